What follows belongs to an exercise in optimizing a design on an open flow for small area, a short achievable clock period and few clock cycles per item; a production flow would make more cautious choices. RTL that was checked went through simulation tests only; none was proved equivalent to the original. Order is by start time. A run may have started before the one above it ended, and the first run may already hold edits. The series may have gaps, and a smaller design here may also do less where the tests do not look. Function not checked in runs 2 to 4, 7, 8, 10 to 12, 16 to 19 and 25: the RTL went through the layout flow alone. No activity file was given, so power comes from the tool's default toggle rates.

## flow/run.sh

```bash
#!/bin/bash
# synth_recipe.tcl (not shown) runs the flow's synth.tcl, then flattens the netlist and writes it again
# the make line also repeats each setting of config.mk as NAME=value (left out here)
make -C /OpenROAD-flow-scripts/flow DESIGN_CONFIG=/design/flow/config.mk WORK_HOME=/design/flow/orfs CLKGATE_MAP_FILE= SYNTH_SCRIPT=/design/flow/synth_recipe.tcl finish
```

## flow/config.mk

```make
export PLATFORM = sky130hd
export DESIGN_NAME = ems_mapper_top
export DESIGN_NICKNAME = ems_mapper_top
export VERILOG_FILES = /design/flow/design.v
export SDC_FILE = /design/flow/constraint.sdc
export NUM_CORES = 4
export LEC_CHECK = 0
export CAP_MARGIN = 20
export CORE_MARGIN = 2
export CORE_UTILIZATION = 40
export SLEW_MARGIN = 20
```

## flow/constraint.sdc

```tcl
create_clock -name core_clock -period 5.0 [get_ports {clock}]
set_input_delay 1.0000 -clock core_clock [delete_from_list [all_inputs] [get_ports {clock}]]
set_output_delay 1.0000 -clock core_clock [all_outputs]
set_load 0.01 [all_outputs]
```

## flow/design.v

```verilog
package epfmm_pkg;
   localparam int unsigned MAP_PAGES  = 512;
   localparam int unsigned MAP_AW     = 9;
   localparam int unsigned PAGE_SHIFT = 11;
   localparam int unsigned CODE_W     = 3;
   localparam logic [MAP_AW-1:0] CONV_PAGES = 9'd320;
   localparam logic [CODE_W-1:0] RG_UNUSED  = 3'd0;
   localparam logic [CODE_W-1:0] RG_RAM     = 3'd1;
   localparam logic [CODE_W-1:0] RG_BOOTROM = 3'd2;
   localparam logic [CODE_W-1:0] RG_SDCARD  = 3'd3;
   localparam logic [CODE_W-1:0] RG_EMS     = 3'd4;
   localparam logic [1:0] MODE_IO_RD   = 2'd0;
   localparam logic [1:0] MODE_IO_WR   = 2'd1;
   localparam logic [1:0] MODE_LOOKUP  = 2'd2;
   localparam logic [1:0] MODE_REBUILD = 2'd3;
   localparam logic [15:0] OFS_FP_FIRST = 16'd0;
   localparam logic [15:0] OFS_FP_LAST  = 16'd7;
   localparam logic [15:0] OFS_EMS_LO   = 16'd10;
   localparam logic [15:0] OFS_EMS_HI   = 16'd11;
   localparam logic [15:0] OFS_EMS_FILL = 16'd12;
   localparam logic [15:0] OFS_UMB_LO   = 16'd13;
   localparam logic [15:0] OFS_UMB_HI   = 16'd14;
   localparam logic [15:0] OFS_UMB_FILL = 16'd15;
   localparam logic [7:0] CSR_NO_CONV   = 8'd0;
   localparam logic [7:0] CSR_NO_BOOT   = 8'd1;
   localparam logic [7:0] CSR_BOOT_ADDR = 8'd2;
   localparam logic [7:0] CSR_BOOT_SIZE = 8'd3;
   localparam logic [19:0] BOOT_ADDR_RST = 20'hF0000;
   localparam logic [20:0] BOOT_SIZE_RST = 21'h08000;
   localparam logic [15:0] FP_RST        = 16'hFFFF;
   localparam logic [MAP_AW-1:0] BLD_FIRST_RST = BOOT_ADDR_RST[19:11];
   localparam logic [10:0] BLD_LAST_RST =
      11'((22'(BOOT_ADDR_RST) + 22'(BOOT_SIZE_RST)) >> PAGE_SHIFT);
   localparam logic [18:0] SEG_LOW       = 19'h0A000;
   localparam logic [18:0] SEG_HIGH      = 19'h0F000;
   localparam logic [19:0] FRAME_MASK    = 20'hFC000;
   localparam logic [19:0] FRAME_OFS_MAX = 20'h0C000;
   localparam logic [7:0]  BYTE_NONE     = 8'hFF;
   typedef struct packed {
      logic [1:0]  mode;
      logic [15:0] io_port;
      logic [7:0]  write_data;
      logic [19:0] mem_address;
   } req_type;
   typedef struct packed {
      logic [7:0]        read_data;
      logic [CODE_W-1:0] region;
      logic              ems_hit;
      logic [29:0]       ems_address;
   } rsp_type;
   typedef struct packed {
      logic              en;
      logic [MAP_AW-1:0] addr;
      logic [CODE_W-1:0] data;
   } map_wr_type;
endpackage
module epfmm_page_ram (
   input  logic                                    clock,
   input  epfmm_pkg::map_wr_type                   wr,
   input  logic [epfmm_pkg::MAP_AW-1:0]            rd_addr,
   output logic [epfmm_pkg::CODE_W-1:0]            rd_data
);
   logic [epfmm_pkg::CODE_W-1:0] mem [epfmm_pkg::MAP_PAGES];
   logic [epfmm_pkg::CODE_W-1:0] rd_data_ff;
   always_ff @(posedge clock) begin
      if (wr.en) begin
         mem[wr.addr] <= wr.data;
      end
   end
   always_ff @(posedge clock) begin
      rd_data_ff <= mem[rd_addr];
   end
   assign rd_data = rd_data_ff;
endmodule
module ems_page_frame_memory_mapper_unit #(
   parameter int unsigned PORT_BASE = 608
) (
   input  logic               clock,
   input  logic               reset,
   input  logic               req_valid,
   output logic               req_ready,
   input  epfmm_pkg::req_type req_data,
   output logic               rsp_valid,
   input  logic               rsp_ready,
   output epfmm_pkg::rsp_type rsp_data,
   input  logic               csr_valid,
   output logic               csr_ready,
   input  logic [7:0]         csr_index,
   input  logic [31:0]        csr_wdata
);
   localparam logic [15:0] PORT_BASE_W = 16'(PORT_BASE);
   localparam int unsigned AW = epfmm_pkg::MAP_AW;
   localparam int unsigned CW = epfmm_pkg::CODE_W;
   typedef enum logic [4:0] {
      ST_BUILD = 5'b00001,    
      ST_IDLE  = 5'b00010,    
      ST_LOOK  = 5'b00100,    
      ST_FILL  = 5'b01000,    
      ST_PUSH  = 5'b10000     
   } state_type;
   state_type state_ff, state_in;
   logic [15:0] fp_ff [4];
   logic [15:0] fp_in [4];
   logic [15:0] ems_seg_ff, ems_seg_in;
   logic [15:0] umb_seg_ff, umb_seg_in;
   logic        ncm_ff, nbr_ff;
   logic [19:0] boot_addr_ff;
   logic [20:0] boot_size_ff;
   logic          bld_ncm_ff, bld_ncm_in;
   logic          bld_nbr_ff, bld_nbr_in;
   logic [AW-1:0] bld_first_ff, bld_first_in;
   logic [10:0]   bld_last_ff, bld_last_in;
   logic [AW-1:0] bld_idx_ff, bld_idx_in;
   logic          bld_item_ff, bld_item_in;
   logic [AW:0]   fill_idx_ff, fill_idx_in;
   logic [10:0]   fill_left_ff, fill_left_in;
   logic [CW-1:0] fill_code_ff, fill_code_in;
   logic          look_io_ff, look_io_in;
   epfmm_pkg::rsp_type res_ff, res_in;
   epfmm_pkg::rsp_type rsp_data_ff, rsp_data_in;
   logic          rsp_valid_ff, rsp_valid_in;
   epfmm_pkg::map_wr_type map_wr;
   logic [AW-1:0] map_rd_addr;
   logic [CW-1:0] map_rd_data;
   epfmm_page_ram u_page_ram (
      .clock   (clock),
      .wr      (map_wr),
      .rd_addr (map_rd_addr),
      .rd_data (map_rd_data)
   );
   logic        req_fire;
   logic        in_range;
   logic [15:0] port_ofs;
   logic [15:0] fp_sel;
   logic [18:0] ems_end, umb_end;
   logic        ems_fill_ok, umb_fill_ok;
   logic [21:0] boot_end;
   logic [19:0] frame_page, ems_base, frame_ofs;
   logic        frame_hit;
   logic [10:0]   bld_idx_wide;
   logic [CW-1:0] bld_code;
   assign req_ready = (state_ff == ST_IDLE);
   assign req_fire  = req_valid && req_ready;
   assign csr_ready = 1'b1;
   assign rsp_valid = rsp_valid_ff;
   assign rsp_data  = rsp_data_ff;
   assign in_range = (req_data.io_port >= PORT_BASE_W);
   assign port_ofs = req_data.io_port - PORT_BASE_W;
   assign fp_sel   = fp_ff[port_ofs[2:1]];
   assign ems_end     = 19'(ems_seg_ff) + {1'b0, req_data.write_data, 10'd0};
   assign umb_end     = 19'(umb_seg_ff) + {4'd0, req_data.write_data, 7'd0};
   assign ems_fill_ok = (19'(ems_seg_ff) >= epfmm_pkg::SEG_LOW) &&
                        (ems_end <= epfmm_pkg::SEG_HIGH);
   assign umb_fill_ok = (19'(umb_seg_ff) >= epfmm_pkg::SEG_LOW) &&
                        (umb_end <= epfmm_pkg::SEG_HIGH);
   assign boot_end = 22'(boot_addr_ff) + 22'(boot_size_ff);
   assign frame_page = req_data.mem_address & epfmm_pkg::FRAME_MASK;
   assign ems_base   = {ems_seg_ff, 4'd0};
   assign frame_ofs  = frame_page - ems_base;
   assign frame_hit  = (frame_page >= ems_base) && (frame_ofs[13:0] == 14'd0) &&
                       (frame_ofs <= epfmm_pkg::FRAME_OFS_MAX);
   assign bld_idx_wide = {2'd0, bld_idx_ff};
   always_comb begin
      if (!bld_nbr_ff && (bld_idx_wide >= {2'd0, bld_first_ff}) &&
          (bld_idx_wide < bld_last_ff)) begin
         bld_code = epfmm_pkg::RG_BOOTROM;
      end else if (!bld_nbr_ff && (bld_idx_wide == bld_last_ff)) begin
         bld_code = epfmm_pkg::RG_SDCARD;
      end else if (!bld_ncm_ff && (bld_idx_ff < epfmm_pkg::CONV_PAGES)) begin
         bld_code = epfmm_pkg::RG_RAM;
      end else begin
         bld_code = epfmm_pkg::RG_UNUSED;
      end
   end
   always_comb begin
      map_wr.en   = 1'b0;
      map_wr.addr = bld_idx_ff;
      map_wr.data = bld_code;
      if (state_ff == ST_BUILD) begin
         map_wr.en = 1'b1;
      end else if (state_ff == ST_FILL) begin
         map_wr.en   = (fill_left_ff != 11'd0) && !fill_idx_ff[AW];
         map_wr.addr = fill_idx_ff[AW-1:0];
         map_wr.data = fill_code_ff;
      end
   end
   assign map_rd_addr = (req_data.mode == epfmm_pkg::MODE_LOOKUP) ?
                        req_data.mem_address[19:11] : umb_seg_ff[15:7];
   always_comb begin
      state_in     = state_ff;
      for (int s = 0; s < 4; s++) begin
         fp_in[s] = fp_ff[s];
      end
      ems_seg_in   = ems_seg_ff;
      umb_seg_in   = umb_seg_ff;
      bld_ncm_in   = bld_ncm_ff;
      bld_nbr_in   = bld_nbr_ff;
      bld_first_in = bld_first_ff;
      bld_last_in  = bld_last_ff;
      bld_idx_in   = bld_idx_ff;
      bld_item_in  = bld_item_ff;
      fill_idx_in  = fill_idx_ff;
      fill_left_in = fill_left_ff;
      fill_code_in = fill_code_ff;
      look_io_in   = look_io_ff;
      res_in       = res_ff;
      rsp_data_in  = rsp_data_ff;
      rsp_valid_in = rsp_valid_ff && !rsp_ready;
      unique case (state_ff)
         ST_BUILD: begin
            bld_idx_in = bld_idx_ff + 1'b1;
            if (&bld_idx_ff) begin
               state_in = bld_item_ff ? ST_PUSH : ST_IDLE;
            end
         end
         ST_IDLE: begin
            if (req_fire) begin
               res_in     = '0;
               look_io_in = 1'b0;
               state_in   = ST_PUSH;
               unique case (req_data.mode)
                  epfmm_pkg::MODE_IO_RD: begin
                     res_in.read_data = epfmm_pkg::BYTE_NONE;
                     if (in_range && (port_ofs <= epfmm_pkg::OFS_FP_LAST)) begin
                        res_in.read_data = port_ofs[0] ? fp_sel[15:8] : fp_sel[7:0];
                     end else if (in_range && (port_ofs == epfmm_pkg::OFS_UMB_FILL)) begin
                        look_io_in = 1'b1;
                        state_in   = ST_LOOK;
                     end
                  end
                  epfmm_pkg::MODE_IO_WR: begin
                     if (in_range) begin
                        unique case (port_ofs)
                           16'd0, 16'd1, 16'd2, 16'd3, 16'd4, 16'd5, 16'd6, 16'd7: begin
                              if (port_ofs[0]) begin
                                 fp_in[port_ofs[2:1]] = {req_data.write_data, fp_sel[7:0]};
                              end else begin
                                 fp_in[port_ofs[2:1]] = {fp_sel[15:8], req_data.write_data};
                              end
                           end
                           epfmm_pkg::OFS_EMS_LO:
                              ems_seg_in = {ems_seg_ff[15:8], req_data.write_data};
                           epfmm_pkg::OFS_EMS_HI:
                              ems_seg_in = {req_data.write_data, ems_seg_ff[7:0]};
                           epfmm_pkg::OFS_UMB_LO:
                              umb_seg_in = {umb_seg_ff[15:8], req_data.write_data};
                           epfmm_pkg::OFS_UMB_HI:
                              umb_seg_in = {req_data.write_data, umb_seg_ff[7:0]};
                           epfmm_pkg::OFS_EMS_FILL: begin
                              if (ems_fill_ok) begin
                                 fill_idx_in  = {1'b0, ems_seg_ff[15:7]};
                                 fill_left_in = {req_data.write_data, 3'd0};
                                 fill_code_in = epfmm_pkg::RG_EMS;
                                 state_in     = ST_FILL;
                              end
                           end
                           epfmm_pkg::OFS_UMB_FILL: begin
                              if (umb_fill_ok) begin
                                 fill_idx_in  = {1'b0, umb_seg_ff[15:7]};
                                 fill_left_in = {3'd0, req_data.write_data};
                                 fill_code_in = epfmm_pkg::RG_RAM;
                                 state_in     = ST_FILL;
                              end
                           end
                           default: ;
                        endcase
                     end
                  end
                  epfmm_pkg::MODE_LOOKUP: begin
                     res_in.ems_hit = frame_hit;
                     if (frame_hit) begin
                        res_in.ems_address = {fp_ff[frame_ofs[15:14]],
                                              req_data.mem_address[13:0]};
                     end
                     state_in = ST_LOOK;
                  end
                  epfmm_pkg::MODE_REBUILD: begin
                     for (int s = 0; s < 4; s++) begin
                        fp_in[s] = epfmm_pkg::FP_RST;
                     end
                     ems_seg_in   = '0;
                     umb_seg_in   = '0;
                     bld_ncm_in   = ncm_ff;
                     bld_nbr_in   = nbr_ff;
                     bld_first_in = boot_addr_ff[19:11];
                     bld_last_in  = boot_end[21:11];
                     bld_idx_in   = '0;
                     bld_item_in  = 1'b1;
                     state_in     = ST_BUILD;
                  end
                  default: ;
               endcase
            end
         end
         ST_LOOK: begin
            if (look_io_ff) begin
               res_in.read_data = 8'(map_rd_data);
            end else begin
               res_in.region = map_rd_data;
            end
            state_in = ST_PUSH;
         end
         ST_FILL: begin
            if ((fill_left_ff == 11'd0) || fill_idx_ff[AW]) begin
               state_in = ST_PUSH;
            end else begin
               fill_idx_in  = fill_idx_ff + 1'b1;
               fill_left_in = fill_left_ff - 1'b1;
            end
         end
         ST_PUSH: begin
            if (!rsp_valid_ff || rsp_ready) begin
               rsp_data_in  = res_ff;
               rsp_valid_in = 1'b1;
               state_in     = ST_IDLE;
            end
         end
         default: state_in = ST_IDLE;
      endcase
   end
   always_ff @(posedge clock) begin
      if (reset) begin
         state_ff     <= ST_BUILD;
         for (int s = 0; s < 4; s++) begin
            fp_ff[s] <= epfmm_pkg::FP_RST;
         end
         ems_seg_ff   <= '0;
         umb_seg_ff   <= '0;
         bld_ncm_ff   <= 1'b0;
         bld_nbr_ff   <= 1'b0;
         bld_first_ff <= epfmm_pkg::BLD_FIRST_RST;
         bld_last_ff  <= epfmm_pkg::BLD_LAST_RST;
         bld_idx_ff   <= '0;
         bld_item_ff  <= 1'b0;
         fill_idx_ff  <= '0;
         fill_left_ff <= '0;
         look_io_ff   <= 1'b0;
         rsp_valid_ff <= 1'b0;
      end else begin
         state_ff     <= state_in;
         for (int s = 0; s < 4; s++) begin
            fp_ff[s] <= fp_in[s];
         end
         ems_seg_ff   <= ems_seg_in;
         umb_seg_ff   <= umb_seg_in;
         bld_ncm_ff   <= bld_ncm_in;
         bld_nbr_ff   <= bld_nbr_in;
         bld_first_ff <= bld_first_in;
         bld_last_ff  <= bld_last_in;
         bld_idx_ff   <= bld_idx_in;
         bld_item_ff  <= bld_item_in;
         fill_idx_ff  <= fill_idx_in;
         fill_left_ff <= fill_left_in;
         look_io_ff   <= look_io_in;
         rsp_valid_ff <= rsp_valid_in;
      end
   end
   always_ff @(posedge clock) begin
      fill_code_ff <= fill_code_in;
      res_ff       <= res_in;
      rsp_data_ff  <= rsp_data_in;
   end
   always_ff @(posedge clock) begin
      if (reset) begin
         ncm_ff       <= 1'b0;
         nbr_ff       <= 1'b0;
         boot_addr_ff <= epfmm_pkg::BOOT_ADDR_RST;
         boot_size_ff <= epfmm_pkg::BOOT_SIZE_RST;
      end else if (csr_valid && csr_ready) begin
         case (csr_index)
            epfmm_pkg::CSR_NO_CONV:   ncm_ff       <= csr_wdata[0];
            epfmm_pkg::CSR_NO_BOOT:   nbr_ff       <= csr_wdata[0];
            epfmm_pkg::CSR_BOOT_ADDR: boot_addr_ff <= csr_wdata[19:0];
            epfmm_pkg::CSR_BOOT_SIZE: boot_size_ff <= csr_wdata[20:0];
            default: ;
         endcase
      end
   end
endmodule
module ems_mapper_top (
   input  logic        clock,
   input  logic        reset,
   input  logic        req_valid,
   output logic        req_ready,
   input  logic [1:0]  req_mode,
   input  logic [15:0] req_io_port,
   input  logic [7:0]  req_write_data,
   input  logic [19:0] req_mem_address,
   output logic        rsp_valid,
   input  logic        rsp_ready,
   output logic [7:0]  rsp_read_data,
   output logic [2:0]  rsp_region,
   output logic        rsp_ems_hit,
   output logic [29:0] rsp_ems_address,
   input  logic        csr_valid,
   output logic        csr_ready,
   input  logic [7:0]  csr_index,
   input  logic [31:0] csr_wdata
);
   epfmm_pkg::req_type req_data;
   epfmm_pkg::rsp_type rsp_data;
   assign req_data.mode        = req_mode;
   assign req_data.io_port     = req_io_port;
   assign req_data.write_data  = req_write_data;
   assign req_data.mem_address = req_mem_address;
   assign rsp_read_data   = rsp_data.read_data;
   assign rsp_region      = rsp_data.region;
   assign rsp_ems_hit     = rsp_data.ems_hit;
   assign rsp_ems_address = rsp_data.ems_address;
   ems_page_frame_memory_mapper_unit #(.PORT_BASE(608)) u_unit (
      .clock     (clock),
      .reset     (reset),
      .req_valid (req_valid),
      .req_ready (req_ready),
      .req_data  (req_data),
      .rsp_valid (rsp_valid),
      .rsp_ready (rsp_ready),
      .rsp_data  (rsp_data),
      .csr_valid (csr_valid),
      .csr_ready (csr_ready),
      .csr_index (csr_index),
      .csr_wdata (csr_wdata)
   );
endmodule
```

==> notes.md, run 1 <==
----------------------------------------------------
[Logic synthesis]
  Area fraction in compound gates after synthesis ... 7.152%
  Seq cells post-synth ... roughly 1800
  Dominant combinational cell family by area after synthesis ... simple AND/OR/NAND/NOR gates
  Post-synthesis adder-cell area fraction ... 1.082%
  Fraction of registers with async set/reset ... 0%
  Fraction of the yosys area taken by sequential cells ... between 60 and 70%
  Xor and xnor fraction of the mapped netlist area ... 0.2640%
  Syn Area/Cell ... 13.19 um2
  Yosys warnings ... 4
  Area share of and/or/nand/nor cells after synthesis ... 13.04%
  Post-synthesis mux area share ... 6.542%
  Synthesized cell area ... ~76000 um2
  Ys flop type ... sky130_fd_sc_hd__edfxtp_1
  Unique masters post-synth ... 97
  Number of instances in the synthesized netlist ... about 5800
  Number of flops mapped to enable cells by yosys ... 1622
  Post-Syn Nets ... just under 6000

[Floorplan]
  Die outline width ... ~440 um
  Chip Height ... between 400 and 500 um
  Row cnt ... 160
  IO Pins ... between 100 and 150
  Core area ... ~190000 um2
  Initial core utilization ... 40.21%
  Die area ... 194300 um2

[Place]
  PortBufs ... about 120
  Final weighted congestion of routability-driven global placement ... approximately 0.87
  HPWL after DPL ... roughly 140000 um

[Clock network]
  Maximum count of clock buffers along a single path ... 3
  Clock tree from TritonCTS ... done
  Post-cts repair resize count ... 0
  Number of setup buffers added after CTS ... 0
  Number of buffers inserted by hold repair at cts ... 0
  Worst-path clk slew ... roughly 0.060 ns
  Number of buffers created by CTS ... roughly 190
  Clock Latency Late Sink ... about 0.84 ns
  Root buf cell ... sky130_fd_sc_hd__clkbuf_16
  TritonCTS Sinks ... 1824
  # H-tree levels ... 4

[Timing]
  Max-slew violation count ... 0
  RSZ-0062 raised after global routing ... false
  Final hold violation count ... 0
  Final setup TNS ... 0 ns
  Max-Slew Margin vs Limit ... a little over a fifth
  Maximum clock skew at final layout ... between 0.04 and 0.05 ns
  Clock period minus worst slack ... 4.170 ns
  Worst hold slack ... between 0.4 and 0.5 ns
  Peak clock frequency supported by timing ... 0.2398 GHz
  Post-route fraction of the period consumed by the critical path ... 83.40%
  Finish-stage setup viols ... 0
  Least-Margin Pin Slew ... 1.177 ns

[Critical path]
  Required @ worst endpoint ... between 5 and 6 ns
  Worst-path fanout max ... 35
  Startpoint type of the worst setup path ... input pin
  Endpoint of the worst setup timing path ... u_unit.u_page_ram.rd_data_ff[1]
  Endpoint of the lowest-slack register-to-register path ... u_unit.u_page_ram.mem[11][1]
  Signal arrival time at the worst endpoint ... 4.90 ns
  Critical path origin ... req_mode[1]
  Start-to-end type of the worst setup path ... input pin to flip-flop
  Worst R2R Path Depth ... 11
  Nature of the critical path endpoint ... flip-flop
  Source of the worst register-to-register timing path ... u_unit.fill_left_ff[0]
  Register-to-Register Setup Slack ... about 0.85 ns

[GRT]
  Maximum number of pins on one net before global-route repair ... approximately 170
  Global-route usage over all layers ... between 20 and 25%
  Residual overflow from global routing ... 0
  Number of antenna violations at the first check in global routing ... 6
  Wire length of the first global-routing pass ... ~330000 um
  Via count of the first global-routing pass ... 48560

[Outcome]
  Result of the run ... finished clean

[Min path]
  Origin of the worst min-delay path ... u_unit.res_ff[21]
  Hold WC Path Type ... flip-flop to flip-flop
  Worst hold path depth ... 0

[Route]
  Initial DRT Pass Iterations ... 7
  Antenna Nets Post-Route ... 0
  Routed wire length ... roughly 220000 um
  DR vias ... roughly 50000
  DRC violation count after routing ... 0
  Post-detailed-route via-to-cell ratio ... ~5.8
  Drt first-iter violations ... 5483
  Wirelength per Cell ... about 25 um

[Power]
  Maximum resistive drop on vdd ... 359.9 uV
  Leakage power figure ... around 0.029 uW
  Cell-internal power ... approximately 25000 uW
  Combinational group share of total power ... ~5.5%
  Clock share of power ... a little over two fifths
  Power density normalized to cell area ... about 360 nW/um2
  Net switching component of the power ... roughly 7300 uW
  Switching share of power ... between 20% and 30%
  Power share of the sequential group ... about half

[Finish]
  Top library cells by usage in the layout, fill and taps aside ... sky130_fd_sc_hd__edfxtp_1 (1622), sky130_fd_sc_hd__nand2_1 (1087), sky130_fd_sc_hd__nor2_1 (609)
  Final Net Count ... 6152
  Most common cell after layout, fill and taps aside ... sky130_fd_sc_hd__edfxtp_1
  Ratio of cells with drive above 1 in the final layout ... between 10% and 20%
  Area delta synth->final ... 15.71%

[Run]
  Max-capacitance violation count ... 0

----------------------------------------------------
## routing by layer
metal / part of all wire [%] / GRT usage [%]
met1: 42 / 31.51
met2: 46 / 35.27
met3: 9.2 / 4.246
met4: 3.0 / 7.195
met5: 0.010 / 0
## worst max-delay path, cell delays in order
cell and delay (ns):
sky130_fd_sc_hd__clkdlybuf4s50_1 0.60, sky130_fd_sc_hd__nand2b_1 0.28, sky130_fd_sc_hd__a21oi_4 0.31, sky130_fd_sc_hd__buf_12 0.22
sky130_fd_sc_hd__buf_12 0.31, sky130_fd_sc_hd__buf_4 0.31, sky130_fd_sc_hd__mux4_2 0.52, sky130_fd_sc_hd__a221oi_1 0.52
sky130_fd_sc_hd__o22ai_1 0.25, sky130_fd_sc_hd__nor4b_1 0.30, sky130_fd_sc_hd__and4b_1 0.22
## synth_stat cells, types with 11 or more instances
master	count	area share, %
sky130_fd_sc_hd__o22ai_1	21	0.17
sky130_fd_sc_hd__buf_4	21	0.21
sky130_fd_sc_hd__o211ai_1	81	0.80
sky130_fd_sc_hd__nand4_1	75	0.61
sky130_fd_sc_hd__a311oi_1	20	0.23
sky130_fd_sc_hd__inv_1	36	0.18
sky130_fd_sc_hd__xnor2_1	11	0.13
sky130_fd_sc_hd__buf_6	21	0.31
sky130_fd_sc_hd__nand2_1	1099	5.4
sky130_fd_sc_hd__a22oi_1	44	0.43
sky130_fd_sc_hd__o2111ai_1	11	0.13
sky130_fd_sc_hd__a21oi_1	251	1.6
sky130_fd_sc_hd__dfxtp_1	202	5.3
sky130_fd_sc_hd__mux4_2	141	4.2
sky130_fd_sc_hd__a211oi_1	36	0.35
sky130_fd_sc_hd__mux2i_1	143	1.9
sky130_fd_sc_hd__nor4_1	24	0.20
sky130_fd_sc_hd__ha_1	62	1.0
sky130_fd_sc_hd__a32oi_1	96	1.1
sky130_fd_sc_hd__and3_1	23	0.19
sky130_fd_sc_hd__nand3_1	268	1.8
sky130_fd_sc_hd__buf_2	116	0.76
sky130_fd_sc_hd__a221oi_1	15	0.17
sky130_fd_sc_hd__nor3_1	71	0.47
sky130_fd_sc_hd__nor2b_1	29	0.24
sky130_fd_sc_hd__mux4_1	12	0.41
sky130_fd_sc_hd__and2_1	43	0.35
sky130_fd_sc_hd__a21o_1	13	0.13
sky130_fd_sc_hd__o21ai_1	11	0.072
sky130_fd_sc_hd__o21ai_0	57	0.37
sky130_fd_sc_hd__nor2_1	618	3.0
sky130_fd_sc_hd__a31oi_1	70	0.57
sky130_fd_sc_hd__nand3b_1	16	0.16
sky130_fd_sc_hd__clkbuf_1	211	1.0
sky130_fd_sc_hd__buf_1	20	0.098
sky130_fd_sc_hd__xor2_1	12	0.14
sky130_fd_sc_hd__edfxtp_1	1622	64
## state kept, by name (all words and copies together) (netlist names), 16 cells and up
name and count:
u_unit.ems_seg_ff 16, u_unit.rsp_data_ff 42, u_unit.res_ff 42, u_unit.u_page_ram.mem 1536
u_unit.boot_size_ff 21, u_unit.boot_addr_ff 20, u_unit.umb_seg_ff 16, u_unit.fp_ff 64
## power by group through the flow
stage                     clock (uW)  sequential (uW)  combinational (uW)
after global routing           14800            16400                1850
after CTS                      14100            16400                1760
after detailed placement           0            16700                1750
after global placement             0            16700                1750
final                          13900            16400                1780
after floorplan                    0            16700                 863
## stage by stage
stage	std cells	worst slack (ns)	total power (uW)	utilization, %	cell area [um2]
2_1_floorplan	5784	-2.273	17590	-	76350
3_3_place_gp	8320	0.1054	18490	43.29	82150
3_5_place_dp	8320	0.09058	18500	43.29	82150
4_1_cts	8671	0.8770	32320	46.53	88300
5_1_grt	8672	0.5356	33030	46.53	88300
6_report	8674	0.8299	32150	46.53	88310
## worst min-delay path by stage
stage                              to  slack, ns
3_3_place_gp    u_unit.rsp_data_ff[3]       0.40
3_5_place_dp   u_unit.rsp_data_ff[13]       0.40
6_report       u_unit.rsp_data_ff[21]       0.41
2_1_floorplan   u_unit.rsp_data_ff[0]       0.40
5_1_grt        u_unit.rsp_data_ff[36]       0.42
4_1_cts        u_unit.rsp_data_ff[21]       0.42
## cell type report
class,instances,area [um2]
inverter,37,138.9
sequential,1824,52760
tap,2511,3142
clock inverter,126,1303
antenna,3,7.507
fill,16730,101500
clock buffer,225,4842
multi-input combinational,3526,21730
timing repair buffer,422,4387
## kinds of logic (layout without fill, tap and decap cells)
logic type,count (synthesis),count (layout)
AND/OR/NAND/NOR,2326,2326
AO/OA/AOI/OAI,809,809
adder cells (fa/ha/maj),65,65
other,1,4
XOR/XNOR,23,23
buffers and inverters,434,810
flip-flops,1824,1824
multiplexers,302,302
Testbench counts, summed over its fixed seeds: cycles 30,567, items 7,085.
==> inputs of run 2 (changes only) <==
==> flow/design.v (replaced) <==
package epfmm_pkg;
   localparam int unsigned MAP_PAGES  = 512;
   localparam int unsigned MAP_AW     = 9;
   localparam int unsigned PAGE_SHIFT = 11;
   localparam int unsigned CODE_W     = 3;
   localparam logic [MAP_AW-1:0] CONV_PAGES = 9'd320;
   localparam int unsigned FILL_FIRST = 320;
   localparam int unsigned FILL_PAGES = 160;
   localparam logic [CODE_W-1:0] RG_UNUSED  = 3'd0;
   localparam logic [CODE_W-1:0] RG_RAM     = 3'd1;
   localparam logic [CODE_W-1:0] RG_BOOTROM = 3'd2;
   localparam logic [CODE_W-1:0] RG_SDCARD  = 3'd3;
   localparam logic [CODE_W-1:0] RG_EMS     = 3'd4;
   localparam logic [1:0] MODE_IO_RD   = 2'd0;
   localparam logic [1:0] MODE_IO_WR   = 2'd1;
   localparam logic [1:0] MODE_LOOKUP  = 2'd2;
   localparam logic [1:0] MODE_REBUILD = 2'd3;
   localparam logic [3:0] OFS_EMS_LO   = 4'd10;
   localparam logic [3:0] OFS_EMS_HI   = 4'd11;
   localparam logic [3:0] OFS_EMS_FILL = 4'd12;
   localparam logic [3:0] OFS_UMB_LO   = 4'd13;
   localparam logic [3:0] OFS_UMB_HI   = 4'd14;
   localparam logic [3:0] OFS_UMB_FILL = 4'd15;
   localparam logic [7:0] CSR_NO_CONV   = 8'd0;
   localparam logic [7:0] CSR_NO_BOOT   = 8'd1;
   localparam logic [7:0] CSR_BOOT_ADDR = 8'd2;
   localparam logic [7:0] CSR_BOOT_SIZE = 8'd3;
   localparam logic [19:0] BOOT_ADDR_RST = 20'hF0000;
   localparam logic [20:0] BOOT_SIZE_RST = 21'h08000;
   localparam logic [15:0] FP_RST        = 16'hFFFF;
   localparam logic [MAP_AW-1:0] BLD_FIRST_RST = BOOT_ADDR_RST[19:11];
   localparam logic [10:0] BLD_LAST_RST =
      11'((22'(BOOT_ADDR_RST) + 22'(BOOT_SIZE_RST)) >> PAGE_SHIFT);
   localparam logic [18:0] SEG_LOW       = 19'h0A000;
   localparam logic [18:0] SEG_HIGH      = 19'h0F000;
   localparam logic [7:0]  BYTE_NONE     = 8'hFF;
   typedef struct packed {
      logic [1:0]  mode;
      logic [15:0] io_port;
      logic [7:0]  write_data;
      logic [19:0] mem_address;
   } req_type;
   typedef struct packed {
      logic [7:0]        read_data;
      logic [CODE_W-1:0] region;
      logic              ems_hit;
      logic [29:0]       ems_address;
   } rsp_type;
endpackage
module epfmm_page_ram (
   input  logic       clock,
   input  logic       clear,
   input  logic       fill_en,
   input  logic       fill_ems,
   input  logic [8:0] fill_s,      
   input  logic [9:0] fill_e,      
   input  logic [8:0] rd_page,
   output logic       rd_ovr,
   output logic       rd_ems
);
   localparam int unsigned FIRST = epfmm_pkg::FILL_FIRST;
   localparam int unsigned N     = epfmm_pkg::FILL_PAGES;
   localparam int unsigned G0    = FIRST / 8;
   localparam int unsigned NG    = N / 8;
   logic [N-1:0] ovr_ff, ems_ff;
   logic [NG-1:0] s_gt, s_eq, e_lt, e_eq;
   logic [7:0]    s_ge_l, e_lt_l;
   logic [N-1:0]  we;
   always_comb begin
      for (int g = 0; g < NG; g++) begin
         s_gt[g] = (6'(G0 + g) > fill_s[8:3]);
         s_eq[g] = (6'(G0 + g) == fill_s[8:3]);
         e_lt[g] = (7'(G0 + g) < fill_e[9:3]);
         e_eq[g] = (7'(G0 + g) == fill_e[9:3]);
      end
      for (int l = 0; l < 8; l++) begin
         s_ge_l[l] = (3'(l) >= fill_s[2:0]);
         e_lt_l[l] = (3'(l) < fill_e[2:0]);
      end
      for (int i = 0; i < N; i++) begin
         we[i] = fill_en && (s_gt[i/8] || (s_eq[i/8] && s_ge_l[i%8])) &&
                            (e_lt[i/8] || (e_eq[i/8] && e_lt_l[i%8]));
      end
   end
   always_ff @(posedge clock) begin
      for (int i = 0; i < N; i++) begin
         if (clear) begin
            ovr_ff[i] <= 1'b0;
         end else if (we[i]) begin
            ovr_ff[i] <= 1'b1;
         end
         if (we[i]) begin
            ems_ff[i] <= fill_ems;
         end
      end
   end
   logic [511:0] ovr_all, ems_all;
   assign ovr_all = {32'd0, ovr_ff, 320'd0};
   assign ems_all = {32'd0, ems_ff, 320'd0};
   assign rd_ovr  = ovr_all[rd_page];
   assign rd_ems  = ems_all[rd_page];
endmodule
module ems_page_frame_memory_mapper_unit #(
   parameter int unsigned PORT_BASE = 608    
) (
   input  logic               clock,
   input  logic               reset,
   input  logic               req_valid,
   output logic               req_ready,
   input  epfmm_pkg::req_type req_data,
   output logic               rsp_valid,
   input  logic               rsp_ready,
   output epfmm_pkg::rsp_type rsp_data,
   input  logic               csr_valid,
   output logic               csr_ready,
   input  logic [7:0]         csr_index,
   input  logic [31:0]        csr_wdata
);
   localparam logic [15:0] PORT_BASE_W = 16'(PORT_BASE);
   logic [15:0] fp_ff [4];
   logic [15:0] fp_in [4];
   logic [15:0] ems_seg_ff, ems_seg_in;
   logic [15:0] umb_seg_ff, umb_seg_in;
   logic        ncm_ff, nbr_ff;
   logic [19:0] boot_addr_ff;
   logic [20:0] boot_size_ff;
   logic [21:0] boot_end;
   logic        bld_ncm_ff, bld_nbr_ff;
   logic [8:0]  bld_first_ff;
   logic [10:0] bld_last_ff;
   logic        e_valid;
   logic [1:0]  e_mode;
   logic        e_pv;       
   logic [3:0]  e_ofs;
   logic [7:0]  e_wd;
   logic [19:0] e_addr;     
   logic        o_valid, s_valid;
   epfmm_pkg::rsp_type o_data, s_data, res;
   logic        e_go, req_fire, taken;
   assign csr_ready = 1'b1;
   assign e_go      = e_valid && !s_valid;
   assign req_ready = !e_valid || !s_valid;
   assign req_fire  = req_valid && req_ready;
   assign taken     = o_valid && rsp_ready;
   assign rsp_valid = o_valid;
   assign rsp_data  = o_data;
   logic       a_pv, a_io15;
   assign a_pv   = (req_data.io_port[15:4] == PORT_BASE_W[15:4]);
   assign a_io15 = (req_data.mode == epfmm_pkg::MODE_IO_RD) && a_pv &&
                   (req_data.io_port[3:0] == epfmm_pkg::OFS_UMB_FILL);
   assign boot_end = 22'(boot_addr_ff) + 22'(boot_size_ff);
   always_ff @(posedge clock) begin
      if (reset) begin
         e_valid <= 1'b0;
      end else if (req_ready) begin
         e_valid <= req_valid;
      end
   end
   always_ff @(posedge clock) begin
      if (req_ready) begin
         e_mode         <= req_data.mode;
         e_pv           <= a_pv;
         e_ofs          <= req_data.io_port[3:0];
         e_wd           <= req_data.write_data;
         e_addr[10:0]   <= req_data.mem_address[10:0];
         e_addr[19:11]  <= a_io15 ? umb_seg_in[15:7] : req_data.mem_address[19:11];
      end
   end
   always_ff @(posedge clock) begin
      if (reset) begin
         bld_ncm_ff   <= 1'b0;
         bld_nbr_ff   <= 1'b0;
         bld_first_ff <= epfmm_pkg::BLD_FIRST_RST;
         bld_last_ff  <= epfmm_pkg::BLD_LAST_RST;
      end else if (req_fire && (req_data.mode == epfmm_pkg::MODE_REBUILD)) begin
         bld_ncm_ff   <= ncm_ff;
         bld_nbr_ff   <= nbr_ff;
         bld_first_ff <= boot_addr_ff[19:11];
         bld_last_ff  <= boot_end[21:11];
      end
   end
   logic [8:0]  page;
   logic        rd_ovr, rd_ems;
   logic [2:0]  scode, code;
   logic [15:0] fp_sel;
   logic [6:0]  fdiff;
   logic        frame_hit;
   logic        is_wr, is_rb;
   logic        ems_fill, umb_fill, ems_ok, umb_ok;
   logic [18:0] ems_end, umb_end;
   logic        fill_en, fill_ems;
   logic [8:0]  fill_s;
   logic [9:0]  fill_e;
   assign page = e_addr[19:11];
   always_comb begin
      if (!bld_nbr_ff && ({2'd0, page} >= {2'd0, bld_first_ff}) &&
          ({2'd0, page} < bld_last_ff)) begin
         scode = epfmm_pkg::RG_BOOTROM;
      end else if (!bld_nbr_ff && ({2'd0, page} == bld_last_ff)) begin
         scode = epfmm_pkg::RG_SDCARD;
      end else if (!bld_ncm_ff && (page < epfmm_pkg::CONV_PAGES)) begin
         scode = epfmm_pkg::RG_RAM;
      end else begin
         scode = epfmm_pkg::RG_UNUSED;
      end
   end
   assign code = rd_ovr ? (rd_ems ? epfmm_pkg::RG_EMS : epfmm_pkg::RG_RAM) : scode;
   assign fdiff     = {1'b0, e_addr[19:14]} - {1'b0, ems_seg_ff[15:10]};
   assign frame_hit = (ems_seg_ff[9:0] == 10'd0) && (fdiff[6:2] == 5'd0);
   assign fp_sel = fp_ff[e_ofs[2:1]];
   always_comb begin
      res = '0;
      unique case (e_mode)
         epfmm_pkg::MODE_IO_RD: begin
            if (e_pv && !e_ofs[3]) begin
               res.read_data = e_ofs[0] ? fp_sel[15:8] : fp_sel[7:0];
            end else if (e_pv && (e_ofs == epfmm_pkg::OFS_UMB_FILL)) begin
               res.read_data = 8'(code);
            end else begin
               res.read_data = epfmm_pkg::BYTE_NONE;
            end
         end
         epfmm_pkg::MODE_LOOKUP: begin
            res.region  = code;
            res.ems_hit = frame_hit;
            if (frame_hit) begin
               res.ems_address = {fp_ff[fdiff[1:0]], e_addr[13:0]};
            end
         end
         default: ;
      endcase
   end
   assign is_wr    = e_go && (e_mode == epfmm_pkg::MODE_IO_WR) && e_pv;
   assign is_rb    = e_go && (e_mode == epfmm_pkg::MODE_REBUILD);
   assign ems_end  = 19'(ems_seg_ff) + {1'b0, e_wd, 10'd0};
   assign umb_end  = 19'(umb_seg_ff) + {4'd0, e_wd, 7'd0};
   assign ems_ok   = (19'(ems_seg_ff) >= epfmm_pkg::SEG_LOW) && (ems_end <= epfmm_pkg::SEG_HIGH);
   assign umb_ok   = (19'(umb_seg_ff) >= epfmm_pkg::SEG_LOW) && (umb_end <= epfmm_pkg::SEG_HIGH);
   assign ems_fill = (e_ofs == epfmm_pkg::OFS_EMS_FILL);
   assign umb_fill = (e_ofs == epfmm_pkg::OFS_UMB_FILL);
   assign fill_en  = is_wr && ((ems_fill && ems_ok) || (umb_fill && umb_ok));
   assign fill_ems = ems_fill;
   assign fill_s   = ems_fill ? ems_seg_ff[15:7] : umb_seg_ff[15:7];
   assign fill_e   = ems_fill ? (10'(ems_seg_ff[15:7]) + {e_wd, 3'd0}) :
                                (10'(umb_seg_ff[15:7]) + 10'(e_wd));
   epfmm_page_ram u_page_ram (
      .clock    (clock),
      .clear    (reset || is_rb),
      .fill_en  (fill_en),
      .fill_ems (fill_ems),
      .fill_s   (fill_s),
      .fill_e   (fill_e),
      .rd_page  (page),
      .rd_ovr   (rd_ovr),
      .rd_ems   (rd_ems)
   );
   always_comb begin
      for (int s = 0; s < 4; s++) begin
         fp_in[s] = fp_ff[s];
      end
      ems_seg_in = ems_seg_ff;
      umb_seg_in = umb_seg_ff;
      if (is_rb) begin
         for (int s = 0; s < 4; s++) begin
            fp_in[s] = epfmm_pkg::FP_RST;
         end
         ems_seg_in = '0;
         umb_seg_in = '0;
      end else if (is_wr) begin
         if (!e_ofs[3]) begin
            if (e_ofs[0]) begin
               fp_in[e_ofs[2:1]][15:8] = e_wd;
            end else begin
               fp_in[e_ofs[2:1]][7:0] = e_wd;
            end
         end
         unique case (e_ofs)
            epfmm_pkg::OFS_EMS_LO: ems_seg_in[7:0]  = e_wd;
            epfmm_pkg::OFS_EMS_HI: ems_seg_in[15:8] = e_wd;
            epfmm_pkg::OFS_UMB_LO: umb_seg_in[7:0]  = e_wd;
            epfmm_pkg::OFS_UMB_HI: umb_seg_in[15:8] = e_wd;
            default: ;
         endcase
      end
   end
   always_ff @(posedge clock) begin
      if (reset) begin
         for (int s = 0; s < 4; s++) begin
            fp_ff[s] <= epfmm_pkg::FP_RST;
         end
         ems_seg_ff <= '0;
         umb_seg_ff <= '0;
      end else begin
         for (int s = 0; s < 4; s++) begin
            fp_ff[s] <= fp_in[s];
         end
         ems_seg_ff <= ems_seg_in;
         umb_seg_ff <= umb_seg_in;
      end
   end
   always_ff @(posedge clock) begin
      if (reset) begin
         o_valid <= 1'b0;
         s_valid <= 1'b0;
      end else begin
         if (!o_valid || rsp_ready) begin
            o_valid <= s_valid || e_go;
            s_valid <= 1'b0;
         end else if (e_go) begin
            s_valid <= 1'b1;
         end
      end
   end
   always_ff @(posedge clock) begin
      if (!o_valid || rsp_ready) begin
         o_data <= s_valid ? s_data : res;
      end
      if (e_go && o_valid) begin
         s_data <= res;
      end
   end
   always_ff @(posedge clock) begin
      if (reset) begin
         ncm_ff       <= 1'b0;
         nbr_ff       <= 1'b0;
         boot_addr_ff <= epfmm_pkg::BOOT_ADDR_RST;
         boot_size_ff <= epfmm_pkg::BOOT_SIZE_RST;
      end else if (csr_valid && csr_ready) begin
         case (csr_index)
            epfmm_pkg::CSR_NO_CONV:   ncm_ff       <= csr_wdata[0];
            epfmm_pkg::CSR_NO_BOOT:   nbr_ff       <= csr_wdata[0];
            epfmm_pkg::CSR_BOOT_ADDR: boot_addr_ff <= csr_wdata[19:0];
            epfmm_pkg::CSR_BOOT_SIZE: boot_size_ff <= csr_wdata[20:0];
            default: ;
         endcase
      end
   end
endmodule
module ems_mapper_top (
   input  logic        clock,
   input  logic        reset,
   input  logic        req_valid,
   output logic        req_ready,
   input  logic [1:0]  req_mode,
   input  logic [15:0] req_io_port,
   input  logic [7:0]  req_write_data,
   input  logic [19:0] req_mem_address,
   output logic        rsp_valid,
   input  logic        rsp_ready,
   output logic [7:0]  rsp_read_data,
   output logic [2:0]  rsp_region,
   output logic        rsp_ems_hit,
   output logic [29:0] rsp_ems_address,
   input  logic        csr_valid,
   output logic        csr_ready,
   input  logic [7:0]  csr_index,
   input  logic [31:0] csr_wdata
);
   epfmm_pkg::req_type req_data;
   epfmm_pkg::rsp_type rsp_data;
   assign req_data.mode        = req_mode;
   assign req_data.io_port     = req_io_port;
   assign req_data.write_data  = req_write_data;
   assign req_data.mem_address = req_mem_address;
   assign rsp_read_data   = rsp_data.read_data;
   assign rsp_region      = rsp_data.region;
   assign rsp_ems_hit     = rsp_data.ems_hit;
   assign rsp_ems_address = rsp_data.ems_address;
   ems_page_frame_memory_mapper_unit #(.PORT_BASE(608)) u_unit (
      .clock     (clock),
      .reset     (reset),
      .req_valid (req_valid),
      .req_ready (req_ready),
      .req_data  (req_data),
      .rsp_valid (rsp_valid),
      .rsp_ready (rsp_ready),
      .rsp_data  (rsp_data),
      .csr_valid (csr_valid),
      .csr_ready (csr_ready),
      .csr_index (csr_index),
      .csr_wdata (csr_wdata)
   );
endmodule
==> run 2 against run 1 <==
Effect of this change: first-iteration DRC count is 47% lower; power is 65% lower; worst setup slack worse by 0.44 ns; highest routed layer unchanged.
==> notes.md, run 2 <==
----------------------------------------------------
[Floorplan]
  Initial core utilization ... 40.27% (+0.056 points)
  Chip Height ... 282.6 um (-36%)
  Core area ... 77080 um2 (-59%)
  Row cnt ... 102 (-36%)
  IO Pins ... 136 (unchanged)
  Die outline width ... 282.6 um (-36%)
  Die area ... 79840 um2 (-59%)

[Timing]
  Clock period minus worst slack ... 4.613 ns (+0.4433 ns)
  Final hold violation count ... 0 (unchanged)
  Finish-stage setup viols ... 0 (unchanged)
  Least-Margin Pin Slew ... 1.232 ns (+0.05491 ns)
  Maximum clock skew at final layout ... 0.04795 ns (+0.006439 ns)
  Worst hold slack ... 0.4374 ns (+0.02293 ns)
  Post-route fraction of the period consumed by the critical path ... 92.27% (+8.9 points)
  Final setup TNS ... 0 ns (unchanged)
  RSZ-0062 raised after global routing ... false
  Peak clock frequency supported by timing ... 0.2168 GHz (-9.6%)
  Max-slew violation count ... 0 (unchanged)
  Max-Slew Margin vs Limit ... 17.31% (-3.8 points)

[Critical path]
  Required @ worst endpoint ... 5.25 ns (-0.48 ns)
  Nature of the critical path endpoint ... flip-flop
  Signal arrival time at the worst endpoint ... 4.86 ns (-0.04 ns)
  Delay of the slowest cell on the worst path ... 0.57 ns (-0.03 ns)
  Library cell appearing most often on the critical path ... sky130_fd_sc_hd__a21oi_1
  Worst-path fanout max ... 9 (-74%)
  Endpoint of the lowest-slack register-to-register path ... u_unit.u_page_ram.ems_ff[112]
  Worst R2R Path Depth ... 11 (unchanged)
  Source of the worst register-to-register timing path ... u_unit.e_wd[0]
  Dominant delay contributor by cell family on the critical path ... compound AO/OA/AOI/OAI gates
  Critical Path Slowest Stage Cell ... sky130_fd_sc_hd__edfxtp_1
  Register-to-Register Setup Slack ... 0.39 ns (-0.46 ns)
  Start-to-end type of the worst setup path ... flip-flop to flip-flop
  Startpoint type of the worst setup path ... flip-flop
  Critical path origin ... u_unit.e_wd[0]
  Crit path cell chain ... ha_1 -> fa_1 -> a21oi_1 -> o221ai_2 -> mux2i_1 -> a221o_1 -> a21oi_4 -> nand3_2 -> nor2_2 -> a21oi_1 -> a2111oi_0
  Buf+Inv Stages, Crit Path ... 0 (-4)

[Clock network]
  Number of buffers created by CTS ... 70 (-62%)
  # H-tree levels ... 3 (-1)
  Clock Latency Late Sink ... 0.65 ns (-0.19 ns)
  TritonCTS Sinks ... 603 (-67%)
  Number of setup buffers added after CTS ... 0 (unchanged)
  Worst-path clk slew ... 0.06 ns (about the same)
  Root buf cell ... sky130_fd_sc_hd__clkbuf_16
  Post-cts repair resize count ... 0 (unchanged)
  Clock tree from TritonCTS ... done
  Maximum count of clock buffers along a single path ... 3 (unchanged)
  Number of buffers inserted by hold repair at cts ... 0 (unchanged)

[Place]
  Final weighted congestion of routability-driven global placement ... 0.9779 (+12%)
  PortBufs ... 123 (unchanged)
  HPWL after DPL ... 68750 um (-50%)

[Finish]
  Area delta synth->final ... 16.25%
  Biggest registers after layout ... u_unit.u_page_ram.ems_ff (160), u_unit.u_page_ram.ovr_ff (160), u_unit.fp_ff (64)
  Ratio of cells with drive above 1 in the final layout ... 13.16% (+0.37 points)
  Number of antenna cells inserted ... 0 (-3)
  Final Net Count ... 3368 (-45%)
  Most common cell after layout, fill and taps aside ... sky130_fd_sc_hd__nand2_1
  Top library cells by usage in the layout, fill and taps aside ... sky130_fd_sc_hd__nand2_1 (484), sky130_fd_sc_hd__dfxtp_1 (323), sky130_fd_sc_hd__edfxtp_1 (279)

[Logic synthesis]
  Area share of and/or/nand/nor cells after synthesis ... 17.02% (+4.0 points)
  Post-synthesis adder-cell area fraction ... 2.491% (+1.4 points)
  Most common library cells after synthesis ... sky130_fd_sc_hd__nand2_1 (486), sky130_fd_sc_hd__dfxtp_1 (324), sky130_fd_sc_hd__edfxtp_1 (279)
  Area leader, netlist ... sky130_fd_sc_hd__edfxtp_1
  Unique masters post-synth ... 87 (-10%)
  Number of flops mapped to enable cells by yosys ... 279 (-83%)
  Xor and xnor fraction of the mapped netlist area ... 0.5643% (+0.30 points)
  Fraction of registers with async set/reset ... 0% (unchanged)
  Ys flop type ... sky130_fd_sc_hd__dfxtp_1
  Fraction of the yosys area taken by sequential cells ... 47.89% (-21 points)
  Top cell type's share of synthesized area ... 26.99% (-37 points)
  Post-Syn Nets ... 3273 (-45%)
  Post-synthesis mux area share ... 12.15% (+5.6 points)
  Syn Area/Cell ... 9.942 um2 (-25%)
  Synthesized cell area ... 31040 um2 (-59%)
  Dominant combinational cell family by area after synthesis ... simple AND/OR/NAND/NOR gates
  Area fraction in compound gates after synthesis ... 16.14% (+9.0 points)
  Most numerous cell in the Yosys netlist ... sky130_fd_sc_hd__nand2_1
  Yosys warnings ... 4 (unchanged)
  Number of instances in the synthesized netlist ... 3122 (-46%)
  Seq cells post-synth ... 603 (-67%)
  Cell types with the largest area share after synthesis ... sky130_fd_sc_hd__edfxtp_1 (27%), sky130_fd_sc_hd__dfxtp_1 (21%), sky130_fd_sc_hd__mux4_2 (7.5%)

[GRT]
  Residual overflow from global routing ... 0 (unchanged)
  Wire length of the first global-routing pass ... 153400 um (-53%)
  Global-route usage over all layers ... 25.24% (+2.8 points)
  Number of antenna violations at the first check in global routing ... 3 (-3)
  Via count of the first global-routing pass ... 24790 (-49%)
  Maximum number of pins on one net before global-route repair ... 86 (-48%)

[Route]
  Routed wire length ... 101800 um (-54%)
  Drt first-iter violations ... 2893 (-47%)
  DRC violation count after routing ... 0 (unchanged)
  Initial DRT Pass Iterations ... 8 (+1)
  Wirelength per Cell ... 23.60 um (-7.2%)
  DR vias ... 25910 (-49%)
  Post-detailed-route via-to-cell ratio ... 6.006 (+3.5%)
  Antenna Nets Post-Route ... 0 (unchanged)

[Min path]
  Endpoint of the worst hold-timing path ... u_unit.u_page_ram.ovr_ff[111]
  Hold WC Path Type ... flip-flop to flip-flop
  Worst hold path depth ... 2 (+2)
  Origin of the worst min-delay path ... u_unit.u_page_ram.ovr_ff[111]

[Power]
  Power density normalized to cell area ... 311.9 nW/um2 (-14%)
  Leakage power figure ... 0.01252 uW (-57%)
  Maximum resistive drop on vdd ... 278.7 uV (-23%)

[Outcome]
  Result of the run ... finished clean

[Run]
  Max-capacitance violation count ... 0 (unchanged)

----------------------------------------------------
-- run 2: through the flow --
step / std cells / util [%] / cell area, um2 / total power (uW) / setup WS, ns
after global routing: 4314 / 46.81 / 36080 / 11580 / 0.1009
final: 4314 / 46.81 / 36080 / 11260 / 0.3866
after floorplan: 3122 / - / 31040 / 5765 / 1.015
after CTS: 4312 / 46.78 / 36060 / 11330 / 0.5135
after global placement: 4182 / 43.70 / 33690 / 6132 / 0.6077
after detailed placement: 4183 / 43.71 / 33700 / 6137 / 0.5352
-- run 2: cells by family after synthesis --
| group | Yosys count |
|---|---|
| AO/OA/AOI/OAI | 776 |
| XOR/XNOR | 20 |
| adder cells (fa/ha/maj) | 60 |
| buffers and inverters | 279 |
| flip-flops | 603 |
| multiplexers | 242 |
| other | 1 |
| AND/OR/NAND/NOR | 1141 |
-- run 2: worst max path at each step --
| stage | cells past startpoint | slack, ns | to |
|---|---|---|---|
| after floorplan | 11 | 1.01 | u_unit.u_page_ram.ems_ff[150] |
| after CTS | 11 | 0.51 | u_unit.u_page_ram.ems_ff[124] |
| after global placement | 11 | 0.61 | u_unit.u_page_ram.ems_ff[116] |
| after detailed placement | 11 | 0.54 | u_unit.u_page_ram.ems_ff[124] |
| after global routing | 11 | 0.10 | u_unit.u_page_ram.ems_ff[112] |
| final | 11 | 0.39 | u_unit.u_page_ram.ems_ff[112] |
-- run 2: final cells by class --
cell class                 count  area (um2)
fill                        7293       41000
clock inverter                30       369.1
clock buffer                  99        1993
multi-input combinational   2240       15070
inverter                      48       182.7
tap                         1040        1301
timing repair buffer         254        2305
sequential                   603       14870
-- run 2: worst min-delay path: stages, from the launching register on --
cell and delay (ns):
sky130_fd_sc_hd__dfxtp_1 0.31, sky130_fd_sc_hd__nand2_1 0.05, sky130_fd_sc_hd__nand2_1 0.04
-- run 2: per-layer routing --
layer / vias up / global-route usage (%) / routed length [um]
met3: 279 / 5.245 / 8613
li1: 11920 / - / -
met2: 1196 / 38.76 / 44990
met1: 12510 / 34.50 / 43940
met5: - / 0 / 29
met4: 4 / 10.81 / 4235
-- run 2: report_power, final --
group | leakage, uW | internal (uW) | switching (uW)
registers | 0.00536 | 5190 | 30.5
logic | 0.00603 | 301 | 529
clock network | 0.00114 | 2990 | 2220
==> inputs of run 3 (changes only) <==
--- a/flow/config.mk
+++ b/flow/config.mk
@@ -7,2 +7,3 @@
 export LEC_CHECK = 0
+export ABC_CLOCK_PERIOD_IN_PS = 2000
 export CAP_MARGIN = 20
@@ -10,2 +11,3 @@
 export CORE_UTILIZATION = 40
+export SETUP_SLACK_MARGIN = 2.8
 export SLEW_MARGIN = 20
==> run 3 against run 2 <==
Effect of this change: register-to-register slack gained 0.69 ns; worst hold slack gained 0.0061 ns; sequential cell count is the same; via count grew 17%; sequential power is essentially flat; wire length grew 29%; sequential share of layout area shrank 9.0 points; synthesized cell count is the same; non-clock buffer count grew 322; maximum frequency grew 18%; final cell count grew 8.0%; worst setup slack gained 0.69 ns; highest routed layer unchanged.
==> notes.md, run 3 <==
----------------------------------------------------
[Outcome]
  Result of the run ... finished clean

[Power]
  Power Total ... 11650 uW (+3.5%)
  Clock share of power ... 44.5% (-1.8 points)
  Maximum resistive drop on vdd ... 204.7 uV (-27%)
  Leakage power figure ... 0.01590 uW (+27%)
  Power density normalized to cell area ... 252.2 nW/um2 (-19%)
  Cell-internal power ... 8588 uW (+1.3%)
  Power share of the sequential group ... 44.8% (-1.6 points)
  Switching share of power ... 26.28% (+1.6 points)
  Net switching component of the power ... 3062 uW (+10%)
  Combinational group share of total power ... 10.7% (+3.3 points)

[Finish]
  Biggest registers after layout ... u_unit.u_page_ram.ems_ff (160), u_unit.u_page_ram.ovr_ff (160), u_unit.fp_ff (64)
  Area delta synth->final ... 48.82%
  Number of filler instances in the final layout ... 5943 (-19%)
  Top library cells by usage in the layout, fill and taps aside ... sky130_fd_sc_hd__nand2_1 (435), sky130_fd_sc_hd__dfxtp_1 (312), sky130_fd_sc_hd__edfxtp_1 (279)
  Ratio of cells with drive above 1 in the final layout ... 41.27% (+28 points)
  Most common cell after layout, fill and taps aside ... sky130_fd_sc_hd__nand2_1
  Final Net Count ... 3714 (+10%)

[Timing]
  Worst hold slack ... 0.4435 ns (+0.006139 ns)
  Final setup TNS ... 0 ns (unchanged)
  Peak clock frequency supported by timing ... 0.2548 GHz (+18%)
  Max-slew violation count ... 0 (unchanged)
  Least-Margin Pin Slew ... 1.170 ns (-0.06223 ns)
  Clock period minus worst slack ... 3.925 ns (-0.6883 ns)
  Setup slack of the critical path after layout ... 1.075 ns (+0.6883 ns)
  Finish-stage setup viols ... 0 (unchanged)
  Maximum clock skew at final layout ... 0.03834 ns (-0.009612 ns)
  RSZ-0062 raised after global routing ... true
  Post-route fraction of the period consumed by the critical path ... 78.50% (-14 points)
  Max-Slew Margin vs Limit ... 22.01% (+4.7 points)
  Final hold violation count ... 0 (unchanged)

[Floorplan]
  Die outline width ... 282.6 um (unchanged)
  Row cnt ... 102 (unchanged)
  Core area ... 77080 um2 (unchanged)
  Die area ... 79840 um2 (unchanged)
  Initial core utilization ... 40.27% (unchanged)
  Chip Height ... 282.6 um (unchanged)
  IO Pins ... 136 (unchanged)

[Place]
  HPWL after DPL ... 69950 um (+1.8%)
  Setup slack after placement ... 0.3777 ns (-0.1575 ns)
  Final weighted congestion of routability-driven global placement ... 0.9444 (-3.4%)
  PortBufs ... 123 (unchanged)

[Clock network]
  TritonCTS Sinks ... 603 (unchanged)
  Clock tree from TritonCTS ... done
  # H-tree levels ... 3 (unchanged)
  Number of buffers created by CTS ... 68 (-2.9%)
  Number of buffers inserted by hold repair at cts ... 0 (unchanged)
  Clock Latency Late Sink ... 0.66 ns (about the same)
  Worst-path clk slew ... 0.07 ns (about the same)
  Maximum count of clock buffers along a single path ... 3 (unchanged)
  Root buf cell ... sky130_fd_sc_hd__clkbuf_16

[Route]
  Drt first-iter violations ... 4021 (+39%)
  Post-detailed-route via-to-cell ratio ... 6.517 (+8.5%)
  Wirelength per Cell ... 28.19 um (+19%)
  Routed wire length ... 131400 um (+29%)
  DRC violation count after routing ... 0 (unchanged)
  DR vias ... 30370 (+17%)
  Antenna Nets Post-Route ... 0 (unchanged)
  Initial DRT Pass Iterations ... 7 (-1)

[Logic synthesis]
  Xor and xnor fraction of the mapped netlist area ... 0.5643% (unchanged)
  Yosys warnings ... 4 (unchanged)
  Synthesized cell area ... 31040 um2 (unchanged)
  Most numerous cell in the Yosys netlist ... sky130_fd_sc_hd__nand2_1
  Number of instances in the synthesized netlist ... 3122 (unchanged)
  Number of flops mapped to enable cells by yosys ... 279 (unchanged)
  Seq cells post-synth ... 603 (unchanged)
  Area share of and/or/nand/nor cells after synthesis ... 17.02% (unchanged)
  Most common library cells after synthesis ... sky130_fd_sc_hd__nand2_1 (486), sky130_fd_sc_hd__dfxtp_1 (324), sky130_fd_sc_hd__edfxtp_1 (279)
  Dominant combinational cell family by area after synthesis ... simple AND/OR/NAND/NOR gates
  Area leader, netlist ... sky130_fd_sc_hd__edfxtp_1
  Fraction of registers with async set/reset ... 0% (unchanged)
  Syn Area/Cell ... 9.942 um2 (unchanged)
  Top cell type's share of synthesized area ... 26.99% (unchanged)
  Post-Syn Nets ... 3273 (unchanged)
  Fraction of the yosys area taken by sequential cells ... 47.89% (unchanged)
  Cell types with the largest area share after synthesis ... sky130_fd_sc_hd__edfxtp_1 (27%), sky130_fd_sc_hd__dfxtp_1 (21%), sky130_fd_sc_hd__mux4_2 (7.5%)
  Post-synthesis mux area share ... 12.15% (unchanged)
  Post-synthesis adder-cell area fraction ... 2.491% (unchanged)
  Unique masters post-synth ... 87 (unchanged)
  Area fraction in compound gates after synthesis ... 16.14% (unchanged)
  Ys flop type ... sky130_fd_sc_hd__dfxtp_1

[Critical path]
  Required @ worst endpoint ... 5.30 ns (+0.05 ns)
  Delay of the slowest cell on the worst path ... 0.57 ns (about the same)
  Library cell appearing most often on the critical path ... sky130_fd_sc_hd__buf_6
  Startpoint type of the worst setup path ... flip-flop
  Worst-path fanout max ... 5 (-4)
  Nature of the critical path endpoint ... flip-flop
  Crit path cell chain ... buf_6 -> buf_12 -> fa_2 -> a21oi_4 -> o221ai_4 -> mux2i_2 -> a221o_1 -> a21oi_4 -> buf_6 -> buf_6 -> nand3_4 -> nor2_4 -> buf_6 -> a21oi_4 -> a2111oi_4
  Dominant delay contributor by cell family on the critical path ... compound AO/OA/AOI/OAI gates
  Signal arrival time at the worst endpoint ... 4.22 ns (-0.64 ns)
  Critical Path Slowest Stage Cell ... sky130_fd_sc_hd__a2111oi_4
  Start-to-end type of the worst setup path ... flip-flop to flip-flop
  Buf+Inv Stages, Crit Path ... 5 (+5)

[GRT]
  Residual overflow from global routing ... 0 (unchanged)
  Via count of the first global-routing pass ... 29480 (+19%)
  Global-route usage over all layers ... 31.21% (+6.0 points)
  Wire length of the first global-routing pass ... 186700 um (+22%)
  Maximum number of pins on one net before global-route repair ... 101 (+17%)
  Number of antenna violations at the first check in global routing ... 7 (+4)

[Min path]
  Hold WC Path Type ... flip-flop to flip-flop

[Run]
  Max-capacitance violation count ... 0 (unchanged)

----------------------------------------------------
[run 3: metal layers]
metal	part of all wire (%)	routed length, um	GRT usage (%)
met2	44	57530	48.52
met4	7.5	9893	18.32
met3	12	16270	8.574
met5	0.049	64	0
met1	36	47600	38.88
[run 3: cell type report]
class                   count  area (um2)  share of cell area (%)
clock inverters            31       375.4                  0.8126
diodes                      2       5.005                 0.01083
inverters                  48       231.5                  0.5011
well taps                1040        1301                   2.817
flip-flops and latches    603       14890                   32.23
clock buffers              94        1911                   4.136
repair buffers            576        6528                   14.13
repair inverters            3       36.28                 0.07855
multi-input cells        2263       20920                   45.28
[run 3: kinds of logic (layout without fill, tap and decap cells)]
family                   Yosys count  count (layout)
other                              1               3
adder cells (fa/ha/maj)           60              60
XOR/XNOR                          20              20
multiplexers                     242             242
buffers and inverters            279             752
AND/OR/NAND/NOR                 1141            1163
AO/OA/AOI/OAI                    776             777
flip-flops                       603             603
[run 3: through the flow]
stage	cell area, um2	cells	utilization, %
after floorplan	32340	3122	-
after global placement	34370	4156	44.59
after detailed placement	34370	4156	44.59
after CTS	43430	4538	56.34
after global routing	46190	4658	59.92
final	46190	4660	59.93
[run 3: final timing paths]
path	from	slack, ns	to	cells after the start
min	u_unit.u_page_ram.ovr_ff[55]	0.44	u_unit.u_page_ram.ovr_ff[55]	2
min reg2reg	u_unit.u_page_ram.ovr_ff[55]	0.44	u_unit.u_page_ram.ovr_ff[55]	2
max	u_unit.e_wd[1]	1.07	u_unit.u_page_ram.ems_ff[115]	15
max reg2reg	u_unit.e_wd[1]	1.07	u_unit.u_page_ram.ems_ff[115]	15
[run 3: power groups by stage]
stage / logic [uW] / clock network [uW] / registers (uW)
floorplan: 477 / 0 / 5320
global placement: 812 / 0 / 5330
detailed placement: 823 / 0 / 5330
CTS: 1070 / 5200 / 5210
global route: 1280 / 5420 / 5220
finish: 1250 / 5190 / 5210
[run 3: repair_timing]
item | CTS | global route
setup buffers | 196 | 118
resized for setup | 1020 | 348
cloned | 61 | 1
pin swaps | 284 | 215
endpoints found under the setup margin | 722 | 507
[run 3: worst reg2reg max path: stages, from the launching register on]
cell and delay [ns]:
sky130_fd_sc_hd__edfxtp_1 0.42, sky130_fd_sc_hd__buf_6 0.15, sky130_fd_sc_hd__buf_12 0.12, sky130_fd_sc_hd__fa_2 0.42
sky130_fd_sc_hd__a21oi_4 0.19, sky130_fd_sc_hd__o221ai_4 0.14, sky130_fd_sc_hd__mux2i_2 0.19, sky130_fd_sc_hd__a221o_1 0.33
sky130_fd_sc_hd__a21oi_4 0.17, sky130_fd_sc_hd__buf_6 0.16, sky130_fd_sc_hd__buf_6 0.11, sky130_fd_sc_hd__nand3_4 0.12
sky130_fd_sc_hd__nor2_4 0.18, sky130_fd_sc_hd__buf_6 0.18, sky130_fd_sc_hd__a21oi_4 0.10, sky130_fd_sc_hd__a2111oi_4 0.57
==> inputs of run 4 (changes only) <==
--- a/flow/design.v
+++ b/flow/design.v
@@ -62,22 +62,25 @@
    localparam int unsigned N     = epfmm_pkg::FILL_PAGES;
-   localparam int unsigned G0    = FIRST / 8;
-   localparam int unsigned NG    = N / 8;
+   localparam int unsigned W     = 32;
+   localparam int unsigned G0    = FIRST / W;
+   localparam int unsigned NG    = N / W;
    logic [N-1:0] ovr_ff, ems_ff;
-   logic [NG-1:0] s_gt, s_eq, e_lt, e_eq;
-   logic [7:0]    s_ge_l, e_lt_l;
+   logic [NG-1:0] g_first, g_last, g_full;
+   logic [W-1:0]  l_ge, l_lt, l_first;
+   logic          same;
    logic [N-1:0]  we;
    always_comb begin
+      same = (fill_s[8:5] == fill_e[8:5]) && !fill_e[9];
       for (int g = 0; g < NG; g++) begin
-         s_gt[g] = (6'(G0 + g) > fill_s[8:3]);
-         s_eq[g] = (6'(G0 + g) == fill_s[8:3]);
-         e_lt[g] = (7'(G0 + g) < fill_e[9:3]);
-         e_eq[g] = (7'(G0 + g) == fill_e[9:3]);
-      end
-      for (int l = 0; l < 8; l++) begin
-         s_ge_l[l] = (3'(l) >= fill_s[2:0]);
-         e_lt_l[l] = (3'(l) < fill_e[2:0]);
+         g_first[g] = fill_en && (4'(G0 + g) == fill_s[8:5]);
+         g_last[g]  = fill_en && !same && (5'(G0 + g) == fill_e[9:5]);
+         g_full[g]  = fill_en && (4'(G0 + g) > fill_s[8:5]) && (5'(G0 + g) < fill_e[9:5]);
+      end
+      for (int l = 0; l < W; l++) begin
+         l_ge[l]    = (5'(l) >= fill_s[4:0]);
+         l_lt[l]    = (5'(l) < fill_e[4:0]);
+         l_first[l] = l_ge[l] && (l_lt[l] || !same);
       end
       for (int i = 0; i < N; i++) begin
-         we[i] = fill_en && (s_gt[i/8] || (s_eq[i/8] && s_ge_l[i%8])) &&
-                            (e_lt[i/8] || (e_eq[i/8] && e_lt_l[i%8]));
+         we[i] = g_full[i/W] || (g_first[i/W] && l_first[i%W]) ||
+                 (g_last[i/W] && l_lt[i%W]);
       end
@@ -130,53 +133,22 @@
    logic [10:0] bld_last_ff;
-   logic        e_valid;
-   logic [1:0]  e_mode;
-   logic        e_pv;       
-   logic [3:0]  e_ofs;
-   logic [7:0]  e_wd;
-   logic [19:0] e_addr;     
-   logic        o_valid, s_valid;
-   epfmm_pkg::rsp_type o_data, s_data, res;
-   logic        e_go, req_fire, taken;
+   logic        o_valid;
+   epfmm_pkg::rsp_type o_data, res;
+   logic        req_fire;
    assign csr_ready = 1'b1;
-   assign e_go      = e_valid && !s_valid;
-   assign req_ready = !e_valid || !s_valid;
+   assign req_ready = !o_valid || rsp_ready;
    assign req_fire  = req_valid && req_ready;
-   assign taken     = o_valid && rsp_ready;
    assign rsp_valid = o_valid;
    assign rsp_data  = o_data;
-   logic       a_pv, a_io15;
-   assign a_pv   = (req_data.io_port[15:4] == PORT_BASE_W[15:4]);
-   assign a_io15 = (req_data.mode == epfmm_pkg::MODE_IO_RD) && a_pv &&
-                   (req_data.io_port[3:0] == epfmm_pkg::OFS_UMB_FILL);
-   assign boot_end = 22'(boot_addr_ff) + 22'(boot_size_ff);
-   always_ff @(posedge clock) begin
-      if (reset) begin
-         e_valid <= 1'b0;
-      end else if (req_ready) begin
-         e_valid <= req_valid;
-      end
-   end
-   always_ff @(posedge clock) begin
-      if (req_ready) begin
-         e_mode         <= req_data.mode;
-         e_pv           <= a_pv;
-         e_ofs          <= req_data.io_port[3:0];
-         e_wd           <= req_data.write_data;
-         e_addr[10:0]   <= req_data.mem_address[10:0];
-         e_addr[19:11]  <= a_io15 ? umb_seg_in[15:7] : req_data.mem_address[19:11];
-      end
-   end
-   always_ff @(posedge clock) begin
-      if (reset) begin
-         bld_ncm_ff   <= 1'b0;
-         bld_nbr_ff   <= 1'b0;
-         bld_first_ff <= epfmm_pkg::BLD_FIRST_RST;
-         bld_last_ff  <= epfmm_pkg::BLD_LAST_RST;
-      end else if (req_fire && (req_data.mode == epfmm_pkg::MODE_REBUILD)) begin
-         bld_ncm_ff   <= ncm_ff;
-         bld_nbr_ff   <= nbr_ff;
-         bld_first_ff <= boot_addr_ff[19:11];
-         bld_last_ff  <= boot_end[21:11];
-      end
-   end
+   logic [1:0]  mode;
+   logic        pv;        
+   logic [3:0]  ofs;
+   logic [7:0]  wd;
+   logic [19:0] addr;
+   logic        io15;
+   assign mode = req_data.mode;
+   assign pv   = (req_data.io_port[15:4] == PORT_BASE_W[15:4]);
+   assign ofs  = req_data.io_port[3:0];
+   assign wd   = req_data.write_data;
+   assign addr = req_data.mem_address;
+   assign io15 = (mode == epfmm_pkg::MODE_IO_RD) && pv && (ofs == epfmm_pkg::OFS_UMB_FILL);
    logic [8:0]  page;
@@ -187,9 +159,3 @@
    logic        frame_hit;
-   logic        is_wr, is_rb;
-   logic        ems_fill, umb_fill, ems_ok, umb_ok;
-   logic [18:0] ems_end, umb_end;
-   logic        fill_en, fill_ems;
-   logic [8:0]  fill_s;
-   logic [9:0]  fill_e;
-   assign page = e_addr[19:11];
+   assign page = io15 ? umb_seg_ff[15:7] : addr[19:11];
    always_comb begin
@@ -207,12 +173,12 @@
    assign code = rd_ovr ? (rd_ems ? epfmm_pkg::RG_EMS : epfmm_pkg::RG_RAM) : scode;
-   assign fdiff     = {1'b0, e_addr[19:14]} - {1'b0, ems_seg_ff[15:10]};
+   assign fdiff     = {1'b0, addr[19:14]} - {1'b0, ems_seg_ff[15:10]};
    assign frame_hit = (ems_seg_ff[9:0] == 10'd0) && (fdiff[6:2] == 5'd0);
-   assign fp_sel = fp_ff[e_ofs[2:1]];
+   assign fp_sel = fp_ff[ofs[2:1]];
    always_comb begin
       res = '0;
-      unique case (e_mode)
+      unique case (mode)
          epfmm_pkg::MODE_IO_RD: begin
-            if (e_pv && !e_ofs[3]) begin
-               res.read_data = e_ofs[0] ? fp_sel[15:8] : fp_sel[7:0];
-            end else if (e_pv && (e_ofs == epfmm_pkg::OFS_UMB_FILL)) begin
+            if (pv && !ofs[3]) begin
+               res.read_data = ofs[0] ? fp_sel[15:8] : fp_sel[7:0];
+            end else if (io15) begin
                res.read_data = 8'(code);
@@ -226,3 +192,3 @@
             if (frame_hit) begin
-               res.ems_address = {fp_ff[fdiff[1:0]], e_addr[13:0]};
+               res.ems_address = {fp_ff[fdiff[1:0]], addr[13:0]};
             end
@@ -232,10 +198,16 @@
    end
-   assign is_wr    = e_go && (e_mode == epfmm_pkg::MODE_IO_WR) && e_pv;
-   assign is_rb    = e_go && (e_mode == epfmm_pkg::MODE_REBUILD);
-   assign ems_end  = 19'(ems_seg_ff) + {1'b0, e_wd, 10'd0};
-   assign umb_end  = 19'(umb_seg_ff) + {4'd0, e_wd, 7'd0};
+   logic        is_wr, is_rb;
+   logic        ems_fill, umb_fill, ems_ok, umb_ok;
+   logic [18:0] ems_end, umb_end;
+   logic        fill_en, fill_ems;
+   logic [8:0]  fill_s;
+   logic [9:0]  fill_e;
+   assign is_wr    = req_fire && (mode == epfmm_pkg::MODE_IO_WR) && pv;
+   assign is_rb    = req_fire && (mode == epfmm_pkg::MODE_REBUILD);
+   assign ems_end  = 19'(ems_seg_ff) + {1'b0, wd, 10'd0};
+   assign umb_end  = 19'(umb_seg_ff) + {4'd0, wd, 7'd0};
    assign ems_ok   = (19'(ems_seg_ff) >= epfmm_pkg::SEG_LOW) && (ems_end <= epfmm_pkg::SEG_HIGH);
    assign umb_ok   = (19'(umb_seg_ff) >= epfmm_pkg::SEG_LOW) && (umb_end <= epfmm_pkg::SEG_HIGH);
-   assign ems_fill = (e_ofs == epfmm_pkg::OFS_EMS_FILL);
-   assign umb_fill = (e_ofs == epfmm_pkg::OFS_UMB_FILL);
+   assign ems_fill = (ofs == epfmm_pkg::OFS_EMS_FILL);
+   assign umb_fill = (ofs == epfmm_pkg::OFS_UMB_FILL);
    assign fill_en  = is_wr && ((ems_fill && ems_ok) || (umb_fill && umb_ok));
@@ -243,4 +215,4 @@
    assign fill_s   = ems_fill ? ems_seg_ff[15:7] : umb_seg_ff[15:7];
-   assign fill_e   = ems_fill ? (10'(ems_seg_ff[15:7]) + {e_wd, 3'd0}) :
-                                (10'(umb_seg_ff[15:7]) + 10'(e_wd));
+   assign fill_e   = ems_fill ? (10'(ems_seg_ff[15:7]) + {wd, 3'd0}) :
+                                (10'(umb_seg_ff[15:7]) + 10'(wd));
    epfmm_page_ram u_page_ram (
@@ -269,14 +241,14 @@
       end else if (is_wr) begin
-         if (!e_ofs[3]) begin
-            if (e_ofs[0]) begin
-               fp_in[e_ofs[2:1]][15:8] = e_wd;
+         if (!ofs[3]) begin
+            if (ofs[0]) begin
+               fp_in[ofs[2:1]][15:8] = wd;
             end else begin
-               fp_in[e_ofs[2:1]][7:0] = e_wd;
+               fp_in[ofs[2:1]][7:0] = wd;
             end
          end
-         unique case (e_ofs)
-            epfmm_pkg::OFS_EMS_LO: ems_seg_in[7:0]  = e_wd;
-            epfmm_pkg::OFS_EMS_HI: ems_seg_in[15:8] = e_wd;
-            epfmm_pkg::OFS_UMB_LO: umb_seg_in[7:0]  = e_wd;
-            epfmm_pkg::OFS_UMB_HI: umb_seg_in[15:8] = e_wd;
+         unique case (ofs)
+            epfmm_pkg::OFS_EMS_LO: ems_seg_in[7:0]  = wd;
+            epfmm_pkg::OFS_EMS_HI: ems_seg_in[15:8] = wd;
+            epfmm_pkg::OFS_UMB_LO: umb_seg_in[7:0]  = wd;
+            epfmm_pkg::OFS_UMB_HI: umb_seg_in[15:8] = wd;
             default: ;
@@ -300,2 +272,16 @@
    end
+   assign boot_end = 22'(boot_addr_ff) + 22'(boot_size_ff);
+   always_ff @(posedge clock) begin
+      if (reset) begin
+         bld_ncm_ff   <= 1'b0;
+         bld_nbr_ff   <= 1'b0;
+         bld_first_ff <= epfmm_pkg::BLD_FIRST_RST;
+         bld_last_ff  <= epfmm_pkg::BLD_LAST_RST;
+      end else if (is_rb) begin
+         bld_ncm_ff   <= ncm_ff;
+         bld_nbr_ff   <= nbr_ff;
+         bld_first_ff <= boot_addr_ff[19:11];
+         bld_last_ff  <= boot_end[21:11];
+      end
+   end
    always_ff @(posedge clock) begin
@@ -303,10 +289,4 @@
          o_valid <= 1'b0;
-         s_valid <= 1'b0;
       end else begin
-         if (!o_valid || rsp_ready) begin
-            o_valid <= s_valid || e_go;
-            s_valid <= 1'b0;
-         end else if (e_go) begin
-            s_valid <= 1'b1;
-         end
+         o_valid <= req_fire || (o_valid && !rsp_ready);
       end
@@ -314,7 +294,4 @@
    always_ff @(posedge clock) begin
-      if (!o_valid || rsp_ready) begin
-         o_data <= s_valid ? s_data : res;
-      end
-      if (e_go && o_valid) begin
-         s_data <= res;
+      if (req_fire) begin
+         o_data <= res;
       end
==> run 4 against run 3 <==
Effect of this change: utilization grew 3.1 points; sequential share of layout area shrank 1.9 points; sequential cell count shrank 79; wire length shrank 11%; largest power group unchanged; final cell count shrank 6.9%; synthesized area shrank 15%; die area shrank 15%; maximum frequency shrank 4.9%; combinational power is essentially flat; critical endpoint is now u_unit.u_page_ram.ems_ff[111]; register-to-register slack lost 0.06 ns.
==> notes.md, run 4 <==
----------------------------------------------------
[Floorplan]
  Die outline width ... 260.6 um (-7.8%)
  Initial core utilization ... 40.19% (-0.075 points)
  IO Pins ... 136 (unchanged)
  Chip Height ... 260.6 um (-7.8%)
  Die area ... 67890 um2 (-15%)
  Core area ... 65510 um2 (-15%)
  Row cnt ... 94 (-7.8%)

[Route]
  Wirelength per Cell ... 27.01 um (-4.2%)
  Routed wire length ... 117100 um (-11%)
  DRC violation count after routing ... 0 (unchanged)
  Antenna Nets Post-Route ... 0 (unchanged)
  DR vias ... 26790 (-12%)
  Drt first-iter violations ... 2450 (-39%)
  Post-detailed-route via-to-cell ratio ... 6.178 (-5.2%)
  Initial DRT Pass Iterations ... 8 (+1)

[Critical path]
  Source of the worst register-to-register timing path ... u_unit.umb_seg_ff[7]
  Nature of the critical path endpoint ... flip-flop
  Start-to-end type of the worst setup path ... input pin to flip-flop
  Endpoint of the worst setup timing path ... u_unit.u_page_ram.ems_ff[111]
  Worst-path fanout max ... 8 (+3)
  Endpoint of the lowest-slack register-to-register path ... u_unit.u_page_ram.ems_ff[54]
  Required @ worst endpoint ... 5.35 ns (+0.05 ns)
  Startpoint type of the worst setup path ... input pin
  Critical path origin ... req_write_data[0]
  Worst R2R Path Depth ... 17 (+2)
  Signal arrival time at the worst endpoint ... 4.48 ns (+0.26 ns)
  Register-to-Register Setup Slack ... 1.01 ns (-0.06 ns)

[Logic synthesis]
  Most common library cells after synthesis ... sky130_fd_sc_hd__nand2_1 (530), sky130_fd_sc_hd__dfxtp_1 (322), sky130_fd_sc_hd__edfxtp_1 (202), sky130_fd_sc_hd__nor2_1 (202), sky130_fd_sc_hd__a21oi_1 (168)
  Ys flop type ... sky130_fd_sc_hd__dfxtp_1
  Cell types with the largest area share after synthesis ... sky130_fd_sc_hd__dfxtp_1 (24%), sky130_fd_sc_hd__edfxtp_1 (23%), sky130_fd_sc_hd__nand2_1 (7.6%)
  Fraction of the yosys area taken by sequential cells ... 47.52% (-0.37 points)
  Yosys warnings ... 4 (unchanged)
  Number of instances in the synthesized netlist ... 2833 (-9.3%)
  Seq cells post-synth ... 524 (-13%)
  Most numerous cell in the Yosys netlist ... sky130_fd_sc_hd__nand2_1
  Area leader, netlist ... sky130_fd_sc_hd__dfxtp_1
  Top cell type's share of synthesized area ... 24.48% (-2.5 points)
  Number of flops mapped to enable cells by yosys ... 202 (-28%)
  Syn Area/Cell ... 9.294 um2 (-6.5%)
  Unique masters post-synth ... 91 (+4.6%)
  Post-Syn Nets ... 2984 (-8.8%)
  Synthesized cell area ... 26330 um2 (-15%)
  Fraction of registers with async set/reset ... 0% (unchanged)

[Place]
  HPWL after DPL ... 73330 um (+4.8%)
  Final weighted congestion of routability-driven global placement ... 0.9748 (+3.2%)
  PortBufs ... 123 (unchanged)
  # placed instances ... 3980 (-4.2%)
  Setup slack after placement ... -0.3524 ns (-0.7301 ns)

[Timing]
  Max-Slew Margin vs Limit ... 35.62% (+14 points)
  Finish-stage setup viols ... 0 (unchanged)
  Setup slack of the critical path after layout ... 0.8710 ns (-0.2039 ns)
  Worst hold slack ... 0.4529 ns (+0.009322 ns)
  Maximum clock skew at final layout ... 0.01896 ns (-0.01939 ns)
  Least-Margin Pin Slew ... 0.9626 ns (-0.2072 ns)
  Peak clock frequency supported by timing ... 0.2422 GHz (-4.9%)
  RSZ-0062 raised after global routing ... true
  Clock period minus worst slack ... 4.129 ns (+0.2039 ns)
  Post-route fraction of the period consumed by the critical path ... 82.58% (+4.1 points)
  Max-slew violation count ... 0 (unchanged)
  Final setup TNS ... 0 ns (unchanged)
  Final hold violation count ... 0 (unchanged)

[Clock network]
  Maximum count of clock buffers along a single path ... 3 (unchanged)
  TritonCTS Sinks ... 524 (-13%)
  Clock Latency Late Sink ... 0.63 ns (-0.03 ns)
  Number of buffers created by CTS ... 56 (-18%)
  # H-tree levels ... 2 (-1)
  Clock tree from TritonCTS ... done
  Root buf cell ... sky130_fd_sc_hd__clkbuf_16
  Worst-path clk slew ... 0.06 ns (about the same)

[GRT]
  Number of antenna violations at the first check in global routing ... 6 (-1)
  Wire length of the first global-routing pass ... 166000 um (-11%)
  Residual overflow from global routing ... 0 (unchanged)
  Global-route usage over all layers ... 32.53% (+1.3 points)
  Via count of the first global-routing pass ... 26250 (-11%)
  Maximum number of pins on one net before global-route repair ... 56 (-45%)

[Power]
  Power density normalized to cell area ... 243.9 nW/um2 (-3.3%)
  Power share of the sequential group ... 44.2% (-0.6 points)
  Switching share of power ... 25.71% (-0.57 points)
  Maximum resistive drop on vdd ... 273.8 uV (+34%)
  Power Total ... 10070 uW (-14%)
  Combinational group share of total power ... 12.6% (+1.9 points)
  Cell-internal power ... 7478 uW (-13%)
  Leakage power figure ... 0.01592 uW (+0.18%)
  Clock share of power ... 43.2% (-1.3 points)
  Net switching component of the power ... 2588 uW (-15%)

[Finish]
  Post-route insts no fill ... 4337 (-6.9%)
  Number of filler instances in the final layout ... 5019 (-16%)
  Most common cell after layout, fill and taps aside ... sky130_fd_sc_hd__nand2_1
  Area delta synth->final ... 56.73%
  Biggest registers after layout ... u_unit.u_page_ram.ems_ff (160), u_unit.u_page_ram.ovr_ff (160), u_unit.fp_ff (64)
  Top library cells by usage in the layout, fill and taps aside ... sky130_fd_sc_hd__nand2_1 (488), sky130_fd_sc_hd__buf_4 (362), sky130_fd_sc_hd__dfxtp_1 (319)
  Final Net Count ... 3573 (-3.8%)
  Ratio of cells with drive above 1 in the final layout ... 38.69% (-2.6 points)

[Min path]
  Hold WC Path Type ... flip-flop to flip-flop

[Outcome]
  Result of the run ... finished clean

[Run]
  Max-capacitance violation count ... 0 (unchanged)

----------------------------------------------------
-- run 4: how the worst min path moves through the flow --
stage / startpoint / to / slack [ns] / cells past startpoint
after floorplan: u_unit.u_page_ram.ovr_ff[132] / u_unit.u_page_ram.ovr_ff[132] / 0.42 / 1
after global placement: u_unit.u_page_ram.ovr_ff[122] / u_unit.u_page_ram.ovr_ff[122] / 0.43 / 1
after detailed placement: u_unit.u_page_ram.ovr_ff[122] / u_unit.u_page_ram.ovr_ff[122] / 0.44 / 1
after CTS: u_unit.ems_seg_ff[5] / u_unit.ems_seg_ff[5] / 0.45 / 2
after global routing: u_unit.umb_seg_ff[1] / u_unit.umb_seg_ff[1] / 0.47 / 2
final: u_unit.umb_seg_ff[1] / u_unit.umb_seg_ff[1] / 0.45 / 2
-- run 4: kinds of logic after synthesis --
| logic type | count (synthesis) | synth area share [%] |
|---|---|---|
| simple gates | 1094 | 18.65 |
| compound gates | 760 | 20.04 |
| flops | 524 | 47.52 |
| buf+inv | 258 | 4.186 |
| mux | 115 | 5.949 |
| fa+ha+maj | 61 | 2.975 |
| xor+xnor | 20 | 0.6653 |
| other cells | 1 | 0.01424 |
-- run 4: metrics by stage --
step	area [um2]	util, %
floorplan	28430	-
global placement	32620	49.79
detailed placement	32620	49.79
CTS	39070	59.64
global route	41270	62.99
finish	41270	62.99
-- run 4: cell type report --
type / instances / area, um2 / share of cell area (%)
inverter: 53 / 267.8 / 0.6488
clock inverter: 35 / 376.6 / 0.9126
multi-input combinational: 2070 / 17740 / 42.98
antenna: 4 / 10.01 / 0.02426
clock buffer: 70 / 1515 / 3.672
sequential: 524 / 12520 / 30.33
timing repair buffer: 717 / 7762 / 18.81
tap: 864 / 1081 / 2.620
-- run 4: worst max-delay path, stage by stage --
cell                      delay [ns]
sky130_fd_sc_hd__buf_6          0.09
sky130_fd_sc_hd__buf_6          0.12
sky130_fd_sc_hd__ha_4           0.15
sky130_fd_sc_hd__inv_2          0.05
sky130_fd_sc_hd__fa_2           0.21
sky130_fd_sc_hd__nor2b_1        0.05
sky130_fd_sc_hd__o21a_1         0.18
sky130_fd_sc_hd__o21a_1         0.21
sky130_fd_sc_hd__o221a_4        0.25
sky130_fd_sc_hd__buf_6          0.12
sky130_fd_sc_hd__nor3_4         0.15
sky130_fd_sc_hd__nor4b_4        0.08
sky130_fd_sc_hd__maj3_2         0.33
sky130_fd_sc_hd__o32a_1         0.24
sky130_fd_sc_hd__buf_4          0.16
sky130_fd_sc_hd__or3_4          0.42
sky130_fd_sc_hd__buf_12         0.17
sky130_fd_sc_hd__buf_12         0.15
sky130_fd_sc_hd__o21ai_2        0.13
sky130_fd_sc_hd__o21ai_2        0.11
sky130_fd_sc_hd__nand2_1        0.08
-- run 4: repair_timing --
| action | 4_1_cts | 5_1_grt |
|---|---|---|
| pin swaps | 144 | 131 |
| endpoints found under the hold margin | 0 | 0 |
| setup buffers | 128 | 56 |
| cloned | 47 | 17 |
| gates resized for setup | 778 | 283 |
| hold buffers | 0 | 0 |
| setup endpoints to repair | 727 | 644 |
-- run 4: per-layer routing --
| layer | GRT usage (%) | vias to the layer above | share of wire [%] |
|---|---|---|---|
| met5 | 0 | - | 0.023 |
| met4 | 18.27 | 4 | 7.1 |
| met3 | 6.527 | 402 | 9.1 |
| met2 | 53.38 | 1509 | 47 |
| met1 | 40.01 | 13130 | 37 |
| li1 | - | 11750 | - |
-- run 4: power by group through the flow --
| stage | clock (uW) | sequential (uW) | combinational [uW] |
|---|---|---|---|
| after CTS | 4360 | 4450 | 1150 |
| after floorplan | 0 | 4550 | 459 |
| final | 4350 | 4450 | 1270 |
| after detailed placement | 0 | 4540 | 942 |
| after global placement | 0 | 4540 | 934 |
| after global routing | 4540 | 4450 | 1310 |
==> inputs of run 5 (changes only) <==
==> flow/design.v (replaced) <==
package epfmm_pkg;
   localparam int unsigned MAP_PAGES  = 512;
   localparam int unsigned MAP_AW     = 9;
   localparam int unsigned PAGE_SHIFT = 11;
   localparam int unsigned CODE_W     = 3;
   localparam logic [MAP_AW-1:0] CONV_PAGES = 9'd320;
   localparam int unsigned FILL_FIRST = 320;
   localparam int unsigned FILL_PAGES = 160;
   localparam logic [CODE_W-1:0] RG_UNUSED  = 3'd0;
   localparam logic [CODE_W-1:0] RG_RAM     = 3'd1;
   localparam logic [CODE_W-1:0] RG_BOOTROM = 3'd2;
   localparam logic [CODE_W-1:0] RG_SDCARD  = 3'd3;
   localparam logic [CODE_W-1:0] RG_EMS     = 3'd4;
   localparam logic [1:0] MODE_IO_RD   = 2'd0;
   localparam logic [1:0] MODE_IO_WR   = 2'd1;
   localparam logic [1:0] MODE_LOOKUP  = 2'd2;
   localparam logic [1:0] MODE_REBUILD = 2'd3;
   localparam logic [3:0] OFS_EMS_LO   = 4'd10;
   localparam logic [3:0] OFS_EMS_HI   = 4'd11;
   localparam logic [3:0] OFS_EMS_FILL = 4'd12;
   localparam logic [3:0] OFS_UMB_LO   = 4'd13;
   localparam logic [3:0] OFS_UMB_HI   = 4'd14;
   localparam logic [3:0] OFS_UMB_FILL = 4'd15;
   localparam logic [7:0] CSR_NO_CONV   = 8'd0;
   localparam logic [7:0] CSR_NO_BOOT   = 8'd1;
   localparam logic [7:0] CSR_BOOT_ADDR = 8'd2;
   localparam logic [7:0] CSR_BOOT_SIZE = 8'd3;
   localparam logic [19:0] BOOT_ADDR_RST = 20'hF0000;
   localparam logic [20:0] BOOT_SIZE_RST = 21'h08000;
   localparam logic [15:0] FP_RST        = 16'hFFFF;
   localparam logic [MAP_AW-1:0] BLD_FIRST_RST = BOOT_ADDR_RST[19:11];
   localparam logic [10:0] BLD_LAST_RST =
      11'((22'(BOOT_ADDR_RST) + 22'(BOOT_SIZE_RST)) >> PAGE_SHIFT);
   localparam logic [18:0] SEG_LOW       = 19'h0A000;
   localparam logic [18:0] SEG_HIGH      = 19'h0F000;
   localparam logic [7:0]  BYTE_NONE     = 8'hFF;
   typedef struct packed {
      logic [1:0]  mode;
      logic [15:0] io_port;
      logic [7:0]  write_data;
      logic [19:0] mem_address;
   } req_type;
   typedef struct packed {
      logic [7:0]        read_data;
      logic [CODE_W-1:0] region;
      logic              ems_hit;
      logic [29:0]       ems_address;
   } rsp_type;
endpackage
module epfmm_page_ram (
   input  logic       clock,
   input  logic       clear,         
   input  logic       fill_go,       
   input  logic       clear_pend,    
   input  logic       fill_pend,     
   input  logic       fill_ems,
   input  logic [8:0] fill_s,        
   input  logic [8:0] fill_e,        
   input  logic [4:0] rd_lane,
   output logic [4:0] rd_ovr,        
   output logic [4:0] rd_ems
);
   localparam int unsigned FIRST = epfmm_pkg::FILL_FIRST;
   localparam int unsigned N     = epfmm_pkg::FILL_PAGES;
   localparam int unsigned W     = 32;
   localparam int unsigned G0    = FIRST / W;
   localparam int unsigned NG    = N / W;
   logic [N-1:0] ovr_ff, ems_ff;
   logic [NG-1:0] g_first, g_last, g_full;
   logic [W-1:0]  l_first, l_lt;
   logic          same;
   logic [N-1:0]  we;
   always_comb begin
      same = (fill_s[8:5] == fill_e[8:5]);
      for (int g = 0; g < NG; g++) begin
         g_first[g] = (4'(G0 + g) == fill_s[8:5]);
         g_last[g]  = !same && (4'(G0 + g) == fill_e[8:5]);
         g_full[g]  = (4'(G0 + g) > fill_s[8:5]) && (4'(G0 + g) < fill_e[8:5]);
      end
      for (int l = 0; l < W; l++) begin
         l_lt[l]    = (5'(l) < fill_e[4:0]);
         l_first[l] = (5'(l) >= fill_s[4:0]) && (l_lt[l] || !same);
      end
      for (int i = 0; i < N; i++) begin
         we[i] = fill_go && (g_full[i/W] || (g_first[i/W] && l_first[i%W]) ||
                             (g_last[i/W] && l_lt[i%W]));
      end
   end
   always_ff @(posedge clock) begin
      for (int i = 0; i < N; i++) begin
         if (clear) begin
            ovr_ff[i] <= 1'b0;
         end else if (we[i]) begin
            ovr_ff[i] <= 1'b1;
         end
         if (we[i]) begin
            ems_ff[i] <= fill_ems;
         end
      end
   end
   logic          r_lt, r_first;
   logic [NG-1:0] r_we;
   assign r_lt    = (rd_lane < fill_e[4:0]);
   assign r_first = (rd_lane >= fill_s[4:0]) && (r_lt || !same);
   always_comb begin
      for (int g = 0; g < NG; g++) begin
         r_we[g]   = fill_pend && (g_full[g] || (g_first[g] && r_first) ||
                                   (g_last[g] && r_lt));
         rd_ovr[g] = !clear_pend && (r_we[g] || ovr_ff[g*W + 32'(rd_lane)]);
         rd_ems[g] = r_we[g] ? fill_ems : ems_ff[g*W + 32'(rd_lane)];
      end
   end
endmodule
module ems_page_frame_memory_mapper_unit #(
   parameter int unsigned PORT_BASE = 608    
) (
   input  logic               clock,
   input  logic               reset,
   input  logic               req_valid,
   output logic               req_ready,
   input  epfmm_pkg::req_type req_data,
   output logic               rsp_valid,
   input  logic               rsp_ready,
   output epfmm_pkg::rsp_type rsp_data,
   input  logic               csr_valid,
   output logic               csr_ready,
   input  logic [7:0]         csr_index,
   input  logic [31:0]        csr_wdata
);
   localparam logic [15:0] PORT_BASE_W = 16'(PORT_BASE);
   localparam int unsigned NG = epfmm_pkg::FILL_PAGES / 32;
   logic [15:0] fp_ff [4];
   logic [15:0] ems_seg_ff, ems_seg_in;
   logic [15:0] umb_seg_ff, umb_seg_in;
   logic        ncm_ff, nbr_ff;
   logic [19:0] boot_addr_ff;
   logic [20:0] boot_size_ff;
   logic [21:0] boot_end;
   logic        bld_ncm_ff, bld_nbr_ff;
   logic [8:0]  bld_first_ff;
   logic [10:0] bld_last_ff;
   logic          e_valid;
   logic          e_lk;        
   logic          e_rd;        
   logic          e_rd_fp;     
   logic          e_rd_map;    
   logic          e_wfp;       
   logic [3:0]    e_wseg;      
   logic          e_fill;      
   logic          e_rb;        
   logic [2:0]    e_ofs;
   logic [7:0]    e_wd;
   logic [19:0]   e_addr;      
   logic [1:0]    e_scode;     
   logic [NG-1:0] e_govr, e_gems;    
   logic        o_valid;
   epfmm_pkg::rsp_type o_data, res;
   logic        hold, e_go, req_fire;
   assign csr_ready = 1'b1;
   assign hold      = o_valid && !rsp_ready;
   assign req_ready = !hold;
   assign req_fire  = req_valid && !hold;
   assign e_go      = e_valid && !hold;
   assign rsp_valid = o_valid;
   assign rsp_data  = o_data;
   logic [1:0]  a_mode;
   logic        a_pv;
   logic [3:0]  a_ofs;
   logic [7:0]  a_wd;
   logic        a_wr;
   logic [8:0]  a_sp;          
   logic [6:0]  a_sr;
   logic [10:0] a_cnt;
   logic [11:0] a_e;
   logic        a_ok;
   logic [8:0]  a_page;
   logic [1:0]  a_scode;
   logic [NG-1:0] a_govr, a_gems;
   assign a_mode = req_data.mode;
   assign a_pv   = (req_data.io_port[15:4] == PORT_BASE_W[15:4]);
   assign a_ofs  = req_data.io_port[3:0];
   assign a_wd   = req_data.write_data;
   assign a_wr   = (a_mode == epfmm_pkg::MODE_IO_WR) && a_pv;
   assign a_sp  = a_ofs[0] ? umb_seg_in[15:7] : ems_seg_in[15:7];
   assign a_sr  = a_ofs[0] ? umb_seg_in[6:0]  : ems_seg_in[6:0];
   assign a_cnt = a_ofs[0] ? {3'd0, a_wd} : {a_wd, 3'd0};
   assign a_e   = {3'd0, a_sp} + {1'b0, a_cnt};
   assign a_ok  = (a_sp >= 9'd320) && ((a_e < 12'd480) || ((a_e == 12'd480) && (a_sr == 7'd0)));
   assign a_page = a_mode[1] ? req_data.mem_address[19:11] : a_sp;
   always_comb begin
      if (!bld_nbr_ff && ({2'd0, a_page} >= {2'd0, bld_first_ff}) &&
          ({2'd0, a_page} < bld_last_ff)) begin
         a_scode = 2'(epfmm_pkg::RG_BOOTROM);
      end else if (!bld_nbr_ff && ({2'd0, a_page} == bld_last_ff)) begin
         a_scode = 2'(epfmm_pkg::RG_SDCARD);
      end else if (!bld_ncm_ff && (a_page < epfmm_pkg::CONV_PAGES)) begin
         a_scode = 2'(epfmm_pkg::RG_RAM);
      end else begin
         a_scode = 2'(epfmm_pkg::RG_UNUSED);
      end
   end
   always_ff @(posedge clock) begin
      if (reset) begin
         e_valid <= 1'b0;
      end else if (!hold) begin
         e_valid <= req_valid;
      end
   end
   always_ff @(posedge clock) begin
      if (!hold) begin
         e_lk     <= (a_mode == epfmm_pkg::MODE_LOOKUP);
         e_rd     <= (a_mode == epfmm_pkg::MODE_IO_RD);
         e_rd_fp  <= (a_mode == epfmm_pkg::MODE_IO_RD) && a_pv && !a_ofs[3];
         e_rd_map <= (a_mode == epfmm_pkg::MODE_IO_RD) && a_pv &&
                     (a_ofs == epfmm_pkg::OFS_UMB_FILL);
         e_wfp    <= a_wr && !a_ofs[3];
         e_wseg   <= {a_wr && (a_ofs == epfmm_pkg::OFS_UMB_HI),
                      a_wr && (a_ofs == epfmm_pkg::OFS_UMB_LO),
                      a_wr && (a_ofs == epfmm_pkg::OFS_EMS_HI),
                      a_wr && (a_ofs == epfmm_pkg::OFS_EMS_LO)};
         e_fill   <= a_wr && a_ok && ((a_ofs == epfmm_pkg::OFS_EMS_FILL) ||
                                      (a_ofs == epfmm_pkg::OFS_UMB_FILL));
         e_rb     <= (a_mode == epfmm_pkg::MODE_REBUILD);
         e_ofs    <= a_ofs[2:0];
         e_wd     <= a_wd;
         e_addr   <= a_mode[1] ? req_data.mem_address : {a_sp, 2'd0, a_e[8:0]};
         e_scode  <= a_scode;
         e_govr   <= a_govr;
         e_gems   <= a_gems;
      end
   end
   assign boot_end = 22'(boot_addr_ff) + 22'(boot_size_ff);
   always_ff @(posedge clock) begin
      if (reset) begin
         bld_ncm_ff   <= 1'b0;
         bld_nbr_ff   <= 1'b0;
         bld_first_ff <= epfmm_pkg::BLD_FIRST_RST;
         bld_last_ff  <= epfmm_pkg::BLD_LAST_RST;
      end else if (req_fire && (a_mode == epfmm_pkg::MODE_REBUILD)) begin
         bld_ncm_ff   <= ncm_ff;
         bld_nbr_ff   <= nbr_ff;
         bld_first_ff <= boot_addr_ff[19:11];
         bld_last_ff  <= boot_end[21:11];
      end
   end
   logic       x_fill, x_rb;
   assign x_fill = e_valid && e_fill;
   assign x_rb   = e_valid && e_rb;
   epfmm_page_ram u_page_ram (
      .clock      (clock),
      .clear      (reset || (x_rb && !hold)),
      .fill_go    (x_fill && !hold),
      .clear_pend (x_rb),
      .fill_pend  (x_fill),
      .fill_ems   (!e_ofs[0]),
      .fill_s     (e_addr[19:11]),
      .fill_e     (e_addr[8:0]),
      .rd_lane    (a_page[4:0]),
      .rd_ovr     (a_govr),
      .rd_ems     (a_gems)
   );
   logic [8:0]  page;
   logic        ovr, ems;
   logic [2:0]  code;
   logic [15:0] fp_sel;
   logic [6:0]  fdiff;
   logic        frame_hit;
   assign page = e_addr[19:11];
   always_comb begin
      ovr = 1'b0;
      ems = 1'b0;
      for (int g = 0; g < NG; g++) begin
         if (page[8:5] == 4'(epfmm_pkg::FILL_FIRST / 32 + g)) begin
            ovr = e_govr[g];
            ems = e_gems[g];
         end
      end
   end
   assign code = ovr ? (ems ? epfmm_pkg::RG_EMS : epfmm_pkg::RG_RAM) : {1'b0, e_scode};
   assign fdiff     = {1'b0, e_addr[19:14]} - {1'b0, ems_seg_ff[15:10]};
   assign frame_hit = (ems_seg_ff[9:0] == 10'd0) && (fdiff[6:2] == 5'd0);
   assign fp_sel = fp_ff[e_ofs[2:1]];
   always_comb begin
      res = '0;
      if (e_rd) begin
         if (e_rd_fp) begin
            res.read_data = e_ofs[0] ? fp_sel[15:8] : fp_sel[7:0];
         end else if (e_rd_map) begin
            res.read_data = 8'(code);
         end else begin
            res.read_data = epfmm_pkg::BYTE_NONE;
         end
      end
      if (e_lk) begin
         res.region  = code;
         res.ems_hit = frame_hit;
         if (frame_hit) begin
            res.ems_address = {fp_ff[fdiff[1:0]], e_addr[13:0]};
         end
      end
   end
   always_comb begin
      ems_seg_in = ems_seg_ff;
      umb_seg_in = umb_seg_ff;
      if (e_valid) begin
         if (e_rb) begin
            ems_seg_in = '0;
            umb_seg_in = '0;
         end
         if (e_wseg[0]) ems_seg_in[7:0]  = e_wd;
         if (e_wseg[1]) ems_seg_in[15:8] = e_wd;
         if (e_wseg[2]) umb_seg_in[7:0]  = e_wd;
         if (e_wseg[3]) umb_seg_in[15:8] = e_wd;
      end
   end
   always_ff @(posedge clock) begin
      if (reset) begin
         for (int s = 0; s < 4; s++) begin
            fp_ff[s] <= epfmm_pkg::FP_RST;
         end
         ems_seg_ff <= '0;
         umb_seg_ff <= '0;
      end else if (e_go) begin
         if (e_rb) begin
            for (int s = 0; s < 4; s++) begin
               fp_ff[s] <= epfmm_pkg::FP_RST;
            end
         end else if (e_wfp) begin
            if (e_ofs[0]) begin
               fp_ff[e_ofs[2:1]][15:8] <= e_wd;
            end else begin
               fp_ff[e_ofs[2:1]][7:0] <= e_wd;
            end
         end
         ems_seg_ff <= ems_seg_in;
         umb_seg_ff <= umb_seg_in;
      end
   end
   always_ff @(posedge clock) begin
      if (reset) begin
         o_valid <= 1'b0;
      end else if (!hold) begin
         o_valid <= e_valid;
      end
   end
   always_ff @(posedge clock) begin
      if (!hold) begin
         o_data <= res;
      end
   end
   always_ff @(posedge clock) begin
      if (reset) begin
         ncm_ff       <= 1'b0;
         nbr_ff       <= 1'b0;
         boot_addr_ff <= epfmm_pkg::BOOT_ADDR_RST;
         boot_size_ff <= epfmm_pkg::BOOT_SIZE_RST;
      end else if (csr_valid && csr_ready) begin
         case (csr_index)
            epfmm_pkg::CSR_NO_CONV:   ncm_ff       <= csr_wdata[0];
            epfmm_pkg::CSR_NO_BOOT:   nbr_ff       <= csr_wdata[0];
            epfmm_pkg::CSR_BOOT_ADDR: boot_addr_ff <= csr_wdata[19:0];
            epfmm_pkg::CSR_BOOT_SIZE: boot_size_ff <= csr_wdata[20:0];
            default: ;
         endcase
      end
   end
endmodule
module ems_mapper_top (
   input  logic        clock,
   input  logic        reset,
   input  logic        req_valid,
   output logic        req_ready,
   input  logic [1:0]  req_mode,
   input  logic [15:0] req_io_port,
   input  logic [7:0]  req_write_data,
   input  logic [19:0] req_mem_address,
   output logic        rsp_valid,
   input  logic        rsp_ready,
   output logic [7:0]  rsp_read_data,
   output logic [2:0]  rsp_region,
   output logic        rsp_ems_hit,
   output logic [29:0] rsp_ems_address,
   input  logic        csr_valid,
   output logic        csr_ready,
   input  logic [7:0]  csr_index,
   input  logic [31:0] csr_wdata
);
   epfmm_pkg::req_type req_data;
   epfmm_pkg::rsp_type rsp_data;
   assign req_data.mode        = req_mode;
   assign req_data.io_port     = req_io_port;
   assign req_data.write_data  = req_write_data;
   assign req_data.mem_address = req_mem_address;
   assign rsp_read_data   = rsp_data.read_data;
   assign rsp_region      = rsp_data.region;
   assign rsp_ems_hit     = rsp_data.ems_hit;
   assign rsp_ems_address = rsp_data.ems_address;
   ems_page_frame_memory_mapper_unit #(.PORT_BASE(608)) u_unit (
      .clock     (clock),
      .reset     (reset),
      .req_valid (req_valid),
      .req_ready (req_ready),
      .req_data  (req_data),
      .rsp_valid (rsp_valid),
      .rsp_ready (rsp_ready),
      .rsp_data  (rsp_data),
      .csr_valid (csr_valid),
      .csr_ready (csr_ready),
      .csr_index (csr_index),
      .csr_wdata (csr_wdata)
   );
endmodule
--- a/flow/config.mk
+++ b/flow/config.mk
@@ -7,3 +7,2 @@
 export LEC_CHECK = 0
-export ABC_CLOCK_PERIOD_IN_PS = 2000
 export CAP_MARGIN = 20
@@ -11,3 +10,2 @@
 export CORE_UTILIZATION = 40
-export SETUP_SLACK_MARGIN = 2.8
 export SLEW_MARGIN = 20
==> run 5 against run 4 <==
Effect of this change: still clean; largest cell class is now sequential cells; utilization is 17 points lower; combinational power grew 18%; worst hold slack better by 0.0030 ns.
==> notes.md, run 5 <==
----------------------------------------------------
[Route]
  Post-detailed-route via-to-cell ratio ... 5.964 (-3.5%)
  DRC violation count after routing ... 0 (unchanged)
  Antenna Nets Post-Route ... 0 (unchanged)
  Initial DRT Pass Iterations ... 8 (unchanged)
  DR vias ... 21460 (-20%)
  Routed wire length ... 82840 um (-29%)
  Drt first-iter violations ... 2013 (-18%)
  Wirelength per Cell ... 23.02 um (-15%)

[Timing]
  Least-Margin Pin Slew ... 1.461 ns (+0.4986 ns)
  Max-Slew Margin vs Limit ... 2.581% (-33 points)
  Finish-stage setup viols ... 0 (unchanged)
  Setup slack of the critical path after layout ... 0.7882 ns (-0.08281 ns)
  Clock period minus worst slack ... 4.212 ns (+0.08281 ns)
  Final setup TNS ... 0 ns (unchanged)
  Peak clock frequency supported by timing ... 0.2374 GHz (-2.0%)
  Maximum clock skew at final layout ... 0.02818 ns (+0.009222 ns)
  Max-slew violation count ... 0 (unchanged)
  Worst hold slack ... 0.4558 ns (+0.002975 ns)
  Post-route fraction of the period consumed by the critical path ... 84.24% (+1.7 points)
  Final hold violation count ... 0 (unchanged)
  RSZ-0062 raised after global routing ... false

[Logic synthesis]
  Most common library cells after synthesis ... sky130_fd_sc_hd__edfxtp_1 (320), sky130_fd_sc_hd__nand2_1 (306), sky130_fd_sc_hd__a21oi_1 (266)
  Post-Syn Nets ... 2709 (-9.2%)
  Top cell type's share of synthesized area ... 34.31% (+9.8 points)
  Seq cells post-synth ... 581 (+11%)
  Cell types with the largest area share after synthesis ... sky130_fd_sc_hd__edfxtp_1 (34%), sky130_fd_sc_hd__dfxtp_1 (19%), sky130_fd_sc_hd__mux4_2 (7.2%)
  Fraction of the yosys area taken by sequential cells ... 52.97% (+5.5 points)
  Syn Area/Cell ... 10.96 um2 (+18%)
  Number of instances in the synthesized netlist ... 2555 (-9.8%)
  Yosys warnings ... 2 (-2)
  Area leader, netlist ... sky130_fd_sc_hd__edfxtp_1
  Number of flops mapped to enable cells by yosys ... 320 (+58%)
  Synthesized cell area ... 28000 um2 (+6.4%)
  Most numerous cell in the Yosys netlist ... sky130_fd_sc_hd__edfxtp_1
  Fraction of registers with async set/reset ... 0% (unchanged)
  Unique masters post-synth ... 69 (-24%)
  Ys flop type ... sky130_fd_sc_hd__edfxtp_1

[Critical path]
  Critical Path Slowest Stage Cell ... sky130_fd_sc_hd__dfxtp_1
  Required @ worst endpoint ... 5.39 ns (+0.04 ns)
  Buf+Inv Stages, Crit Path ... 1 (-6)
  Nature of the critical path endpoint ... flip-flop
  Startpoint type of the worst setup path ... flip-flop
  Worst-path fanout max ... 13 (+5)
  Start-to-end type of the worst setup path ... flip-flop to flip-flop
  Dominant delay contributor by cell family on the critical path ... simple AND/OR/NAND/NOR gates
  Crit path cell chain ... buf_4 -> o21ai_1 -> a32oi_2 -> mux2i_1 -> ha_1 -> fa_1 -> a21oi_1 -> nor2_1 -> nor2_1 -> o21bai_1 -> a21oi_1 -> o21ai_0 -> or4_1 -> and2_1 -> nor4_1
  Delay of the slowest cell on the worst path ... 0.59 ns (+0.17 ns)
  Signal arrival time at the worst endpoint ... 4.60 ns (+0.12 ns)

[Floorplan]
  Die area ... 72140 um2 (+6.3%)
  Row cnt ... 97 (+3.2%)
  Die outline width ... 268.6 um (+3.1%)
  Chip Height ... 268.6 um (+3.1%)
  Core area ... 69660 um2 (+6.3%)
  Initial core utilization ... 40.20% (about the same)
  IO Pins ... 136 (unchanged)

[GRT]
  Global-route usage over all layers ... 22.73% (-9.8 points)
  Number of antenna violations at the first check in global routing ... 2 (-4)
  Maximum number of pins on one net before global-route repair ... 161 (+190%)
  Met2 usage ... 36.62% (-17 points)
  Wire length of the first global-routing pass ... 125800 um (-24%)
  Met1 demand-to-capacity share in global routing ... 30.57% (-9.4 points)
  Busiest grt layer ... met2
  Met3 track demand over resource ... 3.781% (-2.7 points)
  Residual overflow from global routing ... 0 (unchanged)
  Via count of the first global-routing pass ... 21110 (-20%)

[Finish]
  Most common cell after layout, fill and taps aside ... sky130_fd_sc_hd__edfxtp_1
  Area delta synth->final ... 15.65%
  Top library cells by usage in the layout, fill and taps aside ... sky130_fd_sc_hd__edfxtp_1 (320), sky130_fd_sc_hd__nand2_1 (305), sky130_fd_sc_hd__a21oi_1 (266)
  Post-route insts no fill ... 3598 (-17%)
  Final Net Count ... 2760 (-23%)
  Ratio of cells with drive above 1 in the final layout ... 11.66% (-27 points)
  Number of filler instances in the final layout ... 6417 (+28%)
  Biggest registers after layout ... u_unit.u_page_ram.ems_ff (160), u_unit.u_page_ram.ovr_ff (160), u_unit.fp_ff (64)
  Number of antenna cells inserted ... 0 (-4)

[Clock network]
  TritonCTS Sinks ... 581 (+11%)
  Clock Latency Late Sink ... 0.64 ns (about the same)
  Clock tree from TritonCTS ... done
  Post-cts repair resize count ... 0 (-100%)
  Worst-path clk slew ... 0.06 ns (about the same)
  # H-tree levels ... 2 (unchanged)
  Number of buffers inserted by hold repair at cts ... 0 (unchanged)
  Maximum count of clock buffers along a single path ... 3 (unchanged)
  Root buf cell ... sky130_fd_sc_hd__clkbuf_16
  Number of buffers created by CTS ... 61 (+8.9%)
  Number of setup buffers added after CTS ... 0 (-100%)

[Power]
  Power share of the sequential group ... 45.8% (+1.6 points)
  Cell-internal power ... 8454 uW (+13%)
  Clock share of power ... 41.2% (-2.0 points)
  Power density normalized to cell area ... 355.7 nW/um2 (+46%)
  Leakage power figure ... 0.01081 uW (-32%)
  Combinational group share of total power ... 13.0% (+0.4 points)
  Net switching component of the power ... 3066 uW (+18%)
  Maximum resistive drop on vdd ... 245.6 uV (-10%)
  Switching share of power ... 26.62% (+0.90 points)

[Run]
  Max-capacitance violation count ... 0 (unchanged)

[Place]
  PortBufs ... 123 (unchanged)
  HPWL after DPL ... 54680 um (-25%)
  # placed instances ... 3483 (-12%)
  Final weighted congestion of routability-driven global placement ... 0.9690 (-0.59%)
  Setup slack after placement ... 0.2159 ns (+0.5683 ns)

[Min path]
  Hold WC Path Type ... flip-flop to flip-flop

[Outcome]
  Result of the run ... finished clean

----------------------------------------------------
[run 5: changes by cell type after synthesis, moves of 60 or more]
cell / delta
sky130_fd_sc_hd__a21oi_1: +98
sky130_fd_sc_hd__nand2b_1: +60
sky130_fd_sc_hd__o21a_1: +60
sky130_fd_sc_hd__nand3_1: -88
sky130_fd_sc_hd__dfxtp_1: -61
sky130_fd_sc_hd__a22oi_1: +150
sky130_fd_sc_hd__nand2_1: -224
sky130_fd_sc_hd__o221ai_1: -107
sky130_fd_sc_hd__edfxtp_1: +118
sky130_fd_sc_hd__nor2_1: -96
[run 5: final timing paths]
path,startpoint,endpoint,slack (ns),depth (start not counted)
worst max-delay path,u_unit.e_valid,u_unit.e_fill,0.79,15
worst min-delay path,u_unit.nbr_ff,u_unit.bld_nbr_ff,0.46,2
worst max register to register,u_unit.e_valid,u_unit.e_fill,0.79,15
worst min register to register,u_unit.nbr_ff,u_unit.bld_nbr_ff,0.46,2
[run 5: kinds of logic (layout without fill, tap and decap cells)]
kind of cell    Yosys count  in the layout  share of synthesized area [%]
flops                   581            581                          52.97
other cells               1              1                        0.01339
mux                     134            134                          9.043
xor+xnor                 22             22                         0.6881
buf+inv                 265            368                          3.892
fa+ha+maj                63             63                          2.869
simple gates            678            678                          11.44
compound gates          811            811                          19.08
[run 5: power groups by stage]
stage | clock network, uW | registers, uW | logic, uW
after floorplan | 0 | 5300 | 908
after global placement | 0 | 5370 | 1440
after detailed placement | 0 | 5370 | 1460
after CTS | 4820 | 5270 | 1470
after global routing | 5030 | 5280 | 1590
final | 4750 | 5270 | 1500
[run 5: cell type report]
cell class,count,area [um2],area share (%)
Clock buffer,89,1792,5.533
Inverter,67,256.5,0.7920
Tap cell,940,1176,3.632
Timing Repair Buffer,186,1794,5.540
Clock inverter,26,335.3,1.035
Sequential cell,581,14840,45.81
Multi-Input combinational cell,1709,12200,37.66
[run 5: tightest hold or removal path: cells and delay by family, from the launching register on]
family	cells	cell delay [ns]
compound gates	1	0.05
flops	1	0.31
simple gates	1	0.05
[run 5: through the flow]
stage	util, %	cell area (um2)	total power, uW
after floorplan	-	28000	6204
after global placement	43.42	30250	6810
after detailed placement	43.43	30260	6834
after CTS	46.49	32380	11560
after global routing	46.49	32380	11890
final	46.49	32380	11520
[run 5: per-layer routing]
metal	share of wire, %	vias to the layer above	wire length [um]
li1	-	9675	-
met1	41	10570	34030
met2	46	997	38520
met5	0.016	-	13
met4	4.0	2	3303
met3	8.4	218	6972
Testbench counts for the RTL of run 5, summed over its fixed seeds: cycles 7,101, items 7,085.
==> inputs of run 6 (changes only) <==
--- a/flow/config.mk
+++ b/flow/config.mk
@@ -10,2 +10,3 @@
 export CORE_UTILIZATION = 40
+export SETUP_SLACK_MARGIN = 1.5
 export SLEW_MARGIN = 20
==> run 6 against run 5 <==
Effect of this change: combinational power grew 9%; sequential share of layout area shrank 1.2 points; final cell count rose by 1.4%; largest cell class unchanged; register-to-register slack better by 0.66 ns; wire length up 2.0%; die area stayed put; critical endpoint is now u_unit.e_scode[1]; utilization grew 1.3 points; sequential cell count unchanged; still clean on timing, DRC and antenna; worst hold slack worse by 0.0026 ns; count of clock-buffer cells in the layout is 5 lower.
==> notes.md, run 6 <==
----------------------------------------------------
[Floorplan]
  Die area ... 72140 um2 (unchanged)
  Die outline width ... 268.6 um (unchanged)
  Row cnt ... 97 (unchanged)
  Chip Height ... 268.6 um (unchanged)
  Initial core utilization ... 40.20% (unchanged)
  IO Pins ... 136 (unchanged)
  Core area ... 69660 um2 (unchanged)

[Critical path]
  Source of the worst register-to-register timing path ... u_unit.e_wseg[0]
  Worst-path fanout max ... 5 (-8)
  Signal arrival time at the worst endpoint ... 3.93 ns (-0.67 ns)
  Required @ worst endpoint ... 5.38 ns (about the same)
  Endpoint of the lowest-slack register-to-register path ... u_unit.e_scode[1]
  Nature of the critical path endpoint ... flip-flop
  Startpoint type of the worst setup path ... input pin
  Worst R2R Path Depth ... 14 (-1)
  Start-to-end type of the worst setup path ... input pin to flip-flop
  Register-to-Register Setup Slack ... 1.45 ns (+0.66 ns)

[Outcome]
  Result of the run ... finished clean

[Clock network]
  Maximum count of clock buffers along a single path ... 3 (unchanged)
  Clock Latency Late Sink ... 0.65 ns (about the same)
  Root buf cell ... sky130_fd_sc_hd__clkbuf_16
  Number of buffers created by CTS ... 61 (unchanged)
  TritonCTS Sinks ... 581 (unchanged)
  # H-tree levels ... 2 (unchanged)
  Number of buffers inserted by hold repair at cts ... 0 (unchanged)
  Worst-path clk slew ... 0.06 ns (about the same)
  Clock tree from TritonCTS ... done

[Place]
  Final weighted congestion of routability-driven global placement ... 0.9105 (-6.0%)
  Setup slack after placement ... 0.4114 ns (+0.1955 ns)
  PortBufs ... 123 (unchanged)
  HPWL after DPL ... 54620 um (-0.11%)
  Standard cell area after detailed placement ... 30380 um2 (+0.41%)

[Power]
  Leakage power figure ... 0.01118 uW (+3.5%)
  Maximum resistive drop on vdd ... 245.1 uV (-0.21%)
  Power density normalized to cell area ... 345.1 nW/um2 (-3.0%)

[GRT]
  Maximum number of pins on one net before global-route repair ... 161 (unchanged)
  Residual overflow from global routing ... 0 (unchanged)
  Via count of the first global-routing pass ... 21210 (+0.47%)
  Global-route usage over all layers ... 22.90% (+0.18 points)
  Number of antenna violations at the first check in global routing ... 0 (-2)
  Wire length of the first global-routing pass ... 126300 um (+0.37%)

[Finish]
  Most common cell after layout, fill and taps aside ... sky130_fd_sc_hd__edfxtp_1
  Final Net Count ... 2808 (+1.7%)
  Area delta synth->final ... 18.90%
  Biggest registers after layout ... u_unit.u_page_ram.ems_ff (160), u_unit.u_page_ram.ovr_ff (160), u_unit.fp_ff (64)
  Core occupancy in the finished layout ... 47.80% (+1.3 points)
  Top library cells by usage in the layout, fill and taps aside ... sky130_fd_sc_hd__edfxtp_1 (320), sky130_fd_sc_hd__nand2_1 (305), sky130_fd_sc_hd__dfxtp_1 (259)
  Ratio of cells with drive above 1 in the final layout ... 15.81% (+4.1 points)
  Summed area of non-filler cells in the final layout ... 33300 um2 (+2.8%)

[Timing]
  Final hold violation count ... 0 (unchanged)
  Least-Margin Pin Slew ... 1.272 ns (-0.1893 ns)
  Max-slew violation count ... 0 (unchanged)
  RSZ-0062 raised after global routing ... true
  Finish-stage setup viols ... 0 (unchanged)
  Maximum clock skew at final layout ... 0.03561 ns (+0.007434 ns)
  Setup slack of the critical path after layout ... 1.453 ns (+0.6643 ns)
  Worst hold slack ... 0.4532 ns (-0.002630 ns)
  Peak clock frequency supported by timing ... 0.2819 GHz (+19%)
  Clock period minus worst slack ... 3.547 ns (-0.6643 ns)
  Final setup TNS ... 0 ns (unchanged)
  Post-route fraction of the period consumed by the critical path ... 70.95% (-13 points)
  Max-Slew Margin vs Limit ... 15.20% (+13 points)

[Logic synthesis]
  Seq cells post-synth ... 581 (unchanged)
  Area leader, netlist ... sky130_fd_sc_hd__edfxtp_1
  Top cell type's share of synthesized area ... 34.31% (unchanged)
  Number of flops mapped to enable cells by yosys ... 320 (unchanged)
  Syn Area/Cell ... 10.96 um2 (unchanged)
  Synthesized cell area ... 28000 um2 (unchanged)
  Yosys warnings ... 2 (unchanged)
  Number of instances in the synthesized netlist ... 2555 (unchanged)
  Fraction of the yosys area taken by sequential cells ... 52.97% (unchanged)
  Ys flop type ... sky130_fd_sc_hd__edfxtp_1
  Most numerous cell in the Yosys netlist ... sky130_fd_sc_hd__edfxtp_1
  Most common library cells after synthesis ... sky130_fd_sc_hd__edfxtp_1 (320), sky130_fd_sc_hd__nand2_1 (306), sky130_fd_sc_hd__a21oi_1 (266)
  Cell types with the largest area share after synthesis ... sky130_fd_sc_hd__edfxtp_1 (34%), sky130_fd_sc_hd__dfxtp_1 (19%), sky130_fd_sc_hd__mux4_2 (7.2%)
  Fraction of registers with async set/reset ... 0% (unchanged)
  Post-Syn Nets ... 2709 (unchanged)
  Unique masters post-synth ... 69 (unchanged)

[Route]
  Post-detailed-route via-to-cell ratio ... 5.955 (-0.14%)
  Wirelength per Cell ... 23.16 um (+0.58%)
  Antenna Nets Post-Route ... 0 (unchanged)
  Drt first-iter violations ... 2239 (+11%)
  DR vias ... 21730 (+1.3%)
  Routed wire length ... 84500 um (+2.0%)
  DRC violation count after routing ... 0 (unchanged)
  Initial DRT Pass Iterations ... 6 (-2)

[Min path]
  Hold WC Path Type ... flip-flop to flip-flop
  Worst hold path depth ... 2 (unchanged)
  Origin of the worst min-delay path ... u_unit.bld_first_ff[4]
  Endpoint of the worst hold-timing path ... u_unit.bld_first_ff[4]

[Run]
  Max-capacitance violation count ... 0 (unchanged)

----------------------------------------------------
[run 6: area by class of cell]
cell class	count	area [um2]
sequential	581	14840
timing repair inverter	2	13.76
fill	6287	36370
timing repair buffer	232	2328
inverter	67	275.3
multi-input combinational	1709	12610
tap	940	1176
antenna	2	5.005
clock buffer	84	1735
clock inverter	32	315.3
[run 6: timing repair]
action                                 4_1_cts  5_1_grt
setup buffers                               13       27
pin swaps                                   10       22
resized for setup                           34       54
setup endpoints to repair                   47       49
endpoints found under the hold margin        0        0
cloned                                       3        3
[run 6: power by group]
group / leakage [uW] / internal (uW) / switching, uW
combinational: 0.00510 / 597 / 1050
sequential: 0.00508 / 5140 / 131
clock: 0.00100 / 2600 / 1970
[run 6: layer usage]
metal / vias up / routed length, um / GRT usage, %
met5: - / 0 / 0
met4: 0 / 3191 / 9.309
met3: 209 / 7358 / 4.457
met2: 1020 / 39400 / 36.87
met1: 10730 / 34550 / 30.37
li1: 9768 / - / -
[run 6: kinds of logic (layout without fill, tap and decap cells)]
group                    after synthesis  in the layout  share of synthesized area (%)
AO/OA/AOI/OAI                        811            811                          19.08
AND/OR/NAND/NOR                      678            678                          11.44
flip-flops                           581            581                          52.97
buffers and inverters                265            417                          3.892
multiplexers                         134            134                          9.043
adder cells (fa/ha/maj)               63             63                          2.869
XOR/XNOR                              22             22                         0.6881
other                                  1              3                        0.01339
[run 6: critical path, cell delays in order]
cell                              delay (ns)
sky130_fd_sc_hd__clkdlybuf4s15_1        0.30
sky130_fd_sc_hd__nand2b_4               0.19
sky130_fd_sc_hd__a211oi_2               0.05
sky130_fd_sc_hd__a221o_2                0.43
sky130_fd_sc_hd__buf_6                  0.17
sky130_fd_sc_hd__ha_4                   0.22
sky130_fd_sc_hd__nand2b_4               0.13
sky130_fd_sc_hd__a21o_1                 0.15
sky130_fd_sc_hd__a21o_1                 0.15
sky130_fd_sc_hd__a21o_1                 0.15
sky130_fd_sc_hd__a21o_1                 0.19
sky130_fd_sc_hd__a21o_1                 0.20
sky130_fd_sc_hd__a2111oi_4              0.35
sky130_fd_sc_hd__nor3_2                 0.09
sky130_fd_sc_hd__nand2b_1               0.14
[run 6: through the flow]
step | total power, uW | std cells
2_1_floorplan | 6225 | 2555
3_3_place_gp | 6821 | 3485
3_5_place_dp | 6844 | 3485
4_1_cts | 11440 | 3617
5_1_grt | 11860 | 3647
6_report | 11490 | 3649
[run 6: worst max-delay path by stage]
| stage | from | endpoint | depth (start not counted) |
|---|---|---|---|
| 2_1_floorplan | req_mode[1] | u_unit.e_gems[4] | 16 |
| 3_3_place_gp | req_mode[1] | u_unit.e_gems[0] | 12 |
| 3_5_place_dp | req_mode[1] | u_unit.e_gems[0] | 12 |
| 4_1_cts | u_unit.e_wd[7] | u_unit.e_fill | 14 |
| 5_1_grt | u_unit.e_rb | u_unit.e_scode[1] | 15 |
| 6_report | req_mode[1] | u_unit.e_scode[1] | 15 |
==> inputs of run 7 (changes only) <==
--- a/flow/design.v
+++ b/flow/design.v
@@ -188,3 +188,3 @@
    assign a_ok  = (a_sp >= 9'd320) && ((a_e < 12'd480) || ((a_e == 12'd480) && (a_sr == 7'd0)));
-   assign a_page = a_mode[1] ? req_data.mem_address[19:11] : a_sp;
+   assign a_page = a_mode[1] ? req_data.mem_address[19:11] : umb_seg_in[15:7];
    always_comb begin
--- a/flow/config.mk
+++ b/flow/config.mk
@@ -10,3 +10,3 @@
 export CORE_UTILIZATION = 40
-export SETUP_SLACK_MARGIN = 1.5
+export SETUP_SLACK_MARGIN = 2.0
 export SLEW_MARGIN = 20
==> run 7 against run 6 <==
Effect of this change: cell area rose by 1.5%; critical endpoint is now u_unit.e_fill; critical path type is now flip-flop to flip-flop; final cell count fell by 1.5%; combinational power fell by 9%.
==> notes.md, run 7 <==
----------------------------------------------------
[Logic synthesis]
  Yosys warnings ... 2 (unchanged)
  Number of flops mapped to enable cells by yosys ... 320 (unchanged)
  Post-Syn Nets ... 2618 (-3.4%)
  Number of instances in the synthesized netlist ... 2464 (-3.6%)
  Fraction of the yosys area taken by sequential cells ... 53.14% (+0.16 points)
  Top cell type's share of synthesized area ... 34.42% (+0.11 points)
  Syn Area/Cell ... 11.33 um2 (+3.4%)
  Fraction of registers with async set/reset ... 0% (unchanged)
  Unique masters post-synth ... 74 (+7.2%)
  Area leader, netlist ... sky130_fd_sc_hd__edfxtp_1
  Most common library cells after synthesis ... sky130_fd_sc_hd__edfxtp_1 (320), sky130_fd_sc_hd__a21oi_1 (261), sky130_fd_sc_hd__dfxtp_1 (261)
  Most numerous cell in the Yosys netlist ... sky130_fd_sc_hd__edfxtp_1
  Cell types with the largest area share after synthesis ... sky130_fd_sc_hd__edfxtp_1 (34%), sky130_fd_sc_hd__dfxtp_1 (19%), sky130_fd_sc_hd__mux4_2 (9.0%)
  Ys flop type ... sky130_fd_sc_hd__edfxtp_1
  Synthesized cell area ... 27920 um2 (-0.31%)
  Seq cells post-synth ... 581 (unchanged)

[Critical path]
  Worst-path fanout max ... 8 (+3)
  Start-to-end type of the worst setup path ... flip-flop to flip-flop
  Endpoint of the lowest-slack register-to-register path ... u_unit.e_fill
  Critical Path Slowest Stage Cell ... sky130_fd_sc_hd__edfxtp_1
  Required @ worst endpoint ... 5.53 ns (+0.15 ns)
  Nature of the critical path endpoint ... flip-flop
  Worst R2R Path Depth ... 14 (unchanged)
  Register-to-Register Setup Slack ... 1.55 ns (+0.10 ns)
  Signal arrival time at the worst endpoint ... 3.98 ns (+0.05 ns)
  Delay of the slowest cell on the worst path ... 0.49 ns (+0.06 ns)
  Source of the worst register-to-register timing path ... u_unit.e_rb
  Crit path cell chain ... buf_6 -> o21ai_4 -> a22o_1 -> nand2_1 -> o21ai_2 -> ha_1 -> a21o_1 -> a21oi_4 -> o21bai_4 -> a2111oi_4 -> nor3_2 -> or3b_4 -> mux2i_1 -> o311a_1
  Startpoint type of the worst setup path ... flip-flop

[Timing]
  Peak clock frequency supported by timing ... 0.2901 GHz (+2.9%)
  Post-route fraction of the period consumed by the critical path ... 68.94% (-2.0 points)
  Maximum clock skew at final layout ... 0.04981 ns (+0.01419 ns)
  Max-Slew Margin vs Limit ... 26.15% (+11 points)
  Final setup TNS ... 0 ns (unchanged)
  Clock period minus worst slack ... 3.447 ns (-0.1004 ns)
  Worst hold slack ... 0.4508 ns (-0.002413 ns)
  RSZ-0062 raised after global routing ... true
  Setup slack of the critical path after layout ... 1.553 ns (+0.1004 ns)
  Max-slew violation count ... 0 (unchanged)
  Finish-stage setup viols ... 0 (unchanged)
  Least-Margin Pin Slew ... 1.104 ns (-0.1683 ns)
  Final hold violation count ... 0 (unchanged)

[Floorplan]
  Initial core utilization ... 40.56% (+0.36 points)
  Chip Height ... 268.2 um (-0.15%)
  Core area ... 68830 um2 (-1.2%)
  Die outline width ... 268.2 um (-0.15%)
  Die area ... 71920 um2 (-0.31%)
  Row cnt ... 96 (-1.0%)
  IO Pins ... 136 (unchanged)

[Place]
  Setup slack after placement ... 0.3862 ns (-0.02522 ns)
  PortBufs ... 123 (unchanged)
  Final weighted congestion of routability-driven global placement ... 0.9310 (+2.3%)
  Standard cell area after detailed placement ... 30310 um2 (-0.23%)
  HPWL after DPL ... 54020 um (-1.1%)

[Outcome]
  Result of the run ... finished clean

[Clock network]
  Number of buffers created by CTS ... 60 (-1.6%)
  TritonCTS Sinks ... 581 (unchanged)
  # H-tree levels ... 2 (unchanged)
  Root buf cell ... sky130_fd_sc_hd__clkbuf_16
  Number of buffers inserted by hold repair at cts ... 0 (unchanged)
  Worst-path clk slew ... 0.06 ns (about the same)
  Maximum count of clock buffers along a single path ... 3 (unchanged)
  Clock Latency Late Sink ... 0.66 ns (about the same)
  Clock tree from TritonCTS ... done

[Power]
  Power density normalized to cell area ... 338.7 nW/um2 (-1.9%)
  Leakage power figure ... 0.01130 uW (+1.1%)
  Net switching component of the power ... 3002 uW (-4.7%)
  Switching share of power ... 26.22% (-1.2 points)
  Power Total ... 11450 uW (-0.36%)
  Cell-internal power ... 8448 uW (+1.3%)
  Combinational group share of total power ... 13.1% (-1.2 points)
  Power share of the sequential group ... 45.8% (about the same)
  Clock share of power ... 41.1% (+1.3 points)
  Maximum resistive drop on vdd ... 321.7 uV (+31%)

[Route]
  Initial DRT Pass Iterations ... 5 (-1)
  Post-detailed-route via-to-cell ratio ... 5.977 (+0.36%)
  Routed wire length ... 84600 um (+0.12%)
  Wirelength per Cell ... 23.55 um (+1.7%)
  DRC violation count after routing ... 0 (unchanged)
  Antenna Nets Post-Route ... 0 (unchanged)
  Drt first-iter violations ... 2253 (+0.63%)
  DR vias ... 21470 (-1.2%)

[GRT]
  Maximum number of pins on one net before global-route repair ... 161 (unchanged)
  Via count of the first global-routing pass ... 21190 (-0.10%)
  Global-route usage over all layers ... 23.02% (+0.12 points)
  Wire length of the first global-routing pass ... 126700 um (+0.33%)
  Number of antenna violations at the first check in global routing ... 0 (unchanged)
  Residual overflow from global routing ... 0 (unchanged)

[Run]
  Max-capacitance violation count ... 0 (unchanged)

[Finish]
  Most common cell after layout, fill and taps aside ... sky130_fd_sc_hd__edfxtp_1
  Top library cells by usage in the layout, fill and taps aside ... sky130_fd_sc_hd__edfxtp_1 (320), sky130_fd_sc_hd__dfxtp_1 (259), sky130_fd_sc_hd__a21oi_1 (239)
  Final Net Count ... 2764 (-1.6%)
  Summed area of non-filler cells in the final layout ... 33810 um2 (+1.5%)
  Ratio of cells with drive above 1 in the final layout ... 20.02% (+4.2 points)
  Number of filler instances in the final layout ... 5993 (-4.7%)
  Biggest registers after layout ... u_unit.u_page_ram.ems_ff (160), u_unit.u_page_ram.ovr_ff (160), u_unit.fp_ff (64)
  Number of antenna cells inserted ... 0 (-2)
  Area delta synth->final ... 21.11%

[Min path]
  Hold WC Path Type ... flip-flop to flip-flop
  Worst hold path depth ... 2 (unchanged)
  Endpoint of the worst hold-timing path ... u_unit.bld_last_ff[10]
  Origin of the worst min-delay path ... u_unit.bld_last_ff[10]

----------------------------------------------------
## run 7: cell types whose count changed after synthesis, moves of 10 or more
cell	before	now
sky130_fd_sc_hd__and3_1	21	5
sky130_fd_sc_hd__a31oi_1	35	17
sky130_fd_sc_hd__mux4_2	89	112
sky130_fd_sc_hd__nand3b_1	0	10
sky130_fd_sc_hd__nand2b_1	77	65
sky130_fd_sc_hd__a22oi_1	167	200
sky130_fd_sc_hd__a221oi_1	25	0
sky130_fd_sc_hd__nand3_1	37	52
sky130_fd_sc_hd__clkbuf_1	156	140
sky130_fd_sc_hd__inv_1	62	47
sky130_fd_sc_hd__nand2_1	306	220
sky130_fd_sc_hd__nor2_1	106	123
sky130_fd_sc_hd__nor3_1	17	32
sky130_fd_sc_hd__o211ai_1	16	3
## run 7: logic make-up after synthesis
| group | Yosys count | synth area share (%) |
|---|---|---|
| flip-flops | 581 | 53.14 |
| adder cells (fa/ha/maj) | 63 | 2.877 |
| multiplexers | 155 | 10.74 |
| XOR/XNOR | 19 | 0.5961 |
| other | 1 | 0.01343 |
| buffers and inverters | 243 | 3.590 |
| AND/OR/NAND/NOR | 619 | 10.70 |
| AO/OA/AOI/OAI | 783 | 18.35 |
## run 7: worst max-delay path by stage
| stage | to | start | slack [ns] |
|---|---|---|---|
| after floorplan | u_unit.e_fill | req_io_port[0] | 1.36 |
| after global placement | u_unit.e_scode[1] | req_mode[1] | 0.39 |
| after detailed placement | u_unit.e_govr[1] | req_mode[1] | 0.39 |
| after CTS | u_unit.e_fill | u_unit.e_rb | 1.55 |
| after global routing | u_unit.e_fill | u_unit.e_rb | 1.46 |
| final | u_unit.e_fill | u_unit.e_rb | 1.55 |
## run 7: per-layer routing
metal | part of all wire [%] | up-vias | GRT usage (%)
li1 | - | 9617 | -
met2 | 46 | 1041 | 36.76
met4 | 3.3 | 0 | 8.546
met1 | 42 | 10630 | 31.53
met3 | 8.4 | 186 | 3.839
met5 | 0 | - | 0
## run 7: repair_timing
| item | 4_1_cts | 5_1_grt |
|---|---|---|
| endpoints found under the setup margin | 223 | 248 |
| gates resized for setup | 78 | 77 |
| pin swaps | 26 | 30 |
| gates cloned | 6 | 3 |
| setup buffers | 38 | 38 |
## run 7: cell type report
cell class	instances	area, um2	area share [%]
Clock buffer	82	1748	5.170
Clock inverter	32	356.6	1.055
Inverter	52	235.2	0.6957
Multi-Input combinational cell	1643	12820	37.92
Sequential cell	581	14840	43.89
Tap cell	931	1165	3.445
Timing Repair Buffer	271	2636	7.797
Timing Repair inverter	1	7.507	0.02220
## run 7: worst max-delay path, delay by kind of cell (launching register included)
family          cells  cell delay [ns]
mux                 1             0.17
fa+ha+maj           1             0.28
simple gates        3             0.57
buf+inv             1             0.17
flops               1             0.49
compound gates      8             1.65
## run 7: per-stage QoR
step | utilization (%) | cells
2_1_floorplan | - | 2464
3_3_place_gp | 44.04 | 3394
3_5_place_dp | 44.04 | 3394
4_1_cts | 48.05 | 3552
5_1_grt | 49.12 | 3593
6_report | 49.12 | 3593
## run 7: power by group through the flow
stage | clock, uW | combinational (uW) | sequential [uW]
finish | 4710 | 1500 | 5240
global route | 4960 | 1580 | 5250
CTS | 4780 | 1360 | 5250
detailed placement | 0 | 1270 | 5360
global placement | 0 | 1250 | 5360
floorplan | 0 | 801 | 5290
==> inputs of run 8 (changes only) <==
--- a/flow/config.mk
+++ b/flow/config.mk
@@ -10,3 +10,3 @@
 export CORE_UTILIZATION = 40
-export SETUP_SLACK_MARGIN = 2.0
+export SETUP_SLACK_MARGIN = 2.5
 export SLEW_MARGIN = 20
==> run 8 against run 7 <==
Effect of this change: sequential power about the same; synthesized cell count unchanged; register-to-register slack improved by 0.07 ns; worst hold slack improved by 0.0015 ns.
==> notes.md, run 8 <==
----------------------------------------------------
[Outcome]
  Result of the run ... finished clean

[Logic synthesis]
  Fraction of the yosys area taken by sequential cells ... 53.14% (unchanged)
  Fraction of registers with async set/reset ... 0% (unchanged)
  Synthesized cell area ... 27920 um2 (unchanged)
  Most numerous cell in the Yosys netlist ... sky130_fd_sc_hd__edfxtp_1
  Ys flop type ... sky130_fd_sc_hd__edfxtp_1
  Syn Area/Cell ... 11.33 um2 (unchanged)
  Seq cells post-synth ... 581 (unchanged)
  Post-Syn Nets ... 2618 (unchanged)
  Cell types with the largest area share after synthesis ... sky130_fd_sc_hd__edfxtp_1 (34%), sky130_fd_sc_hd__dfxtp_1 (19%), sky130_fd_sc_hd__mux4_2 (9.0%)
  Yosys warnings ... 2 (unchanged)
  Number of flops mapped to enable cells by yosys ... 320 (unchanged)
  Top cell type's share of synthesized area ... 34.42% (unchanged)
  Most common library cells after synthesis ... sky130_fd_sc_hd__edfxtp_1 (320), sky130_fd_sc_hd__a21oi_1 (261), sky130_fd_sc_hd__dfxtp_1 (261)
  Number of instances in the synthesized netlist ... 2464 (unchanged)
  Area leader, netlist ... sky130_fd_sc_hd__edfxtp_1
  Unique masters post-synth ... 74 (unchanged)

[Critical path]
  Nature of the critical path endpoint ... flip-flop
  Required @ worst endpoint ... 5.51 ns (-0.02 ns)
  Library cell appearing most often on the critical path ... sky130_fd_sc_hd__a21oi_2
  Crit path cell chain ... buf_12 -> o21ai_2 -> a32o_2 -> nor2_2 -> a21oi_2 -> ha_2 -> fa_2 -> a21o_1 -> a21oi_2 -> o21bai_2 -> a2111oi_4 -> nor3_2 -> or3b_4 -> mux2i_1 -> o311a_1
  Register-to-Register Setup Slack ... 1.62 ns (+0.07 ns)
  Worst R2R Path Depth ... 15 (+1)
  Worst-path fanout max ... 6 (-2)
  Start-to-end type of the worst setup path ... flip-flop to flip-flop
  Startpoint type of the worst setup path ... flip-flop
  Critical path origin ... u_unit.e_valid
  Endpoint of the lowest-slack register-to-register path ... u_unit.e_fill
  Critical Path Slowest Stage Cell ... sky130_fd_sc_hd__dfxtp_4
  Signal arrival time at the worst endpoint ... 3.89 ns (-0.09 ns)
  Delay of the slowest cell on the worst path ... 0.40 ns (-0.09 ns)
  Source of the worst register-to-register timing path ... u_unit.e_valid

[Timing]
  Peak clock frequency supported by timing ... 0.2959 GHz (+2.0%)
  Max-slew violation count ... 0 (unchanged)
  Final setup TNS ... 0 ns (unchanged)
  Final hold violation count ... 0 (unchanged)
  Finish-stage setup viols ... 0 (unchanged)
  Clock period minus worst slack ... 3.379 ns (-0.06763 ns)
  Max-Slew Margin vs Limit ... 49.63% (+23 points)
  Maximum clock skew at final layout ... 0.02463 ns (-0.02517 ns)
  Post-route fraction of the period consumed by the critical path ... 67.59% (-1.4 points)
  Setup slack of the critical path after layout ... 1.621 ns (+0.06763 ns)
  Least-Margin Pin Slew ... 0.7544 ns (-0.3492 ns)
  RSZ-0062 raised after global routing ... true

[Min path]
  Hold WC Path Type ... flip-flop to flip-flop
  Endpoint of the worst hold-timing path ... u_unit.bld_last_ff[10]
  Worst hold path depth ... 2 (unchanged)
  Origin of the worst min-delay path ... u_unit.bld_last_ff[10]

[Finish]
  Most common cell after layout, fill and taps aside ... sky130_fd_sc_hd__edfxtp_1
  Biggest registers after layout ... u_unit.u_page_ram.ems_ff (160), u_unit.u_page_ram.ovr_ff (160), u_unit.fp_ff (64)
  Number of antenna cells inserted ... 0 (unchanged)
  Final Net Count ... 2812 (+1.7%)
  Area delta synth->final ... 25.93%
  Ratio of cells with drive above 1 in the final layout ... 25.60% (+5.6 points)
  Core occupancy in the finished layout ... 51.08% (+2.0 points)
  Top library cells by usage in the layout, fill and taps aside ... sky130_fd_sc_hd__edfxtp_1 (320), sky130_fd_sc_hd__dfxtp_1 (259), sky130_fd_sc_hd__a21oi_1 (222)

[Floorplan]
  Die outline width ... 268.2 um (unchanged)
  IO Pins ... 136 (unchanged)
  Die area ... 71920 um2 (unchanged)
  Chip Height ... 268.2 um (unchanged)
  Core area ... 68830 um2 (unchanged)
  Initial core utilization ... 40.56% (unchanged)
  Row cnt ... 96 (unchanged)

[Clock network]
  Root buf cell ... sky130_fd_sc_hd__clkbuf_16
  Clock tree from TritonCTS ... done
  # H-tree levels ... 2 (unchanged)
  Number of buffers inserted by hold repair at cts ... 0 (unchanged)
  Number of buffers created by CTS ... 61 (+1.7%)
  Clock Latency Late Sink ... 0.64 ns (-0.02 ns)
  Worst-path clk slew ... 0.06 ns (about the same)
  TritonCTS Sinks ... 581 (unchanged)
  Maximum count of clock buffers along a single path ... 3 (unchanged)

[GRT]
  Global-route usage over all layers ... 23.71% (+0.69 points)
  Residual overflow from global routing ... 0 (unchanged)
  Maximum number of pins on one net before global-route repair ... 113 (-30%)
  Number of antenna violations at the first check in global routing ... 1 (+1)
  Wire length of the first global-routing pass ... 130300 um (+2.8%)
  Via count of the first global-routing pass ... 21550 (+1.7%)

[Route]
  Antenna Nets Post-Route ... 0 (unchanged)
  DR vias ... 21940 (+2.2%)
  Drt first-iter violations ... 2161 (-4.1%)
  Initial DRT Pass Iterations ... 6 (+1)
  DRC violation count after routing ... 0 (unchanged)
  Wirelength per Cell ... 24.26 um (+3.0%)
  Routed wire length ... 88360 um (+4.4%)
  Post-detailed-route via-to-cell ratio ... 6.024 (+0.79%)

[Run]
  Max-capacitance violation count ... 0 (unchanged)

[Place]
  PortBufs ... 123 (unchanged)
  Final weighted congestion of routability-driven global placement ... 0.9427 (+1.3%)
  HPWL after DPL ... 54330 um (+0.58%)
  Setup slack after placement ... 0.3821 ns (-0.004133 ns)

[Power]
  Power Total ... 12150 uW (+6.1%)
  Power density normalized to cell area ... 345.7 nW/um2 (+2.1%)
  Maximum resistive drop on vdd ... 296.2 uV (-7.9%)
  Leakage power figure ... 0.01199 uW (+6.1%)

----------------------------------------------------
## run 8: cell counts after synthesis
Identical to the previous run, type by type.
## run 8: worst max-delay path by stage
stage,end,slack [ns]
3_3_place_gp,u_unit.e_govr[2],0.40
5_1_grt,u_unit.e_fill,1.50
2_1_floorplan,u_unit.e_fill,1.36
6_report,u_unit.e_fill,1.62
4_1_cts,u_unit.e_fill,1.63
3_5_place_dp,u_unit.e_govr[4],0.38
## run 8: logic make-up after synthesis
group,Yosys count,share of synthesized area [%]
AOI/OAI and AO/OA,783,18.35
and+or+nand+nor,619,10.70
DFF,581,53.14
buffers and inverters,243,3.590
muxes,155,10.74
adders and majority gates,63,2.877
xor gates and xnor gates,19,0.5961
other,1,0.01343
## run 8: routing by layer
metal	vias up	wire, um	global-route usage [%]	share of wire (%)
li1	9717	-	-	-
met1	10830	36520	32.26	41
met2	1113	39910	37.27	45
met3	280	7949	4.673	9.0
met4	2	3962	9.392	4.5
met5	-	13	0	0.015
## run 8: area by class of cell
| class | count | area (um2) |
|---|---|---|
| inverter | 52 | 242.7 |
| clock inverter | 38 | 619.3 |
| multi-input combinational | 1644 | 13430 |
| tap | 931 | 1165 |
| clock buffer | 78 | 1723 |
| timing repair buffer | 317 | 3131 |
| fill | 5976 | 33670 |
| timing repair inverter | 1 | 7.507 |
| sequential | 581 | 14840 |
## run 8: through the flow
step	area, um2	cells	hold slack [ns]
after detailed placement	30370	3382	0.4476
after floorplan	28410	2464	0.4312
final	35160	3642	0.4523
after CTS	34290	3600	0.4550
after global placement	30370	3382	0.4411
after global routing	35160	3642	0.4720
## run 8: repair_timing
item / 4_1_cts / 5_1_grt
setup endpoints to repair: 771 / 391
resized for setup: 244 / 113
setup buffers: 97 / 35
cloned: 5 / 6
pin swaps: 46 / 41
## run 8: critical path: cells and delay by family (launching register included)
kind,cells,cell delay [ns]
compound gates,8,1.41
simple gates,3,0.60
fa+ha+maj,2,0.57
flops,1,0.40
buf+inv,1,0.13
mux,1,0.13
## run 8: report_power, final
part	leakage [uW]	total, uW	switching, uW	internal, uW
registers	0.00508	5220	86.3	5130
logic	0.00577	1720	1080	635
clock network	0.00114	5220	1990	3220
==> inputs of run 9 (changes only) <==
--- a/flow/design.v
+++ b/flow/design.v
@@ -68,3 +68,18 @@
    logic [N-1:0] ovr_ff, ems_ff;
+   function automatic logic lt5(input logic [4:0] a, input logic [4:0] b);
+      logic [4:0] g, e;
+      g = ~a & b;
+      e = ~(a ^ b);
+      for (int k = 0; k < 3; k++) begin
+         for (int i = 4; i >= 0; i--) begin
+            if (i >= (1 << k)) begin
+               g[i] = g[i] | (e[i] & g[i - (1 << k)]);
+               e[i] = e[i] & e[i - (1 << k)];
+            end
+         end
+      end
+      lt5 = g[4];
+   endfunction
    logic [NG-1:0] g_first, g_last, g_full;
+   logic [NG-1:0] w_first, w_last, w_full;
    logic [W-1:0]  l_first, l_lt;
@@ -78,2 +93,5 @@
          g_full[g]  = (4'(G0 + g) > fill_s[8:5]) && (4'(G0 + g) < fill_e[8:5]);
+         w_first[g] = fill_go && g_first[g];
+         w_last[g]  = fill_go && g_last[g];
+         w_full[g]  = fill_go && g_full[g];
       end
@@ -84,4 +102,4 @@
       for (int i = 0; i < N; i++) begin
-         we[i] = fill_go && (g_full[i/W] || (g_first[i/W] && l_first[i%W]) ||
-                             (g_last[i/W] && l_lt[i%W]));
+         we[i] = w_full[i/W] || (w_first[i/W] && l_first[i%W]) ||
+                 (w_last[i/W] && l_lt[i%W]);
       end
@@ -102,4 +120,4 @@
    logic [NG-1:0] r_we;
-   assign r_lt    = (rd_lane < fill_e[4:0]);
-   assign r_first = (rd_lane >= fill_s[4:0]) && (r_lt || !same);
+   assign r_lt    = lt5(rd_lane, fill_e[4:0]);
+   assign r_first = !lt5(rd_lane, fill_s[4:0]) && (r_lt || !same);
    always_comb begin
@@ -131,5 +149,35 @@
    localparam int unsigned NG = epfmm_pkg::FILL_PAGES / 32;
+   function automatic logic lt9(input logic [8:0] a, input logic [8:0] b);
+      logic [8:0] g, e;
+      g = ~a & b;
+      e = ~(a ^ b);
+      for (int k = 0; k < 4; k++) begin
+         for (int i = 8; i >= 0; i--) begin
+            if (i >= (1 << k)) begin
+               g[i] = g[i] | (e[i] & g[i - (1 << k)]);
+               e[i] = e[i] & e[i - (1 << k)];
+            end
+         end
+      end
+      lt9 = g[8];
+   endfunction
+   function automatic logic [11:0] add12(input logic [11:0] a, input logic [11:0] b);
+      logic [11:0] p, g, gg, pp;
+      p  = a ^ b;
+      g  = a & b;
+      gg = g;
+      pp = p;
+      for (int k = 0; k < 4; k++) begin
+         for (int i = 11; i >= 0; i--) begin
+            if (i >= (1 << k)) begin
+               gg[i] = gg[i] | (pp[i] & gg[i - (1 << k)]);
+               pp[i] = pp[i] & pp[i - (1 << k)];
+            end
+         end
+      end
+      add12 = p ^ {gg[10:0], 1'b0};
+   endfunction
    logic [15:0] fp_ff [4];
-   logic [15:0] ems_seg_ff, ems_seg_in;
-   logic [15:0] umb_seg_ff, umb_seg_in;
+   logic [15:0] ems_seg_ff;
+   logic [15:0] umb_seg_ff;
    logic        ncm_ff, nbr_ff;
@@ -140,3 +188,4 @@
    logic [8:0]  bld_first_ff;
-   logic [10:0] bld_last_ff;
+   logic [8:0]  bld_last_ff;     
+   logic        bld_big_ff;      
    logic          e_valid;
@@ -147,5 +196,6 @@
    logic          e_wfp;       
-   logic [3:0]    e_wseg;      
    logic          e_fill;      
    logic          e_rb;        
+   logic          e_hit;       
+   logic [1:0]    e_frame;     
    logic [2:0]    e_ofs;
@@ -157,3 +207,3 @@
    epfmm_pkg::rsp_type o_data, res;
-   logic        hold, e_go, req_fire;
+   logic        hold, req_fire;
    assign csr_ready = 1'b1;
@@ -162,3 +212,2 @@
    assign req_fire  = req_valid && !hold;
-   assign e_go      = e_valid && !hold;
    assign rsp_valid = o_valid;
@@ -169,11 +218,4 @@
    logic [7:0]  a_wd;
+   logic [19:0] a_addr;
    logic        a_wr;
-   logic [8:0]  a_sp;          
-   logic [6:0]  a_sr;
-   logic [10:0] a_cnt;
-   logic [11:0] a_e;
-   logic        a_ok;
-   logic [8:0]  a_page;
-   logic [1:0]  a_scode;
-   logic [NG-1:0] a_govr, a_gems;
    assign a_mode = req_data.mode;
@@ -182,16 +224,58 @@
    assign a_wd   = req_data.write_data;
+   assign a_addr = req_data.mem_address;
    assign a_wr   = (a_mode == epfmm_pkg::MODE_IO_WR) && a_pv;
-   assign a_sp  = a_ofs[0] ? umb_seg_in[15:7] : ems_seg_in[15:7];
-   assign a_sr  = a_ofs[0] ? umb_seg_in[6:0]  : ems_seg_in[6:0];
+   always_ff @(posedge clock) begin
+      if (reset) begin
+         ems_seg_ff <= '0;
+         umb_seg_ff <= '0;
+      end else if (req_fire) begin
+         if (a_mode == epfmm_pkg::MODE_REBUILD) begin
+            ems_seg_ff <= '0;
+            umb_seg_ff <= '0;
+         end else if (a_wr) begin
+            unique case (a_ofs)
+               epfmm_pkg::OFS_EMS_LO: ems_seg_ff[7:0]  <= a_wd;
+               epfmm_pkg::OFS_EMS_HI: ems_seg_ff[15:8] <= a_wd;
+               epfmm_pkg::OFS_UMB_LO: umb_seg_ff[7:0]  <= a_wd;
+               epfmm_pkg::OFS_UMB_HI: umb_seg_ff[15:8] <= a_wd;
+               default: ;
+            endcase
+         end
+      end
+   end
+   logic [8:0]  a_sp;
+   logic [6:0]  a_sr;
+   logic [10:0] a_cnt;
+   logic [11:0] a_e;
+   logic        a_ok;
+   assign a_sp  = a_ofs[0] ? umb_seg_ff[15:7] : ems_seg_ff[15:7];
+   assign a_sr  = a_ofs[0] ? umb_seg_ff[6:0]  : ems_seg_ff[6:0];
    assign a_cnt = a_ofs[0] ? {3'd0, a_wd} : {a_wd, 3'd0};
-   assign a_e   = {3'd0, a_sp} + {1'b0, a_cnt};
-   assign a_ok  = (a_sp >= 9'd320) && ((a_e < 12'd480) || ((a_e == 12'd480) && (a_sr == 7'd0)));
-   assign a_page = a_mode[1] ? req_data.mem_address[19:11] : umb_seg_in[15:7];
+   assign a_e   = add12({3'd0, a_sp}, {1'b0, a_cnt});
+   assign a_ok  = a_sp[8] && (a_sp[7] || a_sp[6]) && (a_e[11:9] == 3'd0) &&
+                  ((a_e[8:5] != 4'hF) || ((a_e[4:0] == 5'd0) && (a_sr == 7'd0)));
+   logic [5:0] a_fa, a_fb;
+   logic [4:0] a_fb_p1;
+   logic       a_lo_lt, a_hit;
+   assign a_fa    = a_addr[19:14];
+   assign a_fb    = ems_seg_ff[15:10];
+   assign a_fb_p1 = 5'(a_fb[5:2]) + 5'd1;
+   assign a_lo_lt = (a_fa[1:0] < a_fb[1:0]);
+   assign a_hit = (ems_seg_ff[9:0] == 10'd0) &&
+                  (((a_fa[5:2] == a_fb[5:2]) && !a_lo_lt) ||
+                   (({1'b0, a_fa[5:2]} == a_fb_p1) && a_lo_lt));
+   logic [8:0]    a_page;
+   logic [1:0]    a_scode;
+   logic [NG-1:0] a_govr, a_gems;
+   logic          a_ge_first, a_lt_last, a_eq_last;
+   assign a_page = a_mode[1] ? a_addr[19:11] : umb_seg_ff[15:7];
+   assign a_ge_first = !lt9(a_page, bld_first_ff);
+   assign a_lt_last  = bld_big_ff || lt9(a_page, bld_last_ff);
+   assign a_eq_last  = !bld_big_ff && (a_page == bld_last_ff);
    always_comb begin
-      if (!bld_nbr_ff && ({2'd0, a_page} >= {2'd0, bld_first_ff}) &&
-          ({2'd0, a_page} < bld_last_ff)) begin
+      if (!bld_nbr_ff && a_ge_first && a_lt_last) begin
          a_scode = 2'(epfmm_pkg::RG_BOOTROM);
-      end else if (!bld_nbr_ff && ({2'd0, a_page} == bld_last_ff)) begin
+      end else if (!bld_nbr_ff && a_eq_last) begin
          a_scode = 2'(epfmm_pkg::RG_SDCARD);
-      end else if (!bld_ncm_ff && (a_page < epfmm_pkg::CONV_PAGES)) begin
+      end else if (!bld_ncm_ff && !(a_page[8] && (a_page[7] || a_page[6]))) begin
          a_scode = 2'(epfmm_pkg::RG_RAM);
@@ -216,6 +300,2 @@
          e_wfp    <= a_wr && !a_ofs[3];
-         e_wseg   <= {a_wr && (a_ofs == epfmm_pkg::OFS_UMB_HI),
-                      a_wr && (a_ofs == epfmm_pkg::OFS_UMB_LO),
-                      a_wr && (a_ofs == epfmm_pkg::OFS_EMS_HI),
-                      a_wr && (a_ofs == epfmm_pkg::OFS_EMS_LO)};
          e_fill   <= a_wr && a_ok && ((a_ofs == epfmm_pkg::OFS_EMS_FILL) ||
@@ -223,5 +303,7 @@
          e_rb     <= (a_mode == epfmm_pkg::MODE_REBUILD);
+         e_hit    <= a_hit;
+         e_frame  <= a_fa[1:0] - a_fb[1:0];
          e_ofs    <= a_ofs[2:0];
          e_wd     <= a_wd;
-         e_addr   <= a_mode[1] ? req_data.mem_address : {a_sp, 2'd0, a_e[8:0]};
+         e_addr   <= a_mode[1] ? a_addr : {a_sp, 2'd0, a_e[8:0]};
          e_scode  <= a_scode;
@@ -237,3 +319,4 @@
          bld_first_ff <= epfmm_pkg::BLD_FIRST_RST;
-         bld_last_ff  <= epfmm_pkg::BLD_LAST_RST;
+         bld_last_ff  <= epfmm_pkg::BLD_LAST_RST[8:0];
+         bld_big_ff   <= (epfmm_pkg::BLD_LAST_RST[10:9] != 2'd0);
       end else if (req_fire && (a_mode == epfmm_pkg::MODE_REBUILD)) begin
@@ -242,3 +325,4 @@
          bld_first_ff <= boot_addr_ff[19:11];
-         bld_last_ff  <= boot_end[21:11];
+         bld_last_ff  <= boot_end[19:11];
+         bld_big_ff   <= (boot_end[21:20] != 2'd0);
       end
@@ -265,4 +349,2 @@
    logic [15:0] fp_sel;
-   logic [6:0]  fdiff;
-   logic        frame_hit;
    assign page = e_addr[19:11];
@@ -279,4 +361,2 @@
    assign code = ovr ? (ems ? epfmm_pkg::RG_EMS : epfmm_pkg::RG_RAM) : {1'b0, e_scode};
-   assign fdiff     = {1'b0, e_addr[19:14]} - {1'b0, ems_seg_ff[15:10]};
-   assign frame_hit = (ems_seg_ff[9:0] == 10'd0) && (fdiff[6:2] == 5'd0);
    assign fp_sel = fp_ff[e_ofs[2:1]];
@@ -295,20 +375,6 @@
          res.region  = code;
-         res.ems_hit = frame_hit;
-         if (frame_hit) begin
-            res.ems_address = {fp_ff[fdiff[1:0]], e_addr[13:0]};
-         end
-      end
-   end
-   always_comb begin
-      ems_seg_in = ems_seg_ff;
-      umb_seg_in = umb_seg_ff;
-      if (e_valid) begin
-         if (e_rb) begin
-            ems_seg_in = '0;
-            umb_seg_in = '0;
+         res.ems_hit = e_hit;
+         if (e_hit) begin
+            res.ems_address = {fp_ff[e_frame], e_addr[13:0]};
          end
-         if (e_wseg[0]) ems_seg_in[7:0]  = e_wd;
-         if (e_wseg[1]) ems_seg_in[15:8] = e_wd;
-         if (e_wseg[2]) umb_seg_in[7:0]  = e_wd;
-         if (e_wseg[3]) umb_seg_in[15:8] = e_wd;
       end
@@ -320,5 +386,3 @@
          end
-         ems_seg_ff <= '0;
-         umb_seg_ff <= '0;
-      end else if (e_go) begin
+      end else if (e_valid && !hold) begin
          if (e_rb) begin
@@ -334,4 +398,2 @@
          end
-         ems_seg_ff <= ems_seg_in;
-         umb_seg_ff <= umb_seg_in;
       end
==> run 9 against run 8 <==
Effect of this change: sequential share of layout area decreased by 0.83 points; synthesized cell count is 4.5% higher; via count is 3.6% higher; critical path depth down 4; final cell count increased by 3.2%; clock power decreased by 12%; critical path type is now input pin to flip-flop; critical endpoint unchanged; largest cell class unchanged; largest power group unchanged.
==> notes.md, run 9 <==
----------------------------------------------------
[Outcome]
  Result of the run ... finished clean

[Place]
  Final weighted congestion of routability-driven global placement ... 0.9193 (-2.5%)
  Setup slack after placement ... 0.7322 ns (+0.3501 ns)
  HPWL after DPL ... 59900 um (+10%)
  PortBufs ... 123 (unchanged)

[Route]
  Initial DRT Pass Iterations ... 5 (-1)
  Antenna Nets Post-Route ... 0 (unchanged)
  DR vias ... 22730 (+3.6%)
  DRC violation count after routing ... 0 (unchanged)
  Post-detailed-route via-to-cell ratio ... 6.049 (+0.42%)
  Wirelength per Cell ... 25.79 um (+6.3%)
  Routed wire length ... 96930 um (+9.7%)
  Drt first-iter violations ... 2469 (+14%)

[Logic synthesis]
  Number of instances in the synthesized netlist ... 2576 (+4.5%)
  Number of flops mapped to enable cells by yosys ... 319 (-0.31%)
  Most common library cells after synthesis ... sky130_fd_sc_hd__nand2_1 (413), sky130_fd_sc_hd__edfxtp_1 (319), sky130_fd_sc_hd__dfxtp_1 (260)
  Yosys warnings ... 2 (unchanged)
  Synthesized cell area ... 27930 um2 (about the same)
  Fraction of registers with async set/reset ... 0% (unchanged)
  Fraction of the yosys area taken by sequential cells ... 52.93% (-0.21 points)
  Post-Syn Nets ... 2724 (+4.0%)
  Area leader, netlist ... sky130_fd_sc_hd__edfxtp_1
  Top cell type's share of synthesized area ... 34.30% (-0.12 points)
  Most numerous cell in the Yosys netlist ... sky130_fd_sc_hd__nand2_1
  Ys flop type ... sky130_fd_sc_hd__edfxtp_1
  Syn Area/Cell ... 10.84 um2 (-4.3%)
  Cell types with the largest area share after synthesis ... sky130_fd_sc_hd__edfxtp_1 (34%), sky130_fd_sc_hd__dfxtp_1 (19%), sky130_fd_sc_hd__nand2_1 (5.6%)
  Unique masters post-synth ... 86 (+16%)
  Seq cells post-synth ... 579 (-0.34%)

[Floorplan]
  IO Pins ... 136 (unchanged)
  Initial core utilization ... 40.58% (about the same)
  Core area ... 68830 um2 (unchanged)
  Chip Height ... 268.2 um (about the same)
  Row cnt ... 96 (unchanged)
  Die area ... 71960 um2 (about the same)
  Die outline width ... 268.2 um (about the same)

[Critical path]
  Worst-path fanout max ... 6 (unchanged)
  Critical path origin ... req_io_port[0]
  Startpoint type of the worst setup path ... input pin
  Signal arrival time at the worst endpoint ... 3.36 ns (-0.53 ns)
  Source of the worst register-to-register timing path ... u_unit.umb_seg_ff[7]
  Required @ worst endpoint ... 5.47 ns (-0.04 ns)
  Nature of the critical path endpoint ... flip-flop
  Start-to-end type of the worst setup path ... input pin to flip-flop
  Worst R2R Path Depth ... 10 (-5)

[Clock network]
  Number of buffers inserted by hold repair at cts ... 0 (unchanged)
  Clock tree from TritonCTS ... done
  Root buf cell ... sky130_fd_sc_hd__clkbuf_16
  Worst-path clk slew ... 0.06 ns (about the same)
  Maximum count of clock buffers along a single path ... 3 (unchanged)
  TritonCTS Sinks ... 579 (-0.34%)
  # H-tree levels ... 2 (unchanged)
  Clock Latency Late Sink ... 0.66 ns (+0.02 ns)
  Number of buffers created by CTS ... 60 (-1.6%)

[Finish]
  Area delta synth->final ... 27.94%
  Final Net Count ... 2924 (+4.0%)
  Most common cell after layout, fill and taps aside ... sky130_fd_sc_hd__nand2_1
  Top library cells by usage in the layout, fill and taps aside ... sky130_fd_sc_hd__nand2_1 (391), sky130_fd_sc_hd__edfxtp_1 (319), sky130_fd_sc_hd__dfxtp_1 (258)
  Biggest registers after layout ... u_unit.u_page_ram.ems_ff (160), u_unit.u_page_ram.ovr_ff (160), u_unit.fp_ff (64)
  Number of filler instances in the final layout ... 5922 (-0.90%)
  Ratio of cells with drive above 1 in the final layout ... 25.41% (-0.19 points)

[Timing]
  Final hold violation count ... 0 (unchanged)
  Max-Slew Margin vs Limit ... 27.76% (-22 points)
  Max-slew violation count ... 0 (unchanged)
  Clock period minus worst slack ... 2.887 ns (-0.4927 ns)
  Worst hold slack ... 0.4600 ns (+0.007776 ns)
  Maximum clock skew at final layout ... 0.02800 ns (+0.003363 ns)
  Finish-stage setup viols ... 0 (unchanged)
  Setup slack of the critical path after layout ... 2.113 ns (+0.4927 ns)
  Peak clock frequency supported by timing ... 0.3464 GHz (+17%)
  Least-Margin Pin Slew ... 1.080 ns (+0.3258 ns)
  RSZ-0062 raised after global routing ... true
  Post-route fraction of the period consumed by the critical path ... 57.73% (-9.9 points)
  Final setup TNS ... 0 ns (unchanged)

[GRT]
  Residual overflow from global routing ... 0 (unchanged)
  Wire length of the first global-routing pass ... 142700 um (+9.6%)
  Global-route usage over all layers ... 26.52% (+2.8 points)
  Via count of the first global-routing pass ... 22150 (+2.8%)
  Number of antenna violations at the first check in global routing ... 0 (-1)
  Maximum number of pins on one net before global-route repair ... 125 (+11%)

[Power]
  Power Total ... 11260 uW (-7.4%)
  Maximum resistive drop on vdd ... 292.9 uV (-1.1%)
  Power density normalized to cell area ... 315.0 nW/um2 (-8.9%)
  Leakage power figure ... 0.01278 uW (+6.6%)

[Min path]
  Worst hold path depth ... 1 (-1)
  Origin of the worst min-delay path ... u_unit.u_page_ram.ovr_ff[89]
  Hold WC Path Type ... flip-flop to flip-flop

[Run]
  Max-capacitance violation count ... 0 (unchanged)

----------------------------------------------------
-- run 9: cell count changes after synthesis, moves of 32 or more --
cell and delta:
sky130_fd_sc_hd__buf_2 +32, sky130_fd_sc_hd__o221ai_1 +110, sky130_fd_sc_hd__mux4_2 -54, sky130_fd_sc_hd__a21oi_1 -139, sky130_fd_sc_hd__mux2i_1 +36, sky130_fd_sc_hd__and3_1 +41
sky130_fd_sc_hd__nand2_1 +193, sky130_fd_sc_hd__nand3_1 +59, sky130_fd_sc_hd__a22oi_1 -185
-- run 9: final cells by class --
cell class / count / area (um2) / area share (%)
Antenna cell: 1 / 2.502 / 0.007003
Clock buffer: 89 / 1740 / 4.870
Clock inverter: 23 / 282.8 / 0.7913
Inverter: 23 / 166.4 / 0.4657
Multi-Input combinational cell: 1787 / 14030 / 39.25
Sequential cell: 579 / 14790 / 41.38
Tap cell: 931 / 1165 / 3.260
Timing Repair Buffer: 320 / 3506 / 9.811
Timing Repair inverter: 5 / 58.81 / 0.1646
-- run 9: logic make-up after synthesis --
logic type / Yosys count / share of synthesized area, %
XOR/XNOR: 23 / 0.7212
flip-flops: 579 / 52.93
adder cells (fa/ha/maj): 57 / 2.607
multiplexers: 142 / 7.875
AO/OA/AOI/OAI: 645 / 17.01
AND/OR/NAND/NOR: 916 / 15.43
buffers and inverters: 213 / 3.409
other: 1 / 0.01343
-- run 9: final timing paths --
kind	end	slack (ns)
min reg2reg	u_unit.u_page_ram.ovr_ff[89]	0.46
min	u_unit.u_page_ram.ovr_ff[89]	0.46
max reg2reg	u_unit.e_fill	2.22
max	u_unit.e_fill	2.11
-- run 9: critical path: stages --
cell                       delay (ns)
sky130_fd_sc_hd__buf_12          0.11
sky130_fd_sc_hd__mux2_4          0.31
sky130_fd_sc_hd__ha_4            0.17
sky130_fd_sc_hd__fa_2            0.35
sky130_fd_sc_hd__a21oi_2         0.17
sky130_fd_sc_hd__o211ai_1        0.15
sky130_fd_sc_hd__or3_4           0.36
sky130_fd_sc_hd__a31oi_4         0.19
sky130_fd_sc_hd__xor2_1          0.20
sky130_fd_sc_hd__nor3_1          0.07
sky130_fd_sc_hd__a311oi_1        0.27
-- run 9: what timing repair did --
| action | CTS | global route |
|---|---|---|
| endpoints found under the hold margin | 0 | 0 |
| endpoints found under the setup margin | 610 | 300 |
| setup buffers | 95 | 43 |
| cloned | 19 | 1 |
| pin swaps | 39 | 42 |
| gates resized for setup | 303 | 105 |
-- run 9: routing by layer --
metal	global-route usage, %	up-vias	routed length, um	share of wire [%]
li1	-	10080	-	-
met5	0	-	0	0
met3	5.471	248	8829	9.1
met1	34.81	11240	39210	40
met2	41.83	1169	44160	46
met4	12.88	0	4731	4.9
-- run 9: stage by stage --
step | util (%) | cells | instance area [um2]
floorplan | - | 2576 | 28920
CTS | 50.56 | 3712 | 34800
global route | 51.92 | 3757 | 35730
detailed placement | 44.42 | 3486 | 30580
finish | 51.92 | 3758 | 35730
global placement | 44.42 | 3486 | 30570
-- run 9: power by group --
part	switching, uW	internal (uW)
combinational	917	561
sequential	89.8	5120
clock	1950	2620
Testbench counts for the RTL of run 9, summed over its fixed seeds: cycles 7,101, items 7,085.
==> inputs of run 10 (changes only) <==
--- a/flow/design.v
+++ b/flow/design.v
@@ -180,4 +180,6 @@
    logic [15:0] fp_ff [4];
-   logic [15:0] ems_seg_ff;
-   logic [15:0] umb_seg_ff;
+   logic [15:0] ems_seg_ff, ems_seg_nx;
+   logic [15:0] umb_seg_ff, umb_seg_nx;
+   logic        ems_okb_ff, umb_okb_ff;
+   logic [7:0]  ems_room_ff, umb_room_ff;
    logic        ncm_ff, nbr_ff;
@@ -191,2 +193,3 @@
    logic          e_valid;
+   logic          e_new;       
    logic          e_lk;        
@@ -226,16 +229,15 @@
    assign a_wr   = (a_mode == epfmm_pkg::MODE_IO_WR) && a_pv;
-   always_ff @(posedge clock) begin
-      if (reset) begin
-         ems_seg_ff <= '0;
-         umb_seg_ff <= '0;
-      end else if (req_fire) begin
+   always_comb begin
+      ems_seg_nx = ems_seg_ff;
+      umb_seg_nx = umb_seg_ff;
+      if (req_fire) begin
          if (a_mode == epfmm_pkg::MODE_REBUILD) begin
-            ems_seg_ff <= '0;
-            umb_seg_ff <= '0;
+            ems_seg_nx = '0;
+            umb_seg_nx = '0;
          end else if (a_wr) begin
             unique case (a_ofs)
-               epfmm_pkg::OFS_EMS_LO: ems_seg_ff[7:0]  <= a_wd;
-               epfmm_pkg::OFS_EMS_HI: ems_seg_ff[15:8] <= a_wd;
-               epfmm_pkg::OFS_UMB_LO: umb_seg_ff[7:0]  <= a_wd;
-               epfmm_pkg::OFS_UMB_HI: umb_seg_ff[15:8] <= a_wd;
+               epfmm_pkg::OFS_EMS_LO: ems_seg_nx[7:0]  = a_wd;
+               epfmm_pkg::OFS_EMS_HI: ems_seg_nx[15:8] = a_wd;
+               epfmm_pkg::OFS_UMB_LO: umb_seg_nx[7:0]  = a_wd;
+               epfmm_pkg::OFS_UMB_HI: umb_seg_nx[15:8] = a_wd;
                default: ;
@@ -245,4 +247,22 @@
    end
+   always_ff @(posedge clock) begin
+      if (reset) begin
+         ems_seg_ff  <= '0;
+         umb_seg_ff  <= '0;
+         ems_okb_ff  <= 1'b0;
+         umb_okb_ff  <= 1'b0;
+         ems_room_ff <= '0;
+         umb_room_ff <= '0;
+      end else begin
+         ems_seg_ff  <= ems_seg_nx;
+         umb_seg_ff  <= umb_seg_nx;
+         ems_okb_ff  <= ems_seg_nx[15] && (ems_seg_nx[14] || ems_seg_nx[13]);
+         umb_okb_ff  <= umb_seg_nx[15] && (umb_seg_nx[14] || umb_seg_nx[13]);
+         ems_room_ff <= 8'(add12({3'd0, ~ems_seg_nx[15:7]},
+                                 12'd480 + {11'd0, (ems_seg_nx[6:0] == 7'd0)}));
+         umb_room_ff <= 8'(add12({3'd0, ~umb_seg_nx[15:7]},
+                                 12'd480 + {11'd0, (umb_seg_nx[6:0] == 7'd0)}));
+      end
+   end
    logic [8:0]  a_sp;
-   logic [6:0]  a_sr;
    logic [10:0] a_cnt;
@@ -251,7 +271,7 @@
    assign a_sp  = a_ofs[0] ? umb_seg_ff[15:7] : ems_seg_ff[15:7];
-   assign a_sr  = a_ofs[0] ? umb_seg_ff[6:0]  : ems_seg_ff[6:0];
    assign a_cnt = a_ofs[0] ? {3'd0, a_wd} : {a_wd, 3'd0};
    assign a_e   = add12({3'd0, a_sp}, {1'b0, a_cnt});
-   assign a_ok  = a_sp[8] && (a_sp[7] || a_sp[6]) && (a_e[11:9] == 3'd0) &&
-                  ((a_e[8:5] != 4'hF) || ((a_e[4:0] == 5'd0) && (a_sr == 7'd0)));
+   assign a_ok  = a_ofs[0] ? (umb_okb_ff && !lt9({1'b0, umb_room_ff}, {1'b0, a_wd})) :
+                             (ems_okb_ff && (a_wd[7:5] == 3'd0) &&
+                              !lt9({4'd0, ems_room_ff[7:3]}, {4'd0, a_wd[4:0]}));
    logic [5:0] a_fa, a_fb;
@@ -288,4 +308,8 @@
          e_valid <= 1'b0;
-      end else if (!hold) begin
-         e_valid <= req_valid;
+         e_new   <= 1'b0;
+      end else begin
+         if (!hold) begin
+            e_valid <= req_valid;
+         end
+         e_new <= req_valid && !hold;
       end
@@ -334,4 +358,4 @@
       .clock      (clock),
-      .clear      (reset || (x_rb && !hold)),
-      .fill_go    (x_fill && !hold),
+      .clear      (reset || (e_new && e_rb)),
+      .fill_go    (e_new && e_fill),
       .clear_pend (x_rb),
@@ -386,3 +410,3 @@
          end
-      end else if (e_valid && !hold) begin
+      end else if (e_new) begin
          if (e_rb) begin
--- a/flow/config.mk
+++ b/flow/config.mk
@@ -10,3 +10,3 @@
 export CORE_UTILIZATION = 40
-export SETUP_SLACK_MARGIN = 2.5
+export SETUP_SLACK_MARGIN = 2.0
 export SLEW_MARGIN = 20
==> run 10 against run 9 <==
Effect of this change: first-iteration DRC count is 0.77% higher; still clean on timing, DRC and antenna; critical path depth is 1 lower; synthesized area is 2.7% higher; count of clock-buffer cells in the layout is 9 higher; clock power is 9.0% higher; maximum frequency is 3.3% lower; non-clock buffer count is 84 lower; largest cell class unchanged; worst setup slack worse by 0.099 ns; via count is 2.5% higher; largest power group unchanged; sequential share of layout area is 2.8 points higher; sequential cell count is 16 higher; synthesized cell count is 8.3% higher.
==> notes.md, run 10 <==
----------------------------------------------------
[Place]
  Setup slack after placement ... 0.4468 ns (-0.2854 ns)
  Final weighted congestion of routability-driven global placement ... 0.9232 (+0.42%)
  # placed instances ... 3713 (+6.5%)
  Standard cell area after detailed placement ... 31050 um2 (+1.6%)
  PortBufs ... 123 (unchanged)
  HPWL after DPL ... 56880 um (-5.0%)

[Logic synthesis]
  Number of flops mapped to enable cells by yosys ... 319 (unchanged)
  Top cell type's share of synthesized area ... 33.39% (-0.91 points)
  Syn Area/Cell ... 10.28 um2 (-5.2%)
  Seq cells post-synth ... 595 (+2.8%)
  Cell types with the largest area share after synthesis ... sky130_fd_sc_hd__edfxtp_1 (33%), sky130_fd_sc_hd__dfxtp_1 (19%), sky130_fd_sc_hd__nand2_1 (6.6%)
  Fraction of the yosys area taken by sequential cells ... 52.64% (-0.29 points)
  Area leader, netlist ... sky130_fd_sc_hd__edfxtp_1
  Most numerous cell in the Yosys netlist ... sky130_fd_sc_hd__nand2_1
  Fraction of registers with async set/reset ... 0% (unchanged)
  Ys flop type ... sky130_fd_sc_hd__edfxtp_1
  Most common library cells after synthesis ... sky130_fd_sc_hd__nand2_1 (508), sky130_fd_sc_hd__edfxtp_1 (319), sky130_fd_sc_hd__dfxtp_1 (276)
  Synthesized cell area ... 28690 um2 (+2.7%)
  Yosys warnings ... 2 (unchanged)
  Post-Syn Nets ... 2950 (+8.3%)
  Unique masters post-synth ... 92 (+7.0%)
  Number of instances in the synthesized netlist ... 2790 (+8.3%)

[Clock network]
  Maximum count of clock buffers along a single path ... 3 (unchanged)
  Number of buffers created by CTS ... 68 (+13%)
  # H-tree levels ... 3 (+1)
  Clock tree from TritonCTS ... done
  TritonCTS Sinks ... 595 (+2.8%)
  Root buf cell ... sky130_fd_sc_hd__clkbuf_16
  Clock Latency Late Sink ... 0.62 ns (-0.04 ns)
  Number of buffers inserted by hold repair at cts ... 0 (unchanged)
  Worst-path clk slew ... 0.06 ns (about the same)

[Critical path]
  Delay of the slowest cell on the worst path ... 0.47 ns (+0.11 ns)
  Critical Path Slowest Stage Cell ... sky130_fd_sc_hd__o41a_1
  Required @ worst endpoint ... 5.36 ns (-0.11 ns)
  Signal arrival time at the worst endpoint ... 3.34 ns (-0.02 ns)
  Startpoint type of the worst setup path ... input pin
  Crit path cell chain ... buf_16 -> buf_4 -> mux2_4 -> inv_4 -> buf_12 -> and3_1 -> a311oi_1 -> a311oi_2 -> a211oi_1 -> o41a_1
  Buf+Inv Stages, Crit Path ... 4 (+3)
  Dominant delay contributor by cell family on the critical path ... compound AO/OA/AOI/OAI gates
  Nature of the critical path endpoint ... flip-flop
  Start-to-end type of the worst setup path ... input pin to flip-flop
  Worst-path fanout max ... 42 (+36)

[Finish]
  Summed area of non-filler cells in the final layout ... 34190 um2 (-4.3%)
  Biggest registers after layout ... u_unit.u_page_ram.ems_ff (160), u_unit.u_page_ram.ovr_ff (160), u_unit.fp_ff (64)
  Number of filler instances in the final layout ... 6423 (+8.5%)
  Top library cells by usage in the layout, fill and taps aside ... sky130_fd_sc_hd__nand2_1 (502), sky130_fd_sc_hd__edfxtp_1 (319), sky130_fd_sc_hd__dfxtp_1 (275)
  Area delta synth->final ... 19.17%
  Core occupancy in the finished layout ... 48.00% (-3.9 points)
  Final Net Count ... 3050 (+4.3%)
  Post-route insts no fill ... 3897 (+3.7%)
  Ratio of cells with drive above 1 in the final layout ... 14.15% (-11 points)
  Most common cell after layout, fill and taps aside ... sky130_fd_sc_hd__nand2_1

[GRT]
  Number of antenna violations at the first check in global routing ... 5 (+5)
  Global-route usage over all layers ... 23.87% (-2.7 points)
  Via count of the first global-routing pass ... 22510 (+1.6%)
  Maximum number of pins on one net before global-route repair ... 161 (+29%)
  Residual overflow from global routing ... 0 (unchanged)
  Wire length of the first global-routing pass ... 136600 um (-4.3%)

[Run]
  Max-capacitance violation count ... 0 (unchanged)

[Floorplan]
  Row cnt ... 98 (+2.1%)
  Die outline width ... 271.8 um (+1.3%)
  Chip Height ... 271.8 um (+1.3%)
  Initial core utilization ... 40.27% (-0.31 points)
  Core area ... 71240 um2 (+3.5%)
  IO Pins ... 136 (unchanged)
  Die area ... 73890 um2 (+2.7%)

[Timing]
  Post-route fraction of the period consumed by the critical path ... 59.72% (+2.0 points)
  Max-slew violation count ... 0 (unchanged)
  RSZ-0062 raised after global routing ... true
  Finish-stage setup viols ... 0 (unchanged)
  Final hold violation count ... 0 (unchanged)
  Least-Margin Pin Slew ... 1.042 ns (-0.03823 ns)
  Max-Slew Margin vs Limit ... 29.80% (+2.0 points)
  Clock period minus worst slack ... 2.986 ns (+0.09914 ns)
  Setup slack of the critical path after layout ... 2.014 ns (-0.09914 ns)
  Final setup TNS ... 0 ns (unchanged)
  Maximum clock skew at final layout ... 0.01967 ns (-0.008328 ns)
  Peak clock frequency supported by timing ... 0.3349 GHz (-3.3%)

[Route]
  DR vias ... 23290 (+2.5%)
  Initial DRT Pass Iterations ... 6 (+1)
  Wirelength per Cell ... 23.11 um (-10%)
  Antenna Nets Post-Route ... 0 (unchanged)
  Drt first-iter violations ... 2488 (+0.77%)
  Routed wire length ... 90070 um (-7.1%)
  DRC violation count after routing ... 0 (unchanged)
  Post-detailed-route via-to-cell ratio ... 5.976 (-1.2%)

[Outcome]
  Result of the run ... finished clean

[Power]
  Power density normalized to cell area ... 333.3 nW/um2 (+5.8%)
  Maximum resistive drop on vdd ... 216.6 uV (-26%)
  Leakage power figure ... 0.01228 uW (-3.9%)

[Min path]
  Hold WC Path Type ... flip-flop to flip-flop

----------------------------------------------------
run 10: worst paths after layout:
| kind | from | end | slack, ns | cells past startpoint |
|---|---|---|---|---|
| worst min-delay path | u_unit.boot_size_ff[20] | u_unit.boot_size_ff[20] | 0.46 | 2 |
| worst min register to register | u_unit.boot_size_ff[20] | u_unit.boot_size_ff[20] | 0.46 | 2 |
| worst max-delay path | req_mode[1] | u_unit.e_gems[3] | 2.01 | 10 |
| worst max register to register | u_unit.e_addr[7] | u_unit.u_page_ram.ems_ff[56] | 2.04 | 6 |
run 10: power breakdown:
part / internal [uW] / switching (uW) / total, uW
logic: 379 / 700 / 1080
registers: 5240 / 97.6 / 5330
clock network: 2910 / 2070 / 4980
total: 8520 / 2870 / 11400
run 10: cells by family (layout without fill, tap and decap cells):
group | after synthesis | in the layout | share of synthesized area, %
AO/OA/AOI/OAI | 666 | 666 | 16.92
other | 1 | 2 | 0.01307
multiplexers | 124 | 126 | 5.974
XOR/XNOR | 21 | 21 | 0.6411
adder cells (fa/ha/maj) | 69 | 69 | 3.061
flip-flops | 595 | 595 | 52.64
buffers and inverters | 251 | 404 | 3.436
AND/OR/NAND/NOR | 1063 | 1064 | 17.31
run 10: stage by stage:
step,hold WS [ns],total power (uW)
2_1_floorplan,0.4330,5980
3_3_place_gp,0.4453,6399
3_5_place_dp,0.4516,6412
4_1_cts,0.4597,11420
5_1_grt,0.4776,11730
6_report,0.4588,11400
run 10: worst min-delay path, delay by kind of cell, from the launching register on:
family          cells  cell delay (ns)
compound gates      1             0.05
flops               1             0.31
simple gates        1             0.05
run 10: routing by layer:
layer	wire length [um]	vias up	GRT usage [%]
met5	24	-	0
met4	3117	4	8.285
met3	7457	205	4.329
met2	40870	1080	37.55
met1	38600	11410	33.09
li1	-	10590	-
run 10: cell type report:
class | count | area (um2) | area share (%)
Timing Repair Buffer | 236 | 2302 | 6.733
Clock buffer | 98 | 1914 | 5.599
Timing Repair inverter | 1 | 8.758 | 0.02561
Antenna cell | 1 | 2.502 | 0.007318
Sequential cell | 595 | 15110 | 44.18
Clock inverter | 28 | 311.5 | 0.9112
Inverter | 41 | 186.4 | 0.5452
Tap cell | 950 | 1189 | 3.476
Multi-Input combinational cell | 1947 | 13170 | 38.52
run 10: timing repair:
action | CTS | global route
setup buffers | 35 | 13
gates resized for setup | 97 | 44
cloned | 8 | 0
setup endpoints to repair | 281 | 151
pin swaps | 19 | 16
==> inputs of run 11 (changes only) <==
==> flow/flow/run.sh (new file) <==
#!/bin/bash
# Layout flow: the standard flow (standard synthesis unchanged), with two
# placement/sizing settings changed after synthesis:
#  - the port buffers are buf_2 cells rather than the resizer's default pick
#    (a delay cell on this platform), so ports still get a buffer each;
#  - timing repair may swap a cell for one of another footprint (another
#    drive strength), not only for one of the same footprint.
# Each step's full output goes to a log file of its own in this folder.
set -euo pipefail
bash standard.sh synth > synth.log 2>&1
bash standard.sh MATCH_CELL_FOOTPRINT=0 \
   "BUFFER_PORTS_ARGS=-buffer_cell sky130_fd_sc_hd__buf_2" finish > layout.log 2>&1
==> flow/standard.sh (new file) <==
#!/bin/bash
# synth_recipe.tcl (not shown) runs the flow's synth.tcl, then flattens the netlist and writes it again
# the make line also repeats each setting of config.mk as NAME=value (left out here)
make -C /OpenROAD-flow-scripts/flow DESIGN_CONFIG=/design/flow/config.mk WORK_HOME=/design/flow/orfs CLKGATE_MAP_FILE= SYNTH_SCRIPT=/design/flow/synth_recipe.tcl "${@:-finish}"
removed: flow/run.sh
==> run 11 against run 10 <==
Effect of this change: sequential share of layout area up 1.3 points; wire length down 1.5%; maximum frequency down 2.1%; sequential cell count unchanged; utilization down 1.4 points; synthesized area unchanged; first-iteration DRC count up 3.3%; critical endpoint is now u_unit.umb_room_ff[6]; register-to-register slack about the same; critical path type unchanged.
==> notes.md, run 11 <==
----------------------------------------------------
[Critical path]
  Start-to-end type of the worst setup path ... input pin to flip-flop
  Register-to-Register Setup Slack ... 2.04 ns (about the same)
  Nature of the critical path endpoint ... flip-flop
  Worst-path fanout max ... 5 (-88%)
  Signal arrival time at the worst endpoint ... 3.57 ns (+0.23 ns)
  Startpoint type of the worst setup path ... input pin
  Required @ worst endpoint ... 5.52 ns (+0.16 ns)

[Logic synthesis]
  Ys flop type ... sky130_fd_sc_hd__edfxtp_1
  Yosys warnings ... 2 (unchanged)
  Number of flops mapped to enable cells by yosys ... 319 (unchanged)
  Syn Area/Cell ... 10.28 um2 (unchanged)
  Area share of and/or/nand/nor cells after synthesis ... 17.31% (unchanged)
  Synthesized cell area ... 28690 um2 (unchanged)
  Fraction of the yosys area taken by sequential cells ... 52.64% (unchanged)
  Post-Syn Nets ... 2950 (unchanged)
  Post-synthesis adder-cell area fraction ... 3.061% (unchanged)
  Unique masters post-synth ... 92 (unchanged)
  Top cell type's share of synthesized area ... 33.39% (unchanged)
  Dominant combinational cell family by area after synthesis ... simple AND/OR/NAND/NOR gates
  Fraction of registers with async set/reset ... 0% (unchanged)
  Xor and xnor fraction of the mapped netlist area ... 0.6411% (unchanged)
  Number of instances in the synthesized netlist ... 2790 (unchanged)
  Area fraction in compound gates after synthesis ... 16.92% (unchanged)
  Seq cells post-synth ... 595 (unchanged)
  Area leader, netlist ... sky130_fd_sc_hd__edfxtp_1
  Most common library cells after synthesis ... sky130_fd_sc_hd__nand2_1 (508), sky130_fd_sc_hd__edfxtp_1 (319), sky130_fd_sc_hd__dfxtp_1 (276)
  Most numerous cell in the Yosys netlist ... sky130_fd_sc_hd__nand2_1
  Post-synthesis mux area share ... 5.974% (unchanged)
  Cell types with the largest area share after synthesis ... sky130_fd_sc_hd__edfxtp_1 (33%), sky130_fd_sc_hd__dfxtp_1 (19%), sky130_fd_sc_hd__nand2_1 (6.6%)

[Clock network]
  Clock tree from TritonCTS ... done
  Clock Latency Late Sink ... 0.61 ns (about the same)
  Worst-path clk slew ... 0.05 ns (about the same)
  TritonCTS Sinks ... 595 (unchanged)
  Root buf cell ... sky130_fd_sc_hd__clkbuf_16
  Maximum count of clock buffers along a single path ... 3 (unchanged)
  Number of buffers created by CTS ... 69 (+1.5%)
  # H-tree levels ... 3 (unchanged)

[Floorplan]
  Core area ... 71240 um2 (unchanged)
  Die outline width ... 271.8 um (unchanged)
  Initial core utilization ... 40.27% (unchanged)
  IO Pins ... 136 (unchanged)
  Die area ... 73890 um2 (unchanged)
  Chip Height ... 271.8 um (unchanged)
  Row cnt ... 98 (unchanged)

[Route]
  DRC violation count after routing ... 0 (unchanged)
  Wirelength per Cell ... 22.93 um (-0.79%)
  Initial DRT Pass Iterations ... 6 (unchanged)
  Post-detailed-route via-to-cell ratio ... 5.999 (+0.38%)
  Drt first-iter violations ... 2571 (+3.3%)
  DR vias ... 23200 (-0.36%)
  Antenna Nets Post-Route ... 0 (unchanged)
  Routed wire length ... 88690 um (-1.5%)

[GRT]
  Number of antenna violations at the first check in global routing ... 2 (-3)
  Met1 demand-to-capacity share in global routing ... 31.42% (-1.7 points)
  Maximum number of pins on one net before global-route repair ... 162 (+0.62%)
  Global-route usage over all layers ... 23.20% (-0.67 points)
  Busiest grt layer ... met2
  Met2 usage ... 36.73% (-0.82 points)
  Met3 track demand over resource ... 4.196% (-0.13 points)
  Via count of the first global-routing pass ... 22510 (+0.022%)
  Residual overflow from global routing ... 0 (unchanged)
  Wire length of the first global-routing pass ... 133300 um (-2.5%)

[Place]
  PortBufs ... 123 (unchanged)
  Final weighted congestion of routability-driven global placement ... 0.9228 (about the same)
  # placed instances ... 3704 (-0.24%)
  HPWL after DPL ... 56740 um (-0.26%)

[Finish]
  Post-route insts no fill ... 3868 (-0.74%)
  Area delta synth->final ... 15.72%
  Final Net Count ... 3022 (-0.92%)
  Most common cell after layout, fill and taps aside ... sky130_fd_sc_hd__nand2_1
  Ratio of cells with drive above 1 in the final layout ... 16.80% (+2.6 points)
  Biggest registers after layout ... u_unit.u_page_ram.ems_ff (160), u_unit.u_page_ram.ovr_ff (160), u_unit.fp_ff (64)
  Top library cells by usage in the layout, fill and taps aside ... sky130_fd_sc_hd__nand2_1 (503), sky130_fd_sc_hd__edfxtp_1 (319), sky130_fd_sc_hd__dfxtp_1 (275)

[Power]
  Maximum resistive drop on vdd ... 225.8 uV (+4.3%)
  Power Total ... 11230 uW (-1.4%)
  Power density normalized to cell area ... 338.4 nW/um2 (+1.5%)
  Leakage power figure ... 0.01209 uW (-1.6%)
  Power share of the sequential group ... 47.5% (+0.7 points)
  Combinational group share of total power ... 8.9% (-0.6 points)
  Clock share of power ... 43.6% (about the same)
  Switching share of power ... 25.23% (+0.028 points)
  Net switching component of the power ... 2834 uW (-1.3%)
  Cell-internal power ... 8400 uW (-1.5%)

[Timing]
  RSZ-0062 raised after global routing ... true
  Least-Margin Pin Slew ... 1.039 ns (-0.003446 ns)
  Final hold violation count ... 0 (unchanged)
  Max-slew violation count ... 0 (unchanged)
  Clock period minus worst slack ... 3.050 ns (+0.06417 ns)
  Post-route fraction of the period consumed by the critical path ... 61.00% (+1.3 points)
  Finish-stage setup viols ... 0 (unchanged)
  Peak clock frequency supported by timing ... 0.3279 GHz (-2.1%)
  Max-Slew Margin vs Limit ... 30.03% (+0.23 points)
  Final setup TNS ... 0 ns (unchanged)
  Maximum clock skew at final layout ... 0.01603 ns (-0.003637 ns)

[Run]
  Max-capacitance violation count ... 0 (unchanged)

[Outcome]
  Result of the run ... finished clean

[Min path]
  Hold WC Path Type ... flip-flop to flip-flop

----------------------------------------------------
-- run 11: cells by family (layout without fill, tap and decap cells) --
group,Yosys count,count (layout)
other cells,1,2
mux,124,125
buf+inv,251,377
flops,595,595
fa+ha+maj,69,69
simple gates,1063,1063
xor+xnor,21,21
compound gates,666,666
-- run 11: cell type report --
cell class / instances / area (um2)
clock inverter: 29 / 269.0
timing repair inverter: 2 / 22.52
multi-input combinational: 1945 / 13010
timing repair buffer: 208 / 1464
tap: 950 / 1189
inverter: 41 / 191.4
fill: 6544 / 38040
clock buffer: 97 / 1943
antenna: 1 / 2.502
sequential: 595 / 15110
-- run 11: worst max-delay path, cell delays in order --
cell and delay, ns:
sky130_fd_sc_hd__buf_2 0.11, sky130_fd_sc_hd__nor4b_4 0.37, sky130_fd_sc_hd__nand4_2 0.16, sky130_fd_sc_hd__or4_4 0.62
sky130_fd_sc_hd__mux2i_2 0.19, sky130_fd_sc_hd__or2_4 0.25, sky130_fd_sc_hd__ha_4 0.18, sky130_fd_sc_hd__ha_4 0.17
sky130_fd_sc_hd__a311oi_2 0.22, sky130_fd_sc_hd__nor3_1 0.07, sky130_fd_sc_hd__a211oi_1 0.22
-- run 11: repair_timing --
item	4_1_cts	5_1_grt
resized for setup	39	23
setup buffers	10	19
pin swaps	5	14
gates cloned	4	3
hold buffers	0	0
setup endpoints to repair	137	125
-- run 11: power by group through the flow --
stage	clock [uW]	combinational (uW)	sequential [uW]
4_1_cts	4980	940	5340
6_report	4900	1000	5330
5_1_grt	5160	1060	5340
2_1_floorplan	0	591	5390
3_3_place_gp	0	876	5450
3_5_place_dp	0	891	5460
-- run 11: metal layers --
metal | vias to the layer above | part of all wire [%] | routed length [um]
met5 | - | 0.015 | 13
met4 | 2 | 3.4 | 3004
met3 | 193 | 8.6 | 7590
met2 | 1099 | 46 | 40710
met1 | 11370 | 42 | 37370
li1 | 10540 | - | -
-- run 11: stage by stage --
stage / utilization, % / hold slack (ns) / setup slack [ns] / cell area (um2)
after detailed placement: 42.61 / 0.4497 / 0.5310 / 30350
final: 46.60 / 0.4596 / 1.950 / 33200
after global routing: 46.60 / 0.4731 / 1.841 / 33200
after floorplan: - / 0.4312 / 0.6055 / 29020
after CTS: 46.17 / 0.4610 / 1.885 / 32890
after global placement: 42.60 / 0.4457 / 0.6243 / 30350
-- run 11: worst paths after layout --
| kind | from | to | cells past startpoint |
|---|---|---|---|
| setup reg to reg | u_unit.e_addr[15] | u_unit.u_page_ram.ems_ff[5] | 4 |
| hold reg to reg | u_unit.boot_size_ff[10] | u_unit.boot_size_ff[10] | 2 |
| setup / recovery | req_io_port[10] | u_unit.umb_room_ff[6] | 11 |
| hold / removal | u_unit.boot_size_ff[10] | u_unit.boot_size_ff[10] | 2 |
==> inputs of run 12 (changes only) <==
--- a/flow/config.mk
+++ b/flow/config.mk
@@ -10,3 +10,3 @@
 export CORE_UTILIZATION = 40
-export SETUP_SLACK_MARGIN = 2.0
+export SETUP_SLACK_MARGIN = 2.5
 export SLEW_MARGIN = 20
==> run 12 against run 11 <==
Effect of this change: worst setup slack better by 0.13 ns; cell area increased by 6.2%; largest power group unchanged; synthesized cell count unchanged; critical endpoint is now u_unit.e_gems[4]; final cell count rose by 2.4%; clock skew grew 0.013 ns; count of clock-buffer cells in the layout decreased by 2; still clean.
==> notes.md, run 12 <==
----------------------------------------------------
[Logic synthesis]
  Number of instances in the synthesized netlist ... 2790 (unchanged)
  Fraction of registers with async set/reset ... 0% (unchanged)
  Seq cells post-synth ... 595 (unchanged)
  Unique masters post-synth ... 92 (unchanged)
  Area leader, netlist ... sky130_fd_sc_hd__edfxtp_1
  Fraction of the yosys area taken by sequential cells ... 52.64% (unchanged)
  Syn Area/Cell ... 10.28 um2 (unchanged)
  Cell types with the largest area share after synthesis ... sky130_fd_sc_hd__edfxtp_1 (33%), sky130_fd_sc_hd__dfxtp_1 (19%), sky130_fd_sc_hd__nand2_1 (6.6%)
  Most numerous cell in the Yosys netlist ... sky130_fd_sc_hd__nand2_1
  Synthesized cell area ... 28690 um2 (unchanged)
  Post-Syn Nets ... 2950 (unchanged)
  Number of flops mapped to enable cells by yosys ... 319 (unchanged)
  Ys flop type ... sky130_fd_sc_hd__edfxtp_1
  Top cell type's share of synthesized area ... 33.39% (unchanged)
  Yosys warnings ... 2 (unchanged)
  Most common library cells after synthesis ... sky130_fd_sc_hd__nand2_1 (508), sky130_fd_sc_hd__edfxtp_1 (319), sky130_fd_sc_hd__dfxtp_1 (276)

[Timing]
  Clock period minus worst slack ... 2.920 ns (-0.1296 ns)
  Max-Slew Margin vs Limit ... 43.26% (+13 points)
  Least-Margin Pin Slew ... 0.8510 ns (-0.1875 ns)
  Final hold violation count ... 0 (unchanged)
  RSZ-0062 raised after global routing ... true
  Final setup TNS ... 0 ns (unchanged)
  Finish-stage setup viols ... 0 (unchanged)
  Maximum clock skew at final layout ... 0.02940 ns (+0.01337 ns)
  Worst hold slack ... 0.4587 ns (-0.0009700 ns)
  Max-slew violation count ... 0 (unchanged)
  Post-route fraction of the period consumed by the critical path ... 58.41% (-2.6 points)
  Peak clock frequency supported by timing ... 0.3424 GHz (+4.4%)

[Route]
  Drt first-iter violations ... 2617 (+1.8%)
  Initial DRT Pass Iterations ... 5 (-1)
  Post-detailed-route via-to-cell ratio ... 6.025 (+0.44%)
  DRC violation count after routing ... 0 (unchanged)
  Routed wire length ... 93900 um (+5.9%)
  DR vias ... 23850 (+2.8%)
  Antenna Nets Post-Route ... 0 (unchanged)
  Wirelength per Cell ... 23.72 um (+3.4%)

[Power]
  Power density normalized to cell area ... 329.5 nW/um2 (-2.6%)
  Maximum resistive drop on vdd ... 242.7 uV (+7.5%)
  Power Total ... 11610 uW (+3.4%)
  Leakage power figure ... 0.01295 uW (+7.2%)

[Floorplan]
  Die outline width ... 271.8 um (unchanged)
  Chip Height ... 271.8 um (unchanged)
  Die area ... 73890 um2 (unchanged)
  IO Pins ... 136 (unchanged)
  Initial core utilization ... 40.27% (unchanged)
  Row cnt ... 98 (unchanged)
  Core area ... 71240 um2 (unchanged)

[Critical path]
  Delay of the slowest cell on the worst path ... 0.47 ns (-0.15 ns)
  Register-to-Register Setup Slack ... 2.17 ns (+0.13 ns)
  Worst-path fanout max ... 16 (+11)
  Critical path origin ... req_mode[1]
  Source of the worst register-to-register timing path ... u_unit.umb_seg_ff[8]
  Start-to-end type of the worst setup path ... input pin to flip-flop
  Startpoint type of the worst setup path ... input pin
  Buf+Inv Stages, Crit Path ... 5 (+4)
  Nature of the critical path endpoint ... flip-flop
  Required @ worst endpoint ... 5.34 ns (-0.18 ns)
  Stages on worst setup path ... 11 (unchanged)
  Signal arrival time at the worst endpoint ... 3.26 ns (-0.31 ns)
  Crit path cell chain ... buf_16 -> mux2_8 -> clkinv_8 -> buf_12 -> buf_4 -> clkbuf_16 -> nand2_1 -> nand3_2 -> a311oi_4 -> a211oi_2 -> o41a_1
  Endpoint of the lowest-slack register-to-register path ... u_unit.e_gems[4]
  Worst R2R Path Depth ... 10 (+6)
  Endpoint of the worst setup timing path ... u_unit.e_gems[4]
  Dominant delay contributor by cell family on the critical path ... compound AO/OA/AOI/OAI gates
  Critical Path Slowest Stage Cell ... sky130_fd_sc_hd__a311oi_4

[Clock network]
  Worst-path clk slew ... 0.05 ns (about the same)
  # H-tree levels ... 3 (unchanged)
  Maximum count of clock buffers along a single path ... 3 (unchanged)
  TritonCTS Sinks ... 595 (unchanged)
  Number of buffers created by CTS ... 68 (-1.4%)
  Clock tree from TritonCTS ... done
  Clock Latency Late Sink ... 0.62 ns (about the same)
  Root buf cell ... sky130_fd_sc_hd__clkbuf_16

[Min path]
  Hold WC Path Type ... flip-flop to flip-flop

[Finish]
  Summed area of non-filler cells in the final layout ... 35250 um2 (+6.2%)
  Top library cells by usage in the layout, fill and taps aside ... sky130_fd_sc_hd__nand2_1 (493), sky130_fd_sc_hd__edfxtp_1 (319), sky130_fd_sc_hd__dfxtp_1 (274)
  Most common cell after layout, fill and taps aside ... sky130_fd_sc_hd__nand2_1
  Number of filler instances in the final layout ... 6306 (-3.6%)
  Ratio of cells with drive above 1 in the final layout ... 23.43% (+6.6 points)
  Number of antenna cells inserted ... 0 (-1)
  Biggest registers after layout ... u_unit.u_page_ram.ems_ff (160), u_unit.u_page_ram.ovr_ff (160), u_unit.fp_ff (64)
  Final Net Count ... 3114 (+3.0%)
  Area delta synth->final ... 22.86%

[GRT]
  Global-route usage over all layers ... 24.64% (+1.4 points)
  Maximum number of pins on one net before global-route repair ... 161 (-0.62%)
  Via count of the first global-routing pass ... 22680 (+0.75%)
  Wire length of the first global-routing pass ... 140100 um (+5.2%)
  Residual overflow from global routing ... 0 (unchanged)
  Number of antenna violations at the first check in global routing ... 2 (unchanged)

[Place]
  Final weighted congestion of routability-driven global placement ... 0.9478 (+2.7%)
  Standard cell area after detailed placement ... 30520 um2 (+0.53%)
  PortBufs ... 123 (unchanged)
  HPWL after DPL ... 57690 um (+1.7%)

[Run]
  Max-capacitance violation count ... 0 (unchanged)

[Outcome]
  Result of the run ... finished clean

----------------------------------------------------
[run 12: tightest hold or removal path: stages, from the launching register on]
cell and delay, ns:
sky130_fd_sc_hd__dfxtp_1 0.31, sky130_fd_sc_hd__nand2_1 0.05, sky130_fd_sc_hd__a21oi_1 0.05
[run 12: what timing repair did]
| item | 4_1_cts | 5_1_grt |
|---|---|---|
| gates resized for setup | 191 | 101 |
| hold buffers | 0 | 0 |
| gates cloned | 11 | 4 |
| setup buffers | 80 | 29 |
| pin swaps | 42 | 45 |
| setup endpoints to repair | 540 | 273 |
[run 12: layout make-up]
| cell class | count | area, um2 | share of cell area (%) |
|---|---|---|---|
| Timing Repair Buffer | 302 | 2638 | 7.483 |
| Clock inverter | 30 | 374.1 | 1.061 |
| Tap cell | 950 | 1189 | 3.372 |
| Sequential cell | 595 | 15110 | 42.86 |
| Multi-Input combinational cell | 1946 | 13850 | 39.28 |
| Clock buffer | 95 | 1894 | 5.374 |
| Inverter | 41 | 201.4 | 0.5715 |
[run 12: kinds of logic after synthesis]
kind of cell | synth area share (%)
adder cells (fa/ha/maj) | 3.061
AND/OR/NAND/NOR | 17.31
XOR/XNOR | 0.6411
flip-flops | 52.64
AO/OA/AOI/OAI | 16.92
multiplexers | 5.974
other | 0.01307
buffers and inverters | 3.436
[run 12: metrics by stage]
step | instances | worst slack, ns | utilization [%]
2_1_floorplan | 2790 | 0.6055 | -
3_3_place_gp | 3709 | 0.7065 | 42.83
3_5_place_dp | 3709 | 0.6633 | 42.83
4_1_cts | 3925 | 2.105 | 48.36
5_1_grt | 3959 | 2.058 | 49.48
6_report | 3959 | 2.080 | 49.48
[run 12: worst min-delay path by stage]
stage	start	to	slack, ns	cells after the start
after CTS	u_unit.ncm_ff	u_unit.bld_ncm_ff	0.46	2
final	u_unit.ncm_ff	u_unit.bld_ncm_ff	0.46	2
after global routing	u_unit.u_page_ram.ovr_ff[120]	u_unit.u_page_ram.ovr_ff[120]	0.47	1
after detailed placement	u_unit.ncm_ff	u_unit.bld_ncm_ff	0.45	2
after global placement	u_unit.u_page_ram.ovr_ff[132]	u_unit.u_page_ram.ovr_ff[132]	0.45	1
after floorplan	u_unit.nbr_ff	u_unit.bld_nbr_ff	0.43	2
[run 12: layer usage]
layer  part of all wire (%)  global-route usage (%)  up-vias
met5                  0.014                       0        -
met4                    4.0                   9.442        2
li1                       -                       -    10730
met3                    8.9                   4.690      235
met1                     41                   33.43    11720
met2                     46                   39.08     1166
[run 12: power breakdown]
| part | switching, uW | internal, uW | leakage (uW) |
|---|---|---|---|
| Clock | 2070 | 2990 | 0.00111 |
| Combinational | 802 | 434 | 0.00666 |
| Sequential | 81.1 | 5240 | 0.00519 |
| Total | 2950 | 8660 | 0.0130 |
==> inputs of run 13 (changes only) <==
==> flow/design.v: back to that of run 9 <==
==> run 13 against run 12 <==
Effect of this change: count of clock-buffer cells in the layout is 5 higher; highest routed layer unchanged; largest power group unchanged; sequential cell count is 16 lower; sequential share of layout area is 0.053 points lower; synthesized cell count is 7.7% lower.
==> notes.md, run 13 <==
----------------------------------------------------
[Min path]
  Endpoint of the worst hold-timing path ... u_unit.boot_size_ff[18]
  Hold WC Path Type ... flip-flop to flip-flop
  Worst hold path depth ... 2 (unchanged)
  Origin of the worst min-delay path ... u_unit.boot_size_ff[18]

[Logic synthesis]
  Post-Syn Nets ... 2724 (-7.7%)
  Fraction of the yosys area taken by sequential cells ... 52.93% (+0.29 points)
  Fraction of registers with async set/reset ... 0% (unchanged)
  Ys flop type ... sky130_fd_sc_hd__edfxtp_1
  Cell types with the largest area share after synthesis ... sky130_fd_sc_hd__edfxtp_1 (34%), sky130_fd_sc_hd__dfxtp_1 (19%), sky130_fd_sc_hd__nand2_1 (5.6%)
  Area leader, netlist ... sky130_fd_sc_hd__edfxtp_1
  Synthesized cell area ... 27930 um2 (-2.7%)
  Top cell type's share of synthesized area ... 34.30% (+0.91 points)
  Unique masters post-synth ... 86 (-6.5%)
  Number of flops mapped to enable cells by yosys ... 319 (unchanged)
  Most common library cells after synthesis ... sky130_fd_sc_hd__nand2_1 (413), sky130_fd_sc_hd__edfxtp_1 (319), sky130_fd_sc_hd__dfxtp_1 (260)
  Most numerous cell in the Yosys netlist ... sky130_fd_sc_hd__nand2_1
  Number of instances in the synthesized netlist ... 2576 (-7.7%)
  Syn Area/Cell ... 10.84 um2 (+5.4%)
  Yosys warnings ... 2 (unchanged)
  Seq cells post-synth ... 579 (-2.7%)

[Critical path]
  Source of the worst register-to-register timing path ... u_unit.umb_seg_ff[7]
  Worst-path fanout max ... 6 (-10)
  Startpoint type of the worst setup path ... input pin
  Signal arrival time at the worst endpoint ... 3.37 ns (+0.11 ns)
  Register-to-Register Setup Slack ... 2.24 ns (+0.07 ns)
  Nature of the critical path endpoint ... flip-flop
  Endpoint of the lowest-slack register-to-register path ... u_unit.e_fill
  Required @ worst endpoint ... 5.44 ns (+0.10 ns)
  Start-to-end type of the worst setup path ... input pin to flip-flop
  Worst R2R Path Depth ... 10 (unchanged)

[Outcome]
  Result of the run ... finished clean

[Route]
  Routed wire length ... 94490 um (+0.63%)
  Drt first-iter violations ... 2825 (+7.9%)
  Post-detailed-route via-to-cell ratio ... 6.139 (+1.9%)
  DRC violation count after routing ... 0 (unchanged)
  Wirelength per Cell ... 25.35 um (+6.9%)
  Initial DRT Pass Iterations ... 6 (+1)
  Antenna Nets Post-Route ... 0 (unchanged)
  DR vias ... 22880 (-4.1%)

[Floorplan]
  Die outline width ... 268.2 um (-1.3%)
  Die area ... 71960 um2 (-2.6%)
  IO Pins ... 136 (unchanged)
  Row cnt ... 96 (-2.0%)
  Core area ... 68830 um2 (-3.4%)
  Initial core utilization ... 40.58% (+0.31 points)
  Chip Height ... 268.2 um (-1.3%)

[Finish]
  Most common cell after layout, fill and taps aside ... sky130_fd_sc_hd__nand2_1
  Ratio of cells with drive above 1 in the final layout ... 26.93% (+3.5 points)
  Final Net Count ... 2890 (-7.2%)
  Area delta synth->final ... 23.68%
  Number of filler instances in the final layout ... 6063 (-3.9%)
  Number of antenna cells inserted ... 0 (unchanged)
  Top library cells by usage in the layout, fill and taps aside ... sky130_fd_sc_hd__nand2_1 (392), sky130_fd_sc_hd__edfxtp_1 (319), sky130_fd_sc_hd__dfxtp_1 (258)
  Biggest registers after layout ... u_unit.u_page_ram.ems_ff (160), u_unit.u_page_ram.ovr_ff (160), u_unit.fp_ff (64)

[GRT]
  Maximum number of pins on one net before global-route repair ... 107 (-34%)
  Wire length of the first global-routing pass ... 139500 um (-0.46%)
  Residual overflow from global routing ... 0 (unchanged)
  Number of antenna violations at the first check in global routing ... 3 (+1)
  Via count of the first global-routing pass ... 22180 (-2.2%)
  Global-route usage over all layers ... 25.64% (+1.0 points)

[Run]
  Max-capacitance violation count ... 0 (unchanged)

[Clock network]
  Worst-path clk slew ... 0.06 ns (about the same)
  TritonCTS Sinks ... 579 (-2.7%)
  Number of buffers inserted by hold repair at cts ... 0 (unchanged)
  Number of buffers created by CTS ... 68 (unchanged)
  Root buf cell ... sky130_fd_sc_hd__clkbuf_16
  Clock tree from TritonCTS ... done
  Clock Latency Late Sink ... 0.61 ns (about the same)
  Maximum count of clock buffers along a single path ... 3 (unchanged)
  # H-tree levels ... 3 (unchanged)

[Power]
  Clock share of power ... 43.7% (about the same)
  Power Total ... 11580 uW (-0.30%)
  Switching share of power ... 25.52% (+0.080 points)
  Power share of the sequential group ... 45.0% (-0.8 points)
  Cell-internal power ... 8625 uW (-0.41%)
  Power density normalized to cell area ... 335.2 nW/um2 (+1.7%)
  Combinational group share of total power ... 11.4% (+0.8 points)
  Leakage power figure ... 0.01242 uW (-4.2%)
  Net switching component of the power ... 2955 uW (about the same)
  Maximum resistive drop on vdd ... 208.8 uV (-14%)

[Timing]
  Post-route fraction of the period consumed by the critical path ... 58.61% (+0.21 points)
  Finish-stage setup viols ... 0 (unchanged)
  Clock period minus worst slack ... 2.931 ns (+0.01043 ns)
  RSZ-0062 raised after global routing ... true
  Max-Slew Margin vs Limit ... 39.57% (-3.7 points)
  Least-Margin Pin Slew ... 0.9065 ns (+0.05549 ns)
  Final hold violation count ... 0 (unchanged)
  Peak clock frequency supported by timing ... 0.3412 GHz (-0.36%)
  Final setup TNS ... 0 ns (unchanged)
  Maximum clock skew at final layout ... 0.02346 ns (-0.005946 ns)
  Max-slew violation count ... 0 (unchanged)

[Place]
  PortBufs ... 123 (unchanged)
  Final weighted congestion of routability-driven global placement ... 0.9159 (-3.4%)
  HPWL after DPL ... 59510 um (+3.2%)

----------------------------------------------------
## run 13: kinds of logic (layout without fill, tap and decap cells)
| kind of cell | Yosys count | after routing | synth area share, % |
|---|---|---|---|
| simple gates | 916 | 918 | 15.43 |
| compound gates | 645 | 645 | 17.01 |
| flops | 579 | 579 | 52.93 |
| buf+inv | 213 | 430 | 3.409 |
| mux | 142 | 143 | 7.875 |
| fa+ha+maj | 57 | 57 | 2.607 |
| xor+xnor | 23 | 23 | 0.7212 |
| other cells | 1 | 1 | 0.01343 |
## run 13: timing repair
item                                    in CTS  in global routing
pin swaps                                   38                 38
endpoints found under the setup margin     542                255
resized for setup                          179                 93
setup buffers                               70                 23
cloned                                      11                  3
## run 13: final cells by class
cell class | count | area [um2] | share of cell area [%]
Multi-Input combinational cell | 1787 | 13690 | 39.62
Clock inverter | 24 | 304.0 | 0.8801
Timing Repair inverter | 3 | 38.79 | 0.1123
Tap cell | 931 | 1165 | 3.372
Clock buffer | 100 | 1964 | 5.687
Inverter | 23 | 188.9 | 0.5469
Sequential cell | 579 | 14790 | 42.80
Timing Repair Buffer | 280 | 2409 | 6.972
## run 13: layer usage
layer | share of wire (%) | up-vias | global-route usage [%]
li1 | - | 10030 | -
met1 | 41 | 11320 | 34.58
met2 | 46 | 1260 | 40.35
met3 | 9.1 | 266 | 4.609
met4 | 4.7 | 6 | 11.48
met5 | 0.040 | - | 0
## run 13: power by group through the flow
stage	combinational, uW	clock (uW)	sequential [uW]
finish	1310	5060	5210
global route	1370	5300	5210
CTS	1200	5130	5210
detailed placement	1010	0	5330
global placement	996	0	5330
floorplan	666	0	5270
## run 13: worst max-delay path by stage
| stage | start | to | slack [ns] | cells past startpoint |
|---|---|---|---|---|
| 2_1_floorplan | req_io_port[0] | u_unit.e_fill | 1.43 | 12 |
| 3_3_place_gp | req_mode[1] | u_unit.e_gems[3] | 0.93 | 9 |
| 3_5_place_dp | req_mode[1] | u_unit.e_gems[0] | 0.90 | 11 |
| 4_1_cts | req_io_port[0] | u_unit.e_fill | 2.07 | 11 |
| 5_1_grt | req_io_port[0] | u_unit.e_fill | 1.92 | 11 |
| 6_report | req_io_port[0] | u_unit.e_fill | 2.07 | 11 |
## run 13: worst max-delay path, stage by stage
cell and delay, ns:
sky130_fd_sc_hd__buf_12 0.12, sky130_fd_sc_hd__mux2_4 0.31, sky130_fd_sc_hd__ha_4 0.17, sky130_fd_sc_hd__fa_2 0.34, sky130_fd_sc_hd__a21oi_2 0.16, sky130_fd_sc_hd__o211ai_1 0.12
sky130_fd_sc_hd__or3_4 0.36, sky130_fd_sc_hd__a31oi_4 0.22, sky130_fd_sc_hd__mux2i_1 0.22, sky130_fd_sc_hd__o21ai_1 0.10, sky130_fd_sc_hd__a311oi_1 0.25
## run 13: per-stage QoR
stage / hold WS [ns] / area, um2 / worst slack, ns / std cells / util, %
after global placement: 0.4432 / 30010 / 0.9295 / 3495 / 43.60
after detailed placement: 0.4502 / 30010 / 0.8956 / 3495 / 43.60
after floorplan: 0.4312 / 28860 / 1.426 / 2576 / -
after CTS: 0.4630 / 33840 / 2.074 / 3700 / 49.16
final: 0.4616 / 34540 / 2.069 / 3727 / 50.19
after global routing: 0.4749 / 34540 / 1.917 / 3727 / 50.19
Testbench counts for the RTL of run 13, summed over its fixed seeds: cycles 7,101, items 7,085.
==> inputs of run 14 (changes only) <==
==> flow/run.sh (new file) <==
#!/bin/bash
# synth_recipe.tcl (not shown) runs the flow's synth.tcl, then flattens the netlist and writes it again
# the make line also repeats each setting of config.mk as NAME=value (left out here)
make -C /OpenROAD-flow-scripts/flow DESIGN_CONFIG=/design/flow/config.mk WORK_HOME=/design/flow/orfs CLKGATE_MAP_FILE= SYNTH_SCRIPT=/design/flow/synth_recipe.tcl finish
--- a/flow/config.mk
+++ b/flow/config.mk
@@ -10,3 +10,3 @@
 export CORE_UTILIZATION = 40
-export SETUP_SLACK_MARGIN = 2.5
+export SETUP_SLACK_MARGIN = 2.0
 export SLEW_MARGIN = 20
removed: flow/flow/run.sh
removed: flow/standard.sh
==> run 14 against run 13 <==
Effect of this change: power decreased by 3.9%; critical path depth decreased by 3; maximum frequency shrank 2.3%; via count is 3.2% lower; cell area fell by 4.6%; critical endpoint is now u_unit.e_gems[0]; largest cell class unchanged; highest routed layer unchanged.
==> notes.md, run 14 <==
----------------------------------------------------
[Outcome]
  Result of the run ... finished clean

[Logic synthesis]
  Number of instances in the synthesized netlist ... 2576 (unchanged)
  Top cell type's share of synthesized area ... 34.30% (unchanged)
  Number of flops mapped to enable cells by yosys ... 319 (unchanged)
  Post-Syn Nets ... 2724 (unchanged)
  Most common library cells after synthesis ... sky130_fd_sc_hd__nand2_1 (413), sky130_fd_sc_hd__edfxtp_1 (319), sky130_fd_sc_hd__dfxtp_1 (260)
  Area leader, netlist ... sky130_fd_sc_hd__edfxtp_1
  Seq cells post-synth ... 579 (unchanged)
  Fraction of the yosys area taken by sequential cells ... 52.93% (unchanged)
  Ys flop type ... sky130_fd_sc_hd__edfxtp_1
  Yosys warnings ... 2 (unchanged)
  Unique masters post-synth ... 86 (unchanged)
  Most numerous cell in the Yosys netlist ... sky130_fd_sc_hd__nand2_1
  Synthesized cell area ... 27930 um2 (unchanged)
  Fraction of registers with async set/reset ... 0% (unchanged)
  Syn Area/Cell ... 10.84 um2 (unchanged)
  Cell types with the largest area share after synthesis ... sky130_fd_sc_hd__edfxtp_1 (34%), sky130_fd_sc_hd__dfxtp_1 (19%), sky130_fd_sc_hd__nand2_1 (5.6%)

[Timing]
  Peak clock frequency supported by timing ... 0.3335 GHz (-2.3%)
  Final setup TNS ... 0 ns (unchanged)
  Max-slew violation count ... 0 (unchanged)
  Maximum clock skew at final layout ... 0.02338 ns (-0.00007820 ns)
  Finish-stage setup viols ... 0 (unchanged)
  Final hold violation count ... 0 (unchanged)
  Least-Margin Pin Slew ... 1.077 ns (+0.1709 ns)
  Max-Slew Margin vs Limit ... 27.41% (-12 points)
  Worst hold slack ... 0.4567 ns (-0.004924 ns)
  RSZ-0062 raised after global routing ... true
  Clock period minus worst slack ... 2.998 ns (+0.06767 ns)
  Post-route fraction of the period consumed by the critical path ... 59.97% (+1.4 points)

[Floorplan]
  Core area ... 68830 um2 (unchanged)
  Die area ... 71960 um2 (unchanged)
  Die outline width ... 268.2 um (unchanged)
  IO Pins ... 136 (unchanged)
  Chip Height ... 268.2 um (unchanged)
  Row cnt ... 96 (unchanged)
  Initial core utilization ... 40.58% (unchanged)

[Place]
  PortBufs ... 123 (unchanged)
  HPWL after DPL ... 58860 um (-1.1%)
  Final weighted congestion of routability-driven global placement ... 0.9145 (-0.15%)

[Power]
  Maximum resistive drop on vdd ... 201.3 uV (-3.6%)
  Switching share of power ... 25.27% (-0.25 points)
  Clock share of power ... 42.8% (-0.9 points)
  Cell-internal power ... 8314 uW (-3.6%)
  Power density normalized to cell area ... 337.6 nW/um2 (+0.73%)
  Leakage power figure ... 0.01151 uW (-7.3%)
  Power share of the sequential group ... 46.9% (+1.9 points)
  Combinational group share of total power ... 10.2% (-1.2 points)
  Net switching component of the power ... 2812 uW (-4.8%)

[Clock network]
  Clock Latency Late Sink ... 0.60 ns (about the same)
  # H-tree levels ... 3 (unchanged)
  Worst-path clk slew ... 0.06 ns (about the same)
  TritonCTS Sinks ... 579 (unchanged)
  Number of buffers created by CTS ... 66 (-2.9%)
  Clock tree from TritonCTS ... done
  Root buf cell ... sky130_fd_sc_hd__clkbuf_16
  Maximum count of clock buffers along a single path ... 3 (unchanged)

[Critical path]
  Delay of the slowest cell on the worst path ... 0.57 ns (+0.21 ns)
  Buf+Inv Stages, Crit Path ... 3 (+2)
  Source of the worst register-to-register timing path ... u_unit.e_addr[17]
  Critical path origin ... req_mem_address[13]
  Signal arrival time at the worst endpoint ... 3.35 ns (-0.02 ns)
  Required @ worst endpoint ... 5.35 ns (-0.09 ns)
  Dominant delay contributor by cell family on the critical path ... multiplexers
  Start-to-end type of the worst setup path ... input pin to flip-flop
  Nature of the critical path endpoint ... flip-flop
  Crit path cell chain ... dlygate4sd2_1 -> mux2_4 -> buf_12 -> buf_16 -> mux4_2 -> a22oi_2 -> nand4_1 -> mux2_2
  Startpoint type of the worst setup path ... input pin
  Worst-path fanout max ... 36 (+30)
  Critical Path Slowest Stage Cell ... sky130_fd_sc_hd__mux4_2

[Route]
  Wirelength per Cell ... 24.50 um (-3.4%)
  Routed wire length ... 89510 um (-5.3%)
  DRC violation count after routing ... 0 (unchanged)
  Post-detailed-route via-to-cell ratio ... 6.059 (-1.3%)
  Antenna Nets Post-Route ... 0 (unchanged)
  Initial DRT Pass Iterations ... 6 (unchanged)
  Drt first-iter violations ... 2577 (-8.8%)
  DR vias ... 22140 (-3.2%)

[Finish]
  Area delta synth->final ... 17.98%
  Final Net Count ... 2822 (-2.4%)
  Biggest registers after layout ... u_unit.u_page_ram.ems_ff (160), u_unit.u_page_ram.ovr_ff (160), u_unit.fp_ff (64)
  Top library cells by usage in the layout, fill and taps aside ... sky130_fd_sc_hd__nand2_1 (406), sky130_fd_sc_hd__edfxtp_1 (319), sky130_fd_sc_hd__dfxtp_1 (259)
  Most common cell after layout, fill and taps aside ... sky130_fd_sc_hd__nand2_1
  Ratio of cells with drive above 1 in the final layout ... 15.83% (-11 points)
  Number of antenna cells inserted ... 0 (unchanged)

[GRT]
  Via count of the first global-routing pass ... 21290 (-4.0%)
  Wire length of the first global-routing pass ... 134100 um (-3.8%)
  Maximum number of pins on one net before global-route repair ... 161 (+50%)
  Number of antenna violations at the first check in global routing ... 2 (-1)
  Residual overflow from global routing ... 0 (unchanged)
  Global-route usage over all layers ... 24.64% (-1.0 points)

[Min path]
  Hold WC Path Type ... flip-flop to flip-flop
  Origin of the worst min-delay path ... u_unit.bld_first_ff[0]

[Run]
  Max-capacitance violation count ... 0 (unchanged)

----------------------------------------------------
==> run 14: cell counts after synthesis <==
No cell type changed its count.
==> run 14: cell type report <==
type	count	area, um2
Multi-Input combinational cell	1784	12600
Clock buffer	87	1802
Timing Repair Buffer	215	2074
Timing Repair inverter	5	68.82
Sequential cell	579	14790
Tap cell	931	1165
Inverter	23	167.7
Clock inverter	30	285.3
Fill cell	6197	35870
==> run 14: path summary, 6_finish.rpt <==
kind / endpoint / slack (ns) / depth (start not counted)
min: u_unit.bld_first_ff[0] / 0.46 / 2
min reg2reg: u_unit.bld_first_ff[0] / 0.46 / 2
max: u_unit.e_gems[0] / 2.00 / 8
max reg2reg: u_unit.o_data[34] / 2.03 / 7
==> run 14: layer usage <==
layer	routed length, um	GRT usage, %
met5	7	0
met4	3179	9.422
met3	8105	4.508
met2	40430	38.59
met1	37800	33.93
==> run 14: tightest hold or removal path: stages, from the launching register on <==
cell,delay (ns)
sky130_fd_sc_hd__dfxtp_1,0.31
sky130_fd_sc_hd__nand2_1,0.05
sky130_fd_sc_hd__a21oi_1,0.05
==> run 14: power by group through the flow <==
stage / clock network [uW] / logic [uW] / registers [uW]
6_report: 4760 / 1140 / 5220
5_1_grt: 5010 / 1200 / 5230
4_1_cts: 4830 / 1090 / 5220
3_5_place_dp: 0 / 1040 / 5330
3_3_place_gp: 0 / 1030 / 5330
2_1_floorplan: 0 / 642 / 5270
==> run 14: timing repair <==
item	in CTS	in global routing
endpoints found under the setup margin	361	159
hold buffers	0	0
gates resized for setup	73	34
cloned	5	2
pin swaps	11	16
setup buffers	27	5
==> run 14: kinds of logic (layout without fill, tap and decap cells) <==
group,Yosys count,after routing,share of synthesized area (%)
simple gates,916,916,15.43
compound gates,645,645,17.01
flops,579,579,52.93
buf+inv,213,360,3.409
mux,142,142,7.875
fa+ha+maj,57,57,2.607
xor+xnor,23,23,0.7212
other cells,1,1,0.01343
==> run 14: stage by stage <==
step,utilization (%),cell area [um2],total power (uW),cells,setup slack [ns]
2_1_floorplan,-,28250,5910,2576,1.395
3_3_place_gp,43.76,30120,6354,3496,0.7339
3_5_place_dp,43.76,30120,6368,3496,0.6526
4_1_cts,47.53,32710,11150,3645,1.932
5_1_grt,47.88,32950,11440,3654,1.896
6_report,47.88,32950,11130,3654,2.002
==> inputs of run 15 (changes only) <==
--- a/flow/config.mk
+++ b/flow/config.mk
@@ -10,3 +10,3 @@
 export CORE_UTILIZATION = 40
-export SETUP_SLACK_MARGIN = 2.0
+export SETUP_SLACK_MARGIN = 2.2
 export SLEW_MARGIN = 20
==> run 15 against run 14 <==
Effect of this change: still clean on timing, DRC and antenna; combinational power grew 7%; first-iteration DRC count down 5.4%; worst setup slack improved by 0.13 ns; maximum frequency increased by 4.6%; critical path depth grew 3; sequential power about the same; wire length increased by 1.1%; sequential cell count unchanged; largest power group unchanged; highest routed layer is now met4.
==> notes.md, run 15 <==
----------------------------------------------------
[Route]
  Drt first-iter violations ... 2438 (-5.4%)
  Routed wire length ... 90470 um (+1.1%)
  DRC violation count after routing ... 0 (unchanged)
  DR vias ... 22230 (+0.39%)
  Post-detailed-route via-to-cell ratio ... 6.054 (about the same)
  Initial DRT Pass Iterations ... 6 (unchanged)
  Antenna Nets Post-Route ... 0 (unchanged)
  Wirelength per Cell ... 24.64 um (+0.60%)

[Logic synthesis]
  Syn Area/Cell ... 10.84 um2 (unchanged)
  Synthesized cell area ... 27930 um2 (unchanged)
  Yosys warnings ... 2 (unchanged)
  Area leader, netlist ... sky130_fd_sc_hd__edfxtp_1
  Unique masters post-synth ... 86 (unchanged)
  Top cell type's share of synthesized area ... 34.30% (unchanged)
  Cell types with the largest area share after synthesis ... sky130_fd_sc_hd__edfxtp_1 (34%), sky130_fd_sc_hd__dfxtp_1 (19%), sky130_fd_sc_hd__nand2_1 (5.6%)
  Fraction of registers with async set/reset ... 0% (unchanged)
  Ys flop type ... sky130_fd_sc_hd__edfxtp_1
  Seq cells post-synth ... 579 (unchanged)
  Number of flops mapped to enable cells by yosys ... 319 (unchanged)
  Post-Syn Nets ... 2724 (unchanged)
  Most numerous cell in the Yosys netlist ... sky130_fd_sc_hd__nand2_1
  Number of instances in the synthesized netlist ... 2576 (unchanged)
  Most common library cells after synthesis ... sky130_fd_sc_hd__nand2_1 (413), sky130_fd_sc_hd__edfxtp_1 (319), sky130_fd_sc_hd__dfxtp_1 (260)
  Fraction of the yosys area taken by sequential cells ... 52.93% (unchanged)

[Outcome]
  Result of the run ... finished clean

[GRT]
  Number of antenna violations at the first check in global routing ... 2 (unchanged)
  Met1 demand-to-capacity share in global routing ... 33.94% (about the same)
  Met2 usage ... 38.83% (+0.24 points)
  Via count of the first global-routing pass ... 21450 (+0.74%)
  Residual overflow from global routing ... 0 (unchanged)
  Maximum number of pins on one net before global-route repair ... 133 (-17%)
  Busiest grt layer ... met2
  Met3 track demand over resource ... 5.086% (+0.58 points)
  Wire length of the first global-routing pass ... 135200 um (+0.81%)
  Global-route usage over all layers ... 24.93% (+0.30 points)

[Finish]
  Biggest registers after layout ... u_unit.u_page_ram.ems_ff (160), u_unit.u_page_ram.ovr_ff (160), u_unit.fp_ff (64)
  Core occupancy in the finished layout ... 48.75% (+0.88 points)
  Area delta synth->final ... 20.14%
  Seq. cell area ... 14790 um2 (unchanged)
  Number of filler instances in the final layout ... 6152 (-0.73%)
  Ratio of cells with drive above 1 in the final layout ... 17.37% (+1.5 points)
  Number of antenna cells inserted ... 0 (unchanged)
  Most common cell after layout, fill and taps aside ... sky130_fd_sc_hd__nand2_1
  Post-route insts no fill ... 3671 (+0.47%)
  Top library cells by usage in the layout, fill and taps aside ... sky130_fd_sc_hd__nand2_1 (405), sky130_fd_sc_hd__edfxtp_1 (319), sky130_fd_sc_hd__dfxtp_1 (259)
  Final Net Count ... 2837 (+0.53%)
  Multi-input gate area in the final layout ... 12810 um2 (+1.7%)

[Power]
  Power density normalized to cell area ... 334.5 nW/um2 (-0.94%)
  Net switching component of the power ... 2911 uW (+3.5%)
  Combinational group share of total power ... 10.9% (+0.7 points)
  Switching share of power ... 25.94% (+0.66 points)
  Power share of the sequential group ... 46.5% (-0.4 points)
  Maximum resistive drop on vdd ... 220.8 uV (+9.7%)
  Leakage power figure ... 0.01168 uW (+1.5%)
  Cell-internal power ... 8312 uW (about the same)
  Clock share of power ... 42.6% (-0.2 points)

[Clock network]
  Number of buffers created by CTS ... 66 (unchanged)
  Clock tree from TritonCTS ... done
  TritonCTS Sinks ... 579 (unchanged)
  Root buf cell ... sky130_fd_sc_hd__clkbuf_16
  Worst-path clk slew ... 0.06 ns (about the same)
  Number of buffers inserted by hold repair at cts ... 0 (unchanged)
  Clock Latency Late Sink ... 0.62 ns (+0.02 ns)
  # H-tree levels ... 3 (unchanged)
  Maximum count of clock buffers along a single path ... 3 (unchanged)

[Critical path]
  Nature of the critical path endpoint ... flip-flop
  Worst-path fanout max ... 4 (-89%)
  Startpoint type of the worst setup path ... input pin
  Source of the worst register-to-register timing path ... u_unit.e_addr[17]
  Signal arrival time at the worst endpoint ... 3.31 ns (-0.04 ns)
  Required @ worst endpoint ... 5.45 ns (+0.10 ns)
  Endpoint of the lowest-slack register-to-register path ... u_unit.u_page_ram.ovr_ff[29]
  Worst R2R Path Depth ... 7 (unchanged)
  Start-to-end type of the worst setup path ... input pin to flip-flop
  Register-to-Register Setup Slack ... 2.20 ns (+0.17 ns)

[Floorplan]
  IO Pins ... 136 (unchanged)
  Die area ... 71960 um2 (unchanged)
  Chip Height ... 268.2 um (unchanged)
  Row cnt ... 96 (unchanged)
  Die outline width ... 268.2 um (unchanged)
  Initial core utilization ... 40.58% (unchanged)
  Core area ... 68830 um2 (unchanged)

[Place]
  Setup slack after placement ... 0.5591 ns (-0.09345 ns)
  Final weighted congestion of routability-driven global placement ... 0.9199 (+0.59%)
  # placed instances ... 3492 (-0.11%)
  PortBufs ... 123 (unchanged)
  HPWL after DPL ... 58860 um (about the same)

[Timing]
  Setup slack of the critical path after layout ... 2.135 ns (+0.1330 ns)
  Final hold violation count ... 0 (unchanged)
  RSZ-0062 raised after global routing ... true
  Least-Margin Pin Slew ... 1.026 ns (-0.05102 ns)
  Final setup TNS ... 0 ns (unchanged)
  Peak clock frequency supported by timing ... 0.3490 GHz (+4.6%)
  Finish-stage setup viols ... 0 (unchanged)
  Clock period minus worst slack ... 2.865 ns (-0.1330 ns)
  Post-route fraction of the period consumed by the critical path ... 57.31% (-2.7 points)
  Max-slew violation count ... 0 (unchanged)
  Max-Slew Margin vs Limit ... 31.57% (+4.2 points)
  Worst hold slack ... 0.4602 ns (+0.003485 ns)
  Maximum clock skew at final layout ... 0.01888 ns (-0.004499 ns)

[Min path]
  Hold WC Path Type ... flip-flop to flip-flop
  Endpoint of the worst hold-timing path ... u_unit.u_page_ram.ovr_ff[65]
  Worst hold path depth ... 1 (-1)
  Origin of the worst min-delay path ... u_unit.u_page_ram.ovr_ff[65]

[Run]
  Max-capacitance violation count ... 0 (unchanged)

----------------------------------------------------
-- run 15: final cells by class --
| cell class | count | area share (%) |
|---|---|---|
| well taps | 931 | 3.471 |
| clock buffers | 98 | 5.731 |
| multi-input cells | 1784 | 38.19 |
| inverters | 23 | 0.4959 |
| repair buffers | 230 | 7.178 |
| clock inverters | 21 | 0.6749 |
| repair inverters | 5 | 0.1976 |
| flip-flops and latches | 579 | 44.06 |
-- run 15: cells by family after synthesis --
group / count (synthesis) / share of synthesized area [%]
AND/OR/NAND/NOR: 916 / 15.43
AO/OA/AOI/OAI: 645 / 17.01
flip-flops: 579 / 52.93
buffers and inverters: 213 / 3.409
multiplexers: 142 / 7.875
adder cells (fa/ha/maj): 57 / 2.607
XOR/XNOR: 23 / 0.7212
other: 1 / 0.01343
-- run 15: critical path, stage by stage --
cell and delay [ns]:
sky130_fd_sc_hd__buf_12 0.11, sky130_fd_sc_hd__mux2_4 0.31, sky130_fd_sc_hd__ha_4 0.16, sky130_fd_sc_hd__fa_2 0.35, sky130_fd_sc_hd__a21oi_2 0.15, sky130_fd_sc_hd__o211ai_1 0.14, sky130_fd_sc_hd__or3_4 0.35, sky130_fd_sc_hd__a31oi_4 0.22
sky130_fd_sc_hd__xor2_2 0.20, sky130_fd_sc_hd__nor3_2 0.07, sky130_fd_sc_hd__a311oi_1 0.24
-- run 15: timing repair --
| item | 4_1_cts | 5_1_grt |
|---|---|---|
| pin swaps | 20 | 20 |
| setup buffers | 42 | 9 |
| cloned | 8 | 1 |
| resized for setup | 118 | 67 |
| setup endpoints to repair | 513 | 182 |
-- run 15: stage by stage --
step | cell area, um2 | total power, uW
6_report | 33560 | 11220
2_1_floorplan | 28300 | 5913
3_3_place_gp | 30130 | 6367
5_1_grt | 33560 | 11540
3_5_place_dp | 30150 | 6382
4_1_cts | 33210 | 11240
-- run 15: worst max-delay path by stage --
stage / depth (start not counted) / start / end / slack (ns)
after floorplan: 12 / req_io_port[0] / u_unit.e_fill / 1.40
after global placement: 11 / req_io_port[0] / u_unit.e_fill / 0.55
after detailed placement: 11 / req_io_port[0] / u_unit.e_fill / 0.56
after CTS: 11 / req_io_port[0] / u_unit.e_fill / 2.10
after global routing: 11 / req_io_port[0] / u_unit.e_fill / 2.04
final: 11 / req_io_port[0] / u_unit.e_fill / 2.13
-- run 15: power groups by stage --
| stage | Combinational (uW) | Sequential [uW] | Clock (uW) |
|---|---|---|---|
| 2_1_floorplan | 645 | 5270 | 0 |
| 3_3_place_gp | 1050 | 5320 | 0 |
| 3_5_place_dp | 1060 | 5320 | 0 |
| 4_1_cts | 1170 | 5220 | 4850 |
| 5_1_grt | 1280 | 5220 | 5030 |
| 6_report | 1220 | 5220 | 4780 |
-- run 15: metal layers --
layer | share of wire (%) | vias up | wire length (um)
met3 | 9.3 | 196 | 8441
met1 | 41 | 11010 | 37440
li1 | - | 9899 | -
met4 | 3.8 | 0 | 3413
met5 | 0 | - | 0
met2 | 46 | 1116 | 41170
==> inputs of run 16 (changes only) <==
--- a/flow/design.v
+++ b/flow/design.v
@@ -68,16 +68,2 @@
    logic [N-1:0] ovr_ff, ems_ff;
-   function automatic logic lt5(input logic [4:0] a, input logic [4:0] b);
-      logic [4:0] g, e;
-      g = ~a & b;
-      e = ~(a ^ b);
-      for (int k = 0; k < 3; k++) begin
-         for (int i = 4; i >= 0; i--) begin
-            if (i >= (1 << k)) begin
-               g[i] = g[i] | (e[i] & g[i - (1 << k)]);
-               e[i] = e[i] & e[i - (1 << k)];
-            end
-         end
-      end
-      lt5 = g[4];
-   endfunction
    logic [NG-1:0] g_first, g_last, g_full;
@@ -118,12 +104,18 @@
    end
+   logic [W-1:0]  r_hot;
    logic          r_lt, r_first;
-   logic [NG-1:0] r_we;
-   assign r_lt    = lt5(rd_lane, fill_e[4:0]);
-   assign r_first = !lt5(rd_lane, fill_s[4:0]) && (r_lt || !same);
+   logic [NG-1:0] r_we, r_ovr, r_ems;
    always_comb begin
+      for (int l = 0; l < W; l++) begin
+         r_hot[l] = (rd_lane == 5'(l));
+      end
+      r_lt    = |(r_hot & l_lt);
+      r_first = |(r_hot & l_first);
       for (int g = 0; g < NG; g++) begin
+         r_ovr[g]  = |(r_hot & ovr_ff[g*W +: W]);
+         r_ems[g]  = |(r_hot & ems_ff[g*W +: W]);
          r_we[g]   = fill_pend && (g_full[g] || (g_first[g] && r_first) ||
                                    (g_last[g] && r_lt));
-         rd_ovr[g] = !clear_pend && (r_we[g] || ovr_ff[g*W + 32'(rd_lane)]);
-         rd_ems[g] = r_we[g] ? fill_ems : ems_ff[g*W + 32'(rd_lane)];
+         rd_ovr[g] = !clear_pend && (r_we[g] || r_ovr[g]);
+         rd_ems[g] = r_we[g] ? fill_ems : r_ems[g];
       end
--- a/flow/config.mk
+++ b/flow/config.mk
@@ -10,3 +10,3 @@
 export CORE_UTILIZATION = 40
-export SETUP_SLACK_MARGIN = 2.2
+export SETUP_SLACK_MARGIN = 2.0
 export SLEW_MARGIN = 20
==> run 16 against run 15 <==
Effect of this change: critical path depth decreased by 1; synthesized area decreased by 1.0%; non-clock buffer count increased by 94; clock skew increased by 0.0043 ns; sequential share of layout area decreased by 0.27 points; clock power decreased by 1%; die area decreased by 1.0%; global-route usage increased by 2.5 points; sequential cell count unchanged; sequential power about the same; via count increased by 4.2%; largest power group unchanged; largest cell class unchanged.
==> notes.md, run 16 <==
----------------------------------------------------
[Place]
  Standard cell area after detailed placement ... 30300 um2 (+0.49%)
  HPWL after DPL ... 66820 um (+14%)
  PortBufs ... 123 (unchanged)
  Final weighted congestion of routability-driven global placement ... 0.9557 (+3.9%)
  Setup slack after placement ... 0.3697 ns (-0.1895 ns)

[Outcome]
  Result of the run ... finished clean

[Logic synthesis]
  Most numerous cell in the Yosys netlist ... sky130_fd_sc_hd__edfxtp_1
  Number of flops mapped to enable cells by yosys ... 319 (unchanged)
  Post-Syn Nets ... 2606 (-4.3%)
  Syn Area/Cell ... 11.21 um2 (+3.4%)
  Area leader, netlist ... sky130_fd_sc_hd__edfxtp_1
  Cell types with the largest area share after synthesis ... sky130_fd_sc_hd__edfxtp_1 (35%), sky130_fd_sc_hd__dfxtp_1 (19%), sky130_fd_sc_hd__o21a_1 (4.7%)
  Ys flop type ... sky130_fd_sc_hd__edfxtp_1
  Most common library cells after synthesis ... sky130_fd_sc_hd__edfxtp_1 (319), sky130_fd_sc_hd__dfxtp_1 (260), sky130_fd_sc_hd__nand2_1 (219)
  Synthesized cell area ... 27640 um2 (-1.0%)
  Seq cells post-synth ... 579 (unchanged)
  Number of instances in the synthesized netlist ... 2466 (-4.3%)
  Top cell type's share of synthesized area ... 34.66% (+0.36 points)
  Unique masters post-synth ... 89 (+3.5%)
  Fraction of registers with async set/reset ... 0% (unchanged)
  Yosys warnings ... 2 (unchanged)
  Fraction of the yosys area taken by sequential cells ... 53.49% (+0.56 points)

[Critical path]
  Critical Path Slowest Stage Cell ... sky130_fd_sc_hd__edfxtp_1
  Startpoint type of the worst setup path ... flip-flop
  Dominant delay contributor by cell family on the critical path ... simple AND/OR/NAND/NOR gates
  Worst-path fanout max ... 5 (+1)
  Buf+Inv Stages, Crit Path ... 1 (unchanged)
  Signal arrival time at the worst endpoint ... 3.79 ns (+0.48 ns)
  Delay of the slowest cell on the worst path ... 0.50 ns (+0.15 ns)
  Crit path cell chain ... xnor2_4 -> buf_4 -> and4_2 -> a221oi_1 -> a221o_1 -> nor4_2 -> nand3_2 -> mux2_4 -> o21a_1 -> mux2_4
  Required @ worst endpoint ... 5.39 ns (-0.06 ns)
  Nature of the critical path endpoint ... flip-flop
  Library cell appearing most often on the critical path ... sky130_fd_sc_hd__mux2_4
  Start-to-end type of the worst setup path ... flip-flop to flip-flop

[Floorplan]
  Row cnt ... 96 (unchanged)
  IO Pins ... 136 (unchanged)
  Initial core utilization ... 40.37% (-0.21 points)
  Die area ... 71220 um2 (-1.0%)
  Chip Height ... 266.9 um (-0.51%)
  Die outline width ... 266.9 um (-0.51%)
  Core area ... 68470 um2 (-0.52%)

[Route]
  DRC violation count after routing ... 0 (unchanged)
  Wirelength per Cell ... 27.70 um (+12%)
  Drt first-iter violations ... 2783 (+14%)
  Antenna Nets Post-Route ... 0 (unchanged)
  Initial DRT Pass Iterations ... 6 (unchanged)
  DR vias ... 23150 (+4.2%)
  Routed wire length ... 99780 um (+10%)
  Post-detailed-route via-to-cell ratio ... 6.428 (+6.2%)

[Power]
  Net switching component of the power ... 2873 uW (-1.3%)
  Cell-internal power ... 8329 uW (+0.20%)
  Switching share of power ... 25.65% (-0.29 points)
  Maximum resistive drop on vdd ... 295.5 uV (+34%)
  Power Total ... 11200 uW (-0.18%)
  Power density normalized to cell area ... 331.7 nW/um2 (-0.83%)
  Clock share of power ... 42.0% (-0.6 points)
  Combinational group share of total power ... 11.7% (+0.8 points)
  Power share of the sequential group ... 46.3% (-0.2 points)
  Leakage power figure ... 0.01212 uW (+3.7%)

[Timing]
  Max-slew violation count ... 0 (unchanged)
  Least-Margin Pin Slew ... 1.267 ns (+0.2410 ns)
  Setup slack of the critical path after layout ... 1.599 ns (-0.5353 ns)
  Final hold violation count ... 0 (unchanged)
  Clock period minus worst slack ... 3.401 ns (+0.5353 ns)
  Peak clock frequency supported by timing ... 0.2941 GHz (-16%)
  Finish-stage setup viols ... 0 (unchanged)
  Final setup TNS ... 0 ns (unchanged)
  Post-route fraction of the period consumed by the critical path ... 68.01% (+11 points)
  Max-Slew Margin vs Limit ... 15.11% (-16 points)
  RSZ-0062 raised after global routing ... true
  Maximum clock skew at final layout ... 0.02318 ns (+0.004303 ns)

[Finish]
  Number of filler instances in the final layout ... 6096 (-0.91%)
  Area delta synth->final ... 22.20%
  Top library cells by usage in the layout, fill and taps aside ... sky130_fd_sc_hd__edfxtp_1 (319), sky130_fd_sc_hd__dfxtp_1 (255), sky130_fd_sc_hd__nand2_1 (211)
  Final Net Count ... 2806 (-1.1%)
  Ratio of cells with drive above 1 in the final layout ... 20.45% (+3.1 points)
  Biggest registers after layout ... u_unit.u_page_ram.ems_ff (160), u_unit.u_page_ram.ovr_ff (160), u_unit.fp_ff (64)
  Summed area of non-filler cells in the final layout ... 33770 um2 (+0.65%)
  Core occupancy in the finished layout ... 49.33% (+0.58 points)
  Most common cell after layout, fill and taps aside ... sky130_fd_sc_hd__edfxtp_1

[Clock network]
  Root buf cell ... sky130_fd_sc_hd__clkbuf_16
  TritonCTS Sinks ... 579 (unchanged)
  # H-tree levels ... 2 (-1)
  Maximum count of clock buffers along a single path ... 3 (unchanged)
  Clock tree from TritonCTS ... done
  Number of buffers created by CTS ... 61 (-7.6%)
  Worst-path clk slew ... 0.06 ns (about the same)
  Clock Latency Late Sink ... 0.64 ns (+0.02 ns)

[GRT]
  Via count of the first global-routing pass ... 22580 (+5.3%)
  Maximum number of pins on one net before global-route repair ... 100 (-25%)
  Residual overflow from global routing ... 0 (unchanged)
  Global-route usage over all layers ... 27.47% (+2.5 points)
  Number of antenna violations at the first check in global routing ... 4 (+2)
  Wire length of the first global-routing pass ... 145600 um (+7.7%)

[Run]
  Max-capacitance violation count ... 0 (unchanged)

[Min path]
  Hold WC Path Type ... flip-flop to flip-flop

----------------------------------------------------
[run 16: cell count changes after synthesis, moves of 18 or more]
cell                       previous run  this run
sky130_fd_sc_hd__a221o_1              5        25
sky130_fd_sc_hd__a222oi_1             0        20
sky130_fd_sc_hd__a22o_1               5        31
sky130_fd_sc_hd__a22oi_1             15        96
sky130_fd_sc_hd__a311oi_1            18         0
sky130_fd_sc_hd__a31oi_1             32        12
sky130_fd_sc_hd__and3_1              46        27
sky130_fd_sc_hd__buf_2               56        18
sky130_fd_sc_hd__clkbuf_1           111       157
sky130_fd_sc_hd__mux4_2              58        32
sky130_fd_sc_hd__nand2_1            413       219
sky130_fd_sc_hd__nand3_1            111        39
sky130_fd_sc_hd__o221ai_1           110       145
sky130_fd_sc_hd__o221ai_2            20         0
[run 16: power by group through the flow]
stage	clock network (uW)	logic, uW	registers (uW)
floorplan	0	567	5250
global placement	0	1050	5310
detailed placement	0	1050	5310
CTS	4770	1230	5190
global route	4960	1340	5190
finish	4710	1310	5190
[run 16: worst reg2reg max path, cell delays in order (launching register included)]
cell and delay, ns:
sky130_fd_sc_hd__edfxtp_1 0.50, sky130_fd_sc_hd__xnor2_4 0.26, sky130_fd_sc_hd__buf_4 0.18, sky130_fd_sc_hd__and4_2 0.37, sky130_fd_sc_hd__a221oi_1 0.15, sky130_fd_sc_hd__a221o_1 0.36
sky130_fd_sc_hd__nor4_2 0.29, sky130_fd_sc_hd__nand3_2 0.20, sky130_fd_sc_hd__mux2_4 0.32, sky130_fd_sc_hd__o21a_1 0.22, sky130_fd_sc_hd__mux2_4 0.30
[run 16: logic make-up after synthesis]
family,Yosys count,share of synthesized area [%]
adders and majority gates,50,2.309
xor gates and xnor gates,22,0.9280
DFF,579,53.49
buffers and inverters,211,3.083
other,1,0.01357
AOI/OAI and AO/OA,801,21.52
muxes,113,5.708
and+or+nand+nor,689,12.95
[run 16: layout make-up]
type	instances	area, um2	share of cell area (%)
Timing Repair Buffer	324	2967	8.783
Clock inverter	31	365.4	1.082
Tap cell	882	1104	3.267
Timing Repair inverter	2	17.52	0.05186
Sequential cell	579	14790	43.79
Multi-Input combinational cell	1679	12720	37.66
Inverter	19	90.09	0.2667
Antenna cell	1	2.502	0.007409
Clock buffer	85	1718	5.086
[run 16: repair_timing]
item                                    4_1_cts  5_1_grt
hold buffers                                  0        0
hold endpoints to repair                      0        0
resized for setup                           143       51
pin swaps                                    48       15
endpoints found under the setup margin      339      192
gates cloned                                  4        2
setup buffers                                75        7
[run 16: metal layers]
metal | track usage, % | vias to the layer above | part of all wire, %
met5 | 0 | - | 0.022
met4 | 13.77 | 4 | 5.8
met3 | 5.637 | 317 | 9.3
met2 | 42.98 | 1270 | 45
met1 | 36.17 | 11520 | 40
li1 | - | 10040 | -
[run 16: worst paths after layout]
kind,from,endpoint,slack (ns),cells after the start
hold / removal,u_unit.bld_last_ff[1],u_unit.bld_last_ff[1],0.46,2
hold reg to reg,u_unit.bld_last_ff[1],u_unit.bld_last_ff[1],0.46,2
setup / recovery,u_unit.e_addr[17],u_unit.e_gems[1],1.60,10
setup reg to reg,u_unit.e_addr[17],u_unit.e_gems[1],1.60,10
[run 16: per-stage QoR]
stage | instances | hold WS, ns
floorplan | 2466 | 0.4312
global placement | 3396 | 0.4456
detailed placement | 3396 | 0.4486
CTS | 3591 | 0.4569
global route | 3601 | 0.4781
finish | 3602 | 0.4592
==> inputs of run 17 (changes only) <==
--- a/flow/config.mk
+++ b/flow/config.mk
@@ -10,3 +10,3 @@
 export CORE_UTILIZATION = 40
-export SETUP_SLACK_MARGIN = 2.0
+export SETUP_SLACK_MARGIN = 2.2
 export SLEW_MARGIN = 20
==> run 17 against run 16 <==
Effect of this change: largest power group unchanged; via count fell by 0.95%; first-iteration DRC count fell by 8.1%; worst hold slack got worse by 0.0044 ns; highest routed layer is now met4; synthesized cell count did not move; clock power barely moved; sequential power barely moved; synthesized area did not move.
==> notes.md, run 17 <==
----------------------------------------------------
[Critical path]
  Startpoint type of the worst setup path ... flip-flop
  Signal arrival time at the worst endpoint ... 3.73 ns (-0.06 ns)
  Start-to-end type of the worst setup path ... flip-flop to flip-flop
  Worst R2R Path Depth ... 10 (unchanged)
  Required @ worst endpoint ... 5.38 ns (about the same)
  Nature of the critical path endpoint ... flip-flop
  Worst-path fanout max ... 5 (unchanged)

[Finish]
  Seq. cell area ... 14790 um2 (unchanged)
  Number of filler instances in the final layout ... 6078 (-0.30%)
  Summed area of non-filler cells in the final layout ... 34030 um2 (+0.77%)
  Multi-input gate area in the final layout ... 12920 um2 (+1.6%)
  Number of antenna cells inserted ... 0 (-1)
  Most common cell after layout, fill and taps aside ... sky130_fd_sc_hd__edfxtp_1
  Biggest registers after layout ... u_unit.u_page_ram.ems_ff (160), u_unit.u_page_ram.ovr_ff (160), u_unit.fp_ff (64)
  Area delta synth->final ... 23.14%
  Final Net Count ... 2800 (-0.21%)
  Ratio of cells with drive above 1 in the final layout ... 20.94% (+0.49 points)
  Top library cells by usage in the layout, fill and taps aside ... sky130_fd_sc_hd__edfxtp_1 (319), sky130_fd_sc_hd__dfxtp_1 (255), sky130_fd_sc_hd__nand2_1 (210)
  Post-route insts no fill ... 3595 (-0.19%)

[Place]
  PortBufs ... 123 (unchanged)
  Standard cell area after detailed placement ... 30320 um2 (about the same)
  # placed instances ... 3384 (-0.35%)
  HPWL after DPL ... 66560 um (-0.40%)
  Final weighted congestion of routability-driven global placement ... 0.9268 (-3.0%)

[Power]
  Clock share of power ... 41.9% (about the same)
  Cell-internal power ... 8318 uW (-0.14%)
  Combinational group share of total power ... 11.8% (about the same)
  Leakage power figure ... 0.01213 uW (+0.11%)
  Net switching component of the power ... 2885 uW (+0.40%)
  Switching share of power ... 25.75% (+0.10 points)
  Power share of the sequential group ... 46.4% (about the same)
  Maximum resistive drop on vdd ... 333.2 uV (+13%)
  Power density normalized to cell area ... 329.1 nW/um2 (-0.76%)

[Clock network]
  Clock Latency Late Sink ... 0.64 ns (about the same)
  Maximum count of clock buffers along a single path ... 3 (unchanged)
  Root buf cell ... sky130_fd_sc_hd__clkbuf_16
  Worst-path clk slew ... 0.06 ns (about the same)
  Clock tree from TritonCTS ... done
  Number of buffers inserted by hold repair at cts ... 0 (unchanged)
  TritonCTS Sinks ... 579 (unchanged)
  # H-tree levels ... 2 (unchanged)
  Number of buffers created by CTS ... 61 (unchanged)

[Timing]
  Peak clock frequency supported by timing ... 0.2985 GHz (+1.5%)
  Max-Slew Margin vs Limit ... 13.63% (-1.5 points)
  Post-route fraction of the period consumed by the critical path ... 67.00% (-1.0 points)
  Least-Margin Pin Slew ... 1.296 ns (+0.02822 ns)
  Finish-stage setup viols ... 0 (unchanged)
  Clock period minus worst slack ... 3.350 ns (-0.05045 ns)
  Maximum clock skew at final layout ... 0.01847 ns (-0.004710 ns)
  RSZ-0062 raised after global routing ... true
  Final setup TNS ... 0 ns (unchanged)
  Final hold violation count ... 0 (unchanged)
  Max-slew violation count ... 0 (unchanged)

[GRT]
  Via count of the first global-routing pass ... 22590 (+0.022%)
  Residual overflow from global routing ... 0 (unchanged)
  Global-route usage over all layers ... 27.81% (+0.35 points)
  Wire length of the first global-routing pass ... 146700 um (+0.71%)
  Number of antenna violations at the first check in global routing ... 0 (-4)
  Maximum number of pins on one net before global-route repair ... 161 (+61%)

[Logic synthesis]
  Yosys warnings ... 2 (unchanged)
  Post-Syn Nets ... 2606 (unchanged)
  Most common library cells after synthesis ... sky130_fd_sc_hd__edfxtp_1 (319), sky130_fd_sc_hd__dfxtp_1 (260), sky130_fd_sc_hd__nand2_1 (219)
  Top cell type's share of synthesized area ... 34.66% (unchanged)
  Cell types with the largest area share after synthesis ... sky130_fd_sc_hd__edfxtp_1 (35%), sky130_fd_sc_hd__dfxtp_1 (19%), sky130_fd_sc_hd__o21a_1 (4.7%)
  Most numerous cell in the Yosys netlist ... sky130_fd_sc_hd__edfxtp_1
  Area leader, netlist ... sky130_fd_sc_hd__edfxtp_1
  Unique masters post-synth ... 89 (unchanged)
  Ys flop type ... sky130_fd_sc_hd__edfxtp_1
  Fraction of registers with async set/reset ... 0% (unchanged)
  Syn Area/Cell ... 11.21 um2 (unchanged)
  Number of instances in the synthesized netlist ... 2466 (unchanged)
  Seq cells post-synth ... 579 (unchanged)
  Number of flops mapped to enable cells by yosys ... 319 (unchanged)
  Fraction of the yosys area taken by sequential cells ... 53.49% (unchanged)
  Synthesized cell area ... 27640 um2 (unchanged)

[Route]
  Post-detailed-route via-to-cell ratio ... 6.379 (-0.75%)
  Routed wire length ... 101100 um (+1.3%)
  Initial DRT Pass Iterations ... 8 (+2)
  Drt first-iter violations ... 2558 (-8.1%)
  DR vias ... 22930 (-0.95%)
  DRC violation count after routing ... 0 (unchanged)
  Antenna Nets Post-Route ... 0 (unchanged)
  Wirelength per Cell ... 28.12 um (+1.5%)

[Floorplan]
  IO Pins ... 136 (unchanged)
  Die outline width ... 266.9 um (unchanged)
  Chip Height ... 266.9 um (unchanged)
  Core area ... 68470 um2 (unchanged)
  Row cnt ... 96 (unchanged)
  Die area ... 71220 um2 (unchanged)
  Initial core utilization ... 40.37% (unchanged)

[Min path]
  Hold WC Path Type ... flip-flop to flip-flop
  Worst hold path depth ... 2 (unchanged)

[Run]
  Max-capacitance violation count ... 0 (unchanged)

[Outcome]
  Result of the run ... finished clean

----------------------------------------------------
## run 17: changes by cell type in the layout (fill, tap and decap cells not counted), sizes merged, moves of 2 or more
cell | before | now
clkdlybuf4s15 | 3 | 5
buf | 208 | 198
clkbuf | 86 | 100
clkinv | 18 | 13
bufinv | 7 | 1
inv | 24 | 26
clkinvlp | 3 | 0
## run 17: cell type report
cell class / count / share of cell area (%)
clock inverter: 18 / 0.4338
tap: 882 / 3.243
timing repair buffer: 318 / 8.772
inverter: 19 / 0.2720
multi-input combinational: 1678 / 37.97
timing repair inverter: 3 / 0.07720
clock buffer: 98 / 5.772
sequential: 579 / 43.46
## run 17: worst paths after layout
path / endpoint / slack, ns / start
min reg2reg: u_unit.boot_size_ff[0] / 0.45 / u_unit.boot_size_ff[0]
max reg2reg: u_unit.e_gems[1] / 1.65 / u_unit.e_addr[18]
max: u_unit.e_gems[1] / 1.65 / u_unit.e_addr[18]
min: u_unit.boot_size_ff[0] / 0.45 / u_unit.boot_size_ff[0]
## run 17: critical path, stage by stage (launching register included)
cell,delay [ns]
sky130_fd_sc_hd__edfxtp_1,0.47
sky130_fd_sc_hd__xnor2_4,0.25
sky130_fd_sc_hd__nand4_4,0.14
sky130_fd_sc_hd__buf_12,0.16
sky130_fd_sc_hd__o311a_1,0.30
sky130_fd_sc_hd__a2111o_1,0.45
sky130_fd_sc_hd__nor4_4,0.35
sky130_fd_sc_hd__nand3_4,0.17
sky130_fd_sc_hd__mux2_4,0.30
sky130_fd_sc_hd__o21a_1,0.21
sky130_fd_sc_hd__mux2_4,0.30
## run 17: repair_timing
action | in CTS | in global routing
gates cloned | 7 | 2
setup buffers | 68 | 17
resized for setup | 173 | 57
setup endpoints to repair | 517 | 175
pin swaps | 43 | 23
## run 17: power by group through the flow
| stage | sequential, uW | clock, uW | combinational [uW] |
|---|---|---|---|
| CTS | 5190 | 4740 | 1230 |
| floorplan | 5250 | 0 | 574 |
| detailed placement | 5310 | 0 | 1060 |
| global route | 5200 | 4920 | 1360 |
| finish | 5190 | 4690 | 1320 |
| global placement | 5310 | 0 | 1050 |
## run 17: metrics by stage
stage / power [uW] / setup slack, ns / util, % / hold slack [ns]
CTS: 11170 / 1.686 / 49.08 / 0.4549
floorplan: 5827 / 1.269 / - / 0.4312
detailed placement: 6374 / 0.4108 / 44.28 / 0.4464
global placement: 6365 / 0.4167 / 44.24 / 0.4454
global route: 11480 / 1.566 / 49.71 / 0.4759
finish: 11200 / 1.650 / 49.71 / 0.4547
## run 17: metal layers
| layer | part of all wire (%) | up-vias | global-route usage, % | wire [um] |
|---|---|---|---|---|
| li1 | - | 10040 | - | - |
| met1 | 40 | 11380 | 36.41 | 40270 |
| met2 | 45 | 1232 | 43.20 | 45160 |
| met3 | 9.7 | 288 | 6.200 | 9807 |
| met4 | 5.8 | 0 | 14.33 | 5861 |
| met5 | 0 | - | 0 | 0 |
## run 17: cells by family (layout without fill, tap and decap cells)
| family | after synthesis | after routing | synth area share, % |
|---|---|---|---|
| and+or+nand+nor | 689 | 691 | 12.95 |
| adders and majority gates | 50 | 50 | 2.309 |
| buffers and inverters | 211 | 456 | 3.083 |
| xor gates and xnor gates | 22 | 22 | 0.9280 |
| AOI/OAI and AO/OA | 801 | 801 | 21.52 |
| other | 1 | 1 | 0.01357 |
| DFF | 579 | 579 | 53.49 |
| muxes | 113 | 113 | 5.708 |
==> inputs of run 18 (changes only) <==
--- a/flow/design.v
+++ b/flow/design.v
@@ -68,2 +68,16 @@
    logic [N-1:0] ovr_ff, ems_ff;
+   function automatic logic lt5(input logic [4:0] a, input logic [4:0] b);
+      logic [4:0] g, e;
+      g = ~a & b;
+      e = ~(a ^ b);
+      for (int k = 0; k < 3; k++) begin
+         for (int i = 4; i >= 0; i--) begin
+            if (i >= (1 << k)) begin
+               g[i] = g[i] | (e[i] & g[i - (1 << k)]);
+               e[i] = e[i] & e[i - (1 << k)];
+            end
+         end
+      end
+      lt5 = g[4];
+   endfunction
    logic [NG-1:0] g_first, g_last, g_full;
@@ -111,4 +125,4 @@
       end
-      r_lt    = |(r_hot & l_lt);
-      r_first = |(r_hot & l_first);
+      r_lt    = lt5(rd_lane, fill_e[4:0]);
+      r_first = !lt5(rd_lane, fill_s[4:0]) && (r_lt || !same);
       for (int g = 0; g < NG; g++) begin
==> run 18 against run 17 <==
Effect of this change: final cell count down 0.61%; largest power group unchanged; critical path type is now input pin to flip-flop; cell area is 0.40% lower; worst hold slack improved by 0.0025 ns; combinational power decreased by 15%; wire length is 3.4% lower; synthesized area shrank 0.24%; count of clock-buffer cells in the layout decreased by 14.
==> notes.md, run 18 <==
----------------------------------------------------
[Outcome]
  Result of the run ... finished clean

[Floorplan]
  Chip Height ... 266.6 um (-0.12%)
  Core area ... 68470 um2 (unchanged)
  Row cnt ... 96 (unchanged)
  Die outline width ... 266.6 um (-0.12%)
  Die area ... 71050 um2 (-0.24%)
  IO Pins ... 136 (unchanged)
  Initial core utilization ... 40.27% (-0.097 points)

[Place]
  Standard cell area after detailed placement ... 30010 um2 (-1.0%)
  # placed instances ... 3334 (-1.5%)
  Final weighted congestion of routability-driven global placement ... 0.9448 (+1.9%)
  PortBufs ... 123 (unchanged)
  HPWL after DPL ... 65130 um (-2.1%)

[Power]
  Power density normalized to cell area ... 322.3 nW/um2 (-2.1%)
  Maximum resistive drop on vdd ... 296.1 uV (-11%)
  Leakage power figure ... 0.01192 uW (-1.7%)
  Power Total ... 10920 uW (-2.5%)

[Finish]
  Post-route insts no fill ... 3573 (-0.61%)
  Ratio of cells with drive above 1 in the final layout ... 21.61% (+0.68 points)
  Final Net Count ... 2785 (-0.54%)
  Area delta synth->final ... 22.94%
  Seq. cell area ... 14800 um2 (about the same)
  Number of filler instances in the final layout ... 6052 (-0.43%)
  Multi-input gate area in the final layout ... 12740 um2 (-1.4%)
  Most common cell after layout, fill and taps aside ... sky130_fd_sc_hd__edfxtp_1
  Summed area of non-filler cells in the final layout ... 33900 um2 (-0.40%)
  Top library cells by usage in the layout, fill and taps aside ... sky130_fd_sc_hd__edfxtp_1 (319), sky130_fd_sc_hd__dfxtp_1 (254), sky130_fd_sc_hd__nand2_1 (210)
  Biggest registers after layout ... u_unit.u_page_ram.ems_ff (160), u_unit.u_page_ram.ovr_ff (160), u_unit.fp_ff (64)

[Logic synthesis]
  Syn Area/Cell ... 11.44 um2 (+2.0%)
  Number of flops mapped to enable cells by yosys ... 319 (unchanged)
  Yosys warnings ... 2 (unchanged)
  Unique masters post-synth ... 102 (+15%)
  Fraction of registers with async set/reset ... 0% (unchanged)
  Ys flop type ... sky130_fd_sc_hd__edfxtp_1
  Post-Syn Nets ... 2559 (-1.8%)
  Area fraction in compound gates after synthesis ... 21.86% (+0.34 points)
  Dominant combinational cell family by area after synthesis ... compound AO/OA/AOI/OAI gates
  Post-synthesis mux area share ... 5.668% (-0.041 points)
  Most numerous cell in the Yosys netlist ... sky130_fd_sc_hd__edfxtp_1
  Most common library cells after synthesis ... sky130_fd_sc_hd__edfxtp_1 (319), sky130_fd_sc_hd__dfxtp_1 (260), sky130_fd_sc_hd__nand2_1 (217)
  Xor and xnor fraction of the mapped netlist area ... 0.6353% (-0.29 points)
  Top cell type's share of synthesized area ... 34.74% (+0.083 points)
  Seq cells post-synth ... 579 (unchanged)
  Area share of and/or/nand/nor cells after synthesis ... 12.59% (-0.35 points)
  Post-synthesis adder-cell area fraction ... 2.641% (+0.33 points)
  Area leader, netlist ... sky130_fd_sc_hd__edfxtp_1
  Cell types with the largest area share after synthesis ... sky130_fd_sc_hd__edfxtp_1 (35%), sky130_fd_sc_hd__dfxtp_1 (19%), sky130_fd_sc_hd__o21a_1 (4.6%)
  Synthesized cell area ... 27570 um2 (-0.24%)
  Fraction of the yosys area taken by sequential cells ... 53.62% (+0.13 points)
  Number of instances in the synthesized netlist ... 2411 (-2.2%)

[Route]
  Routed wire length ... 97700 um (-3.4%)
  DR vias ... 22690 (-1.1%)
  Antenna Nets Post-Route ... 0 (unchanged)
  Initial DRT Pass Iterations ... 7 (-1)
  Wirelength per Cell ... 27.34 um (-2.8%)
  Post-detailed-route via-to-cell ratio ... 6.349 (-0.47%)
  Drt first-iter violations ... 3094 (+21%)
  DRC violation count after routing ... 0 (unchanged)

[Timing]
  Max-slew violation count ... 0 (unchanged)
  Worst hold slack ... 0.4572 ns (+0.002450 ns)
  Post-route fraction of the period consumed by the critical path ... 58.95% (-8.1 points)
  Max-Slew Margin vs Limit ... 26.84% (+13 points)
  Maximum clock skew at final layout ... 0.03232 ns (+0.01385 ns)
  RSZ-0062 raised after global routing ... true
  Finish-stage setup viols ... 0 (unchanged)
  Final setup TNS ... 0 ns (unchanged)
  Final hold violation count ... 0 (unchanged)
  Least-Margin Pin Slew ... 1.097 ns (-0.1983 ns)
  Peak clock frequency supported by timing ... 0.3393 GHz (+14%)
  Clock period minus worst slack ... 2.948 ns (-0.4026 ns)

[Clock network]
  Worst-path clk slew ... 0.06 ns (about the same)
  Root buf cell ... sky130_fd_sc_hd__clkbuf_16
  Number of buffers created by CTS ... 60 (-1.6%)
  # H-tree levels ... 2 (unchanged)
  Maximum count of clock buffers along a single path ... 3 (unchanged)
  TritonCTS Sinks ... 579 (unchanged)
  Clock Latency Late Sink ... 0.66 ns (+0.02 ns)
  Clock tree from TritonCTS ... done

[Critical path]
  Endpoint of the lowest-slack register-to-register path ... u_unit.e_gems[0]
  Stages on worst setup path ... 10 (unchanged)
  Register-to-Register Setup Slack ... 2.10 ns (+0.45 ns)
  Signal arrival time at the worst endpoint ... 3.43 ns (-0.30 ns)
  Required @ worst endpoint ... 5.48 ns (+0.10 ns)
  Start-to-end type of the worst setup path ... input pin to flip-flop
  Buf+Inv Stages, Crit Path ... 3 (+2)
  Dominant delay contributor by cell family on the critical path ... simple AND/OR/NAND/NOR gates
  Delay of the slowest cell on the worst path ... 0.63 ns (+0.16 ns)
  Worst-path fanout max ... 16 (+11)
  Startpoint type of the worst setup path ... input pin
  Critical Path Slowest Stage Cell ... sky130_fd_sc_hd__a22oi_2
  Nature of the critical path endpoint ... flip-flop
  Endpoint of the worst setup timing path ... u_unit.e_gems[0]
  Critical path origin ... req_mode[1]
  Crit path cell chain ... buf_16 -> or3b_4 -> buf_4 -> a22oi_2 -> buf_4 -> a22oi_1 -> and4_1 -> nand4_1 -> nor4_4 -> mux2i_1
  Source of the worst register-to-register timing path ... u_unit.umb_seg_ff[7]
  Library cell appearing most often on the critical path ... sky130_fd_sc_hd__buf_4
  Worst R2R Path Depth ... 9 (-1)

[GRT]
  Number of antenna violations at the first check in global routing ... 6 (+6)
  Via count of the first global-routing pass ... 21530 (-4.7%)
  Residual overflow from global routing ... 0 (unchanged)
  Maximum number of pins on one net before global-route repair ... 161 (unchanged)
  Wire length of the first global-routing pass ... 142100 um (-3.1%)
  Global-route usage over all layers ... 26.91% (-0.90 points)

[Min path]
  Hold WC Path Type ... flip-flop to flip-flop
  Worst hold path depth ... 2 (unchanged)

[Run]
  Max-capacitance violation count ... 0 (unchanged)

----------------------------------------------------
## run 18: cell families (layout without fill, tap and decap cells)
| kind of cell | Yosys count | in the layout |
|---|---|---|
| AOI/OAI and AO/OA | 797 | 798 |
| and+or+nand+nor | 659 | 659 |
| DFF | 579 | 579 |
| buffers and inverters | 185 | 461 |
| muxes | 113 | 113 |
| adders and majority gates | 57 | 57 |
| xor gates and xnor gates | 20 | 20 |
| other | 1 | 4 |
## run 18: metrics by stage
step	worst slack [ns]	util, %
floorplan	1.422	-
global placement	0.5962	43.82
detailed placement	0.6004	43.82
CTS	2.157	48.53
global route	2.045	49.50
finish	2.052	49.51
## run 18: cell type report
type	count	share of cell area (%)
diodes	3	0.02215
multi-input cells	1648	37.59
repair buffers	322	9.047
flip-flops and latches	579	43.65
repair inverters	3	0.07751
clock inverters	29	1.078
well taps	882	3.256
clock buffers	84	4.972
inverters	23	0.3101
## run 18: routing by layer
metal  share of wire [%]  GRT usage (%)  vias up
li1                    -              -     9848
met4                 4.8          11.37        6
met2                  44          40.93     1345
met1                  40          36.08    11220
met5               0.044              0        -
met3                  11          7.362      271
## run 18: how the worst min path moves through the flow
stage,startpoint,endpoint,slack (ns)
CTS,u_unit.boot_addr_ff[6],u_unit.boot_addr_ff[6],0.46
detailed placement,u_unit.boot_addr_ff[6],u_unit.boot_addr_ff[6],0.45
global placement,u_unit.u_page_ram.ovr_ff[86],u_unit.u_page_ram.ovr_ff[86],0.45
floorplan,u_unit.ncm_ff,u_unit.bld_ncm_ff,0.43
finish,u_unit.boot_addr_ff[6],u_unit.boot_addr_ff[6],0.46
global route,u_unit.u_page_ram.ovr_ff[10],u_unit.u_page_ram.ovr_ff[10],0.48
## run 18: timing repair
item,4_1_cts,5_1_grt
hold buffers,0,0
cloned,7,1
resized for setup,154,56
endpoints found under the setup margin,539,252
pin swaps,38,20
setup buffers,69,45
## run 18: report_power, final
group	internal, uW	switching, uW
logic	406	714
registers	5100	83.8
clock network	2670	1950
## run 18: worst min-delay path: stages (launching register included)
cell                      delay [ns]
sky130_fd_sc_hd__dfxtp_1        0.31
sky130_fd_sc_hd__nand2_1        0.05
sky130_fd_sc_hd__a21oi_1        0.05
==> inputs of run 19 (changes only) <==
--- a/flow/design.v
+++ b/flow/design.v
@@ -83,4 +83,4 @@
    logic [NG-1:0] g_first, g_last, g_full;
-   logic [NG-1:0] w_first, w_last, w_full;
-   logic [W-1:0]  l_first, l_lt;
+   logic [NG-1:0] w_first, w_both, w_last, w_full;
+   logic [W-1:0]  l_ge, l_lt, l_both, l_first;
    logic          same;
@@ -93,3 +93,4 @@
          g_full[g]  = (4'(G0 + g) > fill_s[8:5]) && (4'(G0 + g) < fill_e[8:5]);
-         w_first[g] = fill_go && g_first[g];
+         w_first[g] = fill_go && g_first[g] && !same;
+         w_both[g]  = fill_go && g_first[g] && same;
          w_last[g]  = fill_go && g_last[g];
@@ -98,8 +99,10 @@
       for (int l = 0; l < W; l++) begin
+         l_ge[l]    = (5'(l) >= fill_s[4:0]);
          l_lt[l]    = (5'(l) < fill_e[4:0]);
-         l_first[l] = (5'(l) >= fill_s[4:0]) && (l_lt[l] || !same);
+         l_both[l]  = l_ge[l] && l_lt[l];
+         l_first[l] = l_ge[l] && (l_lt[l] || !same);
       end
       for (int i = 0; i < N; i++) begin
-         we[i] = w_full[i/W] || (w_first[i/W] && l_first[i%W]) ||
-                 (w_last[i/W] && l_lt[i%W]);
+         we[i] = w_full[i/W] || (w_first[i/W] && l_ge[i%W]) ||
+                 (w_both[i/W] && l_both[i%W]) || (w_last[i/W] && l_lt[i%W]);
       end
@@ -186,4 +189,6 @@
    logic [15:0] fp_ff [4];
-   logic [15:0] ems_seg_ff;
-   logic [15:0] umb_seg_ff;
+   logic [15:0] ems_seg_ff, ems_seg_nx;
+   logic [15:0] umb_seg_ff, umb_seg_nx;
+   logic        ems_okb_ff, umb_okb_ff;
+   logic [7:0]  ems_room_ff, umb_room_ff;
    logic        ncm_ff, nbr_ff;
@@ -197,2 +202,3 @@
    logic          e_valid;
+   logic          e_new;       
    logic          e_lk;        
@@ -232,16 +238,15 @@
    assign a_wr   = (a_mode == epfmm_pkg::MODE_IO_WR) && a_pv;
-   always_ff @(posedge clock) begin
-      if (reset) begin
-         ems_seg_ff <= '0;
-         umb_seg_ff <= '0;
-      end else if (req_fire) begin
+   always_comb begin
+      ems_seg_nx = ems_seg_ff;
+      umb_seg_nx = umb_seg_ff;
+      if (req_fire) begin
          if (a_mode == epfmm_pkg::MODE_REBUILD) begin
-            ems_seg_ff <= '0;
-            umb_seg_ff <= '0;
+            ems_seg_nx = '0;
+            umb_seg_nx = '0;
          end else if (a_wr) begin
             unique case (a_ofs)
-               epfmm_pkg::OFS_EMS_LO: ems_seg_ff[7:0]  <= a_wd;
-               epfmm_pkg::OFS_EMS_HI: ems_seg_ff[15:8] <= a_wd;
-               epfmm_pkg::OFS_UMB_LO: umb_seg_ff[7:0]  <= a_wd;
-               epfmm_pkg::OFS_UMB_HI: umb_seg_ff[15:8] <= a_wd;
+               epfmm_pkg::OFS_EMS_LO: ems_seg_nx[7:0]  = a_wd;
+               epfmm_pkg::OFS_EMS_HI: ems_seg_nx[15:8] = a_wd;
+               epfmm_pkg::OFS_UMB_LO: umb_seg_nx[7:0]  = a_wd;
+               epfmm_pkg::OFS_UMB_HI: umb_seg_nx[15:8] = a_wd;
                default: ;
@@ -251,4 +256,24 @@
    end
+   always_ff @(posedge clock) begin
+      if (reset) begin
+         ems_seg_ff  <= '0;
+         umb_seg_ff  <= '0;
+         ems_okb_ff  <= 1'b0;
+         umb_okb_ff  <= 1'b0;
+         ems_room_ff <= '0;
+         umb_room_ff <= '0;
+      end else begin
+         ems_seg_ff  <= ems_seg_nx;
+         umb_seg_ff  <= umb_seg_nx;
+         ems_okb_ff  <= ems_seg_nx[15] && (ems_seg_nx[14] || ems_seg_nx[13]) &&
+                        (ems_seg_nx[15:12] != 4'hF);
+         umb_okb_ff  <= umb_seg_nx[15] && (umb_seg_nx[14] || umb_seg_nx[13]) &&
+                        (umb_seg_nx[15:12] != 4'hF);
+         ems_room_ff <= 8'(add12({3'd0, ~ems_seg_nx[15:7]},
+                                 12'd480 + {11'd0, (ems_seg_nx[6:0] == 7'd0)}));
+         umb_room_ff <= 8'(add12({3'd0, ~umb_seg_nx[15:7]},
+                                 12'd480 + {11'd0, (umb_seg_nx[6:0] == 7'd0)}));
+      end
+   end
    logic [8:0]  a_sp;
-   logic [6:0]  a_sr;
    logic [10:0] a_cnt;
@@ -257,7 +282,7 @@
    assign a_sp  = a_ofs[0] ? umb_seg_ff[15:7] : ems_seg_ff[15:7];
-   assign a_sr  = a_ofs[0] ? umb_seg_ff[6:0]  : ems_seg_ff[6:0];
    assign a_cnt = a_ofs[0] ? {3'd0, a_wd} : {a_wd, 3'd0};
    assign a_e   = add12({3'd0, a_sp}, {1'b0, a_cnt});
-   assign a_ok  = a_sp[8] && (a_sp[7] || a_sp[6]) && (a_e[11:9] == 3'd0) &&
-                  ((a_e[8:5] != 4'hF) || ((a_e[4:0] == 5'd0) && (a_sr == 7'd0)));
+   assign a_ok  = a_ofs[0] ? (umb_okb_ff && !lt9({1'b0, umb_room_ff}, {1'b0, a_wd})) :
+                             (ems_okb_ff && (a_wd[7:5] == 3'd0) &&
+                              !lt9({4'd0, ems_room_ff[7:3]}, {4'd0, a_wd[4:0]}));
    logic [5:0] a_fa, a_fb;
@@ -294,4 +319,8 @@
          e_valid <= 1'b0;
-      end else if (!hold) begin
-         e_valid <= req_valid;
+         e_new   <= 1'b0;
+      end else begin
+         if (!hold) begin
+            e_valid <= req_valid;
+         end
+         e_new <= req_valid && !hold;
       end
@@ -340,4 +369,4 @@
       .clock      (clock),
-      .clear      (reset || (x_rb && !hold)),
-      .fill_go    (x_fill && !hold),
+      .clear      (reset || (e_new && e_rb)),
+      .fill_go    (e_new && e_fill),
       .clear_pend (x_rb),
@@ -392,3 +421,3 @@
          end
-      end else if (e_valid && !hold) begin
+      end else if (e_new) begin
          if (e_rb) begin
==> run 19 against run 18 <==
Effect of this change: die area increased by 1.9%; power increased by 6.4%; first-iteration DRC count decreased by 6.9%; clock power increased by 11%; sequential cell count grew 16; final cell count increased by 8.3%; critical path depth unchanged; maximum frequency decreased by 9.7%; worst setup slack got worse by 0.32 ns; combinational power up 6%; worst hold slack got worse by 0.0015 ns; cell area rose by 4.5%; critical endpoint is now u_unit.ems_room_ff[6]; largest power group unchanged.
==> notes.md, run 19 <==
----------------------------------------------------
[Finish]
  Biggest registers after layout ... u_unit.u_page_ram.ems_ff (160), u_unit.u_page_ram.ovr_ff (160), u_unit.fp_ff (64)
  Most common cell after layout, fill and taps aside ... sky130_fd_sc_hd__edfxtp_1
  Final Net Count ... 3036 (+9.0%)
  Area delta synth->final ... 26.06%
  Top library cells by usage in the layout, fill and taps aside ... sky130_fd_sc_hd__edfxtp_1 (319), sky130_fd_sc_hd__dfxtp_1 (271), sky130_fd_sc_hd__nand2_1 (232)
  Summed area of non-filler cells in the final layout ... 35440 um2 (+4.5%)
  Ratio of cells with drive above 1 in the final layout ... 22.73% (+1.1 points)
  Number of antenna cells inserted ... 0 (-3)
  Post-route insts no fill ... 3870 (+8.3%)

[Logic synthesis]
  Cell types with the largest area share after synthesis ... sky130_fd_sc_hd__edfxtp_1 (34%), sky130_fd_sc_hd__dfxtp_1 (20%), sky130_fd_sc_hd__o21a_1 (4.4%)
  Post-Syn Nets ... 2793 (+9.1%)
  Fraction of registers with async set/reset ... 0% (unchanged)
  Yosys warnings ... 2 (unchanged)
  Synthesized cell area ... 28110 um2 (+2.0%)
  Number of flops mapped to enable cells by yosys ... 319 (unchanged)
  Most numerous cell in the Yosys netlist ... sky130_fd_sc_hd__edfxtp_1
  Most common library cells after synthesis ... sky130_fd_sc_hd__edfxtp_1 (319), sky130_fd_sc_hd__dfxtp_1 (276), sky130_fd_sc_hd__nand2_1 (241)
  Top cell type's share of synthesized area ... 34.08% (-0.66 points)
  Ys flop type ... sky130_fd_sc_hd__edfxtp_1
  Fraction of the yosys area taken by sequential cells ... 53.73% (+0.11 points)
  Number of instances in the synthesized netlist ... 2633 (+9.2%)
  Syn Area/Cell ... 10.68 um2 (-6.6%)
  Area leader, netlist ... sky130_fd_sc_hd__edfxtp_1
  Unique masters post-synth ... 80 (-22%)
  Seq cells post-synth ... 595 (+2.8%)

[Timing]
  Clock period minus worst slack ... 3.264 ns (+0.3162 ns)
  Peak clock frequency supported by timing ... 0.3064 GHz (-9.7%)
  Final hold violation count ... 0 (unchanged)
  Max-Slew Margin vs Limit ... 27.10% (+0.25 points)
  Least-Margin Pin Slew ... 1.091 ns (-0.006053 ns)
  Max-slew violation count ... 0 (unchanged)
  Finish-stage setup viols ... 0 (unchanged)
  Post-route fraction of the period consumed by the critical path ... 65.28% (+6.3 points)
  Maximum clock skew at final layout ... 0.01348 ns (-0.01884 ns)
  Final setup TNS ... 0 ns (unchanged)
  RSZ-0062 raised after global routing ... true

[Route]
  Post-detailed-route via-to-cell ratio ... 6.225 (-1.9%)
  DRC violation count after routing ... 0 (unchanged)
  DR vias ... 24090 (+6.2%)
  Routed wire length ... 109800 um (+12%)
  Wirelength per Cell ... 28.36 um (+3.7%)
  Drt first-iter violations ... 2881 (-6.9%)
  Antenna Nets Post-Route ... 0 (unchanged)
  Initial DRT Pass Iterations ... 7 (unchanged)

[Critical path]
  Buf+Inv Stages, Crit Path ... 2 (-1)
  Delay of the slowest cell on the worst path ... 0.57 ns (-0.06 ns)
  Dominant delay contributor by cell family on the critical path ... simple AND/OR/NAND/NOR gates
  Required @ worst endpoint ... 5.51 ns (+0.03 ns)
  Crit path cell chain ... buf_6 -> or4b_4 -> or4_4 -> nor4_4 -> buf_4 -> mux2_4 -> a211oi_4 -> a31oi_1 -> xnor2_1 -> o221a_1
  Signal arrival time at the worst endpoint ... 3.77 ns (+0.34 ns)
  Critical Path Slowest Stage Cell ... sky130_fd_sc_hd__or4_4
  Startpoint type of the worst setup path ... input pin
  Worst-path fanout max ... 6 (-10)
  Nature of the critical path endpoint ... flip-flop
  Start-to-end type of the worst setup path ... input pin to flip-flop

[Run]
  Max-capacitance violation count ... 0 (unchanged)

[Place]
  # placed instances ... 3637 (+9.1%)
  HPWL after DPL ... 74620 um (+15%)
  PortBufs ... 123 (unchanged)
  Standard cell area after detailed placement ... 30980 um2 (+3.3%)
  Final weighted congestion of routability-driven global placement ... 0.9922 (+5.0%)

[Floorplan]
  Die area ... 72410 um2 (+1.9%)
  Row cnt ... 97 (+1.0%)
  Core area ... 69790 um2 (+1.9%)
  Chip Height ... 269.1 um (+0.95%)
  Die outline width ... 269.1 um (+0.95%)
  Initial core utilization ... 40.28% (about the same)
  IO Pins ... 136 (unchanged)

[GRT]
  Number of antenna violations at the first check in global routing ... 1 (-5)
  Maximum number of pins on one net before global-route repair ... 113 (-30%)
  Wire length of the first global-routing pass ... 156900 um (+10%)
  Via count of the first global-routing pass ... 23130 (+7.4%)
  Global-route usage over all layers ... 29.98% (+3.1 points)
  Residual overflow from global routing ... 0 (unchanged)

[Clock network]
  Number of buffers created by CTS ... 67 (+12%)
  Root buf cell ... sky130_fd_sc_hd__clkbuf_16
  Worst-path clk slew ... 0.06 ns (about the same)
  Clock Latency Late Sink ... 0.63 ns (-0.03 ns)
  TritonCTS Sinks ... 595 (+2.8%)
  Maximum count of clock buffers along a single path ... 3 (unchanged)
  # H-tree levels ... 3 (+1)
  Number of buffers inserted by hold repair at cts ... 0 (unchanged)
  Clock tree from TritonCTS ... done

[Power]
  Power density normalized to cell area ... 327.9 nW/um2 (+1.7%)
  Leakage power figure ... 0.01267 uW (+6.3%)
  Maximum resistive drop on vdd ... 206.6 uV (-30%)

[Min path]
  Hold WC Path Type ... flip-flop to flip-flop

[Outcome]
  Result of the run ... finished clean

----------------------------------------------------
## run 19: cell count changes after synthesis, moves of 14 or more
cell	before	now
sky130_fd_sc_hd__inv_1	21	43
sky130_fd_sc_hd__o221ai_1	117	60
sky130_fd_sc_hd__a22oi_2	14	0
sky130_fd_sc_hd__nand2_1	217	241
sky130_fd_sc_hd__dfxtp_1	260	276
sky130_fd_sc_hd__a221oi_1	21	43
sky130_fd_sc_hd__a21oi_1	132	211
sky130_fd_sc_hd__o21ai_0	65	144
sky130_fd_sc_hd__a22oi_1	96	113
sky130_fd_sc_hd__nor2_1	112	175
sky130_fd_sc_hd__clkbuf_1	106	145
sky130_fd_sc_hd__o21ai_1	18	4
sky130_fd_sc_hd__buf_2	33	2
## run 19: final timing paths
kind              slack [ns]                     end                    from  depth (start not counted)
setup / recovery        1.74   u_unit.ems_room_ff[6]          req_io_port[7]                         10
hold / removal          0.46  u_unit.boot_addr_ff[0]  u_unit.boot_addr_ff[0]                          2
setup reg to reg        2.10        u_unit.e_gems[2]    u_unit.umb_seg_ff[9]                         13
hold reg to reg         0.46  u_unit.boot_addr_ff[0]  u_unit.boot_addr_ff[0]                          2
## run 19: cells by family (layout without fill, tap and decap cells)
group                    Yosys count  after routing  share of synthesized area [%]
AO/OA/AOI/OAI                    885            885                          21.37
AND/OR/NAND/NOR                  746            748                          12.89
flip-flops                       595            595                          53.73
buffers and inverters            206            501                          2.791
multiplexers                     102            102                          5.176
adder cells (fa/ha/maj)           69             69                          3.125
XOR/XNOR                          29             29                         0.9036
other                              1              1                        0.01334
## run 19: metal layers
metal / vias up / share of wire, % / GRT usage [%] / routed length, um
li1: 10510 / - / - / -
met1: 11990 / 42 / 41.48 / 46420
met2: 1320 / 43 / 44.96 / 47650
met3: 271 / 9.3 / 6.355 / 10220
met4: 2 / 5.0 / 13.95 / 5466
met5: - / 0.012 / 0 / 13
## run 19: what timing repair did
item,CTS,global route
cloned,2,1
endpoints found under the setup margin,377,229
pin swaps,69,42
setup buffers,76,30
resized for setup,293,103
## run 19: power by group
group / internal (uW) / leakage (uW) / switching (uW)
combinational: 415 / 0.00634 / 770
sequential: 5230 / 0.00520 / 88.4
clock: 3020 / 0.00114 / 2100
total: 8660 / 0.0127 / 2950
## run 19: cell type report
class,instances,area [um2]
Inverter,44,173.9
Tap cell,940,1176
Clock inverter,34,342.8
Multi-Input combinational cell,1834,13600
Timing Repair Buffer,334,3084
Clock buffer,89,1944
Sequential cell,595,15110
Fill cell,6161,34350
## run 19: tightest hold or removal path, delay by kind of cell (launching register included)
kind | cells | cell delay (ns)
simple gates | 1 | 0.05
compound gates | 1 | 0.05
flops | 1 | 0.31
## run 19: per-stage QoR
| step | setup WS (ns) | hold WS, ns | utilization [%] | total power (uW) |
|---|---|---|---|---|
| 2_1_floorplan | 0.6972 | 0.4322 | - | 5877 |
| 3_3_place_gp | 0.5388 | 0.4417 | 44.37 | 6381 |
| 3_5_place_dp | 0.4860 | 0.4509 | 44.40 | 6393 |
| 4_1_cts | 1.816 | 0.4578 | 49.81 | 11560 |
| 5_1_grt | 1.671 | 0.4695 | 50.78 | 11910 |
| 6_report | 1.736 | 0.4557 | 50.78 | 11620 |
==> inputs of run 20 (changes only) <==
==> flow/design.v: back to that of run 9 <==
--- a/flow/config.mk
+++ b/flow/config.mk
@@ -9,3 +9,3 @@
 export CORE_MARGIN = 2
-export CORE_UTILIZATION = 40
+export CORE_UTILIZATION = 55
 export SETUP_SLACK_MARGIN = 2.2
==> run 20 against run 19 <==
Effect of this change: largest power group unchanged; combinational power hardly changed; clock skew is 0.017 ns higher; critical endpoint is now u_unit.e_fill; worst setup slack better by 0.29 ns; largest cell class unchanged; first-iteration DRC count is 15% lower; via count is 7.9% lower.
==> notes.md, run 20 <==
----------------------------------------------------
[Timing]
  Setup slack of the critical path after layout ... 2.027 ns (+0.2903 ns)
  Max-Slew Margin vs Limit ... 41.27% (+14 points)
  Peak clock frequency supported by timing ... 0.3363 GHz (+9.8%)
  RSZ-0062 raised after global routing ... true
  Max-slew violation count ... 0 (unchanged)
  Final setup TNS ... 0 ns (unchanged)
  Clock period minus worst slack ... 2.973 ns (-0.2903 ns)
  Finish-stage setup viols ... 0 (unchanged)
  Least-Margin Pin Slew ... 0.8810 ns (-0.2103 ns)
  Worst hold slack ... 0.4566 ns (+0.0009430 ns)
  Maximum clock skew at final layout ... 0.03094 ns (+0.01746 ns)
  Final hold violation count ... 0 (unchanged)
  Post-route fraction of the period consumed by the critical path ... 59.47% (-5.8 points)

[Critical path]
  Signal arrival time at the worst endpoint ... 3.41 ns (-0.36 ns)
  Start-to-end type of the worst setup path ... input pin to flip-flop
  Source of the worst register-to-register timing path ... u_unit.e_addr[17]
  Critical path origin ... req_io_port[0]
  Nature of the critical path endpoint ... flip-flop
  Worst-path fanout max ... 8 (+2)
  Startpoint type of the worst setup path ... input pin
  Required @ worst endpoint ... 5.43 ns (-0.08 ns)

[Finish]
  Top library cells by usage in the layout, fill and taps aside ... sky130_fd_sc_hd__nand2_1 (406), sky130_fd_sc_hd__edfxtp_1 (319), sky130_fd_sc_hd__dfxtp_1 (258)
  Ratio of cells with drive above 1 in the final layout ... 16.19% (-6.5 points)
  Most common cell after layout, fill and taps aside ... sky130_fd_sc_hd__nand2_1
  Area delta synth->final ... 17.09%
  Biggest registers after layout ... u_unit.u_page_ram.ems_ff (160), u_unit.u_page_ram.ovr_ff (160), u_unit.fp_ff (64)
  Number of filler instances in the final layout ... 3989 (-35%)
  Final Net Count ... 2815 (-7.3%)
  Number of antenna cells inserted ... 0 (unchanged)
  Post-route insts no fill ... 3390 (-12%)

[Place]
  # placed instances ... 3233 (-11%)
  PortBufs ... 123 (unchanged)
  HPWL after DPL ... 57810 um (-23%)
  Setup slack after placement ... 0.5815 ns (+0.09552 ns)
  Final weighted congestion of routability-driven global placement ... 0.9518 (-4.1%)

[Floorplan]
  Row cnt ... 82 (-15%)
  IO Pins ... 136 (unchanged)
  Die area ... 52600 um2 (-27%)
  Chip Height ... 229.4 um (-15%)
  Initial core utilization ... 55.67% (+15 points)
  Core area ... 50170 um2 (-28%)
  Die outline width ... 229.4 um (-15%)

[Route]
  DR vias ... 22190 (-7.9%)
  Wirelength per Cell ... 25.79 um (-9.1%)
  Drt first-iter violations ... 2455 (-15%)
  DRC violation count after routing ... 0 (unchanged)
  Initial DRT Pass Iterations ... 6 (-1)
  Post-detailed-route via-to-cell ratio ... 6.545 (+5.1%)
  Routed wire length ... 87420 um (-20%)
  Antenna Nets Post-Route ... 0 (unchanged)

[Logic synthesis]
  Post-Syn Nets ... 2724 (-2.5%)
  Cell types with the largest area share after synthesis ... sky130_fd_sc_hd__edfxtp_1 (34%), sky130_fd_sc_hd__dfxtp_1 (19%), sky130_fd_sc_hd__nand2_1 (5.6%)
  Top cell type's share of synthesized area ... 34.30% (+0.22 points)
  Seq cells post-synth ... 579 (-2.7%)
  Synthesized cell area ... 27930 um2 (-0.64%)
  Fraction of registers with async set/reset ... 0% (unchanged)
  Most numerous cell in the Yosys netlist ... sky130_fd_sc_hd__nand2_1
  Area leader, netlist ... sky130_fd_sc_hd__edfxtp_1
  Syn Area/Cell ... 10.84 um2 (+1.6%)
  Number of instances in the synthesized netlist ... 2576 (-2.2%)
  Number of flops mapped to enable cells by yosys ... 319 (unchanged)
  Yosys warnings ... 2 (unchanged)
  Most common library cells after synthesis ... sky130_fd_sc_hd__nand2_1 (413), sky130_fd_sc_hd__edfxtp_1 (319), sky130_fd_sc_hd__dfxtp_1 (260)
  Ys flop type ... sky130_fd_sc_hd__edfxtp_1
  Unique masters post-synth ... 86 (+7.5%)
  Fraction of the yosys area taken by sequential cells ... 52.93% (-0.80 points)

[Clock network]
  Maximum count of clock buffers along a single path ... 3 (unchanged)
  Root buf cell ... sky130_fd_sc_hd__clkbuf_16
  Number of buffers inserted by hold repair at cts ... 0 (unchanged)
  Clock Latency Late Sink ... 0.64 ns (about the same)
  Number of buffers created by CTS ... 60 (-10%)
  Clock tree from TritonCTS ... done
  TritonCTS Sinks ... 579 (-2.7%)
  # H-tree levels ... 2 (-1)
  Worst-path clk slew ... 0.06 ns (about the same)

[Power]
  Leakage power figure ... 0.01148 uW (-9.4%)
  Power Total ... 10900 uW (-6.2%)
  Maximum resistive drop on vdd ... 318.6 uV (+54%)
  Power density normalized to cell area ... 333.3 nW/um2 (+1.7%)

[GRT]
  Residual overflow from global routing ... 0 (unchanged)
  Via count of the first global-routing pass ... 21470 (-7.2%)
  Wire length of the first global-routing pass ... 131300 um (-16%)
  Maximum number of pins on one net before global-route repair ... 107 (-5.3%)
  Number of antenna violations at the first check in global routing ... 0 (-1)
  Global-route usage over all layers ... 32.87% (+2.9 points)

[Run]
  Max-capacitance violation count ... 0 (unchanged)

[Min path]
  Hold WC Path Type ... flip-flop to flip-flop
  Origin of the worst min-delay path ... u_unit.bld_first_ff[0]

[Outcome]
  Result of the run ... finished clean

----------------------------------------------------
==> run 20: path summary, 6_finish.rpt <==
path                                        to  cells after the start  slack (ns)
setup / recovery                 u_unit.e_fill                     11        2.03
hold / removal          u_unit.bld_first_ff[0]                      2        0.46
setup reg to reg  u_unit.u_page_ram.ems_ff[87]                      6        2.14
hold reg to reg         u_unit.bld_first_ff[0]                      2        0.46
==> run 20: stage by stage <==
stage | instance area, um2 | utilization [%]
floorplan | 28300 | -
global placement | 29800 | 59.40
detailed placement | 29800 | 59.41
CTS | 32350 | 64.47
global route | 32700 | 65.19
finish | 32700 | 65.19
==> run 20: logic make-up after synthesis <==
logic type      count (synthesis)  share of synthesized area, %
xor+xnor                       23                        0.7212
mux                           142                         7.875
flops                         579                         52.93
fa+ha+maj                      57                         2.607
simple gates                  916                         15.43
compound gates                645                         17.01
buf+inv                       213                         3.409
other cells                     1                       0.01343
==> run 20: cell type report <==
type                            count  area, um2  share of cell area [%]
Clock buffer                       96       1809                   5.532
Clock inverter                     17      193.9                  0.5930
Inverter                           23      167.7                  0.5127
Multi-Input combinational cell   1785      12710                   38.88
Sequential cell                   579      14790                   45.21
Tap cell                          672      840.8                   2.571
Timing Repair Buffer              214       2133                   6.523
Timing Repair inverter              4      57.56                  0.1760
==> run 20: per-layer routing <==
metal / global-route usage, % / vias up / wire length, um
met3: 7.383 / 221 / 8740
li1: - / 9851 / -
met2: 50.52 / 1153 / 39100
met4: 12.62 / 0 / 3298
met5: 0 / - / 0
met1: 45.60 / 10960 / 36280
==> run 20: critical path: stages <==
cell	delay (ns)
sky130_fd_sc_hd__buf_12	0.12
sky130_fd_sc_hd__mux2_4	0.32
sky130_fd_sc_hd__ha_4	0.17
sky130_fd_sc_hd__fa_2	0.36
sky130_fd_sc_hd__a21oi_2	0.17
sky130_fd_sc_hd__o211ai_1	0.13
sky130_fd_sc_hd__or3_4	0.40
sky130_fd_sc_hd__a31oi_4	0.22
sky130_fd_sc_hd__xor2_1	0.20
sky130_fd_sc_hd__nor3_1	0.06
sky130_fd_sc_hd__a311oi_1	0.27
==> run 20: power by group <==
| part | total, uW | internal (uW) | switching [uW] |
|---|---|---|---|
| registers | 5220 | 5120 | 107 |
| logic | 1160 | 413 | 745 |
| clock network | 4520 | 2670 | 1850 |
==> run 20: repair_timing <==
| action | 4_1_cts | 5_1_grt |
|---|---|---|
| cloned | 5 | 2 |
| setup buffers | 28 | 8 |
| setup endpoints to repair | 483 | 188 |
| gates resized for setup | 98 | 60 |
| pin swaps | 5 | 17 |
Testbench counts for the RTL of run 20, summed over its fixed seeds: cycles 7,101, items 7,085.
==> inputs of run 21 (changes only) <==
--- a/flow/config.mk
+++ b/flow/config.mk
@@ -9,3 +9,5 @@
 export CORE_MARGIN = 2
-export CORE_UTILIZATION = 55
+export CORE_UTILIZATION = 40
+export CTS_CLUSTER_DIAMETER = 80
+export CTS_CLUSTER_SIZE = 30
 export SETUP_SLACK_MARGIN = 2.2
==> run 21 against run 20 <==
Effect of this change: still clean on timing, DRC and antenna; die area is 37% higher; clock power decreased by 31%; first-iteration DRC count fell by 2.5%; worst hold slack better by 0.0088 ns; sequential cell count unchanged; wire length rose by 1.9%; synthesized cell count is the same; sequential share of layout area grew 0.52 points; clock skew is 0.019 ns higher; final cell count is 6.4% higher.
==> notes.md, run 21 <==
----------------------------------------------------
[GRT]
  Wire length of the first global-routing pass ... 133100 um (+1.3%)
  Maximum number of pins on one net before global-route repair ... 133 (+24%)
  Residual overflow from global routing ... 0 (unchanged)
  Number of antenna violations at the first check in global routing ... 1 (+1)
  Via count of the first global-routing pass ... 21100 (-1.7%)
  Global-route usage over all layers ... 24.35% (-8.5 points)

[Critical path]
  Signal arrival time at the worst endpoint ... 3.30 ns (-0.11 ns)
  Startpoint type of the worst setup path ... input pin
  Endpoint of the lowest-slack register-to-register path ... u_unit.u_page_ram.ems_ff[138]
  Source of the worst register-to-register timing path ... u_unit.e_addr[0]
  Start-to-end type of the worst setup path ... input pin to flip-flop
  Nature of the critical path endpoint ... flip-flop
  Worst R2R Path Depth ... 5 (-1)
  Register-to-Register Setup Slack ... 2.22 ns (+0.08 ns)
  Critical path origin ... req_io_port[0]
  Worst-path fanout max ... 4 (-4)
  Required @ worst endpoint ... 5.49 ns (+0.06 ns)
  Delay of the slowest cell on the worst path ... 0.35 ns (-0.05 ns)
  Critical Path Slowest Stage Cell ... sky130_fd_sc_hd__fa_2
  Crit path cell chain ... buf_12 -> mux2_4 -> ha_4 -> fa_2 -> a21oi_2 -> o211ai_1 -> or3_4 -> a31oi_4 -> mux2i_1 -> o21ai_0 -> a311oi_1

[Floorplan]
  Row cnt ... 96 (+17%)
  Initial core utilization ... 40.58% (-15 points)
  Chip Height ... 268.2 um (+17%)
  IO Pins ... 136 (unchanged)
  Die outline width ... 268.2 um (+17%)
  Core area ... 68830 um2 (+37%)
  Die area ... 71960 um2 (+37%)

[Finish]
  Most common cell after layout, fill and taps aside ... sky130_fd_sc_hd__nand2_1
  Area delta synth->final ... 15.75%
  Top library cells by usage in the layout, fill and taps aside ... sky130_fd_sc_hd__nand2_1 (409), sky130_fd_sc_hd__edfxtp_1 (319), sky130_fd_sc_hd__dfxtp_1 (259)
  Ratio of cells with drive above 1 in the final layout ... 15.59% (-0.59 points)
  Biggest registers after layout ... u_unit.u_page_ram.ems_ff (160), u_unit.u_page_ram.ovr_ff (160), u_unit.fp_ff (64)
  Number of filler instances in the final layout ... 6287 (+58%)
  Final Net Count ... 2797 (-0.64%)

[Timing]
  Finish-stage setup viols ... 0 (unchanged)
  Max-slew violation count ... 0 (unchanged)
  Final setup TNS ... 0 ns (unchanged)
  Setup slack of the critical path after layout ... 2.189 ns (+0.1620 ns)
  Post-route fraction of the period consumed by the critical path ... 56.23% (-3.2 points)
  Peak clock frequency supported by timing ... 0.3557 GHz (+5.8%)
  RSZ-0062 raised after global routing ... true
  Clock period minus worst slack ... 2.812 ns (-0.1620 ns)
  Maximum clock skew at final layout ... 0.04966 ns (+0.01872 ns)
  Final hold violation count ... 0 (unchanged)
  Max-Slew Margin vs Limit ... 31.09% (-10 points)
  Least-Margin Pin Slew ... 1.034 ns (+0.1526 ns)

[Clock network]
  Maximum count of clock buffers along a single path ... 3 (unchanged)
  TritonCTS Sinks ... 579 (unchanged)
  Number of buffers created by CTS ... 31 (-48%)
  Worst-path clk slew ... 0.10 ns (+0.04 ns)
  Clock tree from TritonCTS ... done
  Clock Latency Late Sink ... 0.67 ns (+0.03 ns)
  # H-tree levels ... 1 (-1)
  Number of buffers inserted by hold repair at cts ... 0 (unchanged)
  Root buf cell ... sky130_fd_sc_hd__clkbuf_16

[Min path]
  Hold WC Path Type ... flip-flop to flip-flop
  Origin of the worst min-delay path ... u_unit.boot_addr_ff[4]
  Endpoint of the worst hold-timing path ... u_unit.boot_addr_ff[4]
  Worst hold path depth ... 2 (unchanged)

[Logic synthesis]
  Area fraction in compound gates after synthesis ... 17.01% (unchanged)
  Fraction of registers with async set/reset ... 0% (unchanged)
  Most common library cells after synthesis ... sky130_fd_sc_hd__nand2_1 (413), sky130_fd_sc_hd__edfxtp_1 (319), sky130_fd_sc_hd__dfxtp_1 (260)
  Dominant combinational cell family by area after synthesis ... compound AO/OA/AOI/OAI gates
  Unique masters post-synth ... 86 (unchanged)
  Yosys warnings ... 2 (unchanged)
  Number of flops mapped to enable cells by yosys ... 319 (unchanged)
  Most numerous cell in the Yosys netlist ... sky130_fd_sc_hd__nand2_1
  Fraction of the yosys area taken by sequential cells ... 52.93% (unchanged)
  Seq cells post-synth ... 579 (unchanged)
  Post-synthesis adder-cell area fraction ... 2.607% (unchanged)
  Cell types with the largest area share after synthesis ... sky130_fd_sc_hd__edfxtp_1 (34%), sky130_fd_sc_hd__dfxtp_1 (19%), sky130_fd_sc_hd__nand2_1 (5.6%)
  Area share of and/or/nand/nor cells after synthesis ... 15.43% (unchanged)
  Synthesized cell area ... 27930 um2 (unchanged)
  Number of instances in the synthesized netlist ... 2576 (unchanged)
  Post-synthesis mux area share ... 7.875% (unchanged)
  Syn Area/Cell ... 10.84 um2 (unchanged)
  Top cell type's share of synthesized area ... 34.30% (unchanged)
  Area leader, netlist ... sky130_fd_sc_hd__edfxtp_1
  Ys flop type ... sky130_fd_sc_hd__edfxtp_1
  Post-Syn Nets ... 2724 (unchanged)
  Xor and xnor fraction of the mapped netlist area ... 0.7212% (unchanged)

[Route]
  Drt first-iter violations ... 2393 (-2.5%)
  DRC violation count after routing ... 0 (unchanged)
  Antenna Nets Post-Route ... 0 (unchanged)
  DR vias ... 21980 (-0.95%)
  Post-detailed-route via-to-cell ratio ... 6.095 (-6.9%)
  Wirelength per Cell ... 24.71 um (-4.2%)
  Routed wire length ... 89090 um (+1.9%)
  Initial DRT Pass Iterations ... 5 (-1)

[Outcome]
  Result of the run ... finished clean

[Power]
  Power density normalized to cell area ... 295.3 nW/um2 (-11%)
  Leakage power figure ... 0.01111 uW (-3.3%)
  Maximum resistive drop on vdd ... 261.6 uV (-18%)
  Power Total ... 9546 uW (-12%)

[Run]
  Max-capacitance violation count ... 0 (unchanged)

[Place]
  Final weighted congestion of routability-driven global placement ... 0.9199 (-3.4%)
  PortBufs ... 123 (unchanged)
  HPWL after DPL ... 58860 um (+1.8%)
  Setup slack after placement ... 0.5591 ns (-0.02236 ns)

----------------------------------------------------
==> run 21: critical path: cells and delay by family <==
kind | cells | cell delay, ns
AND/OR/NAND/NOR | 1 | 0.35
multiplexers | 2 | 0.51
buffers and inverters | 1 | 0.11
adder cells (fa/ha/maj) | 2 | 0.51
AO/OA/AOI/OAI | 5 | 0.80
==> run 21: how the worst max path moves through the flow <==
| stage | to | depth (start not counted) |
|---|---|---|
| after floorplan | u_unit.e_fill | 12 |
| after CTS | u_unit.e_fill | 10 |
| after global routing | u_unit.e_fill | 11 |
| after global placement | u_unit.e_fill | 11 |
| final | u_unit.e_fill | 11 |
| after detailed placement | u_unit.e_fill | 11 |
==> run 21: power breakdown <==
group / internal, uW / total, uW / switching (uW)
Clock: 1340 / 3130 / 1790
Combinational: 429 / 1200 / 776
Sequential: 5110 / 5210 / 101
Total: 6880 / 9550 / 2670
==> run 21: final cells by class <==
| class | instances | area [um2] | area share, % |
|---|---|---|---|
| clock buffers | 35 | 812.0 | 2.512 |
| multi-input cells | 1784 | 12730 | 39.37 |
| inverters | 23 | 166.4 | 0.5147 |
| well taps | 931 | 1165 | 3.603 |
| repair buffers | 225 | 2287 | 7.075 |
| repair inverters | 5 | 66.31 | 0.2051 |
| flip-flops and latches | 579 | 14790 | 45.73 |
| clock inverters | 23 | 316.6 | 0.9792 |
| diodes | 1 | 2.502 | 0.007741 |
==> run 21: kinds of logic (layout without fill, tap and decap cells) <==
kind of cell,count (synthesis),after routing
other,1,2
and+or+nand+nor,916,916
buffers and inverters,213,311
AOI/OAI and AO/OA,645,645
muxes,142,142
DFF,579,579
xor gates and xnor gates,23,23
adders and majority gates,57,57
==> run 21: per-layer routing <==
layer / vias to the layer above / wire length, um / global-route usage, %
met5: - / 0 / 0
met4: 0 / 3389 / 8.984
met3: 182 / 7659 / 3.400
met2: 1099 / 40460 / 38.11
met1: 10920 / 37590 / 34.37
li1: 9777 / - / -
==> run 21: timing repair <==
| action | 4_1_cts | 5_1_grt |
|---|---|---|
| cloned | 7 | 0 |
| setup buffers | 38 | 10 |
| pin swaps | 17 | 20 |
| endpoints found under the setup margin | 468 | 152 |
| gates resized for setup | 102 | 54 |
==> run 21: per-stage QoR <==
stage	util (%)	cell area, um2	std cells	hold WS, ns
after CTS	46.59	32070	3595	0.4667
after global placement	43.78	30130	3491	0.4410
after floorplan	-	28300	2576	0.4312
after detailed placement	43.80	30150	3492	0.4483
final	46.97	32330	3606	0.4654
after global routing	46.97	32330	3605	0.4844
==> inputs of run 22 (changes only) <==
==> flow/flow/run.sh (new file) <==
#!/bin/bash
# Layout flow: the standard flow (standard synthesis unchanged), with two
# placement/sizing settings changed after synthesis:
#  - the port buffers are buf_2 cells rather than the resizer's default pick
#    (a delay cell on this platform), so ports still get a buffer each;
#  - timing repair may swap a cell for one of another footprint (another
#    drive strength), not only for one of the same footprint.
# Each step's full output goes to a log file of its own in this folder.
set -euo pipefail
bash standard.sh synth > synth.log 2>&1
bash standard.sh MATCH_CELL_FOOTPRINT=0 \
   "BUFFER_PORTS_ARGS=-buffer_cell sky130_fd_sc_hd__buf_2" finish > layout.log 2>&1
==> flow/standard.sh (new file) <==
#!/bin/bash
# synth_recipe.tcl (not shown) runs the flow's synth.tcl, then flattens the netlist and writes it again
# the make line also repeats each setting of config.mk as NAME=value (left out here)
make -C /OpenROAD-flow-scripts/flow DESIGN_CONFIG=/design/flow/config.mk WORK_HOME=/design/flow/orfs CLKGATE_MAP_FILE= SYNTH_SCRIPT=/design/flow/synth_recipe.tcl "${@:-finish}"
removed: flow/run.sh
==> run 22 against run 21 <==
Effect of this change: final cell count fell by 0.33%; die area did not move; critical path depth stayed put; maximum frequency shrank 3.8%; worst setup slack got worse by 0.11 ns; sequential share of layout area increased by 0.94 points; clock power shrank 2%; count of clock-buffer cells in the layout is 2 lower; via count decreased by 0.59%; sequential cell count is the same; cell area shrank 2.0%.
==> notes.md, run 22 <==
----------------------------------------------------
[Finish]
  Number of antenna cells inserted ... 0 (-1)
  Ratio of cells with drive above 1 in the final layout ... 20.62% (+5.0 points)
  Post-route insts no fill ... 3594 (-0.33%)
  Area delta synth->final ... 13.43%
  Biggest registers after layout ... u_unit.u_page_ram.ems_ff (160), u_unit.u_page_ram.ovr_ff (160), u_unit.fp_ff (64)
  Final Net Count ... 2787 (-0.36%)
  Core occupancy in the finished layout ... 46.03% (-0.94 points)
  Top library cells by usage in the layout, fill and taps aside ... sky130_fd_sc_hd__nand2_1 (405), sky130_fd_sc_hd__edfxtp_1 (319), sky130_fd_sc_hd__dfxtp_1 (258)
  Most common cell after layout, fill and taps aside ... sky130_fd_sc_hd__nand2_1

[Timing]
  Final hold violation count ... 0 (unchanged)
  Max-slew violation count ... 0 (unchanged)
  Least-Margin Pin Slew ... 1.110 ns (+0.07613 ns)
  Max-Slew Margin vs Limit ... 26.02% (-5.1 points)
  Final setup TNS ... 0 ns (unchanged)
  RSZ-0062 raised after global routing ... true
  Peak clock frequency supported by timing ... 0.3420 GHz (-3.8%)
  Clock period minus worst slack ... 2.924 ns (+0.1123 ns)
  Post-route fraction of the period consumed by the critical path ... 58.48% (+2.2 points)
  Finish-stage setup viols ... 0 (unchanged)
  Maximum clock skew at final layout ... 0.01934 ns (-0.03031 ns)

[Logic synthesis]
  Fraction of the yosys area taken by sequential cells ... 52.93% (unchanged)
  Cell types with the largest area share after synthesis ... sky130_fd_sc_hd__edfxtp_1 (34%), sky130_fd_sc_hd__dfxtp_1 (19%), sky130_fd_sc_hd__nand2_1 (5.6%)
  Area leader, netlist ... sky130_fd_sc_hd__edfxtp_1
  Seq cells post-synth ... 579 (unchanged)
  Yosys warnings ... 2 (unchanged)
  Unique masters post-synth ... 86 (unchanged)
  Ys flop type ... sky130_fd_sc_hd__edfxtp_1
  Most numerous cell in the Yosys netlist ... sky130_fd_sc_hd__nand2_1
  Top cell type's share of synthesized area ... 34.30% (unchanged)
  Syn Area/Cell ... 10.84 um2 (unchanged)
  Most common library cells after synthesis ... sky130_fd_sc_hd__nand2_1 (413), sky130_fd_sc_hd__edfxtp_1 (319), sky130_fd_sc_hd__dfxtp_1 (260)
  Number of instances in the synthesized netlist ... 2576 (unchanged)
  Number of flops mapped to enable cells by yosys ... 319 (unchanged)
  Synthesized cell area ... 27930 um2 (unchanged)
  Fraction of registers with async set/reset ... 0% (unchanged)
  Post-Syn Nets ... 2724 (unchanged)

[Clock network]
  # H-tree levels ... 1 (unchanged)
  Number of buffers inserted by hold repair at cts ... 0 (unchanged)
  TritonCTS Sinks ... 579 (unchanged)
  Worst-path clk slew ... 0.09 ns (about the same)
  Clock tree from TritonCTS ... done
  Clock Latency Late Sink ... 0.64 ns (-0.03 ns)
  Maximum count of clock buffers along a single path ... 3 (unchanged)
  Root buf cell ... sky130_fd_sc_hd__clkbuf_16
  Number of buffers created by CTS ... 31 (unchanged)

[Critical path]
  Source of the worst register-to-register timing path ... u_unit.e_valid
  Worst R2R Path Depth ... 5 (unchanged)
  Signal arrival time at the worst endpoint ... 3.38 ns (+0.08 ns)
  Buf+Inv Stages, Crit Path ... 1 (unchanged)
  Delay of the slowest cell on the worst path ... 0.36 ns (about the same)
  Register-to-Register Setup Slack ... 2.19 ns (-0.03 ns)
  Startpoint type of the worst setup path ... input pin
  Endpoint of the lowest-slack register-to-register path ... u_unit.u_page_ram.ems_ff[79]
  Start-to-end type of the worst setup path ... input pin to flip-flop
  Nature of the critical path endpoint ... flip-flop
  Dominant delay contributor by cell family on the critical path ... compound AO/OA/AOI/OAI gates
  Worst-path fanout max ... 5 (+1)
  Critical Path Slowest Stage Cell ... sky130_fd_sc_hd__fa_2
  Required @ worst endpoint ... 5.46 ns (-0.03 ns)
  Crit path cell chain ... buf_12 -> mux2_4 -> ha_4 -> fa_2 -> a21oi_2 -> o211ai_1 -> or3_4 -> a31oi_4 -> xor2_2 -> nor3_1 -> a311oi_2

[Place]
  Final weighted congestion of routability-driven global placement ... 0.9323 (+1.3%)
  PortBufs ... 123 (unchanged)
  # placed instances ... 3489 (-0.086%)
  HPWL after DPL ... 58260 um (-1.0%)

[Route]
  DR vias ... 21850 (-0.59%)
  Initial DRT Pass Iterations ... 8 (+3)
  Routed wire length ... 88810 um (-0.32%)
  Wirelength per Cell ... 24.71 um (about the same)
  Antenna Nets Post-Route ... 0 (unchanged)
  Post-detailed-route via-to-cell ratio ... 6.079 (-0.26%)
  DRC violation count after routing ... 0 (unchanged)
  Drt first-iter violations ... 2767 (+16%)

[Min path]
  Endpoint of the worst hold-timing path ... u_unit.boot_addr_ff[2]
  Worst hold path depth ... 2 (unchanged)
  Hold WC Path Type ... flip-flop to flip-flop
  Origin of the worst min-delay path ... u_unit.boot_addr_ff[2]

[Power]
  Leakage power figure ... 0.01110 uW (about the same)
  Maximum resistive drop on vdd ... 269.5 uV (+3.0%)
  Power density normalized to cell area ... 297.3 nW/um2 (+0.69%)

[Floorplan]
  Initial core utilization ... 40.58% (unchanged)
  Die area ... 71960 um2 (unchanged)
  Die outline width ... 268.2 um (unchanged)
  Chip Height ... 268.2 um (unchanged)
  Core area ... 68830 um2 (unchanged)
  IO Pins ... 136 (unchanged)
  Row cnt ... 96 (unchanged)

[GRT]
  Via count of the first global-routing pass ... 21300 (+0.94%)
  Maximum number of pins on one net before global-route repair ... 165 (+24%)
  Wire length of the first global-routing pass ... 131900 um (-0.89%)
  Global-route usage over all layers ... 23.99% (-0.36 points)
  Number of antenna violations at the first check in global routing ... 0 (-1)
  Residual overflow from global routing ... 0 (unchanged)

[Run]
  Max-capacitance violation count ... 0 (unchanged)

[Outcome]
  Result of the run ... finished clean

----------------------------------------------------
[run 22: final cells by class]
| class | instances | area [um2] |
|---|---|---|
| timing repair inverter | 3 | 33.78 |
| clock buffer | 33 | 793.3 |
| multi-input combinational | 1786 | 12880 |
| tap | 931 | 1165 |
| timing repair buffer | 215 | 1574 |
| clock inverter | 24 | 284.0 |
| inverter | 23 | 162.7 |
| fill | 6315 | 37140 |
| sequential | 579 | 14790 |
[run 22: timing repair]
action | in CTS | in global routing
setup endpoints to repair | 315 | 218
pin swaps | 11 | 14
setup buffers | 20 | 21
gates resized for setup | 60 | 55
gates cloned | 3 | 3
[run 22: worst max path at each step]
| stage | depth (start not counted) | slack, ns | end | from |
|---|---|---|---|---|
| after CTS | 11 | 2.10 | u_unit.e_fill | req_io_port[0] |
| after global routing | 11 | 1.99 | u_unit.e_fill | req_io_port[0] |
| after global placement | 11 | 0.92 | u_unit.e_gems[0] | req_mode[1] |
| final | 11 | 2.08 | u_unit.e_fill | req_io_port[0] |
| after floorplan | 12 | 1.43 | u_unit.e_fill | req_io_port[0] |
| after detailed placement | 11 | 0.89 | u_unit.e_gems[0] | req_mode[1] |
[run 22: through the flow]
| stage | setup slack, ns | area [um2] | hold slack (ns) | power, uW |
|---|---|---|---|---|
| after floorplan | 1.426 | 28430 | 0.4312 | 5921 |
| after global placement | 0.9181 | 29650 | 0.4414 | 6315 |
| after detailed placement | 0.8921 | 29670 | 0.4520 | 6331 |
| after CTS | 2.096 | 31180 | 0.4671 | 9395 |
| after global routing | 1.988 | 31680 | 0.4883 | 9685 |
| final | 2.076 | 31680 | 0.4651 | 9420 |
[run 22: layer usage]
layer / part of all wire [%] / track usage, %
met3: 8.6 / 3.675
met1: 42 / 33.26
met4: 4.0 / 8.863
met5: 0 / 0
met2: 46 / 38.02
[run 22: worst min-delay path, stage by stage, from the launching register on]
cell and delay [ns]:
sky130_fd_sc_hd__dfxtp_1 0.32, sky130_fd_sc_hd__nand2_1 0.05, sky130_fd_sc_hd__a21oi_1 0.05
[run 22: logic make-up after synthesis]
logic type      synth area share [%]
compound gates                 17.01
xor+xnor                      0.7212
fa+ha+maj                      2.607
buf+inv                        3.409
flops                          52.93
mux                            7.875
other cells                  0.01343
simple gates                   15.43
[run 22: power breakdown]
part	switching, uW	leakage [uW]	internal (uW)
clock network	1770	0.000520	1300
logic	776	0.00553	364
registers	94.7	0.00505	5110
==> inputs of run 23 (changes only) <==
==> flow/run.sh (new file) <==
#!/bin/bash
# synth_recipe.tcl (not shown) runs the flow's synth.tcl, then flattens the netlist and writes it again
# the make line also repeats each setting of config.mk as NAME=value (left out here)
make -C /OpenROAD-flow-scripts/flow DESIGN_CONFIG=/design/flow/config.mk WORK_HOME=/design/flow/orfs CLKGATE_MAP_FILE= SYNTH_SCRIPT=/design/flow/synth_recipe.tcl finish
--- a/flow/config.mk
+++ b/flow/config.mk
@@ -7,2 +7,3 @@
 export LEC_CHECK = 0
+export ABC_AREA = 1
 export CAP_MARGIN = 20
removed: flow/flow/run.sh
removed: flow/standard.sh
==> run 23 against run 22 <==
Effect of this change: via count up 19%; largest cell class unchanged; final cell count rose by 34%; maximum frequency up 5.0%; synthesized area is 8.1% higher; die area increased by 8.0%.
==> notes.md, run 23 <==
----------------------------------------------------
[Outcome]
  Result of the run ... finished clean

[Floorplan]
  Row cnt ... 100 (+4.2%)
  Chip Height ... 278.7 um (+3.9%)
  Core area ... 74570 um2 (+8.3%)
  Die area ... 77680 um2 (+8.0%)
  Die outline width ... 278.7 um (+3.9%)
  IO Pins ... 136 (unchanged)
  Initial core utilization ... 40.48% (-0.10 points)

[Finish]
  Final Net Count ... 3976 (+43%)
  Area delta synth->final ... 14.31%
  Biggest registers after layout ... u_unit.u_page_ram.ems_ff (160), u_unit.u_page_ram.ovr_ff (160), u_unit.fp_ff (64)
  Top library cells by usage in the layout, fill and taps aside ... sky130_fd_sc_hd__nand2_1 (748), sky130_fd_sc_hd__nor2_1 (520), sky130_fd_sc_hd__nand3_1 (425)
  Summed area of non-filler cells in the final layout ... 34510 um2 (+8.9%)
  Most common cell after layout, fill and taps aside ... sky130_fd_sc_hd__nand2_1
  Number of antenna cells inserted ... 0 (unchanged)
  Post-route insts no fill ... 4823 (+34%)
  Ratio of cells with drive above 1 in the final layout ... 9.574% (-11 points)

[Logic synthesis]
  Seq cells post-synth ... 579 (unchanged)
  Post-Syn Nets ... 3925 (+44%)
  Number of flops mapped to enable cells by yosys ... 319 (unchanged)
  Fraction of registers with async set/reset ... 0% (unchanged)
  Most common library cells after synthesis ... sky130_fd_sc_hd__nand2_1 (768), sky130_fd_sc_hd__nor2_1 (529), sky130_fd_sc_hd__nand3_1 (437)
  Area leader, netlist ... sky130_fd_sc_hd__edfxtp_1
  Unique masters post-synth ... 52 (-40%)
  Number of instances in the synthesized netlist ... 3777 (+47%)
  Synthesized cell area ... 30190 um2 (+8.1%)
  Ys flop type ... sky130_fd_sc_hd__edfxtp_1
  Fraction of the yosys area taken by sequential cells ... 48.97% (-4.0 points)
  Top cell type's share of synthesized area ... 31.73% (-2.6 points)
  Cell types with the largest area share after synthesis ... sky130_fd_sc_hd__edfxtp_1 (32%), sky130_fd_sc_hd__dfxtp_1 (17%), sky130_fd_sc_hd__nand2_1 (9.5%)
  Syn Area/Cell ... 7.993 um2 (-26%)
  Yosys warnings ... 2 (unchanged)
  Most numerous cell in the Yosys netlist ... sky130_fd_sc_hd__nand2_1

[GRT]
  Global-route usage over all layers ... 23.98% (about the same)
  Wire length of the first global-routing pass ... 145400 um (+10%)
  Maximum number of pins on one net before global-route repair ... 101 (-39%)
  Number of antenna violations at the first check in global routing ... 0 (unchanged)
  Via count of the first global-routing pass ... 24360 (+14%)
  Residual overflow from global routing ... 0 (unchanged)

[Critical path]
  Start-to-end type of the worst setup path ... input pin to flip-flop
  Nature of the critical path endpoint ... flip-flop
  Worst-path fanout max ... 4 (-1)
  Startpoint type of the worst setup path ... input pin
  Signal arrival time at the worst endpoint ... 3.14 ns (-0.24 ns)
  Required @ worst endpoint ... 5.36 ns (-0.10 ns)

[Timing]
  RSZ-0062 raised after global routing ... true
  Clock period minus worst slack ... 2.785 ns (-0.1389 ns)
  Max-Slew Margin vs Limit ... 36.66% (+11 points)
  Maximum clock skew at final layout ... 0.03503 ns (+0.01569 ns)
  Least-Margin Pin Slew ... 0.9501 ns (-0.1597 ns)
  Post-route fraction of the period consumed by the critical path ... 55.70% (-2.8 points)
  Final setup TNS ... 0 ns (unchanged)
  Final hold violation count ... 0 (unchanged)
  Max-slew violation count ... 0 (unchanged)
  Peak clock frequency supported by timing ... 0.3591 GHz (+5.0%)
  Finish-stage setup viols ... 0 (unchanged)

[Route]
  Initial DRT Pass Iterations ... 6 (-2)
  Post-detailed-route via-to-cell ratio ... 5.400 (-11%)
  Routed wire length ... 95860 um (+7.9%)
  DRC violation count after routing ... 0 (unchanged)
  Wirelength per Cell ... 19.87 um (-20%)
  DR vias ... 26050 (+19%)
  Antenna Nets Post-Route ... 0 (unchanged)
  Drt first-iter violations ... 2928 (+5.8%)

[Clock network]
  Number of buffers created by CTS ... 36 (+16%)
  Worst-path clk slew ... 0.10 ns (about the same)
  Number of buffers inserted by hold repair at cts ... 0 (unchanged)
  Clock tree from TritonCTS ... done
  Root buf cell ... sky130_fd_sc_hd__clkbuf_16
  Maximum count of clock buffers along a single path ... 3 (unchanged)
  TritonCTS Sinks ... 579 (unchanged)
  # H-tree levels ... 2 (+1)
  Clock Latency Late Sink ... 0.60 ns (-0.04 ns)

[Power]
  Leakage power figure ... 0.01372 uW (+24%)
  Power density normalized to cell area ... 291.8 nW/um2 (-1.9%)
  Maximum resistive drop on vdd ... 296.2 uV (+9.9%)

[Place]
  Standard cell area after detailed placement ... 32470 um2 (+9.4%)
  PortBufs ... 123 (unchanged)
  HPWL after DPL ... 62390 um (+7.1%)
  # placed instances ... 4719 (+35%)
  Final weighted congestion of routability-driven global placement ... 0.9502 (+1.9%)

[Run]
  Max-capacitance violation count ... 0 (unchanged)

[Min path]
  Hold WC Path Type ... flip-flop to flip-flop

----------------------------------------------------
[run 23: changes by cell type after synthesis, moves of 54 or more]
cell                       previous run  this run
sky130_fd_sc_hd__nand3_1            111       437
sky130_fd_sc_hd__o21ai_0             68       205
sky130_fd_sc_hd__mux2i_1             54         0
sky130_fd_sc_hd__nand3b_1            14        75
sky130_fd_sc_hd__o221ai_1           110         0
sky130_fd_sc_hd__o21a_1             167         7
sky130_fd_sc_hd__mux4_2              58         0
sky130_fd_sc_hd__inv_1               18       419
sky130_fd_sc_hd__nand2_1            413       768
sky130_fd_sc_hd__o211ai_1             2       105
sky130_fd_sc_hd__nor2_1             114       529
[run 23: final timing paths]
kind,from,slack [ns],to,cells after the start
hold reg to reg,u_unit.ems_seg_ff[5],0.46,u_unit.ems_seg_ff[5],2
setup / recovery,req_write_data[1],2.22,u_unit.e_fill,13
setup reg to reg,u_unit.e_addr[0],2.28,u_unit.u_page_ram.ems_ff[12],6
hold / removal,u_unit.ems_seg_ff[5],0.46,u_unit.ems_seg_ff[5],2
[run 23: where the power goes]
group	internal, uW	switching, uW
combinational	434	988
sequential	5110	76.3
clock	1580	1870
[run 23: what timing repair did]
| action | 4_1_cts | 5_1_grt |
|---|---|---|
| setup endpoints to repair | 270 | 250 |
| pin swaps | 7 | 11 |
| cloned | 3 | 6 |
| resized for setup | 50 | 51 |
| setup buffers | 21 | 10 |
[run 23: metrics by stage]
| stage | total power [uW] | utilization [%] | worst slack (ns) | hold WS (ns) |
|---|---|---|---|---|
| global route | 10400 | 46.28 | 2.016 | 0.4768 |
| detailed placement | 6622 | 43.54 | 1.141 | 0.4488 |
| CTS | 10070 | 45.79 | 1.981 | 0.4636 |
| floorplan | 6125 | - | 1.258 | 0.4291 |
| finish | 10070 | 46.28 | 2.215 | 0.4598 |
| global placement | 6612 | 43.54 | 1.128 | 0.4429 |
[run 23: critical path, stage by stage]
cell	delay, ns
sky130_fd_sc_hd__clkdlybuf4s50_1	0.60
sky130_fd_sc_hd__inv_1	0.08
sky130_fd_sc_hd__o21ai_0	0.23
sky130_fd_sc_hd__ha_1	0.32
sky130_fd_sc_hd__a21o_1	0.19
sky130_fd_sc_hd__a21boi_0	0.22
sky130_fd_sc_hd__nand2_1	0.08
sky130_fd_sc_hd__nand2_1	0.08
sky130_fd_sc_hd__nand2_1	0.07
sky130_fd_sc_hd__nor2_1	0.09
sky130_fd_sc_hd__nand3_1	0.07
sky130_fd_sc_hd__nand3_1	0.07
sky130_fd_sc_hd__nor2_1	0.04
[run 23: routing by layer]
layer  routed length (um)  track usage (%)
met1                41840            33.21
met2                42940            37.85
met3                 7750            3.724
met4                 3326            9.002
met5                    0                0
[run 23: cell families after synthesis]
kind of cell / synth area share [%]
and+or+nand+nor: 26.71
buffers and inverters: 8.600
AOI/OAI and AO/OA: 12.94
DFF: 48.97
adders and majority gates: 2.412
xor gates and xnor gates: 0.3482
other: 0.01242
[run 23: cell type report]
type                            count  area [um2]
Inverter                          446        1743
Timing Repair inverter              3       23.77
Clock inverter                     23       299.0
Multi-Input combinational cell   2551       13250
Tap cell                          969        1212
Fill cell                        7342       40060
Timing Repair Buffer              211        2217
Sequential cell                   579       14780
Clock buffer                       41       982.2
==> inputs of run 24 (changes only) <==
--- a/flow/config.mk
+++ b/flow/config.mk
@@ -7,3 +7,2 @@
 export LEC_CHECK = 0
-export ABC_AREA = 1
 export CAP_MARGIN = 20
@@ -15 +14,2 @@
 export SLEW_MARGIN = 20
+export TNS_END_PERCENT = 20
==> run 24 against run 23 <==
Effect of this change: utilization rose by 0.83 points; clock skew shrank 0.014 ns; via count fell by 15%; power fell by 4.6%; register-to-register slack worse by 0.10 ns; synthesized cell count decreased by 32%; highest routed layer is now met5.
==> notes.md, run 24 <==
----------------------------------------------------
[Logic synthesis]
  Synthesized cell area ... 27930 um2 (-7.5%)
  Number of flops mapped to enable cells by yosys ... 319 (unchanged)
  Fraction of the yosys area taken by sequential cells ... 52.93% (+4.0 points)
  Top cell type's share of synthesized area ... 34.30% (+2.6 points)
  Unique masters post-synth ... 86 (+65%)
  Seq cells post-synth ... 579 (unchanged)
  Ys flop type ... sky130_fd_sc_hd__edfxtp_1
  Area leader, netlist ... sky130_fd_sc_hd__edfxtp_1
  Post-Syn Nets ... 2724 (-31%)
  Most numerous cell in the Yosys netlist ... sky130_fd_sc_hd__nand2_1
  Fraction of registers with async set/reset ... 0% (unchanged)
  Cell types with the largest area share after synthesis ... sky130_fd_sc_hd__edfxtp_1 (34%), sky130_fd_sc_hd__dfxtp_1 (19%), sky130_fd_sc_hd__nand2_1 (5.6%)
  Yosys warnings ... 2 (unchanged)
  Syn Area/Cell ... 10.84 um2 (+36%)
  Most common library cells after synthesis ... sky130_fd_sc_hd__nand2_1 (413), sky130_fd_sc_hd__edfxtp_1 (319), sky130_fd_sc_hd__dfxtp_1 (260)
  Number of instances in the synthesized netlist ... 2576 (-32%)

[GRT]
  Wire length of the first global-routing pass ... 134300 um (-7.6%)
  Maximum number of pins on one net before global-route repair ... 161 (+59%)
  Global-route usage over all layers ... 24.63% (+0.65 points)
  Residual overflow from global routing ... 0 (unchanged)
  Number of antenna violations at the first check in global routing ... 1 (+1)
  Via count of the first global-routing pass ... 21390 (-12%)

[Route]
  DR vias ... 22060 (-15%)
  DRC violation count after routing ... 0 (unchanged)
  Drt first-iter violations ... 2351 (-20%)
  Routed wire length ... 89960 um (-6.2%)
  Post-detailed-route via-to-cell ratio ... 6.118 (+13%)
  Antenna Nets Post-Route ... 0 (unchanged)
  Initial DRT Pass Iterations ... 6 (unchanged)
  Wirelength per Cell ... 24.95 um (+26%)

[Timing]
  Maximum clock skew at final layout ... 0.02118 ns (-0.01385 ns)
  Max-Slew Margin vs Limit ... 26.47% (-10 points)
  Least-Margin Pin Slew ... 1.103 ns (+0.1529 ns)
  Max-slew violation count ... 0 (unchanged)
  RSZ-0062 raised after global routing ... true
  Final setup TNS ... 0 ns (unchanged)
  Peak clock frequency supported by timing ... 0.3367 GHz (-6.2%)
  Final hold violation count ... 0 (unchanged)
  Clock period minus worst slack ... 2.970 ns (+0.1848 ns)
  Finish-stage setup viols ... 0 (unchanged)
  Worst hold slack ... 0.4648 ns (+0.005004 ns)
  Post-route fraction of the period consumed by the critical path ... 59.40% (+3.7 points)

[Finish]
  Multi-input gate area in the final layout ... 12710 um2 (-4.1%)
  Seq. cell area ... 14790 um2 (about the same)
  Most common cell after layout, fill and taps aside ... sky130_fd_sc_hd__nand2_1
  Post-route insts no fill ... 3606 (-25%)
  Biggest registers after layout ... u_unit.u_page_ram.ems_ff (160), u_unit.u_page_ram.ovr_ff (160), u_unit.fp_ff (64)
  Number of antenna cells inserted ... 0 (unchanged)
  Number of filler instances in the final layout ... 6234 (-15%)
  Ratio of cells with drive above 1 in the final layout ... 15.66% (+6.1 points)
  Top library cells by usage in the layout, fill and taps aside ... sky130_fd_sc_hd__nand2_1 (405), sky130_fd_sc_hd__edfxtp_1 (319), sky130_fd_sc_hd__dfxtp_1 (259)
  Area delta synth->final ... 16.07%
  Final Net Count ... 2798 (-30%)

[Place]
  HPWL after DPL ... 57940 um (-7.1%)
  PortBufs ... 123 (unchanged)
  Final weighted congestion of routability-driven global placement ... 0.9048 (-4.8%)
  # placed instances ... 3492 (-26%)

[Floorplan]
  Die outline width ... 268.2 um (-3.8%)
  Chip Height ... 268.2 um (-3.8%)
  Core area ... 68830 um2 (-7.7%)
  IO Pins ... 136 (unchanged)
  Initial core utilization ... 40.58% (+0.10 points)
  Die area ... 71960 um2 (-7.4%)
  Row cnt ... 96 (-4.0%)

[Clock network]
  Number of buffers inserted by hold repair at cts ... 0 (unchanged)
  TritonCTS Sinks ... 579 (unchanged)
  Root buf cell ... sky130_fd_sc_hd__clkbuf_16
  Worst-path clk slew ... 0.11 ns (about the same)
  Number of buffers created by CTS ... 31 (-14%)
  Clock Latency Late Sink ... 0.66 ns (+0.06 ns)
  Clock tree from TritonCTS ... done
  # H-tree levels ... 1 (-1)
  Maximum count of clock buffers along a single path ... 3 (unchanged)

[Power]
  Leakage power figure ... 0.01122 uW (-18%)
  Power density normalized to cell area ... 296.4 nW/um2 (+1.6%)
  Maximum resistive drop on vdd ... 227.7 uV (-23%)

[Min path]
  Origin of the worst min-delay path ... u_unit.boot_size_ff[14]
  Endpoint of the worst hold-timing path ... u_unit.boot_size_ff[14]
  Worst hold path depth ... 2 (unchanged)
  Hold WC Path Type ... flip-flop to flip-flop

[Critical path]
  Nature of the critical path endpoint ... flip-flop
  Worst R2R Path Depth ... 5 (-1)
  Startpoint type of the worst setup path ... input pin
  Register-to-Register Setup Slack ... 2.18 ns (-0.10 ns)
  Worst-path fanout max ... 6 (+2)
  Signal arrival time at the worst endpoint ... 3.34 ns (+0.20 ns)
  Critical Path Slowest Stage Cell ... sky130_fd_sc_hd__mux4_2
  Source of the worst register-to-register timing path ... u_unit.e_addr[13]
  Buf+Inv Stages, Crit Path ... 3 (+1)
  Start-to-end type of the worst setup path ... input pin to flip-flop
  Required @ worst endpoint ... 5.37 ns (about the same)
  Crit path cell chain ... clkdlybuf4s15_1 -> mux2_4 -> inv_16 -> buf_4 -> mux4_2 -> nor3_1 -> nor4_2 -> o21ai_1 -> a41oi_1
  Delay of the slowest cell on the worst path ... 0.51 ns (-0.09 ns)
  Dominant delay contributor by cell family on the critical path ... multiplexers
  Endpoint of the lowest-slack register-to-register path ... u_unit.u_page_ram.ovr_ff[92]
  Critical path origin ... req_mem_address[13]

[Run]
  Max-capacitance violation count ... 0 (unchanged)

[Outcome]
  Result of the run ... finished clean

----------------------------------------------------
run 24: cell types whose count changed in the layout (fill, tap and decap cells not counted), moves of 108 or more:
cell,before,now
sky130_fd_sc_hd__inv_1,395,16
sky130_fd_sc_hd__nand2_1,748,405
sky130_fd_sc_hd__nand3_1,425,107
sky130_fd_sc_hd__nor2_1,520,108
sky130_fd_sc_hd__o21a_1,7,167
sky130_fd_sc_hd__o21ai_0,181,58
sky130_fd_sc_hd__o221ai_1,0,108
run 24: layout make-up:
| type | count | share of cell area (%) |
|---|---|---|
| inverters | 23 | 0.5094 |
| well taps | 931 | 3.593 |
| repair buffers | 225 | 7.317 |
| repair inverters | 6 | 0.2316 |
| clock inverters | 25 | 1.131 |
| flip-flops and latches | 579 | 45.61 |
| clock buffers | 33 | 2.416 |
| multi-input cells | 1784 | 39.20 |
run 24: how the worst max path moves through the flow:
stage               cells past startpoint  slack, ns                 endpoint
floorplan                              12       1.39            u_unit.e_fill
global placement                       12       0.77            u_unit.e_fill
detailed placement                     12       0.72            u_unit.e_fill
CTS                                    10       2.00        u_unit.e_scode[1]
global route                            7       2.03  u_unit.boot_addr_ff[15]
finish                                  9       2.03         u_unit.e_govr[2]
run 24: timing repair:
item	in CTS	in global routing
cloned	10	0
resized for setup	110	43
setup endpoints to repair	475	401
pin swaps	15	7
setup buffers	30	15
run 24: report_power, final:
group	leakage, uW	internal, uW	switching (uW)
combinational	0.00561	435	777
sequential	0.00505	5110	104
clock	0.000555	1350	1830
run 24: kinds of logic (layout without fill, tap and decap cells):
kind of cell / Yosys count / after routing / share of synthesized area (%)
buffers and inverters: 213 / 312 / 3.409
xor gates and xnor gates: 23 / 23 / 0.7212
DFF: 579 / 579 / 52.93
other: 1 / 1 / 0.01343
muxes: 142 / 142 / 7.875
AOI/OAI and AO/OA: 645 / 645 / 17.01
adders and majority gates: 57 / 57 / 2.607
and+or+nand+nor: 916 / 916 / 15.43
run 24: routing by layer:
layer | GRT usage [%] | up-vias | wire, um
li1 | - | 9809 | -
met1 | 33.72 | 10970 | 38010
met2 | 38.57 | 1100 | 40140
met3 | 4.939 | 182 | 8312
met4 | 9.271 | 2 | 3477
met5 | 0 | - | 14
run 24: stage by stage:
step / setup slack (ns) / utilization (%) / power, uW / cell area, um2
CTS: 1.997 / 46.65 / 9602 / 32110
global route: 2.027 / 47.10 / 9884 / 32420
detailed placement: 0.7161 / 43.74 / 6376 / 30110
finish: 2.030 / 47.10 / 9608 / 32420
global placement: 0.7724 / 43.74 / 6361 / 30110
floorplan: 1.393 / - / 5907 / 28220
run 24: worst register-to-register path, stage by stage, from the launching register on:
cell and delay [ns]:
sky130_fd_sc_hd__edfxtp_1 0.34, sky130_fd_sc_hd__buf_4 0.31, sky130_fd_sc_hd__nand3_1 0.64, sky130_fd_sc_hd__o21ai_1 0.83
sky130_fd_sc_hd__o221ai_1 0.36, sky130_fd_sc_hd__o21a_1 0.24
==> inputs of run 25 (changes only) <==
--- a/flow/design.v
+++ b/flow/design.v
@@ -191,2 +191,3 @@
    logic          e_valid;
+   logic          e_new;       
    logic          e_lk;        
@@ -246,3 +247,2 @@
    logic [8:0]  a_sp;
-   logic [6:0]  a_sr;
    logic [10:0] a_cnt;
@@ -250,8 +250,18 @@
    logic        a_ok;
+   logic        ems_okb, umb_okb;
+   logic [7:0]  ems_room, umb_room;
+   assign ems_okb  = ems_seg_ff[15] && (ems_seg_ff[14] || ems_seg_ff[13]) &&
+                     (ems_seg_ff[15:12] != 4'hF);
+   assign umb_okb  = umb_seg_ff[15] && (umb_seg_ff[14] || umb_seg_ff[13]) &&
+                     (umb_seg_ff[15:12] != 4'hF);
+   assign ems_room = 8'(add12({3'd0, ~ems_seg_ff[15:7]},
+                              12'd480 + {11'd0, (ems_seg_ff[6:0] == 7'd0)}));
+   assign umb_room = 8'(add12({3'd0, ~umb_seg_ff[15:7]},
+                              12'd480 + {11'd0, (umb_seg_ff[6:0] == 7'd0)}));
    assign a_sp  = a_ofs[0] ? umb_seg_ff[15:7] : ems_seg_ff[15:7];
-   assign a_sr  = a_ofs[0] ? umb_seg_ff[6:0]  : ems_seg_ff[6:0];
    assign a_cnt = a_ofs[0] ? {3'd0, a_wd} : {a_wd, 3'd0};
    assign a_e   = add12({3'd0, a_sp}, {1'b0, a_cnt});
-   assign a_ok  = a_sp[8] && (a_sp[7] || a_sp[6]) && (a_e[11:9] == 3'd0) &&
-                  ((a_e[8:5] != 4'hF) || ((a_e[4:0] == 5'd0) && (a_sr == 7'd0)));
+   assign a_ok  = a_ofs[0] ? (umb_okb && !lt9({1'b0, umb_room}, {1'b0, a_wd})) :
+                             (ems_okb && (a_wd[7:5] == 3'd0) &&
+                              !lt9({4'd0, ems_room[7:3]}, {4'd0, a_wd[4:0]}));
    logic [5:0] a_fa, a_fb;
@@ -288,4 +298,8 @@
          e_valid <= 1'b0;
-      end else if (!hold) begin
-         e_valid <= req_valid;
+         e_new   <= 1'b0;
+      end else begin
+         if (!hold) begin
+            e_valid <= req_valid;
+         end
+         e_new <= req_valid && !hold;
       end
@@ -334,4 +348,4 @@
       .clock      (clock),
-      .clear      (reset || (x_rb && !hold)),
-      .fill_go    (x_fill && !hold),
+      .clear      (reset || (e_new && e_rb)),
+      .fill_go    (e_new && e_fill),
       .clear_pend (x_rb),
@@ -386,3 +400,3 @@
          end
-      end else if (e_valid && !hold) begin
+      end else if (e_new) begin
          if (e_rb) begin
--- a/flow/config.mk
+++ b/flow/config.mk
@@ -14,2 +14 @@
 export SLEW_MARGIN = 20
-export TNS_END_PERCENT = 20
==> run 25 against run 24 <==
Effect of this change: worst setup slack worse by 0.0053 ns; combinational power is 12% higher; register-to-register slack worse by 0.16 ns; count of clock-buffer cells in the layout is 5 higher; final cell count rose by 3.6%; worst hold slack barely moved; wire length rose by 6.1%; highest routed layer is now met4; sequential power barely moved; synthesized area up 1.3%; non-clock buffer count is 28 higher.
==> notes.md, run 25 <==
----------------------------------------------------
[Power]
  Maximum resistive drop on vdd ... 264.7 uV (+16%)
  Leakage power figure ... 0.01167 uW (+4.1%)
  Power Total ... 10030 uW (+4.4%)
  Power density normalized to cell area ... 300.5 nW/um2 (+1.4%)

[Logic synthesis]
  Most common library cells after synthesis ... sky130_fd_sc_hd__nand2_1 (442), sky130_fd_sc_hd__edfxtp_1 (319), sky130_fd_sc_hd__dfxtp_1 (261)
  Unique masters post-synth ... 84 (-2.3%)
  Post-Syn Nets ... 2838 (+4.2%)
  Syn Area/Cell ... 10.56 um2 (-2.6%)
  Area leader, netlist ... sky130_fd_sc_hd__edfxtp_1
  Fraction of registers with async set/reset ... 0% (unchanged)
  Most numerous cell in the Yosys netlist ... sky130_fd_sc_hd__nand2_1
  Seq cells post-synth ... 580 (+0.17%)
  Cell types with the largest area share after synthesis ... sky130_fd_sc_hd__edfxtp_1 (34%), sky130_fd_sc_hd__dfxtp_1 (18%), sky130_fd_sc_hd__nand2_1 (5.9%)
  Synthesized cell area ... 28290 um2 (+1.3%)
  Ys flop type ... sky130_fd_sc_hd__edfxtp_1
  Fraction of the yosys area taken by sequential cells ... 52.33% (-0.60 points)
  Yosys warnings ... 2 (unchanged)
  Number of instances in the synthesized netlist ... 2678 (+4.0%)
  Top cell type's share of synthesized area ... 33.86% (-0.44 points)
  Number of flops mapped to enable cells by yosys ... 319 (unchanged)

[Run]
  Max-capacitance violation count ... 0 (unchanged)

[Finish]
  Final Net Count ... 2931 (+4.8%)
  Ratio of cells with drive above 1 in the final layout ... 16.45% (+0.78 points)
  Top library cells by usage in the layout, fill and taps aside ... sky130_fd_sc_hd__nand2_1 (430), sky130_fd_sc_hd__edfxtp_1 (319), sky130_fd_sc_hd__dfxtp_1 (256)
  Number of antenna cells inserted ... 0 (unchanged)
  Core occupancy in the finished layout ... 47.67% (+0.56 points)
  Summed area of non-filler cells in the final layout ... 33380 um2 (+3.0%)
  Biggest registers after layout ... u_unit.u_page_ram.ems_ff (160), u_unit.u_page_ram.ovr_ff (160), u_unit.fp_ff (64)
  Most common cell after layout, fill and taps aside ... sky130_fd_sc_hd__nand2_1
  Area delta synth->final ... 17.99%

[Route]
  DR vias ... 23130 (+4.9%)
  Wirelength per Cell ... 25.54 um (+2.4%)
  Routed wire length ... 95450 um (+6.1%)
  Drt first-iter violations ... 2581 (+9.8%)
  Post-detailed-route via-to-cell ratio ... 6.190 (+1.2%)
  DRC violation count after routing ... 0 (unchanged)
  Antenna Nets Post-Route ... 0 (unchanged)
  Initial DRT Pass Iterations ... 6 (unchanged)

[Min path]
  Worst hold path depth ... 2 (unchanged)
  Hold WC Path Type ... flip-flop to flip-flop
  Endpoint of the worst hold-timing path ... u_unit.bld_last_ff[2]
  Origin of the worst min-delay path ... u_unit.bld_last_ff[2]

[Critical path]
  Source of the worst register-to-register timing path ... u_unit.umb_seg_ff[6]
  Critical path origin ... u_unit.umb_seg_ff[6]
  Worst R2R Path Depth ... 12 (+7)
  Endpoint of the lowest-slack register-to-register path ... u_unit.e_fill
  Register-to-Register Setup Slack ... 2.02 ns (-0.16 ns)
  Required @ worst endpoint ... 5.34 ns (-0.03 ns)
  Worst-path fanout max ... 2 (-4)
  Start-to-end type of the worst setup path ... flip-flop to flip-flop
  Startpoint type of the worst setup path ... flip-flop
  Nature of the critical path endpoint ... flip-flop
  Signal arrival time at the worst endpoint ... 3.32 ns (-0.02 ns)

[Timing]
  Final hold violation count ... 0 (unchanged)
  Clock period minus worst slack ... 2.975 ns (+0.005320 ns)
  RSZ-0062 raised after global routing ... true
  Peak clock frequency supported by timing ... 0.3361 GHz (-0.18%)
  Max-slew violation count ... 0 (unchanged)
  Finish-stage setup viols ... 0 (unchanged)
  Post-route fraction of the period consumed by the critical path ... 59.50% (+0.11 points)
  Final setup TNS ... 0 ns (unchanged)
  Worst hold slack ... 0.4645 ns (-0.0002940 ns)
  Max-Slew Margin vs Limit ... 31.09% (+4.6 points)
  Maximum clock skew at final layout ... 0.05190 ns (+0.03071 ns)
  Least-Margin Pin Slew ... 1.034 ns (-0.06929 ns)

[Floorplan]
  Row cnt ... 97 (+1.0%)
  Die area ... 72870 um2 (+1.3%)
  Chip Height ... 269.9 um (+0.63%)
  Die outline width ... 269.9 um (+0.63%)
  Core area ... 70030 um2 (+1.7%)
  IO Pins ... 136 (unchanged)
  Initial core utilization ... 40.40% (-0.18 points)

[GRT]
  Via count of the first global-routing pass ... 22130 (+3.5%)
  Maximum number of pins on one net before global-route repair ... 161 (unchanged)
  Global-route usage over all layers ... 24.79% (+0.16 points)
  Wire length of the first global-routing pass ... 138900 um (+3.4%)
  Met3 track demand over resource ... 4.819% (-0.12 points)
  Met1 demand-to-capacity share in global routing ... 33.95% (+0.22 points)
  Residual overflow from global routing ... 0 (unchanged)
  Number of antenna violations at the first check in global routing ... 1 (unchanged)
  Busiest grt layer ... met2
  Met2 usage ... 38.80% (+0.23 points)

[Place]
  Standard cell area after detailed placement ... 30490 um2 (+1.3%)
  Final weighted congestion of routability-driven global placement ... 0.9358 (+3.4%)
  HPWL after DPL ... 61000 um (+5.3%)
  PortBufs ... 123 (unchanged)

[Clock network]
  Maximum count of clock buffers along a single path ... 3 (unchanged)
  Clock tree from TritonCTS ... done
  Clock Latency Late Sink ... 0.62 ns (-0.04 ns)
  Worst-path clk slew ... 0.10 ns (about the same)
  Number of buffers created by CTS ... 34 (+9.7%)
  Number of buffers inserted by hold repair at cts ... 0 (unchanged)
  TritonCTS Sinks ... 580 (+0.17%)
  Root buf cell ... sky130_fd_sc_hd__clkbuf_16
  # H-tree levels ... 2 (+1)

[Outcome]
  Result of the run ... finished clean

----------------------------------------------------
## run 25: power breakdown
part           switching (uW)  internal (uW)
clock                    1870           1580
sequential               99.2           5110
combinational             868            495
## run 25: logic make-up (layout without fill, tap and decap cells)
group	count (synthesis)	after routing	share of synthesized area, %
adder cells (fa/ha/maj)	69	69	3.105
other	1	1	0.01326
AND/OR/NAND/NOR	956	956	15.94
flip-flops	580	580	52.33
XOR/XNOR	34	34	1.053
multiplexers	147	147	7.408
AO/OA/AOI/OAI	664	664	16.74
buffers and inverters	227	346	3.406
## run 25: worst max-delay path by stage
| stage | endpoint | slack (ns) | cells past startpoint |
|---|---|---|---|
| 2_1_floorplan | u_unit.e_gems[0] | 1.50 | 15 |
| 3_3_place_gp | u_unit.e_gems[0] | 0.80 | 11 |
| 3_5_place_dp | u_unit.e_govr[4] | 0.81 | 10 |
| 4_1_cts | u_unit.e_fill | 1.82 | 12 |
| 5_1_grt | u_unit.e_fill | 1.91 | 12 |
| 6_report | u_unit.e_fill | 2.02 | 12 |
## run 25: critical path, cell delays in order (launching register included)
cell	delay, ns
sky130_fd_sc_hd__dfxtp_2	0.33
sky130_fd_sc_hd__or4_4	0.55
sky130_fd_sc_hd__nor4_4	0.17
sky130_fd_sc_hd__ha_2	0.26
sky130_fd_sc_hd__nand2_2	0.06
sky130_fd_sc_hd__or3_4	0.35
sky130_fd_sc_hd__xor2_2	0.17
sky130_fd_sc_hd__ha_4	0.30
sky130_fd_sc_hd__nand3_1	0.08
sky130_fd_sc_hd__o21ai_2	0.13
sky130_fd_sc_hd__a21oi_2	0.08
sky130_fd_sc_hd__o21ai_2	0.15
sky130_fd_sc_hd__a21oi_2	0.08
## run 25: stage by stage
stage	instances	worst slack [ns]
after detailed placement	3605	0.8058
final	3737	2.025
after floorplan	2678	1.500
after global placement	3605	0.8027
after CTS	3705	1.823
after global routing	3737	1.910
## run 25: cell type report
class,count,area (um2)
Timing Repair Buffer,253,2663
Inverter,30,158.9
Sequential cell,580,14810
Tap cell,940,1176
Fill cell,6413,36650
Clock buffer,38,887.1
Multi-Input combinational cell,1871,13260
Timing Repair inverter,1,8.758
Clock inverter,24,416.7
## run 25: per-layer routing
layer	part of all wire [%]	wire, um
met1	41	39230
met2	45	42690
met3	9.9	9460
met4	4.3	4071
met5	0	0
## run 25: what timing repair did
action                                  4_1_cts  5_1_grt
endpoints found under the setup margin      341      311
setup buffers                                32       25
cloned                                        6        6
resized for setup                           125      103
pin swaps                                    19       27
==> inputs of run 26 (changes only) <==
--- a/flow/design.v
+++ b/flow/design.v
@@ -191,3 +191,2 @@
    logic          e_valid;
-   logic          e_new;       
    logic          e_lk;        
@@ -247,2 +246,3 @@
    logic [8:0]  a_sp;
+   logic [6:0]  a_sr;
    logic [10:0] a_cnt;
@@ -250,18 +250,8 @@
    logic        a_ok;
-   logic        ems_okb, umb_okb;
-   logic [7:0]  ems_room, umb_room;
-   assign ems_okb  = ems_seg_ff[15] && (ems_seg_ff[14] || ems_seg_ff[13]) &&
-                     (ems_seg_ff[15:12] != 4'hF);
-   assign umb_okb  = umb_seg_ff[15] && (umb_seg_ff[14] || umb_seg_ff[13]) &&
-                     (umb_seg_ff[15:12] != 4'hF);
-   assign ems_room = 8'(add12({3'd0, ~ems_seg_ff[15:7]},
-                              12'd480 + {11'd0, (ems_seg_ff[6:0] == 7'd0)}));
-   assign umb_room = 8'(add12({3'd0, ~umb_seg_ff[15:7]},
-                              12'd480 + {11'd0, (umb_seg_ff[6:0] == 7'd0)}));
    assign a_sp  = a_ofs[0] ? umb_seg_ff[15:7] : ems_seg_ff[15:7];
+   assign a_sr  = a_ofs[0] ? umb_seg_ff[6:0]  : ems_seg_ff[6:0];
    assign a_cnt = a_ofs[0] ? {3'd0, a_wd} : {a_wd, 3'd0};
    assign a_e   = add12({3'd0, a_sp}, {1'b0, a_cnt});
-   assign a_ok  = a_ofs[0] ? (umb_okb && !lt9({1'b0, umb_room}, {1'b0, a_wd})) :
-                             (ems_okb && (a_wd[7:5] == 3'd0) &&
-                              !lt9({4'd0, ems_room[7:3]}, {4'd0, a_wd[4:0]}));
+   assign a_ok  = a_sp[8] && (a_sp[7] || a_sp[6]) && (a_e[11:9] == 3'd0) &&
+                  ((a_e[8:5] != 4'hF) || ((a_e[4:0] == 5'd0) && (a_sr == 7'd0)));
    logic [5:0] a_fa, a_fb;
@@ -298,8 +288,4 @@
          e_valid <= 1'b0;
-         e_new   <= 1'b0;
-      end else begin
-         if (!hold) begin
-            e_valid <= req_valid;
-         end
-         e_new <= req_valid && !hold;
+      end else if (!hold) begin
+         e_valid <= req_valid;
       end
@@ -348,4 +334,4 @@
       .clock      (clock),
-      .clear      (reset || (e_new && e_rb)),
-      .fill_go    (e_new && e_fill),
+      .clear      (reset || (x_rb && !hold)),
+      .fill_go    (x_fill && !hold),
       .clear_pend (x_rb),
@@ -400,3 +386,3 @@
          end
-      end else if (e_new) begin
+      end else if (e_valid && !hold) begin
          if (e_rb) begin
--- a/flow/config.mk
+++ b/flow/config.mk
@@ -12,3 +12,3 @@
 export CTS_CLUSTER_SIZE = 30
-export SETUP_SLACK_MARGIN = 2.2
+export SETUP_SLACK_MARGIN = 2.3
 export SLEW_MARGIN = 20
==> run 26 against run 25 <==
Effect of this change: still clean; wire length fell by 4.5%; sequential power about the same; non-clock buffer count increased by 5; synthesized area decreased by 1.3%; sequential cell count is 1 lower; count of clock-buffer cells in the layout shrank 6; clock skew decreased by 0.025 ns; largest cell class unchanged; largest power group unchanged.
==> notes.md, run 26 <==
----------------------------------------------------
[Route]
  Drt first-iter violations ... 2559 (-0.85%)
  Antenna Nets Post-Route ... 0 (unchanged)
  Wirelength per Cell ... 25.06 um (-1.9%)
  DR vias ... 22020 (-4.8%)
  Initial DRT Pass Iterations ... 6 (unchanged)
  Post-detailed-route via-to-cell ratio ... 6.054 (-2.2%)
  DRC violation count after routing ... 0 (unchanged)
  Routed wire length ... 91170 um (-4.5%)

[Finish]
  Biggest registers after layout ... u_unit.u_page_ram.ems_ff (160), u_unit.u_page_ram.ovr_ff (160), u_unit.fp_ff (64)
  Ratio of cells with drive above 1 in the final layout ... 18.77% (+2.3 points)
  Top library cells by usage in the layout, fill and taps aside ... sky130_fd_sc_hd__nand2_1 (404), sky130_fd_sc_hd__edfxtp_1 (319), sky130_fd_sc_hd__dfxtp_1 (257)
  Final Net Count ... 2830 (-3.4%)
  Area delta synth->final ... 18.31%
  Number of antenna cells inserted ... 0 (unchanged)
  Most common cell after layout, fill and taps aside ... sky130_fd_sc_hd__nand2_1
  Core occupancy in the finished layout ... 48.01% (+0.35 points)

[Timing]
  Max-slew violation count ... 0 (unchanged)
  Least-Margin Pin Slew ... 0.9655 ns (-0.06822 ns)
  Finish-stage setup viols ... 0 (unchanged)
  Peak clock frequency supported by timing ... 0.3447 GHz (+2.5%)
  Post-route fraction of the period consumed by the critical path ... 58.02% (-1.5 points)
  Final setup TNS ... 0 ns (unchanged)
  Max-Slew Margin vs Limit ... 35.64% (+4.5 points)
  Final hold violation count ... 0 (unchanged)
  Clock period minus worst slack ... 2.901 ns (-0.07388 ns)
  Maximum clock skew at final layout ... 0.02643 ns (-0.02546 ns)
  RSZ-0062 raised after global routing ... true

[Floorplan]
  Core area ... 68830 um2 (-1.7%)
  Die area ... 71960 um2 (-1.3%)
  Row cnt ... 96 (-1.0%)
  Initial core utilization ... 40.58% (+0.18 points)
  Die outline width ... 268.2 um (-0.63%)
  Chip Height ... 268.2 um (-0.63%)
  IO Pins ... 136 (unchanged)

[Clock network]
  Clock tree from TritonCTS ... done
  Clock Latency Late Sink ... 0.66 ns (+0.04 ns)
  # H-tree levels ... 1 (-1)
  Number of buffers created by CTS ... 31 (-8.8%)
  Maximum count of clock buffers along a single path ... 3 (unchanged)
  Worst-path clk slew ... 0.10 ns (about the same)
  TritonCTS Sinks ... 579 (-0.17%)
  Root buf cell ... sky130_fd_sc_hd__clkbuf_16

[Min path]
  Worst hold path depth ... 2 (unchanged)
  Hold WC Path Type ... flip-flop to flip-flop

[Power]
  Maximum resistive drop on vdd ... 254.9 uV (-3.7%)
  Leakage power figure ... 0.01141 uW (-2.3%)
  Power Total ... 9627 uW (-4.0%)
  Power density normalized to cell area ... 291.3 nW/um2 (-3.1%)

[Place]
  PortBufs ... 123 (unchanged)
  HPWL after DPL ... 59500 um (-2.5%)
  Final weighted congestion of routability-driven global placement ... 0.9027 (-3.5%)

[Critical path]
  Required @ worst endpoint ... 5.48 ns (+0.14 ns)
  Worst-path fanout max ... 6 (+4)
  Critical path origin ... req_io_port[0]
  Source of the worst register-to-register timing path ... u_unit.e_addr[12]
  Start-to-end type of the worst setup path ... input pin to flip-flop
  Register-to-Register Setup Slack ... 2.19 ns (+0.17 ns)
  Endpoint of the lowest-slack register-to-register path ... u_unit.e_gems[0]
  Nature of the critical path endpoint ... flip-flop
  Startpoint type of the worst setup path ... input pin
  Endpoint of the worst setup timing path ... u_unit.e_fill
  Signal arrival time at the worst endpoint ... 3.38 ns (+0.06 ns)
  Worst R2R Path Depth ... 8 (-4)

[GRT]
  Maximum number of pins on one net before global-route repair ... 121 (-25%)
  Global-route usage over all layers ... 24.98% (+0.19 points)
  Number of antenna violations at the first check in global routing ... 1 (unchanged)
  Residual overflow from global routing ... 0 (unchanged)
  Wire length of the first global-routing pass ... 136000 um (-2.1%)
  Via count of the first global-routing pass ... 21260 (-3.9%)

[Logic synthesis]
  Area leader, netlist ... sky130_fd_sc_hd__edfxtp_1
  Number of instances in the synthesized netlist ... 2576 (-3.8%)
  Syn Area/Cell ... 10.84 um2 (+2.6%)
  Post-Syn Nets ... 2724 (-4.0%)
  Most numerous cell in the Yosys netlist ... sky130_fd_sc_hd__nand2_1
  Number of flops mapped to enable cells by yosys ... 319 (unchanged)
  Most common library cells after synthesis ... sky130_fd_sc_hd__nand2_1 (413), sky130_fd_sc_hd__edfxtp_1 (319), sky130_fd_sc_hd__dfxtp_1 (260)
  Top cell type's share of synthesized area ... 34.30% (+0.44 points)
  Fraction of the yosys area taken by sequential cells ... 52.93% (+0.60 points)
  Fraction of registers with async set/reset ... 0% (unchanged)
  Ys flop type ... sky130_fd_sc_hd__edfxtp_1
  Unique masters post-synth ... 86 (+2.4%)
  Seq cells post-synth ... 579 (-0.17%)
  Synthesized cell area ... 27930 um2 (-1.3%)
  Yosys warnings ... 2 (unchanged)
  Cell types with the largest area share after synthesis ... sky130_fd_sc_hd__edfxtp_1 (34%), sky130_fd_sc_hd__dfxtp_1 (19%), sky130_fd_sc_hd__nand2_1 (5.6%)

[Outcome]
  Result of the run ... finished clean

[Run]
  Max-capacitance violation count ... 0 (unchanged)

----------------------------------------------------
[run 26: critical path, cell delays in order]
cell	delay, ns
sky130_fd_sc_hd__buf_12	0.11
sky130_fd_sc_hd__mux2_4	0.31
sky130_fd_sc_hd__ha_4	0.16
sky130_fd_sc_hd__fa_2	0.36
sky130_fd_sc_hd__a21oi_2	0.16
sky130_fd_sc_hd__o211ai_1	0.12
sky130_fd_sc_hd__or3_4	0.40
sky130_fd_sc_hd__a31oi_4	0.22
sky130_fd_sc_hd__mux2i_1	0.20
sky130_fd_sc_hd__o21ai_1	0.10
sky130_fd_sc_hd__a311oi_1	0.23
[run 26: what timing repair did]
action                     4_1_cts  5_1_grt
resized for setup              142       68
pin swaps                       20       21
setup endpoints to repair      532      189
gates cloned                     8        0
setup buffers                   40       30
hold buffers                     0        0
[run 26: cell families after synthesis]
logic type,synth area share [%]
AO/OA/AOI/OAI,17.01
XOR/XNOR,0.7212
adder cells (fa/ha/maj),2.607
buffers and inverters,3.409
flip-flops,52.93
multiplexers,7.875
other,0.01343
AND/OR/NAND/NOR,15.43
[run 26: report_power, final]
group | switching (uW) | leakage (uW) | total (uW) | internal, uW
clock network | 1820 | 0.000545 | 3130 | 1310
logic | 817 | 0.00581 | 1290 | 475
registers | 101 | 0.00505 | 5210 | 5110
[run 26: through the flow]
| stage | hold WS, ns | cells | area (um2) | setup WS [ns] |
|---|---|---|---|---|
| floorplan | 0.4312 | 2576 | 28460 | 1.395 |
| global placement | 0.4408 | 3500 | 30340 | 0.6060 |
| detailed placement | 0.4478 | 3501 | 30350 | 0.5533 |
| CTS | 0.4613 | 3607 | 32450 | 2.115 |
| global route | 0.4829 | 3638 | 33050 | 2.019 |
| finish | 0.4595 | 3638 | 33050 | 2.099 |
[run 26: per-layer routing]
layer / track usage [%] / share of wire, % / routed length [um]
met1: 34.42 / 42 / 38300
met2: 39.70 / 46 / 41650
met4: 9.241 / 3.6 / 3278
met3: 3.995 / 8.7 / 7936
met5: 0 / 0 / 0
[run 26: how the worst min path moves through the flow]
stage,start,endpoint,slack (ns)
after floorplan,u_unit.ncm_ff,u_unit.bld_ncm_ff,0.43
after global placement,u_unit.u_page_ram.ovr_ff[73],u_unit.u_page_ram.ovr_ff[73],0.44
after detailed placement,u_unit.ncm_ff,u_unit.bld_ncm_ff,0.45
after CTS,u_unit.nbr_ff,u_unit.bld_nbr_ff,0.46
after global routing,u_unit.bld_first_ff[2],u_unit.bld_first_ff[2],0.48
final,u_unit.ncm_ff,u_unit.bld_ncm_ff,0.46
[run 26: area by class of cell]
class | count | area [um2]
fillers | 6194 | 35780
repair buffers | 258 | 2649
repair inverters | 4 | 57.56
multi-input cells | 1785 | 13120
well taps | 931 | 1165
clock buffers | 32 | 779.5
inverters | 23 | 156.4
flip-flops and latches | 579 | 14790
clock inverters | 26 | 335.3
Testbench counts for the RTL of run 26, summed over its fixed seeds: cycles 7,101, items 7,085.
==> inputs of run 27 (changes only) <==
--- a/flow/config.mk
+++ b/flow/config.mk
@@ -10,5 +10,5 @@
 export CORE_UTILIZATION = 40
-export CTS_CLUSTER_DIAMETER = 80
-export CTS_CLUSTER_SIZE = 30
-export SETUP_SLACK_MARGIN = 2.3
+export CTS_CLUSTER_DIAMETER = 60
+export CTS_CLUSTER_SIZE = 25
+export SETUP_SLACK_MARGIN = 2.2
 export SLEW_MARGIN = 20
==> run 27 against run 26 <==
Effect of this change: die area unchanged; clock power grew 25%; wire length fell by 1.1%; cell area shrank 0.45%; register-to-register slack is essentially flat; sequential power about the same; via count about the same; sequential cell count unchanged; final cell count decreased by 0.41%; maximum frequency rose by 1.3%; worst setup slack improved by 0.037 ns.
==> notes.md, run 27 <==
----------------------------------------------------
[Outcome]
  Result of the run ... finished clean

[Place]
  Standard cell area after detailed placement ... 30150 um2 (-0.67%)
  # placed instances ... 3492 (-0.26%)
  Final weighted congestion of routability-driven global placement ... 0.9199 (+1.9%)
  PortBufs ... 123 (unchanged)
  HPWL after DPL ... 58860 um (-1.1%)

[Logic synthesis]
  Number of instances in the synthesized netlist ... 2576 (unchanged)
  Post-Syn Nets ... 2724 (unchanged)
  Synthesized cell area ... 27930 um2 (unchanged)
  Unique masters post-synth ... 86 (unchanged)
  Syn Area/Cell ... 10.84 um2 (unchanged)
  Cell types with the largest area share after synthesis ... sky130_fd_sc_hd__edfxtp_1 (34%), sky130_fd_sc_hd__dfxtp_1 (19%), sky130_fd_sc_hd__nand2_1 (5.6%)
  Number of flops mapped to enable cells by yosys ... 319 (unchanged)
  Fraction of the yosys area taken by sequential cells ... 52.93% (unchanged)
  Yosys warnings ... 2 (unchanged)
  Most numerous cell in the Yosys netlist ... sky130_fd_sc_hd__nand2_1
  Area leader, netlist ... sky130_fd_sc_hd__edfxtp_1
  Ys flop type ... sky130_fd_sc_hd__edfxtp_1
  Most common library cells after synthesis ... sky130_fd_sc_hd__nand2_1 (413), sky130_fd_sc_hd__edfxtp_1 (319), sky130_fd_sc_hd__dfxtp_1 (260)
  Fraction of registers with async set/reset ... 0% (unchanged)
  Seq cells post-synth ... 579 (unchanged)
  Top cell type's share of synthesized area ... 34.30% (unchanged)

[Floorplan]
  Initial core utilization ... 40.58% (unchanged)
  Row cnt ... 96 (unchanged)
  Core area ... 68830 um2 (unchanged)
  Die outline width ... 268.2 um (unchanged)
  Chip Height ... 268.2 um (unchanged)
  IO Pins ... 136 (unchanged)
  Die area ... 71960 um2 (unchanged)

[Critical path]
  Crit path cell chain ... buf_12 -> mux2_4 -> ha_4 -> fa_2 -> a21oi_2 -> o211ai_1 -> or3_4 -> a31oi_4 -> xor2_2 -> nor3_1 -> a311oi_1
  Critical Path Slowest Stage Cell ... sky130_fd_sc_hd__fa_2
  Nature of the critical path endpoint ... flip-flop
  Stages on worst setup path ... 11 (unchanged)
  Buf+Inv Stages, Crit Path ... 1 (unchanged)
  Worst R2R Path Depth ... 5 (-3)
  Endpoint of the lowest-slack register-to-register path ... u_unit.u_page_ram.ems_ff[138]
  Worst-path fanout max ... 4 (-2)
  Register-to-Register Setup Slack ... 2.18 ns (about the same)
  Endpoint of the worst setup timing path ... u_unit.e_fill
  Dominant delay contributor by cell family on the critical path ... compound AO/OA/AOI/OAI gates
  Required @ worst endpoint ... 5.44 ns (-0.04 ns)
  Start-to-end type of the worst setup path ... input pin to flip-flop
  Source of the worst register-to-register timing path ... u_unit.e_addr[0]
  Startpoint type of the worst setup path ... input pin
  Delay of the slowest cell on the worst path ... 0.35 ns (-0.05 ns)
  Critical path origin ... req_io_port[0]
  Signal arrival time at the worst endpoint ... 3.30 ns (-0.08 ns)

[Min path]
  Hold WC Path Type ... flip-flop to flip-flop
  Worst hold path depth ... 2 (unchanged)

[GRT]
  Number of antenna violations at the first check in global routing ... 2 (+1)
  Residual overflow from global routing ... 0 (unchanged)
  Wire length of the first global-routing pass ... 133700 um (-1.7%)
  Maximum number of pins on one net before global-route repair ... 133 (+9.9%)
  Global-route usage over all layers ... 24.70% (-0.28 points)
  Via count of the first global-routing pass ... 21070 (-0.86%)

[Clock network]
  Number of buffers created by CTS ... 43 (+39%)
  Maximum count of clock buffers along a single path ... 3 (unchanged)
  Clock Latency Late Sink ... 0.62 ns (-0.04 ns)
  Number of buffers inserted by hold repair at cts ... 0 (unchanged)
  Worst-path clk slew ... 0.09 ns (about the same)
  # H-tree levels ... 2 (+1)
  TritonCTS Sinks ... 579 (unchanged)
  Clock tree from TritonCTS ... done
  Root buf cell ... sky130_fd_sc_hd__clkbuf_16

[Timing]
  Max-Slew Margin vs Limit ... 31.44% (-4.2 points)
  Max-slew violation count ... 0 (unchanged)
  Final hold violation count ... 0 (unchanged)
  Clock period minus worst slack ... 2.864 ns (-0.03722 ns)
  Least-Margin Pin Slew ... 1.028 ns (+0.06300 ns)
  Post-route fraction of the period consumed by the critical path ... 57.28% (-0.74 points)
  Maximum clock skew at final layout ... 0.03821 ns (+0.01177 ns)
  Peak clock frequency supported by timing ... 0.3492 GHz (+1.3%)
  Final setup TNS ... 0 ns (unchanged)
  RSZ-0062 raised after global routing ... true
  Finish-stage setup viols ... 0 (unchanged)

[Finish]
  Biggest registers after layout ... u_unit.u_page_ram.ems_ff (160), u_unit.u_page_ram.ovr_ff (160), u_unit.fp_ff (64)
  Summed area of non-filler cells in the final layout ... 32900 um2 (-0.45%)
  Area delta synth->final ... 17.78%
  Core occupancy in the finished layout ... 47.80% (-0.21 points)
  Top library cells by usage in the layout, fill and taps aside ... sky130_fd_sc_hd__nand2_1 (407), sky130_fd_sc_hd__edfxtp_1 (319), sky130_fd_sc_hd__dfxtp_1 (259)
  Final Net Count ... 2804 (-0.92%)
  Post-route insts no fill ... 3623 (-0.41%)
  Most common cell after layout, fill and taps aside ... sky130_fd_sc_hd__nand2_1
  Ratio of cells with drive above 1 in the final layout ... 16.43% (-2.3 points)

[Power]
  Clock share of power ... 37.9% (+5.4 points)
  Combinational group share of total power ... 11.8% (-1.6 points)
  Net switching component of the power ... 2815 uW (+2.9%)
  Switching share of power ... 27.21% (-1.2 points)
  Cell-internal power ... 7530 uW (+9.3%)
  Leakage power figure ... 0.01138 uW (-0.20%)
  Power share of the sequential group ... 50.3% (-3.8 points)
  Maximum resistive drop on vdd ... 275.9 uV (+8.2%)
  Power density normalized to cell area ... 314.5 nW/um2 (+7.9%)
  Power Total ... 10350 uW (+7.5%)

[Route]
  DRC violation count after routing ... 0 (unchanged)
  DR vias ... 22050 (+0.095%)
  Wirelength per Cell ... 24.88 um (-0.71%)
  Antenna Nets Post-Route ... 0 (unchanged)
  Drt first-iter violations ... 2497 (-2.4%)
  Initial DRT Pass Iterations ... 6 (unchanged)
  Post-detailed-route via-to-cell ratio ... 6.085 (+0.51%)
  Routed wire length ... 90140 um (-1.1%)

[Run]
  Max-capacitance violation count ... 0 (unchanged)

----------------------------------------------------
==> run 27: cell count changes in the layout (fill, tap and decap cells not counted), moves of 4 or more <==
cell                        previous run  this run
sky130_fd_sc_hd__o221ai_1             88       110
sky130_fd_sc_hd__o21ai_1              15        24
sky130_fd_sc_hd__clkbuf_16            31        47
sky130_fd_sc_hd__o21ai_0              53        46
sky130_fd_sc_hd__o221ai_2             42        20
sky130_fd_sc_hd__buf_4                99        63
sky130_fd_sc_hd__nor2_1              102       106
sky130_fd_sc_hd__inv_8                 4         8
==> run 27: how the worst min path moves through the flow <==
stage / startpoint / endpoint / slack [ns]
6_report: u_unit.ncm_ff / u_unit.bld_ncm_ff / 0.46
5_1_grt: u_unit.nbr_ff / u_unit.bld_nbr_ff / 0.48
4_1_cts: u_unit.nbr_ff / u_unit.bld_nbr_ff / 0.46
3_5_place_dp: u_unit.u_page_ram.ovr_ff[65] / u_unit.u_page_ram.ovr_ff[65] / 0.45
3_3_place_gp: u_unit.u_page_ram.ovr_ff[89] / u_unit.u_page_ram.ovr_ff[89] / 0.44
2_1_floorplan: u_unit.ncm_ff / u_unit.bld_ncm_ff / 0.43
==> run 27: area by class of cell <==
class	count	area (um2)
diodes	1	2.502
fillers	6237	35930
inverters	23	161.4
multi-input cells	1784	12770
repair inverters	5	66.31
clock buffers	47	1155
flip-flops and latches	579	14790
well taps	931	1165
repair buffers	220	2362
clock inverters	33	426.7
==> run 27: what timing repair did <==
action	CTS	global route
gates resized for setup	119	60
endpoints found under the setup margin	520	148
cloned	9	1
pin swaps	18	15
setup buffers	35	5
==> run 27: metrics by stage <==
| stage | hold WS (ns) | worst slack, ns |
|---|---|---|
| floorplan | 0.4312 | 1.395 |
| global placement | 0.4410 | 0.5493 |
| detailed placement | 0.4483 | 0.5591 |
| CTS | 0.4631 | 2.085 |
| global route | 0.4820 | 2.021 |
| finish | 0.4557 | 2.136 |
==> run 27: kinds of logic (layout without fill, tap and decap cells) <==
group                      after synthesis  count (layout)  share of synthesized area [%]
other                                    1               2                        0.01343
AOI/OAI and AO/OA                      645             645                          17.01
and+or+nand+nor                        916             916                          15.43
xor gates and xnor gates                23              23                         0.7212
adders and majority gates               57              57                          2.607
buffers and inverters                  213             328                          3.409
DFF                                    579             579                          52.93
muxes                                  142             142                          7.875
==> run 27: worst min-delay path, delay by kind of cell (launching register included) <==
kind	cells	cell delay, ns
compound gates	1	0.05
flops	1	0.32
simple gates	1	0.05
==> run 27: power by group through the flow <==
stage	clock network [uW]	registers [uW]	logic, uW
after global routing	4140	5220	1280
after floorplan	0	5270	645
after detailed placement	0	5320	1060
after global placement	0	5320	1050
after CTS	3970	5210	1170
final	3920	5210	1220
==> run 27: per-layer routing <==
metal	part of all wire (%)	up-vias	GRT usage [%]
li1	-	9806	-
met1	42	10940	33.76
met2	45	1082	38.42
met3	9.0	215	4.967
met4	4.1	0	9.965
met5	0	-	0
==> inputs of run 28 (changes only) <==
--- a/flow/config.mk
+++ b/flow/config.mk
@@ -10,5 +10,5 @@
 export CORE_UTILIZATION = 40
-export CTS_CLUSTER_DIAMETER = 60
-export CTS_CLUSTER_SIZE = 25
-export SETUP_SLACK_MARGIN = 2.2
+export CTS_CLUSTER_DIAMETER = 80
+export CTS_CLUSTER_SIZE = 30
+export SETUP_SLACK_MARGIN = 2.1
 export SLEW_MARGIN = 20
==> run 28 against run 27 <==
Effect of this change: still clean on timing, DRC and antenna; die area unchanged; clock power shrank 17%; critical path type unchanged; sequential power is essentially flat; critical endpoint unchanged; maximum frequency is 3.7% lower; via count decreased by 0.45%; final cell count fell by 0.17%; wire length shrank 0.26%; global-route usage decreased by 0.51 points.
==> notes.md, run 28 <==
----------------------------------------------------
[Critical path]
  Crit path cell chain ... clkdlybuf4s15_2 -> and2_1 -> ha_4 -> fa_2 -> a21oi_2 -> o211ai_1 -> or3_1 -> a31oi_4 -> xor2_1 -> nor3_1 -> a311oi_1
  Endpoint of the lowest-slack register-to-register path ... u_unit.u_page_ram.ovr_ff[94]
  Critical Path Slowest Stage Cell ... sky130_fd_sc_hd__fa_2
  Startpoint type of the worst setup path ... input pin
  Delay of the slowest cell on the worst path ... 0.36 ns (about the same)
  Start-to-end type of the worst setup path ... input pin to flip-flop
  Nature of the critical path endpoint ... flip-flop
  Dominant delay contributor by cell family on the critical path ... compound AO/OA/AOI/OAI gates
  Source of the worst register-to-register timing path ... u_unit.e_addr[15]
  Register-to-Register Setup Slack ... 2.08 ns (-0.10 ns)
  Worst R2R Path Depth ... 4 (-1)
  Worst-path fanout max ... 4 (unchanged)
  Required @ worst endpoint ... 5.47 ns (+0.03 ns)
  Buf+Inv Stages, Crit Path ... 1 (unchanged)
  Signal arrival time at the worst endpoint ... 3.44 ns (+0.14 ns)

[Logic synthesis]
  Fraction of registers with async set/reset ... 0% (unchanged)
  Syn Area/Cell ... 10.84 um2 (unchanged)
  Cell types with the largest area share after synthesis ... sky130_fd_sc_hd__edfxtp_1 (34%), sky130_fd_sc_hd__dfxtp_1 (19%), sky130_fd_sc_hd__nand2_1 (5.6%)
  Number of flops mapped to enable cells by yosys ... 319 (unchanged)
  Synthesized cell area ... 27930 um2 (unchanged)
  Seq cells post-synth ... 579 (unchanged)
  Area leader, netlist ... sky130_fd_sc_hd__edfxtp_1
  Number of instances in the synthesized netlist ... 2576 (unchanged)
  Most common library cells after synthesis ... sky130_fd_sc_hd__nand2_1 (413), sky130_fd_sc_hd__edfxtp_1 (319), sky130_fd_sc_hd__dfxtp_1 (260)
  Unique masters post-synth ... 86 (unchanged)
  Most numerous cell in the Yosys netlist ... sky130_fd_sc_hd__nand2_1
  Ys flop type ... sky130_fd_sc_hd__edfxtp_1
  Post-Syn Nets ... 2724 (unchanged)
  Yosys warnings ... 2 (unchanged)
  Fraction of the yosys area taken by sequential cells ... 52.93% (unchanged)
  Top cell type's share of synthesized area ... 34.30% (unchanged)

[Timing]
  Final hold violation count ... 0 (unchanged)
  Post-route fraction of the period consumed by the critical path ... 59.46% (+2.2 points)
  Finish-stage setup viols ... 0 (unchanged)
  Clock period minus worst slack ... 2.973 ns (+0.1092 ns)
  Worst hold slack ... 0.4572 ns (+0.001591 ns)
  Max-slew violation count ... 0 (unchanged)
  Max-Slew Margin vs Limit ... 25.04% (-6.4 points)
  RSZ-0062 raised after global routing ... true
  Final setup TNS ... 0 ns (unchanged)
  Peak clock frequency supported by timing ... 0.3363 GHz (-3.7%)
  Least-Margin Pin Slew ... 1.124 ns (+0.09592 ns)
  Maximum clock skew at final layout ... 0.02716 ns (-0.01104 ns)

[Clock network]
  TritonCTS Sinks ... 579 (unchanged)
  Number of buffers created by CTS ... 31 (-28%)
  Clock Latency Late Sink ... 0.65 ns (+0.03 ns)
  # H-tree levels ... 1 (-1)
  Root buf cell ... sky130_fd_sc_hd__clkbuf_16
  Maximum count of clock buffers along a single path ... 3 (unchanged)
  Clock tree from TritonCTS ... done
  Worst-path clk slew ... 0.11 ns (+0.02 ns)

[Route]
  Initial DRT Pass Iterations ... 7 (+1)
  Drt first-iter violations ... 2821 (+13%)
  Wirelength per Cell ... 24.86 um (about the same)
  DRC violation count after routing ... 0 (unchanged)
  DR vias ... 21950 (-0.45%)
  Post-detailed-route via-to-cell ratio ... 6.067 (-0.28%)
  Routed wire length ... 89910 um (-0.26%)
  Antenna Nets Post-Route ... 0 (unchanged)

[Power]
  Maximum resistive drop on vdd ... 272.6 uV (-1.2%)
  Power density normalized to cell area ... 297.9 nW/um2 (-5.3%)
  Leakage power figure ... 0.01121 uW (-1.6%)

[Min path]
  Hold WC Path Type ... flip-flop to flip-flop
  Endpoint of the worst hold-timing path ... u_unit.bld_nbr_ff
  Worst hold path depth ... 2 (unchanged)
  Origin of the worst min-delay path ... u_unit.nbr_ff

[Finish]
  Final Net Count ... 2808 (+0.14%)
  Area delta synth->final ... 16.31%
  Ratio of cells with drive above 1 in the final layout ... 15.87% (-0.56 points)
  Post-route insts no fill ... 3617 (-0.17%)
  Most common cell after layout, fill and taps aside ... sky130_fd_sc_hd__nand2_1
  Biggest registers after layout ... u_unit.u_page_ram.ems_ff (160), u_unit.u_page_ram.ovr_ff (160), u_unit.fp_ff (64)
  Core occupancy in the finished layout ... 47.20% (-0.60 points)
  Top library cells by usage in the layout, fill and taps aside ... sky130_fd_sc_hd__nand2_1 (407), sky130_fd_sc_hd__edfxtp_1 (319), sky130_fd_sc_hd__dfxtp_1 (259)

[GRT]
  Maximum number of pins on one net before global-route repair ... 121 (-9.0%)
  Global-route usage over all layers ... 24.19% (-0.51 points)
  Residual overflow from global routing ... 0 (unchanged)
  Number of antenna violations at the first check in global routing ... 1 (-1)
  Wire length of the first global-routing pass ... 132600 um (-0.82%)
  Via count of the first global-routing pass ... 20930 (-0.70%)

[Run]
  Max-capacitance violation count ... 0 (unchanged)

[Place]
  PortBufs ... 123 (unchanged)
  # placed instances ... 3491 (-0.029%)
  HPWL after DPL ... 59300 um (+0.75%)
  Final weighted congestion of routability-driven global placement ... 0.9052 (-1.6%)

[Floorplan]
  Initial core utilization ... 40.58% (unchanged)
  Die area ... 71960 um2 (unchanged)
  Core area ... 68830 um2 (unchanged)
  Die outline width ... 268.2 um (unchanged)
  Row cnt ... 96 (unchanged)
  Chip Height ... 268.2 um (unchanged)
  IO Pins ... 136 (unchanged)

[Outcome]
  Result of the run ... finished clean

----------------------------------------------------
-- run 28: cell counts after synthesis --
Identical to the previous run, type by type.
-- run 28: worst max-delay path by stage --
stage,startpoint,to,slack [ns],depth (start not counted)
2_1_floorplan,req_io_port[0],u_unit.e_fill,1.40,12
3_3_place_gp,req_mem_address[15],u_unit.e_gems[3],0.69,8
3_5_place_dp,req_mem_address[15],u_unit.e_gems[3],0.64,8
4_1_cts,req_mem_address[12],u_unit.e_gems[3],2.05,9
5_1_grt,req_write_data[0],u_unit.e_fill,1.93,11
6_report,req_write_data[0],u_unit.e_fill,2.03,11
-- run 28: kinds of logic after synthesis --
| group | after synthesis | share of synthesized area, % |
|---|---|---|
| compound gates | 645 | 17.01 |
| xor+xnor | 23 | 0.7212 |
| fa+ha+maj | 57 | 2.607 |
| buf+inv | 213 | 3.409 |
| flops | 579 | 52.93 |
| mux | 142 | 7.875 |
| other cells | 1 | 0.01343 |
| simple gates | 916 | 15.43 |
-- run 28: area by class of cell --
| class | instances | area, um2 |
|---|---|---|
| Tap cell | 931 | 1165 |
| Sequential cell | 579 | 14790 |
| Clock buffer | 32 | 800.8 |
| Antenna cell | 1 | 2.502 |
| Timing Repair inverter | 5 | 61.31 |
| Fill cell | 6244 | 36340 |
| Timing Repair Buffer | 235 | 2416 |
| Clock inverter | 26 | 399.1 |
| Multi-Input combinational cell | 1785 | 12680 |
| Inverter | 23 | 170.2 |
-- run 28: where the power goes --
group	internal, uW	leakage, uW	total (uW)	switching (uW)
Clock	1440	0.000572	3270	1830
Sequential	5110	0.00505	5210	105
Combinational	433	0.00558	1190	758
-- run 28: per-layer routing --
layer  vias up  share of wire, %  track usage [%]
met5         -                 0                0
met4         0               3.8            8.078
met3       201               8.7            3.904
met2      1118                46            39.02
met1     10850                42            33.17
li1       9780                 -                -
-- run 28: stage by stage --
stage / setup WS (ns) / cell area, um2 / power (uW)
floorplan: 1.395 / 28280 / 5912
global placement: 0.6886 / 30130 / 6349
detailed placement: 0.6354 / 30130 / 6361
CTS: 2.055 / 32040 / 9649
global route: 1.928 / 32480 / 9954
finish: 2.027 / 32480 / 9676
-- run 28: repair_timing --
action | in CTS | in global routing
gates cloned | 7 | 3
hold buffers | 0 | 0
setup buffers | 34 | 22
endpoints found under the setup margin | 438 | 170
pin swaps | 12 | 9
resized for setup | 101 | 37
-- run 28: worst reg2reg max path, stage by stage, from the launching register on --
cell                       delay [ns]
sky130_fd_sc_hd__edfxtp_1        0.83
sky130_fd_sc_hd__nand3_1         0.70
sky130_fd_sc_hd__o21ai_1         0.68
sky130_fd_sc_hd__o221ai_1        0.36
sky130_fd_sc_hd__o21a_1          0.25

==> static timing again, ports no longer ideal <==
The results above use ideal ports. As a check the final layouts listed here were re-extracted and re-timed, cells and wires unchanged.
Step 1 assumes that a clkbuf_16 drives the clock port and a buf_2 every other input.
Step 2 adds t to the input delays and takes it off the output delays; t is the mean of the earliest and latest rising clock arrival at the registers after step 1. Input paths then give back, and output paths get back, about the clock's delay inside the block.
a / b / c = no drivers / after step 1 / after step 2; a / b = the first two.
| run | t, ns | setup slack, ns | worst register clock-pin slew, ns | worst slew at a driven data input, ns |
|---|---|---|---|---|
| run 1 | 0.908 | 0.830 / 0.848 / -0.060 | 0.07 / 0.07 | 0.11 |
| run 2 | 0.698 | 0.387 / 0.387 / 0.387 | 0.06 / 0.06 | 0.06 |
| run 3 | 0.705 | 1.075 / 1.075 / 1.075 | 0.07 / 0.07 | 0.13 |
| run 4 | 0.690 | 0.871 / 0.904 / 0.214 | 0.07 / 0.07 | 0.08 |
| run 5 | 0.689 | 0.788 / 0.788 / 0.193 | 0.07 / 0.07 | 0.05 |
| run 6 | 0.695 | 1.453 / 1.453 / 0.774 | 0.07 / 0.07 | 0.06 |
| run 7 | 0.697 | 1.553 / 1.553 / 0.998 | 0.06 / 0.06 | 0.05 |
| run 8 | 0.693 | 1.621 / 1.621 / 1.024 | 0.07 / 0.07 | 0.05 |
| run 9 | 0.708 | 2.113 / 2.090 / 1.381 | 0.07 / 0.07 | 0.16 |
| run 10 | 0.674 | 2.014 / 1.996 / 1.322 | 0.06 / 0.06 | 0.09 |
| run 11 | 0.675 | 1.950 / 1.858 / 1.183 | 0.06 / 0.06 | 0.22 |
| run 12 | 0.676 | 2.080 / 2.026 / 1.350 | 0.06 / 0.06 | 0.20 |
| run 13 | 0.665 | 2.069 / 2.047 / 1.382 | 0.06 / 0.06 | 0.21 |
| run 14 | 0.655 | 2.002 / 2.033 / 1.380 | 0.06 / 0.06 | 0.07 |
| run 15 | 0.673 | 2.135 / 2.108 / 1.435 | 0.06 / 0.06 | 0.14 |
| run 16 | 0.697 | 1.599 / 1.599 / 0.956 | 0.06 / 0.06 | 0.08 |
| run 17 | 0.693 | 1.650 / 1.650 / 1.005 | 0.07 / 0.07 | 0.16 |
| run 18 | 0.706 | 2.052 / 2.043 / 1.337 | 0.07 / 0.07 | 0.11 |
| run 19 | 0.688 | 1.736 / 1.772 / 1.085 | 0.07 / 0.07 | 0.13 |
| run 20 | 0.680 | 2.027 / 2.033 / 1.353 | 0.07 / 0.07 | 0.20 |
| run 21 | 0.709 | 2.188 / 2.166 / 1.457 | 0.12 / 0.12 | 0.10 |
| run 22 | 0.688 | 2.076 / 2.087 / 1.399 | 0.12 / 0.12 | 0.08 |
| run 23 | 0.643 | 2.215 / 2.248 / 1.605 | 0.11 / 0.11 | 0.06 |
| run 24 | 0.710 | 2.030 / 2.036 / 1.326 | 0.12 / 0.12 | 0.13 |
| run 25 | 0.655 | 2.025 / 2.025 / 1.408 | 0.11 / 0.11 | 0.17 |
| run 26 | 0.721 | 2.099 / 2.077 / 1.356 | 0.12 / 0.12 | 0.10 |
| run 27 | 0.665 | 2.136 / 2.111 / 1.445 | 0.10 / 0.10 | 0.10 |
| run 28 | 0.699 | 2.027 / 2.062 / 1.363 | 0.11 / 0.11 | 0.07 |
With both steps, setup timing fails in run 1, where it was met with ideal ports. The setup slack of run 1, which loses most, moves by +0.018 ns with the drivers and by -0.890 ns with both steps.
